Source: an optimization exercise on an open RTL-to-GDS flow (aim: small area). Production flows keep margins and buffers that such runs may drop. Where RTL was checked, it was by simulation tests only, not by an equivalence proof against the original. The runs stand in the order in which they began. Some may have run side by side, so a run need not build on the results above it, and the first need not be the original design. Not every run is shown, and edits may drop behaviour that the tests do not exercise. Only the layout flow was run in runs 2, 4 to 7, 13, 14 and 22; the RTL was not checked for function there. The clock cells of runs 29 to 32 come from the design's own scripts or RTL, not from TritonCTS. The flow treats the clock pin as an ideal source. Dropping or thinning the clock tree relies on that and would not hold on a real chip. Power and IR drop assume default switching activity.

[design.v]
`default_nettype none
package mlp_pkg;
    typedef logic [16-1:0] word_t;
    typedef enum logic [1:0] {
        SEG_SHR2,
        SEG_SHR3,
        SEG_SHR5,
        SEG_ONE
    } sig_seg_e;
    typedef enum logic [2-1:0] {
        REG_X1     = 2'd0,
        REG_X2_GO  = 2'd1,
        REG_STATUS = 2'd2
    } wb_reg_e;
endpackage
`default_nettype wire
`timescale 1ns/10ps
`default_nettype none
module mlp_input_layer (
    input  logic                  clk,
    input  logic                  rst,
    input  logic                  wb_cyc,
    input  logic                  wb_stb,
    input  logic                  wb_we,
    input  logic [2-1:0] wb_adr,
    input  mlp_pkg::word_t        wb_dat_i,
    output mlp_pkg::word_t        wb_dat_o,
    output logic                  wb_ack,
    output logic                  l1_valid,
    output logic [8-1:0][16-1:0] l1_y
);
    localparam logic [8-1:0] NEG_X1 = 8'hFB;
    localparam logic [8-1:0] NEG_X2 = 8'h27;
    logic [2-1:0][16-1:0] x_q;
    logic [8-1:0][16-1:0] l1_sum;
    logic [8-1:0] launch_cnt;
    logic                  launch;
    logic                  access;
    assign access = wb_cyc && wb_stb && !wb_ack;
    always_ff @(posedge clk)
    begin
        if (rst)
        begin
            wb_ack     <= 1'b0;
            wb_dat_o   <= '0;
            launch     <= 1'b0;
            launch_cnt <= '0;
            for (int i = 0; i < 2; i++)
            begin
                x_q[i] <= '0;
            end
        end
        else
        begin
            wb_ack <= access;
            launch <= 1'b0;
            if (access && wb_we)
            begin
                case (wb_adr)
                    mlp_pkg::REG_X1:
                        x_q[0] <= wb_dat_i;
                    mlp_pkg::REG_X2_GO:
                    begin
                        x_q[1]     <= wb_dat_i;
                        launch     <= 1'b1;
                        launch_cnt <= launch_cnt + 1'b1;
                    end
                    default: ;
                endcase
            end
            else if (access)
            begin
                case (wb_adr)
                    mlp_pkg::REG_X1:     wb_dat_o <= x_q[0];
                    mlp_pkg::REG_X2_GO:  wb_dat_o <= x_q[1];
                    mlp_pkg::REG_STATUS: wb_dat_o <= mlp_pkg::word_t'(launch_cnt);
                    default:             wb_dat_o <= '0;
                endcase
            end
        end
    end
    always_comb
    begin
        for (int i = 0; i < 8; i++)
        begin
            l1_sum[i] = (NEG_X1[i] ? ~x_q[0] : x_q[0])
                      + (NEG_X2[i] ? ~x_q[1] : x_q[1]);
        end
    end
    always_ff @(posedge clk)
    begin
        if (rst)
            l1_valid <= 1'b0;
        else
            l1_valid <= launch;
    end
    always_ff @(posedge clk)
    begin
        if (launch)
        begin
            for (int i = 0; i < 8; i++)
            begin
                l1_y[i] <= l1_sum[i][16-1] ? '0 : l1_sum[i];
            end
        end
    end
endmodule
`default_nettype wire
`timescale 1ns/10ps
`default_nettype none
module mlp_hidden_neuron #(
    parameter logic [8-1:0] NEG_MASK = '0
) (
    input  logic           clk,
    input  logic           rst,
    input  logic           in_valid,
    input  logic [8-1:0][16-1:0] in_y,
    output logic           out_valid,
    output mlp_pkg::word_t out_n
);
    mlp_pkg::word_t acc;
    always_comb
    begin
        acc = '0;
        for (int j = 0; j < 8; j++)
        begin
            acc = acc + (NEG_MASK[j] ? ~in_y[j] : in_y[j]);
        end
    end
    always_ff @(posedge clk)
    begin
        if (rst)
            out_valid <= 1'b0;
        else
            out_valid <= in_valid;
    end
    always_ff @(posedge clk)
    begin
        if (in_valid)
            out_n <= acc[16-1] ? '0 : acc;
    end
endmodule
`default_nettype wire
`timescale 1ns/10ps
`default_nettype none
module mlp_output_stage (
    input  logic           clk,
    input  logic           rst,
    input  logic           in_valid,
    input  logic [12-1:0][16-1:0] in_n,
    output logic           result_valid,
    output mlp_pkg::word_t sig_value,
    output logic           class_out
);
    mlp_pkg::word_t    sum;
    mlp_pkg::sig_seg_e seg;
    mlp_pkg::word_t    s_q;
    mlp_pkg::sig_seg_e seg_q;
    logic              v1_q;
    mlp_pkg::word_t    sig_next;
    always_comb
    begin
        sum = '0;
        for (int k = 0; k < 12; k++)
        begin
            sum = sum + in_n[k];
        end
    end
    always_comb
    begin
        if (sum < 16'd1024)
            seg = mlp_pkg::SEG_SHR2;
        else if (sum < 16'd2432)
            seg = mlp_pkg::SEG_SHR3;
        else if (sum < 16'd5120)
            seg = mlp_pkg::SEG_SHR5;
        else
            seg = mlp_pkg::SEG_ONE;
    end
    always_ff @(posedge clk)
    begin
        if (rst)
            v1_q <= 1'b0;
        else
            v1_q <= in_valid;
    end
    always_ff @(posedge clk)
    begin
        if (in_valid)
        begin
            s_q   <= sum;
            seg_q <= seg;
        end
    end
    always_comb
    begin
        case (seg_q)
            mlp_pkg::SEG_SHR2: sig_next = (s_q >> 2) + 16'd512;
            mlp_pkg::SEG_SHR3: sig_next = (s_q >> 3) + 16'd640;
            mlp_pkg::SEG_SHR5: sig_next = (s_q >> 5) + 16'd864;
            default:           sig_next = 16'd1024;
        endcase
    end
    always_ff @(posedge clk)
    begin
        if (rst)
        begin
            result_valid <= 1'b0;
            sig_value    <= '0;
            class_out    <= 1'b0;
        end
        else
        begin
            result_valid <= v1_q;
            if (v1_q)
            begin
                sig_value <= sig_next;
                class_out <= sig_next > 16'd512;
            end
        end
    end
endmodule
`default_nettype wire
`timescale 1ns/10ps
`default_nettype none
module mlp_top (
    input  logic                  clk,
    input  logic                  rst,
    input  logic                  wb_cyc,
    input  logic                  wb_stb,
    input  logic                  wb_we,
    input  logic [2-1:0] wb_adr,
    input  mlp_pkg::word_t        wb_dat_i,
    output mlp_pkg::word_t        wb_dat_o,
    output logic                  wb_ack,
    output logic                  result_valid,
    output mlp_pkg::word_t        sig_value,
    output logic                  class_out
);
    localparam logic [12*8-1:0] L2_MASKS = {
        8'h18, 8'h36, 8'hD0, 8'h30,
        8'h07,  8'h6D,  8'h71,  8'hD0,
        8'h0E,  8'hDA,  8'h2E,  8'h9A
    };
    logic           l1_valid;
    logic [8-1:0][16-1:0] l1_y;
    logic           l2_valid;
    logic [12-1:0][16-1:0] l2_n;
    mlp_input_layer u_input_layer (
        .clk      (clk),
        .rst      (rst),
        .wb_cyc   (wb_cyc),
        .wb_stb   (wb_stb),
        .wb_we    (wb_we),
        .wb_adr   (wb_adr),
        .wb_dat_i (wb_dat_i),
        .wb_dat_o (wb_dat_o),
        .wb_ack   (wb_ack),
        .l1_valid (l1_valid),
        .l1_y     (l1_y)
    );
    for (genvar i = 0; i < 12; i++)
    begin : g_l2
        if (i == 0)
        begin : g_lead
            mlp_hidden_neuron #(
                .NEG_MASK (L2_MASKS[i*8 +: 8])
            ) u_neuron (
                .clk       (clk),
                .rst       (rst),
                .in_valid  (l1_valid),
                .in_y      (l1_y),
                .out_valid (l2_valid),
                .out_n     (l2_n[i])
            );
        end
        else
        begin : g_rest
            mlp_hidden_neuron #(
                .NEG_MASK (L2_MASKS[i*8 +: 8])
            ) u_neuron (
                .clk       (clk),
                .rst       (rst),
                .in_valid  (l1_valid),
                .in_y      (l1_y),
                .out_valid (),
                .out_n     (l2_n[i])
            );
        end
    end
    mlp_output_stage u_output_stage (
        .clk          (clk),
        .rst          (rst),
        .in_valid     (l2_valid),
        .in_n         (l2_n),
        .result_valid (result_valid),
        .sig_value    (sig_value),
        .class_out    (class_out)
    );
endmodule
`default_nettype wire
[run.sh]
#!/bin/bash
# synth_recipe.tcl (not shown) runs the flow's synth.tcl, then flattens the netlist and writes it again
# the make line also repeats each setting of config.mk as NAME=value (left out here)
make -C /OpenROAD-flow-scripts/flow DESIGN_CONFIG=/design/flow/config.mk WORK_HOME=/design/flow/orfs CLKGATE_MAP_FILE= SYNTH_SCRIPT=/design/flow/synth_recipe.tcl finish
[config.mk]
export PLATFORM = sky130hd
export DESIGN_NAME = mlp_top
export DESIGN_NICKNAME = mlp_top
export VERILOG_FILES = /design/flow/design.v
export SDC_FILE = /design/flow/constraint.sdc
export NUM_CORES = 4
export LEC_CHECK = 0
export CAP_MARGIN = 20
export CORE_MARGIN = 2
export CORE_UTILIZATION = 40
export SLEW_MARGIN = 20
[constraint.sdc]
create_clock -name core_clock -period 7.0 [get_ports {clk}]
set_input_delay 1.4000 -clock core_clock [delete_from_list [all_inputs] [get_ports {clk}]]
set_output_delay 1.4000 -clock core_clock [all_outputs]
set_load 0.01 [all_outputs]
==> results of run 1 <==
timing repair:
action | in CTS | in global routing
setup endpoints to repair | 0 | 19
resized for setup | 0 | 6
hold buffers | 0 | 0
where the power goes:
group,internal [mW],switching [mW]
Combinational,0.812,1.28
Clock,1.16,0.843
Sequential,2.03,0.0126
per-stage QoR:
stage                     util (%)  worst slack (ps)  std cells  power, mW  instance area (um2)
after floorplan                  -              1020       3954       3.52                36700
after global placement        42.7               403       5182       4.14                39000
after detailed placement      42.7               361       5182       4.16                39000
after CTS                     44.0               303       5251       6.19                40300
after global routing          44.1             -7.17       5251       6.50                40300
final                         44.1               420       5252       6.14                40300
cell type report:
class                   instances  area (um2)
repair buffers                124        1090
clock inverters                15         193
clock buffers                  54        1070
flip-flops and latches        304        8360
well taps                    1186        1480
diodes                          1        2.50
multi-input cells            2824       25300
fillers                      8923       51100
inverters                     744        2790
critical path, stage by stage (launching register included):
cell                        delay (ps)
sky130_fd_sc_hd__edfxtp_1          520
sky130_fd_sc_hd__ha_1              310
sky130_fd_sc_hd__fa_1              440
sky130_fd_sc_hd__a211oi_2          350
sky130_fd_sc_hd__o21ai_1           180
sky130_fd_sc_hd__a21oi_1           230
sky130_fd_sc_hd__o21bai_1           90
sky130_fd_sc_hd__a21oi_1           180
sky130_fd_sc_hd__xnor2_1           230
sky130_fd_sc_hd__inv_1              80
sky130_fd_sc_hd__ha_1              370
sky130_fd_sc_hd__nand3_1           100
sky130_fd_sc_hd__a2111oi_0         350
sky130_fd_sc_hd__buf_4             210
sky130_fd_sc_hd__o31ai_1            70
sky130_fd_sc_hd__nand2b_1           90
sky130_fd_sc_hd__xnor2_1           200
sky130_fd_sc_hd__inv_1             110
sky130_fd_sc_hd__fa_1              440
sky130_fd_sc_hd__inv_1              70
sky130_fd_sc_hd__ha_1              270
sky130_fd_sc_hd__and3_1            180
sky130_fd_sc_hd__a2111oi_1         560
sky130_fd_sc_hd__and2_2            360
sky130_fd_sc_hd__nor2_1             70
sky130_fd_sc_hd__mux2_2            260
kinds of logic (layout without fill, tap and decap cells):
| family | Yosys count | in the layout | share of synthesized area (%) |
|---|---|---|---|
| AND/OR/NAND/NOR | 972 | 972 | 12.3 |
| flip-flops | 304 | 304 | 22.7 |
| multiplexers | 45 | 45 | 1.26 |
| other | 1 | 2 | 0.0102 |
| AO/OA/AOI/OAI | 602 | 602 | 10.4 |
| XOR/XNOR | 342 | 342 | 8.25 |
| buffers and inverters | 826 | 937 | 8.50 |
| adder cells (fa/ha/maj) | 862 | 862 | 36.6 |
state kept, by name (all words and copies together), names as in the netlist:
name                            flops
g_l2.g_rest.u_neuron.out_n        150
u_output_stage.sig_value           15
u_input_layer.launch                1
u_output_stage.s_q                 14
u_input_layer.wb_dat_o             16
u_input_layer.l1_y                 45
u_output_stage.class_out            1
u_input_layer.l1_valid              1
u_input_layer.x_q                  32
g_l2.g_lead.u_neuron.out_valid      1
u_input_layer.wb_ack                1
u_output_stage.result_valid         1
u_output_stage.seg_q                2
u_input_layer.launch_cnt            8
u_output_stage.v1_q                 1
g_l2.g_lead.u_neuron.out_n         15
cells in the final DEF (no fill, tap or decap), types with 131 or more instances in the layout:
| master | netlist | layout |
|---|---|---|
| sky130_fd_sc_hd__edfxtp_1 | 226 | 226 |
| sky130_fd_sc_hd__a21oi_1 | 225 | 225 |
| sky130_fd_sc_hd__xnor2_1 | 208 | 208 |
| sky130_fd_sc_hd__nand2_1 | 185 | 184 |
| sky130_fd_sc_hd__xor2_1 | 131 | 131 |
| sky130_fd_sc_hd__nor2_1 | 376 | 376 |
| sky130_fd_sc_hd__fa_1 | 354 | 354 |
| sky130_fd_sc_hd__ha_1 | 508 | 508 |
| sky130_fd_sc_hd__inv_1 | 742 | 742 |
final timing paths:
check                                                start                                         endpoint  slack, ps
hold / removal    u_output_stage.sig_value[8]$_SDFFE_PP0P_         u_output_stage.sig_value[8]$_SDFFE_PP0P_        480
setup reg to reg      u_input_layer.l1_y[80]$_SDFFCE_PP0P_  g_l2[8].g_rest.u_neuron.out_n[12]$_SDFFCE_PP0P_        420
hold reg to reg   u_output_stage.sig_value[8]$_SDFFE_PP0P_         u_output_stage.sig_value[8]$_SDFFE_PP0P_        480
setup / recovery      u_input_layer.l1_y[80]$_SDFFCE_PP0P_  g_l2[8].g_rest.u_neuron.out_n[12]$_SDFFCE_PP0P_        420
metal layers:
| layer | up-vias | routed length [um] | share of wire [%] | track usage (%) |
|---|---|---|---|---|
| li1 | 13000 | - | - | - |
| met1 | 12800 | 44300 | 45 | 28.4 |
| met2 | 638 | 46300 | 47 | 35.7 |
| met3 | 129 | 5150 | 5.2 | 2.36 |
| met4 | 2 | 2690 | 2.7 | 5.79 |
| met5 | - | 12 | 0.012 | 0 |
==> results_tabular.tex, run 1 <==
\begin{tabular}{lr}
\hline
Metric & Value \\
\hline
\multicolumn{2}{l}{\textbf{Timing}} \\
Fin Hold WS & 483 ps \\
Fmax achieved & 0.152 GHz \\
Total negative slack for setup checks & 0 ps \\
Total of endpoints with negative setup slack in the final report & 0 \\
Final Slew Violations & 0 \\
Clock Skew & 27.1 ps \\
Worst relative slew slack & 35.3\% \\
Final count of hold timing violations & 0 \\
Final critical path time including I/O delays and setup & 6580 ps \\
Tcrit/Tclk final & 94.0\% \\
Measured slew at the worst slew-check pin & 967 ps \\
\multicolumn{2}{l}{\textbf{Clock network}} \\
CTS tree & done \\
CTS H-tree depth & 2 \\
CTS Root Buffer Type & sky130\_fd\_sc\_hd\_\_clkbuf\_16 \\
Sink count of the clock tree & 304 \\
Num CTS Buffers & 38 \\
Clock Pin Slew Worst Setup and Hold Paths & 60 ps \\
Post-CTS repair timing setup buffer count & 0 \\
Worst-skew pair later-pin latency & 590 ps \\
CTS max path bufs & 3 \\
\multicolumn{2}{l}{\textbf{Final layout}} \\
Area Growth Syn to Fin & 9.60\% \\
Net count of the finished layout & 4921 \\
Layout cell share with drive strength beyond 1 & 5.07\% \\
\multicolumn{2}{l}{\textbf{Pwr}} \\
Max VDD drop & 0.000146 V \\
Leak Pwr & 18.5 nW \\
Power per standard cell area & 153 nW/um2 \\
\multicolumn{2}{l}{\textbf{Floorplanning}} \\
Total I/O pin count & 58 \\
Area of the core region & 91400 um2 \\
Die Ht & 307 um \\
Horizontal die dimension & 307 um \\
Starting density of the core & 40.2\% \\
Die area & 94300 um2 \\
Row count & 111 \\
\multicolumn{2}{l}{\textbf{Synthesis}} \\
Biggest area consumer among synthesized cells & sky130\_fd\_sc\_hd\_\_fa\_1 \\
EDFF count, synth & 226 \\
FFs w/ async S/R, synth & 0\% \\
Top-count cell post-synth & sky130\_fd\_sc\_hd\_\_inv\_1 \\
Syn avg cell area & 9.29 um2 \\
Post-synth top area share & 19.3\% \\
Yosys synthesis warning count & 13 \\
Post-Synthesis Cells & 3954 \\
Top cells by count, synth & sky130\_fd\_sc\_hd\_\_inv\_1 (742), sky130\_fd\_sc\_hd\_\_ha\_1 (508), sky130\_fd\_sc\_hd\_\_nor2\_1 (376) \\
Cell variety after synth & 78 \\
Flip-flop and latch count after synthesis & 304 \\
Portion of the post-synthesis area used by sequential elements & 22.7\% \\
Cells taking the most area after synthesis & sky130\_fd\_sc\_hd\_\_fa\_1 (19\%), sky130\_fd\_sc\_hd\_\_edfxtp\_1 (18\%), sky130\_fd\_sc\_hd\_\_ha\_1 (17\%) \\
Post-Syn Area & 36700 um2 \\
Most used DFF post-synth & sky130\_fd\_sc\_hd\_\_edfxtp\_1 \\
\multicolumn{2}{l}{\textbf{Route}} \\
DRC violations left & 0 \\
Total wire length after detailed routing & 98400 um \\
Average wire per cell in the routed design & 18.7 um \\
Ratio of routed vias to standard cells & 5.07 \\
Iteration-0 DRC count of the detailed router & 1790 \\
Pre-antenna DRT Iters & 7 \\
Antenna-violating nets left & 0 \\
Routed vias & 26600 \\
\multicolumn{2}{l}{\textbf{Place}} \\
Detailed Place HPWL & 82800 um \\
Count of buffers inserted at the top-level ports & 56 \\
Weighted congestion reported at the end of routability-driven placement & 0.941 \\
\multicolumn{2}{l}{\textbf{GRT}} \\
Pin count of the biggest net entering global routing & 79 \\
First-pass GRT wire length & 152000 um \\
Global router's overall resource usage & 21.0\% \\
Antenna violations before repair & 8 \\
Vias in the first global route & 26700 \\
Total grt overflow & 0 \\
\multicolumn{2}{l}{\textbf{Setup path}} \\
Startpoint type of the worst setup path & flop \\
Highest net fanout along the worst path & 9 \\
Kind of critical path & flop to flop \\
Signal arrival time at the worst endpoint & 6890 ps \\
Count of cells along the worst register-to-register path & 25 \\
Data required, critical path & 7310 ps \\
CP endpoint kind & flop \\
\multicolumn{2}{l}{\textbf{Min path}} \\
Number of cells on the worst hold path & 2 \\
Worst hold path type & flop to flop \\
\multicolumn{2}{l}{\textbf{Flow run}} \\
Max-cap check violation count & 0 \\
\multicolumn{2}{l}{\textbf{Status}} \\
Result of the run & finished clean \\
\hline
\end{tabular}
==> run 2, diff against run 1 <==
==> design.v (replaced) <==
`default_nettype none
package mlp_pkg;
    typedef logic [16-1:0] word_t;
    typedef enum logic [1:0] {
        SEG_SHR2,
        SEG_SHR3,
        SEG_SHR5,
        SEG_ONE
    } sig_seg_e;
    typedef enum logic [2-1:0] {
        REG_X1     = 2'd0,
        REG_X2_GO  = 2'd1,
        REG_STATUS = 2'd2
    } wb_reg_e;
endpackage
`default_nettype wire
`timescale 1ns/10ps
`default_nettype none
module mlp_top (
    input  logic                  clk,
    input  logic                  rst,
    input  logic                  wb_cyc,
    input  logic                  wb_stb,
    input  logic                  wb_we,
    input  logic [2-1:0] wb_adr,
    input  mlp_pkg::word_t        wb_dat_i,
    output mlp_pkg::word_t        wb_dat_o,
    output logic                  wb_ack,
    output logic                  result_valid,
    output mlp_pkg::word_t        sig_value,
    output logic                  class_out
);
    logic [15:0] x1, x2;
    logic [7:0]  cnt;
    logic [1:0]  adr_q;
    logic [3:0]  vld;
    logic        access, launch;
    assign access = wb_cyc && wb_stb && !wb_ack;
    assign launch = access && wb_we && (wb_adr == 2'd1);
    always_ff @(posedge clk)
    begin
        if (rst)
        begin
            wb_ack       <= 1'b0;
            x1           <= '0;
            x2           <= '0;
            cnt          <= '0;
            vld          <= '0;
            result_valid <= 1'b0;
        end
        else
        begin
            wb_ack       <= access;
            vld          <= {vld[2:0], launch};
            result_valid <= vld[3];
            if (access && wb_we && wb_adr == 2'd0)
                x1 <= wb_dat_i;
            if (launch)
            begin
                x2  <= wb_dat_i;
                cnt <= cnt + 1'b1;
            end
        end
    end
    always_ff @(posedge clk)
    begin
        if (access)
            adr_q <= wb_adr;
    end
    always_comb
    begin
        case (adr_q)
            2'd0:    wb_dat_o = x1;
            2'd1:    wb_dat_o = x2;
            2'd2:    wb_dat_o = {8'h00, cnt};
            default: wb_dat_o = '0;
        endcase
    end
    logic [15:0] a_raw, b_raw, c_raw;
    logic [14:0] a_q, b_q, c_q;
    assign a_raw = ~x1 + ~x2;
    assign b_raw =  x1 + ~x2;
    assign c_raw = ~x1 +  x2;
    always_ff @(posedge clk)
    begin
        a_q <= a_raw[15] ? '0 : a_raw[14:0];
        b_q <= b_raw[15] ? '0 : b_raw[14:0];
        c_q <= c_raw[15] ? '0 : c_raw[14:0];
    end
    logic [15:0] a, b, c;
    assign a = {1'b0, a_q};
    assign b = {1'b0, b_q};
    assign c = {1'b0, c_q};
    function automatic logic [15:0] relu(input logic [15:0] v);
        relu = v[15] ? '0 : v;
    endfunction
    logic [15:0] n [10];
    always_comb
    begin
        n[0] = relu(a + b - (c << 1) - 16'd4);
        n[1] = relu((c << 1) - a - b - 16'd4) << 1;
        n[2] = relu(a + b - (c << 2) - 16'd5);
        n[3] = relu(a - b + (c << 1) - 16'd3);
        n[4] = relu(a + (a << 1) + b - (c << 1) - 16'd3) << 1;
        n[5] = relu(b - a - 16'd4);
        n[6] = relu(16'd0 - a - b - 16'd5);
        n[7] = relu((c << 2) - a - b - 16'd3);
        n[8] = relu(a + b + (c << 1) - 16'd2);
        n[9] = relu(a + (a << 1) + b - 16'd2);
    end
    function automatic logic [31:0] csa(input logic [15:0] p, input logic [15:0] q, input logic [15:0] r);
        logic [15:0] s, k;
        s = p ^ q ^ r;
        k = (p & q) | (p & r) | (q & r);
        csa = {k[14:0], 1'b0, s};
    endfunction
    logic [31:0] l0, l1, l2, l3, l4, l5, l6, l7;
    logic [15:0] ss_d, sc_d, ss_q, sc_q;
    always_comb
    begin
        l0 = csa(n[0], n[1], n[2]);
        l1 = csa(n[3], n[4], n[5]);
        l2 = csa(n[6], n[7], n[8]);
        l3 = csa(l0[15:0], l0[31:16], l1[15:0]);
        l4 = csa(l1[31:16], l2[15:0], l2[31:16]);
        l5 = csa(l3[15:0], l3[31:16], l4[15:0]);
        l6 = csa(l4[31:16], n[9], l5[15:0]);
        l7 = csa(l5[31:16], l6[15:0], l6[31:16]);
        ss_d = l7[15:0];
        sc_d = l7[31:16];
    end
    always_ff @(posedge clk)
    begin
        ss_q <= ss_d;
        sc_q <= sc_d;
    end
    logic [15:0] s;
    logic [9:0]  e_d, e_q;
    assign s = ss_q + sc_q;
    always_comb
    begin
        if (s < 16'd1024)
            e_d = {2'b00, s[9:2]};
        else if (s < 16'd2432)
            e_d = 10'((s >> 3) + 16'd128);
        else if (s < 16'd5120)
            e_d = 10'((s >> 5) + 16'd352);
        else
            e_d = 10'd512;
    end
    always_ff @(posedge clk)
    begin
        e_q <= e_d;
    end
    assign sig_value = {5'b00000, e_q[9], ~e_q[9], e_q[8:0]};
    assign class_out = |e_q;
endmodule
`default_nettype wire
==> run 2 against run 1 <==
Against the previous run: the layout now fails its checks (setup timing); sequential cell count fell by 173; utilization up 5.6 points; worst setup slack lost 490 ps; non-clock buffer count increased by 157.
==> results_tabular.tex, run 2 <==
\begin{tabular}{lr}
\hline
Metric & Value \\
\hline
\multicolumn{2}{l}{\textbf{Status}} \\
Result of the run & failed layout checks \\
Failing Checks & setup timing \\
\multicolumn{2}{l}{\textbf{Floorplanning}} \\
Total I/O pin count & 58 (unchanged) \\
Horizontal die dimension & 226 um (-27\%) \\
Row count & 81 (-27\%) \\
Die area & 50900 um2 (-46\%) \\
Area of the core region & 48700 um2 (-47\%) \\
Starting density of the core & 40.3\% (+0.086 points) \\
Die Ht & 226 um (-27\%) \\
\multicolumn{2}{l}{\textbf{Synthesis}} \\
Top-count cell post-synth & sky130\_fd\_sc\_hd\_\_inv\_1 \\
Biggest area consumer among synthesized cells & sky130\_fd\_sc\_hd\_\_ha\_1 \\
FFs w/ async S/R, synth & 0\% (unchanged) \\
Portion of the post-synthesis area used by sequential elements & 13.5\% (-9.3 points) \\
Flip-flop and latch count after synthesis & 131 (-57\%) \\
Yosys synthesis warning count & 2 (-11) \\
Cells taking the most area after synthesis & sky130\_fd\_sc\_hd\_\_ha\_1 (20\%), sky130\_fd\_sc\_hd\_\_fa\_1 (18\%), sky130\_fd\_sc\_hd\_\_dfxtp\_1 (13\%) \\
EDFF count, synth & 2 (-99\%) \\
Most used DFF post-synth & sky130\_fd\_sc\_hd\_\_dfxtp\_1 \\
Cell variety after synth & 79 (+1.3\%) \\
Post-Synthesis Cells & 2296 (-42\%) \\
Syn avg cell area & 8.56 um2 (-7.9\%) \\
Top cells by count, synth & sky130\_fd\_sc\_hd\_\_inv\_1 (357), sky130\_fd\_sc\_hd\_\_ha\_1 (314), sky130\_fd\_sc\_hd\_\_nand2\_1 (187) \\
Post-synth top area share & 20.0\% (+0.71 points) \\
Post-Syn Area & 19600 um2 (-47\%) \\
\multicolumn{2}{l}{\textbf{Clock network}} \\
CTS H-tree depth & 4 (+2) \\
CTS Root Buffer Type & sky130\_fd\_sc\_hd\_\_clkbuf\_16 \\
Number of hold buffers added after cts & 0 (unchanged) \\
Num CTS Buffers & 17 (-55\%) \\
Sink count of the clock tree & 131 (-57\%) \\
Clock Pin Slew Worst Setup and Hold Paths & 70 ps (about the same) \\
CTS max path bufs & 2 (-1) \\
Worst-skew pair later-pin latency & 470 ps (-120 ps) \\
CTS tree & done \\
\multicolumn{2}{l}{\textbf{Timing}} \\
Worst relative slew slack & 33.0\% (-2.4 points) \\
Tcrit/Tclk final & 101\% (+7.0 points) \\
Final critical path time including I/O delays and setup & 7070 ps (+490 ps) \\
Clock Skew & 22.5 ps (-4.58 ps) \\
Final count of hold timing violations & 0 (unchanged) \\
Measured slew at the worst slew-check pin & 1000 ps (+37.6 ps) \\
Total of endpoints with negative setup slack in the final report & 7 (+7) \\
Fmax achieved & 0.141 GHz (-6.9\%) \\
Final worst-path setup slack & -70.1 ps (-490 ps) \\
Final Slew Violations & 0 (unchanged) \\
RSZ-0062 raised after global routing & true \\
\multicolumn{2}{l}{\textbf{Setup path}} \\
Crit-path max cell delay & 550 ps (about the same) \\
CP dominant cell by count & sky130\_fd\_sc\_hd\_\_fa\_1 \\
Startpoint type of the worst setup path & flop \\
CP top delay family & adder cells \\
Kind of critical path & flop to flop \\
Signal arrival time at the worst endpoint & 7420 ps (+530 ps) \\
Data required, critical path & 7350 ps (+40 ps) \\
Master of the slowest instance on the critical path & sky130\_fd\_sc\_hd\_\_fa\_1 \\
CP endpoint kind & flop \\
Buf+Inv Stages, Crit Path & 4 (unchanged) \\
Worst setup slack for register-to-register paths & -70 ps (-490 ps) \\
Highest net fanout along the worst path & 6 (-3) \\
\multicolumn{2}{l}{\textbf{Final layout}} \\
Area of all placed cells without fillers & 24200 um2 (-40\%) \\
Layout Cells excl Fill & 3230 (-38\%) \\
Combined flip-flop and latch cell area & 2650 um2 (-68\%) \\
Area Growth Syn to Fin & 23.2\% \\
Net count of the finished layout & 3071 (-38\%) \\
Top flop regs & x1: 16 flops, x2: 16 flops \\
Layout cell share with drive strength beyond 1 & 17.7\% (+13 points) \\
Diodes inserted & 0 (-1) \\
Highest-count cells in the layout ignoring fill and taps & sky130\_fd\_sc\_hd\_\_inv\_1 (340), sky130\_fd\_sc\_hd\_\_ha\_1 (291), sky130\_fd\_sc\_hd\_\_buf\_4 (212), sky130\_fd\_sc\_hd\_\_nand2\_1 (175), sky130\_fd\_sc\_hd\_\_fa\_1 (163) \\
Area of combinational cells with multiple inputs & 16500 um2 (-35\%) \\
Count of fill cells added during filler insertion & 4572 (-49\%) \\
Most frequent standard cell in the layout excluding fill and tap cells & sky130\_fd\_sc\_hd\_\_inv\_1 \\
\multicolumn{2}{l}{\textbf{Route}} \\
Antenna-violating nets left & 0 (unchanged) \\
Total wire length after detailed routing & 54100 um (-45\%) \\
Routed vias & 16300 (-39\%) \\
Ratio of routed vias to standard cells & 5.04 (-0.55\%) \\
Pre-antenna DRT Iters & 7 (unchanged) \\
Iteration-0 DRC count of the detailed router & 746 (-58\%) \\
DRC violations left & 0 (unchanged) \\
Average wire per cell in the routed design & 16.7 um (-11\%) \\
\multicolumn{2}{l}{\textbf{Place}} \\
Weighted congestion reported at the end of routability-driven placement & 0.948 (+0.75\%) \\
Number of instances in the placed design & 3177 (-39\%) \\
Detailed Place HPWL & 45400 um (-45\%) \\
Count of buffers inserted at the top-level ports & 52 (-7.1\%) \\
DP Area & 22400 um2 (-43\%) \\
Placement-stage worst setup slack & -405 ps (-766 ps) \\
\multicolumn{2}{l}{\textbf{GRT}} \\
Global router's overall resource usage & 21.8\% (+0.72 points) \\
Vias in the first global route & 16900 (-37\%) \\
Pin count of the biggest net entering global routing & 33 (-58\%) \\
First-pass GRT wire length & 86300 um (-43\%) \\
Antenna violations before repair & 0 (-8) \\
Total grt overflow & 0 (unchanged) \\
\multicolumn{2}{l}{\textbf{Min path}} \\
Worst hold path type & flop to flop \\
\multicolumn{2}{l}{\textbf{Flow run}} \\
Max-cap check violation count & 0 (unchanged) \\
\hline
\end{tabular}
==> run 2: cell types whose count changed after synthesis, sizes merged, moves of 51 or more <==
| cell | change |
|---|---|
| a21oi | -84 |
| dfxtp | +51 |
| edfxtp | -224 |
| fa | -173 |
| ha | -194 |
| inv | -386 |
| nor2 | -202 |
| nor3 | -52 |
| xnor2 | -53 |
| xor2 | -78 |
==> run 2: through the flow <==
| step | TNS, ps | utilization (%) | hold WS [ps] |
|---|---|---|---|
| after floorplan | 0 | - | 414 |
| after global placement | -4370 | 45.9 | 436 |
| after detailed placement | -8020 | 45.9 | 425 |
| after CTS | -78.1 | 48.3 | 454 |
| after global routing | -5120 | 49.7 | 461 |
| final | -287 | 49.7 | 451 |
==> run 2: cell type report <==
cell class	instances	share of cell area [%]
multi-input combinational	1764	68.0
tap	664	3.43
clock buffer	20	1.93
sequential	131	11.0
clock inverter	12	0.393
inverter	358	5.56
timing repair buffer	281	9.71
==> run 2: cells by family (layout without fill, tap and decap cells) <==
logic type	count (synthesis)	after routing	synth area share (%)
fa+ha+maj	495	495	38.4
flops	131	131	13.5
buf+inv	406	671	7.94
xor+xnor	212	212	9.89
compound gates	397	397	13.4
mux	38	38	1.95
simple gates	616	616	15.0
other cells	1	6	0.0191
==> run 2: path summary, 6_finish.rpt <==
path,start,endpoint,cells after the start
min,vld[1]$_SDFF_PP0_,vld[2]$_SDFF_PP0_,1
max reg2reg,a_q[1]$_SDFF_PP0_,ss_q[15]$_DFF_P_,30
min reg2reg,vld[1]$_SDFF_PP0_,vld[2]$_SDFF_PP0_,1
max,a_q[1]$_SDFF_PP0_,ss_q[15]$_DFF_P_,30
==> run 2: repair_timing <==
item / CTS / global route
pin swaps: 42 / 58
setup buffers: 15 / 8
resized for setup: 88 / 125
gates cloned: 3 / 0
endpoints found under the setup margin: 28 / 28
endpoints found under the hold margin: 0 / 0
==> run 2: metal layers <==
metal	vias to the layer above	track usage (%)	share of wire [%]
met5	-	0	0
met2	299	39.3	50
met1	7887	27.3	45
met4	0	5.38	1.9
met3	55	2.86	3.2
li1	8043	-	-
Power of run 2 is not shown: default switching activity piles up to over one toggle a cycle in this logic, so the estimate is an artifact.
==> run 3, diff against run 2 <==
--- a/design.v
+++ b/design.v
@@ -76,67 +76,96 @@
             default: wb_dat_o = '0;
         endcase
     end
+    function automatic logic [15:0] relu(input logic [15:0] v);
+        relu = v[15] ? '0 : v;
+    endfunction
+    function automatic logic [31:0] csa(input logic [15:0] p, input logic [15:0] q, input logic [15:0] r);
+        logic [15:0] k;
+        k = (p & q) | (p & r) | (q & r);
+        csa = {k[14:0], 1'b0, p ^ q ^ r};
+    endfunction
+    function automatic logic [15:0] add(input logic [15:0] p, input logic [15:0] q);
+        logic [15:0] g, t;
+        g = p & q;
+        t = p ^ q;
+        for (int d = 1; d < 16; d = d * 2)
+            for (int i = 2 * d - 1; i < 16; i += 2 * d)
+            begin
+                g[i] = g[i] | (t[i] & g[i - d]);
+                t[i] = t[i] & t[i - d];
+            end
+        for (int d = 4; d >= 1; d = d / 2)
+            for (int i = 3 * d - 1; i < 16; i += 2 * d)
+            begin
+                g[i] = g[i] | (t[i] & g[i - d]);
+                t[i] = t[i] & t[i - d];
+            end
+        add = (p ^ q) ^ {g[14:0], 1'b0};
+    endfunction
+    function automatic logic [15:0] add3(input logic [15:0] p, input logic [15:0] q, input logic [15:0] r);
+        logic [31:0] s;
+        s = csa(p, q, r);
+        add3 = add(s[15:0], s[31:16]);
+    endfunction
+    function automatic logic [15:0] add4(input logic [15:0] p, input logic [15:0] q, input logic [15:0] r,
+                                         input logic [15:0] w);
+        logic [31:0] s, u;
+        s = csa(p, q, r);
+        u = csa(s[15:0], s[31:16], w);
+        add4 = add(u[15:0], u[31:16]);
+    endfunction
     logic [15:0] a_raw, b_raw, c_raw;
     logic [14:0] a_q, b_q, c_q;
-    assign a_raw = ~x1 + ~x2;
-    assign b_raw =  x1 + ~x2;
-    assign c_raw = ~x1 +  x2;
+    assign a_raw = add(~x1, ~x2);
+    assign b_raw = add( x1, ~x2);
+    assign c_raw = add(~x1,  x2);
     always_ff @(posedge clk)
     begin
         a_q <= a_raw[15] ? '0 : a_raw[14:0];
         b_q <= b_raw[15] ? '0 : b_raw[14:0];
         c_q <= c_raw[15] ? '0 : c_raw[14:0];
     end
-    logic [15:0] a, b, c;
-    assign a = {1'b0, a_q};
-    assign b = {1'b0, b_q};
-    assign c = {1'b0, c_q};
-    function automatic logic [15:0] relu(input logic [15:0] v);
-        relu = v[15] ? '0 : v;
-    endfunction
-    logic [15:0] n [10];
+    logic        ph;
+    logic [15:0] a, b, c, c2, c4;
+    logic [15:0] u0, u1, u2, u3, u4;
+    logic [15:0] acc_s, acc_c, fb_s, fb_c;
+    logic [31:0] l0, l1, l2, l3, l4;
+    assign ph = vld[1];
+    assign a  = {1'b0, a_q};
+    assign b  = {1'b0, b_q};
+    assign c  = {1'b0, c_q};
+    assign c2 = {c_q, 1'b0};
+    assign c4 = {c_q[13:0], 2'b00};
     always_comb
     begin
-        n[0] = relu(a + b - (c << 1) - 16'd4);
-        n[1] = relu((c << 1) - a - b - 16'd4) << 1;
-        n[2] = relu(a + b - (c << 2) - 16'd5);
-        n[3] = relu(a - b + (c << 1) - 16'd3);
-        n[4] = relu(a + (a << 1) + b - (c << 1) - 16'd3) << 1;
-        n[5] = relu(b - a - 16'd4);
-        n[6] = relu(16'd0 - a - b - 16'd5);
-        n[7] = relu((c << 2) - a - b - 16'd3);
-        n[8] = relu(a + b + (c << 1) - 16'd2);
-        n[9] = relu(a + (a << 1) + b - 16'd2);
+        u0 = relu(add4(a, b, ph ? ~c2 : ~c4, ph ? 16'hFFFD : 16'hFFFC));
+        u1 = relu(add4(~a, ~b, ph ? c2 : c4, ph ? 16'hFFFE : 16'hFFFF));
+        if (ph)
+            u1 = u1 << 1;
+        u2 = relu(add4(a, a << 1, b, ph ? ~c2 - 16'd2 : 16'hFFFE));
+        if (ph)
+            u2 = u2 << 1;
+        u3 = relu(add4(a, ph ? ~b : b, c2, 16'hFFFE));
+        u4 = relu(add4(~a, ph ? b : ~b, 16'hFFFD, 16'h0000));
     end
-    function automatic logic [31:0] csa(input logic [15:0] p, input logic [15:0] q, input logic [15:0] r);
-        logic [15:0] s, k;
-        s = p ^ q ^ r;
-        k = (p & q) | (p & r) | (q & r);
-        csa = {k[14:0], 1'b0, s};
-    endfunction
-    logic [31:0] l0, l1, l2, l3, l4, l5, l6, l7;
-    logic [15:0] ss_d, sc_d, ss_q, sc_q;
+    assign fb_s = ph ? '0 : acc_s;
+    assign fb_c = ph ? '0 : acc_c;
     always_comb
     begin
-        l0 = csa(n[0], n[1], n[2]);
-        l1 = csa(n[3], n[4], n[5]);
-        l2 = csa(n[6], n[7], n[8]);
-        l3 = csa(l0[15:0], l0[31:16], l1[15:0]);
-        l4 = csa(l1[31:16], l2[15:0], l2[31:16]);
-        l5 = csa(l3[15:0], l3[31:16], l4[15:0]);
-        l6 = csa(l4[31:16], n[9], l5[15:0]);
-        l7 = csa(l5[31:16], l6[15:0], l6[31:16]);
-        ss_d = l7[15:0];
-        sc_d = l7[31:16];
+        l0 = csa(u0, u1, u2);
+        l1 = csa(u3, u4, fb_s);
+        l2 = csa(l0[15:0], l0[31:16], l1[15:0]);
+        l3 = csa(l1[31:16], fb_c, l2[15:0]);
+        l4 = csa(l2[31:16], l3[15:0], l3[31:16]);
     end
     always_ff @(posedge clk)
     begin
-        ss_q <= ss_d;
-        sc_q <= sc_d;
+        acc_s <= l4[15:0];
+        acc_c <= l4[31:16];
     end
     logic [15:0] s;
     logic [9:0]  e_d, e_q;
-    assign s = ss_q + sc_q;
+    assign s = add(acc_s, acc_c);
     always_comb
     begin
         if (s < 16'd1024)
==> run 3 against run 2 <==
Against the previous run: the run now finishes clean; wire length decreased by 41%; maximum frequency rose by 6.3%; critical path type unchanged; area after synthesis is 23% lower; critical path depth down 5.
==> results_tabular.tex, run 3 <==
\begin{tabular}{lr}
\hline
Metric & Value \\
\hline
\multicolumn{2}{l}{\textbf{Min path}} \\
Worst hold path type & flop to flop \\
Source of the worst hold timing path & vld[2]\$\_SDFF\_PP0\_ \\
Hold Crit Endpoint & vld[3]\$\_SDFF\_PP0\_ \\
Number of cells on the worst hold path & 1 (unchanged) \\
\multicolumn{2}{l}{\textbf{Synthesis}} \\
Synthesized-area fraction occupied by adder cells & 41.9\% (+3.5 points) \\
Biggest area consumer among synthesized cells & sky130\_fd\_sc\_hd\_\_fa\_1 \\
Mux share of post-synthesis cell area & 1.83\% (-0.12 points) \\
Top-count cell post-synth & sky130\_fd\_sc\_hd\_\_inv\_1 \\
Yosys synthesis warning count & 1 (-1) \\
Top cells by count, synth & sky130\_fd\_sc\_hd\_\_inv\_1 (389), sky130\_fd\_sc\_hd\_\_nand2\_1 (200), sky130\_fd\_sc\_hd\_\_ha\_1 (195) \\
Syn avg cell area & 8.74 um2 (+2.1\%) \\
Cells taking the most area after synthesis & sky130\_fd\_sc\_hd\_\_fa\_1 (26\%), sky130\_fd\_sc\_hd\_\_dfxtp\_1 (17\%), sky130\_fd\_sc\_hd\_\_ha\_1 (16\%) \\
FFs w/ async S/R, synth & 0\% (unchanged) \\
EDFF count, synth & 2 (unchanged) \\
Synthesized-area fraction occupied by ao, oa, aoi and oai cells & 8.11\% (-5.2 points) \\
Post-synth top area share & 25.7\% (+5.7 points) \\
Post-Synthesis Cells & 1722 (-25\%) \\
Simple-gate area share of the yosys netlist & 12.3\% (-2.7 points) \\
Combinational family with the most area after synthesis & adder cells \\
Cell variety after synth & 54 (-32\%) \\
Xor/xnor share of the synthesized area & 6.75\% (-3.1 points) \\
Most used DFF post-synth & sky130\_fd\_sc\_hd\_\_dfxtp\_1 \\
Flip-flop and latch count after synthesis & 133 (+1.5\%) \\
Portion of the post-synthesis area used by sequential elements & 17.8\% (+4.4 points) \\
Post-Syn Area & 15000 um2 (-23\%) \\
\multicolumn{2}{l}{\textbf{Final layout}} \\
Diodes inserted & 0 (unchanged) \\
Area Growth Syn to Fin & 11.5\% \\
Layout cell share with drive strength beyond 1 & 5.46\% (-12 points) \\
Most frequent standard cell in the layout excluding fill and tap cells & sky130\_fd\_sc\_hd\_\_inv\_1 \\
Highest-count cells in the layout ignoring fill and taps & sky130\_fd\_sc\_hd\_\_inv\_1 (387), sky130\_fd\_sc\_hd\_\_nand2\_1 (199), sky130\_fd\_sc\_hd\_\_ha\_1 (193), sky130\_fd\_sc\_hd\_\_fa\_1 (192), sky130\_fd\_sc\_hd\_\_dfxtp\_1 (125) \\
Net count of the finished layout & 2176 (-29\%) \\
Count of fill cells added during filler insertion & 3627 (-21\%) \\
Top flop regs & acc\_s: 16 flops, x1: 16 flops, x2: 16 flops \\
\multicolumn{2}{l}{\textbf{Floorplanning}} \\
Row count & 71 (-12\%) \\
Die area & 39200 um2 (-23\%) \\
Die Ht & 198 um (-12\%) \\
Area of the core region & 37300 um2 (-23\%) \\
Horizontal die dimension & 198 um (-12\%) \\
Total I/O pin count & 58 (unchanged) \\
Starting density of the core & 40.3\% (about the same) \\
\multicolumn{2}{l}{\textbf{Setup path}} \\
Data required, critical path & 7310 ps (-40 ps) \\
Worst setup slack for register-to-register paths & 350 ps (+420 ps) \\
Count of cells along the worst register-to-register path & 25 (-17\%) \\
Kind of critical path & flop to flop \\
Highest net fanout along the worst path & 7 (+1) \\
CP endpoint kind & flop \\
Startpoint type of the worst setup path & flop \\
FF-to-FF End & acc\_s[11]\$\_DFF\_P\_ \\
FF-to-FF Start & a\_q[1]\$\_SDFF\_PP0\_ \\
Signal arrival time at the worst endpoint & 6970 ps (-450 ps) \\
\multicolumn{2}{l}{\textbf{GRT}} \\
Global router's overall resource usage & 17.3\% (-4.5 points) \\
Met2 capacity usage during global routing & 30.0\% (-9.4 points) \\
Antenna violations before repair & 0 (unchanged) \\
Vias in the first global route & 11200 (-34\%) \\
Most heavily used metal layer in global routing & met2 \\
Pin count of the biggest net entering global routing & 49 (+48\%) \\
First-pass GRT wire length & 53700 um (-38\%) \\
Total grt overflow & 0 (unchanged) \\
Fraction of met3 tracks used by global routing & 2.67\% (-0.19 points) \\
GR Util met1 & 22.7\% (-4.5 points) \\
\multicolumn{2}{l}{\textbf{Clock network}} \\
CTS Root Buffer Type & sky130\_fd\_sc\_hd\_\_clkbuf\_16 \\
CTS H-tree depth & 4 (unchanged) \\
Clock Pin Slew Worst Setup and Hold Paths & 60 ps (about the same) \\
CTS tree & done \\
Number of hold buffers added after cts & 0 (unchanged) \\
Worst-skew pair later-pin latency & 440 ps (-30 ps) \\
CTS max path bufs & 2 (unchanged) \\
Num CTS Buffers & 17 (unchanged) \\
Sink count of the clock tree & 133 (+1.5\%) \\
\multicolumn{2}{l}{\textbf{Status}} \\
Result of the run & finished clean \\
\multicolumn{2}{l}{\textbf{Route}} \\
Ratio of routed vias to standard cells & 4.71 (-6.6\%) \\
Iteration-0 DRC count of the detailed router & 326 (-56\%) \\
DRC violations left & 0 (unchanged) \\
Average wire per cell in the routed design & 14.1 um (-16\%) \\
Antenna-violating nets left & 0 (unchanged) \\
Pre-antenna DRT Iters & 4 (-3) \\
Routed vias & 10600 (-35\%) \\
Total wire length after detailed routing & 31700 um (-41\%) \\
\multicolumn{2}{l}{\textbf{Timing}} \\
Final count of hold timing violations & 0 (unchanged) \\
Final Slew Violations & 0 (unchanged) \\
Total negative slack for setup checks & 0 ps (+287 ps) \\
Fmax achieved & 0.150 GHz (+6.3\%) \\
Total of endpoints with negative setup slack in the final report & 0 (-7) \\
Tcrit/Tclk final & 95.1\% (-5.9 points) \\
Measured slew at the worst slew-check pin & 864 ps (-140 ps) \\
Fin Hold WS & 449 ps (-2.15 ps) \\
Final critical path time including I/O delays and setup & 6650 ps (-416 ps) \\
Clock Skew & 17.2 ps (-5.27 ps) \\
Worst relative slew slack & 42.0\% (+9.0 points) \\
\multicolumn{2}{l}{\textbf{Flow run}} \\
Max-cap check violation count & 0 (unchanged) \\
\multicolumn{2}{l}{\textbf{Place}} \\
Weighted congestion reported at the end of routability-driven placement & 0.844 (-11\%) \\
Count of buffers inserted at the top-level ports & 52 (unchanged) \\
Detailed Place HPWL & 26600 um (-41\%) \\
\hline
\end{tabular}
-- run 3: changes by cell type after synthesis, sizes merged, moves of 15 or more --
cell	change
a21o	-22
a21oi	-65
ha	-119
inv	+35
nand3	-23
nor2	-77
nor3	-44
o21bai	-31
or3	-22
xnor2	-78
xor2	-15
-- run 3: area by class of cell --
cell class                 instances  area [um2]  share of cell area (%)
multi-input combinational       1149       10800                    64.3
sequential                       133        2690                    16.1
tap                              474         593                    3.54
clock buffer                      19         454                    2.71
inverter                         392        1470                    8.77
timing repair buffer              72         687                    4.10
clock inverter                    12        93.8                   0.560
-- run 3: worst max-delay path by stage --
stage | from | end | slack [ps] | cells after the start
2_1_floorplan | vld[1]$_SDFF_PP0_ | acc_s[10]$_DFF_P_ | 20 | 31
3_3_place_gp | b_q[1]$_SDFF_PP0_ | acc_s[9]$_DFF_P_ | 180 | 25
3_5_place_dp | a_q[0]$_SDFF_PP0_ | acc_s[11]$_DFF_P_ | 80 | 25
4_1_cts | a_q[0]$_SDFF_PP0_ | acc_s[11]$_DFF_P_ | 60 | 25
5_1_grt | vld[1]$_SDFF_PP0_ | acc_s[4]$_DFF_P_ | -7 | 27
6_report | a_q[1]$_SDFF_PP0_ | acc_s[11]$_DFF_P_ | 350 | 25
-- run 3: logic make-up after synthesis --
group	after synthesis
buf+inv	444
compound gates	199
other cells	1
xor+xnor	116
flops	133
fa+ha+maj	388
mux	27
simple gates	414
-- run 3: stage by stage --
stage	setup WS [ps]	instance area [um2]	util [%]	std cells
2_1_floorplan	23.1	15100	-	1726
3_3_place_gp	176	16100	43.1	2218
3_5_place_dp	84.3	16100	43.2	2218
4_1_cts	56.0	16700	44.6	2249
5_1_grt	-7.14	16800	44.9	2251
6_report	346	16800	44.9	2251
-- run 3: worst max-delay path, stage by stage (launching register included) --
cell and delay [ps]:
sky130_fd_sc_hd__dfxtp_1 400, sky130_fd_sc_hd__inv_1 100, sky130_fd_sc_hd__fa_1 420, sky130_fd_sc_hd__fa_1 510
sky130_fd_sc_hd__inv_1 60, sky130_fd_sc_hd__ha_1 270, sky130_fd_sc_hd__a21o_1 100, sky130_fd_sc_hd__a21oi_1 100
sky130_fd_sc_hd__o211ai_1 280, sky130_fd_sc_hd__a21oi_2 120, sky130_fd_sc_hd__a21o_1 200, sky130_fd_sc_hd__o21a_1 210
sky130_fd_sc_hd__o21a_1 220, sky130_fd_sc_hd__fa_2 400, sky130_fd_sc_hd__xnor2_2 150, sky130_fd_sc_hd__xnor2_2 180
sky130_fd_sc_hd__xnor2_2 270, sky130_fd_sc_hd__buf_6 170, sky130_fd_sc_hd__a21bo_2 240, sky130_fd_sc_hd__fa_1 540
sky130_fd_sc_hd__inv_1 50, sky130_fd_sc_hd__fa_1 470, sky130_fd_sc_hd__inv_1 50, sky130_fd_sc_hd__fa_1 530
sky130_fd_sc_hd__inv_1 50, sky130_fd_sc_hd__fa_1 430
-- run 3: per-layer routing --
metal | routed length (um) | vias up
li1 | - | 5337
met1 | 15300 | 5085
met2 | 14900 | 147
met3 | 1020 | 26
met4 | 400 | 0
met5 | 0 | -
-- run 3: timing repair --
action / 4_1_cts / 5_1_grt
setup buffers: 0 / 1
endpoints found under the setup margin: 0 / 26
gates resized for setup: 0 / 33
Power of run 3 is left out for the same reason.
==> run 4, diff against run 3 <==
--- a/design.v
+++ b/design.v
@@ -102,6 +102,18 @@
             end
         add = (p ^ q) ^ {g[14:0], 1'b0};
     endfunction
+    function automatic logic [15:0] add7(input logic [15:0] v);
+        logic [15:0] r;
+        logic        k;
+        r[2:0] = v[2:0] - 3'd1;
+        k = |v[2:0];
+        for (int i = 3; i < 16; i++)
+        begin
+            r[i] = v[i] ^ k;
+            k = k & v[i];
+        end
+        add7 = r;
+    endfunction
     function automatic logic [15:0] add3(input logic [15:0] p, input logic [15:0] q, input logic [15:0] r);
         logic [31:0] s;
         s = csa(p, q, r);
@@ -127,7 +139,7 @@
     end
     logic        ph;
     logic [15:0] a, b, c, c2, c4;
-    logic [15:0] u0, u1, u2, u3, u4;
+    logic [15:0] z, um, ut, u2, u3, u4;
     logic [15:0] acc_s, acc_c, fb_s, fb_c;
     logic [31:0] l0, l1, l2, l3, l4;
     assign ph = vld[1];
@@ -138,10 +150,11 @@
     assign c4 = {c_q[13:0], 2'b00};
     always_comb
     begin
-        u0 = relu(add4(a, b, ph ? ~c2 : ~c4, ph ? 16'hFFFD : 16'hFFFC));
-        u1 = relu(add4(~a, ~b, ph ? c2 : c4, ph ? 16'hFFFE : 16'hFFFF));
+        z  = add4(a, b, ph ? ~c2 : ~c4, ph ? 16'hFFFD : 16'hFFFC);
+        um = relu(z);
+        ut = relu(~add7(z));
         if (ph)
-            u1 = u1 << 1;
+            ut = ut << 1;
         u2 = relu(add4(a, a << 1, b, ph ? ~c2 - 16'd2 : 16'hFFFE));
         if (ph)
             u2 = u2 << 1;
@@ -152,11 +165,11 @@
     assign fb_c = ph ? '0 : acc_c;
     always_comb
     begin
-        l0 = csa(u0, u1, u2);
-        l1 = csa(u3, u4, fb_s);
+        l0 = csa(fb_s, fb_c, um);
+        l1 = csa(u2, u3, u4);
         l2 = csa(l0[15:0], l0[31:16], l1[15:0]);
-        l3 = csa(l1[31:16], fb_c, l2[15:0]);
-        l4 = csa(l2[31:16], l3[15:0], l3[31:16]);
+        l3 = csa(l2[15:0], l2[31:16], l1[31:16]);
+        l4 = csa(l3[15:0], l3[31:16], ut);
     end
     always_ff @(posedge clk)
     begin
==> run 4 against run 3 <==
Against the previous run: hold slack worse by 3.1 ps; global-route usage decreased by 0.48 points; worst setup slack better by 23 ps; die area shrank 2.0%; via count shrank 5.0%; clock skew decreased by 2.4 ps; register-to-register slack gained 20 ps; synthesized cell count fell by 6.1%; still clean; count of clock-buffer cells in the layout is the same.
==> results_tabular.tex, run 4 <==
\begin{tabular}{lr}
\hline
Metric & Value \\
\hline
\multicolumn{2}{l}{\textbf{Synthesis}} \\
Top-count cell post-synth & sky130\_fd\_sc\_hd\_\_inv\_1 \\
Portion of the post-synthesis area used by sequential elements & 18.3\% (+0.51 points) \\
Post-Synthesis Cells & 1617 (-6.1\%) \\
FFs w/ async S/R, synth & 0\% (unchanged) \\
EDFF count, synth & 2 (unchanged) \\
Biggest area consumer among synthesized cells & sky130\_fd\_sc\_hd\_\_fa\_1 \\
Most used DFF post-synth & sky130\_fd\_sc\_hd\_\_dfxtp\_1 \\
Syn avg cell area & 9.11 um2 (+4.3\%) \\
Flip-flop and latch count after synthesis & 134 (+0.75\%) \\
Post-Syn Area & 14700 um2 (-2.1\%) \\
Yosys synthesis warning count & 1 (unchanged) \\
Post-synth top area share & 25.0\% (-0.68 points) \\
Top cells by count, synth & sky130\_fd\_sc\_hd\_\_inv\_1 (334), sky130\_fd\_sc\_hd\_\_fa\_1 (184), sky130\_fd\_sc\_hd\_\_ha\_1 (184) \\
Cell variety after synth & 62 (+15\%) \\
Cells taking the most area after synthesis & sky130\_fd\_sc\_hd\_\_fa\_1 (25\%), sky130\_fd\_sc\_hd\_\_dfxtp\_1 (18\%), sky130\_fd\_sc\_hd\_\_ha\_1 (16\%) \\
\multicolumn{2}{l}{\textbf{Place}} \\
Weighted congestion reported at the end of routability-driven placement & 0.827 (-2.0\%) \\
Detailed Place HPWL & 25900 um (-2.8\%) \\
Count of buffers inserted at the top-level ports & 52 (unchanged) \\
Number of instances in the placed design & 2105 (-5.1\%) \\
\multicolumn{2}{l}{\textbf{Route}} \\
Pre-antenna DRT Iters & 5 (+1) \\
Routed vias & 10100 (-5.0\%) \\
Iteration-0 DRC count of the detailed router & 333 (+2.1\%) \\
Antenna-violating nets left & 0 (unchanged) \\
DRC violations left & 0 (unchanged) \\
Total wire length after detailed routing & 30500 um (-3.7\%) \\
Ratio of routed vias to standard cells & 4.70 (about the same) \\
Average wire per cell in the routed design & 14.3 um (+1.3\%) \\
\multicolumn{2}{l}{\textbf{Final layout}} \\
Layout Cells excl Fill & 2140 (-4.9\%) \\
Diodes inserted & 0 (unchanged) \\
Combined flip-flop and latch cell area & 2710 um2 (+0.51\%) \\
Count of fill cells added during filler insertion & 3554 (-2.0\%) \\
Area of combinational cells with multiple inputs & 10600 um2 (-1.7\%) \\
Net count of the finished layout & 2050 (-5.8\%) \\
Layout cell share with drive strength beyond 1 & 5.26\% (-0.20 points) \\
Top flop regs & acc\_s: 16 flops, x1: 16 flops, x2: 16 flops \\
Most frequent standard cell in the layout excluding fill and tap cells & sky130\_fd\_sc\_hd\_\_inv\_1 \\
Area Growth Syn to Fin & 11.5\% (about the same) \\
Highest-count cells in the layout ignoring fill and taps & sky130\_fd\_sc\_hd\_\_inv\_1 (334), sky130\_fd\_sc\_hd\_\_fa\_1 (184), sky130\_fd\_sc\_hd\_\_ha\_1 (184), sky130\_fd\_sc\_hd\_\_nor2\_1 (145), sky130\_fd\_sc\_hd\_\_dfxtp\_1 (131) \\
\multicolumn{2}{l}{\textbf{Setup path}} \\
Startpoint type of the worst setup path & flop \\
Cell-by-cell listing of the critical path & inv\_1 > o21ai\_1 > fa\_1 > ha\_1 > inv\_1 > ha\_1 > a21o\_1 > a21o\_1 > a2111oi\_4 > or3\_1 > o21ai\_1 > a31o\_2 > fa\_1 > xor2\_2 > xnor2\_2 > xor2\_2 > buf\_4 > nor2\_1 > fa\_1 > inv\_1 > fa\_1 > fa\_1 > inv\_1 > fa\_1 \\
Buf+Inv Stages, Crit Path & 5 (-1) \\
Count of cells along the worst register-to-register path & 24 (-4.0\%) \\
CP dominant cell by count & sky130\_fd\_sc\_hd\_\_fa\_1 \\
Data required, critical path & 7310 ps (about the same) \\
CP endpoint kind & flop \\
Kind of critical path & flop to flop \\
CP top delay family & adder cells \\
Master of the slowest instance on the critical path & sky130\_fd\_sc\_hd\_\_fa\_1 \\
CP Depth & 24 (-4.0\%) \\
Crit-path max cell delay & 540 ps (about the same) \\
Highest net fanout along the worst path & 11 (+4) \\
Signal arrival time at the worst endpoint & 6940 ps (-30 ps) \\
\multicolumn{2}{l}{\textbf{GRT}} \\
Total grt overflow & 0 (unchanged) \\
Pin count of the biggest net entering global routing & 87 (+78\%) \\
Antenna violations before repair & 0 (unchanged) \\
First-pass GRT wire length & 52000 um (-3.1\%) \\
Vias in the first global route & 10800 (-4.2\%) \\
Global router's overall resource usage & 16.8\% (-0.48 points) \\
\multicolumn{2}{l}{\textbf{Timing}} \\
Final count of hold timing violations & 0 (unchanged) \\
Total negative slack for setup checks & 0 ps (unchanged) \\
Total of endpoints with negative setup slack in the final report & 0 (unchanged) \\
Fmax achieved & 0.151 GHz (+0.34\%) \\
Tcrit/Tclk final & 94.7\% (-0.33 points) \\
Final Slew Violations & 0 (unchanged) \\
Measured slew at the worst slew-check pin & 908 ps (+43.9 ps) \\
Clock Skew & 14.8 ps (-2.44 ps) \\
Final critical path time including I/O delays and setup & 6630 ps (-22.8 ps) \\
Worst relative slew slack & 39.0\% (-2.9 points) \\
\multicolumn{2}{l}{\textbf{Floorplanning}} \\
Area of the core region & 36400 um2 (-2.3\%) \\
Die area & 38400 um2 (-2.0\%) \\
Horizontal die dimension & 196 um (-1.0\%) \\
Row count & 70 (-1.4\%) \\
Starting density of the core & 40.4\% (+0.12 points) \\
Total I/O pin count & 58 (unchanged) \\
Die Ht & 196 um (-1.0\%) \\
\multicolumn{2}{l}{\textbf{Clock network}} \\
Num CTS Buffers & 17 (unchanged) \\
Worst-skew pair later-pin latency & 440 ps (about the same) \\
Clock Pin Slew Worst Setup and Hold Paths & 70 ps (about the same) \\
Number of hold buffers added after cts & 0 (unchanged) \\
CTS max path bufs & 2 (unchanged) \\
CTS H-tree depth & 4 (unchanged) \\
CTS Root Buffer Type & sky130\_fd\_sc\_hd\_\_clkbuf\_16 \\
CTS tree & done \\
Sink count of the clock tree & 134 (+0.75\%) \\
\multicolumn{2}{l}{\textbf{Min path}} \\
Number of cells on the worst hold path & 1 (unchanged) \\
Worst hold path type & flop to flop \\
\multicolumn{2}{l}{\textbf{Flow run}} \\
Max-cap check violation count & 0 (unchanged) \\
\multicolumn{2}{l}{\textbf{Status}} \\
Result of the run & finished clean \\
\hline
\end{tabular}
run 4: changes by cell type in the layout (fill, tap and decap cells not counted), moves of 13 or more:
cell                      previous run  this run
sky130_fd_sc_hd__nor3_1              4        17
sky130_fd_sc_hd__nor2b_1            23        55
sky130_fd_sc_hd__mux2i_1            23        41
sky130_fd_sc_hd__inv_1             387       334
sky130_fd_sc_hd__nor2_1             97       145
sky130_fd_sc_hd__nand2_1           199        78
run 4: logic make-up after synthesis:
family	after synthesis	synth area share (%)
other cells	1	0.0255
simple gates	391	12.8
mux	41	2.79
fa+ha+maj	368	40.6
buf+inv	386	10.1
xor+xnor	114	7.08
compound gates	182	8.21
flops	134	18.3
run 4: stage by stage:
| stage | util, % | area [um2] | hold slack [ps] | setup slack (ps) |
|---|---|---|---|---|
| 5_1_grt | 45.1 | 16400 | 465 | -7.30 |
| 4_1_cts | 44.9 | 16400 | 454 | 166 |
| 6_report | 45.1 | 16400 | 446 | 369 |
| 2_1_floorplan | - | 14800 | 414 | 26.3 |
| 3_5_place_dp | 43.2 | 15700 | 430 | 180 |
| 3_3_place_gp | 43.2 | 15700 | 441 | 292 |
run 4: path summary, 6_finish.rpt:
check                                        from                 endpoint  slack, ps
worst min register to register  vld[3]$_SDFF_PP0_  result_valid$_SDFF_PP0_        450
worst min-delay path            vld[3]$_SDFF_PP0_  result_valid$_SDFF_PP0_        450
worst max-delay path            c_q[0]$_SDFF_PP0_         acc_s[6]$_DFF_P_        370
worst max register to register  c_q[0]$_SDFF_PP0_         acc_s[6]$_DFF_P_        370
run 4: timing repair:
action,CTS,global route
setup endpoints to repair,0,26
hold endpoints to repair,0,0
setup buffers,0,3
resized for setup,0,8
run 4: final cells by class:
class	count	area share, %
multi-input cells	1101	64.5
flip-flops and latches	134	16.5
inverters	334	7.63
repair buffers	71	4.10
well taps	468	3.56
clock buffers	19	2.70
clock inverters	13	1.04
run 4: worst reg2reg max path, stage by stage (launching register included):
cell and delay, ps:
sky130_fd_sc_hd__dfxtp_1 390, sky130_fd_sc_hd__inv_1 90, sky130_fd_sc_hd__o21ai_1 160, sky130_fd_sc_hd__fa_1 440, sky130_fd_sc_hd__ha_1 340, sky130_fd_sc_hd__inv_1 60
sky130_fd_sc_hd__ha_1 270, sky130_fd_sc_hd__a21o_1 170, sky130_fd_sc_hd__a21o_1 240, sky130_fd_sc_hd__a2111oi_4 390, sky130_fd_sc_hd__or3_1 190, sky130_fd_sc_hd__o21ai_1 120
sky130_fd_sc_hd__a31o_2 290, sky130_fd_sc_hd__fa_1 470, sky130_fd_sc_hd__xor2_2 180, sky130_fd_sc_hd__xnor2_2 220, sky130_fd_sc_hd__xor2_2 170, sky130_fd_sc_hd__buf_4 220
sky130_fd_sc_hd__nor2_1 90, sky130_fd_sc_hd__fa_1 540, sky130_fd_sc_hd__inv_1 50, sky130_fd_sc_hd__fa_1 460, sky130_fd_sc_hd__fa_1 490, sky130_fd_sc_hd__inv_1 50
sky130_fd_sc_hd__fa_1 420
run 4: layer usage:
metal / routed length, um / track usage (%)
met3: 712 / 2.41
met1: 14700 / 22.0
met2: 14500 / 28.8
met5: 0 / 0
met4: 630 / 4.97
Power of run 4 is left out for the same reason.
==> run 5, diff against run 4 <==
--- a/config.mk
+++ b/config.mk
@@ -7,5 +7,9 @@
 export LEC_CHECK = 0
 export CAP_MARGIN = 20
 export CORE_MARGIN = 2
-export CORE_UTILIZATION = 40
+export CORE_UTILIZATION = 70
+export CTS_BUF_LIST = sky130_fd_sc_hd__clkbuf_4 sky130_fd_sc_hd__clkbuf_8
+export CTS_CLUSTER_DIAMETER = 100
+export CTS_CLUSTER_SIZE = 30
+export PLACE_DENSITY = 0.75
 export SLEW_MARGIN = 20
==> run 5 against run 4 <==
Against the previous run: hold slack better by 11 ps; non-clock buffer count is 5 lower; final cell count is 9.3% lower; die area is 42% lower; worst setup slack worse by 74 ps; wire length is 5.5% lower.
==> results_tabular.tex, run 5 <==
\begin{tabular}{lr}
\hline
Metric & Value \\
\hline
\multicolumn{2}{l}{\textbf{Floorplanning}} \\
Die Ht & 149 um (-24\%) \\
Horizontal die dimension & 149 um (-24\%) \\
Die area & 22200 um2 (-42\%) \\
Row count & 53 (-24\%) \\
Total I/O pin count & 58 (unchanged) \\
Area of the core region & 20800 um2 (-43\%) \\
Starting density of the core & 70.8\% (+30 points) \\
\multicolumn{2}{l}{\textbf{Setup path}} \\
CP endpoint kind & flop \\
Kind of critical path & flop to flop \\
Data required, critical path & 7350 ps (+40 ps) \\
Signal arrival time at the worst endpoint & 7050 ps (+110 ps) \\
Startpoint type of the worst setup path & flop \\
Highest net fanout along the worst path & 11 (unchanged) \\
\multicolumn{2}{l}{\textbf{GRT}} \\
GR Util met1 & 34.4\% (+12 points) \\
Pin count of the biggest net entering global routing & 89 (+2.3\%) \\
First-pass GRT wire length & 48600 um (-6.5\%) \\
Antenna violations before repair & 0 (unchanged) \\
Global router's overall resource usage & 27.5\% (+11 points) \\
Vias in the first global route & 10600 (-1.5\%) \\
Fraction of met3 tracks used by global routing & 3.73\% (+1.3 points) \\
Total grt overflow & 0 (unchanged) \\
Met2 capacity usage during global routing & 49.2\% (+20 points) \\
Most heavily used metal layer in global routing & met2 \\
\multicolumn{2}{l}{\textbf{Route}} \\
Antenna-violating nets left & 0 (unchanged) \\
Ratio of routed vias to standard cells & 5.22 (+11\%) \\
Pre-antenna DRT Iters & 5 (unchanged) \\
Iteration-0 DRC count of the detailed router & 320 (-3.9\%) \\
Total wire length after detailed routing & 28800 um (-5.5\%) \\
Average wire per cell in the routed design & 14.8 um (+4.2\%) \\
Routed vias & 10100 (+0.79\%) \\
DRC violations left & 0 (unchanged) \\
\multicolumn{2}{l}{\textbf{Clock network}} \\
Worst-skew pair later-pin latency & 480 ps (+40 ps) \\
CTS Root Buffer Type & sky130\_fd\_sc\_hd\_\_clkbuf\_8 \\
CTS H-tree depth & 4 (unchanged) \\
CTS tree & done \\
Num CTS Buffers & 17 (unchanged) \\
Clock Pin Slew Worst Setup and Hold Paths & 110 ps (+40 ps) \\
Sink count of the clock tree & 134 (unchanged) \\
CTS max path bufs & 2 (unchanged) \\
\multicolumn{2}{l}{\textbf{Place}} \\
Weighted congestion reported at the end of routability-driven placement & 0.867 (+4.8\%) \\
Detailed Place HPWL & 24200 um (-6.4\%) \\
Count of buffers inserted at the top-level ports & 52 (unchanged) \\
Number of instances in the placed design & 1908 (-9.4\%) \\
Placement-stage worst setup slack & -271 ps (-451 ps) \\
\multicolumn{2}{l}{\textbf{Final layout}} \\
Highest-count cells in the layout ignoring fill and taps & sky130\_fd\_sc\_hd\_\_inv\_1 (334), sky130\_fd\_sc\_hd\_\_fa\_1 (184), sky130\_fd\_sc\_hd\_\_ha\_1 (184), sky130\_fd\_sc\_hd\_\_nor2\_1 (144), sky130\_fd\_sc\_hd\_\_dfxtp\_1 (131) \\
Most frequent standard cell in the layout excluding fill and tap cells & sky130\_fd\_sc\_hd\_\_inv\_1 \\
Area Growth Syn to Fin & 8.23\% \\
Layout Cells excl Fill & 1942 (-9.3\%) \\
Diodes inserted & 0 (unchanged) \\
Top flop regs & acc\_s: 16 flops, x1: 16 flops, x2: 16 flops \\
Net count of the finished layout & 2045 (-0.24\%) \\
Layout cell share with drive strength beyond 1 & 5.16\% (-0.10 points) \\
\multicolumn{2}{l}{\textbf{Timing}} \\
Clock Skew & 21.3 ps (+6.53 ps) \\
Total of endpoints with negative setup slack in the final report & 0 (unchanged) \\
Final count of hold timing violations & 0 (unchanged) \\
Fmax achieved & 0.149 GHz (-1.1\%) \\
Tcrit/Tclk final & 95.8\% (+1.1 points) \\
Measured slew at the worst slew-check pin & 1080 ps (+176 ps) \\
Worst relative slew slack & 27.5\% (-12 points) \\
Final critical path time including I/O delays and setup & 6700 ps (+73.6 ps) \\
Final worst-path setup slack & 295 ps (-73.6 ps) \\
Total negative slack for setup checks & 0 ps (unchanged) \\
Final Slew Violations & 0 (unchanged) \\
Fin Hold WS & 456 ps (+10.8 ps) \\
\multicolumn{2}{l}{\textbf{Synthesis}} \\
FFs w/ async S/R, synth & 0\% (unchanged) \\
Top cells by count, synth & sky130\_fd\_sc\_hd\_\_inv\_1 (334), sky130\_fd\_sc\_hd\_\_fa\_1 (184), sky130\_fd\_sc\_hd\_\_ha\_1 (184) \\
Biggest area consumer among synthesized cells & sky130\_fd\_sc\_hd\_\_fa\_1 \\
Cells taking the most area after synthesis & sky130\_fd\_sc\_hd\_\_fa\_1 (25\%), sky130\_fd\_sc\_hd\_\_dfxtp\_1 (18\%), sky130\_fd\_sc\_hd\_\_ha\_1 (16\%) \\
Post-Syn Area & 14700 um2 (unchanged) \\
Yosys synthesis warning count & 1 (unchanged) \\
Post-synth top area share & 25.0\% (unchanged) \\
Portion of the post-synthesis area used by sequential elements & 18.3\% (unchanged) \\
EDFF count, synth & 2 (unchanged) \\
Most used DFF post-synth & sky130\_fd\_sc\_hd\_\_dfxtp\_1 \\
Cell variety after synth & 62 (unchanged) \\
Top-count cell post-synth & sky130\_fd\_sc\_hd\_\_inv\_1 \\
Flip-flop and latch count after synthesis & 134 (unchanged) \\
Syn avg cell area & 9.11 um2 (unchanged) \\
Post-Synthesis Cells & 1617 (unchanged) \\
\multicolumn{2}{l}{\textbf{Flow run}} \\
Max-cap check violation count & 0 (unchanged) \\
\multicolumn{2}{l}{\textbf{Status}} \\
Result of the run & finished clean \\
\multicolumn{2}{l}{\textbf{Min path}} \\
Worst hold path type & flop to flop \\
\hline
\end{tabular}
-- run 5: cell counts after synthesis --
No cell type changed its count.
-- run 5: final timing paths --
check / start / end / slack, ps / depth (start not counted)
worst min-delay path: vld[2]$_SDFF_PP0_ / vld[3]$_SDFF_PP0_ / 460 / 1
worst max-delay path: c_q[0]$_SDFF_PP0_ / acc_s[8]$_DFF_P_ / 300 / 24
worst min register to register: vld[2]$_SDFF_PP0_ / vld[3]$_SDFF_PP0_ / 460 / 1
worst max register to register: c_q[0]$_SDFF_PP0_ / acc_s[8]$_DFF_P_ / 300 / 24
-- run 5: area by class of cell --
class	instances	area, um2
Sequential cell	134	2710
Clock buffer	17	234
Clock inverter	15	176
Timing Repair Buffer	66	629
Inverter	334	1250
Fill cell	1516	4880
Tap cell	275	344
Multi-Input combinational cell	1101	10600
-- run 5: per-layer routing --
layer	routed length, um	up-vias	share of wire [%]
met5	0	-	0
li1	-	5071	-
met1	12900	4832	45
met3	823	52	2.9
met2	14500	187	50
met4	609	0	2.1
-- run 5: per-stage QoR --
| stage | instance area [um2] | util, % |
|---|---|---|
| floorplan | 14800 | - |
| global placement | 15500 | 74.3 |
| detailed placement | 15500 | 74.3 |
| CTS | 15900 | 76.3 |
| global route | 15900 | 76.6 |
| finish | 15900 | 76.6 |
-- run 5: cell families (layout without fill, tap and decap cells) --
family / Yosys count / count (layout) / share of synthesized area, %
DFF: 134 / 134 / 18.3
xor gates and xnor gates: 114 / 114 / 7.08
adders and majority gates: 368 / 368 / 40.6
and+or+nand+nor: 391 / 391 / 12.8
buffers and inverters: 386 / 432 / 10.1
AOI/OAI and AO/OA: 182 / 182 / 8.21
muxes: 41 / 41 / 2.79
other: 1 / 5 / 0.0255
-- run 5: worst max-delay path, stage by stage (launching register included) --
cell                        delay (ps)
sky130_fd_sc_hd__dfxtp_1           410
sky130_fd_sc_hd__inv_1              90
sky130_fd_sc_hd__o21ai_0           210
sky130_fd_sc_hd__fa_1              460
sky130_fd_sc_hd__ha_1              330
sky130_fd_sc_hd__inv_1              50
sky130_fd_sc_hd__ha_1              270
sky130_fd_sc_hd__a21o_1            180
sky130_fd_sc_hd__a21o_1            230
sky130_fd_sc_hd__a2111oi_4         400
sky130_fd_sc_hd__or3_1             200
sky130_fd_sc_hd__o21ai_1           120
sky130_fd_sc_hd__a31o_2            280
sky130_fd_sc_hd__fa_1              450
sky130_fd_sc_hd__xor2_2            180
sky130_fd_sc_hd__xnor2_2           220
sky130_fd_sc_hd__xor2_2            170
sky130_fd_sc_hd__buf_4             220
sky130_fd_sc_hd__nor2_1             80
sky130_fd_sc_hd__fa_1              540
sky130_fd_sc_hd__inv_1              50
sky130_fd_sc_hd__fa_1              450
sky130_fd_sc_hd__fa_1              490
sky130_fd_sc_hd__inv_1              50
sky130_fd_sc_hd__fa_1              440
-- run 5: repair_timing --
| action | 4_1_cts | 5_1_grt |
|---|---|---|
| hold buffers | 0 | 0 |
| gates resized for setup | 1 | 7 |
| pin swaps | 1 | 2 |
| endpoints found under the hold margin | 0 | 0 |
| setup buffers | 0 | 2 |
| endpoints found under the setup margin | 27 | 27 |
Power of run 5 is left out for the same reason.
==> run 6, diff against run 5 <==
--- a/config.mk
+++ b/config.mk
@@ -8,8 +8,5 @@
 export CAP_MARGIN = 20
 export CORE_MARGIN = 2
 export CORE_UTILIZATION = 70
-export CTS_BUF_LIST = sky130_fd_sc_hd__clkbuf_4 sky130_fd_sc_hd__clkbuf_8
-export CTS_CLUSTER_DIAMETER = 100
-export CTS_CLUSTER_SIZE = 30
 export PLACE_DENSITY = 0.75
 export SLEW_MARGIN = 20
==> run 6 against run 5 <==
Against the previous run: still clean; sequential share of layout area decreased by 0.20 points; maximum frequency fell by 0.38%; clock skew decreased by 8.1 ps; critical path depth did not move; highest routed layer unchanged.
==> results_tabular.tex, run 6 <==
\begin{tabular}{lr}
\hline
Metric & Value \\
\hline
\multicolumn{2}{l}{\textbf{Setup path}} \\
CP endpoint & acc\_s[4]\$\_DFF\_P\_ \\
Highest net fanout along the worst path & 11 (unchanged) \\
Startpoint type of the worst setup path & flop \\
FF-to-FF End & acc\_s[4]\$\_DFF\_P\_ \\
Signal arrival time at the worst endpoint & 7050 ps (about the same) \\
Kind of critical path & flop to flop \\
Count of cells along the worst register-to-register path & 24 (unchanged) \\
CP endpoint kind & flop \\
Data required, critical path & 7320 ps (-30 ps) \\
Worst setup slack for register-to-register paths & 270 ps (-30 ps) \\
Worst setup path startpoint & c\_q[0]\$\_SDFF\_PP0\_ \\
FF-to-FF Start & c\_q[0]\$\_SDFF\_PP0\_ \\
\multicolumn{2}{l}{\textbf{Clock network}} \\
CTS Root Buffer Type & sky130\_fd\_sc\_hd\_\_clkbuf\_16 \\
Worst-skew pair later-pin latency & 440 ps (-40 ps) \\
CTS tree & done \\
Num CTS Buffers & 17 (unchanged) \\
Clock Pin Slew Worst Setup and Hold Paths & 80 ps (-30 ps) \\
CTS max path bufs & 2 (unchanged) \\
CTS H-tree depth & 4 (unchanged) \\
Sink count of the clock tree & 134 (unchanged) \\
Number of hold buffers added after cts & 0 (unchanged) \\
\multicolumn{2}{l}{\textbf{Synthesis}} \\
Biggest area consumer among synthesized cells & sky130\_fd\_sc\_hd\_\_fa\_1 \\
Cells taking the most area after synthesis & sky130\_fd\_sc\_hd\_\_fa\_1 (25\%), sky130\_fd\_sc\_hd\_\_dfxtp\_1 (18\%), sky130\_fd\_sc\_hd\_\_ha\_1 (16\%) \\
Post-synth top area share & 25.0\% (unchanged) \\
Syn avg cell area & 9.11 um2 (unchanged) \\
Top-count cell post-synth & sky130\_fd\_sc\_hd\_\_inv\_1 \\
Top cells by count, synth & sky130\_fd\_sc\_hd\_\_inv\_1 (334), sky130\_fd\_sc\_hd\_\_fa\_1 (184), sky130\_fd\_sc\_hd\_\_ha\_1 (184) \\
Portion of the post-synthesis area used by sequential elements & 18.3\% (unchanged) \\
Flip-flop and latch count after synthesis & 134 (unchanged) \\
Cell variety after synth & 62 (unchanged) \\
Yosys synthesis warning count & 1 (unchanged) \\
Most used DFF post-synth & sky130\_fd\_sc\_hd\_\_dfxtp\_1 \\
FFs w/ async S/R, synth & 0\% (unchanged) \\
Post-Syn Area & 14700 um2 (unchanged) \\
Post-Synthesis Cells & 1617 (unchanged) \\
EDFF count, synth & 2 (unchanged) \\
\multicolumn{2}{l}{\textbf{Floorplanning}} \\
Die area & 22200 um2 (unchanged) \\
Starting density of the core & 70.8\% (unchanged) \\
Area of the core region & 20800 um2 (unchanged) \\
Die Ht & 149 um (unchanged) \\
Horizontal die dimension & 149 um (unchanged) \\
Row count & 53 (unchanged) \\
Total I/O pin count & 58 (unchanged) \\
\multicolumn{2}{l}{\textbf{GRT}} \\
Vias in the first global route & 10800 (+1.7\%) \\
Fraction of met3 tracks used by global routing & 3.21\% (-0.52 points) \\
Global router's overall resource usage & 28.0\% (+0.47 points) \\
Pin count of the biggest net entering global routing & 89 (unchanged) \\
Most heavily used metal layer in global routing & met2 \\
GR Util met1 & 34.9\% (+0.50 points) \\
Antenna violations before repair & 0 (unchanged) \\
First-pass GRT wire length & 49500 um (+1.9\%) \\
Total grt overflow & 0 (unchanged) \\
Met2 capacity usage during global routing & 50.2\% (+1.0 points) \\
\multicolumn{2}{l}{\textbf{Place}} \\
Count of buffers inserted at the top-level ports & 52 (unchanged) \\
Weighted congestion reported at the end of routability-driven placement & 0.867 (unchanged) \\
Detailed Place HPWL & 24200 um (unchanged) \\
\multicolumn{2}{l}{\textbf{Final layout}} \\
Layout cell share with drive strength beyond 1 & 5.16\% (unchanged) \\
Net count of the finished layout & 2045 (unchanged) \\
Diodes inserted & 0 (unchanged) \\
Area Growth Syn to Fin & 9.53\% \\
Highest-count cells in the layout ignoring fill and taps & sky130\_fd\_sc\_hd\_\_inv\_1 (334), sky130\_fd\_sc\_hd\_\_fa\_1 (184), sky130\_fd\_sc\_hd\_\_ha\_1 (184), sky130\_fd\_sc\_hd\_\_nor2\_1 (144), sky130\_fd\_sc\_hd\_\_dfxtp\_1 (131) \\
Top flop regs & acc\_s: 16 flops, x1: 16 flops, x2: 16 flops \\
Count of fill cells added during filler insertion & 1470 (-3.0\%) \\
Most frequent standard cell in the layout excluding fill and tap cells & sky130\_fd\_sc\_hd\_\_inv\_1 \\
\multicolumn{2}{l}{\textbf{Status}} \\
Result of the run & finished clean \\
\multicolumn{2}{l}{\textbf{Timing}} \\
RSZ-0062 raised after global routing & false \\
Total of endpoints with negative setup slack in the final report & 0 (unchanged) \\
Clock Skew & 13.2 ps (-8.10 ps) \\
Final count of hold timing violations & 0 (unchanged) \\
Fin Hold WS & 450 ps (-6.81 ps) \\
Final Slew Violations & 0 (unchanged) \\
Fmax achieved & 0.149 GHz (-0.38\%) \\
Tcrit/Tclk final & 96.1\% (+0.37 points) \\
Worst relative slew slack & 27.6\% (+0.12 points) \\
Final critical path time including I/O delays and setup & 6730 ps (+25.6 ps) \\
Measured slew at the worst slew-check pin & 1080 ps (-1.75 ps) \\
\multicolumn{2}{l}{\textbf{Min path}} \\
Source of the worst hold timing path & vld[2]\$\_SDFF\_PP0\_ \\
Worst hold path type & flop to flop \\
\multicolumn{2}{l}{\textbf{Route}} \\
Routed vias & 10200 (+0.55\%) \\
DRC violations left & 0 (unchanged) \\
Pre-antenna DRT Iters & 5 (unchanged) \\
Average wire per cell in the routed design & 15.2 um (+2.3\%) \\
Ratio of routed vias to standard cells & 5.25 (+0.55\%) \\
Iteration-0 DRC count of the detailed router & 297 (-7.2\%) \\
Total wire length after detailed routing & 29500 um (+2.3\%) \\
Antenna-violating nets left & 0 (unchanged) \\
\multicolumn{2}{l}{\textbf{Flow run}} \\
Max-cap check violation count & 0 (unchanged) \\
\hline
\end{tabular}
[run 6: logic make-up (layout without fill, tap and decap cells)]
family | Yosys count | in the layout | share of synthesized area (%)
other | 1 | 5 | 0.0255
AOI/OAI and AO/OA | 182 | 182 | 8.21
and+or+nand+nor | 391 | 391 | 12.8
buffers and inverters | 386 | 432 | 10.1
muxes | 41 | 41 | 2.79
DFF | 134 | 134 | 18.3
xor gates and xnor gates | 114 | 114 | 7.08
adders and majority gates | 368 | 368 | 40.6
[run 6: repair_timing]
| action | CTS | global route |
|---|---|---|
| cloned | 0 | 0 |
| pin swaps | 1 | 2 |
| resized for setup | 1 | 7 |
| endpoints found under the hold margin | 0 | 0 |
| setup buffers | 0 | 2 |
| setup endpoints to repair | 27 | 27 |
[run 6: cell type report]
cell class | instances | area, um2 | area share, %
flip-flops and latches | 134 | 2710 | 16.8
well taps | 275 | 344 | 2.13
multi-input cells | 1101 | 10600 | 65.7
inverters | 334 | 1250 | 7.77
repair buffers | 66 | 629 | 3.90
clock inverters | 15 | 176 | 1.09
clock buffers | 17 | 425 | 2.64
[run 6: worst max-delay path, cell delays in order, from the launching register on]
cell and delay [ps]:
sky130_fd_sc_hd__dfxtp_1 400, sky130_fd_sc_hd__inv_1 90, sky130_fd_sc_hd__o21ai_0 210, sky130_fd_sc_hd__fa_1 460
sky130_fd_sc_hd__ha_1 330, sky130_fd_sc_hd__inv_1 50, sky130_fd_sc_hd__ha_1 270, sky130_fd_sc_hd__a21o_1 190
sky130_fd_sc_hd__a21o_1 230, sky130_fd_sc_hd__a2111oi_4 400, sky130_fd_sc_hd__or3_1 210, sky130_fd_sc_hd__o21ai_1 120
sky130_fd_sc_hd__a31o_2 280, sky130_fd_sc_hd__fa_1 450, sky130_fd_sc_hd__xor2_2 170, sky130_fd_sc_hd__xnor2_2 220
sky130_fd_sc_hd__xor2_2 170, sky130_fd_sc_hd__buf_4 220, sky130_fd_sc_hd__nor2_1 80, sky130_fd_sc_hd__fa_1 530
sky130_fd_sc_hd__inv_1 50, sky130_fd_sc_hd__fa_1 450, sky130_fd_sc_hd__fa_1 510, sky130_fd_sc_hd__inv_1 50
sky130_fd_sc_hd__fa_1 430
[run 6: metrics by stage]
step	setup TNS, ps	instances	area [um2]	utilization (%)	setup WS [ps]
after floorplan	0	1621	14800	-	26.3
after global placement	-933	1908	15500	74.3	-86.3
after detailed placement	-4280	1908	15500	74.3	-271
after CTS	0	1940	16100	77.2	9.69
after global routing	0	1942	16100	77.5	6.91
final	0	1942	16100	77.5	270
[run 6: how the worst min path moves through the flow]
stage,depth (start not counted),slack [ps],endpoint
final,1,450,vld[3]$_SDFF_PP0_
after global routing,1,480,vld[3]$_SDFF_PP0_
after CTS,1,460,vld[3]$_SDFF_PP0_
after detailed placement,1,440,vld[3]$_SDFF_PP0_
after global placement,1,420,result_valid$_SDFF_PP0_
after floorplan,1,410,result_valid$_SDFF_PP0_
[run 6: metal layers]
| metal | vias to the layer above | wire length [um] |
|---|---|---|
| met4 | 0 | 742 |
| met5 | - | 0 |
| met1 | 4896 | 13200 |
| met3 | 52 | 716 |
| met2 | 177 | 14900 |
| li1 | 5073 | - |
Power of run 6 is left out for the same reason.
==> run 7, diff against run 6 <==
--- a/design.v
+++ b/design.v
@@ -84,10 +84,11 @@
         k = (p & q) | (p & r) | (q & r);
         csa = {k[14:0], 1'b0, p ^ q ^ r};
     endfunction
-    function automatic logic [15:0] add(input logic [15:0] p, input logic [15:0] q);
-        logic [15:0] g, t;
+    function automatic logic [31:0] add2c(input logic [15:0] p, input logic [15:0] q);
+        logic [15:0] g, t, h;
         g = p & q;
         t = p ^ q;
+        h = t;
         for (int d = 1; d < 16; d = d * 2)
             for (int i = 2 * d - 1; i < 16; i += 2 * d)
             begin
@@ -100,7 +101,12 @@
                 g[i] = g[i] | (t[i] & g[i - d]);
                 t[i] = t[i] & t[i - d];
             end
-        add = (p ^ q) ^ {g[14:0], 1'b0};
+        add2c = {h ^ {g[14:0] | t[14:0], 1'b1}, h ^ {g[14:0], 1'b0}};
+    endfunction
+    function automatic logic [15:0] add(input logic [15:0] p, input logic [15:0] q);
+        logic [31:0] r;
+        r = add2c(p, q);
+        add = r[15:0];
     endfunction
     function automatic logic [15:0] add7(input logic [15:0] v);
         logic [15:0] r;
@@ -126,16 +132,19 @@
         u = csa(s[15:0], s[31:16], w);
         add4 = add(u[15:0], u[31:16]);
     endfunction
-    logic [15:0] a_raw, b_raw, c_raw;
+    logic [31:0] sa, sbc;
+    logic [15:0] fa, b_raw, e;
     logic [14:0] a_q, b_q, c_q;
-    assign a_raw = add(~x1, ~x2);
-    assign b_raw = add( x1, ~x2);
-    assign c_raw = add(~x1,  x2);
-    always_ff @(posedge clk)
-    begin
-        a_q <= a_raw[15] ? '0 : a_raw[14:0];
+    assign sa    = add2c(x1, x2);
+    assign fa    = sa[31:16];
+    assign sbc   = add2c(x1, ~x2);
+    assign b_raw = sbc[15:0];
+    assign e     = sbc[31:16];
+    always_ff @(posedge clk)
+    begin
+        a_q <= fa[15] ? ~fa[14:0] : '0;
         b_q <= b_raw[15] ? '0 : b_raw[14:0];
-        c_q <= c_raw[15] ? '0 : c_raw[14:0];
+        c_q <= e[15] ? ~e[14:0] : '0;
     end
     logic        ph;
     logic [15:0] a, b, c, c2, c4;
--- a/config.mk
+++ b/config.mk
@@ -8,5 +8,8 @@
 export CAP_MARGIN = 20
 export CORE_MARGIN = 2
 export CORE_UTILIZATION = 70
+export CTS_BUF_LIST = sky130_fd_sc_hd__clkbuf_4 sky130_fd_sc_hd__clkbuf_8
+export CTS_CLUSTER_DIAMETER = 100
+export CTS_CLUSTER_SIZE = 30
 export PLACE_DENSITY = 0.75
 export SLEW_MARGIN = 20
==> run 7 against run 6 <==
Against the previous run: die area decreased by 1.8%; largest cell class unchanged; global-route usage decreased by 0.27 points; highest routed layer unchanged; still clean on timing, DRC and antenna; critical path depth increased by 2; via count increased by 2.3%; first-iteration DRC count increased by 16%; utilization increased by 0.71 points.
==> results_tabular.tex, run 7 <==
\begin{tabular}{lr}
\hline
Metric & Value \\
\hline
\multicolumn{2}{l}{\textbf{Timing}} \\
Tcrit/Tclk final & 96.2\% (about the same) \\
Final count of hold timing violations & 0 (unchanged) \\
Final Slew Violations & 0 (unchanged) \\
Final critical path time including I/O delays and setup & 6730 ps (+0.377 ps) \\
Final worst-path setup slack & 269 ps (-0.377 ps) \\
Total of endpoints with negative setup slack in the final report & 0 (unchanged) \\
Fmax achieved & 0.149 GHz (about the same) \\
Worst relative slew slack & 21.8\% (-5.8 points) \\
Measured slew at the worst slew-check pin & 1170 ps (+88.3 ps) \\
Clock Skew & 35.9 ps (+22.7 ps) \\
\multicolumn{2}{l}{\textbf{Clock network}} \\
Num CTS Buffers & 17 (unchanged) \\
Sink count of the clock tree & 134 (unchanged) \\
Worst-skew pair later-pin latency & 480 ps (+40 ps) \\
CTS tree & done \\
Clock Pin Slew Worst Setup and Hold Paths & 90 ps (about the same) \\
CTS H-tree depth & 4 (unchanged) \\
CTS max path bufs & 2 (unchanged) \\
CTS Root Buffer Type & sky130\_fd\_sc\_hd\_\_clkbuf\_8 \\
Number of hold buffers added after cts & 0 (unchanged) \\
\multicolumn{2}{l}{\textbf{Setup path}} \\
CP Depth & 26 (+8.3\%) \\
Highest net fanout along the worst path & 8 (-3) \\
Data required, critical path & 7340 ps (+20 ps) \\
CP top delay family & adder cells \\
Count of cells along the worst register-to-register path & 26 (+8.3\%) \\
CP dominant cell by count & sky130\_fd\_sc\_hd\_\_fa\_1 \\
FF-to-FF Start & c\_q[0]\$\_SDFF\_PN0\_ \\
Master of the slowest instance on the critical path & sky130\_fd\_sc\_hd\_\_fa\_1 \\
Crit-path max cell delay & 540 ps (about the same) \\
Buf+Inv Stages, Crit Path & 5 (unchanged) \\
FF-to-FF End & acc\_s[8]\$\_DFF\_P\_ \\
Signal arrival time at the worst endpoint & 7070 ps (+20 ps) \\
Worst setup slack for register-to-register paths & 270 ps (about the same) \\
Worst setup path startpoint & c\_q[0]\$\_SDFF\_PN0\_ \\
Startpoint type of the worst setup path & flop \\
CP endpoint & acc\_s[8]\$\_DFF\_P\_ \\
Kind of critical path & flop to flop \\
CP endpoint kind & flop \\
\multicolumn{2}{l}{\textbf{GRT}} \\
Vias in the first global route & 10800 (+0.48\%) \\
Total grt overflow & 0 (unchanged) \\
First-pass GRT wire length & 49100 um (-0.81\%) \\
Pin count of the biggest net entering global routing & 69 (-22\%) \\
Global router's overall resource usage & 27.7\% (-0.27 points) \\
Antenna violations before repair & 0 (unchanged) \\
\multicolumn{2}{l}{\textbf{Synthesis}} \\
Cell variety after synth & 58 (-6.5\%) \\
Top cells by count, synth & sky130\_fd\_sc\_hd\_\_inv\_1 (334), sky130\_fd\_sc\_hd\_\_ha\_1 (177), sky130\_fd\_sc\_hd\_\_fa\_1 (168) \\
Post-Syn Area & 14500 um2 (-1.9\%) \\
Cells taking the most area after synthesis & sky130\_fd\_sc\_hd\_\_fa\_1 (23\%), sky130\_fd\_sc\_hd\_\_dfxtp\_1 (18\%), sky130\_fd\_sc\_hd\_\_ha\_1 (15\%) \\
Biggest area consumer among synthesized cells & sky130\_fd\_sc\_hd\_\_fa\_1 \\
Post-Synthesis Cells & 1642 (+1.5\%) \\
Most used DFF post-synth & sky130\_fd\_sc\_hd\_\_dfxtp\_1 \\
Post-synth top area share & 23.3\% (-1.7 points) \\
Flip-flop and latch count after synthesis & 134 (unchanged) \\
Yosys synthesis warning count & 1 (unchanged) \\
Syn avg cell area & 8.80 um2 (-3.4\%) \\
FFs w/ async S/R, synth & 0\% (unchanged) \\
EDFF count, synth & 2 (unchanged) \\
Portion of the post-synthesis area used by sequential elements & 18.7\% (+0.35 points) \\
Top-count cell post-synth & sky130\_fd\_sc\_hd\_\_inv\_1 \\
\multicolumn{2}{l}{\textbf{Floorplanning}} \\
Starting density of the core & 71.5\% (+0.70 points) \\
Die area & 21800 um2 (-1.8\%) \\
Die Ht & 148 um (-0.91\%) \\
Area of the core region & 20200 um2 (-2.8\%) \\
Row count & 52 (-1.9\%) \\
Total I/O pin count & 58 (unchanged) \\
Horizontal die dimension & 148 um (-0.91\%) \\
\multicolumn{2}{l}{\textbf{Route}} \\
Pre-antenna DRT Iters & 5 (unchanged) \\
Routed vias & 10400 (+2.3\%) \\
Total wire length after detailed routing & 29100 um (-1.3\%) \\
DRC violations left & 0 (unchanged) \\
Average wire per cell in the routed design & 14.7 um (-3.0\%) \\
Ratio of routed vias to standard cells & 5.28 (+0.53\%) \\
Antenna-violating nets left & 0 (unchanged) \\
Iteration-0 DRC count of the detailed router & 346 (+16\%) \\
\multicolumn{2}{l}{\textbf{Final layout}} \\
Highest-count cells in the layout ignoring fill and taps & sky130\_fd\_sc\_hd\_\_inv\_1 (334), sky130\_fd\_sc\_hd\_\_ha\_1 (177), sky130\_fd\_sc\_hd\_\_fa\_1 (168), sky130\_fd\_sc\_hd\_\_nor2\_1 (151), sky130\_fd\_sc\_hd\_\_dfxtp\_1 (128) \\
Diodes inserted & 0 (unchanged) \\
Count of fill cells added during filler insertion & 1431 (-2.7\%) \\
Layout cell share with drive strength beyond 1 & 5.69\% (+0.53 points) \\
Area Growth Syn to Fin & 9.45\% (about the same) \\
Utilization after layout & 78.2\% (+0.71 points) \\
Most frequent standard cell in the layout excluding fill and tap cells & sky130\_fd\_sc\_hd\_\_inv\_1 \\
Net count of the finished layout & 2061 (+0.78\%) \\
Top flop regs & acc\_s: 16 flops, x1: 16 flops, x2: 16 flops \\
\multicolumn{2}{l}{\textbf{Flow run}} \\
Max-cap check violation count & 0 (unchanged) \\
\multicolumn{2}{l}{\textbf{Min path}} \\
Worst hold path type & flop to flop \\
\multicolumn{2}{l}{\textbf{Status}} \\
Result of the run & finished clean \\
\multicolumn{2}{l}{\textbf{Place}} \\
Detailed Place HPWL & 24300 um (+0.16\%) \\
Placement-stage worst setup slack & -85.2 ps (+186 ps) \\
Count of buffers inserted at the top-level ports & 52 (unchanged) \\
Weighted congestion reported at the end of routability-driven placement & 0.888 (+2.5\%) \\
\hline
\end{tabular}
## run 7: cell type report
| type | count | area [um2] | area share [%] |
|---|---|---|---|
| multi-input cells | 1124 | 10400 | 65.7 |
| flip-flops and latches | 134 | 2710 | 17.1 |
| inverters | 334 | 1250 | 7.92 |
| repair buffers | 82 | 774 | 4.89 |
| well taps | 270 | 338 | 2.13 |
| clock buffers | 18 | 241 | 1.53 |
| clock inverters | 14 | 118 | 0.743 |
## run 7: through the flow
stage | setup TNS, ps | std cells | cell area, um2 | hold slack, ps
after CTS | 0 | 1972 | 15700 | 447
after global placement | 0 | 1940 | 15300 | 431
after global routing | -25.9 | 1976 | 15800 | 458
after floorplan | 0 | 1646 | 14500 | 414
after detailed placement | -720 | 1940 | 15300 | 434
final | 0 | 1976 | 15800 | 443
## run 7: worst min path at each step
stage,startpoint,depth (start not counted),endpoint,slack [ps]
6_report,vld[0]$_SDFF_PP0_,1,vld[1]$_SDFF_PP0_,440
5_1_grt,vld[0]$_SDFF_PP0_,1,vld[1]$_SDFF_PP0_,460
3_5_place_dp,vld[0]$_SDFF_PP0_,1,vld[1]$_SDFF_PP0_,430
3_3_place_gp,vld[2]$_SDFF_PP0_,1,vld[3]$_SDFF_PP0_,430
2_1_floorplan,vld[3]$_SDFF_PP0_,1,result_valid$_SDFF_PP0_,410
4_1_cts,vld[0]$_SDFF_PP0_,1,vld[1]$_SDFF_PP0_,450
## run 7: timing repair
action / in CTS / in global routing
endpoints found under the setup margin: 19 / 29
cloned: 0 / 1
setup buffers: 0 / 3
resized for setup: 1 / 16
pin swaps: 0 / 3
## run 7: metal layers
layer  vias up  part of all wire [%]  GRT usage (%)
met4         0                   1.3           5.87
li1       5203                     -              -
met2       162                    51           51.6
met3        29                   2.2           2.62
met5         -                     0              0
met1      5038                    45           35.0
## run 7: worst reg2reg max path: stages, from the launching register on
cell	delay (ps)
sky130_fd_sc_hd__dfxtp_2	370
sky130_fd_sc_hd__inv_1	60
sky130_fd_sc_hd__o21ai_0	190
sky130_fd_sc_hd__fa_1	460
sky130_fd_sc_hd__ha_1	340
sky130_fd_sc_hd__inv_1	60
sky130_fd_sc_hd__ha_1	260
sky130_fd_sc_hd__a21o_1	190
sky130_fd_sc_hd__a21oi_2	170
sky130_fd_sc_hd__o21ai_0	100
sky130_fd_sc_hd__a31oi_1	290
sky130_fd_sc_hd__nor2b_1	110
sky130_fd_sc_hd__o21ai_1	180
sky130_fd_sc_hd__a21oi_1	130
sky130_fd_sc_hd__a31o_2	280
sky130_fd_sc_hd__fa_1	450
sky130_fd_sc_hd__xor2_2	180
sky130_fd_sc_hd__xnor2_2	180
sky130_fd_sc_hd__buf_4	160
sky130_fd_sc_hd__xor2_4	300
sky130_fd_sc_hd__nor2_1	120
sky130_fd_sc_hd__fa_1	540
sky130_fd_sc_hd__inv_1	50
sky130_fd_sc_hd__fa_1	470
sky130_fd_sc_hd__fa_1	510
sky130_fd_sc_hd__inv_1	50
sky130_fd_sc_hd__fa_1	410
## run 7: logic make-up after synthesis
| logic type | share of synthesized area (%) |
|---|---|
| AO/OA/AOI/OAI | 7.80 |
| XOR/XNOR | 7.39 |
| adder cells (fa/ha/maj) | 38.6 |
| buffers and inverters | 10.3 |
| flip-flops | 18.7 |
| multiplexers | 2.91 |
| other | 0.0259 |
| AND/OR/NAND/NOR | 14.3 |
Power of run 7 is left out for the same reason.
==> run 8, diff against run 7 <==
--- a/design.v
+++ b/design.v
@@ -120,6 +120,14 @@
         end
         add7 = r;
     endfunction
+    function automatic logic [15:0] add5(input logic [15:0] p, input logic [15:0] q, input logic [15:0] r,
+                                         input logic [15:0] w, input logic [15:0] v);
+        logic [31:0] s, u, x;
+        s = csa(p, q, r);
+        u = csa(s[15:0], s[31:16], w);
+        x = csa(u[15:0], u[31:16], v);
+        add5 = add(x[15:0], x[31:16]);
+    endfunction
     function automatic logic [15:0] add3(input logic [15:0] p, input logic [15:0] q, input logic [15:0] r);
         logic [31:0] s;
         s = csa(p, q, r);
@@ -134,7 +142,8 @@
     endfunction
     logic [31:0] sa, sbc;
     logic [15:0] fa, b_raw, e;
-    logic [14:0] a_q, b_q, c_q;
+    logic [14:0] a_q, p_q, b_q, c_q;
+    logic        fb_q, fc_q;
     assign sa    = add2c(x1, x2);
     assign fa    = sa[31:16];
     assign sbc   = add2c(x1, ~x2);
@@ -143,8 +152,9 @@
     always_ff @(posedge clk)
     begin
         a_q <= fa[15] ? ~fa[14:0] : '0;
-        b_q <= b_raw[15] ? '0 : b_raw[14:0];
-        c_q <= e[15] ? ~e[14:0] : '0;
+        p_q <= b_raw[15] ? ~e[14:0] : b_raw[14:0];
+        fb_q <= ~b_raw[15];
+        fc_q <= e[15];
     end
     logic        ph;
     logic [15:0] a, b, c, c2, c4;
@@ -152,6 +162,8 @@
     logic [15:0] acc_s, acc_c, fb_s, fb_c;
     logic [31:0] l0, l1, l2, l3, l4;
     assign ph = vld[1];
+    assign b_q = fb_q ? p_q : '0;
+    assign c_q = fc_q ? p_q : '0;
     assign a  = {1'b0, a_q};
     assign b  = {1'b0, b_q};
     assign c  = {1'b0, c_q};
@@ -164,7 +176,7 @@
         ut = relu(~add7(z));
         if (ph)
             ut = ut << 1;
-        u2 = relu(add4(a, a << 1, b, ph ? ~c2 - 16'd2 : 16'hFFFE));
+        u2 = relu(add5(a, a << 1, b, ph ? ~c2 : 16'h0000, 16'hFFFE));
         if (ph)
             u2 = u2 << 1;
         u3 = relu(add4(a, ph ? ~b : b, c2, 16'hFFFE));
--- a/config.mk
+++ b/config.mk
@@ -8,7 +8,7 @@
 export CAP_MARGIN = 20
 export CORE_MARGIN = 2
 export CORE_UTILIZATION = 70
-export CTS_BUF_LIST = sky130_fd_sc_hd__clkbuf_4 sky130_fd_sc_hd__clkbuf_8
+export CTS_BUF_LIST = sky130_fd_sc_hd__clkbuf_8
 export CTS_CLUSTER_DIAMETER = 100
 export CTS_CLUSTER_SIZE = 30
 export PLACE_DENSITY = 0.75
==> run 8 against run 7 <==
Against the previous run: register-to-register slack got worse by 20 ps; critical path type unchanged; global-route usage up 0.43 points; critical path depth grew 2; maximum frequency fell by 0.23%; via count fell by 0.95%; largest cell class unchanged; area after synthesis decreased by 1.9%; hold slack better by 9.2 ps.
==> results_tabular.tex, run 8 <==
\begin{tabular}{lr}
\hline
Metric & Value \\
\hline
\multicolumn{2}{l}{\textbf{GRT}} \\
GR Util met1 & 36.1\% (+1.1 points) \\
Pin count of the biggest net entering global routing & 90 (+30\%) \\
Met2 capacity usage during global routing & 50.0\% (-1.6 points) \\
First-pass GRT wire length & 49400 um (+0.62\%) \\
Most heavily used metal layer in global routing & met2 \\
Total grt overflow & 0 (unchanged) \\
Fraction of met3 tracks used by global routing & 3.75\% (+1.1 points) \\
Vias in the first global route & 10900 (+0.30\%) \\
Global router's overall resource usage & 28.1\% (+0.43 points) \\
Antenna violations before repair & 0 (unchanged) \\
\multicolumn{2}{l}{\textbf{Synthesis}} \\
Top cells by count, synth & sky130\_fd\_sc\_hd\_\_inv\_1 (319), sky130\_fd\_sc\_hd\_\_ha\_1 (189), sky130\_fd\_sc\_hd\_\_fa\_1 (169) \\
Top-count cell post-synth & sky130\_fd\_sc\_hd\_\_inv\_1 \\
Biggest area consumer among synthesized cells & sky130\_fd\_sc\_hd\_\_fa\_1 \\
Post-synth top area share & 23.8\% (+0.58 points) \\
FFs w/ async S/R, synth & 0\% (unchanged) \\
Cell variety after synth & 68 (+17\%) \\
Portion of the post-synthesis area used by sequential elements & 17.2\% (-1.5 points) \\
Most used DFF post-synth & sky130\_fd\_sc\_hd\_\_dfxtp\_1 \\
Cells taking the most area after synthesis & sky130\_fd\_sc\_hd\_\_fa\_1 (24\%), sky130\_fd\_sc\_hd\_\_dfxtp\_1 (17\%), sky130\_fd\_sc\_hd\_\_ha\_1 (17\%) \\
Syn avg cell area & 8.85 um2 (+0.46\%) \\
Post-Synthesis Cells & 1604 (-2.3\%) \\
EDFF count, synth & 2 (unchanged) \\
Yosys synthesis warning count & 1 (unchanged) \\
Post-Syn Area & 14200 um2 (-1.9\%) \\
Flip-flop and latch count after synthesis & 121 (-9.7\%) \\
\multicolumn{2}{l}{\textbf{Final layout}} \\
Most frequent standard cell in the layout excluding fill and tap cells & sky130\_fd\_sc\_hd\_\_inv\_1 \\
Area of all placed cells without fillers & 15600 um2 (-1.4\%) \\
Net count of the finished layout & 2040 (-1.0\%) \\
Area Growth Syn to Fin & 9.91\% \\
Diodes inserted & 0 (unchanged) \\
Top flop regs & acc\_s: 16 flops, x1: 16 flops, x2: 16 flops \\
Highest-count cells in the layout ignoring fill and taps & sky130\_fd\_sc\_hd\_\_inv\_1 (318), sky130\_fd\_sc\_hd\_\_ha\_1 (189), sky130\_fd\_sc\_hd\_\_fa\_1 (165), sky130\_fd\_sc\_hd\_\_nor2\_1 (124), sky130\_fd\_sc\_hd\_\_nand2\_1 (117) \\
Layout cell share with drive strength beyond 1 & 6.46\% (+0.77 points) \\
Layout Cells excl Fill & 1942 (-1.7\%) \\
\multicolumn{2}{l}{\textbf{Place}} \\
Number of instances in the placed design & 1906 (-1.8\%) \\
Weighted congestion reported at the end of routability-driven placement & 0.867 (-2.4\%) \\
Count of buffers inserted at the top-level ports & 52 (unchanged) \\
DP Area & 15100 um2 (-1.7\%) \\
Detailed Place HPWL & 23400 um (-3.5\%) \\
\multicolumn{2}{l}{\textbf{Clock network}} \\
CTS Root Buffer Type & sky130\_fd\_sc\_hd\_\_clkbuf\_8 \\
Num CTS Buffers & 17 (unchanged) \\
CTS H-tree depth & 4 (unchanged) \\
Number of hold buffers added after cts & 0 (unchanged) \\
Sink count of the clock tree & 121 (-9.7\%) \\
CTS tree & done \\
CTS max path bufs & 2 (unchanged) \\
Worst-skew pair later-pin latency & 470 ps (about the same) \\
Clock Pin Slew Worst Setup and Hold Paths & 90 ps (about the same) \\
\multicolumn{2}{l}{\textbf{Timing}} \\
Final count of hold timing violations & 0 (unchanged) \\
Fmax achieved & 0.148 GHz (-0.23\%) \\
Total of endpoints with negative setup slack in the final report & 0 (unchanged) \\
Final critical path time including I/O delays and setup & 6750 ps (+15.3 ps) \\
Worst relative slew slack & 37.3\% (+15 points) \\
Tcrit/Tclk final & 96.4\% (+0.22 points) \\
Clock Skew & 17.6 ps (-18.4 ps) \\
Final Slew Violations & 0 (unchanged) \\
Measured slew at the worst slew-check pin & 940 ps (-230 ps) \\
\multicolumn{2}{l}{\textbf{Route}} \\
Pre-antenna DRT Iters & 4 (-1) \\
Average wire per cell in the routed design & 14.6 um (-0.53\%) \\
DRC violations left & 0 (unchanged) \\
Total wire length after detailed routing & 28400 um (-2.2\%) \\
Iteration-0 DRC count of the detailed router & 383 (+11\%) \\
Ratio of routed vias to standard cells & 5.32 (+0.79\%) \\
Antenna-violating nets left & 0 (unchanged) \\
Routed vias & 10300 (-0.95\%) \\
\multicolumn{2}{l}{\textbf{Setup path}} \\
Data required, critical path & 7400 ps (+60 ps) \\
Signal arrival time at the worst endpoint & 7140 ps (+70 ps) \\
CP top delay family & adder cells \\
Count of cells along the worst register-to-register path & 28 (+7.7\%) \\
Kind of critical path & flop to flop \\
Crit-path max cell delay & 540 ps (about the same) \\
Master of the slowest instance on the critical path & sky130\_fd\_sc\_hd\_\_fa\_1 \\
CP Depth & 28 (+7.7\%) \\
Buf+Inv Stages, Crit Path & 3 (-2) \\
Highest net fanout along the worst path & 6 (-2) \\
CP endpoint kind & flop \\
Startpoint type of the worst setup path & flop \\
\multicolumn{2}{l}{\textbf{Status}} \\
Result of the run & finished clean \\
\multicolumn{2}{l}{\textbf{Flow run}} \\
Max-cap check violation count & 0 (unchanged) \\
\multicolumn{2}{l}{\textbf{Min path}} \\
Worst hold path type & flop to flop \\
Number of cells on the worst hold path & 1 (unchanged) \\
\multicolumn{2}{l}{\textbf{Floorplanning}} \\
Die Ht & 146 um (-0.91\%) \\
Area of the core region & 20000 um2 (-0.96\%) \\
Starting density of the core & 70.8\% (-0.65 points) \\
Horizontal die dimension & 146 um (-0.91\%) \\
Total I/O pin count & 58 (unchanged) \\
Die area & 21400 um2 (-1.8\%) \\
Row count & 52 (unchanged) \\
\hline
\end{tabular}
-- run 8: cell count changes after synthesis, moves of 9 or more --
| cell | delta |
|---|---|
| sky130_fd_sc_hd__nand2_1 | +30 |
| sky130_fd_sc_hd__nand2b_1 | -9 |
| sky130_fd_sc_hd__ha_1 | +12 |
| sky130_fd_sc_hd__xor2_1 | -16 |
| sky130_fd_sc_hd__nor3_1 | -14 |
| sky130_fd_sc_hd__inv_1 | -15 |
| sky130_fd_sc_hd__nand3_1 | +11 |
| sky130_fd_sc_hd__dfxtp_1 | -13 |
| sky130_fd_sc_hd__nor2_1 | -27 |
-- run 8: worst register-to-register path, delay by kind of cell, from the launching register on --
family                     cells  cell delay (ps)
DFF                            1              370
AOI/OAI and AO/OA              5             1280
and+or+nand+nor                6              660
buffers and inverters          3              270
adders and majority gates      7             2950
xor gates and xnor gates       7             1150
-- run 8: worst paths after layout --
check	startpoint	to	slack (ps)
worst max-delay path	fc_q$_DFF_P_	acc_s[15]$_DFF_P_	250
worst min-delay path	vld[2]$_SDFF_PP0_	vld[3]$_SDFF_PP0_	450
worst min register to register	vld[2]$_SDFF_PP0_	vld[3]$_SDFF_PP0_	450
worst max register to register	fc_q$_DFF_P_	acc_s[15]$_DFF_P_	250
-- run 8: stage by stage --
| stage | utilization [%] | setup slack, ps | hold WS, ps | setup TNS, ps |
|---|---|---|---|---|
| finish | 77.8 | 254 | 452 | 0 |
| global route | 77.8 | -52.4 | 462 | -84.0 |
| CTS | 77.3 | 34.1 | 456 | 0 |
| detailed placement | 75.2 | -110 | 426 | -351 |
| global placement | 75.2 | 36.6 | 419 | 0 |
| floorplan | - | 19.0 | 414 | 0 |
-- run 8: repair_timing --
item	in CTS	in global routing
resized for setup	4	23
endpoints found under the setup margin	17	27
pin swaps	0	11
setup buffers	0	4
-- run 8: layout make-up --
type / instances / area (um2)
well taps: 270 / 338
fillers: 1472 / 4440
repair buffers: 88 / 815
inverters: 319 / 1200
clock buffers: 17 / 234
flip-flops and latches: 121 / 2450
clock inverters: 15 / 151
multi-input cells: 1112 / 10400
-- run 8: logic make-up (layout without fill, tap and decap cells) --
family / after synthesis / count (layout) / synth area share [%]
mux: 42 / 42 / 2.96
buf+inv: 375 / 439 / 10.2
compound gates: 196 / 196 / 8.58
fa+ha+maj: 358 / 358 / 40.5
xor+xnor: 105 / 105 / 6.93
flops: 121 / 121 / 17.2
simple gates: 406 / 406 / 13.5
other cells: 1 / 5 / 0.0264
-- run 8: metal layers --
layer / part of all wire, % / vias up
met2: 50 / 167
met1: 45 / 4982
met3: 2.7 / 43
met4: 2.3 / 0
met5: 0 / -
li1: - / 5141
Power of run 8 is left out for the same reason.
==> run 9, diff against run 8 <==
--- a/config.mk
+++ b/config.mk
@@ -8,7 +8,7 @@
 export CAP_MARGIN = 20
 export CORE_MARGIN = 2
 export CORE_UTILIZATION = 70
-export CTS_BUF_LIST = sky130_fd_sc_hd__clkbuf_8
+export CTS_BUF_LIST = sky130_fd_sc_hd__clkbuf_4 sky130_fd_sc_hd__clkbuf_8
 export CTS_CLUSTER_DIAMETER = 100
 export CTS_CLUSTER_SIZE = 30
 export PLACE_DENSITY = 0.75
==> run 9 against run 8 <==
Against the previous run: final area is the same; still clean on timing, DRC and antenna; final cell count is the same; critical path type unchanged; global-route usage is the same.
==> results_tabular.tex, run 9 <==
\begin{tabular}{lr}
\hline
Metric & Value \\
\hline
\multicolumn{2}{l}{\textbf{Status}} \\
Result of the run & finished clean \\
\multicolumn{2}{l}{\textbf{Route}} \\
Average wire per cell in the routed design & 14.6 um (unchanged) \\
Pre-antenna DRT Iters & 4 (unchanged) \\
Ratio of routed vias to standard cells & 5.32 (unchanged) \\
Antenna-violating nets left & 0 (unchanged) \\
Routed vias & 10300 (unchanged) \\
Iteration-0 DRC count of the detailed router & 383 (unchanged) \\
Total wire length after detailed routing & 28400 um (unchanged) \\
DRC violations left & 0 (unchanged) \\
\multicolumn{2}{l}{\textbf{Timing}} \\
Tcrit/Tclk final & 96.4\% (unchanged) \\
Worst relative slew slack & 37.3\% (unchanged) \\
Measured slew at the worst slew-check pin & 940 ps (unchanged) \\
Fmax achieved & 0.148 GHz (unchanged) \\
Final Slew Violations & 0 (unchanged) \\
Final worst-path setup slack & 254 ps (unchanged) \\
Fin Hold WS & 452 ps (unchanged) \\
Total of endpoints with negative setup slack in the final report & 0 (unchanged) \\
Clock Skew & 17.6 ps (unchanged) \\
Final critical path time including I/O delays and setup & 6750 ps (unchanged) \\
Final count of hold timing violations & 0 (unchanged) \\
\multicolumn{2}{l}{\textbf{Floorplanning}} \\
Die area & 21400 um2 (unchanged) \\
Horizontal die dimension & 146 um (unchanged) \\
Row count & 52 (unchanged) \\
Starting density of the core & 70.8\% (unchanged) \\
Total I/O pin count & 58 (unchanged) \\
Area of the core region & 20000 um2 (unchanged) \\
Die Ht & 146 um (unchanged) \\
\multicolumn{2}{l}{\textbf{Synthesis}} \\
Flip-flop and latch count after synthesis & 121 (unchanged) \\
Post-Syn Area & 14200 um2 (unchanged) \\
EDFF count, synth & 2 (unchanged) \\
Syn avg cell area & 8.85 um2 (unchanged) \\
Top cells by count, synth & sky130\_fd\_sc\_hd\_\_inv\_1 (319), sky130\_fd\_sc\_hd\_\_ha\_1 (189), sky130\_fd\_sc\_hd\_\_fa\_1 (169) \\
FFs w/ async S/R, synth & 0\% (unchanged) \\
Yosys synthesis warning count & 1 (unchanged) \\
Post-Synthesis Cells & 1604 (unchanged) \\
Portion of the post-synthesis area used by sequential elements & 17.2\% (unchanged) \\
Biggest area consumer among synthesized cells & sky130\_fd\_sc\_hd\_\_fa\_1 \\
Top-count cell post-synth & sky130\_fd\_sc\_hd\_\_inv\_1 \\
Post-synth top area share & 23.8\% (unchanged) \\
Cell variety after synth & 68 (unchanged) \\
Most used DFF post-synth & sky130\_fd\_sc\_hd\_\_dfxtp\_1 \\
Cells taking the most area after synthesis & sky130\_fd\_sc\_hd\_\_fa\_1 (24\%), sky130\_fd\_sc\_hd\_\_dfxtp\_1 (17\%), sky130\_fd\_sc\_hd\_\_ha\_1 (17\%) \\
\multicolumn{2}{l}{\textbf{Final layout}} \\
Layout Cells excl Fill & 1942 (unchanged) \\
Most frequent standard cell in the layout excluding fill and tap cells & sky130\_fd\_sc\_hd\_\_inv\_1 \\
Area Growth Syn to Fin & 9.91\% (unchanged) \\
Highest-count cells in the layout ignoring fill and taps & sky130\_fd\_sc\_hd\_\_inv\_1 (318), sky130\_fd\_sc\_hd\_\_ha\_1 (189), sky130\_fd\_sc\_hd\_\_fa\_1 (165), sky130\_fd\_sc\_hd\_\_nor2\_1 (124), sky130\_fd\_sc\_hd\_\_nand2\_1 (117) \\
Net count of the finished layout & 2040 (unchanged) \\
Count of fill cells added during filler insertion & 1472 (unchanged) \\
Layout cell share with drive strength beyond 1 & 6.46\% (unchanged) \\
Top flop regs & acc\_s: 16 flops, x1: 16 flops, x2: 16 flops \\
Area of all placed cells without fillers & 15600 um2 (unchanged) \\
Diodes inserted & 0 (unchanged) \\
\multicolumn{2}{l}{\textbf{Clock network}} \\
Num CTS Buffers & 17 (unchanged) \\
CTS max path bufs & 2 (unchanged) \\
Sink count of the clock tree & 121 (unchanged) \\
CTS tree & done \\
Clock Pin Slew Worst Setup and Hold Paths & 90 ps (about the same) \\
Worst-skew pair later-pin latency & 470 ps (about the same) \\
Number of hold buffers added after cts & 0 (unchanged) \\
CTS Root Buffer Type & sky130\_fd\_sc\_hd\_\_clkbuf\_8 \\
CTS H-tree depth & 4 (unchanged) \\
\multicolumn{2}{l}{\textbf{Place}} \\
Count of buffers inserted at the top-level ports & 52 (unchanged) \\
Detailed Place HPWL & 23400 um (unchanged) \\
Number of instances in the placed design & 1906 (unchanged) \\
Weighted congestion reported at the end of routability-driven placement & 0.867 (unchanged) \\
Placement-stage worst setup slack & -110 ps (unchanged) \\
DP Area & 15100 um2 (unchanged) \\
\multicolumn{2}{l}{\textbf{Setup path}} \\
CP endpoint kind & flop \\
CP Depth & 28 (unchanged) \\
Worst setup path startpoint & fc\_q\$\_DFF\_P\_ \\
Master of the slowest instance on the critical path & sky130\_fd\_sc\_hd\_\_fa\_1 \\
Crit-path max cell delay & 540 ps (about the same) \\
Signal arrival time at the worst endpoint & 7140 ps (about the same) \\
CP top delay family & adder cells \\
Highest net fanout along the worst path & 6 (unchanged) \\
FF-to-FF Start & fc\_q\$\_DFF\_P\_ \\
Buf+Inv Stages, Crit Path & 3 (unchanged) \\
Data required, critical path & 7400 ps (about the same) \\
Startpoint type of the worst setup path & flop \\
Kind of critical path & flop to flop \\
Count of cells along the worst register-to-register path & 28 (unchanged) \\
\multicolumn{2}{l}{\textbf{GRT}} \\
Antenna violations before repair & 0 (unchanged) \\
Vias in the first global route & 10900 (unchanged) \\
Total grt overflow & 0 (unchanged) \\
Global router's overall resource usage & 28.1\% (unchanged) \\
First-pass GRT wire length & 49400 um (unchanged) \\
Pin count of the biggest net entering global routing & 90 (unchanged) \\
\multicolumn{2}{l}{\textbf{Flow run}} \\
Max-cap check violation count & 0 (unchanged) \\
\multicolumn{2}{l}{\textbf{Min path}} \\
Worst hold path type & flop to flop \\
Source of the worst hold timing path & vld[2]\$\_SDFF\_PP0\_ \\
Number of cells on the worst hold path & 1 (unchanged) \\
\hline
\end{tabular}
run 9: cell counts after synthesis:
Identical to the previous run, type by type.
run 9: cells by family after synthesis:
group                    share of synthesized area (%)
AO/OA/AOI/OAI                                     8.58
XOR/XNOR                                          6.93
adder cells (fa/ha/maj)                           40.5
buffers and inverters                             10.2
flip-flops                                        17.2
multiplexers                                      2.96
other                                           0.0264
AND/OR/NAND/NOR                                   13.5
run 9: final cells by class:
class / instances / area (um2) / area share, %
clock inverter: 15 / 151 / 0.971
timing repair buffer: 88 / 815 / 5.22
sequential: 121 / 2450 / 15.7
clock buffer: 17 / 234 / 1.50
inverter: 319 / 1200 / 7.68
tap: 270 / 338 / 2.17
multi-input combinational: 1112 / 10400 / 66.7
run 9: final timing paths:
kind                                     endpoint  slack (ps)
worst min register to register  vld[3]$_SDFF_PP0_         450
worst max-delay path            acc_s[15]$_DFF_P_         250
worst min-delay path            vld[3]$_SDFF_PP0_         450
worst max register to register  acc_s[15]$_DFF_P_         250
run 9: per-stage QoR:
step | TNS, ps | utilization, %
finish | 0 | 77.8
detailed placement | -351 | 75.2
floorplan | 0 | -
global placement | 0 | 75.2
global route | -84.0 | 77.8
CTS | 0 | 77.3
run 9: metal layers:
metal  share of wire [%]  GRT usage, %  routed length, um  vias to the layer above
met5                   0             0                  0                        -
met4                 2.3          8.25                643                        0
met3                 2.7          3.75                757                       43
met2                  50          50.0              14300                      167
met1                  45          36.1              12700                     4982
li1                    -             -                  -                     5141
run 9: repair_timing:
item                       4_1_cts  5_1_grt
pin swaps                        0       11
setup buffers                    0        4
setup endpoints to repair       17       27
gates resized for setup          4       23
Power of run 9 is left out for the same reason.
==> run 10, diff against run 9 <==
--- a/config.mk
+++ b/config.mk
@@ -5,11 +5,12 @@
 export SDC_FILE = /design/flow/constraint.sdc
 export NUM_CORES = 4
 export LEC_CHECK = 0
-export CAP_MARGIN = 20
+export CAP_MARGIN = 0
 export CORE_MARGIN = 2
 export CORE_UTILIZATION = 70
 export CTS_BUF_LIST = sky130_fd_sc_hd__clkbuf_4 sky130_fd_sc_hd__clkbuf_8
 export CTS_CLUSTER_DIAMETER = 100
 export CTS_CLUSTER_SIZE = 30
+export GPL_TIMING_DRIVEN = 0
 export PLACE_DENSITY = 0.75
-export SLEW_MARGIN = 20
+export SLEW_MARGIN = 0
==> run 10 against run 9 <==
Against the previous run: the layout now fails its checks (setup timing); global-route usage rose by 4.0 points; synthesized cell count did not move; wire length rose by 17%; count of clock-buffer cells in the layout did not move; die area did not move; critical endpoint is now acc_s[6]$_DFF_P_; area after synthesis did not move; critical path type unchanged; final area rose by 4.8%; non-clock buffer count rose by 53; first-iteration DRC count rose by 8.9%.
==> results_tabular.tex, run 10 <==
\begin{tabular}{lr}
\hline
Metric & Value \\
\hline
\multicolumn{2}{l}{\textbf{Route}} \\
Antenna-violating nets left & 0 (unchanged) \\
Total wire length after detailed routing & 33300 um (+17\%) \\
Ratio of routed vias to standard cells & 5.45 (+2.3\%) \\
Average wire per cell in the routed design & 16.7 um (+14\%) \\
Pre-antenna DRT Iters & 5 (+1) \\
Iteration-0 DRC count of the detailed router & 417 (+8.9\%) \\
Routed vias & 10900 (+5.1\%) \\
DRC violations left & 0 (unchanged) \\
\multicolumn{2}{l}{\textbf{Final layout}} \\
Top flop regs & acc\_s: 16 flops, x1: 16 flops, x2: 16 flops \\
Area Growth Syn to Fin & 15.2\% \\
Layout Cells excl Fill & 1995 (+2.7\%) \\
Most frequent standard cell in the layout excluding fill and tap cells & sky130\_fd\_sc\_hd\_\_inv\_1 \\
Net count of the finished layout & 2093 (+2.6\%) \\
Combined flip-flop and latch cell area & 2450 um2 (about the same) \\
Count of fill cells added during filler insertion & 1320 (-10\%) \\
Area of all placed cells without fillers & 16400 um2 (+4.8\%) \\
Diodes inserted & 0 (unchanged) \\
Area of combinational cells with multiple inputs & 10700 um2 (+2.5\%) \\
Highest-count cells in the layout ignoring fill and taps & sky130\_fd\_sc\_hd\_\_inv\_1 (301), sky130\_fd\_sc\_hd\_\_ha\_1 (182), sky130\_fd\_sc\_hd\_\_fa\_1 (145), sky130\_fd\_sc\_hd\_\_nor2\_1 (119), sky130\_fd\_sc\_hd\_\_dfxtp\_1 (116) \\
Layout cell share with drive strength beyond 1 & 12.3\% (+5.9 points) \\
\multicolumn{2}{l}{\textbf{Timing}} \\
Final Slew Violations & 0 (unchanged) \\
Clock Skew & 16.0 ps (-1.58 ps) \\
Fin Hold WS & 440 ps (-12.0 ps) \\
RSZ-0062 raised after global routing & true \\
Final count of hold timing violations & 0 (unchanged) \\
Fmax achieved & 0.140 GHz (-5.3\%) \\
Worst relative slew slack & 54.3\% (+17 points) \\
Total of endpoints with negative setup slack in the final report & 15 (+15) \\
Final critical path time including I/O delays and setup & 7130 ps (+381 ps) \\
Final worst-path setup slack & -127 ps (-381 ps) \\
Tcrit/Tclk final & 102\% (+5.4 points) \\
Measured slew at the worst slew-check pin & 680 ps (-260 ps) \\
\multicolumn{2}{l}{\textbf{Synthesis}} \\
Yosys synthesis warning count & 1 (unchanged) \\
Most used DFF post-synth & sky130\_fd\_sc\_hd\_\_dfxtp\_1 \\
Syn avg cell area & 8.85 um2 (unchanged) \\
FFs w/ async S/R, synth & 0\% (unchanged) \\
EDFF count, synth & 2 (unchanged) \\
Flip-flop and latch count after synthesis & 121 (unchanged) \\
Biggest area consumer among synthesized cells & sky130\_fd\_sc\_hd\_\_fa\_1 \\
Top-count cell post-synth & sky130\_fd\_sc\_hd\_\_inv\_1 \\
Portion of the post-synthesis area used by sequential elements & 17.2\% (unchanged) \\
Cells taking the most area after synthesis & sky130\_fd\_sc\_hd\_\_fa\_1 (24\%), sky130\_fd\_sc\_hd\_\_dfxtp\_1 (17\%), sky130\_fd\_sc\_hd\_\_ha\_1 (17\%) \\
Post-synth top area share & 23.8\% (unchanged) \\
Top cells by count, synth & sky130\_fd\_sc\_hd\_\_inv\_1 (319), sky130\_fd\_sc\_hd\_\_ha\_1 (189), sky130\_fd\_sc\_hd\_\_fa\_1 (169) \\
Cell variety after synth & 68 (unchanged) \\
Post-Synthesis Cells & 1604 (unchanged) \\
Post-Syn Area & 14200 um2 (unchanged) \\
\multicolumn{2}{l}{\textbf{GRT}} \\
Pin count of the biggest net entering global routing & 17 (-81\%) \\
Global router's overall resource usage & 32.2\% (+4.0 points) \\
Vias in the first global route & 11700 (+7.5\%) \\
Antenna violations before repair & 0 (unchanged) \\
First-pass GRT wire length & 54400 um (+10\%) \\
Total grt overflow & 0 (unchanged) \\
\multicolumn{2}{l}{\textbf{Min path}} \\
Worst hold path type & flop to flop \\
\multicolumn{2}{l}{\textbf{Setup path}} \\
CP endpoint kind & flop \\
Crit-path max cell delay & 580 ps (+40 ps) \\
Startpoint type of the worst setup path & flop \\
Highest net fanout along the worst path & 5 (-1) \\
Worst setup slack for register-to-register paths & -130 ps (-380 ps) \\
Data required, critical path & 7370 ps (-30 ps) \\
CP dominant cell by count & sky130\_fd\_sc\_hd\_\_fa\_1 \\
Master of the slowest instance on the critical path & sky130\_fd\_sc\_hd\_\_fa\_1 \\
Signal arrival time at the worst endpoint & 7490 ps (+350 ps) \\
Kind of critical path & flop to flop \\
\multicolumn{2}{l}{\textbf{Clock network}} \\
Num CTS Buffers & 17 (unchanged) \\
Worst-skew pair later-pin latency & 490 ps (+20 ps) \\
Sink count of the clock tree & 121 (unchanged) \\
CTS tree & done \\
CTS H-tree depth & 4 (unchanged) \\
CTS Root Buffer Type & sky130\_fd\_sc\_hd\_\_clkbuf\_8 \\
CTS max path bufs & 2 (unchanged) \\
Clock Pin Slew Worst Setup and Hold Paths & 90 ps (about the same) \\
\multicolumn{2}{l}{\textbf{Floorplanning}} \\
Row count & 52 (unchanged) \\
Die area & 21400 um2 (unchanged) \\
Area of the core region & 20000 um2 (unchanged) \\
Total I/O pin count & 58 (unchanged) \\
Die Ht & 146 um (unchanged) \\
Starting density of the core & 70.8\% (unchanged) \\
Horizontal die dimension & 146 um (unchanged) \\
\multicolumn{2}{l}{\textbf{Place}} \\
Number of instances in the placed design & 1929 (+1.2\%) \\
Weighted congestion reported at the end of routability-driven placement & 0.850 (-1.9\%) \\
Count of buffers inserted at the top-level ports & 51 (-1.9\%) \\
Placement-stage worst setup slack & -1670 ps (-1560 ps) \\
Detailed Place HPWL & 26400 um (+13\%) \\
DP Area & 15100 um2 (+0.22\%) \\
\multicolumn{2}{l}{\textbf{Status}} \\
Failing Checks & setup timing \\
Result of the run & failed layout checks \\
\multicolumn{2}{l}{\textbf{Flow run}} \\
Max-cap check violation count & 0 (unchanged) \\
\hline
\end{tabular}
[run 10: worst paths after layout]
| check | start | end | cells after the start |
|---|---|---|---|
| setup / recovery | vld[1]$_SDFF_PP0_ | acc_s[6]$_DFF_P_ | 29 |
| hold / removal | vld[0]$_SDFF_PP0_ | vld[1]$_SDFF_PP0_ | 1 |
| setup reg to reg | vld[1]$_SDFF_PP0_ | acc_s[6]$_DFF_P_ | 29 |
| hold reg to reg | vld[0]$_SDFF_PP0_ | vld[1]$_SDFF_PP0_ | 1 |
[run 10: stage by stage]
| step | util, % | TNS, ps |
|---|---|---|
| floorplan | - | 0 |
| global placement | 75.4 | -41430 |
| detailed placement | 75.4 | -46120 |
| CTS | 80.2 | -925 |
| global route | 81.6 | -4840 |
| finish | 81.6 | -1130 |
[run 10: cell type report]
type / instances / share of cell area, %
sequential: 121 / 15.0
tap: 270 / 2.07
buffer: 54 / 2.77
clock inverter: 15 / 0.941
timing repair buffer: 87 / 5.13
clock buffer: 17 / 1.43
inverter: 319 / 7.41
multi-input combinational: 1112 / 65.3
[run 10: timing repair]
action	in CTS	in global routing
pin swaps	43	52
gates resized for setup	99	59
setup endpoints to repair	31	29
setup buffers	22	14
hold buffers	0	0
gates cloned	1	0
[run 10: critical path: cells and delay by family, from the launching register on]
| kind | cells | cell delay [ps] |
|---|---|---|
| simple gates | 3 | 230 |
| buf+inv | 9 | 980 |
| compound gates | 6 | 1450 |
| xor+xnor | 3 | 580 |
| fa+ha+maj | 8 | 3320 |
| flops | 1 | 440 |
[run 10: routing by layer]
metal	vias up	wire length (um)	GRT usage [%]
li1	5248	-	-
met1	5245	12900	36.1
met2	283	17400	59.6
met3	88	1390	4.13
met4	0	1620	16.8
met5	-	0	0
[run 10: cell families after synthesis]
kind of cell	Yosys count	share of synthesized area, %
flip-flops	121	17.2
AND/OR/NAND/NOR	406	13.5
buffers and inverters	375	10.2
other	1	0.0264
XOR/XNOR	105	6.93
multiplexers	42	2.96
AO/OA/AOI/OAI	196	8.58
adder cells (fa/ha/maj)	358	40.5
Power of run 10 is left out for the same reason.
==> run 11, diff against run 10 <==
--- a/config.mk
+++ b/config.mk
@@ -5,7 +5,7 @@
 export SDC_FILE = /design/flow/constraint.sdc
 export NUM_CORES = 4
 export LEC_CHECK = 0
-export CAP_MARGIN = 0
+export CAP_MARGIN = 20
 export CORE_MARGIN = 2
 export CORE_UTILIZATION = 70
 export CTS_BUF_LIST = sky130_fd_sc_hd__clkbuf_4 sky130_fd_sc_hd__clkbuf_8
@@ -13,4 +13,4 @@
 export CTS_CLUSTER_SIZE = 30
 export GPL_TIMING_DRIVEN = 0
 export PLACE_DENSITY = 0.75
-export SLEW_MARGIN = 0
+export SLEW_MARGIN = 20
==> run 11 against run 10 <==
Against the previous run: sequential share of layout area stayed put; non-clock buffer count unchanged; still fails the layout checks on setup timing; worst setup slack unchanged.
==> results_tabular.tex, run 11 <==
\begin{tabular}{lr}
\hline
Metric & Value \\
\hline
\multicolumn{2}{l}{\textbf{Status}} \\
Result of the run & failed layout checks \\
Failing Checks & setup timing \\
\multicolumn{2}{l}{\textbf{Clock network}} \\
CTS tree & done \\
CTS max path bufs & 2 (unchanged) \\
CTS Root Buffer Type & sky130\_fd\_sc\_hd\_\_clkbuf\_8 \\
CTS H-tree depth & 4 (unchanged) \\
Clock Pin Slew Worst Setup and Hold Paths & 90 ps (about the same) \\
Sink count of the clock tree & 121 (unchanged) \\
Number of hold buffers added after cts & 0 (unchanged) \\
Num CTS Buffers & 17 (unchanged) \\
Worst-skew pair later-pin latency & 490 ps (about the same) \\
\multicolumn{2}{l}{\textbf{Timing}} \\
Final Slew Violations & 0 (unchanged) \\
Total negative slack for setup checks & -1130 ps (unchanged) \\
Worst relative slew slack & 54.3\% (unchanged) \\
Clock Skew & 16.0 ps (unchanged) \\
Tcrit/Tclk final & 102\% (unchanged) \\
Fmax achieved & 0.140 GHz (unchanged) \\
Measured slew at the worst slew-check pin & 680 ps (unchanged) \\
Final count of hold timing violations & 0 (unchanged) \\
Final critical path time including I/O delays and setup & 7130 ps (unchanged) \\
RSZ-0062 raised after global routing & true \\
Final worst-path setup slack & -127 ps (unchanged) \\
Total of endpoints with negative setup slack in the final report & 15 (unchanged) \\
\multicolumn{2}{l}{\textbf{Final layout}} \\
Top flop regs & acc\_s: 16 flops, x1: 16 flops, x2: 16 flops \\
Highest-count cells in the layout ignoring fill and taps & sky130\_fd\_sc\_hd\_\_inv\_1 (301), sky130\_fd\_sc\_hd\_\_ha\_1 (182), sky130\_fd\_sc\_hd\_\_fa\_1 (145), sky130\_fd\_sc\_hd\_\_nor2\_1 (119), sky130\_fd\_sc\_hd\_\_dfxtp\_1 (116) \\
Count of fill cells added during filler insertion & 1320 (unchanged) \\
Diodes inserted & 0 (unchanged) \\
Net count of the finished layout & 2093 (unchanged) \\
Area of all placed cells without fillers & 16400 um2 (unchanged) \\
Layout cell share with drive strength beyond 1 & 12.3\% (unchanged) \\
Most frequent standard cell in the layout excluding fill and tap cells & sky130\_fd\_sc\_hd\_\_inv\_1 \\
Area Growth Syn to Fin & 15.2\% (unchanged) \\
\multicolumn{2}{l}{\textbf{Setup path}} \\
Startpoint type of the worst setup path & flop \\
Master of the slowest instance on the critical path & sky130\_fd\_sc\_hd\_\_fa\_1 \\
Crit-path max cell delay & 580 ps (about the same) \\
Data required, critical path & 7370 ps (about the same) \\
CP endpoint kind & flop \\
CP dominant cell by count & sky130\_fd\_sc\_hd\_\_fa\_1 \\
Signal arrival time at the worst endpoint & 7490 ps (about the same) \\
Highest net fanout along the worst path & 5 (unchanged) \\
Kind of critical path & flop to flop \\
\multicolumn{2}{l}{\textbf{Synthesis}} \\
Cell variety after synth & 68 (unchanged) \\
Flip-flop and latch count after synthesis & 121 (unchanged) \\
Post-synth top area share & 23.8\% (unchanged) \\
Top cells by count, synth & sky130\_fd\_sc\_hd\_\_inv\_1 (319), sky130\_fd\_sc\_hd\_\_ha\_1 (189), sky130\_fd\_sc\_hd\_\_fa\_1 (169) \\
Top-count cell post-synth & sky130\_fd\_sc\_hd\_\_inv\_1 \\
Syn avg cell area & 8.85 um2 (unchanged) \\
Portion of the post-synthesis area used by sequential elements & 17.2\% (unchanged) \\
Cells taking the most area after synthesis & sky130\_fd\_sc\_hd\_\_fa\_1 (24\%), sky130\_fd\_sc\_hd\_\_dfxtp\_1 (17\%), sky130\_fd\_sc\_hd\_\_ha\_1 (17\%) \\
EDFF count, synth & 2 (unchanged) \\
FFs w/ async S/R, synth & 0\% (unchanged) \\
Biggest area consumer among synthesized cells & sky130\_fd\_sc\_hd\_\_fa\_1 \\
Most used DFF post-synth & sky130\_fd\_sc\_hd\_\_dfxtp\_1 \\
Post-Synthesis Cells & 1604 (unchanged) \\
Post-Syn Area & 14200 um2 (unchanged) \\
Yosys synthesis warning count & 1 (unchanged) \\
\multicolumn{2}{l}{\textbf{Floorplanning}} \\
Horizontal die dimension & 146 um (unchanged) \\
Die area & 21400 um2 (unchanged) \\
Area of the core region & 20000 um2 (unchanged) \\
Die Ht & 146 um (unchanged) \\
Starting density of the core & 70.8\% (unchanged) \\
Total I/O pin count & 58 (unchanged) \\
Row count & 52 (unchanged) \\
\multicolumn{2}{l}{\textbf{Route}} \\
Average wire per cell in the routed design & 16.7 um (unchanged) \\
Routed vias & 10900 (unchanged) \\
Ratio of routed vias to standard cells & 5.45 (unchanged) \\
Total wire length after detailed routing & 33300 um (unchanged) \\
Iteration-0 DRC count of the detailed router & 417 (unchanged) \\
DRC violations left & 0 (unchanged) \\
Pre-antenna DRT Iters & 5 (unchanged) \\
Antenna-violating nets left & 0 (unchanged) \\
\multicolumn{2}{l}{\textbf{GRT}} \\
Total grt overflow & 0 (unchanged) \\
Pin count of the biggest net entering global routing & 17 (unchanged) \\
Global router's overall resource usage & 32.2\% (unchanged) \\
First-pass GRT wire length & 54400 um (unchanged) \\
Antenna violations before repair & 0 (unchanged) \\
Vias in the first global route & 11700 (unchanged) \\
\multicolumn{2}{l}{\textbf{Place}} \\
Weighted congestion reported at the end of routability-driven placement & 0.850 (unchanged) \\
Detailed Place HPWL & 26400 um (unchanged) \\
DP Area & 15100 um2 (unchanged) \\
Count of buffers inserted at the top-level ports & 51 (unchanged) \\
\multicolumn{2}{l}{\textbf{Min path}} \\
Worst hold path type & flop to flop \\
\multicolumn{2}{l}{\textbf{Flow run}} \\
Max-cap check violation count & 0 (unchanged) \\
\hline
\end{tabular}
## run 11: cell counts after synthesis
Identical to the previous run, type by type.
## run 11: metal layers
metal  GRT usage (%)  share of wire (%)
met4            16.8                4.9
met3            4.13                4.2
met1            36.1                 39
met5               0                  0
met2            59.6                 52
## run 11: layout make-up
cell class / instances / area [um2] / share of cell area, %
Buffer: 54 / 453 / 2.77
Sequential cell: 121 / 2450 / 15.0
Inverter: 319 / 1210 / 7.41
Tap cell: 270 / 338 / 2.07
Clock inverter: 15 / 154 / 0.941
Clock buffer: 17 / 234 / 1.43
Multi-Input combinational cell: 1112 / 10700 / 65.3
Timing Repair Buffer: 87 / 838 / 5.13
## run 11: cells by family (layout without fill, tap and decap cells)
kind of cell,after synthesis,in the layout,share of synthesized area [%]
AND/OR/NAND/NOR,406,406,13.5
buffers and inverters,375,492,10.2
adder cells (fa/ha/maj),358,358,40.5
AO/OA/AOI/OAI,196,196,8.58
flip-flops,121,121,17.2
XOR/XNOR,105,105,6.93
multiplexers,42,42,2.96
other,1,5,0.0264
## run 11: critical path: cells and delay by family, from the launching register on
kind	cells	cell delay (ps)
AND/OR/NAND/NOR	3	230
AO/OA/AOI/OAI	6	1450
adder cells (fa/ha/maj)	8	3320
flip-flops	1	440
buffers and inverters	9	980
XOR/XNOR	3	580
## run 11: repair_timing
| action | 4_1_cts | 5_1_grt |
|---|---|---|
| setup buffers | 22 | 14 |
| gates cloned | 1 | 0 |
| gates resized for setup | 99 | 59 |
| setup endpoints to repair | 31 | 29 |
| pin swaps | 43 | 52 |
## run 11: path summary, 6_finish.rpt
check,startpoint,end,slack (ps),cells after the start
worst max-delay path,vld[1]$_SDFF_PP0_,acc_s[6]$_DFF_P_,-130,29
worst min-delay path,vld[0]$_SDFF_PP0_,vld[1]$_SDFF_PP0_,440,1
worst max register to register,vld[1]$_SDFF_PP0_,acc_s[6]$_DFF_P_,-130,29
worst min register to register,vld[0]$_SDFF_PP0_,vld[1]$_SDFF_PP0_,440,1
## run 11: metrics by stage
step                      std cells  setup WS [ps]  utilization (%)  hold WS (ps)
final                          1995           -127             81.6           440
after global routing           1995           -306             81.6           448
after CTS                      1983           -135             80.2           443
after detailed placement       1929          -1670             75.4           429
after global placement         1929          -1530             75.4           420
after floorplan                1608           19.0                -           414
Power of run 11 is left out for the same reason.
==> run 12, diff against run 11 <==
==> flow/run.sh (new file) <==
#!/bin/bash
# The standard layout (standard.sh, ORFS from synthesis to finish) with two changes:
#  - the port buffers that global placement adds are the smallest buffer, buf_1;
#  - clock tree synthesis adds no dummy loads and uses clkbuf_4/clkbuf_8.
# Make's full output goes to flow_make.log here; each ORFS step keeps its own log under
# orfs/logs/.
set -euo pipefail
WORK="$(cd "$(dirname "$0")/.." && pwd)"
cd "$WORK"
bash standard.sh \
    "BUFFER_PORTS_ARGS=-buffer_cell sky130_fd_sc_hd__buf_1" \
    "CTS_ARGS=-sink_clustering_enable -repair_clock_nets -sink_clustering_size 30 -sink_clustering_max_diameter 100 -buf_list {sky130_fd_sc_hd__clkbuf_4 sky130_fd_sc_hd__clkbuf_8} -dont_use_dummy_load" \
    finish > "$WORK/flow_make.log" 2>&1
==> standard.sh (new file) <==
#!/bin/bash
# synth_recipe.tcl (not shown) runs the flow's synth.tcl, then flattens the netlist and writes it again
# the make line also repeats each setting of config.mk as NAME=value (left out here)
make -C /OpenROAD-flow-scripts/flow DESIGN_CONFIG=/design/flow/config.mk WORK_HOME=/design/flow/orfs CLKGATE_MAP_FILE= SYNTH_SCRIPT=/design/flow/synth_recipe.tcl "${@:-finish}"
removed: run.sh
==> run 12 against run 11 <==
Against the previous run: still fails the layout checks on setup timing; worst setup slack gained 100 ps; count of clock-buffer cells in the layout is the same; global-route usage grew 0.10 points; die area is the same; hold slack gained 3.8 ps; critical endpoint is now acc_s[10]$_DFF_P_.
==> results_tabular.tex, run 12 <==
\begin{tabular}{lr}
\hline
Metric & Value \\
\hline
\multicolumn{2}{l}{\textbf{Status}} \\
Result of the run & failed layout checks \\
Failing Checks & setup timing \\
\multicolumn{2}{l}{\textbf{Floorplanning}} \\
Row count & 52 (unchanged) \\
Starting density of the core & 70.8\% (unchanged) \\
Area of the core region & 20000 um2 (unchanged) \\
Die Ht & 146 um (unchanged) \\
Horizontal die dimension & 146 um (unchanged) \\
Total I/O pin count & 58 (unchanged) \\
Die area & 21400 um2 (unchanged) \\
\multicolumn{2}{l}{\textbf{Route}} \\
Ratio of routed vias to standard cells & 5.46 (+0.19\%) \\
Top routing layer in use & met4 \\
Antenna-violating nets left & 0 (unchanged) \\
Routed vias & 10900 (+0.037\%) \\
Sum of met2 wire segment lengths after detailed routing & 17100 um (-1.8\%) \\
Iteration-0 DRC count of the detailed router & 437 (+4.8\%) \\
Routed length on met3 & 1340 um (-3.6\%) \\
Average wire per cell in the routed design & 16.9 um (+0.92\%) \\
M1 WL & 13300 um (+2.5\%) \\
Total wire length after detailed routing & 33600 um (+0.77\%) \\
DRC violations left & 0 (unchanged) \\
Pre-antenna DRT Iters & 5 (unchanged) \\
\multicolumn{2}{l}{\textbf{Min path}} \\
Worst hold path type & flop to flop \\
Source of the worst hold timing path & vld[0]\$\_SDFF\_PP0\_ \\
Hold Crit Endpoint & vld[1]\$\_SDFF\_PP0\_ \\
Number of cells on the worst hold path & 1 (unchanged) \\
\multicolumn{2}{l}{\textbf{Final layout}} \\
Net count of the finished layout & 2105 (+0.57\%) \\
Diodes inserted & 0 (unchanged) \\
Count of fill cells added during filler insertion & 1395 (+5.7\%) \\
Area Growth Syn to Fin & 12.9\% \\
Combined flip-flop and latch cell area & 2460 um2 (+0.20\%) \\
Highest-count cells in the layout ignoring fill and taps & sky130\_fd\_sc\_hd\_\_inv\_1 (297), sky130\_fd\_sc\_hd\_\_ha\_1 (182), sky130\_fd\_sc\_hd\_\_fa\_1 (149), sky130\_fd\_sc\_hd\_\_nor2\_1 (118), sky130\_fd\_sc\_hd\_\_dfxtp\_1 (114) \\
Layout cell share with drive strength beyond 1 & 12.9\% (+0.54 points) \\
Top flop regs & acc\_s: 16 flops, x1: 16 flops, x2: 16 flops \\
Most frequent standard cell in the layout excluding fill and tap cells & sky130\_fd\_sc\_hd\_\_inv\_1 \\
Area of all placed cells without fillers & 16000 um2 (-2.0\%) \\
Area of combinational cells with multiple inputs & 10800 um2 (+0.88\%) \\
\multicolumn{2}{l}{\textbf{Setup path}} \\
Highest net fanout along the worst path & 5 (unchanged) \\
Worst setup slack for register-to-register paths & -30 ps (+100 ps) \\
Startpoint type of the worst setup path & flop \\
Crit-path max cell delay & 540 ps (-40 ps) \\
Master of the slowest instance on the critical path & sky130\_fd\_sc\_hd\_\_fa\_2 \\
CP top delay family & adder cells \\
Data required, critical path & 7410 ps (+40 ps) \\
Kind of critical path & flop to flop \\
FF-to-FF Start & vld[1]\$\_SDFF\_PP0\_ \\
CP endpoint kind & flop \\
Buf+Inv Stages, Crit Path & 10 (+1) \\
Signal arrival time at the worst endpoint & 7440 ps (-50 ps) \\
CP Depth & 30 (+3.4\%) \\
FF-to-FF End & acc\_s[10]\$\_DFF\_P\_ \\
Count of cells along the worst register-to-register path & 30 (+3.4\%) \\
\multicolumn{2}{l}{\textbf{Synthesis}} \\
Post-synth top area share & 23.8\% (unchanged) \\
Portion of the post-synthesis area used by sequential elements & 17.2\% (unchanged) \\
Flip-flop and latch count after synthesis & 121 (unchanged) \\
EDFF count, synth & 2 (unchanged) \\
Biggest area consumer among synthesized cells & sky130\_fd\_sc\_hd\_\_fa\_1 \\
Yosys synthesis warning count & 1 (unchanged) \\
Syn avg cell area & 8.85 um2 (unchanged) \\
Post-Syn Area & 14200 um2 (unchanged) \\
FFs w/ async S/R, synth & 0\% (unchanged) \\
Top-count cell post-synth & sky130\_fd\_sc\_hd\_\_inv\_1 \\
Top cells by count, synth & sky130\_fd\_sc\_hd\_\_inv\_1 (319), sky130\_fd\_sc\_hd\_\_ha\_1 (189), sky130\_fd\_sc\_hd\_\_fa\_1 (169) \\
Cells taking the most area after synthesis & sky130\_fd\_sc\_hd\_\_fa\_1 (24\%), sky130\_fd\_sc\_hd\_\_dfxtp\_1 (17\%), sky130\_fd\_sc\_hd\_\_ha\_1 (17\%) \\
Cell variety after synth & 68 (unchanged) \\
Post-Synthesis Cells & 1604 (unchanged) \\
Most used DFF post-synth & sky130\_fd\_sc\_hd\_\_dfxtp\_1 \\
\multicolumn{2}{l}{\textbf{GRT}} \\
Pin count of the biggest net entering global routing & 17 (unchanged) \\
Global router's overall resource usage & 32.3\% (+0.10 points) \\
Total grt overflow & 0 (unchanged) \\
Vias in the first global route & 11600 (-1.1\%) \\
First-pass GRT wire length & 54500 um (about the same) \\
Antenna violations before repair & 0 (unchanged) \\
\multicolumn{2}{l}{\textbf{Clock network}} \\
CTS tree & done \\
CTS Root Buffer Type & sky130\_fd\_sc\_hd\_\_clkbuf\_8 \\
CTS H-tree depth & 4 (unchanged) \\
Worst-skew pair later-pin latency & 480 ps (about the same) \\
Number of hold buffers added after cts & 0 (unchanged) \\
Sink count of the clock tree & 121 (unchanged) \\
Num CTS Buffers & 17 (unchanged) \\
Clock Pin Slew Worst Setup and Hold Paths & 80 ps (about the same) \\
CTS max path bufs & 2 (unchanged) \\
\multicolumn{2}{l}{\textbf{Timing}} \\
Final Slew Violations & 0 (unchanged) \\
RSZ-0062 raised after global routing & true \\
Fmax achieved & 0.142 GHz (+1.4\%) \\
Final critical path time including I/O delays and setup & 7030 ps (-100 ps) \\
Worst relative slew slack & 53.6\% (-0.72 points) \\
Clock Skew & 45.2 ps (+29.2 ps) \\
Tcrit/Tclk final & 100\% (-1.4 points) \\
Total of endpoints with negative setup slack in the final report & 5 (-10) \\
Final worst-path setup slack & -26.6 ps (+100 ps) \\
Measured slew at the worst slew-check pin & 691 ps (+10.7 ps) \\
Total negative slack for setup checks & -91.4 ps (+1040 ps) \\
Final count of hold timing violations & 0 (unchanged) \\
\multicolumn{2}{l}{\textbf{Place}} \\
Weighted congestion reported at the end of routability-driven placement & 0.839 (-1.4\%) \\
Detailed Place HPWL & 26100 um (-1.3\%) \\
Count of buffers inserted at the top-level ports & 51 (unchanged) \\
DP Area & 14800 um2 (-2.1\%) \\
Placement-stage worst setup slack & -1710 ps (-33.4 ps) \\
\multicolumn{2}{l}{\textbf{Flow run}} \\
Max-cap check violation count & 0 (unchanged) \\
\hline
\end{tabular}
[run 12: cell families (layout without fill, tap and decap cells)]
group                      count (synthesis)  after routing  synth area share (%)
and+or+nand+nor                          406            406                  13.5
DFF                                      121            121                  17.2
AOI/OAI and AO/OA                        196            196                  8.58
adders and majority gates                358            358                  40.5
xor gates and xnor gates                 105            105                  6.93
other                                      1              5                0.0264
buffers and inverters                    375            489                  10.2
muxes                                     42             42                  2.96
[run 12: how the worst max path moves through the flow]
stage	endpoint	from
finish	acc_s[10]$_DFF_P_	vld[1]$_SDFF_PP0_
detailed placement	acc_s[13]$_DFF_P_	vld[1]$_SDFF_PP0_
CTS	acc_s[10]$_DFF_P_	vld[1]$_SDFF_PP0_
global route	acc_s[3]$_DFF_P_	vld[1]$_SDFF_PP0_
floorplan	acc_s[10]$_DFF_P_	vld[1]$_SDFF_PP0_
global placement	acc_s[13]$_DFF_P_	vld[1]$_SDFF_PP0_
[run 12: what timing repair did]
action                                  CTS  global route
endpoints found under the setup margin   31            29
gates resized for setup                 114            70
pin swaps                                54            57
setup buffers                            32            16
cloned                                    3             0
[run 12: stage by stage]
step | hold WS (ps) | utilization [%] | std cells
after floorplan | 414 | - | 1608
after global placement | 419 | 73.8 | 1929
after detailed placement | 435 | 73.8 | 1929
after CTS | 447 | 78.5 | 1979
after global routing | 462 | 80.0 | 1992
final | 444 | 80.0 | 1992
[run 12: per-layer routing]
layer | GRT usage, % | up-vias
met5 | 0 | -
met4 | 17.1 | 0
met3 | 5.28 | 113
met2 | 59.0 | 311
met1 | 36.0 | 5193
li1 | - | 5251
[run 12: cell type report]
cell class                 count  share of cell area, %
buffer                        53                   2.73
clock buffer                  17                   1.46
inverter                     319                   7.55
multi-input combinational   1112                   67.2
sequential                   121                   15.3
tap                          270                   2.11
timing repair buffer         100                   3.64
Power of run 12 is left out for the same reason.
==> run 13, diff against run 12 <==
--- a/design.v
+++ b/design.v
@@ -140,47 +140,48 @@
         u = csa(s[15:0], s[31:16], w);
         add4 = add(u[15:0], u[31:16]);
     endfunction
-    logic [31:0] sa, sbc;
-    logic [15:0] fa, b_raw, e;
-    logic [14:0] a_q, p_q, b_q, c_q;
+    logic [31:0] sa;
+    logic [15:0] fa, d;
+    logic [14:0] a_q, p_q;
     logic        fb_q, fc_q;
-    assign sa    = add2c(x1, x2);
-    assign fa    = sa[31:16];
-    assign sbc   = add2c(x1, ~x2);
-    assign b_raw = sbc[15:0];
-    assign e     = sbc[31:16];
-    always_ff @(posedge clk)
-    begin
-        a_q <= fa[15] ? ~fa[14:0] : '0;
-        p_q <= b_raw[15] ? ~e[14:0] : b_raw[14:0];
-        fb_q <= ~b_raw[15];
-        fc_q <= e[15];
+    assign sa = add2c(x1, x2);
+    assign fa = sa[31:16];
+    assign d  = add(x1, ~x2);
+    always_ff @(posedge clk)
+    begin
+        a_q  <= fa[15] ? ~fa[14:0] : '0;
+        p_q  <= d[15] ? ~d[14:0] : d[14:0];
+        fb_q <= ~d[15];
+        fc_q <= d[15] ^ (&d[14:0]);
     end
     logic        ph;
-    logic [15:0] a, b, c, c2, c4;
+    logic [14:0] b_q, k_q;
+    logic [15:0] a, b, bx, k2, m_op, v_op;
     logic [15:0] z, um, ut, u2, u3, u4;
     logic [15:0] acc_s, acc_c, fb_s, fb_c;
     logic [31:0] l0, l1, l2, l3, l4;
-    assign ph = vld[1];
+    assign ph  = vld[1];
     assign b_q = fb_q ? p_q : '0;
-    assign c_q = fc_q ? p_q : '0;
-    assign a  = {1'b0, a_q};
-    assign b  = {1'b0, b_q};
-    assign c  = {1'b0, c_q};
-    assign c2 = {c_q, 1'b0};
-    assign c4 = {c_q[13:0], 2'b00};
-    always_comb
-    begin
-        z  = add4(a, b, ph ? ~c2 : ~c4, ph ? 16'hFFFD : 16'hFFFC);
+    assign k_q = fc_q ? (fb_q ? '0 : p_q) : 15'd1;
+    assign a   = {1'b0, a_q};
+    assign b   = {1'b0, b_q};
+    assign bx  = ph ? ~b : b;
+    assign k2  = {k_q[14:0], 1'b0};
+    assign m_op = ph ? {~k_q[14:0], 1'b0} : {~k_q[13:0], 2'b11};
+    assign v_op = ph ? {~k_q[14:0], 1'b1} : 16'hFFFE;
+    always_comb
+    begin
+        z  = add3(a, b, m_op);
         um = relu(z);
         ut = relu(~add7(z));
         if (ph)
             ut = ut << 1;
-        u2 = relu(add5(a, a << 1, b, ph ? ~c2 : 16'h0000, 16'hFFFE));
+        u2 = relu(add4(a, a << 1, b, v_op));
         if (ph)
             u2 = u2 << 1;
-        u3 = relu(add4(a, ph ? ~b : b, c2, 16'hFFFE));
-        u4 = relu(add4(~a, ph ? b : ~b, 16'hFFFD, 16'h0000));
+        u3 = relu(add4(a, bx, k2, 16'hFFFC));
+        u4 = add3(a, bx, 16'd4);
+        u4 = u4[15] ? ~u4 : '0;
     end
     assign fb_s = ph ? '0 : acc_s;
     assign fb_c = ph ? '0 : acc_c;
==> run 13 against run 12 <==
Against the previous run: now clean on timing, DRC and antenna; critical path type unchanged; synthesized cell count fell by 8.4%; area after synthesis fell by 6.1%; die area fell by 6.0%; critical endpoint is now acc_s[15]$_DFF_P_; count of clock-buffer cells in the layout did not move; final cell count fell by 11%; register-to-register slack improved by 300 ps; final area fell by 11%; largest cell class unchanged.
==> results_tabular.tex, run 13 <==
\begin{tabular}{lr}
\hline
Metric & Value \\
\hline
\multicolumn{2}{l}{\textbf{Setup path}} \\
Startpoint type of the worst setup path & flop \\
Crit-path max cell delay & 500 ps (-40 ps) \\
CP dominant cell by count & sky130\_fd\_sc\_hd\_\_fa\_1 \\
Highest net fanout along the worst path & 10 (+5) \\
Master of the slowest instance on the critical path & sky130\_fd\_sc\_hd\_\_fa\_1 \\
CP endpoint kind & flop \\
Kind of critical path & flop to flop \\
Data required, critical path & 7380 ps (-30 ps) \\
Signal arrival time at the worst endpoint & 7100 ps (-340 ps) \\
\multicolumn{2}{l}{\textbf{Route}} \\
Average wire per cell in the routed design & 16.2 um (-4.0\%) \\
Ratio of routed vias to standard cells & 5.48 (+0.40\%) \\
DRC violations left & 0 (unchanged) \\
Total wire length after detailed routing & 28800 um (-14\%) \\
Iteration-0 DRC count of the detailed router & 340 (-22\%) \\
Pre-antenna DRT Iters & 5 (unchanged) \\
Routed vias & 9761 (-10\%) \\
Antenna-violating nets left & 0 (unchanged) \\
\multicolumn{2}{l}{\textbf{Clock network}} \\
CTS tree & done \\
Worst-skew pair later-pin latency & 470 ps (about the same) \\
CTS H-tree depth & 4 (unchanged) \\
CTS max path bufs & 2 (unchanged) \\
Sink count of the clock tree & 121 (unchanged) \\
CTS Root Buffer Type & sky130\_fd\_sc\_hd\_\_clkbuf\_8 \\
Num CTS Buffers & 17 (unchanged) \\
Number of hold buffers added after cts & 0 (unchanged) \\
Clock Pin Slew Worst Setup and Hold Paths & 70 ps (about the same) \\
\multicolumn{2}{l}{\textbf{Final layout}} \\
Most frequent standard cell in the layout excluding fill and tap cells & sky130\_fd\_sc\_hd\_\_inv\_1 \\
Layout Cells excl Fill & 1782 (-11\%) \\
Area Growth Syn to Fin & 7.53\% \\
Count of fill cells added during filler insertion & 1390 (-0.36\%) \\
Diodes inserted & 0 (unchanged) \\
Highest-count cells in the layout ignoring fill and taps & sky130\_fd\_sc\_hd\_\_inv\_1 (266), sky130\_fd\_sc\_hd\_\_fa\_1 (166), sky130\_fd\_sc\_hd\_\_ha\_1 (149), sky130\_fd\_sc\_hd\_\_nor2\_1 (118), sky130\_fd\_sc\_hd\_\_dfxtp\_1 (116) \\
Layout cell share with drive strength beyond 1 & 7.30\% (-5.6 points) \\
Net count of the finished layout & 1890 (-10\%) \\
Top flop regs & acc\_s: 16 flops, x1: 16 flops, x2: 16 flops \\
\multicolumn{2}{l}{\textbf{Synthesis}} \\
FFs w/ async S/R, synth & 0\% (unchanged) \\
Post-Syn Area & 13300 um2 (-6.1\%) \\
Cell variety after synth & 71 (+4.4\%) \\
Post-synth top area share & 25.3\% (+1.4 points) \\
Cells taking the most area after synthesis & sky130\_fd\_sc\_hd\_\_fa\_1 (25\%), sky130\_fd\_sc\_hd\_\_dfxtp\_1 (18\%), sky130\_fd\_sc\_hd\_\_ha\_1 (14\%) \\
Syn avg cell area & 9.06 um2 (+2.4\%) \\
Yosys synthesis warning count & 1 (unchanged) \\
Simple-gate area share of the yosys netlist & 13.5\% (about the same) \\
Biggest area consumer among synthesized cells & sky130\_fd\_sc\_hd\_\_fa\_1 \\
Flip-flop and latch count after synthesis & 121 (unchanged) \\
Synthesized-area fraction occupied by adder cells & 39.3\% (-1.3 points) \\
Post-Synthesis Cells & 1470 (-8.4\%) \\
Top-count cell post-synth & sky130\_fd\_sc\_hd\_\_inv\_1 \\
Xor/xnor share of the synthesized area & 7.34\% (+0.41 points) \\
EDFF count, synth & 2 (unchanged) \\
Synthesized-area fraction occupied by ao, oa, aoi and oai cells & 9.65\% (+1.1 points) \\
Mux share of post-synthesis cell area & 2.64\% (-0.32 points) \\
Top cells by count, synth & sky130\_fd\_sc\_hd\_\_inv\_1 (267), sky130\_fd\_sc\_hd\_\_fa\_1 (168), sky130\_fd\_sc\_hd\_\_ha\_1 (149) \\
Most used DFF post-synth & sky130\_fd\_sc\_hd\_\_dfxtp\_1 \\
Portion of the post-synthesis area used by sequential elements & 18.3\% (+1.1 points) \\
Combinational family with the most area after synthesis & adder cells \\
\multicolumn{2}{l}{\textbf{GRT}} \\
Global router's overall resource usage & 31.0\% (-1.2 points) \\
Antenna violations before repair & 0 (unchanged) \\
Pin count of the biggest net entering global routing & 17 (unchanged) \\
First-pass GRT wire length & 48800 um (-10\%) \\
Total grt overflow & 0 (unchanged) \\
Vias in the first global route & 10400 (-9.9\%) \\
\multicolumn{2}{l}{\textbf{Min path}} \\
Worst hold path type & flop to flop \\
\multicolumn{2}{l}{\textbf{Floorplanning}} \\
Horizontal die dimension & 142 um (-3.0\%) \\
Area of the core region & 18700 um2 (-6.7\%) \\
Die area & 20100 um2 (-6.0\%) \\
Row count & 50 (-3.8\%) \\
Die Ht & 142 um (-3.0\%) \\
Total I/O pin count & 58 (unchanged) \\
Starting density of the core & 71.2\% (+0.39 points) \\
\multicolumn{2}{l}{\textbf{Timing}} \\
Total of endpoints with negative setup slack in the final report & 0 (-5) \\
Clock Skew & 37.4 ps (-7.86 ps) \\
Worst relative slew slack & 54.9\% (+1.3 points) \\
Total negative slack for setup checks & 0 ps (+91.4 ps) \\
Final Slew Violations & 0 (unchanged) \\
Fin Hold WS & 442 ps (-1.36 ps) \\
Fmax achieved & 0.149 GHz (+4.5\%) \\
Measured slew at the worst slew-check pin & 672 ps (-19.3 ps) \\
Tcrit/Tclk final & 96.0\% (-4.3 points) \\
RSZ-0062 raised after global routing & false \\
Final critical path time including I/O delays and setup & 6720 ps (-304 ps) \\
Final count of hold timing violations & 0 (unchanged) \\
\multicolumn{2}{l}{\textbf{Place}} \\
Count of buffers inserted at the top-level ports & 51 (unchanged) \\
Number of instances in the placed design & 1759 (-8.8\%) \\
Detailed Place HPWL & 24400 um (-6.4\%) \\
Weighted congestion reported at the end of routability-driven placement & 0.865 (+3.1\%) \\
\multicolumn{2}{l}{\textbf{Flow run}} \\
Max-cap check violation count & 0 (unchanged) \\
\multicolumn{2}{l}{\textbf{Status}} \\
Result of the run & finished clean \\
\hline
\end{tabular}
-- run 13: worst max-delay path, delay by kind of cell (launching register included) --
| family | cells | cell delay (ps) |
|---|---|---|
| adders and majority gates | 7 | 2910 |
| AOI/OAI and AO/OA | 6 | 1220 |
| xor gates and xnor gates | 7 | 1170 |
| buffers and inverters | 4 | 520 |
| and+or+nand+nor | 3 | 430 |
| DFF | 1 | 430 |
-- run 13: per-stage QoR --
stage,util [%],cell area (um2),setup slack [ps]
floorplan,-,13300,314
global placement,73.9,13800,-1590
detailed placement,73.9,13800,-1630
CTS,76.0,14200,9.92
global route,76.6,14300,5.67
finish,76.6,14300,277
-- run 13: kinds of logic after synthesis --
group,count (synthesis)
xor gates and xnor gates,106
DFF,121
buffers and inverters,317
other,1
adders and majority gates,317
muxes,35
AOI/OAI and AO/OA,193
and+or+nand+nor,380
-- run 13: metal layers --
layer | GRT usage, % | vias up | routed length [um]
li1 | - | 4774 | -
met1 | 36.3 | 4693 | 11700
met2 | 55.8 | 222 | 14500
met3 | 4.91 | 72 | 1350
met4 | 14.9 | 0 | 1270
met5 | 0 | - | 0
-- run 13: worst paths after layout --
kind                      from                 endpoint  slack, ps  cells past startpoint
max               fb_q$_DFF_P_        acc_s[15]$_DFF_P_        280                     27
min          vld[3]$_SDFF_PP0_  result_valid$_SDFF_PP0_        440                      1
max reg2reg       fb_q$_DFF_P_        acc_s[15]$_DFF_P_        280                     27
min reg2reg  vld[3]$_SDFF_PP0_  result_valid$_SDFF_PP0_        440                      1
-- run 13: what timing repair did --
item,in CTS,in global routing
pin swaps,5,10
setup buffers,3,6
endpoints found under the setup margin,31,28
resized for setup,45,28
-- run 13: final cells by class --
cell class / count / area (um2) / share of cell area (%)
Tap cell: 234 / 293 / 2.04
Timing Repair Buffer: 60 / 259 / 1.81
Inverter: 269 / 1010 / 7.08
Buffer: 45 / 269 / 1.88
Multi-Input combinational cell: 1036 / 9800 / 68.4
Sequential cell: 121 / 2450 / 17.1
Clock buffer: 17 / 234 / 1.63
Power of run 13 is not shown: the default activity estimate is doubtful for this run.
==> run 14, diff against run 13 <==
==> run.sh (new file) <==
#!/bin/bash
# synth_recipe.tcl (not shown) runs the flow's synth.tcl, then flattens the netlist and writes it again
# the make line also repeats each setting of config.mk as NAME=value (left out here)
make -C /OpenROAD-flow-scripts/flow DESIGN_CONFIG=/design/flow/config.mk WORK_HOME=/design/flow/orfs CLKGATE_MAP_FILE= SYNTH_SCRIPT=/design/flow/synth_recipe.tcl finish
--- a/config.mk
+++ b/config.mk
@@ -11,6 +11,5 @@
 export CTS_BUF_LIST = sky130_fd_sc_hd__clkbuf_4 sky130_fd_sc_hd__clkbuf_8
 export CTS_CLUSTER_DIAMETER = 100
 export CTS_CLUSTER_SIZE = 30
-export GPL_TIMING_DRIVEN = 0
 export PLACE_DENSITY = 0.75
 export SLEW_MARGIN = 20
removed: flow/run.sh
removed: standard.sh
==> run 14 against run 13 <==
Against the previous run: first-iteration DRC count increased by 18%; sequential share of layout area decreased by 0.21 points; hold slack improved by 0.64 ps; final cell count decreased by 1.5%; sequential cell count unchanged; via count decreased by 2.5%; maximum frequency increased by 1.4%; wire length decreased by 9.6%; critical path type unchanged; largest cell class unchanged.
==> results_tabular.tex, run 14 <==
\begin{tabular}{lr}
\hline
Metric & Value \\
\hline
\multicolumn{2}{l}{\textbf{Timing}} \\
Tcrit/Tclk final & 94.8\% (-1.3 points) \\
Total of endpoints with negative setup slack in the final report & 0 (unchanged) \\
Final Slew Violations & 0 (unchanged) \\
RSZ-0062 raised after global routing & false \\
Final critical path time including I/O delays and setup & 6630 ps (-90.4 ps) \\
Worst relative slew slack & 27.0\% (-28 points) \\
Clock Skew & 24.3 ps (-13.0 ps) \\
Fmax achieved & 0.151 GHz (+1.4\%) \\
Total negative slack for setup checks & 0 ps (unchanged) \\
Measured slew at the worst slew-check pin & 1090 ps (+419 ps) \\
Final count of hold timing violations & 0 (unchanged) \\
\multicolumn{2}{l}{\textbf{Final layout}} \\
Area of combinational cells with multiple inputs & 9700 um2 (-1.0\%) \\
Count of fill cells added during filler insertion & 1354 (-2.6\%) \\
Layout cell share with drive strength beyond 1 & 5.52\% (-1.8 points) \\
Diodes inserted & 0 (unchanged) \\
Most frequent standard cell in the layout excluding fill and tap cells & sky130\_fd\_sc\_hd\_\_inv\_1 \\
Highest-count cells in the layout ignoring fill and taps & sky130\_fd\_sc\_hd\_\_inv\_1 (267), sky130\_fd\_sc\_hd\_\_fa\_1 (168), sky130\_fd\_sc\_hd\_\_ha\_1 (149), sky130\_fd\_sc\_hd\_\_nor2\_1 (120), sky130\_fd\_sc\_hd\_\_dfxtp\_1 (117) \\
Area Growth Syn to Fin & 8.67\% \\
Net count of the finished layout & 1848 (-2.2\%) \\
Combined flip-flop and latch cell area & 2450 um2 (-0.15\%) \\
Top flop regs & acc\_s: 16 flops, x1: 16 flops, x2: 16 flops \\
\multicolumn{2}{l}{\textbf{Floorplanning}} \\
Die area & 20100 um2 (unchanged) \\
Horizontal die dimension & 142 um (unchanged) \\
Row count & 50 (unchanged) \\
Die Ht & 142 um (unchanged) \\
Starting density of the core & 71.2\% (unchanged) \\
Area of the core region & 18700 um2 (unchanged) \\
Total I/O pin count & 58 (unchanged) \\
\multicolumn{2}{l}{\textbf{Clock network}} \\
Sink count of the clock tree & 121 (unchanged) \\
Clock Pin Slew Worst Setup and Hold Paths & 80 ps (about the same) \\
CTS Root Buffer Type & sky130\_fd\_sc\_hd\_\_clkbuf\_8 \\
Worst-skew pair later-pin latency & 470 ps (about the same) \\
Number of hold buffers added after cts & 0 (unchanged) \\
Num CTS Buffers & 17 (unchanged) \\
CTS tree & done \\
CTS max path bufs & 2 (unchanged) \\
Post-CTS repair timing setup buffer count & 0 (-3) \\
CTS H-tree depth & 4 (unchanged) \\
\multicolumn{2}{l}{\textbf{Route}} \\
Pre-antenna DRT Iters & 6 (+1) \\
Ratio of routed vias to standard cells & 5.43 (-0.96\%) \\
Antenna-violating nets left & 0 (unchanged) \\
Routed vias & 9521 (-2.5\%) \\
Iteration-0 DRC count of the detailed router & 401 (+18\%) \\
Total wire length after detailed routing & 26100 um (-9.6\%) \\
Average wire per cell in the routed design & 14.8 um (-8.2\%) \\
DRC violations left & 0 (unchanged) \\
\multicolumn{2}{l}{\textbf{Place}} \\
Detailed Place HPWL & 21600 um (-11\%) \\
Count of buffers inserted at the top-level ports & 52 (+2.0\%) \\
Weighted congestion reported at the end of routability-driven placement & 0.858 (-0.80\%) \\
\multicolumn{2}{l}{\textbf{Setup path}} \\
Master of the slowest instance on the critical path & sky130\_fd\_sc\_hd\_\_fa\_1 \\
Crit-path max cell delay & 510 ps (about the same) \\
FF-to-FF Start & fb\_q\$\_DFF\_P\_ \\
CP dominant cell by count & sky130\_fd\_sc\_hd\_\_fa\_1 \\
Worst setup slack for register-to-register paths & 370 ps (+90 ps) \\
Startpoint type of the worst setup path & flop \\
Data required, critical path & 7340 ps (-40 ps) \\
Count of cells along the worst register-to-register path & 24 (-11\%) \\
Signal arrival time at the worst endpoint & 6970 ps (-130 ps) \\
Kind of critical path & flop to flop \\
Highest net fanout along the worst path & 15 (+5) \\
Cell-by-cell listing of the critical path & buf\_4 > nand2\_1 > fa\_1 > fa\_1 > inv\_1 > ha\_1 > a21oi\_1 > nand2b\_1 > a21oi\_1 > nand3\_1 > o21ai\_1 > o41ai\_2 > fa\_1 > xnor2\_1 > xnor2\_1 > xnor2\_1 > buf\_6 > a21oi\_1 > fa\_1 > inv\_1 > fa\_1 > fa\_1 > inv\_1 > fa\_1 \\
CP endpoint kind & flop \\
FF-to-FF End & acc\_s[3]\$\_DFF\_P\_ \\
\multicolumn{2}{l}{\textbf{Synthesis}} \\
Post-Synthesis Cells & 1470 (unchanged) \\
Yosys synthesis warning count & 1 (unchanged) \\
Top cells by count, synth & sky130\_fd\_sc\_hd\_\_inv\_1 (267), sky130\_fd\_sc\_hd\_\_fa\_1 (168), sky130\_fd\_sc\_hd\_\_ha\_1 (149) \\
Post-Syn Area & 13300 um2 (unchanged) \\
Syn avg cell area & 9.06 um2 (unchanged) \\
Flip-flop and latch count after synthesis & 121 (unchanged) \\
Most used DFF post-synth & sky130\_fd\_sc\_hd\_\_dfxtp\_1 \\
Biggest area consumer among synthesized cells & sky130\_fd\_sc\_hd\_\_fa\_1 \\
Cells taking the most area after synthesis & sky130\_fd\_sc\_hd\_\_fa\_1 (25\%), sky130\_fd\_sc\_hd\_\_dfxtp\_1 (18\%), sky130\_fd\_sc\_hd\_\_ha\_1 (14\%) \\
EDFF count, synth & 2 (unchanged) \\
Post-synth top area share & 25.3\% (unchanged) \\
Portion of the post-synthesis area used by sequential elements & 18.3\% (unchanged) \\
Top-count cell post-synth & sky130\_fd\_sc\_hd\_\_inv\_1 \\
FFs w/ async S/R, synth & 0\% (unchanged) \\
Cell variety after synth & 71 (unchanged) \\
\multicolumn{2}{l}{\textbf{GRT}} \\
Vias in the first global route & 9932 (-4.8\%) \\
Total grt overflow & 0 (unchanged) \\
First-pass GRT wire length & 45000 um (-7.9\%) \\
Global router's overall resource usage & 27.8\% (-3.2 points) \\
Pin count of the biggest net entering global routing & 64 (+47) \\
Antenna violations before repair & 0 (unchanged) \\
\multicolumn{2}{l}{\textbf{Min path}} \\
Worst hold path type & flop to flop \\
Hold Crit Endpoint & vld[3]\$\_SDFF\_PP0\_ \\
Number of cells on the worst hold path & 1 (unchanged) \\
Source of the worst hold timing path & vld[2]\$\_SDFF\_PP0\_ \\
\multicolumn{2}{l}{\textbf{Flow run}} \\
Max-cap check violation count & 0 (unchanged) \\
\multicolumn{2}{l}{\textbf{Status}} \\
Result of the run & finished clean \\
\hline
\end{tabular}
[run 14: cell count changes in the layout (fill, tap and decap cells not counted), moves of 6 or more]
cell                              delta
sky130_fd_sc_hd__buf_1              -52
sky130_fd_sc_hd__clkdlybuf4s50_1    +52
sky130_fd_sc_hd__clkbuf_1           -16
sky130_fd_sc_hd__buf_2               -8
sky130_fd_sc_hd__buf_4               -8
sky130_fd_sc_hd__xnor2_1             +7
sky130_fd_sc_hd__xnor2_2             -7
sky130_fd_sc_hd__clkinv_4            +6
[run 14: final cells by class]
| class | instances | area share (%) |
|---|---|---|
| sequential | 121 | 16.9 |
| clock inverter | 13 | 1.10 |
| multi-input combinational | 1036 | 67.0 |
| timing repair buffer | 63 | 4.19 |
| inverter | 269 | 6.98 |
| clock buffer | 19 | 1.76 |
| tap | 234 | 2.02 |
[run 14: what timing repair did]
| action | in CTS | in global routing |
|---|---|---|
| resized for setup | 0 | 7 |
| endpoints found under the setup margin | 0 | 26 |
| hold endpoints to repair | 0 | 0 |
[run 14: kinds of logic (layout without fill, tap and decap cells)]
logic type	Yosys count	after routing	share of synthesized area, %
buffers and inverters	317	364	9.22
other	1	5	0.0282
XOR/XNOR	106	106	7.34
AND/OR/NAND/NOR	380	380	13.5
multiplexers	35	35	2.64
flip-flops	121	121	18.3
adder cells (fa/ha/maj)	317	317	39.3
AO/OA/AOI/OAI	193	193	9.65
[run 14: worst max-delay path by stage]
| stage | start | to |
|---|---|---|
| finish | fb_q$_DFF_P_ | acc_s[3]$_DFF_P_ |
| global route | fb_q$_DFF_P_ | acc_s[3]$_DFF_P_ |
| CTS | fb_q$_DFF_P_ | acc_s[11]$_DFF_P_ |
| detailed placement | fb_q$_DFF_P_ | acc_s[11]$_DFF_P_ |
| global placement | fb_q$_DFF_P_ | acc_s[13]$_DFF_P_ |
| floorplan | vld[1]$_SDFF_PP0_ | acc_s[15]$_DFF_P_ |
[run 14: stage by stage]
stage	instance area, um2	hold WS (ps)	worst slack [ps]	std cells	utilization, %
after floorplan	13300	414	314	1474	-
after global placement	14000	417	323	1723	74.9
after global routing	14500	460	2.46	1755	77.4
final	14500	443	367	1755	77.4
after CTS	14400	446	209	1755	77.2
after detailed placement	14000	432	193	1723	74.9
[run 14: per-layer routing]
layer | share of wire [%] | track usage [%] | vias to the layer above
met5 | 0 | 0 | -
met4 | 1.3 | 7.63 | 0
met3 | 3.1 | 3.33 | 26
met2 | 51 | 50.1 | 160
met1 | 45 | 35.5 | 4619
li1 | - | - | 4716
[run 14: critical path: cells and delay by family, from the launching register on]
kind / cells / cell delay, ps
adders and majority gates: 8 / 3660
AOI/OAI and AO/OA: 5 / 770
xor gates and xnor gates: 3 / 620
buffers and inverters: 5 / 600
and+or+nand+nor: 3 / 490
DFF: 1 / 390
Power of run 14 is not shown: the default activity estimate is doubtful for this run.
==> run 15, diff against run 14 <==
--- a/design.v
+++ b/design.v
@@ -201,14 +201,18 @@
     logic [15:0] s;
     logic [9:0]  e_d, e_q;
     assign s = add(acc_s, acc_c);
-    always_comb
-    begin
-        if (s < 16'd1024)
+    logic lt1, lt2, lt3;
+    assign lt1 = s[15:10] == 6'd0;
+    assign lt2 = s[15:12] == 4'd0 && !(s[11] && (s[10] || s[9] || (s[8] && s[7])));
+    assign lt3 = s[15:13] == 3'd0 && !(s[12] && (s[11] || s[10]));
+    always_comb
+    begin
+        if (lt1)
             e_d = {2'b00, s[9:2]};
-        else if (s < 16'd2432)
-            e_d = 10'((s >> 3) + 16'd128);
-        else if (s < 16'd5120)
-            e_d = 10'((s >> 5) + 16'd352);
+        else if (lt2)
+            e_d = {2'b01, ~s[10], s[9:3]};
+        else if (lt3)
+            e_d = {3'b011, ~(s[11] ^ s[10]), ~s[10], s[9:5]};
         else
             e_d = 10'd512;
     end
==> run 15 against run 14 <==
Against the previous run: via count shrank 0.16%; first-iteration DRC count shrank 27%; sequential share of layout area grew 0.085 points; die area shrank 0.30%; synthesized cell count grew 1.2%; critical path depth is the same; area after synthesis shrank 0.31%; still clean; sequential cell count is the same; clock skew shrank 8.9 ps; final area shrank 0.55%; utilization shrank 0.17 points; maximum frequency shrank 0.76%.
==> results_tabular.tex, run 15 <==
\begin{tabular}{lr}
\hline
Metric & Value \\
\hline
\multicolumn{2}{l}{\textbf{Setup path}} \\
CP endpoint kind & flop \\
Worst setup slack for register-to-register paths & 320 ps (-50 ps) \\
Data required, critical path & 7390 ps (+50 ps) \\
FF-to-FF End & acc\_s[15]\$\_DFF\_P\_ \\
Count of cells along the worst register-to-register path & 24 (unchanged) \\
FF-to-FF Start & fb\_q\$\_DFF\_P\_ \\
Highest net fanout along the worst path & 16 (+1) \\
Signal arrival time at the worst endpoint & 7080 ps (+110 ps) \\
Startpoint type of the worst setup path & flop \\
Kind of critical path & flop to flop \\
\multicolumn{2}{l}{\textbf{Route}} \\
Pre-antenna DRT Iters & 5 (-1) \\
Antenna-violating nets left & 0 (unchanged) \\
Average wire per cell in the routed design & 14.6 um (-1.8\%) \\
Total wire length after detailed routing & 25800 um (-0.91\%) \\
Routed vias & 9506 (-0.16\%) \\
Ratio of routed vias to standard cells & 5.37 (-1.0\%) \\
Iteration-0 DRC count of the detailed router & 293 (-27\%) \\
DRC violations left & 0 (unchanged) \\
\multicolumn{2}{l}{\textbf{GRT}} \\
Global router's overall resource usage & 27.5\% (-0.29 points) \\
Pin count of the biggest net entering global routing & 64 (unchanged) \\
Vias in the first global route & 9991 (+0.59\%) \\
Total grt overflow & 0 (unchanged) \\
First-pass GRT wire length & 44600 um (-0.95\%) \\
Antenna violations before repair & 0 (unchanged) \\
\multicolumn{2}{l}{\textbf{Place}} \\
Placement-stage worst setup slack & 241 ps (+47.9 ps) \\
DP Area & 14000 um2 (-0.23\%) \\
Detailed Place HPWL & 21700 um (+0.44\%) \\
Weighted congestion reported at the end of routability-driven placement & 0.858 (about the same) \\
Count of buffers inserted at the top-level ports & 52 (unchanged) \\
\multicolumn{2}{l}{\textbf{Final layout}} \\
Top flop regs & acc\_s: 16 flops, x1: 16 flops, x2: 16 flops \\
Combined flip-flop and latch cell area & 2450 um2 (about the same) \\
Most frequent standard cell in the layout excluding fill and tap cells & sky130\_fd\_sc\_hd\_\_inv\_1 \\
Area Growth Syn to Fin & 8.41\% \\
Layout cell share with drive strength beyond 1 & 4.43\% (-1.1 points) \\
Net count of the finished layout & 1861 (+0.70\%) \\
Area of all placed cells without fillers & 14400 um2 (-0.55\%) \\
Area of combinational cells with multiple inputs & 9690 um2 (-0.17\%) \\
Diodes inserted & 0 (unchanged) \\
Count of fill cells added during filler insertion & 1385 (+2.3\%) \\
Highest-count cells in the layout ignoring fill and taps & sky130\_fd\_sc\_hd\_\_inv\_1 (257), sky130\_fd\_sc\_hd\_\_fa\_1 (168), sky130\_fd\_sc\_hd\_\_nand2\_1 (147), sky130\_fd\_sc\_hd\_\_ha\_1 (147), sky130\_fd\_sc\_hd\_\_dfxtp\_1 (118) \\
\multicolumn{2}{l}{\textbf{Timing}} \\
Measured slew at the worst slew-check pin & 1030 ps (-59.9 ps) \\
Tcrit/Tclk final & 95.5\% (+0.73 points) \\
Worst relative slew slack & 30.9\% (+4.0 points) \\
Final Slew Violations & 0 (unchanged) \\
Final worst-path setup slack & 316 ps (-50.9 ps) \\
Total of endpoints with negative setup slack in the final report & 0 (unchanged) \\
Final count of hold timing violations & 0 (unchanged) \\
Clock Skew & 15.5 ps (-8.85 ps) \\
Fmax achieved & 0.150 GHz (-0.76\%) \\
Final critical path time including I/O delays and setup & 6680 ps (+50.9 ps) \\
\multicolumn{2}{l}{\textbf{Synthesis}} \\
Post-Synthesis Cells & 1488 (+1.2\%) \\
Syn avg cell area & 8.92 um2 (-1.5\%) \\
Flip-flop and latch count after synthesis & 121 (unchanged) \\
FFs w/ async S/R, synth & 0\% (unchanged) \\
EDFF count, synth & 2 (unchanged) \\
Most used DFF post-synth & sky130\_fd\_sc\_hd\_\_dfxtp\_1 \\
Portion of the post-synthesis area used by sequential elements & 18.4\% (+0.057 points) \\
Top-count cell post-synth & sky130\_fd\_sc\_hd\_\_inv\_1 \\
Biggest area consumer among synthesized cells & sky130\_fd\_sc\_hd\_\_fa\_1 \\
Post-synth top area share & 25.3\% (+0.079 points) \\
Cells taking the most area after synthesis & sky130\_fd\_sc\_hd\_\_fa\_1 (25\%), sky130\_fd\_sc\_hd\_\_dfxtp\_1 (18\%), sky130\_fd\_sc\_hd\_\_ha\_1 (14\%) \\
Cell variety after synth & 65 (-8.5\%) \\
Yosys synthesis warning count & 1 (unchanged) \\
Post-Syn Area & 13300 um2 (-0.31\%) \\
Top cells by count, synth & sky130\_fd\_sc\_hd\_\_inv\_1 (257), sky130\_fd\_sc\_hd\_\_fa\_1 (168), sky130\_fd\_sc\_hd\_\_ha\_1 (147), sky130\_fd\_sc\_hd\_\_nand2\_1 (147), sky130\_fd\_sc\_hd\_\_dfxtp\_1 (119) \\
\multicolumn{2}{l}{\textbf{Min path}} \\
Source of the worst hold timing path & vld[3]\$\_SDFF\_PP0\_ \\
Worst hold path type & flop to flop \\
Hold Crit Endpoint & result\_valid\$\_SDFF\_PP0\_ \\
Number of cells on the worst hold path & 1 (unchanged) \\
\multicolumn{2}{l}{\textbf{Clock network}} \\
Num CTS Buffers & 17 (unchanged) \\
CTS tree & done \\
CTS H-tree depth & 4 (unchanged) \\
Clock Pin Slew Worst Setup and Hold Paths & 80 ps (about the same) \\
Post-CTS repair timing setup buffer count & 0 (unchanged) \\
CTS Root Buffer Type & sky130\_fd\_sc\_hd\_\_clkbuf\_8 \\
CTS max path bufs & 2 (unchanged) \\
Number of hold buffers added after cts & 0 (unchanged) \\
Worst-skew pair later-pin latency & 460 ps (about the same) \\
Sink count of the clock tree & 121 (unchanged) \\
\multicolumn{2}{l}{\textbf{Floorplanning}} \\
Die Ht & 142 um (-0.15\%) \\
Area of the core region & 18600 um2 (-0.33\%) \\
Starting density of the core & 71.2\% (about the same) \\
Total I/O pin count & 58 (unchanged) \\
Row count & 50 (unchanged) \\
Die area & 20100 um2 (-0.30\%) \\
Horizontal die dimension & 142 um (-0.15\%) \\
\multicolumn{2}{l}{\textbf{Status}} \\
Result of the run & finished clean \\
\multicolumn{2}{l}{\textbf{Flow run}} \\
Max-cap check violation count & 0 (unchanged) \\
\hline
\end{tabular}
run 15: cell count changes in the layout (fill, tap and decap cells not counted), moves of 5 or more:
cell / change
sky130_fd_sc_hd__a21oi_1: +17
sky130_fd_sc_hd__and2_1: -5
sky130_fd_sc_hd__and3_1: -6
sky130_fd_sc_hd__inv_1: -10
sky130_fd_sc_hd__mux2i_1: -9
sky130_fd_sc_hd__nand2_1: +37
sky130_fd_sc_hd__nand2b_1: +5
sky130_fd_sc_hd__nor2_1: -17
sky130_fd_sc_hd__nor2_2: -9
sky130_fd_sc_hd__nor2b_1: +14
sky130_fd_sc_hd__nor3_1: -6
sky130_fd_sc_hd__o21a_1: +9
sky130_fd_sc_hd__o21ai_0: +11
sky130_fd_sc_hd__o21ai_1: -9
run 15: metrics by stage:
stage / hold slack [ps] / utilization [%] / setup TNS [ps] / instances
3_5_place_dp: 427 / 75.0 / 0 / 1738
2_1_floorplan: 414 / - / 0 / 1492
6_report: 452 / 77.2 / 0 / 1770
3_3_place_gp: 414 / 75.0 / 0 / 1738
4_1_cts: 456 / 77.1 / 0 / 1770
5_1_grt: 469 / 77.2 / -37.0 / 1770
run 15: area by class of cell:
cell class / instances / share of cell area (%)
well taps: 234 / 2.03
clock buffers: 17 / 1.63
flip-flops and latches: 121 / 17.0
repair buffers: 65 / 4.29
clock inverters: 15 / 1.05
inverters: 257 / 6.70
multi-input cells: 1061 / 67.3
run 15: what timing repair did:
action	4_1_cts	5_1_grt
hold endpoints to repair	0	0
setup endpoints to repair	0	14
gates resized for setup	0	2
run 15: critical path, stage by stage, from the launching register on:
cell and delay, ps:
sky130_fd_sc_hd__dfxtp_1 420, sky130_fd_sc_hd__and2_1 290, sky130_fd_sc_hd__fa_1 490, sky130_fd_sc_hd__fa_1 490
sky130_fd_sc_hd__ha_1 330, sky130_fd_sc_hd__a211oi_1 330, sky130_fd_sc_hd__nor2_1 110, sky130_fd_sc_hd__o41a_1 360
sky130_fd_sc_hd__and4_1 250, sky130_fd_sc_hd__o22ai_2 210, sky130_fd_sc_hd__o21a_1 200, sky130_fd_sc_hd__fa_1 190
sky130_fd_sc_hd__xnor2_1 140, sky130_fd_sc_hd__xnor2_1 160, sky130_fd_sc_hd__xnor2_1 90, sky130_fd_sc_hd__buf_4 200
sky130_fd_sc_hd__a211o_1 300, sky130_fd_sc_hd__fa_1 480, sky130_fd_sc_hd__inv_1 50, sky130_fd_sc_hd__fa_1 500
sky130_fd_sc_hd__fa_1 400, sky130_fd_sc_hd__xnor2_1 200, sky130_fd_sc_hd__xnor2_1 160, sky130_fd_sc_hd__xnor2_1 150
sky130_fd_sc_hd__xnor2_1 130
run 15: worst max-delay path by stage:
| stage | to | startpoint | cells after the start | slack [ps] |
|---|---|---|---|---|
| floorplan | acc_s[13]$_DFF_P_ | vld[1]$_SDFF_PP0_ | 26 | 30 |
| global placement | acc_s[15]$_DFF_P_ | fb_q$_DFF_P_ | 24 | 460 |
| detailed placement | acc_s[15]$_DFF_P_ | fb_q$_DFF_P_ | 24 | 240 |
| CTS | acc_s[15]$_DFF_P_ | fb_q$_DFF_P_ | 24 | 230 |
| global route | acc_s[15]$_DFF_P_ | fb_q$_DFF_P_ | 24 | -40 |
| finish | acc_s[15]$_DFF_P_ | fb_q$_DFF_P_ | 24 | 320 |
run 15: cell families (layout without fill, tap and decap cells):
| logic type | Yosys count | in the layout | share of synthesized area [%] |
|---|---|---|---|
| AO/OA/AOI/OAI | 224 | 224 | 10.7 |
| adder cells (fa/ha/maj) | 315 | 315 | 39.2 |
| buffers and inverters | 310 | 354 | 9.01 |
| multiplexers | 26 | 26 | 1.97 |
| XOR/XNOR | 101 | 101 | 6.99 |
| AND/OR/NAND/NOR | 390 | 390 | 13.7 |
| flip-flops | 121 | 121 | 18.4 |
| other | 1 | 5 | 0.0282 |
run 15: per-layer routing:
metal	part of all wire [%]	global-route usage [%]	vias up	routed length, um
li1	-	-	4780	-
met5	0	0	-	0
met1	45	34.7	4553	11600
met4	1.6	7.11	0	419
met2	50	49.7	139	13000
met3	3.0	3.88	34	775
Power of run 15 is not shown: the default activity estimate is doubtful for this run.
==> run 16, diff against run 15 <==
--- a/design.v
+++ b/design.v
@@ -128,6 +128,15 @@
         x = csa(u[15:0], u[31:16], v);
         add5 = add(x[15:0], x[31:16]);
     endfunction
+    function automatic logic [15:0] addr(input logic [15:0] p, input logic [15:0] q, input logic ci);
+        logic k;
+        k = ci;
+        for (int i = 0; i < 16; i++)
+        begin
+            addr[i] = p[i] ^ q[i] ^ k;
+            k = (p[i] & q[i]) | (k & (p[i] ^ q[i]));
+        end
+    endfunction
     function automatic logic [15:0] add3(input logic [15:0] p, input logic [15:0] q, input logic [15:0] r);
         logic [31:0] s;
         s = csa(p, q, r);
@@ -140,13 +149,11 @@
         u = csa(s[15:0], s[31:16], w);
         add4 = add(u[15:0], u[31:16]);
     endfunction
-    logic [31:0] sa;
     logic [15:0] fa, d;
     logic [14:0] a_q, p_q;
     logic        fb_q, fc_q;
-    assign sa = add2c(x1, x2);
-    assign fa = sa[31:16];
-    assign d  = add(x1, ~x2);
+    assign fa = addr(x1, x2, 1'b1);
+    assign d  = addr(x1, ~x2, 1'b0);
     always_ff @(posedge clk)
     begin
         a_q  <= fa[15] ? ~fa[14:0] : '0;
@@ -200,7 +207,7 @@
     end
     logic [15:0] s;
     logic [9:0]  e_d, e_q;
-    assign s = add(acc_s, acc_c);
+    assign s = addr(acc_s, acc_c, 1'b0);
     logic lt1, lt2, lt3;
     assign lt1 = s[15:10] == 6'd0;
     assign lt2 = s[15:12] == 4'd0 && !(s[11] && (s[10] || s[9] || (s[8] && s[7])));
==> run 16 against run 15 <==
Against the previous run: wire length decreased by 0.72%; sequential share of layout area increased by 0.79 points; area after synthesis decreased by 5.7%; via count decreased by 8.0%; critical path depth increased by 1; clock skew about the same; non-clock buffer count increased by 4; critical path type unchanged; critical endpoint is now acc_s[2]$_DFF_P_; highest routed layer unchanged.
==> results_tabular.tex, run 16 <==
\begin{tabular}{lr}
\hline
Metric & Value \\
\hline
\multicolumn{2}{l}{\textbf{Final layout}} \\
Count of fill cells added during filler insertion & 1235 (-11\%) \\
Highest-count cells in the layout ignoring fill and taps & sky130\_fd\_sc\_hd\_\_inv\_1 (270), sky130\_fd\_sc\_hd\_\_fa\_1 (193), sky130\_fd\_sc\_hd\_\_dfxtp\_1 (116), sky130\_fd\_sc\_hd\_\_nor2\_1 (108), sky130\_fd\_sc\_hd\_\_ha\_1 (106) \\
Diodes inserted & 0 (unchanged) \\
Area Growth Syn to Fin & 9.93\% \\
Top flop regs & acc\_s: 16 flops, x1: 16 flops, x2: 16 flops \\
Layout Cells excl Fill & 1617 (-8.6\%) \\
Most frequent standard cell in the layout excluding fill and tap cells & sky130\_fd\_sc\_hd\_\_inv\_1 \\
Layout cell share with drive strength beyond 1 & 5.32\% (+0.89 points) \\
Net count of the finished layout & 1702 (-8.5\%) \\
\multicolumn{2}{l}{\textbf{Setup path}} \\
Crit-path max cell delay & 620 ps (+120 ps) \\
CP endpoint kind & flop \\
Data required, critical path & 7340 ps (-50 ps) \\
Buf+Inv Stages, Crit Path & 8 (+6) \\
Highest net fanout along the worst path & 34 (+18) \\
Startpoint type of the worst setup path & flop \\
Kind of critical path & flop to flop \\
Signal arrival time at the worst endpoint & 7080 ps (about the same) \\
Master of the slowest instance on the critical path & sky130\_fd\_sc\_hd\_\_or4b\_2 \\
CP top delay family & adder cells \\
CP dominant cell by count & sky130\_fd\_sc\_hd\_\_fa\_1 \\
\multicolumn{2}{l}{\textbf{Timing}} \\
Tcrit/Tclk final & 96.3\% (+0.83 points) \\
Fmax achieved & 0.148 GHz (-0.86\%) \\
Final Slew Violations & 0 (unchanged) \\
Measured slew at the worst slew-check pin & 756 ps (-275 ps) \\
Final worst-path setup slack & 259 ps (-57.9 ps) \\
Worst relative slew slack & 49.6\% (+19 points) \\
Final critical path time including I/O delays and setup & 6740 ps (+57.9 ps) \\
Final count of hold timing violations & 0 (unchanged) \\
Clock Skew & 15.2 ps (-0.258 ps) \\
Total of endpoints with negative setup slack in the final report & 0 (unchanged) \\
Fin Hold WS & 443 ps (-9.16 ps) \\
\multicolumn{2}{l}{\textbf{GRT}} \\
Pin count of the biggest net entering global routing & 52 (-19\%) \\
First-pass GRT wire length & 42300 um (-5.0\%) \\
Global router's overall resource usage & 28.9\% (+1.4 points) \\
Total grt overflow & 0 (unchanged) \\
Antenna violations before repair & 0 (unchanged) \\
Vias in the first global route & 9217 (-7.7\%) \\
\multicolumn{2}{l}{\textbf{Route}} \\
Routed vias & 8749 (-8.0\%) \\
DRC violations left & 0 (unchanged) \\
Pre-antenna DRT Iters & 5 (unchanged) \\
Iteration-0 DRC count of the detailed router & 331 (+13\%) \\
Antenna-violating nets left & 0 (unchanged) \\
Total wire length after detailed routing & 25600 um (-0.72\%) \\
Average wire per cell in the routed design & 15.9 um (+8.7\%) \\
Ratio of routed vias to standard cells & 5.41 (+0.75\%) \\
\multicolumn{2}{l}{\textbf{Min path}} \\
Worst hold path type & flop to flop \\
\multicolumn{2}{l}{\textbf{Synthesis}} \\
Post-Syn Area & 12500 um2 (-5.7\%) \\
Top-count cell post-synth & sky130\_fd\_sc\_hd\_\_inv\_1 \\
Cell variety after synth & 56 (-14\%) \\
Post-Synthesis Cells & 1334 (-10\%) \\
FFs w/ async S/R, synth & 0\% (unchanged) \\
EDFF count, synth & 2 (unchanged) \\
Flip-flop and latch count after synthesis & 121 (unchanged) \\
Top cells by count, synth & sky130\_fd\_sc\_hd\_\_inv\_1 (270), sky130\_fd\_sc\_hd\_\_fa\_1 (194), sky130\_fd\_sc\_hd\_\_dfxtp\_1 (119) \\
Portion of the post-synthesis area used by sequential elements & 19.5\% (+1.1 points) \\
Biggest area consumer among synthesized cells & sky130\_fd\_sc\_hd\_\_fa\_1 \\
Most used DFF post-synth & sky130\_fd\_sc\_hd\_\_dfxtp\_1 \\
Cells taking the most area after synthesis & sky130\_fd\_sc\_hd\_\_fa\_1 (31\%), sky130\_fd\_sc\_hd\_\_dfxtp\_1 (19\%), sky130\_fd\_sc\_hd\_\_ha\_1 (11\%) \\
Syn avg cell area & 9.39 um2 (+5.2\%) \\
Post-synth top area share & 31.0\% (+5.7 points) \\
Yosys synthesis warning count & 1 (unchanged) \\
\multicolumn{2}{l}{\textbf{Status}} \\
Result of the run & finished clean \\
\multicolumn{2}{l}{\textbf{Floorplanning}} \\
Total I/O pin count & 58 (unchanged) \\
Area of the core region & 17400 um2 (-6.6\%) \\
Die Ht & 138 um (-2.8\%) \\
Die area & 19000 um2 (-5.5\%) \\
Starting density of the core & 71.9\% (+0.67 points) \\
Row count & 48 (-4.0\%) \\
Horizontal die dimension & 138 um (-2.8\%) \\
\multicolumn{2}{l}{\textbf{Clock network}} \\
CTS Root Buffer Type & sky130\_fd\_sc\_hd\_\_clkbuf\_8 \\
CTS tree & done \\
Number of hold buffers added after cts & 0 (unchanged) \\
Clock Pin Slew Worst Setup and Hold Paths & 80 ps (about the same) \\
Worst-skew pair later-pin latency & 460 ps (about the same) \\
CTS H-tree depth & 4 (unchanged) \\
Sink count of the clock tree & 121 (unchanged) \\
CTS max path bufs & 2 (unchanged) \\
Num CTS Buffers & 17 (unchanged) \\
\multicolumn{2}{l}{\textbf{Place}} \\
Detailed Place HPWL & 20600 um (-5.0\%) \\
Weighted congestion reported at the end of routability-driven placement & 0.860 (+0.20\%) \\
Number of instances in the placed design & 1582 (-9.0\%) \\
Count of buffers inserted at the top-level ports & 52 (unchanged) \\
Placement-stage worst setup slack & 127 ps (-114 ps) \\
\multicolumn{2}{l}{\textbf{Flow run}} \\
Max-cap check violation count & 0 (unchanged) \\
\hline
\end{tabular}
==> run 16: cell type report <==
type | instances | area [um2] | share of cell area [%]
Multi-Input combinational cell | 899 | 8940 | 64.9
Sequential cell | 121 | 2450 | 17.8
Inverter | 271 | 1020 | 7.39
Timing Repair Buffer | 69 | 664 | 4.83
Tap cell | 225 | 282 | 2.05
Clock buffer | 21 | 264 | 1.92
Clock inverter | 11 | 149 | 1.08
==> run 16: path summary, 6_finish.rpt <==
| path | from | end | slack, ps | cells after the start |
|---|---|---|---|---|
| worst min-delay path | vld[3]$_SDFF_PP0_ | result_valid$_SDFF_PP0_ | 440 | 1 |
| worst max register to register | vld[1]$_SDFF_PP0_ | acc_s[2]$_DFF_P_ | 260 | 25 |
| worst max-delay path | vld[1]$_SDFF_PP0_ | acc_s[2]$_DFF_P_ | 260 | 25 |
| worst min register to register | vld[3]$_SDFF_PP0_ | result_valid$_SDFF_PP0_ | 440 | 1 |
==> run 16: metal layers <==
| metal | routed length, um | track usage (%) |
|---|---|---|
| met5 | 0 | 0 |
| met2 | 12800 | 50.4 |
| met4 | 626 | 9.41 |
| met1 | 11200 | 37.5 |
| met3 | 1050 | 3.94 |
==> run 16: cell families (layout without fill, tap and decap cells) <==
group	count (synthesis)	in the layout	share of synthesized area (%)
adder cells (fa/ha/maj)	300	300	41.6
multiplexers	34	34	2.72
flip-flops	121	121	19.5
other	1	5	0.0300
AO/OA/AOI/OAI	145	145	7.54
XOR/XNOR	83	83	6.20
buffers and inverters	318	372	9.82
AND/OR/NAND/NOR	332	332	12.6
==> run 16: metrics by stage <==
step	util [%]	area, um2	setup TNS [ps]
finish	79.0	13800	0
global placement	76.0	13200	0
detailed placement	76.0	13200	0
floorplan	-	12500	0
CTS	78.4	13700	0
global route	79.0	13800	-16.2
==> run 16: timing repair <==
item,in CTS,in global routing
setup buffers,0,1
setup endpoints to repair,0,28
resized for setup,0,17
Power of run 16 is not shown: the default activity estimate is doubtful for this run.
==> run 17, diff against run 16 <==
--- a/design.v
+++ b/design.v
@@ -16,6 +16,28 @@
 `default_nettype wire
 `timescale 1ns/10ps
 `default_nettype none
+module mlp_fa (
+    input  logic a,
+    input  logic b,
+    input  logic c,
+    output logic s,
+    output logic co
+);
+    assign s  = a ^ b ^ c;
+    assign co = (a & b) | (a & c) | (b & c);
+endmodule
+module mlp_ha (
+    input  logic a,
+    input  logic b,
+    output logic s,
+    output logic co
+);
+    assign s  = a ^ b;
+    assign co = a & b;
+endmodule
+`default_nettype wire
+`timescale 1ns/10ps
+`default_nettype none
 module mlp_top (
     input  logic                  clk,
     input  logic                  rst,
@@ -79,16 +101,10 @@
     function automatic logic [15:0] relu(input logic [15:0] v);
         relu = v[15] ? '0 : v;
     endfunction
-    function automatic logic [31:0] csa(input logic [15:0] p, input logic [15:0] q, input logic [15:0] r);
-        logic [15:0] k;
-        k = (p & q) | (p & r) | (q & r);
-        csa = {k[14:0], 1'b0, p ^ q ^ r};
-    endfunction
-    function automatic logic [31:0] add2c(input logic [15:0] p, input logic [15:0] q);
-        logic [15:0] g, t, h;
-        g = p & q;
-        t = p ^ q;
-        h = t;
+    function automatic logic [15:0] bk(input logic [15:0] g0, input logic [15:0] t0);
+        logic [15:0] g, t;
+        g = g0;
+        t = t0;
         for (int d = 1; d < 16; d = d * 2)
             for (int i = 2 * d - 1; i < 16; i += 2 * d)
             begin
@@ -101,12 +117,16 @@
                 g[i] = g[i] | (t[i] & g[i - d]);
                 t[i] = t[i] & t[i - d];
             end
-        add2c = {h ^ {g[14:0] | t[14:0], 1'b1}, h ^ {g[14:0], 1'b0}};
+        bk = t0 ^ {g[14:0], 1'b0};
     endfunction
-    function automatic logic [15:0] add(input logic [15:0] p, input logic [15:0] q);
-        logic [31:0] r;
-        r = add2c(p, q);
-        add = r[15:0];
+    function automatic logic [15:0] addr(input logic [15:0] p, input logic [15:0] q, input logic ci);
+        logic k;
+        k = ci;
+        for (int i = 0; i < 16; i++)
+        begin
+            addr[i] = p[i] ^ q[i] ^ k;
+            k = (p[i] & q[i]) | (k & (p[i] ^ q[i]));
+        end
     endfunction
     function automatic logic [15:0] add7(input logic [15:0] v);
         logic [15:0] r;
@@ -120,35 +140,6 @@
         end
         add7 = r;
     endfunction
-    function automatic logic [15:0] add5(input logic [15:0] p, input logic [15:0] q, input logic [15:0] r,
-                                         input logic [15:0] w, input logic [15:0] v);
-        logic [31:0] s, u, x;
-        s = csa(p, q, r);
-        u = csa(s[15:0], s[31:16], w);
-        x = csa(u[15:0], u[31:16], v);
-        add5 = add(x[15:0], x[31:16]);
-    endfunction
-    function automatic logic [15:0] addr(input logic [15:0] p, input logic [15:0] q, input logic ci);
-        logic k;
-        k = ci;
-        for (int i = 0; i < 16; i++)
-        begin
-            addr[i] = p[i] ^ q[i] ^ k;
-            k = (p[i] & q[i]) | (k & (p[i] ^ q[i]));
-        end
-    endfunction
-    function automatic logic [15:0] add3(input logic [15:0] p, input logic [15:0] q, input logic [15:0] r);
-        logic [31:0] s;
-        s = csa(p, q, r);
-        add3 = add(s[15:0], s[31:16]);
-    endfunction
-    function automatic logic [15:0] add4(input logic [15:0] p, input logic [15:0] q, input logic [15:0] r,
-                                         input logic [15:0] w);
-        logic [31:0] s, u;
-        s = csa(p, q, r);
-        u = csa(s[15:0], s[31:16], w);
-        add4 = add(u[15:0], u[31:16]);
-    endfunction
     logic [15:0] fa, d;
     logic [14:0] a_q, p_q;
     logic        fb_q, fc_q;
@@ -166,7 +157,21 @@
     logic [15:0] a, b, bx, k2, m_op, v_op;
     logic [15:0] z, um, ut, u2, u3, u4;
     logic [15:0] acc_s, acc_c, fb_s, fb_c;
-    logic [31:0] l0, l1, l2, l3, l4;
+    logic [15:0] m_s, m_k;
+    logic [15:0] z_g, z_t;
+    logic [15:0] v1_s, v1_k;
+    logic [15:0] v2_s, v2_k;
+    logic [15:0] w_g, w_t;
+    logic [15:0] r1_s, r1_k;
+    logic [15:0] r2_s, r2_k;
+    logic [15:0] r_g, r_t;
+    logic [15:0] q1_s, q1_k;
+    logic [15:0] q_g, q_t;
+    logic [15:0] l0_s, l0_k;
+    logic [15:0] l1_s, l1_k;
+    logic [15:0] l2_s, l2_k;
+    logic [15:0] l3_s, l3_k;
+    logic [15:0] l4_s, l4_k;
     assign ph  = vld[1];
     assign b_q = fb_q ? p_q : '0;
     assign k_q = fc_q ? (fb_q ? '0 : p_q) : 15'd1;
@@ -176,34 +181,302 @@
     assign k2  = {k_q[14:0], 1'b0};
     assign m_op = ph ? {~k_q[14:0], 1'b0} : {~k_q[13:0], 2'b11};
     assign v_op = ph ? {~k_q[14:0], 1'b1} : 16'hFFFE;
+    mlp_fa u_m_0 (.a(a[0]), .b(b[0]), .c(m_op[0]), .s(m_s[0]), .co(m_k[1]));
+    mlp_fa u_m_1 (.a(a[1]), .b(b[1]), .c(m_op[1]), .s(m_s[1]), .co(m_k[2]));
+    mlp_fa u_m_2 (.a(a[2]), .b(b[2]), .c(m_op[2]), .s(m_s[2]), .co(m_k[3]));
+    mlp_fa u_m_3 (.a(a[3]), .b(b[3]), .c(m_op[3]), .s(m_s[3]), .co(m_k[4]));
+    mlp_fa u_m_4 (.a(a[4]), .b(b[4]), .c(m_op[4]), .s(m_s[4]), .co(m_k[5]));
+    mlp_fa u_m_5 (.a(a[5]), .b(b[5]), .c(m_op[5]), .s(m_s[5]), .co(m_k[6]));
+    mlp_fa u_m_6 (.a(a[6]), .b(b[6]), .c(m_op[6]), .s(m_s[6]), .co(m_k[7]));
+    mlp_fa u_m_7 (.a(a[7]), .b(b[7]), .c(m_op[7]), .s(m_s[7]), .co(m_k[8]));
+    mlp_fa u_m_8 (.a(a[8]), .b(b[8]), .c(m_op[8]), .s(m_s[8]), .co(m_k[9]));
+    mlp_fa u_m_9 (.a(a[9]), .b(b[9]), .c(m_op[9]), .s(m_s[9]), .co(m_k[10]));
+    mlp_fa u_m_10 (.a(a[10]), .b(b[10]), .c(m_op[10]), .s(m_s[10]), .co(m_k[11]));
+    mlp_fa u_m_11 (.a(a[11]), .b(b[11]), .c(m_op[11]), .s(m_s[11]), .co(m_k[12]));
+    mlp_fa u_m_12 (.a(a[12]), .b(b[12]), .c(m_op[12]), .s(m_s[12]), .co(m_k[13]));
+    mlp_fa u_m_13 (.a(a[13]), .b(b[13]), .c(m_op[13]), .s(m_s[13]), .co(m_k[14]));
+    mlp_fa u_m_14 (.a(a[14]), .b(b[14]), .c(m_op[14]), .s(m_s[14]), .co(m_k[15]));
+    assign m_s[15] = m_op[15];
+    assign m_k[0] = 1'b0;
+    assign z_t[0] = m_s[0];
+    assign z_g[0] = 1'b0;
+    mlp_ha u_z_1 (.a(m_s[1]), .b(m_k[1]), .s(z_t[1]), .co(z_g[1]));
+    mlp_ha u_z_2 (.a(m_s[2]), .b(m_k[2]), .s(z_t[2]), .co(z_g[2]));
+    mlp_ha u_z_3 (.a(m_s[3]), .b(m_k[3]), .s(z_t[3]), .co(z_g[3]));
+    mlp_ha u_z_4 (.a(m_s[4]), .b(m_k[4]), .s(z_t[4]), .co(z_g[4]));
+    mlp_ha u_z_5 (.a(m_s[5]), .b(m_k[5]), .s(z_t[5]), .co(z_g[5]));
+    mlp_ha u_z_6 (.a(m_s[6]), .b(m_k[6]), .s(z_t[6]), .co(z_g[6]));
+    mlp_ha u_z_7 (.a(m_s[7]), .b(m_k[7]), .s(z_t[7]), .co(z_g[7]));
+    mlp_ha u_z_8 (.a(m_s[8]), .b(m_k[8]), .s(z_t[8]), .co(z_g[8]));
+    mlp_ha u_z_9 (.a(m_s[9]), .b(m_k[9]), .s(z_t[9]), .co(z_g[9]));
+    mlp_ha u_z_10 (.a(m_s[10]), .b(m_k[10]), .s(z_t[10]), .co(z_g[10]));
+    mlp_ha u_z_11 (.a(m_s[11]), .b(m_k[11]), .s(z_t[11]), .co(z_g[11]));
+    mlp_ha u_z_12 (.a(m_s[12]), .b(m_k[12]), .s(z_t[12]), .co(z_g[12]));
+    mlp_ha u_z_13 (.a(m_s[13]), .b(m_k[13]), .s(z_t[13]), .co(z_g[13]));
+    mlp_ha u_z_14 (.a(m_s[14]), .b(m_k[14]), .s(z_t[14]), .co(z_g[14]));
+    assign z_t[15] = m_op[15] ^ m_k[15];
+    assign z_g[15] = 1'b0;
+    mlp_ha u_v1_0 (.a(a[0]), .b(b[0]), .s(v1_s[0]), .co(v1_k[1]));
+    mlp_fa u_v1_1 (.a(a[1]), .b(a[0]), .c(b[1]), .s(v1_s[1]), .co(v1_k[2]));
+    mlp_fa u_v1_2 (.a(a[2]), .b(a[1]), .c(b[2]), .s(v1_s[2]), .co(v1_k[3]));
+    mlp_fa u_v1_3 (.a(a[3]), .b(a[2]), .c(b[3]), .s(v1_s[3]), .co(v1_k[4]));
+    mlp_fa u_v1_4 (.a(a[4]), .b(a[3]), .c(b[4]), .s(v1_s[4]), .co(v1_k[5]));
+    mlp_fa u_v1_5 (.a(a[5]), .b(a[4]), .c(b[5]), .s(v1_s[5]), .co(v1_k[6]));
+    mlp_fa u_v1_6 (.a(a[6]), .b(a[5]), .c(b[6]), .s(v1_s[6]), .co(v1_k[7]));
+    mlp_fa u_v1_7 (.a(a[7]), .b(a[6]), .c(b[7]), .s(v1_s[7]), .co(v1_k[8]));
+    mlp_fa u_v1_8 (.a(a[8]), .b(a[7]), .c(b[8]), .s(v1_s[8]), .co(v1_k[9]));
+    mlp_fa u_v1_9 (.a(a[9]), .b(a[8]), .c(b[9]), .s(v1_s[9]), .co(v1_k[10]));
+    mlp_fa u_v1_10 (.a(a[10]), .b(a[9]), .c(b[10]), .s(v1_s[10]), .co(v1_k[11]));
+    mlp_fa u_v1_11 (.a(a[11]), .b(a[10]), .c(b[11]), .s(v1_s[11]), .co(v1_k[12]));
+    mlp_fa u_v1_12 (.a(a[12]), .b(a[11]), .c(b[12]), .s(v1_s[12]), .co(v1_k[13]));
+    mlp_fa u_v1_13 (.a(a[13]), .b(a[12]), .c(b[13]), .s(v1_s[13]), .co(v1_k[14]));
+    mlp_fa u_v1_14 (.a(a[14]), .b(a[13]), .c(b[14]), .s(v1_s[14]), .co(v1_k[15]));
+    assign v1_s[15] = a[14];
+    assign v1_k[0] = 1'b0;
+    mlp_ha u_v2_0 (.a(v1_s[0]), .b(v_op[0]), .s(v2_s[0]), .co(v2_k[1]));
+    mlp_fa u_v2_1 (.a(v1_s[1]), .b(v1_k[1]), .c(v_op[1]), .s(v2_s[1]), .co(v2_k[2]));
+    mlp_fa u_v2_2 (.a(v1_s[2]), .b(v1_k[2]), .c(v_op[2]), .s(v2_s[2]), .co(v2_k[3]));
+    mlp_fa u_v2_3 (.a(v1_s[3]), .b(v1_k[3]), .c(v_op[3]), .s(v2_s[3]), .co(v2_k[4]));
+    mlp_fa u_v2_4 (.a(v1_s[4]), .b(v1_k[4]), .c(v_op[4]), .s(v2_s[4]), .co(v2_k[5]));
+    mlp_fa u_v2_5 (.a(v1_s[5]), .b(v1_k[5]), .c(v_op[5]), .s(v2_s[5]), .co(v2_k[6]));
+    mlp_fa u_v2_6 (.a(v1_s[6]), .b(v1_k[6]), .c(v_op[6]), .s(v2_s[6]), .co(v2_k[7]));
+    mlp_fa u_v2_7 (.a(v1_s[7]), .b(v1_k[7]), .c(v_op[7]), .s(v2_s[7]), .co(v2_k[8]));
+    mlp_fa u_v2_8 (.a(v1_s[8]), .b(v1_k[8]), .c(v_op[8]), .s(v2_s[8]), .co(v2_k[9]));
+    mlp_fa u_v2_9 (.a(v1_s[9]), .b(v1_k[9]), .c(v_op[9]), .s(v2_s[9]), .co(v2_k[10]));
+    mlp_fa u_v2_10 (.a(v1_s[10]), .b(v1_k[10]), .c(v_op[10]), .s(v2_s[10]), .co(v2_k[11]));
+    mlp_fa u_v2_11 (.a(v1_s[11]), .b(v1_k[11]), .c(v_op[11]), .s(v2_s[11]), .co(v2_k[12]));
+    mlp_fa u_v2_12 (.a(v1_s[12]), .b(v1_k[12]), .c(v_op[12]), .s(v2_s[12]), .co(v2_k[13]));
+    mlp_fa u_v2_13 (.a(v1_s[13]), .b(v1_k[13]), .c(v_op[13]), .s(v2_s[13]), .co(v2_k[14]));
+    mlp_fa u_v2_14 (.a(v1_s[14]), .b(v1_k[14]), .c(v_op[14]), .s(v2_s[14]), .co(v2_k[15]));
+    assign v2_s[15] = a[14] ^ v1_k[15] ^ v_op[15];
+    assign v2_k[0] = 1'b0;
+    assign w_t[0] = v2_s[0];
+    assign w_g[0] = 1'b0;
+    mlp_ha u_w_1 (.a(v2_s[1]), .b(v2_k[1]), .s(w_t[1]), .co(w_g[1]));
+    mlp_ha u_w_2 (.a(v2_s[2]), .b(v2_k[2]), .s(w_t[2]), .co(w_g[2]));
+    mlp_ha u_w_3 (.a(v2_s[3]), .b(v2_k[3]), .s(w_t[3]), .co(w_g[3]));
+    mlp_ha u_w_4 (.a(v2_s[4]), .b(v2_k[4]), .s(w_t[4]), .co(w_g[4]));
+    mlp_ha u_w_5 (.a(v2_s[5]), .b(v2_k[5]), .s(w_t[5]), .co(w_g[5]));
+    mlp_ha u_w_6 (.a(v2_s[6]), .b(v2_k[6]), .s(w_t[6]), .co(w_g[6]));
+    mlp_ha u_w_7 (.a(v2_s[7]), .b(v2_k[7]), .s(w_t[7]), .co(w_g[7]));
+    mlp_ha u_w_8 (.a(v2_s[8]), .b(v2_k[8]), .s(w_t[8]), .co(w_g[8]));
+    mlp_ha u_w_9 (.a(v2_s[9]), .b(v2_k[9]), .s(w_t[9]), .co(w_g[9]));
+    mlp_ha u_w_10 (.a(v2_s[10]), .b(v2_k[10]), .s(w_t[10]), .co(w_g[10]));
+    mlp_ha u_w_11 (.a(v2_s[11]), .b(v2_k[11]), .s(w_t[11]), .co(w_g[11]));
+    mlp_ha u_w_12 (.a(v2_s[12]), .b(v2_k[12]), .s(w_t[12]), .co(w_g[12]));
+    mlp_ha u_w_13 (.a(v2_s[13]), .b(v2_k[13]), .s(w_t[13]), .co(w_g[13]));
+    mlp_ha u_w_14 (.a(v2_s[14]), .b(v2_k[14]), .s(w_t[14]), .co(w_g[14]));
+    assign w_t[15] = v2_s[15] ^ v2_k[15];
+    assign w_g[15] = 1'b0;
+    mlp_ha u_r1_0 (.a(a[0]), .b(bx[0]), .s(r1_s[0]), .co(r1_k[1]));
+    mlp_fa u_r1_1 (.a(a[1]), .b(bx[1]), .c(k2[1]), .s(r1_s[1]), .co(r1_k[2]));
+    mlp_fa u_r1_2 (.a(a[2]), .b(bx[2]), .c(k2[2]), .s(r1_s[2]), .co(r1_k[3]));
+    mlp_fa u_r1_3 (.a(a[3]), .b(bx[3]), .c(k2[3]), .s(r1_s[3]), .co(r1_k[4]));
+    mlp_fa u_r1_4 (.a(a[4]), .b(bx[4]), .c(k2[4]), .s(r1_s[4]), .co(r1_k[5]));
+    mlp_fa u_r1_5 (.a(a[5]), .b(bx[5]), .c(k2[5]), .s(r1_s[5]), .co(r1_k[6]));
+    mlp_fa u_r1_6 (.a(a[6]), .b(bx[6]), .c(k2[6]), .s(r1_s[6]), .co(r1_k[7]));
+    mlp_fa u_r1_7 (.a(a[7]), .b(bx[7]), .c(k2[7]), .s(r1_s[7]), .co(r1_k[8]));
+    mlp_fa u_r1_8 (.a(a[8]), .b(bx[8]), .c(k2[8]), .s(r1_s[8]), .co(r1_k[9]));
+    mlp_fa u_r1_9 (.a(a[9]), .b(bx[9]), .c(k2[9]), .s(r1_s[9]), .co(r1_k[10]));
+    mlp_fa u_r1_10 (.a(a[10]), .b(bx[10]), .c(k2[10]), .s(r1_s[10]), .co(r1_k[11]));
+    mlp_fa u_r1_11 (.a(a[11]), .b(bx[11]), .c(k2[11]), .s(r1_s[11]), .co(r1_k[12]));
+    mlp_fa u_r1_12 (.a(a[12]), .b(bx[12]), .c(k2[12]), .s(r1_s[12]), .co(r1_k[13]));
+    mlp_fa u_r1_13 (.a(a[13]), .b(bx[13]), .c(k2[13]), .s(r1_s[13]), .co(r1_k[14]));
+    mlp_fa u_r1_14 (.a(a[14]), .b(bx[14]), .c(k2[14]), .s(r1_s[14]), .co(r1_k[15]));
+    assign r1_s[15] = bx[15] ^ k2[15];
+    assign r1_k[0] = 1'b0;
+    mlp_ha u_r2_1 (.a(r1_s[1]), .b(r1_k[1]), .s(r2_s[1]), .co(r2_k[2]));
+    assign r2_s[2] = ~(r1_s[2] ^ r1_k[2]);
+    assign r2_k[3] = r1_s[2] | r1_k[2];
+    assign r2_s[3] = ~(r1_s[3] ^ r1_k[3]);
+    assign r2_k[4] = r1_s[3] | r1_k[3];
+    assign r2_s[4] = ~(r1_s[4] ^ r1_k[4]);
+    assign r2_k[5] = r1_s[4] | r1_k[4];
+    assign r2_s[5] = ~(r1_s[5] ^ r1_k[5]);
+    assign r2_k[6] = r1_s[5] | r1_k[5];
+    assign r2_s[6] = ~(r1_s[6] ^ r1_k[6]);
+    assign r2_k[7] = r1_s[6] | r1_k[6];
+    assign r2_s[7] = ~(r1_s[7] ^ r1_k[7]);
+    assign r2_k[8] = r1_s[7] | r1_k[7];
+    assign r2_s[8] = ~(r1_s[8] ^ r1_k[8]);
+    assign r2_k[9] = r1_s[8] | r1_k[8];
+    assign r2_s[9] = ~(r1_s[9] ^ r1_k[9]);
+    assign r2_k[10] = r1_s[9] | r1_k[9];
+    assign r2_s[10] = ~(r1_s[10] ^ r1_k[10]);
+    assign r2_k[11] = r1_s[10] | r1_k[10];
+    assign r2_s[11] = ~(r1_s[11] ^ r1_k[11]);
+    assign r2_k[12] = r1_s[11] | r1_k[11];
+    assign r2_s[12] = ~(r1_s[12] ^ r1_k[12]);
+    assign r2_k[13] = r1_s[12] | r1_k[12];
+    assign r2_s[13] = ~(r1_s[13] ^ r1_k[13]);
+    assign r2_k[14] = r1_s[13] | r1_k[13];
+    assign r2_s[14] = ~(r1_s[14] ^ r1_k[14]);
+    assign r2_k[15] = r1_s[14] | r1_k[14];
+    assign r2_s[15] = ~(r1_s[15] ^ r1_k[15]);
+    assign r2_s[0] = r1_s[0];
+    assign r2_k[0] = 1'b0;
+    assign r2_k[1] = 1'b0;
+    assign r_t[0] = r1_s[0];
+    assign r_g[0] = 1'b0;
+    assign r_t[1] = r2_s[1];
+    assign r_g[1] = 1'b0;
+    mlp_ha u_r_2 (.a(r2_s[2]), .b(r2_k[2]), .s(r_t[2]), .co(r_g[2]));
+    mlp_ha u_r_3 (.a(r2_s[3]), .b(r2_k[3]), .s(r_t[3]), .co(r_g[3]));
+    mlp_ha u_r_4 (.a(r2_s[4]), .b(r2_k[4]), .s(r_t[4]), .co(r_g[4]));
+    mlp_ha u_r_5 (.a(r2_s[5]), .b(r2_k[5]), .s(r_t[5]), .co(r_g[5]));
+    mlp_ha u_r_6 (.a(r2_s[6]), .b(r2_k[6]), .s(r_t[6]), .co(r_g[6]));
+    mlp_ha u_r_7 (.a(r2_s[7]), .b(r2_k[7]), .s(r_t[7]), .co(r_g[7]));
+    mlp_ha u_r_8 (.a(r2_s[8]), .b(r2_k[8]), .s(r_t[8]), .co(r_g[8]));
+    mlp_ha u_r_9 (.a(r2_s[9]), .b(r2_k[9]), .s(r_t[9]), .co(r_g[9]));
+    mlp_ha u_r_10 (.a(r2_s[10]), .b(r2_k[10]), .s(r_t[10]), .co(r_g[10]));
+    mlp_ha u_r_11 (.a(r2_s[11]), .b(r2_k[11]), .s(r_t[11]), .co(r_g[11]));
+    mlp_ha u_r_12 (.a(r2_s[12]), .b(r2_k[12]), .s(r_t[12]), .co(r_g[12]));
+    mlp_ha u_r_13 (.a(r2_s[13]), .b(r2_k[13]), .s(r_t[13]), .co(r_g[13]));
+    mlp_ha u_r_14 (.a(r2_s[14]), .b(r2_k[14]), .s(r_t[14]), .co(r_g[14]));
+    assign r_t[15] = r2_s[15] ^ r2_k[15];
+    assign r_g[15] = 1'b0;
+    mlp_ha u_q1_0 (.a(a[0]), .b(bx[0]), .s(q1_s[0]), .co(q1_k[1]));
+    mlp_ha u_q1_1 (.a(a[1]), .b(bx[1]), .s(q1_s[1]), .co(q1_k[2]));
+    assign q1_s[2] = ~(a[2] ^ bx[2]);
+    assign q1_k[3] = a[2] | bx[2];
+    mlp_ha u_q1_3 (.a(a[3]), .b(bx[3]), .s(q1_s[3]), .co(q1_k[4]));
+    mlp_ha u_q1_4 (.a(a[4]), .b(bx[4]), .s(q1_s[4]), .co(q1_k[5]));
+    mlp_ha u_q1_5 (.a(a[5]), .b(bx[5]), .s(q1_s[5]), .co(q1_k[6]));
+    mlp_ha u_q1_6 (.a(a[6]), .b(bx[6]), .s(q1_s[6]), .co(q1_k[7]));
+    mlp_ha u_q1_7 (.a(a[7]), .b(bx[7]), .s(q1_s[7]), .co(q1_k[8]));
+    mlp_ha u_q1_8 (.a(a[8]), .b(bx[8]), .s(q1_s[8]), .co(q1_k[9]));
+    mlp_ha u_q1_9 (.a(a[9]), .b(bx[9]), .s(q1_s[9]), .co(q1_k[10]));
+    mlp_ha u_q1_10 (.a(a[10]), .b(bx[10]), .s(q1_s[10]), .co(q1_k[11]));
+    mlp_ha u_q1_11 (.a(a[11]), .b(bx[11]), .s(q1_s[11]), .co(q1_k[12]));
+    mlp_ha u_q1_12 (.a(a[12]), .b(bx[12]), .s(q1_s[12]), .co(q1_k[13]));
+    mlp_ha u_q1_13 (.a(a[13]), .b(bx[13]), .s(q1_s[13]), .co(q1_k[14]));
+    mlp_ha u_q1_14 (.a(a[14]), .b(bx[14]), .s(q1_s[14]), .co(q1_k[15]));
+    assign q1_s[15] = bx[15];
+    assign q1_k[0] = 1'b0;
+    assign q_t[0] = q1_s[0];
+    assign q_g[0] = 1'b0;
+    mlp_ha u_q_1 (.a(q1_s[1]), .b(q1_k[1]), .s(q_t[1]), .co(q_g[1]));
+    mlp_ha u_q_2 (.a(q1_s[2]), .b(q1_k[2]), .s(q_t[2]), .co(q_g[2]));
+    mlp_ha u_q_3 (.a(q1_s[3]), .b(q1_k[3]), .s(q_t[3]), .co(q_g[3]));
+    mlp_ha u_q_4 (.a(q1_s[4]), .b(q1_k[4]), .s(q_t[4]), .co(q_g[4]));
+    mlp_ha u_q_5 (.a(q1_s[5]), .b(q1_k[5]), .s(q_t[5]), .co(q_g[5]));
+    mlp_ha u_q_6 (.a(q1_s[6]), .b(q1_k[6]), .s(q_t[6]), .co(q_g[6]));
+    mlp_ha u_q_7 (.a(q1_s[7]), .b(q1_k[7]), .s(q_t[7]), .co(q_g[7]));
+    mlp_ha u_q_8 (.a(q1_s[8]), .b(q1_k[8]), .s(q_t[8]), .co(q_g[8]));
+    mlp_ha u_q_9 (.a(q1_s[9]), .b(q1_k[9]), .s(q_t[9]), .co(q_g[9]));
+    mlp_ha u_q_10 (.a(q1_s[10]), .b(q1_k[10]), .s(q_t[10]), .co(q_g[10]));
+    mlp_ha u_q_11 (.a(q1_s[11]), .b(q1_k[11]), .s(q_t[11]), .co(q_g[11]));
+    mlp_ha u_q_12 (.a(q1_s[12]), .b(q1_k[12]), .s(q_t[12]), .co(q_g[12]));
+    mlp_ha u_q_13 (.a(q1_s[13]), .b(q1_k[13]), .s(q_t[13]), .co(q_g[13]));
+    mlp_ha u_q_14 (.a(q1_s[14]), .b(q1_k[14]), .s(q_t[14]), .co(q_g[14]));
+    assign q_t[15] = bx[15] ^ q1_k[15];
+    assign q_g[15] = 1'b0;
     always_comb
     begin
-        z  = add3(a, b, m_op);
+        z  = bk(z_g, z_t);
         um = relu(z);
         ut = relu(~add7(z));
         if (ph)
             ut = ut << 1;
-        u2 = relu(add4(a, a << 1, b, v_op));
+        u2 = relu(bk(w_g, w_t));
         if (ph)
             u2 = u2 << 1;
-        u3 = relu(add4(a, bx, k2, 16'hFFFC));
-        u4 = add3(a, bx, 16'd4);
+        u3 = relu(bk(r_g, r_t));
+        u4 = bk(q_g, q_t);
         u4 = u4[15] ? ~u4 : '0;
     end
     assign fb_s = ph ? '0 : acc_s;
     assign fb_c = ph ? '0 : acc_c;
-    always_comb
-    begin
-        l0 = csa(fb_s, fb_c, um);
-        l1 = csa(u2, u3, u4);
-        l2 = csa(l0[15:0], l0[31:16], l1[15:0]);
-        l3 = csa(l2[15:0], l2[31:16], l1[31:16]);
-        l4 = csa(l3[15:0], l3[31:16], ut);
-    end
+    mlp_ha u_l0_0 (.a(fb_s[0]), .b(um[0]), .s(l0_s[0]), .co(l0_k[1]));
+    mlp_fa u_l0_1 (.a(fb_s[1]), .b(fb_c[1]), .c(um[1]), .s(l0_s[1]), .co(l0_k[2]));
+    mlp_fa u_l0_2 (.a(fb_s[2]), .b(fb_c[2]), .c(um[2]), .s(l0_s[2]), .co(l0_k[3]));
+    mlp_fa u_l0_3 (.a(fb_s[3]), .b(fb_c[3]), .c(um[3]), .s(l0_s[3]), .co(l0_k[4]));
+    mlp_fa u_l0_4 (.a(fb_s[4]), .b(fb_c[4]), .c(um[4]), .s(l0_s[4]), .co(l0_k[5]));
+    mlp_fa u_l0_5 (.a(fb_s[5]), .b(fb_c[5]), .c(um[5]), .s(l0_s[5]), .co(l0_k[6]));
+    mlp_fa u_l0_6 (.a(fb_s[6]), .b(fb_c[6]), .c(um[6]), .s(l0_s[6]), .co(l0_k[7]));
+    mlp_fa u_l0_7 (.a(fb_s[7]), .b(fb_c[7]), .c(um[7]), .s(l0_s[7]), .co(l0_k[8]));
+    mlp_fa u_l0_8 (.a(fb_s[8]), .b(fb_c[8]), .c(um[8]), .s(l0_s[8]), .co(l0_k[9]));
+    mlp_fa u_l0_9 (.a(fb_s[9]), .b(fb_c[9]), .c(um[9]), .s(l0_s[9]), .co(l0_k[10]));
+    mlp_fa u_l0_10 (.a(fb_s[10]), .b(fb_c[10]), .c(um[10]), .s(l0_s[10]), .co(l0_k[11]));
+    mlp_fa u_l0_11 (.a(fb_s[11]), .b(fb_c[11]), .c(um[11]), .s(l0_s[11]), .co(l0_k[12]));
+    mlp_fa u_l0_12 (.a(fb_s[12]), .b(fb_c[12]), .c(um[12]), .s(l0_s[12]), .co(l0_k[13]));
+    mlp_fa u_l0_13 (.a(fb_s[13]), .b(fb_c[13]), .c(um[13]), .s(l0_s[13]), .co(l0_k[14]));
+    mlp_fa u_l0_14 (.a(fb_s[14]), .b(fb_c[14]), .c(um[14]), .s(l0_s[14]), .co(l0_k[15]));
+    assign l0_s[15] = fb_s[15] ^ fb_c[15];
+    assign l0_k[0] = 1'b0;
+    mlp_fa u_l1_0 (.a(u2[0]), .b(u3[0]), .c(u4[0]), .s(l1_s[0]), .co(l1_k[1]));
+    mlp_fa u_l1_1 (.a(u2[1]), .b(u3[1]), .c(u4[1]), .s(l1_s[1]), .co(l1_k[2]));
+    mlp_fa u_l1_2 (.a(u2[2]), .b(u3[2]), .c(u4[2]), .s(l1_s[2]), .co(l1_k[3]));
+    mlp_fa u_l1_3 (.a(u2[3]), .b(u3[3]), .c(u4[3]), .s(l1_s[3]), .co(l1_k[4]));
+    mlp_fa u_l1_4 (.a(u2[4]), .b(u3[4]), .c(u4[4]), .s(l1_s[4]), .co(l1_k[5]));
+    mlp_fa u_l1_5 (.a(u2[5]), .b(u3[5]), .c(u4[5]), .s(l1_s[5]), .co(l1_k[6]));
+    mlp_fa u_l1_6 (.a(u2[6]), .b(u3[6]), .c(u4[6]), .s(l1_s[6]), .co(l1_k[7]));
+    mlp_fa u_l1_7 (.a(u2[7]), .b(u3[7]), .c(u4[7]), .s(l1_s[7]), .co(l1_k[8]));
+    mlp_fa u_l1_8 (.a(u2[8]), .b(u3[8]), .c(u4[8]), .s(l1_s[8]), .co(l1_k[9]));
+    mlp_fa u_l1_9 (.a(u2[9]), .b(u3[9]), .c(u4[9]), .s(l1_s[9]), .co(l1_k[10]));
+    mlp_fa u_l1_10 (.a(u2[10]), .b(u3[10]), .c(u4[10]), .s(l1_s[10]), .co(l1_k[11]));
+    mlp_fa u_l1_11 (.a(u2[11]), .b(u3[11]), .c(u4[11]), .s(l1_s[11]), .co(l1_k[12]));
+    mlp_fa u_l1_12 (.a(u2[12]), .b(u3[12]), .c(u4[12]), .s(l1_s[12]), .co(l1_k[13]));
+    mlp_fa u_l1_13 (.a(u2[13]), .b(u3[13]), .c(u4[13]), .s(l1_s[13]), .co(l1_k[14]));
+    mlp_fa u_l1_14 (.a(u2[14]), .b(u3[14]), .c(u4[14]), .s(l1_s[14]), .co(l1_k[15]));
+    assign l1_s[15] = u2[15];
+    assign l1_k[0] = 1'b0;
+    mlp_ha u_l2_0 (.a(l0_s[0]), .b(l1_s[0]), .s(l2_s[0]), .co(l2_k[1]));
+    mlp_fa u_l2_1 (.a(l0_s[1]), .b(l0_k[1]), .c(l1_s[1]), .s(l2_s[1]), .co(l2_k[2]));
+    mlp_fa u_l2_2 (.a(l0_s[2]), .b(l0_k[2]), .c(l1_s[2]), .s(l2_s[2]), .co(l2_k[3]));
+    mlp_fa u_l2_3 (.a(l0_s[3]), .b(l0_k[3]), .c(l1_s[3]), .s(l2_s[3]), .co(l2_k[4]));
+    mlp_fa u_l2_4 (.a(l0_s[4]), .b(l0_k[4]), .c(l1_s[4]), .s(l2_s[4]), .co(l2_k[5]));
+    mlp_fa u_l2_5 (.a(l0_s[5]), .b(l0_k[5]), .c(l1_s[5]), .s(l2_s[5]), .co(l2_k[6]));
+    mlp_fa u_l2_6 (.a(l0_s[6]), .b(l0_k[6]), .c(l1_s[6]), .s(l2_s[6]), .co(l2_k[7]));
+    mlp_fa u_l2_7 (.a(l0_s[7]), .b(l0_k[7]), .c(l1_s[7]), .s(l2_s[7]), .co(l2_k[8]));
+    mlp_fa u_l2_8 (.a(l0_s[8]), .b(l0_k[8]), .c(l1_s[8]), .s(l2_s[8]), .co(l2_k[9]));
+    mlp_fa u_l2_9 (.a(l0_s[9]), .b(l0_k[9]), .c(l1_s[9]), .s(l2_s[9]), .co(l2_k[10]));
+    mlp_fa u_l2_10 (.a(l0_s[10]), .b(l0_k[10]), .c(l1_s[10]), .s(l2_s[10]), .co(l2_k[11]));
+    mlp_fa u_l2_11 (.a(l0_s[11]), .b(l0_k[11]), .c(l1_s[11]), .s(l2_s[11]), .co(l2_k[12]));
+    mlp_fa u_l2_12 (.a(l0_s[12]), .b(l0_k[12]), .c(l1_s[12]), .s(l2_s[12]), .co(l2_k[13]));
+    mlp_fa u_l2_13 (.a(l0_s[13]), .b(l0_k[13]), .c(l1_s[13]), .s(l2_s[13]), .co(l2_k[14]));
+    mlp_fa u_l2_14 (.a(l0_s[14]), .b(l0_k[14]), .c(l1_s[14]), .s(l2_s[14]), .co(l2_k[15]));
+    assign l2_s[15] = l0_s[15] ^ l0_k[15] ^ u2[15];
+    assign l2_k[0] = 1'b0;
+    mlp_fa u_l3_1 (.a(l2_s[1]), .b(l2_k[1]), .c(l1_k[1]), .s(l3_s[1]), .co(l3_k[2]));
+    mlp_fa u_l3_2 (.a(l2_s[2]), .b(l2_k[2]), .c(l1_k[2]), .s(l3_s[2]), .co(l3_k[3]));
+    mlp_fa u_l3_3 (.a(l2_s[3]), .b(l2_k[3]), .c(l1_k[3]), .s(l3_s[3]), .co(l3_k[4]));
+    mlp_fa u_l3_4 (.a(l2_s[4]), .b(l2_k[4]), .c(l1_k[4]), .s(l3_s[4]), .co(l3_k[5]));
+    mlp_fa u_l3_5 (.a(l2_s[5]), .b(l2_k[5]), .c(l1_k[5]), .s(l3_s[5]), .co(l3_k[6]));
+    mlp_fa u_l3_6 (.a(l2_s[6]), .b(l2_k[6]), .c(l1_k[6]), .s(l3_s[6]), .co(l3_k[7]));
+    mlp_fa u_l3_7 (.a(l2_s[7]), .b(l2_k[7]), .c(l1_k[7]), .s(l3_s[7]), .co(l3_k[8]));
+    mlp_fa u_l3_8 (.a(l2_s[8]), .b(l2_k[8]), .c(l1_k[8]), .s(l3_s[8]), .co(l3_k[9]));
+    mlp_fa u_l3_9 (.a(l2_s[9]), .b(l2_k[9]), .c(l1_k[9]), .s(l3_s[9]), .co(l3_k[10]));
+    mlp_fa u_l3_10 (.a(l2_s[10]), .b(l2_k[10]), .c(l1_k[10]), .s(l3_s[10]), .co(l3_k[11]));
+    mlp_fa u_l3_11 (.a(l2_s[11]), .b(l2_k[11]), .c(l1_k[11]), .s(l3_s[11]), .co(l3_k[12]));
+    mlp_fa u_l3_12 (.a(l2_s[12]), .b(l2_k[12]), .c(l1_k[12]), .s(l3_s[12]), .co(l3_k[13]));
+    mlp_fa u_l3_13 (.a(l2_s[13]), .b(l2_k[13]), .c(l1_k[13]), .s(l3_s[13]), .co(l3_k[14]));
+    mlp_fa u_l3_14 (.a(l2_s[14]), .b(l2_k[14]), .c(l1_k[14]), .s(l3_s[14]), .co(l3_k[15]));
+    assign l3_s[15] = l2_s[15] ^ l2_k[15] ^ l1_k[15];
+    assign l3_s[0] = l2_s[0];
+    assign l3_k[0] = 1'b0;
+    assign l3_k[1] = 1'b0;
+    mlp_ha u_l4_0 (.a(l2_s[0]), .b(ut[0]), .s(l4_s[0]), .co(l4_k[1]));
+    mlp_ha u_l4_1 (.a(l3_s[1]), .b(ut[1]), .s(l4_s[1]), .co(l4_k[2]));
+    mlp_fa u_l4_2 (.a(l3_s[2]), .b(l3_k[2]), .c(ut[2]), .s(l4_s[2]), .co(l4_k[3]));
+    mlp_fa u_l4_3 (.a(l3_s[3]), .b(l3_k[3]), .c(ut[3]), .s(l4_s[3]), .co(l4_k[4]));
+    mlp_fa u_l4_4 (.a(l3_s[4]), .b(l3_k[4]), .c(ut[4]), .s(l4_s[4]), .co(l4_k[5]));
+    mlp_fa u_l4_5 (.a(l3_s[5]), .b(l3_k[5]), .c(ut[5]), .s(l4_s[5]), .co(l4_k[6]));
+    mlp_fa u_l4_6 (.a(l3_s[6]), .b(l3_k[6]), .c(ut[6]), .s(l4_s[6]), .co(l4_k[7]));
+    mlp_fa u_l4_7 (.a(l3_s[7]), .b(l3_k[7]), .c(ut[7]), .s(l4_s[7]), .co(l4_k[8]));
+    mlp_fa u_l4_8 (.a(l3_s[8]), .b(l3_k[8]), .c(ut[8]), .s(l4_s[8]), .co(l4_k[9]));
+    mlp_fa u_l4_9 (.a(l3_s[9]), .b(l3_k[9]), .c(ut[9]), .s(l4_s[9]), .co(l4_k[10]));
+    mlp_fa u_l4_10 (.a(l3_s[10]), .b(l3_k[10]), .c(ut[10]), .s(l4_s[10]), .co(l4_k[11]));
+    mlp_fa u_l4_11 (.a(l3_s[11]), .b(l3_k[11]), .c(ut[11]), .s(l4_s[11]), .co(l4_k[12]));
+    mlp_fa u_l4_12 (.a(l3_s[12]), .b(l3_k[12]), .c(ut[12]), .s(l4_s[12]), .co(l4_k[13]));
+    mlp_fa u_l4_13 (.a(l3_s[13]), .b(l3_k[13]), .c(ut[13]), .s(l4_s[13]), .co(l4_k[14]));
+    mlp_fa u_l4_14 (.a(l3_s[14]), .b(l3_k[14]), .c(ut[14]), .s(l4_s[14]), .co(l4_k[15]));
+    assign l4_s[15] = l3_s[15] ^ l3_k[15] ^ ut[15];
+    assign l4_k[0] = 1'b0;
     always_ff @(posedge clk)
     begin
-        acc_s <= l4[15:0];
-        acc_c <= l4[31:16];
+        acc_s <= l4_s;
+        acc_c <= l4_k;
     end
     logic [15:0] s;
     logic [9:0]  e_d, e_q;
--- a/config.mk
+++ b/config.mk
@@ -13,3 +13,4 @@
 export CTS_CLUSTER_SIZE = 30
 export PLACE_DENSITY = 0.75
 export SLEW_MARGIN = 20
+export SYNTH_HIERARCHICAL = 1
==> run 17 against run 16 <==
Against the previous run: area after synthesis is 4.3% lower; register-to-register slack better by 30 ps; wire length is 9.4% lower; die area is 4.2% lower; clock skew is 3.6 ps higher; critical path depth is 5 lower; still clean on timing, DRC and antenna; first-iteration DRC count is 7.9% lower.
==> results_tabular.tex, run 17 <==
\begin{tabular}{lr}
\hline
Metric & Value \\
\hline
\multicolumn{2}{l}{\textbf{Setup path}} \\
Highest net fanout along the worst path & 15 (-56\%) \\
Master of the slowest instance on the critical path & sky130\_fd\_sc\_hd\_\_fa\_1 \\
Signal arrival time at the worst endpoint & 7110 ps (+30 ps) \\
CP dominant cell by count & sky130\_fd\_sc\_hd\_\_fa\_1 \\
Cell-by-cell listing of the critical path & inv\_1 > ha\_1 > fa\_1 > fa\_1 > fa\_1 > fa\_1 > fa\_1 > fa\_1 > fa\_1 > fa\_1 > fa\_1 > fa\_1 > fa\_1 > inv\_1 > fa\_1 > inv\_1 > fa\_1 > fa\_1 > xnor2\_4 > and2\_1 \\
Worst setup slack for register-to-register paths & 280 ps (+30 ps) \\
Startpoint type of the worst setup path & flop \\
Data required, critical path & 7400 ps (+60 ps) \\
Kind of critical path & flop to flop \\
Crit-path max cell delay & 470 ps (-150 ps) \\
CP endpoint kind & flop \\
\multicolumn{2}{l}{\textbf{Synthesis}} \\
Top-count cell post-synth & sky130\_fd\_sc\_hd\_\_fa\_1 \\
Syn avg cell area & 9.88 um2 (+5.2\%) \\
Flip-flop and latch count after synthesis & 121 (unchanged) \\
Post-Syn Area & 12000 um2 (-4.3\%) \\
Yosys synthesis warning count & 7 (+6) \\
Cell variety after synth & 52 (-7.1\%) \\
Post-Synthesis Cells & 1213 (-9.1\%) \\
Biggest area consumer among synthesized cells & sky130\_fd\_sc\_hd\_\_fa\_1 \\
Most used DFF post-synth & sky130\_fd\_sc\_hd\_\_dfxtp\_1 \\
Portion of the post-synthesis area used by sequential elements & 20.4\% (+0.88 points) \\
Cells taking the most area after synthesis & sky130\_fd\_sc\_hd\_\_fa\_1 (28\%), sky130\_fd\_sc\_hd\_\_dfxtp\_1 (20\%), sky130\_fd\_sc\_hd\_\_ha\_1 (14\%) \\
Post-synth top area share & 28.1\% (-2.9 points) \\
EDFF count, synth & 2 (unchanged) \\
FFs w/ async S/R, synth & 0\% (unchanged) \\
Top cells by count, synth & sky130\_fd\_sc\_hd\_\_fa\_1 (168), sky130\_fd\_sc\_hd\_\_ha\_1 (137), sky130\_fd\_sc\_hd\_\_dfxtp\_1 (119) \\
\multicolumn{2}{l}{\textbf{Clock network}} \\
CTS tree & done \\
Worst-skew pair later-pin latency & 470 ps (about the same) \\
CTS Root Buffer Type & sky130\_fd\_sc\_hd\_\_clkbuf\_8 \\
CTS max path bufs & 2 (unchanged) \\
Number of hold buffers added after cts & 0 (unchanged) \\
Num CTS Buffers & 17 (unchanged) \\
Post-CTS repair timing setup buffer count & 0 (unchanged) \\
Sink count of the clock tree & 121 (unchanged) \\
CTS H-tree depth & 4 (unchanged) \\
Clock Pin Slew Worst Setup and Hold Paths & 80 ps (about the same) \\
\multicolumn{2}{l}{\textbf{Route}} \\
Ratio of routed vias to standard cells & 5.52 (+2.0\%) \\
Antenna-violating nets left & 0 (unchanged) \\
Pre-antenna DRT Iters & 5 (unchanged) \\
Total wire length after detailed routing & 23200 um (-9.4\%) \\
DRC violations left & 0 (unchanged) \\
Average wire per cell in the routed design & 15.6 um (-1.6\%) \\
Routed vias & 8209 (-6.2\%) \\
Iteration-0 DRC count of the detailed router & 305 (-7.9\%) \\
\multicolumn{2}{l}{\textbf{Place}} \\
Weighted congestion reported at the end of routability-driven placement & 0.875 (+1.7\%) \\
Count of buffers inserted at the top-level ports & 52 (unchanged) \\
Detailed Place HPWL & 19300 um (-6.7\%) \\
Placement-stage worst setup slack & -21.4 ps (-148 ps) \\
\multicolumn{2}{l}{\textbf{Timing}} \\
Final Slew Violations & 0 (unchanged) \\
Fin Hold WS & 441 ps (-1.65 ps) \\
Worst relative slew slack & 40.8\% (-8.8 points) \\
Total of endpoints with negative setup slack in the final report & 0 (unchanged) \\
Final count of hold timing violations & 0 (unchanged) \\
RSZ-0062 raised after global routing & false \\
Final critical path time including I/O delays and setup & 6720 ps (-25.5 ps) \\
Clock Skew & 18.8 ps (+3.61 ps) \\
Total negative slack for setup checks & 0 ps (unchanged) \\
Final worst-path setup slack & 284 ps (+25.5 ps) \\
Tcrit/Tclk final & 95.9\% (-0.36 points) \\
Measured slew at the worst slew-check pin & 884 ps (+128 ps) \\
Fmax achieved & 0.149 GHz (+0.38\%) \\
\multicolumn{2}{l}{\textbf{Final layout}} \\
Net count of the finished layout & 1583 (-7.0\%) \\
Utilization after layout & 79.2\% (+0.14 points) \\
Diodes inserted & 0 (unchanged) \\
Layout cell share with drive strength beyond 1 & 5.21\% (-0.11 points) \\
Top flop regs & acc\_s: 16 flops, x1: 16 flops, x2: 16 flops \\
Most frequent standard cell in the layout excluding fill and tap cells & sky130\_fd\_sc\_hd\_\_fa\_1 \\
Area Growth Syn to Fin & 9.96\% (about the same) \\
Highest-count cells in the layout ignoring fill and taps & sky130\_fd\_sc\_hd\_\_fa\_1 (168), sky130\_fd\_sc\_hd\_\_ha\_1 (137), sky130\_fd\_sc\_hd\_\_dfxtp\_1 (117), sky130\_fd\_sc\_hd\_\_inv\_1 (114), sky130\_fd\_sc\_hd\_\_nand2\_1 (106) \\
\multicolumn{2}{l}{\textbf{GRT}} \\
Total grt overflow & 0 (unchanged) \\
Vias in the first global route & 8648 (-6.2\%) \\
Global router's overall resource usage & 28.0\% (-0.92 points) \\
First-pass GRT wire length & 40000 um (-5.4\%) \\
Pin count of the biggest net entering global routing & 65 (+25\%) \\
Antenna violations before repair & 0 (unchanged) \\
\multicolumn{2}{l}{\textbf{Floorplanning}} \\
Area of the core region & 16600 um2 (-4.4\%) \\
Row count & 47 (-2.1\%) \\
Starting density of the core & 72.0\% (+0.11 points) \\
Die Ht & 135 um (-2.1\%) \\
Die area & 18200 um2 (-4.2\%) \\
Horizontal die dimension & 135 um (-2.1\%) \\
Total I/O pin count & 58 (unchanged) \\
\multicolumn{2}{l}{\textbf{Status}} \\
Result of the run & finished clean \\
\multicolumn{2}{l}{\textbf{Flow run}} \\
Max-cap check violation count & 0 (unchanged) \\
\multicolumn{2}{l}{\textbf{Min path}} \\
Worst hold path type & flop to flop \\
\hline
\end{tabular}
==> run 17: per-layer routing <==
metal  part of all wire, %  global-route usage [%]  wire length [um]
met5                     0                       0                 0
met4                   1.5                    9.01               341
met3                   2.7                    3.42               634
met2                    50                    48.3             11700
met1                    45                    37.1             10500
==> run 17: worst max-delay path, delay by kind of cell, from the launching register on <==
kind,cells,cell delay [ps]
and+or+nand+nor,1,180
DFF,1,390
adders and majority gates,15,5550
buffers and inverters,3,180
xor gates and xnor gates,1,330
==> run 17: layout make-up <==
| cell class | count | area (um2) |
|---|---|---|
| multi-input cells | 937 | 9000 |
| fillers | 1151 | 3470 |
| flip-flops and latches | 121 | 2440 |
| repair buffers | 64 | 611 |
| inverters | 114 | 428 |
| well taps | 220 | 275 |
| clock buffers | 19 | 249 |
| clock inverters | 13 | 169 |
==> run 17: per-module statistics from Yosys (local to each module, per instance) <==
| module | cells inside | copies in the design | flops+latches | cell area, um2 |
|---|---|---|---|---|
| mlp_fa | 1 | 127 | 0 | 20.0 |
| mlp_ha | 1 | 77 | 0 | 12.5 |
| mlp_top | 1009 | 1 | 121 | 8480 |
==> run 17: cell families (layout without fill, tap and decap cells) <==
family	after synthesis	after routing	share of synthesized area, %
AO/OA/AOI/OAI	161	161	8.52
XOR/XNOR	79	79	6.14
adder cells (fa/ha/maj)	305	305	42.4
buffers and inverters	159	210	5.28
flip-flops	121	121	20.4
multiplexers	32	32	2.67
other	1	5	0.0313
AND/OR/NAND/NOR	355	355	14.6
==> run 17: final timing paths <==
| check | startpoint | to | cells past startpoint |
|---|---|---|---|
| setup / recovery | x1[0]$_SDFFE_PP0P_ | a_q[3]$_SDFF_PN0_ | 20 |
| hold / removal | vld[0]$_SDFF_PP0_ | vld[1]$_SDFF_PP0_ | 1 |
| setup reg to reg | x1[0]$_SDFFE_PP0P_ | a_q[3]$_SDFF_PN0_ | 20 |
| hold reg to reg | vld[0]$_SDFF_PP0_ | vld[1]$_SDFF_PP0_ | 1 |
==> run 17: per-stage QoR <==
step	std cells	instance area, um2
6_report	1488	13200
5_1_grt	1488	13200
4_1_cts	1488	13100
3_5_place_dp	1456	12700
3_3_place_gp	1456	12700
2_1_floorplan	1217	12000
==> run 17: what timing repair did <==
| item | in CTS | in global routing |
|---|---|---|
| pin swaps | 0 | 2 |
| endpoints found under the setup margin | 15 | 17 |
| endpoints found under the hold margin | 0 | 0 |
| resized for setup | 1 | 7 |
Power of run 17 is not shown: the default activity estimate is doubtful for this run.
==> run 18, diff against run 17 <==
==> flow/run.sh (new file) <==
#!/bin/bash
# The standard layout (standard.sh, ORFS from synthesis to finish) with two changes:
#  - the port buffers that global placement adds are the smallest buffer, buf_1;
#  - clock tree synthesis adds no dummy loads and uses clkbuf_4/clkbuf_8.
# Make's full output goes to flow_make.log here; each ORFS step keeps its own log under
# orfs/logs/.
set -euo pipefail
WORK="$(cd "$(dirname "$0")/.." && pwd)"
cd "$WORK"
bash standard.sh \
    "BUFFER_PORTS_ARGS=-buffer_cell sky130_fd_sc_hd__buf_1" \
    "CTS_ARGS=-sink_clustering_enable -repair_clock_nets -sink_clustering_size 30 -sink_clustering_max_diameter 100 -buf_list {sky130_fd_sc_hd__clkbuf_4 sky130_fd_sc_hd__clkbuf_8} -dont_use_dummy_load" \
    finish > "$WORK/flow_make.log" 2>&1
==> standard.sh (new file) <==
#!/bin/bash
# synth_recipe.tcl (not shown) runs the flow's synth.tcl, then flattens the netlist and writes it again
# the make line also repeats each setting of config.mk as NAME=value (left out here)
make -C /OpenROAD-flow-scripts/flow DESIGN_CONFIG=/design/flow/config.mk WORK_HOME=/design/flow/orfs CLKGATE_MAP_FILE= SYNTH_SCRIPT=/design/flow/synth_recipe.tcl "${@:-finish}"
removed: run.sh
==> run 18 against run 17 <==
Against the previous run: count of clock-buffer cells in the layout shrank 2; clock skew increased by 18 ps; synthesized cell count is the same; still clean; wire length barely moved; maximum frequency fell by 0.23%; critical path type unchanged; final area decreased by 4.0%; critical path depth stayed put; area after synthesis did not move; die area unchanged; register-to-register slack got worse by 20 ps; non-clock buffer count decreased by 1.
==> results_tabular.tex, run 18 <==
\begin{tabular}{lr}
\hline
Metric & Value \\
\hline
\multicolumn{2}{l}{\textbf{Status}} \\
Result of the run & finished clean \\
\multicolumn{2}{l}{\textbf{Final layout}} \\
Most frequent standard cell in the layout excluding fill and tap cells & sky130\_fd\_sc\_hd\_\_fa\_1 \\
Top flop regs & acc\_s: 16 flops, x1: 16 flops, x2: 16 flops \\
Count of fill cells added during filler insertion & 1242 (+7.9\%) \\
Layout cell share with drive strength beyond 1 & 3.91\% (-1.3 points) \\
Diodes inserted & 0 (unchanged) \\
Net count of the finished layout & 1582 (-0.063\%) \\
Highest-count cells in the layout ignoring fill and taps & sky130\_fd\_sc\_hd\_\_fa\_1 (168), sky130\_fd\_sc\_hd\_\_ha\_1 (137), sky130\_fd\_sc\_hd\_\_dfxtp\_1 (117), sky130\_fd\_sc\_hd\_\_inv\_1 (114), sky130\_fd\_sc\_hd\_\_nand2\_1 (106) \\
Area Growth Syn to Fin & 5.59\% \\
Combined flip-flop and latch cell area & 2440 um2 (unchanged) \\
Area of combinational cells with multiple inputs & 8990 um2 (about the same) \\
\multicolumn{2}{l}{\textbf{Clock network}} \\
CTS max path bufs & 2 (unchanged) \\
CTS tree & done \\
Sink count of the clock tree & 121 (unchanged) \\
CTS Root Buffer Type & sky130\_fd\_sc\_hd\_\_clkbuf\_8 \\
Post-CTS repair timing setup buffer count & 0 (unchanged) \\
Number of hold buffers added after cts & 0 (unchanged) \\
Num CTS Buffers & 17 (unchanged) \\
Clock Pin Slew Worst Setup and Hold Paths & 90 ps (about the same) \\
Worst-skew pair later-pin latency & 450 ps (-20 ps) \\
CTS H-tree depth & 4 (unchanged) \\
\multicolumn{2}{l}{\textbf{Synthesis}} \\
Cells taking the most area after synthesis & sky130\_fd\_sc\_hd\_\_fa\_1 (28\%), sky130\_fd\_sc\_hd\_\_dfxtp\_1 (20\%), sky130\_fd\_sc\_hd\_\_ha\_1 (14\%) \\
Flip-flop and latch count after synthesis & 121 (unchanged) \\
Biggest area consumer among synthesized cells & sky130\_fd\_sc\_hd\_\_fa\_1 \\
Most used DFF post-synth & sky130\_fd\_sc\_hd\_\_dfxtp\_1 \\
Syn avg cell area & 9.88 um2 (unchanged) \\
Portion of the post-synthesis area used by sequential elements & 20.4\% (unchanged) \\
Top cells by count, synth & sky130\_fd\_sc\_hd\_\_fa\_1 (168), sky130\_fd\_sc\_hd\_\_ha\_1 (137), sky130\_fd\_sc\_hd\_\_dfxtp\_1 (119) \\
Post-Synthesis Cells & 1213 (unchanged) \\
Yosys synthesis warning count & 7 (unchanged) \\
EDFF count, synth & 2 (unchanged) \\
FFs w/ async S/R, synth & 0\% (unchanged) \\
Post-synth top area share & 28.1\% (unchanged) \\
Cell variety after synth & 52 (unchanged) \\
Top-count cell post-synth & sky130\_fd\_sc\_hd\_\_fa\_1 \\
Post-Syn Area & 12000 um2 (unchanged) \\
\multicolumn{2}{l}{\textbf{Setup path}} \\
Signal arrival time at the worst endpoint & 7090 ps (-20 ps) \\
Startpoint type of the worst setup path & flop \\
Master of the slowest instance on the critical path & sky130\_fd\_sc\_hd\_\_fa\_1 \\
CP dominant cell by count & sky130\_fd\_sc\_hd\_\_fa\_1 \\
Kind of critical path & flop to flop \\
CP endpoint kind & flop \\
Crit-path max cell delay & 460 ps (about the same) \\
Buf+Inv Stages, Crit Path & 3 (unchanged) \\
FF-to-FF End & a\_q[12]\$\_SDFF\_PN0\_ \\
Worst setup slack for register-to-register paths & 270 ps (-20 ps) \\
Data required, critical path & 7360 ps (-40 ps) \\
Cell-by-cell listing of the critical path & inv\_1 > ha\_1 > fa\_1 > fa\_1 > fa\_1 > fa\_1 > fa\_1 > fa\_1 > fa\_1 > fa\_1 > fa\_1 > fa\_1 > fa\_1 > inv\_1 > fa\_1 > inv\_1 > fa\_1 > fa\_1 > xnor2\_4 > nor2b\_1 \\
Count of cells along the worst register-to-register path & 20 (unchanged) \\
Highest net fanout along the worst path & 15 (unchanged) \\
CP top delay family & adder cells \\
FF-to-FF Start & x1[0]\$\_SDFFE\_PP0P\_ \\
\multicolumn{2}{l}{\textbf{Min path}} \\
Number of cells on the worst hold path & 1 (unchanged) \\
Worst hold path type & flop to flop \\
Hold Crit Endpoint & result\_valid\$\_SDFF\_PP0\_ \\
Source of the worst hold timing path & vld[3]\$\_SDFF\_PP0\_ \\
\multicolumn{2}{l}{\textbf{GRT}} \\
Pin count of the biggest net entering global routing & 65 (unchanged) \\
Global router's overall resource usage & 28.0\% (-0.063 points) \\
Vias in the first global route & 8590 (-0.67\%) \\
Total grt overflow & 0 (unchanged) \\
First-pass GRT wire length & 40100 um (+0.10\%) \\
Antenna violations before repair & 0 (unchanged) \\
\multicolumn{2}{l}{\textbf{Floorplanning}} \\
Area of the core region & 16600 um2 (unchanged) \\
Total I/O pin count & 58 (unchanged) \\
Horizontal die dimension & 135 um (unchanged) \\
Die Ht & 135 um (unchanged) \\
Die area & 18200 um2 (unchanged) \\
Starting density of the core & 72.0\% (unchanged) \\
Row count & 47 (unchanged) \\
\multicolumn{2}{l}{\textbf{Timing}} \\
Tcrit/Tclk final & 96.2\% (+0.22 points) \\
Worst relative slew slack & 38.0\% (-2.8 points) \\
Total of endpoints with negative setup slack in the final report & 0 (unchanged) \\
Final count of hold timing violations & 0 (unchanged) \\
Clock Skew & 36.4 ps (+17.6 ps) \\
Fmax achieved & 0.149 GHz (-0.23\%) \\
Final Slew Violations & 0 (unchanged) \\
RSZ-0062 raised after global routing & false \\
Final critical path time including I/O delays and setup & 6730 ps (+15.6 ps) \\
Fin Hold WS & 425 ps (-16.3 ps) \\
Measured slew at the worst slew-check pin & 926 ps (+41.7 ps) \\
\multicolumn{2}{l}{\textbf{Route}} \\
Routed vias & 8133 (-0.93\%) \\
Iteration-0 DRC count of the detailed router & 319 (+4.6\%) \\
DRC violations left & 0 (unchanged) \\
Pre-antenna DRT Iters & 4 (-1) \\
Average wire per cell in the routed design & 15.8 um (+1.2\%) \\
Antenna-violating nets left & 0 (unchanged) \\
Total wire length after detailed routing & 23200 um (about the same) \\
Ratio of routed vias to standard cells & 5.53 (+0.15\%) \\
\multicolumn{2}{l}{\textbf{Flow run}} \\
Max-cap check violation count & 0 (unchanged) \\
\multicolumn{2}{l}{\textbf{Place}} \\
Count of buffers inserted at the top-level ports & 52 (unchanged) \\
Weighted congestion reported at the end of routability-driven placement & 0.883 (+0.94\%) \\
Detailed Place HPWL & 19500 um (+1.2\%) \\
\hline
\end{tabular}
[run 18: worst reg2reg max path, cell delays in order (launching register included)]
cell	delay [ps]
sky130_fd_sc_hd__dfxtp_1	370
sky130_fd_sc_hd__inv_1	60
sky130_fd_sc_hd__ha_1	200
sky130_fd_sc_hd__fa_1	380
sky130_fd_sc_hd__fa_1	390
sky130_fd_sc_hd__fa_1	410
sky130_fd_sc_hd__fa_1	410
sky130_fd_sc_hd__fa_1	390
sky130_fd_sc_hd__fa_1	400
sky130_fd_sc_hd__fa_1	390
sky130_fd_sc_hd__fa_1	400
sky130_fd_sc_hd__fa_1	400
sky130_fd_sc_hd__fa_1	400
sky130_fd_sc_hd__fa_1	360
sky130_fd_sc_hd__inv_1	70
sky130_fd_sc_hd__fa_1	160
sky130_fd_sc_hd__inv_1	50
sky130_fd_sc_hd__fa_1	380
sky130_fd_sc_hd__fa_1	460
sky130_fd_sc_hd__xnor2_4	370
sky130_fd_sc_hd__nor2b_1	190
[run 18: Yosys stat by module, one instance, submodules excluded]
module | cells inside | times used
mlp_ha | 1 | 77
mlp_fa | 1 | 127
mlp_top | 1009 | 1
[run 18: layout make-up]
type                            instances  share of cell area (%)
Tap cell                              220                    2.18
Timing Repair Buffer                   63                    2.21
Clock buffer                           17                    1.85
Multi-Input combinational cell        937                    71.1
Inverter                              114                    3.38
Sequential cell                       121                    19.3
[run 18: layer usage]
layer | up-vias | part of all wire (%) | global-route usage [%]
met3 | 15 | 2.8 | 3.57
met5 | - | 0 | 0
met2 | 126 | 50 | 48.1
li1 | 4018 | - | -
met1 | 3974 | 46 | 37.9
met4 | 0 | 1.1 | 6.90
[run 18: worst max-delay path by stage]
| stage | to | depth (start not counted) | slack [ps] | start |
|---|---|---|---|---|
| global route | a_q[7]$_SDFF_PN0_ | 20 | 0.2 | x1[0]$_SDFFE_PP0P_ |
| finish | a_q[12]$_SDFF_PN0_ | 20 | 270 | x1[0]$_SDFFE_PP0P_ |
| global placement | a_q[0]$_SDFF_PN0_ | 20 | 60 | x1[0]$_SDFFE_PP0P_ |
| floorplan | acc_s[15]$_DFF_P_ | 28 | 420 | vld[1]$_SDFF_PP0_ |
| CTS | fc_q$_DFF_P_ | 20 | 110 | x2[0]$_SDFFE_PP0P_ |
| detailed placement | a_q[12]$_SDFF_PN0_ | 20 | -30 | x1[0]$_SDFFE_PP0P_ |
[run 18: cells by family after synthesis]
family,count (synthesis),synth area share [%]
adder cells (fa/ha/maj),305,42.4
XOR/XNOR,79,6.14
AND/OR/NAND/NOR,355,14.6
AO/OA/AOI/OAI,161,8.52
buffers and inverters,159,5.28
other,1,0.0313
multiplexers,32,2.67
flip-flops,121,20.4
[run 18: through the flow]
| step | util (%) | TNS, ps | cell area, um2 | std cells | setup slack, ps |
|---|---|---|---|---|---|
| after global placement | 74.3 | 0 | 12400 | 1455 | 57.1 |
| after detailed placement | 74.3 | -216 | 12400 | 1455 | -26.3 |
| after CTS | 75.7 | 0 | 12600 | 1472 | 113 |
| after floorplan | - | 0 | 12000 | 1217 | 415 |
| after global routing | 76.0 | 0 | 12700 | 1472 | 0.218 |
| final | 76.0 | 0 | 12700 | 1472 | 268 |
[run 18: timing repair]
| action | 4_1_cts | 5_1_grt |
|---|---|---|
| gates cloned | 0 | 0 |
| gates resized for setup | 1 | 5 |
| endpoints found under the setup margin | 15 | 22 |
| pin swaps | 0 | 1 |
Power of run 18 is not shown: the default activity estimate is doubtful for this run.
==> run 19, diff against run 18 <==
==> flow/run.sh (replaced) <==
#!/bin/bash
# The standard layout (standard.sh, ORFS from synthesis to finish) with two changes:
#  - the port buffers that global placement adds are the smallest buffer, buf_1;
#  - clock tree synthesis adds no dummy loads and uses its own buffer list and clustering.
# Make's full output goes to flow_make.log here; each ORFS step keeps its own log under
# orfs/logs/.
set -euo pipefail
WORK="$(cd "$(dirname "$0")/.." && pwd)"
cd "$WORK"
bash standard.sh \
    "BUFFER_PORTS_ARGS=-buffer_cell sky130_fd_sc_hd__buf_1" \
    "CTS_ARGS=-sink_clustering_enable -repair_clock_nets -sink_clustering_size 30 -sink_clustering_max_diameter 100 -buf_list {sky130_fd_sc_hd__clkbuf_16} -dont_use_dummy_load" \
    finish > "$WORK/flow_make.log" 2>&1
==> run 19 against run 18 <==
Against the previous run: synthesized cell count stayed put; global-route usage up 0.53 points; worst setup slack worse by 56 ps; via count grew 0.44%; non-clock buffer count unchanged; utilization up 1.1 points; die area is the same; still clean on timing, DRC and antenna; area after synthesis is the same; wire length increased by 3.2%; first-iteration DRC count grew 4.1%.
==> results_tabular.tex, run 19 <==
\begin{tabular}{lr}
\hline
Metric & Value \\
\hline
\multicolumn{2}{l}{\textbf{Status}} \\
Result of the run & finished clean \\
\multicolumn{2}{l}{\textbf{Clock network}} \\
CTS H-tree depth & 4 (unchanged) \\
Sink count of the clock tree & 121 (unchanged) \\
Post-CTS repair timing setup buffer count & 0 (unchanged) \\
CTS tree & done \\
CTS Root Buffer Type & sky130\_fd\_sc\_hd\_\_clkbuf\_16 \\
Worst-skew pair later-pin latency & 430 ps (-20 ps) \\
Number of hold buffers added after cts & 0 (unchanged) \\
Num CTS Buffers & 17 (unchanged) \\
CTS max path bufs & 2 (unchanged) \\
Clock Pin Slew Worst Setup and Hold Paths & 60 ps (-30 ps) \\
\multicolumn{2}{l}{\textbf{Final layout}} \\
Highest-count cells in the layout ignoring fill and taps & sky130\_fd\_sc\_hd\_\_fa\_1 (168), sky130\_fd\_sc\_hd\_\_ha\_1 (137), sky130\_fd\_sc\_hd\_\_dfxtp\_1 (117), sky130\_fd\_sc\_hd\_\_inv\_1 (114), sky130\_fd\_sc\_hd\_\_nand2\_1 (106) \\
Layout cell share with drive strength beyond 1 & 3.83\% (-0.080 points) \\
Most frequent standard cell in the layout excluding fill and tap cells & sky130\_fd\_sc\_hd\_\_fa\_1 \\
Utilization after layout & 77.1\% (+1.1 points) \\
Diodes inserted & 0 (unchanged) \\
Net count of the finished layout & 1582 (unchanged) \\
Area Growth Syn to Fin & 7.12\% \\
Top flop regs & acc\_s: 16 flops, x1: 16 flops, x2: 16 flops \\
Layout Cells excl Fill & 1472 (unchanged) \\
\multicolumn{2}{l}{\textbf{Place}} \\
Number of instances in the placed design & 1455 (unchanged) \\
Count of buffers inserted at the top-level ports & 52 (unchanged) \\
Detailed Place HPWL & 19500 um (unchanged) \\
Weighted congestion reported at the end of routability-driven placement & 0.883 (unchanged) \\
Placement-stage worst setup slack & -26.3 ps (unchanged) \\
\multicolumn{2}{l}{\textbf{Min path}} \\
Number of cells on the worst hold path & 1 (unchanged) \\
Hold Crit Endpoint & vld[1]\$\_SDFF\_PP0\_ \\
Worst hold path type & flop to flop \\
Source of the worst hold timing path & vld[0]\$\_SDFF\_PP0\_ \\
\multicolumn{2}{l}{\textbf{Route}} \\
Pre-antenna DRT Iters & 4 (unchanged) \\
Average wire per cell in the routed design & 16.3 um (+3.2\%) \\
Iteration-0 DRC count of the detailed router & 332 (+4.1\%) \\
Ratio of routed vias to standard cells & 5.55 (+0.44\%) \\
DRC violations left & 0 (unchanged) \\
Routed vias & 8169 (+0.44\%) \\
Total wire length after detailed routing & 24000 um (+3.2\%) \\
Antenna-violating nets left & 0 (unchanged) \\
\multicolumn{2}{l}{\textbf{Synthesis}} \\
Synthesized-area fraction occupied by ao, oa, aoi and oai cells & 8.52\% (unchanged) \\
Synthesized-area fraction occupied by adder cells & 42.4\% (unchanged) \\
Portion of the post-synthesis area used by sequential elements & 20.4\% (unchanged) \\
Cells taking the most area after synthesis & sky130\_fd\_sc\_hd\_\_fa\_1 (28\%), sky130\_fd\_sc\_hd\_\_dfxtp\_1 (20\%), sky130\_fd\_sc\_hd\_\_ha\_1 (14\%) \\
Most used DFF post-synth & sky130\_fd\_sc\_hd\_\_dfxtp\_1 \\
Combinational family with the most area after synthesis & adder cells \\
Post-Syn Area & 12000 um2 (unchanged) \\
Biggest area consumer among synthesized cells & sky130\_fd\_sc\_hd\_\_fa\_1 \\
Post-Synthesis Cells & 1213 (unchanged) \\
Flip-flop and latch count after synthesis & 121 (unchanged) \\
FFs w/ async S/R, synth & 0\% (unchanged) \\
Xor/xnor share of the synthesized area & 6.14\% (unchanged) \\
Syn avg cell area & 9.88 um2 (unchanged) \\
Post-synth top area share & 28.1\% (unchanged) \\
Top cells by count, synth & sky130\_fd\_sc\_hd\_\_fa\_1 (168), sky130\_fd\_sc\_hd\_\_ha\_1 (137), sky130\_fd\_sc\_hd\_\_dfxtp\_1 (119) \\
Simple-gate area share of the yosys netlist & 14.6\% (unchanged) \\
EDFF count, synth & 2 (unchanged) \\
Mux share of post-synthesis cell area & 2.67\% (unchanged) \\
Cell variety after synth & 52 (unchanged) \\
Top-count cell post-synth & sky130\_fd\_sc\_hd\_\_fa\_1 \\
Yosys synthesis warning count & 7 (unchanged) \\
\multicolumn{2}{l}{\textbf{Flow run}} \\
Max-cap check violation count & 0 (unchanged) \\
\multicolumn{2}{l}{\textbf{Floorplanning}} \\
Die area & 18200 um2 (unchanged) \\
Area of the core region & 16600 um2 (unchanged) \\
Horizontal die dimension & 135 um (unchanged) \\
Starting density of the core & 72.0\% (unchanged) \\
Total I/O pin count & 58 (unchanged) \\
Die Ht & 135 um (unchanged) \\
Row count & 47 (unchanged) \\
\multicolumn{2}{l}{\textbf{Timing}} \\
Final worst-path setup slack & 213 ps (-55.8 ps) \\
Total negative slack for setup checks & 0 ps (unchanged) \\
Measured slew at the worst slew-check pin & 922 ps (-3.56 ps) \\
Worst relative slew slack & 38.3\% (+0.24 points) \\
Clock Skew & 27.8 ps (-8.63 ps) \\
Tcrit/Tclk final & 97.0\% (+0.80 points) \\
Final critical path time including I/O delays and setup & 6790 ps (+55.8 ps) \\
Fmax achieved & 0.147 GHz (-0.82\%) \\
Total of endpoints with negative setup slack in the final report & 0 (unchanged) \\
Final count of hold timing violations & 0 (unchanged) \\
Final Slew Violations & 0 (unchanged) \\
\multicolumn{2}{l}{\textbf{Setup path}} \\
FF-to-FF End & a\_q[0]\$\_SDFF\_PN0\_ \\
Highest net fanout along the worst path & 15 (unchanged) \\
Crit-path max cell delay & 460 ps (about the same) \\
Cell-by-cell listing of the critical path & inv\_1 > ha\_1 > fa\_1 > fa\_1 > fa\_1 > fa\_1 > fa\_1 > fa\_1 > fa\_1 > fa\_1 > fa\_1 > fa\_1 > fa\_1 > inv\_1 > fa\_1 > inv\_1 > fa\_1 > fa\_1 > xnor2\_4 > and2\_1 \\
Startpoint type of the worst setup path & flop \\
Kind of critical path & flop to flop \\
CP endpoint kind & flop \\
Worst setup slack for register-to-register paths & 210 ps (-60 ps) \\
Data required, critical path & 7350 ps (about the same) \\
Master of the slowest instance on the critical path & sky130\_fd\_sc\_hd\_\_fa\_1 \\
FF-to-FF Start & x1[0]\$\_SDFFE\_PP0P\_ \\
Count of cells along the worst register-to-register path & 20 (unchanged) \\
Signal arrival time at the worst endpoint & 7140 ps (+50 ps) \\
CP dominant cell by count & sky130\_fd\_sc\_hd\_\_fa\_1 \\
\multicolumn{2}{l}{\textbf{GRT}} \\
First-pass GRT wire length & 40600 um (+1.4\%) \\
Pin count of the biggest net entering global routing & 65 (unchanged) \\
Total grt overflow & 0 (unchanged) \\
Antenna violations before repair & 0 (unchanged) \\
Vias in the first global route & 8712 (+1.4\%) \\
Global router's overall resource usage & 28.5\% (+0.53 points) \\
\hline
\end{tabular}
## run 19: cell count changes in the layout (fill, tap and decap cells not counted)
cell,previous run,this run
sky130_fd_sc_hd__clkbuf_8,17,0
sky130_fd_sc_hd__xnor2_1,61,62
sky130_fd_sc_hd__xnor2_2,1,0
sky130_fd_sc_hd__clkbuf_16,0,17
## run 19: kinds of logic after synthesis
logic type,after synthesis
and+or+nand+nor,355
adders and majority gates,305
AOI/OAI and AO/OA,161
buffers and inverters,159
DFF,121
xor gates and xnor gates,79
muxes,32
other,1
## run 19: final cells by class
class	count	area (um2)
Inverter	114	428
Tap cell	220	275
Sequential cell	121	2440
Timing Repair Buffer	63	279
Fill cell	1210	3810
Multi-Input combinational cell	937	8980
Clock buffer	17	425
## run 19: repair_timing
action,4_1_cts,5_1_grt
resized for setup,1,4
endpoints found under the setup margin,15,22
pin swaps,0,2
## run 19: worst max-delay path, delay by kind of cell (launching register included)
kind	cells	cell delay, ps
adders and majority gates	15	5600
DFF	1	370
xor gates and xnor gates	1	350
and+or+nand+nor	1	190
buffers and inverters	3	180
## run 19: worst max path at each step
stage                        from                  to  slack [ps]
5_1_grt              fb_q$_DFF_P_   acc_s[15]$_DFF_P_        -0.6
3_5_place_dp   x1[0]$_SDFFE_PP0P_  a_q[12]$_SDFF_PN0_         -30
4_1_cts        x1[0]$_SDFFE_PP0P_   a_q[0]$_SDFF_PN0_          70
3_3_place_gp   x1[0]$_SDFFE_PP0P_   a_q[0]$_SDFF_PN0_          60
2_1_floorplan   vld[1]$_SDFF_PP0_   acc_s[15]$_DFF_P_         420
6_report       x1[0]$_SDFFE_PP0P_   a_q[0]$_SDFF_PN0_         210
## run 19: stage by stage
stage | hold slack [ps] | area, um2
after global routing | 444 | 12800
after CTS | 436 | 12800
final | 431 | 12800
after floorplan | 414 | 12000
after global placement | 425 | 12400
after detailed placement | 424 | 12400
## run 19: per-module statistics from Yosys (local to each module, per instance)
module / cells / times used / cell area [um2]
mlp_ha: 1 / 77 / 12.5
mlp_top: 1009 / 1 / 8480
mlp_fa: 1 / 127 / 20.0
## run 19: layer usage
metal  wire, um  vias to the layer above  GRT usage (%)
met1      10900                     3992           37.8
met5          0                        -              0
li1           -                     4015              -
met3        596                       31           3.34
met4        414                        0           8.48
met2      12000                      131           49.5
Power of run 19 is not shown: the default activity estimate is doubtful for this run.
==> run 20, diff against run 19 <==
--- a/flow/run.sh
+++ b/flow/run.sh
@@ -9,5 +9,5 @@
 cd "$WORK"
 bash standard.sh \
     "BUFFER_PORTS_ARGS=-buffer_cell sky130_fd_sc_hd__buf_1" \
-    "CTS_ARGS=-sink_clustering_enable -repair_clock_nets -sink_clustering_size 30 -sink_clustering_max_diameter 100 -buf_list {sky130_fd_sc_hd__clkbuf_16} -dont_use_dummy_load" \
+    "CTS_ARGS=-sink_clustering_enable -repair_clock_nets -sink_clustering_size 40 -sink_clustering_max_diameter 200 -sink_clustering_levels 2 -buf_list {sky130_fd_sc_hd__clkbuf_4 sky130_fd_sc_hd__clkbuf_8} -dont_use_dummy_load" \
     finish > "$WORK/flow_make.log" 2>&1
==> run 20 against run 19 <==
Against the previous run: still clean; wire length down 3.1%; final area fell by 1.4%; via count down 0.44%; sequential share of layout area increased by 0.28 points; non-clock buffer count is the same; register-to-register slack gained 60 ps; utilization is 1.1 points lower; maximum frequency increased by 0.83%; sequential cell count stayed put; clock skew grew 8.6 ps; final cell count stayed put.
==> results_tabular.tex, run 20 <==
\begin{tabular}{lr}
\hline
Metric & Value \\
\hline
\multicolumn{2}{l}{\textbf{Floorplanning}} \\
Die area & 18200 um2 (unchanged) \\
Total I/O pin count & 58 (unchanged) \\
Starting density of the core & 72.0\% (unchanged) \\
Area of the core region & 16600 um2 (unchanged) \\
Horizontal die dimension & 135 um (unchanged) \\
Row count & 47 (unchanged) \\
Die Ht & 135 um (unchanged) \\
\multicolumn{2}{l}{\textbf{Final layout}} \\
Area Growth Syn to Fin & 5.59\% \\
Net count of the finished layout & 1582 (unchanged) \\
Diodes inserted & 0 (unchanged) \\
Count of fill cells added during filler insertion & 1242 (+2.6\%) \\
Highest-count cells in the layout ignoring fill and taps & sky130\_fd\_sc\_hd\_\_fa\_1 (168), sky130\_fd\_sc\_hd\_\_ha\_1 (137), sky130\_fd\_sc\_hd\_\_dfxtp\_1 (117), sky130\_fd\_sc\_hd\_\_inv\_1 (114), sky130\_fd\_sc\_hd\_\_nand2\_1 (106) \\
Most frequent standard cell in the layout excluding fill and tap cells & sky130\_fd\_sc\_hd\_\_fa\_1 \\
Layout cell share with drive strength beyond 1 & 3.91\% (+0.080 points) \\
Top flop regs & acc\_s: 16 flops, x1: 16 flops, x2: 16 flops \\
\multicolumn{2}{l}{\textbf{Timing}} \\
Tcrit/Tclk final & 96.2\% (-0.80 points) \\
Final count of hold timing violations & 0 (unchanged) \\
Final worst-path setup slack & 268 ps (+55.8 ps) \\
Measured slew at the worst slew-check pin & 926 ps (+3.56 ps) \\
Worst relative slew slack & 38.0\% (-0.24 points) \\
Total of endpoints with negative setup slack in the final report & 0 (unchanged) \\
Fmax achieved & 0.149 GHz (+0.83\%) \\
RSZ-0062 raised after global routing & false \\
Final critical path time including I/O delays and setup & 6730 ps (-55.8 ps) \\
Clock Skew & 36.4 ps (+8.63 ps) \\
Final Slew Violations & 0 (unchanged) \\
\multicolumn{2}{l}{\textbf{Clock network}} \\
CTS max path bufs & 2 (unchanged) \\
Sink count of the clock tree & 121 (unchanged) \\
Worst-skew pair later-pin latency & 450 ps (+20 ps) \\
CTS tree & done \\
CTS H-tree depth & 4 (unchanged) \\
Num CTS Buffers & 17 (unchanged) \\
CTS Root Buffer Type & sky130\_fd\_sc\_hd\_\_clkbuf\_8 \\
Clock Pin Slew Worst Setup and Hold Paths & 90 ps (+30 ps) \\
Number of hold buffers added after cts & 0 (unchanged) \\
\multicolumn{2}{l}{\textbf{Synthesis}} \\
EDFF count, synth & 2 (unchanged) \\
Portion of the post-synthesis area used by sequential elements & 20.4\% (unchanged) \\
Cell variety after synth & 52 (unchanged) \\
Cells taking the most area after synthesis & sky130\_fd\_sc\_hd\_\_fa\_1 (28\%), sky130\_fd\_sc\_hd\_\_dfxtp\_1 (20\%), sky130\_fd\_sc\_hd\_\_ha\_1 (14\%) \\
Post-Syn Area & 12000 um2 (unchanged) \\
Flip-flop and latch count after synthesis & 121 (unchanged) \\
Post-Synthesis Cells & 1213 (unchanged) \\
Top-count cell post-synth & sky130\_fd\_sc\_hd\_\_fa\_1 \\
Top cells by count, synth & sky130\_fd\_sc\_hd\_\_fa\_1 (168), sky130\_fd\_sc\_hd\_\_ha\_1 (137), sky130\_fd\_sc\_hd\_\_dfxtp\_1 (119) \\
Syn avg cell area & 9.88 um2 (unchanged) \\
FFs w/ async S/R, synth & 0\% (unchanged) \\
Most used DFF post-synth & sky130\_fd\_sc\_hd\_\_dfxtp\_1 \\
Post-synth top area share & 28.1\% (unchanged) \\
Biggest area consumer among synthesized cells & sky130\_fd\_sc\_hd\_\_fa\_1 \\
Yosys synthesis warning count & 7 (unchanged) \\
\multicolumn{2}{l}{\textbf{Min path}} \\
Worst hold path type & flop to flop \\
\multicolumn{2}{l}{\textbf{Setup path}} \\
Highest net fanout along the worst path & 15 (unchanged) \\
Startpoint type of the worst setup path & flop \\
Kind of critical path & flop to flop \\
CP endpoint kind & flop \\
Worst setup slack for register-to-register paths & 270 ps (+60 ps) \\
Data required, critical path & 7360 ps (about the same) \\
Signal arrival time at the worst endpoint & 7090 ps (-50 ps) \\
\multicolumn{2}{l}{\textbf{Place}} \\
Placement-stage worst setup slack & -26.3 ps (unchanged) \\
Weighted congestion reported at the end of routability-driven placement & 0.883 (unchanged) \\
Count of buffers inserted at the top-level ports & 52 (unchanged) \\
Detailed Place HPWL & 19500 um (unchanged) \\
\multicolumn{2}{l}{\textbf{GRT}} \\
Total grt overflow & 0 (unchanged) \\
Antenna violations before repair & 0 (unchanged) \\
First-pass GRT wire length & 40100 um (-1.4\%) \\
Global router's overall resource usage & 28.0\% (-0.53 points) \\
Vias in the first global route & 8590 (-1.4\%) \\
Pin count of the biggest net entering global routing & 65 (unchanged) \\
\multicolumn{2}{l}{\textbf{Route}} \\
Antenna-violating nets left & 0 (unchanged) \\
Routed vias & 8133 (-0.44\%) \\
Total wire length after detailed routing & 23200 um (-3.1\%) \\
Iteration-0 DRC count of the detailed router & 319 (-3.9\%) \\
Ratio of routed vias to standard cells & 5.53 (-0.44\%) \\
DRC violations left & 0 (unchanged) \\
Average wire per cell in the routed design & 15.8 um (-3.1\%) \\
Pre-antenna DRT Iters & 4 (unchanged) \\
\multicolumn{2}{l}{\textbf{Status}} \\
Result of the run & finished clean \\
\multicolumn{2}{l}{\textbf{Flow run}} \\
Max-cap check violation count & 0 (unchanged) \\
\hline
\end{tabular}
==> run 20: cell types whose count changed in the layout (fill, tap and decap cells not counted) <==
cell	previous run	this run
sky130_fd_sc_hd__xnor2_2	0	1
sky130_fd_sc_hd__clkbuf_16	17	0
sky130_fd_sc_hd__clkbuf_8	0	17
sky130_fd_sc_hd__xnor2_1	62	61
==> run 20: logic make-up after synthesis <==
family	Yosys count	synth area share [%]
flip-flops	121	20.4
AND/OR/NAND/NOR	355	14.6
AO/OA/AOI/OAI	161	8.52
multiplexers	32	2.67
adder cells (fa/ha/maj)	305	42.4
XOR/XNOR	79	6.14
buffers and inverters	159	5.28
other	1	0.0313
==> run 20: layout make-up <==
cell class | instances | area (um2) | share of cell area, %
Sequential cell | 121 | 2440 | 19.3
Clock buffer | 17 | 234 | 1.85
Tap cell | 220 | 275 | 2.18
Inverter | 114 | 428 | 3.38
Multi-Input combinational cell | 937 | 8990 | 71.1
Timing Repair Buffer | 63 | 279 | 2.21
==> run 20: modules after synthesis (local to each module, per instance) <==
module	flops+latches	times used	cells inside	cell area [um2]
mlp_fa	0	127	1	20.0
mlp_ha	0	77	1	12.5
mlp_top	121	1	1009	8480
==> run 20: worst max-delay path, stage by stage (launching register included) <==
cell and delay (ps):
sky130_fd_sc_hd__dfxtp_1 370, sky130_fd_sc_hd__inv_1 60, sky130_fd_sc_hd__ha_1 200, sky130_fd_sc_hd__fa_1 380, sky130_fd_sc_hd__fa_1 390, sky130_fd_sc_hd__fa_1 410
sky130_fd_sc_hd__fa_1 410, sky130_fd_sc_hd__fa_1 390, sky130_fd_sc_hd__fa_1 400, sky130_fd_sc_hd__fa_1 390, sky130_fd_sc_hd__fa_1 390, sky130_fd_sc_hd__fa_1 400
sky130_fd_sc_hd__fa_1 400, sky130_fd_sc_hd__fa_1 360, sky130_fd_sc_hd__inv_1 70, sky130_fd_sc_hd__fa_1 160, sky130_fd_sc_hd__inv_1 50, sky130_fd_sc_hd__fa_1 380
sky130_fd_sc_hd__fa_1 460, sky130_fd_sc_hd__xnor2_4 370, sky130_fd_sc_hd__nor2b_1 180
==> run 20: metrics by stage <==
stage | area, um2 | utilization, % | std cells | hold WS [ps] | TNS (ps)
6_report | 12700 | 76.0 | 1472 | 425 | 0
4_1_cts | 12600 | 75.7 | 1472 | 433 | 0
2_1_floorplan | 12000 | - | 1217 | 414 | 0
3_5_place_dp | 12400 | 74.3 | 1455 | 424 | -216
3_3_place_gp | 12400 | 74.3 | 1455 | 425 | 0
5_1_grt | 12700 | 76.0 | 1472 | 441 | 0
==> run 20: repair_timing <==
item                                    CTS  global route
endpoints found under the setup margin   15            22
hold endpoints to repair                  0             0
pin swaps                                 0             1
resized for setup                         1             5
gates cloned                              0             0
setup buffers                             0             0
==> run 20: final timing paths <==
check             cells past startpoint               start                      end
setup / recovery                     20  x1[0]$_SDFFE_PP0P_       a_q[12]$_SDFF_PN0_
hold / removal                        1   vld[3]$_SDFF_PP0_  result_valid$_SDFF_PP0_
setup reg to reg                     20  x1[0]$_SDFFE_PP0P_       a_q[12]$_SDFF_PN0_
hold reg to reg                       1   vld[3]$_SDFF_PP0_  result_valid$_SDFF_PP0_
==> run 20: metal layers <==
| layer | wire (um) | vias to the layer above | global-route usage (%) |
|---|---|---|---|
| met5 | 0 | - | 0 |
| met4 | 265 | 0 | 6.90 |
| li1 | - | 4018 | - |
| met1 | 10700 | 3974 | 37.9 |
| met2 | 11700 | 126 | 48.1 |
| met3 | 650 | 15 | 3.57 |
Power of run 20 is not shown: the default activity estimate is doubtful for this run.
==> run 21, diff against run 20 <==
--- a/flow/run.sh
+++ b/flow/run.sh
@@ -9,5 +9,5 @@
 cd "$WORK"
 bash standard.sh \
     "BUFFER_PORTS_ARGS=-buffer_cell sky130_fd_sc_hd__buf_1" \
-    "CTS_ARGS=-sink_clustering_enable -repair_clock_nets -sink_clustering_size 40 -sink_clustering_max_diameter 200 -sink_clustering_levels 2 -buf_list {sky130_fd_sc_hd__clkbuf_4 sky130_fd_sc_hd__clkbuf_8} -dont_use_dummy_load" \
+    "CTS_ARGS=-sink_clustering_enable -repair_clock_nets -sink_clustering_size 30 -sink_clustering_max_diameter 100 -sink_clustering_levels 1 -buf_list {sky130_fd_sc_hd__clkbuf_4 sky130_fd_sc_hd__clkbuf_8} -dont_use_dummy_load" \
     finish > "$WORK/flow_make.log" 2>&1
==> run 21 against run 20 <==
Against the previous run: clock skew stayed put; non-clock buffer count stayed put; wire length unchanged; highest routed layer unchanged; still clean on timing, DRC and antenna; critical path depth stayed put; die area is the same; register-to-register slack hardly changed; first-iteration DRC count unchanged.
==> results_tabular.tex, run 21 <==
\begin{tabular}{lr}
\hline
Metric & Value \\
\hline
\multicolumn{2}{l}{\textbf{Synthesis}} \\
Cells taking the most area after synthesis & sky130\_fd\_sc\_hd\_\_fa\_1 (28\%), sky130\_fd\_sc\_hd\_\_dfxtp\_1 (20\%), sky130\_fd\_sc\_hd\_\_ha\_1 (14\%) \\
Post-Synthesis Cells & 1213 (unchanged) \\
Post-Syn Area & 12000 um2 (unchanged) \\
Xor/xnor share of the synthesized area & 6.14\% (unchanged) \\
Biggest area consumer among synthesized cells & sky130\_fd\_sc\_hd\_\_fa\_1 \\
Flip-flop and latch count after synthesis & 121 (unchanged) \\
Post-synth top area share & 28.1\% (unchanged) \\
FFs w/ async S/R, synth & 0\% (unchanged) \\
Top cells by count, synth & sky130\_fd\_sc\_hd\_\_fa\_1 (168), sky130\_fd\_sc\_hd\_\_ha\_1 (137), sky130\_fd\_sc\_hd\_\_dfxtp\_1 (119) \\
EDFF count, synth & 2 (unchanged) \\
Cell variety after synth & 52 (unchanged) \\
Combinational family with the most area after synthesis & adder cells \\
Simple-gate area share of the yosys netlist & 14.6\% (unchanged) \\
Syn avg cell area & 9.88 um2 (unchanged) \\
Synthesized-area fraction occupied by ao, oa, aoi and oai cells & 8.52\% (unchanged) \\
Top-count cell post-synth & sky130\_fd\_sc\_hd\_\_fa\_1 \\
Yosys synthesis warning count & 7 (unchanged) \\
Most used DFF post-synth & sky130\_fd\_sc\_hd\_\_dfxtp\_1 \\
Synthesized-area fraction occupied by adder cells & 42.4\% (unchanged) \\
Portion of the post-synthesis area used by sequential elements & 20.4\% (unchanged) \\
Mux share of post-synthesis cell area & 2.67\% (unchanged) \\
\multicolumn{2}{l}{\textbf{Final layout}} \\
Layout cell share with drive strength beyond 1 & 3.91\% (unchanged) \\
Utilization after layout & 76.0\% (unchanged) \\
Most frequent standard cell in the layout excluding fill and tap cells & sky130\_fd\_sc\_hd\_\_fa\_1 \\
Highest-count cells in the layout ignoring fill and taps & sky130\_fd\_sc\_hd\_\_fa\_1 (168), sky130\_fd\_sc\_hd\_\_ha\_1 (137), sky130\_fd\_sc\_hd\_\_dfxtp\_1 (117), sky130\_fd\_sc\_hd\_\_inv\_1 (114), sky130\_fd\_sc\_hd\_\_nand2\_1 (106) \\
Count of fill cells added during filler insertion & 1242 (unchanged) \\
Diodes inserted & 0 (unchanged) \\
Area Growth Syn to Fin & 5.59\% (unchanged) \\
Top flop regs & acc\_s: 16 flops, x1: 16 flops, x2: 16 flops \\
Area of all placed cells without fillers & 12700 um2 (unchanged) \\
Net count of the finished layout & 1582 (unchanged) \\
\multicolumn{2}{l}{\textbf{Timing}} \\
Clock Skew & 36.4 ps (unchanged) \\
Final count of hold timing violations & 0 (unchanged) \\
Fmax achieved & 0.149 GHz (unchanged) \\
Measured slew at the worst slew-check pin & 926 ps (unchanged) \\
Final critical path time including I/O delays and setup & 6730 ps (unchanged) \\
Final Slew Violations & 0 (unchanged) \\
RSZ-0062 raised after global routing & false \\
Fin Hold WS & 425 ps (unchanged) \\
Total negative slack for setup checks & 0 ps (unchanged) \\
Tcrit/Tclk final & 96.2\% (unchanged) \\
Total of endpoints with negative setup slack in the final report & 0 (unchanged) \\
Worst relative slew slack & 38.0\% (unchanged) \\
\multicolumn{2}{l}{\textbf{Clock network}} \\
Post-CTS repair timing setup buffer count & 0 (unchanged) \\
Worst-skew pair later-pin latency & 450 ps (about the same) \\
Num CTS Buffers & 17 (unchanged) \\
CTS max path bufs & 2 (unchanged) \\
Clock Pin Slew Worst Setup and Hold Paths & 90 ps (about the same) \\
CTS Root Buffer Type & sky130\_fd\_sc\_hd\_\_clkbuf\_8 \\
Number of hold buffers added after cts & 0 (unchanged) \\
CTS tree & done \\
CTS H-tree depth & 4 (unchanged) \\
Sink count of the clock tree & 121 (unchanged) \\
\multicolumn{2}{l}{\textbf{Place}} \\
Detailed Place HPWL & 19500 um (unchanged) \\
Count of buffers inserted at the top-level ports & 52 (unchanged) \\
Weighted congestion reported at the end of routability-driven placement & 0.883 (unchanged) \\
DP Area & 12400 um2 (unchanged) \\
\multicolumn{2}{l}{\textbf{Setup path}} \\
Worst setup slack for register-to-register paths & 270 ps (about the same) \\
Data required, critical path & 7360 ps (about the same) \\
FF-to-FF End & a\_q[12]\$\_SDFF\_PN0\_ \\
FF-to-FF Start & x1[0]\$\_SDFFE\_PP0P\_ \\
CP endpoint & a\_q[12]\$\_SDFF\_PN0\_ \\
Kind of critical path & flop to flop \\
Signal arrival time at the worst endpoint & 7090 ps (about the same) \\
Startpoint type of the worst setup path & flop \\
CP endpoint kind & flop \\
Worst setup path startpoint & x1[0]\$\_SDFFE\_PP0P\_ \\
Count of cells along the worst register-to-register path & 20 (unchanged) \\
Highest net fanout along the worst path & 15 (unchanged) \\
\multicolumn{2}{l}{\textbf{Status}} \\
Result of the run & finished clean \\
\multicolumn{2}{l}{\textbf{Route}} \\
Total wire length after detailed routing & 23200 um (unchanged) \\
Pre-antenna DRT Iters & 4 (unchanged) \\
DRC violations left & 0 (unchanged) \\
Ratio of routed vias to standard cells & 5.53 (unchanged) \\
Average wire per cell in the routed design & 15.8 um (unchanged) \\
Antenna-violating nets left & 0 (unchanged) \\
Iteration-0 DRC count of the detailed router & 319 (unchanged) \\
Routed vias & 8133 (unchanged) \\
\multicolumn{2}{l}{\textbf{GRT}} \\
Fraction of met3 tracks used by global routing & 3.57\% (unchanged) \\
Global router's overall resource usage & 28.0\% (unchanged) \\
First-pass GRT wire length & 40100 um (unchanged) \\
Antenna violations before repair & 0 (unchanged) \\
Met2 capacity usage during global routing & 48.1\% (unchanged) \\
Pin count of the biggest net entering global routing & 65 (unchanged) \\
Total grt overflow & 0 (unchanged) \\
Most heavily used metal layer in global routing & met2 \\
Vias in the first global route & 8590 (unchanged) \\
GR Util met1 & 37.9\% (unchanged) \\
\multicolumn{2}{l}{\textbf{Floorplanning}} \\
Die Ht & 135 um (unchanged) \\
Row count & 47 (unchanged) \\
Die area & 18200 um2 (unchanged) \\
Area of the core region & 16600 um2 (unchanged) \\
Total I/O pin count & 58 (unchanged) \\
Horizontal die dimension & 135 um (unchanged) \\
Starting density of the core & 72.0\% (unchanged) \\
\multicolumn{2}{l}{\textbf{Flow run}} \\
Max-cap check violation count & 0 (unchanged) \\
\multicolumn{2}{l}{\textbf{Min path}} \\
Source of the worst hold timing path & vld[3]\$\_SDFF\_PP0\_ \\
Worst hold path type & flop to flop \\
\hline
\end{tabular}
[run 21: cell counts after synthesis]
No cell type changed its count.
[run 21: timing repair]
item                                    4_1_cts  5_1_grt
gates resized for setup                       1        5
gates cloned                                  0        0
pin swaps                                     0        1
endpoints found under the setup margin       15       22
[run 21: routing by layer]
layer,up-vias,wire length [um]
met5,-,0
met4,0,265
met3,15,650
met2,126,11700
met1,3974,10700
li1,4018,-
[run 21: metrics by stage]
stage,instances,setup slack [ps]
after detailed placement,1455,-26.3
after global routing,1472,0.218
after CTS,1472,113
after global placement,1455,57.1
final,1472,268
after floorplan,1217,415
[run 21: worst min path at each step]
stage	end	slack, ps	depth (start not counted)
2_1_floorplan	result_valid$_SDFF_PP0_	410	1
3_3_place_gp	vld[1]$_SDFF_PP0_	420	1
3_5_place_dp	vld[1]$_SDFF_PP0_	420	1
4_1_cts	result_valid$_SDFF_PP0_	430	1
5_1_grt	result_valid$_SDFF_PP0_	440	1
6_report	result_valid$_SDFF_PP0_	420	1
[run 21: per-module statistics from Yosys, one instance, submodules excluded]
module | flops+latches | cells
mlp_ha | 0 | 1
mlp_top | 121 | 1009
mlp_fa | 0 | 1
[run 21: area by class of cell]
cell class                 instances  area (um2)  share of cell area (%)
sequential                       121        2440                    19.3
timing repair buffer              63         279                    2.21
inverter                         114         428                    3.38
multi-input combinational        937        8990                    71.1
tap                              220         275                    2.18
clock buffer                      17         234                    1.85
[run 21: cells by family after synthesis]
group / Yosys count
AND/OR/NAND/NOR: 355
adder cells (fa/ha/maj): 305
AO/OA/AOI/OAI: 161
buffers and inverters: 159
flip-flops: 121
XOR/XNOR: 79
multiplexers: 32
other: 1
[run 21: worst max-delay path, stage by stage, from the launching register on]
cell,delay [ps]
sky130_fd_sc_hd__dfxtp_1,370
sky130_fd_sc_hd__inv_1,60
sky130_fd_sc_hd__ha_1,200
sky130_fd_sc_hd__fa_1,380
sky130_fd_sc_hd__fa_1,390
sky130_fd_sc_hd__fa_1,410
sky130_fd_sc_hd__fa_1,410
sky130_fd_sc_hd__fa_1,390
sky130_fd_sc_hd__fa_1,400
sky130_fd_sc_hd__fa_1,390
sky130_fd_sc_hd__fa_1,390
sky130_fd_sc_hd__fa_1,400
sky130_fd_sc_hd__fa_1,400
sky130_fd_sc_hd__fa_1,360
sky130_fd_sc_hd__inv_1,70
sky130_fd_sc_hd__fa_1,160
sky130_fd_sc_hd__inv_1,50
sky130_fd_sc_hd__fa_1,380
sky130_fd_sc_hd__fa_1,460
sky130_fd_sc_hd__xnor2_4,370
sky130_fd_sc_hd__nor2b_1,180
Power of run 21 is not shown: the default activity estimate is doubtful for this run.
==> run 22, diff against run 21 <==
--- a/design.v
+++ b/design.v
@@ -142,7 +142,7 @@
     endfunction
     logic [15:0] fa, d;
     logic [14:0] a_q, p_q;
-    logic        fb_q, fc_q;
+    logic        fb_q;
     assign fa = addr(x1, x2, 1'b1);
     assign d  = addr(x1, ~x2, 1'b0);
     always_ff @(posedge clk)
@@ -150,7 +150,6 @@
         a_q  <= fa[15] ? ~fa[14:0] : '0;
         p_q  <= d[15] ? ~d[14:0] : d[14:0];
         fb_q <= ~d[15];
-        fc_q <= d[15] ^ (&d[14:0]);
     end
     logic        ph;
     logic [14:0] b_q, k_q;
@@ -174,7 +173,7 @@
     logic [15:0] l4_s, l4_k;
     assign ph  = vld[1];
     assign b_q = fb_q ? p_q : '0;
-    assign k_q = fc_q ? (fb_q ? '0 : p_q) : 15'd1;
+    assign k_q = fb_q ? {14'd0, ~&p_q} : {p_q[14:1], p_q[0] | ~|p_q};
     assign a   = {1'b0, a_q};
     assign b   = {1'b0, b_q};
     assign bx  = ph ? ~b : b;
==> flow/run.sh (replaced) <==
#!/bin/bash
# The standard layout (standard.sh, ORFS from synthesis to finish) with two changes:
#  - the port buffers that global placement adds are the smallest buffer, buf_1;
#  - clock tree synthesis adds no dummy loads and uses clkbuf_4/clkbuf_8.
# Make's full output goes to flow_make.log here; each ORFS step keeps its own log under
# orfs/logs/.
set -euo pipefail
WORK="$(cd "$(dirname "$0")/.." && pwd)"
cd "$WORK"
bash standard.sh \
    "BUFFER_PORTS_ARGS=-buffer_cell sky130_fd_sc_hd__buf_1" \
    "CTS_ARGS=-sink_clustering_enable -repair_clock_nets -sink_clustering_size 30 -sink_clustering_max_diameter 100 -buf_list {sky130_fd_sc_hd__clkbuf_4 sky130_fd_sc_hd__clkbuf_8} -dont_use_dummy_load" \
    finish > "$WORK/flow_make.log" 2>&1
==> run 22 against run 21 <==
Against the previous run: utilization shrank 0.25 points; first-iteration DRC count is 13% lower; worst setup slack worse by 14 ps; die area is 0.28% higher; final area about the same; non-clock buffer count unchanged; hold slack improved by 17 ps; critical path depth is the same.
==> results_tabular.tex, run 22 <==
\begin{tabular}{lr}
\hline
Metric & Value \\
\hline
\multicolumn{2}{l}{\textbf{GRT}} \\
Total grt overflow & 0 (unchanged) \\
Pin count of the biggest net entering global routing & 68 (+4.6\%) \\
Global router's overall resource usage & 27.6\% (-0.36 points) \\
Vias in the first global route & 8539 (-0.59\%) \\
Antenna violations before repair & 0 (unchanged) \\
First-pass GRT wire length & 39500 um (-1.5\%) \\
\multicolumn{2}{l}{\textbf{Final layout}} \\
Count of fill cells added during filler insertion & 1271 (+2.3\%) \\
Area Growth Syn to Fin & 5.32\% \\
Combined flip-flop and latch cell area & 2420 um2 (-0.87\%) \\
Top flop regs & acc\_s: 16 flops, x1: 16 flops, x2: 16 flops \\
Layout cell share with drive strength beyond 1 & 4.06\% (+0.14 points) \\
Highest-count cells in the layout ignoring fill and taps & sky130\_fd\_sc\_hd\_\_fa\_1 (168), sky130\_fd\_sc\_hd\_\_ha\_1 (137), sky130\_fd\_sc\_hd\_\_dfxtp\_1 (117), sky130\_fd\_sc\_hd\_\_nor2\_1 (110), sky130\_fd\_sc\_hd\_\_inv\_1 (109) \\
Diodes inserted & 0 (unchanged) \\
Most frequent standard cell in the layout excluding fill and tap cells & sky130\_fd\_sc\_hd\_\_fa\_1 \\
Area of combinational cells with multiple inputs & 9020 um2 (+0.35\%) \\
Net count of the finished layout & 1563 (-1.2\%) \\
Utilization after layout & 75.8\% (-0.25 points) \\
\multicolumn{2}{l}{\textbf{Setup path}} \\
Highest net fanout along the worst path & 15 (unchanged) \\
CP endpoint kind & flop \\
Startpoint type of the worst setup path & flop \\
Data required, critical path & 7360 ps (about the same) \\
Worst setup slack for register-to-register paths & 250 ps (about the same) \\
FF-to-FF Start & x1[0]\$\_SDFFE\_PP0P\_ \\
FF-to-FF End & a\_q[8]\$\_SDFF\_PN0\_ \\
Signal arrival time at the worst endpoint & 7100 ps (about the same) \\
Count of cells along the worst register-to-register path & 20 (unchanged) \\
Worst setup path startpoint & x1[0]\$\_SDFFE\_PP0P\_ \\
Kind of critical path & flop to flop \\
\multicolumn{2}{l}{\textbf{Clock network}} \\
Sink count of the clock tree & 120 (-0.83\%) \\
Clock Pin Slew Worst Setup and Hold Paths & 80 ps (about the same) \\
CTS Root Buffer Type & sky130\_fd\_sc\_hd\_\_clkbuf\_8 \\
CTS H-tree depth & 4 (unchanged) \\
Post-CTS repair timing setup buffer count & 0 (unchanged) \\
CTS tree & done \\
Worst-skew pair later-pin latency & 440 ps (about the same) \\
Number of hold buffers added after cts & 0 (unchanged) \\
CTS max path bufs & 2 (unchanged) \\
Num CTS Buffers & 17 (unchanged) \\
\multicolumn{2}{l}{\textbf{Floorplanning}} \\
Horizontal die dimension & 135 um (+0.14\%) \\
Starting density of the core & 71.9\% (about the same) \\
Total I/O pin count & 58 (unchanged) \\
Area of the core region & 16700 um2 (+0.35\%) \\
Row count & 47 (unchanged) \\
Die area & 18200 um2 (+0.28\%) \\
Die Ht & 135 um (+0.14\%) \\
\multicolumn{2}{l}{\textbf{Synthesis}} \\
Biggest area consumer among synthesized cells & sky130\_fd\_sc\_hd\_\_fa\_1 \\
Top-count cell post-synth & sky130\_fd\_sc\_hd\_\_fa\_1 \\
Syn avg cell area & 10.0 um2 (+1.7\%) \\
Post-synth top area share & 28.0\% (-0.079 points) \\
Yosys synthesis warning count & 7 (unchanged) \\
Flip-flop and latch count after synthesis & 120 (-0.83\%) \\
Top cells by count, synth & sky130\_fd\_sc\_hd\_\_fa\_1 (168), sky130\_fd\_sc\_hd\_\_ha\_1 (137), sky130\_fd\_sc\_hd\_\_dfxtp\_1 (118) \\
Post-Syn Area & 12000 um2 (+0.28\%) \\
Post-Synthesis Cells & 1196 (-1.4\%) \\
Cells taking the most area after synthesis & sky130\_fd\_sc\_hd\_\_fa\_1 (28\%), sky130\_fd\_sc\_hd\_\_dfxtp\_1 (20\%), sky130\_fd\_sc\_hd\_\_ha\_1 (14\%) \\
FFs w/ async S/R, synth & 0\% (unchanged) \\
Most used DFF post-synth & sky130\_fd\_sc\_hd\_\_dfxtp\_1 \\
Portion of the post-synthesis area used by sequential elements & 20.2\% (-0.22 points) \\
Cell variety after synth & 53 (+1.9\%) \\
EDFF count, synth & 2 (unchanged) \\
\multicolumn{2}{l}{\textbf{Status}} \\
Result of the run & finished clean \\
\multicolumn{2}{l}{\textbf{Timing}} \\
Total of endpoints with negative setup slack in the final report & 0 (unchanged) \\
Final count of hold timing violations & 0 (unchanged) \\
Final Slew Violations & 0 (unchanged) \\
RSZ-0062 raised after global routing & false \\
Clock Skew & 26.7 ps (-9.71 ps) \\
Fmax achieved & 0.148 GHz (-0.20\%) \\
Measured slew at the worst slew-check pin & 1090 ps (+162 ps) \\
Total negative slack for setup checks & 0 ps (unchanged) \\
Fin Hold WS & 441 ps (+16.5 ps) \\
Worst relative slew slack & 27.3\% (-11 points) \\
Tcrit/Tclk final & 96.4\% (+0.20 points) \\
Final critical path time including I/O delays and setup & 6750 ps (+13.7 ps) \\
\multicolumn{2}{l}{\textbf{Min path}} \\
Worst hold path type & flop to flop \\
Hold Crit Endpoint & vld[1]\$\_SDFF\_PP0\_ \\
Number of cells on the worst hold path & 1 (unchanged) \\
Source of the worst hold timing path & vld[0]\$\_SDFF\_PP0\_ \\
\multicolumn{2}{l}{\textbf{Route}} \\
Total wire length after detailed routing & 23200 um (-0.16\%) \\
Average wire per cell in the routed design & 16.0 um (+1.1\%) \\
Ratio of routed vias to standard cells & 5.55 (+0.54\%) \\
DRC violations left & 0 (unchanged) \\
Iteration-0 DRC count of the detailed router & 279 (-13\%) \\
Routed vias & 8071 (-0.76\%) \\
Pre-antenna DRT Iters & 6 (+2) \\
Antenna-violating nets left & 0 (unchanged) \\
\multicolumn{2}{l}{\textbf{Flow run}} \\
Max-cap check violation count & 0 (unchanged) \\
\multicolumn{2}{l}{\textbf{Place}} \\
Weighted congestion reported at the end of routability-driven placement & 0.845 (-4.3\%) \\
Count of buffers inserted at the top-level ports & 52 (unchanged) \\
Detailed Place HPWL & 19400 um (-0.42\%) \\
\hline
\end{tabular}
## run 22: worst max-delay path by stage
| stage | to | slack (ps) | cells past startpoint |
|---|---|---|---|
| 3_5_place_dp | a_q[0]$_SDFF_PN0_ | -80 | 20 |
| 3_3_place_gp | a_q[1]$_SDFF_PN0_ | 60 | 20 |
| 5_1_grt | a_q[12]$_SDFF_PN0_ | 5 | 20 |
| 6_report | a_q[8]$_SDFF_PN0_ | 250 | 20 |
| 4_1_cts | a_q[8]$_SDFF_PN0_ | 120 | 20 |
| 2_1_floorplan | acc_s[15]$_DFF_P_ | 340 | 28 |
## run 22: cell type report
| type | count | area share, % |
|---|---|---|
| inverter | 109 | 3.23 |
| sequential | 120 | 19.2 |
| timing repair buffer | 63 | 2.30 |
| clock buffer | 17 | 1.85 |
| tap | 220 | 2.18 |
| multi-input combinational | 924 | 71.3 |
## run 22: Yosys stat by module, one instance, submodules excluded
module | cells inside | area [um2] | copies in the design
mlp_top | 992 | 8510 | 1
mlp_fa | 1 | 20.0 | 127
mlp_ha | 1 | 12.5 | 77
## run 22: what timing repair did
action | in CTS | in global routing
pin swaps | 0 | 1
endpoints found under the setup margin | 15 | 39
gates cloned | 0 | 0
gates resized for setup | 1 | 4
## run 22: cells by family after synthesis
kind of cell	Yosys count	synth area share, %
AO/OA/AOI/OAI	147	7.96
XOR/XNOR	78	6.15
buffers and inverters	156	5.35
multiplexers	48	4.00
other	1	0.0312
adder cells (fa/ha/maj)	305	42.3
AND/OR/NAND/NOR	341	14.1
flip-flops	120	20.2
## run 22: per-layer routing
layer | global-route usage, % | vias up | part of all wire (%)
met2 | 47.6 | 128 | 50
met3 | 3.75 | 26 | 2.9
met1 | 36.9 | 3964 | 46
li1 | - | 3953 | -
met5 | 0 | - | 0
met4 | 7.41 | 0 | 1.6
## run 22: through the flow
step,std cells,instance area [um2],worst slack [ps]
after detailed placement,1436,12400,-79.5
final,1453,12700,255
after global placement,1436,12400,56.4
after CTS,1453,12600,117
after floorplan,1200,12000,335
after global routing,1453,12700,4.94
## run 22: worst max-delay path, stage by stage, from the launching register on
cell	delay [ps]
sky130_fd_sc_hd__dfxtp_1	390
sky130_fd_sc_hd__inv_1	60
sky130_fd_sc_hd__ha_1	210
sky130_fd_sc_hd__fa_1	380
sky130_fd_sc_hd__fa_1	400
sky130_fd_sc_hd__fa_1	400
sky130_fd_sc_hd__fa_1	400
sky130_fd_sc_hd__fa_1	400
sky130_fd_sc_hd__fa_1	400
sky130_fd_sc_hd__fa_1	420
sky130_fd_sc_hd__fa_1	410
sky130_fd_sc_hd__fa_1	390
sky130_fd_sc_hd__fa_1	390
sky130_fd_sc_hd__fa_1	370
sky130_fd_sc_hd__inv_1	80
sky130_fd_sc_hd__fa_1	160
sky130_fd_sc_hd__inv_1	50
sky130_fd_sc_hd__fa_1	380
sky130_fd_sc_hd__fa_1	460
sky130_fd_sc_hd__xnor2_4	320
sky130_fd_sc_hd__and2_1	180
Power of run 22 is not shown: the default activity estimate is doubtful for this run.
==> run 23, diff against run 22 <==
--- a/design.v
+++ b/design.v
@@ -142,7 +142,7 @@
     endfunction
     logic [15:0] fa, d;
     logic [14:0] a_q, p_q;
-    logic        fb_q;
+    logic        fb_q, fc_q;
     assign fa = addr(x1, x2, 1'b1);
     assign d  = addr(x1, ~x2, 1'b0);
     always_ff @(posedge clk)
@@ -150,6 +150,7 @@
         a_q  <= fa[15] ? ~fa[14:0] : '0;
         p_q  <= d[15] ? ~d[14:0] : d[14:0];
         fb_q <= ~d[15];
+        fc_q <= d[15] ^ (&d[14:0]);
     end
     logic        ph;
     logic [14:0] b_q, k_q;
@@ -173,7 +174,7 @@
     logic [15:0] l4_s, l4_k;
     assign ph  = vld[1];
     assign b_q = fb_q ? p_q : '0;
-    assign k_q = fb_q ? {14'd0, ~&p_q} : {p_q[14:1], p_q[0] | ~|p_q};
+    assign k_q = fc_q ? (fb_q ? '0 : p_q) : 15'd1;
     assign a   = {1'b0, a_q};
     assign b   = {1'b0, b_q};
     assign bx  = ph ? ~b : b;
--- a/config.mk
+++ b/config.mk
@@ -7,10 +7,10 @@
 export LEC_CHECK = 0
 export CAP_MARGIN = 20
 export CORE_MARGIN = 2
-export CORE_UTILIZATION = 70
+export CORE_UTILIZATION = 85
 export CTS_BUF_LIST = sky130_fd_sc_hd__clkbuf_4 sky130_fd_sc_hd__clkbuf_8
 export CTS_CLUSTER_DIAMETER = 100
 export CTS_CLUSTER_SIZE = 30
-export PLACE_DENSITY = 0.75
+export PLACE_DENSITY = 0.9
 export SLEW_MARGIN = 20
 export SYNTH_HIERARCHICAL = 1
==> run 23 against run 22 <==
Against the previous run: critical path type unchanged; critical endpoint is now a_q[11]$_SDFF_PN0_; utilization up 16 points; count of clock-buffer cells in the layout unchanged; still clean; global-route usage up 11 points; area after synthesis down 0.28%; hold slack better by 25 ps; synthesized cell count up 1.4%.
==> results_tabular.tex, run 23 <==
\begin{tabular}{lr}
\hline
Metric & Value \\
\hline
\multicolumn{2}{l}{\textbf{Timing}} \\
Final Slew Violations & 0 (unchanged) \\
Final worst-path setup slack & 130 ps (-125 ps) \\
Fmax achieved & 0.146 GHz (-1.8\%) \\
Clock Skew & 26.2 ps (-0.497 ps) \\
Worst relative slew slack & 37.2\% (+9.9 points) \\
Total negative slack for setup checks & 0 ps (unchanged) \\
Final count of hold timing violations & 0 (unchanged) \\
Measured slew at the worst slew-check pin & 942 ps (-146 ps) \\
Tcrit/Tclk final & 98.1\% (+1.8 points) \\
Total of endpoints with negative setup slack in the final report & 0 (unchanged) \\
Final critical path time including I/O delays and setup & 6870 ps (+125 ps) \\
Fin Hold WS & 466 ps (+25.0 ps) \\
\multicolumn{2}{l}{\textbf{GRT}} \\
Antenna violations before repair & 0 (unchanged) \\
Vias in the first global route & 9340 (+9.4\%) \\
First-pass GRT wire length & 44200 um (+12\%) \\
Global router's overall resource usage & 38.4\% (+11 points) \\
Total grt overflow & 0 (unchanged) \\
Pin count of the biggest net entering global routing & 65 (-4.4\%) \\
\multicolumn{2}{l}{\textbf{Floorplanning}} \\
Area of the core region & 13800 um2 (-17\%) \\
Total I/O pin count & 58 (unchanged) \\
Die area & 15100 um2 (-17\%) \\
Starting density of the core & 86.7\% (+15 points) \\
Row count & 43 (-8.5\%) \\
Horizontal die dimension & 123 um (-9.1\%) \\
Die Ht & 123 um (-9.1\%) \\
\multicolumn{2}{l}{\textbf{Route}} \\
Ratio of routed vias to standard cells & 6.33 (+14\%) \\
Total wire length after detailed routing & 28300 um (+22\%) \\
Routed vias & 9074 (+12\%) \\
Antenna-violating nets left & 0 (unchanged) \\
Iteration-0 DRC count of the detailed router & 769 (+180\%) \\
Pre-antenna DRT Iters & 5 (-1) \\
DRC violations left & 0 (unchanged) \\
Average wire per cell in the routed design & 19.7 um (+23\%) \\
\multicolumn{2}{l}{\textbf{Synthesis}} \\
Biggest area consumer among synthesized cells & sky130\_fd\_sc\_hd\_\_fa\_1 \\
FFs w/ async S/R, synth & 0\% (unchanged) \\
Top-count cell post-synth & sky130\_fd\_sc\_hd\_\_fa\_1 \\
Most used DFF post-synth & sky130\_fd\_sc\_hd\_\_dfxtp\_1 \\
Post-Synthesis Cells & 1213 (+1.4\%) \\
Cells taking the most area after synthesis & sky130\_fd\_sc\_hd\_\_fa\_1 (28\%), sky130\_fd\_sc\_hd\_\_dfxtp\_1 (20\%), sky130\_fd\_sc\_hd\_\_ha\_1 (14\%) \\
Post-synth top area share & 28.1\% (+0.079 points) \\
Portion of the post-synthesis area used by sequential elements & 20.4\% (+0.22 points) \\
Cell variety after synth & 52 (-1.9\%) \\
Post-Syn Area & 12000 um2 (-0.28\%) \\
Yosys synthesis warning count & 7 (unchanged) \\
Flip-flop and latch count after synthesis & 121 (+0.83\%) \\
EDFF count, synth & 2 (unchanged) \\
Syn avg cell area & 9.88 um2 (-1.7\%) \\
Top cells by count, synth & sky130\_fd\_sc\_hd\_\_fa\_1 (168), sky130\_fd\_sc\_hd\_\_ha\_1 (137), sky130\_fd\_sc\_hd\_\_dfxtp\_1 (119) \\
\multicolumn{2}{l}{\textbf{Clock network}} \\
CTS H-tree depth & 4 (unchanged) \\
Num CTS Buffers & 17 (unchanged) \\
Clock Pin Slew Worst Setup and Hold Paths & 80 ps (about the same) \\
Worst-skew pair later-pin latency & 460 ps (+20 ps) \\
CTS Root Buffer Type & sky130\_fd\_sc\_hd\_\_clkbuf\_8 \\
CTS tree & done \\
Sink count of the clock tree & 121 (+0.83\%) \\
CTS max path bufs & 2 (unchanged) \\
\multicolumn{2}{l}{\textbf{Place}} \\
DP Area & 12300 um2 (-0.49\%) \\
Weighted congestion reported at the end of routability-driven placement & 0.877 (+3.9\%) \\
Placement-stage worst setup slack & -73.9 ps (+5.63 ps) \\
Detailed Place HPWL & 20900 um (+7.6\%) \\
Count of buffers inserted at the top-level ports & 52 (unchanged) \\
\multicolumn{2}{l}{\textbf{Setup path}} \\
Buf+Inv Stages, Crit Path & 4 (+1) \\
CP top delay family & adder cells \\
Master of the slowest instance on the critical path & sky130\_fd\_sc\_hd\_\_fa\_1 \\
Signal arrival time at the worst endpoint & 7200 ps (+100 ps) \\
Cell-by-cell listing of the critical path & inv\_1 > ha\_1 > fa\_1 > fa\_1 > fa\_1 > fa\_1 > fa\_1 > fa\_1 > fa\_1 > fa\_1 > fa\_1 > fa\_1 > fa\_1 > inv\_1 > fa\_1 > inv\_1 > fa\_1 > fa\_2 > xnor2\_4 > buf\_12 > and2\_1 \\
Kind of critical path & flop to flop \\
Highest net fanout along the worst path & 15 (unchanged) \\
CP dominant cell by count & sky130\_fd\_sc\_hd\_\_fa\_1 \\
Data required, critical path & 7330 ps (-30 ps) \\
Worst setup slack for register-to-register paths & 130 ps (-130 ps) \\
Count of cells along the worst register-to-register path & 21 (+5.0\%) \\
Crit-path max cell delay & 430 ps (-30 ps) \\
FF-to-FF End & a\_q[11]\$\_SDFF\_PN0\_ \\
Startpoint type of the worst setup path & flop \\
FF-to-FF Start & x1[0]\$\_SDFFE\_PP0P\_ \\
CP endpoint kind & flop \\
\multicolumn{2}{l}{\textbf{Final layout}} \\
Highest-count cells in the layout ignoring fill and taps & sky130\_fd\_sc\_hd\_\_fa\_1 (166), sky130\_fd\_sc\_hd\_\_ha\_1 (137), sky130\_fd\_sc\_hd\_\_dfxtp\_1 (117), sky130\_fd\_sc\_hd\_\_inv\_1 (114), sky130\_fd\_sc\_hd\_\_nand2\_1 (106) \\
Net count of the finished layout & 1584 (+1.3\%) \\
Area of combinational cells with multiple inputs & 8990 um2 (-0.29\%) \\
Diodes inserted & 0 (unchanged) \\
Most frequent standard cell in the layout excluding fill and tap cells & sky130\_fd\_sc\_hd\_\_fa\_1 \\
Combined flip-flop and latch cell area & 2440 um2 (+0.88\%) \\
Count of fill cells added during filler insertion & 565 (-56\%) \\
Area of all placed cells without fillers & 12600 um2 (-0.17\%) \\
Layout cell share with drive strength beyond 1 & 4.47\% (+0.41 points) \\
Top flop regs & acc\_s: 16 flops, x1: 16 flops, x2: 16 flops \\
Area Growth Syn to Fin & 5.44\% \\
\multicolumn{2}{l}{\textbf{Min path}} \\
Number of cells on the worst hold path & 1 (unchanged) \\
Source of the worst hold timing path & vld[3]\$\_SDFF\_PP0\_ \\
Worst hold path type & flop to flop \\
Hold Crit Endpoint & result\_valid\$\_SDFF\_PP0\_ \\
\multicolumn{2}{l}{\textbf{Flow run}} \\
Max-cap check violation count & 0 (unchanged) \\
\multicolumn{2}{l}{\textbf{Status}} \\
Result of the run & finished clean \\
\hline
\end{tabular}
-- run 23: how the worst max path moves through the flow --
stage,from,end,slack (ps),cells past startpoint
finish,x1[0]$_SDFFE_PP0P_,a_q[11]$_SDFF_PN0_,130,21
global route,fb_q$_DFF_P_,acc_s[15]$_DFF_P_,-6,21
CTS,x1[0]$_SDFFE_PP0P_,a_q[11]$_SDFF_PN0_,50,20
detailed placement,x1[0]$_SDFFE_PP0P_,a_q[10]$_SDFF_PN0_,-70,20
global placement,x1[0]$_SDFFE_PP0P_,a_q[0]$_SDFF_PN0_,110,20
floorplan,vld[1]$_SDFF_PP0_,acc_s[15]$_DFF_P_,420,28
-- run 23: layer usage --
layer | share of wire [%] | vias up | wire length [um] | GRT usage (%)
met3 | 6.1 | 140 | 1730 | 6.37
met5 | 0 | - | 0 | 0
met4 | 5.2 | 0 | 1480 | 17.4
met2 | 51 | 470 | 14300 | 67.6
li1 | - | 4017 | - | -
met1 | 38 | 4447 | 10700 | 46.3
-- run 23: what timing repair did --
item / CTS / global route
setup endpoints to repair: 15 / 37
gates resized for setup: 1 / 11
setup buffers: 0 / 1
pin swaps: 0 / 2
hold buffers: 0 / 0
-- run 23: area by class of cell --
cell class | count | area share (%)
Multi-Input combinational cell | 937 | 71.2
Clock buffer | 17 | 1.85
Timing Repair Buffer | 65 | 2.43
Sequential cell | 121 | 19.4
Inverter | 114 | 3.39
Tap cell | 180 | 1.78
-- run 23: per-stage QoR --
step	utilization, %	std cells
floorplan	-	1217
global placement	89.0	1416
detailed placement	89.0	1416
CTS	90.8	1433
global route	91.4	1434
finish	91.4	1434
-- run 23: Yosys stat by module (local to each module, per instance) --
module | flops+latches | copies in the design | cells inside | cell area (um2)
mlp_fa | 0 | 127 | 1 | 20.0
mlp_ha | 0 | 77 | 1 | 12.5
mlp_top | 121 | 1 | 1009 | 8480
-- run 23: cell families (layout without fill, tap and decap cells) --
kind of cell	after synthesis	count (layout)	share of synthesized area (%)
buffers and inverters	159	196	5.28
muxes	32	32	2.67
and+or+nand+nor	355	355	14.6
AOI/OAI and AO/OA	161	161	8.52
adders and majority gates	305	305	42.4
xor gates and xnor gates	79	79	6.14
DFF	121	121	20.4
other	1	5	0.0313
-- run 23: worst reg2reg max path, delay by kind of cell, from the launching register on --
family	cells	cell delay [ps]
adder cells (fa/ha/maj)	15	5590
flip-flops	1	410
buffers and inverters	4	390
AND/OR/NAND/NOR	1	190
XOR/XNOR	1	150
Power of run 23 is not shown: the default activity estimate is doubtful for this run.
==> run 24, diff against run 23 <==
--- a/config.mk
+++ b/config.mk
@@ -7,10 +7,10 @@
 export LEC_CHECK = 0
 export CAP_MARGIN = 20
 export CORE_MARGIN = 2
-export CORE_UTILIZATION = 85
+export CORE_UTILIZATION = 60
 export CTS_BUF_LIST = sky130_fd_sc_hd__clkbuf_4 sky130_fd_sc_hd__clkbuf_8
 export CTS_CLUSTER_DIAMETER = 100
 export CTS_CLUSTER_SIZE = 30
-export PLACE_DENSITY = 0.9
+export PLACE_DENSITY = 0.65
 export SLEW_MARGIN = 20
 export SYNTH_HIERARCHICAL = 1
==> run 24 against run 23 <==
Against the previous run: worst setup slack improved by 180 ps; die area grew 40%; hold slack got worse by 39 ps; critical endpoint is now a_q[4]$_SDFF_PN0_.
==> results_tabular.tex, run 24 <==
\begin{tabular}{lr}
\hline
Metric & Value \\
\hline
\multicolumn{2}{l}{\textbf{Timing}} \\
Final critical path time including I/O delays and setup & 6690 ps (-182 ps) \\
Fmax achieved & 0.150 GHz (+2.7\%) \\
Measured slew at the worst slew-check pin & 939 ps (-2.63 ps) \\
Final Slew Violations & 0 (unchanged) \\
Clock Skew & 35.3 ps (+9.06 ps) \\
Total of endpoints with negative setup slack in the final report & 0 (unchanged) \\
Final count of hold timing violations & 0 (unchanged) \\
Total negative slack for setup checks & 0 ps (unchanged) \\
RSZ-0062 raised after global routing & false \\
Tcrit/Tclk final & 95.5\% (-2.6 points) \\
Worst relative slew slack & 37.4\% (+0.18 points) \\
\multicolumn{2}{l}{\textbf{Clock network}} \\
CTS H-tree depth & 4 (unchanged) \\
Sink count of the clock tree & 121 (unchanged) \\
Clock Pin Slew Worst Setup and Hold Paths & 90 ps (about the same) \\
Num CTS Buffers & 17 (unchanged) \\
CTS Root Buffer Type & sky130\_fd\_sc\_hd\_\_clkbuf\_8 \\
Number of hold buffers added after cts & 0 (unchanged) \\
CTS tree & done \\
Worst-skew pair later-pin latency & 440 ps (-20 ps) \\
CTS max path bufs & 2 (unchanged) \\
\multicolumn{2}{l}{\textbf{GRT}} \\
Antenna violations before repair & 0 (unchanged) \\
Global router's overall resource usage & 23.7\% (-15 points) \\
Vias in the first global route & 8685 (-7.0\%) \\
Pin count of the biggest net entering global routing & 64 (-1.5\%) \\
First-pass GRT wire length & 40900 um (-7.5\%) \\
Total grt overflow & 0 (unchanged) \\
\multicolumn{2}{l}{\textbf{Route}} \\
Iteration-0 DRC count of the detailed router & 248 (-68\%) \\
Antenna-violating nets left & 0 (unchanged) \\
Total wire length after detailed routing & 23300 um (-17\%) \\
Ratio of routed vias to standard cells & 5.30 (-16\%) \\
Routed vias & 8058 (-11\%) \\
Pre-antenna DRT Iters & 5 (unchanged) \\
DRC violations left & 0 (unchanged) \\
Average wire per cell in the routed design & 15.3 um (-22\%) \\
\multicolumn{2}{l}{\textbf{Synthesis}} \\
Cells taking the most area after synthesis & sky130\_fd\_sc\_hd\_\_fa\_1 (28\%), sky130\_fd\_sc\_hd\_\_dfxtp\_1 (20\%), sky130\_fd\_sc\_hd\_\_ha\_1 (14\%) \\
Post-synth top area share & 28.1\% (unchanged) \\
Cell variety after synth & 52 (unchanged) \\
Top-count cell post-synth & sky130\_fd\_sc\_hd\_\_fa\_1 \\
Post-Syn Area & 12000 um2 (unchanged) \\
Top cells by count, synth & sky130\_fd\_sc\_hd\_\_fa\_1 (168), sky130\_fd\_sc\_hd\_\_ha\_1 (137), sky130\_fd\_sc\_hd\_\_dfxtp\_1 (119) \\
Portion of the post-synthesis area used by sequential elements & 20.4\% (unchanged) \\
Yosys synthesis warning count & 7 (unchanged) \\
Post-Synthesis Cells & 1213 (unchanged) \\
Syn avg cell area & 9.88 um2 (unchanged) \\
Biggest area consumer among synthesized cells & sky130\_fd\_sc\_hd\_\_fa\_1 \\
Most used DFF post-synth & sky130\_fd\_sc\_hd\_\_dfxtp\_1 \\
EDFF count, synth & 2 (unchanged) \\
Flip-flop and latch count after synthesis & 121 (unchanged) \\
FFs w/ async S/R, synth & 0\% (unchanged) \\
\multicolumn{2}{l}{\textbf{Setup path}} \\
CP endpoint kind & flop \\
Cell-by-cell listing of the critical path & inv\_1 > ha\_1 > fa\_1 > fa\_1 > fa\_1 > fa\_1 > fa\_1 > fa\_1 > fa\_1 > fa\_1 > fa\_1 > fa\_1 > fa\_1 > inv\_1 > fa\_1 > inv\_1 > fa\_1 > fa\_1 > xnor2\_4 > buf\_12 > and2\_1 \\
Count of cells along the worst register-to-register path & 21 (unchanged) \\
Data required, critical path & 7300 ps (-30 ps) \\
CP endpoint & a\_q[4]\$\_SDFF\_PN0\_ \\
Crit-path max cell delay & 460 ps (+30 ps) \\
Startpoint type of the worst setup path & flop \\
Buf+Inv Stages, Crit Path & 4 (unchanged) \\
CP dominant cell by count & sky130\_fd\_sc\_hd\_\_fa\_1 \\
Master of the slowest instance on the critical path & sky130\_fd\_sc\_hd\_\_fa\_1 \\
Signal arrival time at the worst endpoint & 6990 ps (-210 ps) \\
Kind of critical path & flop to flop \\
Highest net fanout along the worst path & 15 (unchanged) \\
FF-to-FF Start & x1[0]\$\_SDFFE\_PP0P\_ \\
CP Depth & 21 (unchanged) \\
Worst setup slack for register-to-register paths & 310 ps (+180 ps) \\
Worst setup path startpoint & x1[0]\$\_SDFFE\_PP0P\_ \\
CP top delay family & adder cells \\
FF-to-FF End & a\_q[4]\$\_SDFF\_PN0\_ \\
\multicolumn{2}{l}{\textbf{Floorplanning}} \\
Row count & 51 (+19\%) \\
Die area & 21100 um2 (+40\%) \\
Starting density of the core & 61.4\% (-25 points) \\
Horizontal die dimension & 145 um (+18\%) \\
Area of the core region & 19500 um2 (+41\%) \\
Total I/O pin count & 58 (unchanged) \\
Die Ht & 145 um (+18\%) \\
\multicolumn{2}{l}{\textbf{Place}} \\
Weighted congestion reported at the end of routability-driven placement & 0.833 (-5.1\%) \\
Detailed Place HPWL & 19700 um (-5.8\%) \\
DP Area & 12400 um2 (+1.0\%) \\
Count of buffers inserted at the top-level ports & 52 (unchanged) \\
Number of instances in the placed design & 1502 (+6.1\%) \\
\multicolumn{2}{l}{\textbf{Final layout}} \\
Area of all placed cells without fillers & 12700 um2 (+0.73\%) \\
Area of combinational cells with multiple inputs & 8970 um2 (-0.24\%) \\
Count of fill cells added during filler insertion & 1689 (+200\%) \\
Layout Cells excl Fill & 1520 (+6.0\%) \\
Layout cell share with drive strength beyond 1 & 4.22\% (-0.24 points) \\
Combined flip-flop and latch cell area & 2440 um2 (unchanged) \\
Diodes inserted & 0 (unchanged) \\
Top flop regs & acc\_s: 16 flops, x1: 16 flops, x2: 16 flops \\
Highest-count cells in the layout ignoring fill and taps & sky130\_fd\_sc\_hd\_\_fa\_1 (168), sky130\_fd\_sc\_hd\_\_ha\_1 (137), sky130\_fd\_sc\_hd\_\_dfxtp\_1 (117), sky130\_fd\_sc\_hd\_\_inv\_1 (114), sky130\_fd\_sc\_hd\_\_nand2\_1 (106) \\
Net count of the finished layout & 1585 (+0.063\%) \\
Area Growth Syn to Fin & 6.21\% \\
Most frequent standard cell in the layout excluding fill and tap cells & sky130\_fd\_sc\_hd\_\_fa\_1 \\
\multicolumn{2}{l}{\textbf{Min path}} \\
Worst hold path type & flop to flop \\
\multicolumn{2}{l}{\textbf{Status}} \\
Result of the run & finished clean \\
\multicolumn{2}{l}{\textbf{Flow run}} \\
Max-cap check violation count & 0 (unchanged) \\
\hline
\end{tabular}
[run 24: changes by cell type in the layout (fill, tap and decap cells not counted), sizes merged]
cell / previous run / this run
buf: 64 / 65
[run 24: worst reg2reg max path: cells and delay by family, from the launching register on]
family        cells  cell delay (ps)
xor+xnor          1              170
fa+ha+maj        15             5540
buf+inv           4              360
flops             1              370
simple gates      1              150
[run 24: stage by stage]
stage | util, % | hold slack (ps) | setup WS (ps)
after detailed placement | 63.7 | 420 | -88.3
final | 65.2 | 428 | 312
after global placement | 63.6 | 421 | 21.9
after floorplan | - | 414 | 415
after CTS | 64.9 | 435 | 158
after global routing | 65.2 | 447 | 13.0
[run 24: cell type report]
type	instances	share of cell area (%)
flip-flops and latches	121	19.2
repair buffers	66	2.47
clock buffers	17	1.84
well taps	265	2.61
multi-input cells	937	70.5
inverters	114	3.36
[run 24: cells by family after synthesis]
kind of cell,Yosys count,synth area share (%)
xor+xnor,79,6.14
compound gates,161,8.52
simple gates,355,14.6
flops,121,20.4
other cells,1,0.0313
buf+inv,159,5.28
fa+ha+maj,305,42.4
mux,32,2.67
[run 24: what timing repair did]
item | in CTS | in global routing
hold endpoints to repair | 0 | 0
pin swaps | 0 | 1
setup buffers | 0 | 1
resized for setup | 1 | 5
endpoints found under the setup margin | 15 | 33
[run 24: metal layers]
layer	global-route usage, %	share of wire, %	vias up	wire [um]
li1	-	-	4013	-
met1	32.7	48	3921	11100
met2	40.1	49	108	11400
met3	3.30	2.3	16	525
met4	5.00	1.3	0	293
met5	0	0	-	0
[run 24: Yosys stat by module (local to each module, per instance)]
module	cell area (um2)	flip-flops and latches
mlp_fa	20.0	0
mlp_ha	12.5	0
mlp_top	8480	121
[run 24: worst min-delay path by stage]
stage                     cells past startpoint  slack (ps)              start                      end
after floorplan                               1         410  vld[3]$_SDFF_PP0_  result_valid$_SDFF_PP0_
after global placement                        1         420  vld[0]$_SDFF_PP0_        vld[1]$_SDFF_PP0_
after detailed placement                      1         420  vld[0]$_SDFF_PP0_        vld[1]$_SDFF_PP0_
after CTS                                     1         430  vld[3]$_SDFF_PP0_  result_valid$_SDFF_PP0_
after global routing                          1         450  vld[3]$_SDFF_PP0_  result_valid$_SDFF_PP0_
final                                         1         430  vld[3]$_SDFF_PP0_  result_valid$_SDFF_PP0_
Power of run 24 is not shown: the default activity estimate is doubtful for this run.
==> run 25, diff against run 24 <==
--- a/design.v
+++ b/design.v
@@ -155,7 +155,8 @@
     logic        ph;
     logic [14:0] b_q, k_q;
     logic [15:0] a, b, bx, k2, m_op, v_op;
-    logic [15:0] z, um, ut, u2, u3, u4;
+    logic [15:0] z, um, ut, uq, u2, u3, u4;
+    logic        zq;
     logic [15:0] acc_s, acc_c, fb_s, fb_c;
     logic [15:0] m_s, m_k;
     logic [15:0] z_g, z_t;
@@ -167,7 +168,6 @@
     logic [15:0] r_g, r_t;
     logic [15:0] q1_s, q1_k;
     logic [15:0] q_g, q_t;
-    logic [15:0] l0_s, l0_k;
     logic [15:0] l1_s, l1_k;
     logic [15:0] l2_s, l2_k;
     logic [15:0] l3_s, l3_k;
@@ -378,6 +378,11 @@
         ut = relu(~add7(z));
         if (ph)
             ut = ut << 1;
+        zq = (z[15:3] == 13'h0FFF) && (z[2:0] != 3'd0);
+        if (zq)
+            uq = ph ? {12'h7FF, 1'b0, 3'd0 - z[2:0]} : 16'hFFF8;
+        else
+            uq = um | ut;
         u2 = relu(bk(w_g, w_t));
         if (ph)
             u2 = u2 << 1;
@@ -387,91 +392,73 @@
     end
     assign fb_s = ph ? '0 : acc_s;
     assign fb_c = ph ? '0 : acc_c;
-    mlp_ha u_l0_0 (.a(fb_s[0]), .b(um[0]), .s(l0_s[0]), .co(l0_k[1]));
-    mlp_fa u_l0_1 (.a(fb_s[1]), .b(fb_c[1]), .c(um[1]), .s(l0_s[1]), .co(l0_k[2]));
-    mlp_fa u_l0_2 (.a(fb_s[2]), .b(fb_c[2]), .c(um[2]), .s(l0_s[2]), .co(l0_k[3]));
-    mlp_fa u_l0_3 (.a(fb_s[3]), .b(fb_c[3]), .c(um[3]), .s(l0_s[3]), .co(l0_k[4]));
-    mlp_fa u_l0_4 (.a(fb_s[4]), .b(fb_c[4]), .c(um[4]), .s(l0_s[4]), .co(l0_k[5]));
-    mlp_fa u_l0_5 (.a(fb_s[5]), .b(fb_c[5]), .c(um[5]), .s(l0_s[5]), .co(l0_k[6]));
-    mlp_fa u_l0_6 (.a(fb_s[6]), .b(fb_c[6]), .c(um[6]), .s(l0_s[6]), .co(l0_k[7]));
-    mlp_fa u_l0_7 (.a(fb_s[7]), .b(fb_c[7]), .c(um[7]), .s(l0_s[7]), .co(l0_k[8]));
-    mlp_fa u_l0_8 (.a(fb_s[8]), .b(fb_c[8]), .c(um[8]), .s(l0_s[8]), .co(l0_k[9]));
-    mlp_fa u_l0_9 (.a(fb_s[9]), .b(fb_c[9]), .c(um[9]), .s(l0_s[9]), .co(l0_k[10]));
-    mlp_fa u_l0_10 (.a(fb_s[10]), .b(fb_c[10]), .c(um[10]), .s(l0_s[10]), .co(l0_k[11]));
-    mlp_fa u_l0_11 (.a(fb_s[11]), .b(fb_c[11]), .c(um[11]), .s(l0_s[11]), .co(l0_k[12]));
-    mlp_fa u_l0_12 (.a(fb_s[12]), .b(fb_c[12]), .c(um[12]), .s(l0_s[12]), .co(l0_k[13]));
-    mlp_fa u_l0_13 (.a(fb_s[13]), .b(fb_c[13]), .c(um[13]), .s(l0_s[13]), .co(l0_k[14]));
-    mlp_fa u_l0_14 (.a(fb_s[14]), .b(fb_c[14]), .c(um[14]), .s(l0_s[14]), .co(l0_k[15]));
-    assign l0_s[15] = fb_s[15] ^ fb_c[15];
-    assign l0_k[0] = 1'b0;
-    mlp_fa u_l1_0 (.a(u2[0]), .b(u3[0]), .c(u4[0]), .s(l1_s[0]), .co(l1_k[1]));
-    mlp_fa u_l1_1 (.a(u2[1]), .b(u3[1]), .c(u4[1]), .s(l1_s[1]), .co(l1_k[2]));
-    mlp_fa u_l1_2 (.a(u2[2]), .b(u3[2]), .c(u4[2]), .s(l1_s[2]), .co(l1_k[3]));
-    mlp_fa u_l1_3 (.a(u2[3]), .b(u3[3]), .c(u4[3]), .s(l1_s[3]), .co(l1_k[4]));
-    mlp_fa u_l1_4 (.a(u2[4]), .b(u3[4]), .c(u4[4]), .s(l1_s[4]), .co(l1_k[5]));
-    mlp_fa u_l1_5 (.a(u2[5]), .b(u3[5]), .c(u4[5]), .s(l1_s[5]), .co(l1_k[6]));
-    mlp_fa u_l1_6 (.a(u2[6]), .b(u3[6]), .c(u4[6]), .s(l1_s[6]), .co(l1_k[7]));
-    mlp_fa u_l1_7 (.a(u2[7]), .b(u3[7]), .c(u4[7]), .s(l1_s[7]), .co(l1_k[8]));
-    mlp_fa u_l1_8 (.a(u2[8]), .b(u3[8]), .c(u4[8]), .s(l1_s[8]), .co(l1_k[9]));
-    mlp_fa u_l1_9 (.a(u2[9]), .b(u3[9]), .c(u4[9]), .s(l1_s[9]), .co(l1_k[10]));
-    mlp_fa u_l1_10 (.a(u2[10]), .b(u3[10]), .c(u4[10]), .s(l1_s[10]), .co(l1_k[11]));
-    mlp_fa u_l1_11 (.a(u2[11]), .b(u3[11]), .c(u4[11]), .s(l1_s[11]), .co(l1_k[12]));
-    mlp_fa u_l1_12 (.a(u2[12]), .b(u3[12]), .c(u4[12]), .s(l1_s[12]), .co(l1_k[13]));
-    mlp_fa u_l1_13 (.a(u2[13]), .b(u3[13]), .c(u4[13]), .s(l1_s[13]), .co(l1_k[14]));
-    mlp_fa u_l1_14 (.a(u2[14]), .b(u3[14]), .c(u4[14]), .s(l1_s[14]), .co(l1_k[15]));
-    assign l1_s[15] = u2[15];
+    mlp_ha u_l1_0 (.a(fb_s[0]), .b(u4[0]), .s(l1_s[0]), .co(l1_k[1]));
+    mlp_fa u_l1_1 (.a(fb_s[1]), .b(fb_c[1]), .c(u4[1]), .s(l1_s[1]), .co(l1_k[2]));
+    mlp_fa u_l1_2 (.a(fb_s[2]), .b(fb_c[2]), .c(u4[2]), .s(l1_s[2]), .co(l1_k[3]));
+    mlp_fa u_l1_3 (.a(fb_s[3]), .b(fb_c[3]), .c(u4[3]), .s(l1_s[3]), .co(l1_k[4]));
+    mlp_fa u_l1_4 (.a(fb_s[4]), .b(fb_c[4]), .c(u4[4]), .s(l1_s[4]), .co(l1_k[5]));
+    mlp_fa u_l1_5 (.a(fb_s[5]), .b(fb_c[5]), .c(u4[5]), .s(l1_s[5]), .co(l1_k[6]));
+    mlp_fa u_l1_6 (.a(fb_s[6]), .b(fb_c[6]), .c(u4[6]), .s(l1_s[6]), .co(l1_k[7]));
+    mlp_fa u_l1_7 (.a(fb_s[7]), .b(fb_c[7]), .c(u4[7]), .s(l1_s[7]), .co(l1_k[8]));
+    mlp_fa u_l1_8 (.a(fb_s[8]), .b(fb_c[8]), .c(u4[8]), .s(l1_s[8]), .co(l1_k[9]));
+    mlp_fa u_l1_9 (.a(fb_s[9]), .b(fb_c[9]), .c(u4[9]), .s(l1_s[9]), .co(l1_k[10]));
+    mlp_fa u_l1_10 (.a(fb_s[10]), .b(fb_c[10]), .c(u4[10]), .s(l1_s[10]), .co(l1_k[11]));
+    mlp_fa u_l1_11 (.a(fb_s[11]), .b(fb_c[11]), .c(u4[11]), .s(l1_s[11]), .co(l1_k[12]));
+    mlp_fa u_l1_12 (.a(fb_s[12]), .b(fb_c[12]), .c(u4[12]), .s(l1_s[12]), .co(l1_k[13]));
+    mlp_fa u_l1_13 (.a(fb_s[13]), .b(fb_c[13]), .c(u4[13]), .s(l1_s[13]), .co(l1_k[14]));
+    mlp_fa u_l1_14 (.a(fb_s[14]), .b(fb_c[14]), .c(u4[14]), .s(l1_s[14]), .co(l1_k[15]));
+    assign l1_s[15] = fb_s[15] ^ fb_c[15];
     assign l1_k[0] = 1'b0;
-    mlp_ha u_l2_0 (.a(l0_s[0]), .b(l1_s[0]), .s(l2_s[0]), .co(l2_k[1]));
-    mlp_fa u_l2_1 (.a(l0_s[1]), .b(l0_k[1]), .c(l1_s[1]), .s(l2_s[1]), .co(l2_k[2]));
-    mlp_fa u_l2_2 (.a(l0_s[2]), .b(l0_k[2]), .c(l1_s[2]), .s(l2_s[2]), .co(l2_k[3]));
-    mlp_fa u_l2_3 (.a(l0_s[3]), .b(l0_k[3]), .c(l1_s[3]), .s(l2_s[3]), .co(l2_k[4]));
-    mlp_fa u_l2_4 (.a(l0_s[4]), .b(l0_k[4]), .c(l1_s[4]), .s(l2_s[4]), .co(l2_k[5]));
-    mlp_fa u_l2_5 (.a(l0_s[5]), .b(l0_k[5]), .c(l1_s[5]), .s(l2_s[5]), .co(l2_k[6]));
-    mlp_fa u_l2_6 (.a(l0_s[6]), .b(l0_k[6]), .c(l1_s[6]), .s(l2_s[6]), .co(l2_k[7]));
-    mlp_fa u_l2_7 (.a(l0_s[7]), .b(l0_k[7]), .c(l1_s[7]), .s(l2_s[7]), .co(l2_k[8]));
-    mlp_fa u_l2_8 (.a(l0_s[8]), .b(l0_k[8]), .c(l1_s[8]), .s(l2_s[8]), .co(l2_k[9]));
-    mlp_fa u_l2_9 (.a(l0_s[9]), .b(l0_k[9]), .c(l1_s[9]), .s(l2_s[9]), .co(l2_k[10]));
-    mlp_fa u_l2_10 (.a(l0_s[10]), .b(l0_k[10]), .c(l1_s[10]), .s(l2_s[10]), .co(l2_k[11]));
-    mlp_fa u_l2_11 (.a(l0_s[11]), .b(l0_k[11]), .c(l1_s[11]), .s(l2_s[11]), .co(l2_k[12]));
-    mlp_fa u_l2_12 (.a(l0_s[12]), .b(l0_k[12]), .c(l1_s[12]), .s(l2_s[12]), .co(l2_k[13]));
-    mlp_fa u_l2_13 (.a(l0_s[13]), .b(l0_k[13]), .c(l1_s[13]), .s(l2_s[13]), .co(l2_k[14]));
-    mlp_fa u_l2_14 (.a(l0_s[14]), .b(l0_k[14]), .c(l1_s[14]), .s(l2_s[14]), .co(l2_k[15]));
-    assign l2_s[15] = l0_s[15] ^ l0_k[15] ^ u2[15];
+    mlp_ha u_l2_0 (.a(l1_s[0]), .b(u3[0]), .s(l2_s[0]), .co(l2_k[1]));
+    mlp_fa u_l2_1 (.a(l1_s[1]), .b(l1_k[1]), .c(u3[1]), .s(l2_s[1]), .co(l2_k[2]));
+    mlp_fa u_l2_2 (.a(l1_s[2]), .b(l1_k[2]), .c(u3[2]), .s(l2_s[2]), .co(l2_k[3]));
+    mlp_fa u_l2_3 (.a(l1_s[3]), .b(l1_k[3]), .c(u3[3]), .s(l2_s[3]), .co(l2_k[4]));
+    mlp_fa u_l2_4 (.a(l1_s[4]), .b(l1_k[4]), .c(u3[4]), .s(l2_s[4]), .co(l2_k[5]));
+    mlp_fa u_l2_5 (.a(l1_s[5]), .b(l1_k[5]), .c(u3[5]), .s(l2_s[5]), .co(l2_k[6]));
+    mlp_fa u_l2_6 (.a(l1_s[6]), .b(l1_k[6]), .c(u3[6]), .s(l2_s[6]), .co(l2_k[7]));
+    mlp_fa u_l2_7 (.a(l1_s[7]), .b(l1_k[7]), .c(u3[7]), .s(l2_s[7]), .co(l2_k[8]));
+    mlp_fa u_l2_8 (.a(l1_s[8]), .b(l1_k[8]), .c(u3[8]), .s(l2_s[8]), .co(l2_k[9]));
+    mlp_fa u_l2_9 (.a(l1_s[9]), .b(l1_k[9]), .c(u3[9]), .s(l2_s[9]), .co(l2_k[10]));
+    mlp_fa u_l2_10 (.a(l1_s[10]), .b(l1_k[10]), .c(u3[10]), .s(l2_s[10]), .co(l2_k[11]));
+    mlp_fa u_l2_11 (.a(l1_s[11]), .b(l1_k[11]), .c(u3[11]), .s(l2_s[11]), .co(l2_k[12]));
+    mlp_fa u_l2_12 (.a(l1_s[12]), .b(l1_k[12]), .c(u3[12]), .s(l2_s[12]), .co(l2_k[13]));
+    mlp_fa u_l2_13 (.a(l1_s[13]), .b(l1_k[13]), .c(u3[13]), .s(l2_s[13]), .co(l2_k[14]));
+    mlp_fa u_l2_14 (.a(l1_s[14]), .b(l1_k[14]), .c(u3[14]), .s(l2_s[14]), .co(l2_k[15]));
+    assign l2_s[15] = l1_s[15] ^ l1_k[15];
     assign l2_k[0] = 1'b0;
-    mlp_fa u_l3_1 (.a(l2_s[1]), .b(l2_k[1]), .c(l1_k[1]), .s(l3_s[1]), .co(l3_k[2]));
-    mlp_fa u_l3_2 (.a(l2_s[2]), .b(l2_k[2]), .c(l1_k[2]), .s(l3_s[2]), .co(l3_k[3]));
-    mlp_fa u_l3_3 (.a(l2_s[3]), .b(l2_k[3]), .c(l1_k[3]), .s(l3_s[3]), .co(l3_k[4]));
-    mlp_fa u_l3_4 (.a(l2_s[4]), .b(l2_k[4]), .c(l1_k[4]), .s(l3_s[4]), .co(l3_k[5]));
-    mlp_fa u_l3_5 (.a(l2_s[5]), .b(l2_k[5]), .c(l1_k[5]), .s(l3_s[5]), .co(l3_k[6]));
-    mlp_fa u_l3_6 (.a(l2_s[6]), .b(l2_k[6]), .c(l1_k[6]), .s(l3_s[6]), .co(l3_k[7]));
-    mlp_fa u_l3_7 (.a(l2_s[7]), .b(l2_k[7]), .c(l1_k[7]), .s(l3_s[7]), .co(l3_k[8]));
-    mlp_fa u_l3_8 (.a(l2_s[8]), .b(l2_k[8]), .c(l1_k[8]), .s(l3_s[8]), .co(l3_k[9]));
-    mlp_fa u_l3_9 (.a(l2_s[9]), .b(l2_k[9]), .c(l1_k[9]), .s(l3_s[9]), .co(l3_k[10]));
-    mlp_fa u_l3_10 (.a(l2_s[10]), .b(l2_k[10]), .c(l1_k[10]), .s(l3_s[10]), .co(l3_k[11]));
-    mlp_fa u_l3_11 (.a(l2_s[11]), .b(l2_k[11]), .c(l1_k[11]), .s(l3_s[11]), .co(l3_k[12]));
-    mlp_fa u_l3_12 (.a(l2_s[12]), .b(l2_k[12]), .c(l1_k[12]), .s(l3_s[12]), .co(l3_k[13]));
-    mlp_fa u_l3_13 (.a(l2_s[13]), .b(l2_k[13]), .c(l1_k[13]), .s(l3_s[13]), .co(l3_k[14]));
-    mlp_fa u_l3_14 (.a(l2_s[14]), .b(l2_k[14]), .c(l1_k[14]), .s(l3_s[14]), .co(l3_k[15]));
-    assign l3_s[15] = l2_s[15] ^ l2_k[15] ^ l1_k[15];
-    assign l3_s[0] = l2_s[0];
+    mlp_ha u_l3_0 (.a(l2_s[0]), .b(u2[0]), .s(l3_s[0]), .co(l3_k[1]));
+    mlp_fa u_l3_1 (.a(l2_s[1]), .b(l2_k[1]), .c(u2[1]), .s(l3_s[1]), .co(l3_k[2]));
+    mlp_fa u_l3_2 (.a(l2_s[2]), .b(l2_k[2]), .c(u2[2]), .s(l3_s[2]), .co(l3_k[3]));
+    mlp_fa u_l3_3 (.a(l2_s[3]), .b(l2_k[3]), .c(u2[3]), .s(l3_s[3]), .co(l3_k[4]));
+    mlp_fa u_l3_4 (.a(l2_s[4]), .b(l2_k[4]), .c(u2[4]), .s(l3_s[4]), .co(l3_k[5]));
+    mlp_fa u_l3_5 (.a(l2_s[5]), .b(l2_k[5]), .c(u2[5]), .s(l3_s[5]), .co(l3_k[6]));
+    mlp_fa u_l3_6 (.a(l2_s[6]), .b(l2_k[6]), .c(u2[6]), .s(l3_s[6]), .co(l3_k[7]));
+    mlp_fa u_l3_7 (.a(l2_s[7]), .b(l2_k[7]), .c(u2[7]), .s(l3_s[7]), .co(l3_k[8]));
+    mlp_fa u_l3_8 (.a(l2_s[8]), .b(l2_k[8]), .c(u2[8]), .s(l3_s[8]), .co(l3_k[9]));
+    mlp_fa u_l3_9 (.a(l2_s[9]), .b(l2_k[9]), .c(u2[9]), .s(l3_s[9]), .co(l3_k[10]));
+    mlp_fa u_l3_10 (.a(l2_s[10]), .b(l2_k[10]), .c(u2[10]), .s(l3_s[10]), .co(l3_k[11]));
+    mlp_fa u_l3_11 (.a(l2_s[11]), .b(l2_k[11]), .c(u2[11]), .s(l3_s[11]), .co(l3_k[12]));
+    mlp_fa u_l3_12 (.a(l2_s[12]), .b(l2_k[12]), .c(u2[12]), .s(l3_s[12]), .co(l3_k[13]));
+    mlp_fa u_l3_13 (.a(l2_s[13]), .b(l2_k[13]), .c(u2[13]), .s(l3_s[13]), .co(l3_k[14]));
+    mlp_fa u_l3_14 (.a(l2_s[14]), .b(l2_k[14]), .c(u2[14]), .s(l3_s[14]), .co(l3_k[15]));
+    assign l3_s[15] = l2_s[15] ^ l2_k[15] ^ u2[15];
     assign l3_k[0] = 1'b0;
-    assign l3_k[1] = 1'b0;
-    mlp_ha u_l4_0 (.a(l2_s[0]), .b(ut[0]), .s(l4_s[0]), .co(l4_k[1]));
-    mlp_ha u_l4_1 (.a(l3_s[1]), .b(ut[1]), .s(l4_s[1]), .co(l4_k[2]));
-    mlp_fa u_l4_2 (.a(l3_s[2]), .b(l3_k[2]), .c(ut[2]), .s(l4_s[2]), .co(l4_k[3]));
-    mlp_fa u_l4_3 (.a(l3_s[3]), .b(l3_k[3]), .c(ut[3]), .s(l4_s[3]), .co(l4_k[4]));
-    mlp_fa u_l4_4 (.a(l3_s[4]), .b(l3_k[4]), .c(ut[4]), .s(l4_s[4]), .co(l4_k[5]));
-    mlp_fa u_l4_5 (.a(l3_s[5]), .b(l3_k[5]), .c(ut[5]), .s(l4_s[5]), .co(l4_k[6]));
-    mlp_fa u_l4_6 (.a(l3_s[6]), .b(l3_k[6]), .c(ut[6]), .s(l4_s[6]), .co(l4_k[7]));
-    mlp_fa u_l4_7 (.a(l3_s[7]), .b(l3_k[7]), .c(ut[7]), .s(l4_s[7]), .co(l4_k[8]));
-    mlp_fa u_l4_8 (.a(l3_s[8]), .b(l3_k[8]), .c(ut[8]), .s(l4_s[8]), .co(l4_k[9]));
-    mlp_fa u_l4_9 (.a(l3_s[9]), .b(l3_k[9]), .c(ut[9]), .s(l4_s[9]), .co(l4_k[10]));
-    mlp_fa u_l4_10 (.a(l3_s[10]), .b(l3_k[10]), .c(ut[10]), .s(l4_s[10]), .co(l4_k[11]));
-    mlp_fa u_l4_11 (.a(l3_s[11]), .b(l3_k[11]), .c(ut[11]), .s(l4_s[11]), .co(l4_k[12]));
-    mlp_fa u_l4_12 (.a(l3_s[12]), .b(l3_k[12]), .c(ut[12]), .s(l4_s[12]), .co(l4_k[13]));
-    mlp_fa u_l4_13 (.a(l3_s[13]), .b(l3_k[13]), .c(ut[13]), .s(l4_s[13]), .co(l4_k[14]));
-    mlp_fa u_l4_14 (.a(l3_s[14]), .b(l3_k[14]), .c(ut[14]), .s(l4_s[14]), .co(l4_k[15]));
-    assign l4_s[15] = l3_s[15] ^ l3_k[15] ^ ut[15];
+    mlp_ha u_l4_0 (.a(l3_s[0]), .b(uq[0]), .s(l4_s[0]), .co(l4_k[1]));
+    mlp_fa u_l4_1 (.a(l3_s[1]), .b(l3_k[1]), .c(uq[1]), .s(l4_s[1]), .co(l4_k[2]));
+    mlp_fa u_l4_2 (.a(l3_s[2]), .b(l3_k[2]), .c(uq[2]), .s(l4_s[2]), .co(l4_k[3]));
+    mlp_fa u_l4_3 (.a(l3_s[3]), .b(l3_k[3]), .c(uq[3]), .s(l4_s[3]), .co(l4_k[4]));
+    mlp_fa u_l4_4 (.a(l3_s[4]), .b(l3_k[4]), .c(uq[4]), .s(l4_s[4]), .co(l4_k[5]));
+    mlp_fa u_l4_5 (.a(l3_s[5]), .b(l3_k[5]), .c(uq[5]), .s(l4_s[5]), .co(l4_k[6]));
+    mlp_fa u_l4_6 (.a(l3_s[6]), .b(l3_k[6]), .c(uq[6]), .s(l4_s[6]), .co(l4_k[7]));
+    mlp_fa u_l4_7 (.a(l3_s[7]), .b(l3_k[7]), .c(uq[7]), .s(l4_s[7]), .co(l4_k[8]));
+    mlp_fa u_l4_8 (.a(l3_s[8]), .b(l3_k[8]), .c(uq[8]), .s(l4_s[8]), .co(l4_k[9]));
+    mlp_fa u_l4_9 (.a(l3_s[9]), .b(l3_k[9]), .c(uq[9]), .s(l4_s[9]), .co(l4_k[10]));
+    mlp_fa u_l4_10 (.a(l3_s[10]), .b(l3_k[10]), .c(uq[10]), .s(l4_s[10]), .co(l4_k[11]));
+    mlp_fa u_l4_11 (.a(l3_s[11]), .b(l3_k[11]), .c(uq[11]), .s(l4_s[11]), .co(l4_k[12]));
+    mlp_fa u_l4_12 (.a(l3_s[12]), .b(l3_k[12]), .c(uq[12]), .s(l4_s[12]), .co(l4_k[13]));
+    mlp_fa u_l4_13 (.a(l3_s[13]), .b(l3_k[13]), .c(uq[13]), .s(l4_s[13]), .co(l4_k[14]));
+    mlp_fa u_l4_14 (.a(l3_s[14]), .b(l3_k[14]), .c(uq[14]), .s(l4_s[14]), .co(l4_k[15]));
+    assign l4_s[15] = l3_s[15] ^ l3_k[15] ^ uq[15];
     assign l4_k[0] = 1'b0;
     always_ff @(posedge clk)
     begin
--- a/config.mk
+++ b/config.mk
@@ -7,10 +7,10 @@
 export LEC_CHECK = 0
 export CAP_MARGIN = 20
 export CORE_MARGIN = 2
-export CORE_UTILIZATION = 60
+export CORE_UTILIZATION = 70
 export CTS_BUF_LIST = sky130_fd_sc_hd__clkbuf_4 sky130_fd_sc_hd__clkbuf_8
 export CTS_CLUSTER_DIAMETER = 100
 export CTS_CLUSTER_SIZE = 30
-export PLACE_DENSITY = 0.65
+export PLACE_DENSITY = 0.75
 export SLEW_MARGIN = 20
 export SYNTH_HIERARCHICAL = 1
==> run 25 against run 24 <==
Against the previous run: still clean on timing, DRC and antenna; global-route usage grew 5.3 points; utilization is 10 points higher; sequential share of layout area increased by 0.46 points; synthesized cell count decreased by 1.7%; hold slack better by 4.8 ps; clock skew down 6.2 ps; non-clock buffer count down 2; first-iteration DRC count rose by 75%; critical path depth fell by 1; die area down 15%; critical path type unchanged; critical endpoint is now a_q[8]$_SDFF_PN0_; largest cell class unchanged.
==> results_tabular.tex, run 25 <==
\begin{tabular}{lr}
\hline
Metric & Value \\
\hline
\multicolumn{2}{l}{\textbf{Floorplanning}} \\
Area of the core region & 16500 um2 (-15\%) \\
Row count & 47 (-7.8\%) \\
Total I/O pin count & 58 (unchanged) \\
Horizontal die dimension & 134 um (-8.1\%) \\
Die area & 17800 um2 (-15\%) \\
Die Ht & 134 um (-8.1\%) \\
Starting density of the core & 71.1\% (+9.8 points) \\
\multicolumn{2}{l}{\textbf{Clock network}} \\
CTS max path bufs & 2 (unchanged) \\
Worst-skew pair later-pin latency & 450 ps (about the same) \\
CTS tree & done \\
Sink count of the clock tree & 121 (unchanged) \\
CTS H-tree depth & 4 (unchanged) \\
Num CTS Buffers & 17 (unchanged) \\
Clock Pin Slew Worst Setup and Hold Paths & 90 ps (about the same) \\
CTS Root Buffer Type & sky130\_fd\_sc\_hd\_\_clkbuf\_8 \\
\multicolumn{2}{l}{\textbf{Min path}} \\
Worst hold path type & flop to flop \\
\multicolumn{2}{l}{\textbf{Timing}} \\
Tcrit/Tclk final & 95.2\% (-0.33 points) \\
Final critical path time including I/O delays and setup & 6670 ps (-23.1 ps) \\
Final Slew Violations & 0 (unchanged) \\
Worst relative slew slack & 39.4\% (+2.0 points) \\
Total of endpoints with negative setup slack in the final report & 0 (unchanged) \\
Fmax achieved & 0.150 GHz (+0.35\%) \\
Final count of hold timing violations & 0 (unchanged) \\
Measured slew at the worst slew-check pin & 909 ps (-30.0 ps) \\
Clock Skew & 29.1 ps (-6.17 ps) \\
Total negative slack for setup checks & 0 ps (unchanged) \\
Fin Hold WS & 432 ps (+4.75 ps) \\
\multicolumn{2}{l}{\textbf{Setup path}} \\
Worst setup slack for register-to-register paths & 330 ps (+20 ps) \\
Crit-path max cell delay & 460 ps (about the same) \\
CP dominant cell by count & sky130\_fd\_sc\_hd\_\_fa\_1 \\
Highest net fanout along the worst path & 15 (unchanged) \\
Master of the slowest instance on the critical path & sky130\_fd\_sc\_hd\_\_fa\_1 \\
Data required, critical path & 7370 ps (+70 ps) \\
Kind of critical path & flop to flop \\
CP top delay family & adder cells \\
Signal arrival time at the worst endpoint & 7030 ps (+40 ps) \\
Startpoint type of the worst setup path & flop \\
Cell-by-cell listing of the critical path & inv\_1 > ha\_1 > fa\_1 > fa\_1 > fa\_1 > fa\_1 > fa\_1 > fa\_1 > fa\_1 > fa\_1 > fa\_1 > fa\_1 > fa\_1 > inv\_1 > fa\_1 > inv\_1 > fa\_1 > fa\_1 > xnor2\_4 > and2\_1 \\
CP endpoint kind & flop \\
Buf+Inv Stages, Crit Path & 3 (-1) \\
\multicolumn{2}{l}{\textbf{Synthesis}} \\
Cell variety after synth & 54 (+3.8\%) \\
Most used DFF post-synth & sky130\_fd\_sc\_hd\_\_dfxtp\_1 \\
Post-Synthesis Cells & 1192 (-1.7\%) \\
Yosys synthesis warning count & 7 (unchanged) \\
Top-count cell post-synth & sky130\_fd\_sc\_hd\_\_fa\_1 \\
EDFF count, synth & 2 (unchanged) \\
Cells taking the most area after synthesis & sky130\_fd\_sc\_hd\_\_fa\_1 (26\%), sky130\_fd\_sc\_hd\_\_dfxtp\_1 (20\%), sky130\_fd\_sc\_hd\_\_ha\_1 (15\%) \\
Top cells by count, synth & sky130\_fd\_sc\_hd\_\_fa\_1 (154), sky130\_fd\_sc\_hd\_\_ha\_1 (139), sky130\_fd\_sc\_hd\_\_inv\_1 (122) \\
Portion of the post-synthesis area used by sequential elements & 20.8\% (+0.39 points) \\
Flip-flop and latch count after synthesis & 121 (unchanged) \\
Biggest area consumer among synthesized cells & sky130\_fd\_sc\_hd\_\_fa\_1 \\
Syn avg cell area & 9.86 um2 (-0.16\%) \\
Post-synth top area share & 26.2\% (-1.8 points) \\
FFs w/ async S/R, synth & 0\% (unchanged) \\
Post-Syn Area & 11800 um2 (-1.9\%) \\
\multicolumn{2}{l}{\textbf{Final layout}} \\
Count of fill cells added during filler insertion & 1230 (-27\%) \\
Diodes inserted & 0 (unchanged) \\
Most frequent standard cell in the layout excluding fill and tap cells & sky130\_fd\_sc\_hd\_\_fa\_1 \\
Layout cell share with drive strength beyond 1 & 3.57\% (-0.65 points) \\
Layout Cells excl Fill & 1453 (-4.4\%) \\
Highest-count cells in the layout ignoring fill and taps & sky130\_fd\_sc\_hd\_\_fa\_1 (154), sky130\_fd\_sc\_hd\_\_ha\_1 (139), sky130\_fd\_sc\_hd\_\_inv\_1 (122), sky130\_fd\_sc\_hd\_\_dfxtp\_1 (118), sky130\_fd\_sc\_hd\_\_nor2\_1 (116) \\
Top flop regs & acc\_s: 16 flops, x1: 16 flops, x2: 16 flops \\
Area Growth Syn to Fin & 5.68\% \\
Net count of the finished layout & 1551 (-2.1\%) \\
\multicolumn{2}{l}{\textbf{Route}} \\
Average wire per cell in the routed design & 16.3 um (+6.4\%) \\
DRC violations left & 0 (unchanged) \\
Pre-antenna DRT Iters & 5 (unchanged) \\
Antenna-violating nets left & 0 (unchanged) \\
Routed vias & 8032 (-0.32\%) \\
Ratio of routed vias to standard cells & 5.53 (+4.3\%) \\
Total wire length after detailed routing & 23700 um (+1.7\%) \\
Iteration-0 DRC count of the detailed router & 435 (+75\%) \\
\multicolumn{2}{l}{\textbf{Flow run}} \\
Max-cap check violation count & 0 (unchanged) \\
\multicolumn{2}{l}{\textbf{GRT}} \\
Pin count of the biggest net entering global routing & 60 (-6.3\%) \\
Vias in the first global route & 8545 (-1.6\%) \\
Antenna violations before repair & 0 (unchanged) \\
Global router's overall resource usage & 29.0\% (+5.3 points) \\
Total grt overflow & 0 (unchanged) \\
First-pass GRT wire length & 40900 um (about the same) \\
\multicolumn{2}{l}{\textbf{Place}} \\
Detailed Place HPWL & 19900 um (+1.2\%) \\
Count of buffers inserted at the top-level ports & 52 (unchanged) \\
Number of instances in the placed design & 1436 (-4.4\%) \\
Weighted congestion reported at the end of routability-driven placement & 0.870 (+4.4\%) \\
\multicolumn{2}{l}{\textbf{Status}} \\
Result of the run & finished clean \\
\hline
\end{tabular}
run 25: changes by cell type in the layout (fill, tap and decap cells not counted), moves of 11 or more:
| cell | before | now |
|---|---|---|
| sky130_fd_sc_hd__mux2i_1 | 32 | 60 |
| sky130_fd_sc_hd__a211oi_1 | 15 | 0 |
| sky130_fd_sc_hd__nand2_1 | 106 | 78 |
| sky130_fd_sc_hd__nor2b_1 | 42 | 30 |
| sky130_fd_sc_hd__fa_1 | 168 | 154 |
| sky130_fd_sc_hd__a22o_1 | 0 | 11 |
| sky130_fd_sc_hd__and2_1 | 67 | 52 |
| sky130_fd_sc_hd__nor2_1 | 95 | 116 |
run 25: what timing repair did:
item	4_1_cts	5_1_grt
gates resized for setup	1	1
endpoints found under the setup margin	15	15
hold buffers	0	0
setup buffers	0	0
pin swaps	0	1
run 25: cell type report:
type	instances	area, um2	area share (%)
multi-input cells	909	8720	70.2
flip-flops and latches	121	2440	19.7
inverters	122	458	3.69
repair buffers	64	290	2.34
well taps	220	275	2.22
clock buffers	17	234	1.88
run 25: final timing paths:
kind                            from           endpoint  cells past startpoint
hold / removal     vld[0]$_SDFF_PP0_  vld[1]$_SDFF_PP0_                      1
setup / recovery  x1[0]$_SDFFE_PP0P_  a_q[8]$_SDFF_PN0_                     20
hold reg to reg    vld[0]$_SDFF_PP0_  vld[1]$_SDFF_PP0_                      1
setup reg to reg  x1[0]$_SDFFE_PP0P_  a_q[8]$_SDFF_PN0_                     20
run 25: stage by stage:
stage	util [%]	instance area, um2	setup WS, ps
floorplan	-	11800	533
global placement	73.5	12200	32.2
detailed placement	73.7	12200	-45.4
CTS	75.1	12400	167
global route	75.2	12400	-13.1
finish	75.2	12400	335
run 25: modules after synthesis (local to each module, per instance):
| module | cells | times used |
|---|---|---|
| mlp_fa | 1 | 113 |
| mlp_top | 1002 | 1 |
| mlp_ha | 1 | 77 |
run 25: logic make-up (layout without fill, tap and decap cells):
| group | after synthesis | after routing | synth area share [%] |
|---|---|---|---|
| flops | 121 | 121 | 20.8 |
| compound gates | 140 | 140 | 7.77 |
| fa+ha+maj | 293 | 293 | 41.0 |
| other cells | 1 | 5 | 0.0319 |
| simple gates | 334 | 334 | 13.8 |
| xor+xnor | 75 | 75 | 5.78 |
| buf+inv | 166 | 203 | 5.49 |
| mux | 62 | 62 | 5.30 |
run 25: layer usage:
layer	vias to the layer above	global-route usage (%)	part of all wire, %
met5	-	0	0
li1	3965	-	-
met4	0	7.51	1.5
met1	3903	38.7	46
met2	144	50.9	50
met3	20	3.08	2.9
Power of run 25 is not shown: the default activity estimate is doubtful for this run.
==> run 26, diff against run 25 <==
--- a/config.mk
+++ b/config.mk
@@ -5,12 +5,12 @@
 export SDC_FILE = /design/flow/constraint.sdc
 export NUM_CORES = 4
 export LEC_CHECK = 0
-export CAP_MARGIN = 20
+export CAP_MARGIN = 0
 export CORE_MARGIN = 2
 export CORE_UTILIZATION = 70
 export CTS_BUF_LIST = sky130_fd_sc_hd__clkbuf_4 sky130_fd_sc_hd__clkbuf_8
 export CTS_CLUSTER_DIAMETER = 100
 export CTS_CLUSTER_SIZE = 30
 export PLACE_DENSITY = 0.75
-export SLEW_MARGIN = 20
+export SLEW_MARGIN = 0
 export SYNTH_HIERARCHICAL = 1
==> run 26 against run 25 <==
Against the previous run: still clean on timing, DRC and antenna; wire length fell by 0.49%; clock skew rose by 2.7 ps; hold slack barely moved; final cell count barely moved; count of clock-buffer cells in the layout did not move; critical path depth did not move; non-clock buffer count fell by 1; sequential cell count did not move; area after synthesis did not move; critical path type unchanged.
==> results_tabular.tex, run 26 <==
\begin{tabular}{lr}
\hline
Metric & Value \\
\hline
\multicolumn{2}{l}{\textbf{Route}} \\
Pre-antenna DRT Iters & 5 (unchanged) \\
Routed vias & 7993 (-0.49\%) \\
Total wire length after detailed routing & 23600 um (-0.49\%) \\
Ratio of routed vias to standard cells & 5.50 (-0.42\%) \\
Average wire per cell in the routed design & 16.3 um (-0.42\%) \\
Iteration-0 DRC count of the detailed router & 365 (-16\%) \\
Antenna-violating nets left & 0 (unchanged) \\
DRC violations left & 0 (unchanged) \\
\multicolumn{2}{l}{\textbf{Final layout}} \\
Area Growth Syn to Fin & 5.59\% (about the same) \\
Net count of the finished layout & 1550 (-0.064\%) \\
Layout cell share with drive strength beyond 1 & 3.49\% (-0.078 points) \\
Highest-count cells in the layout ignoring fill and taps & sky130\_fd\_sc\_hd\_\_fa\_1 (154), sky130\_fd\_sc\_hd\_\_ha\_1 (139), sky130\_fd\_sc\_hd\_\_inv\_1 (122), sky130\_fd\_sc\_hd\_\_dfxtp\_1 (118), sky130\_fd\_sc\_hd\_\_nor2\_1 (116) \\
Area of all placed cells without fillers & 12400 um2 (about the same) \\
Diodes inserted & 0 (unchanged) \\
Most frequent standard cell in the layout excluding fill and tap cells & sky130\_fd\_sc\_hd\_\_fa\_1 \\
Top flop regs & acc\_s: 16 flops, x1: 16 flops, x2: 16 flops \\
\multicolumn{2}{l}{\textbf{GRT}} \\
Global router's overall resource usage & 28.8\% (-0.20 points) \\
First-pass GRT wire length & 40300 um (-1.6\%) \\
Total grt overflow & 0 (unchanged) \\
Vias in the first global route & 8556 (+0.13\%) \\
Pin count of the biggest net entering global routing & 60 (unchanged) \\
Antenna violations before repair & 0 (unchanged) \\
\multicolumn{2}{l}{\textbf{Clock network}} \\
CTS max path bufs & 2 (unchanged) \\
Number of hold buffers added after cts & 0 (unchanged) \\
Sink count of the clock tree & 121 (unchanged) \\
Worst-skew pair later-pin latency & 460 ps (about the same) \\
Num CTS Buffers & 17 (unchanged) \\
Clock Pin Slew Worst Setup and Hold Paths & 90 ps (about the same) \\
CTS H-tree depth & 4 (unchanged) \\
CTS Root Buffer Type & sky130\_fd\_sc\_hd\_\_clkbuf\_8 \\
CTS tree & done \\
\multicolumn{2}{l}{\textbf{Min path}} \\
Source of the worst hold timing path & vld[0]\$\_SDFF\_PP0\_ \\
Worst hold path type & flop to flop \\
\multicolumn{2}{l}{\textbf{Setup path}} \\
Startpoint type of the worst setup path & flop \\
Signal arrival time at the worst endpoint & 7070 ps (+40 ps) \\
CP endpoint kind & flop \\
Kind of critical path & flop to flop \\
FF-to-FF Start & x2[0]\$\_SDFFE\_PP0P\_ \\
Data required, critical path & 7380 ps (about the same) \\
Worst setup path startpoint & x2[0]\$\_SDFFE\_PP0P\_ \\
Highest net fanout along the worst path & 15 (unchanged) \\
\multicolumn{2}{l}{\textbf{Synthesis}} \\
Cells taking the most area after synthesis & sky130\_fd\_sc\_hd\_\_fa\_1 (26\%), sky130\_fd\_sc\_hd\_\_dfxtp\_1 (20\%), sky130\_fd\_sc\_hd\_\_ha\_1 (15\%) \\
Yosys synthesis warning count & 7 (unchanged) \\
EDFF count, synth & 2 (unchanged) \\
FFs w/ async S/R, synth & 0\% (unchanged) \\
Post-Synthesis Cells & 1192 (unchanged) \\
Top cells by count, synth & sky130\_fd\_sc\_hd\_\_fa\_1 (154), sky130\_fd\_sc\_hd\_\_ha\_1 (139), sky130\_fd\_sc\_hd\_\_inv\_1 (122) \\
Syn avg cell area & 9.86 um2 (unchanged) \\
Cell variety after synth & 54 (unchanged) \\
Post-Syn Area & 11800 um2 (unchanged) \\
Portion of the post-synthesis area used by sequential elements & 20.8\% (unchanged) \\
Flip-flop and latch count after synthesis & 121 (unchanged) \\
Top-count cell post-synth & sky130\_fd\_sc\_hd\_\_fa\_1 \\
Biggest area consumer among synthesized cells & sky130\_fd\_sc\_hd\_\_fa\_1 \\
Post-synth top area share & 26.2\% (unchanged) \\
Most used DFF post-synth & sky130\_fd\_sc\_hd\_\_dfxtp\_1 \\
\multicolumn{2}{l}{\textbf{Place}} \\
Count of buffers inserted at the top-level ports & 52 (unchanged) \\
Detailed Place HPWL & 19800 um (-0.40\%) \\
Weighted congestion reported at the end of routability-driven placement & 0.870 (unchanged) \\
DP Area & 12200 um2 (-0.15\%) \\
\multicolumn{2}{l}{\textbf{Timing}} \\
Clock Skew & 31.8 ps (+2.71 ps) \\
Final count of hold timing violations & 0 (unchanged) \\
Final Slew Violations & 0 (unchanged) \\
RSZ-0062 raised after global routing & false \\
Worst relative slew slack & 22.5\% (-17 points) \\
Fmax achieved & 0.149 GHz (-0.40\%) \\
Tcrit/Tclk final & 95.6\% (+0.38 points) \\
Measured slew at the worst slew-check pin & 1160 ps (+248 ps) \\
Total of endpoints with negative setup slack in the final report & 0 (unchanged) \\
Final critical path time including I/O delays and setup & 6690 ps (+26.5 ps) \\
\multicolumn{2}{l}{\textbf{Floorplanning}} \\
Starting density of the core & 71.1\% (unchanged) \\
Row count & 47 (unchanged) \\
Die area & 17800 um2 (unchanged) \\
Area of the core region & 16500 um2 (unchanged) \\
Die Ht & 134 um (unchanged) \\
Total I/O pin count & 58 (unchanged) \\
Horizontal die dimension & 134 um (unchanged) \\
\multicolumn{2}{l}{\textbf{Flow run}} \\
Max-cap check violation count & 0 (unchanged) \\
\multicolumn{2}{l}{\textbf{Status}} \\
Result of the run & finished clean \\
\hline
\end{tabular}
-- run 26: cell counts after synthesis --
No cell type changed its count.
-- run 26: layer usage --
layer  track usage, %  wire (um)  vias to the layer above
li1                 -          -                     3955
met1             37.4      10800                     3855
met2             49.3      11500                      147
met3             4.41        741                       36
met4             9.99        573                        0
met5                0          0                        -
-- run 26: what timing repair did --
action / 4_1_cts / 5_1_grt
gates resized for setup: 1 / 2
setup endpoints to repair: 15 / 44
setup buffers: 0 / 0
-- run 26: cell type report --
class	instances	area, um2
clock buffers	17	234
fillers	1251	4110
inverters	122	458
multi-input cells	909	8720
flip-flops and latches	121	2440
well taps	220	275
repair buffers	63	279
-- run 26: final timing paths --
| check | end | slack (ps) | depth (start not counted) |
|---|---|---|---|
| setup reg to reg | a_q[8]$_SDFF_PN0_ | 310 | 20 |
| hold / removal | vld[1]$_SDFF_PP0_ | 430 | 1 |
| hold reg to reg | vld[1]$_SDFF_PP0_ | 430 | 1 |
| setup / recovery | a_q[8]$_SDFF_PN0_ | 310 | 20 |
-- run 26: per-module statistics from Yosys (local to each module, per instance) --
module | flip-flops and latches | copies in the design | cells | area [um2]
mlp_top | 121 | 1 | 1002 | 8530
mlp_fa | 0 | 113 | 1 | 20.0
mlp_ha | 0 | 77 | 1 | 12.5
-- run 26: worst max-delay path, stage by stage (launching register included) --
cell and delay (ps):
sky130_fd_sc_hd__dfxtp_1 370, sky130_fd_sc_hd__inv_1 70, sky130_fd_sc_hd__ha_1 190, sky130_fd_sc_hd__fa_1 390
sky130_fd_sc_hd__fa_1 390, sky130_fd_sc_hd__fa_1 410, sky130_fd_sc_hd__fa_1 400, sky130_fd_sc_hd__fa_1 410
sky130_fd_sc_hd__fa_1 400, sky130_fd_sc_hd__fa_1 400, sky130_fd_sc_hd__fa_1 400, sky130_fd_sc_hd__fa_1 390
sky130_fd_sc_hd__fa_1 390, sky130_fd_sc_hd__fa_1 380, sky130_fd_sc_hd__inv_1 70, sky130_fd_sc_hd__fa_1 150
sky130_fd_sc_hd__inv_1 50, sky130_fd_sc_hd__fa_1 370, sky130_fd_sc_hd__fa_1 460, sky130_fd_sc_hd__xnor2_4 360
sky130_fd_sc_hd__and2_1 180
-- run 26: cell families (layout without fill, tap and decap cells) --
family	Yosys count	in the layout	share of synthesized area [%]
AND/OR/NAND/NOR	334	334	13.8
other	1	5	0.0319
XOR/XNOR	75	75	5.78
multiplexers	62	62	5.30
flip-flops	121	121	20.8
AO/OA/AOI/OAI	140	140	7.77
adder cells (fa/ha/maj)	293	293	41.0
buffers and inverters	166	202	5.49
-- run 26: per-stage QoR --
stage	setup TNS (ps)	setup slack (ps)	std cells	hold WS, ps	util [%]
floorplan	0	533	1196	414	-
global placement	0	32.2	1435	417	73.5
detailed placement	-996	-75.9	1435	422	73.5
CTS	0	177	1452	438	75.0
global route	0	23.0	1452	458	75.1
finish	0	308	1452	433	75.1
Power of run 26 is not shown: the default activity estimate is doubtful for this run.
==> run 27, diff against run 26 <==
--- a/config.mk
+++ b/config.mk
@@ -5,12 +5,13 @@
 export SDC_FILE = /design/flow/constraint.sdc
 export NUM_CORES = 4
 export LEC_CHECK = 0
-export CAP_MARGIN = 0
+export CAP_MARGIN = 20
 export CORE_MARGIN = 2
 export CORE_UTILIZATION = 70
 export CTS_BUF_LIST = sky130_fd_sc_hd__clkbuf_4 sky130_fd_sc_hd__clkbuf_8
 export CTS_CLUSTER_DIAMETER = 100
 export CTS_CLUSTER_SIZE = 30
+export GPL_TIMING_DRIVEN = 0
 export PLACE_DENSITY = 0.75
-export SLEW_MARGIN = 0
+export SLEW_MARGIN = 20
 export SYNTH_HIERARCHICAL = 1
==> run 27 against run 26 <==
Against the previous run: critical path depth increased by 6; die area did not move; sequential cell count unchanged; clock skew down 4.7 ps; wire length increased by 9.1%; synthesized cell count did not move; count of clock-buffer cells in the layout unchanged.
==> results_tabular.tex, run 27 <==
\begin{tabular}{lr}
\hline
Metric & Value \\
\hline
\multicolumn{2}{l}{\textbf{Status}} \\
Result of the run & finished clean \\
\multicolumn{2}{l}{\textbf{Floorplanning}} \\
Starting density of the core & 71.1\% (unchanged) \\
Total I/O pin count & 58 (unchanged) \\
Die Ht & 134 um (unchanged) \\
Area of the core region & 16500 um2 (unchanged) \\
Horizontal die dimension & 134 um (unchanged) \\
Die area & 17800 um2 (unchanged) \\
Row count & 47 (unchanged) \\
\multicolumn{2}{l}{\textbf{Clock network}} \\
Sink count of the clock tree & 121 (unchanged) \\
CTS H-tree depth & 4 (unchanged) \\
CTS max path bufs & 2 (unchanged) \\
CTS tree & done \\
Worst-skew pair later-pin latency & 460 ps (about the same) \\
CTS Root Buffer Type & sky130\_fd\_sc\_hd\_\_clkbuf\_8 \\
Clock Pin Slew Worst Setup and Hold Paths & 70 ps (-20 ps) \\
Num CTS Buffers & 17 (unchanged) \\
\multicolumn{2}{l}{\textbf{Final layout}} \\
Layout cell share with drive strength beyond 1 & 4.35\% (+0.86 points) \\
Combined flip-flop and latch cell area & 2450 um2 (+0.10\%) \\
Most frequent standard cell in the layout excluding fill and tap cells & sky130\_fd\_sc\_hd\_\_fa\_1 \\
Diodes inserted & 0 (unchanged) \\
Top flop regs & acc\_s: 16 flops, x1: 16 flops, x2: 16 flops \\
Count of fill cells added during filler insertion & 1215 (-2.9\%) \\
Area of combinational cells with multiple inputs & 8740 um2 (+0.22\%) \\
Highest-count cells in the layout ignoring fill and taps & sky130\_fd\_sc\_hd\_\_fa\_1 (153), sky130\_fd\_sc\_hd\_\_ha\_1 (139), sky130\_fd\_sc\_hd\_\_inv\_1 (122), sky130\_fd\_sc\_hd\_\_dfxtp\_1 (118), sky130\_fd\_sc\_hd\_\_nor2\_1 (116) \\
Net count of the finished layout & 1583 (+2.1\%) \\
Area Growth Syn to Fin & 7.00\% \\
\multicolumn{2}{l}{\textbf{Synthesis}} \\
Xor/xnor share of the synthesized area & 5.78\% (unchanged) \\
Post-Synthesis Cells & 1192 (unchanged) \\
Syn avg cell area & 9.86 um2 (unchanged) \\
Post-synth top area share & 26.2\% (unchanged) \\
Synthesized-area fraction occupied by ao, oa, aoi and oai cells & 7.77\% (unchanged) \\
Mux share of post-synthesis cell area & 5.30\% (unchanged) \\
Post-Syn Area & 11800 um2 (unchanged) \\
Synthesized-area fraction occupied by adder cells & 41.0\% (unchanged) \\
Simple-gate area share of the yosys netlist & 13.8\% (unchanged) \\
FFs w/ async S/R, synth & 0\% (unchanged) \\
Cell variety after synth & 54 (unchanged) \\
EDFF count, synth & 2 (unchanged) \\
Top cells by count, synth & sky130\_fd\_sc\_hd\_\_fa\_1 (154), sky130\_fd\_sc\_hd\_\_ha\_1 (139), sky130\_fd\_sc\_hd\_\_inv\_1 (122) \\
Combinational family with the most area after synthesis & adder cells \\
Yosys synthesis warning count & 7 (unchanged) \\
Cells taking the most area after synthesis & sky130\_fd\_sc\_hd\_\_fa\_1 (26\%), sky130\_fd\_sc\_hd\_\_dfxtp\_1 (20\%), sky130\_fd\_sc\_hd\_\_ha\_1 (15\%) \\
Portion of the post-synthesis area used by sequential elements & 20.8\% (unchanged) \\
Most used DFF post-synth & sky130\_fd\_sc\_hd\_\_dfxtp\_1 \\
Top-count cell post-synth & sky130\_fd\_sc\_hd\_\_fa\_1 \\
Flip-flop and latch count after synthesis & 121 (unchanged) \\
Biggest area consumer among synthesized cells & sky130\_fd\_sc\_hd\_\_fa\_1 \\
\multicolumn{2}{l}{\textbf{Route}} \\
Antenna-violating nets left & 0 (unchanged) \\
Ratio of routed vias to standard cells & 5.62 (+2.1\%) \\
Routed vias & 8346 (+4.4\%) \\
Pre-antenna DRT Iters & 5 (unchanged) \\
Total wire length after detailed routing & 25800 um (+9.1\%) \\
DRC violations left & 0 (unchanged) \\
Iteration-0 DRC count of the detailed router & 405 (+11\%) \\
Average wire per cell in the routed design & 17.3 um (+6.7\%) \\
\multicolumn{2}{l}{\textbf{Place}} \\
Count of buffers inserted at the top-level ports & 51 (-1.9\%) \\
Detailed Place HPWL & 21900 um (+10\%) \\
Weighted congestion reported at the end of routability-driven placement & 0.923 (+6.1\%) \\
\multicolumn{2}{l}{\textbf{Setup path}} \\
CP endpoint kind & flop \\
Kind of critical path & flop to flop \\
Signal arrival time at the worst endpoint & 7110 ps (+40 ps) \\
Data required, critical path & 7320 ps (-60 ps) \\
Startpoint type of the worst setup path & flop \\
Highest net fanout along the worst path & 10 (-5) \\
\multicolumn{2}{l}{\textbf{Timing}} \\
Clock Skew & 27.1 ps (-4.70 ps) \\
Fmax achieved & 0.147 GHz (-1.5\%) \\
Final Slew Violations & 0 (unchanged) \\
Worst relative slew slack & 32.0\% (+9.5 points) \\
Total of endpoints with negative setup slack in the final report & 0 (unchanged) \\
Final count of hold timing violations & 0 (unchanged) \\
Final critical path time including I/O delays and setup & 6790 ps (+101 ps) \\
Fin Hold WS & 440 ps (+7.44 ps) \\
Measured slew at the worst slew-check pin & 1010 ps (-144 ps) \\
Tcrit/Tclk final & 97.0\% (+1.4 points) \\
\multicolumn{2}{l}{\textbf{GRT}} \\
Pin count of the biggest net entering global routing & 17 (-72\%) \\
Vias in the first global route & 8803 (+2.9\%) \\
Antenna violations before repair & 0 (unchanged) \\
Total grt overflow & 0 (unchanged) \\
First-pass GRT wire length & 42600 um (+5.8\%) \\
Global router's overall resource usage & 31.0\% (+2.2 points) \\
\multicolumn{2}{l}{\textbf{Min path}} \\
Worst hold path type & flop to flop \\
\multicolumn{2}{l}{\textbf{Flow run}} \\
Max-cap check violation count & 0 (unchanged) \\
\hline
\end{tabular}
[run 27: changes by cell type in the layout (fill, tap and decap cells not counted), sizes merged]
cell / previous run / this run
clkbuf: 18 / 46
buf: 62 / 67
[run 27: timing repair]
action	CTS	global route
setup buffers	0	2
endpoints found under the setup margin	46	44
hold buffers	0	0
resized for setup	14	14
pin swaps	0	2
[run 27: path summary, 6_finish.rpt]
check	startpoint	end	slack (ps)	cells after the start
min reg2reg	vld[3]$_SDFF_PP0_	result_valid$_SDFF_PP0_	440	1
max	vld[1]$_SDFF_PP0_	acc_s[2]$_DFF_P_	210	26
max reg2reg	vld[1]$_SDFF_PP0_	acc_s[2]$_DFF_P_	210	26
min	vld[3]$_SDFF_PP0_	result_valid$_SDFF_PP0_	440	1
[run 27: area by class of cell]
class	instances	area share [%]
Multi-Input combinational cell	909	69.5
Sequential cell	121	19.4
Inverter	122	3.64
Tap cell	220	2.19
Clock buffer	17	1.86
Timing Repair Buffer	53	1.74
Buffer	43	1.63
[run 27: stage by stage]
step	std cells	utilization, %	area [um2]	setup TNS, ps	setup slack, ps
finish	1485	76.1	12600	0	207
global route	1485	76.1	12600	-2.31	-2.31
CTS	1483	75.7	12500	0	5.80
detailed placement	1467	74.1	12200	-31210	-1060
global placement	1467	74.1	12200	-27340	-929
floorplan	1196	-	11800	0	533
[run 27: routing by layer]
metal	share of wire (%)	wire length [um]	global-route usage [%]
met5	0	0	0
met4	3.2	825	13.2
met3	3.5	902	4.26
met2	51	13000	54.4
met1	43	11000	38.4
[run 27: cell families (layout without fill, tap and decap cells)]
logic type,after synthesis,in the layout
AOI/OAI and AO/OA,140,140
and+or+nand+nor,334,334
adders and majority gates,293,293
DFF,121,121
other,1,5
muxes,62,62
buffers and inverters,166,235
xor gates and xnor gates,75,75
[run 27: critical path, stage by stage, from the launching register on]
cell	delay [ps]
sky130_fd_sc_hd__dfxtp_4	450
sky130_fd_sc_hd__clkbuf_2	260
sky130_fd_sc_hd__clkbuf_4	310
sky130_fd_sc_hd__clkbuf_4	290
sky130_fd_sc_hd__nand2_1	130
sky130_fd_sc_hd__fa_1	390
sky130_fd_sc_hd__ha_1	310
sky130_fd_sc_hd__ha_1	190
sky130_fd_sc_hd__nor2_1	120
sky130_fd_sc_hd__xor2_1	320
sky130_fd_sc_hd__inv_1	90
sky130_fd_sc_hd__ha_1	190
sky130_fd_sc_hd__ha_1	200
sky130_fd_sc_hd__ha_1	200
sky130_fd_sc_hd__ha_1	200
sky130_fd_sc_hd__ha_1	200
sky130_fd_sc_hd__ha_1	200
sky130_fd_sc_hd__ha_1	200
sky130_fd_sc_hd__ha_1	200
sky130_fd_sc_hd__ha_1	200
sky130_fd_sc_hd__ha_1	200
sky130_fd_sc_hd__ha_1	200
sky130_fd_sc_hd__ha_1	290
sky130_fd_sc_hd__mux2_2	290
sky130_fd_sc_hd__or3b_2	460
sky130_fd_sc_hd__o21ai_0	140
sky130_fd_sc_hd__fa_1	460
[run 27: Yosys stat by module (local to each module, per instance)]
| module | cells | flops+latches | area [um2] |
|---|---|---|---|
| mlp_fa | 1 | 0 | 20.0 |
| mlp_top | 1002 | 121 | 8530 |
| mlp_ha | 1 | 0 | 12.5 |
Power of run 27 is not shown: the default activity estimate is doubtful for this run.
==> run 28, diff against run 27 <==
--- a/design.v
+++ b/design.v
@@ -128,6 +128,18 @@
             k = (p[i] & q[i]) | (k & (p[i] ^ q[i]));
         end
     endfunction
+    function automatic logic [15:0] add68(input logic [15:0] v, input logic e);
+        logic [4:0]  l;
+        logic        k;
+        l = {1'b0, v[3:0]} + {1'b0, e, ~e, ~e, 1'b0};
+        add68[3:0] = l[3:0];
+        k = l[4];
+        for (int i = 4; i < 16; i++)
+        begin
+            add68[i] = v[i] ^ k;
+            k = k & v[i];
+        end
+    endfunction
     function automatic logic [15:0] add7(input logic [15:0] v);
         logic [15:0] r;
         logic        k;
@@ -155,8 +167,8 @@
     logic        ph;
     logic [14:0] b_q, k_q;
     logic [15:0] a, b, bx, k2, m_op, v_op;
-    logic [15:0] z, um, ut, uq, u2, u3, u4;
-    logic        zq;
+    logic [15:0] z, um, ut, uq, u2, r3, u3, u4, u4m;
+    logic        zq, c_zero, bc_max, a_top;
     logic [15:0] acc_s, acc_c, fb_s, fb_c;
     logic [15:0] m_s, m_k;
     logic [15:0] z_g, z_t;
@@ -166,21 +178,26 @@
     logic [15:0] r1_s, r1_k;
     logic [15:0] r2_s, r2_k;
     logic [15:0] r_g, r_t;
-    logic [15:0] q1_s, q1_k;
-    logic [15:0] q_g, q_t;
     logic [15:0] l1_s, l1_k;
     logic [15:0] l2_s, l2_k;
     logic [15:0] l3_s, l3_k;
     logic [15:0] l4_s, l4_k;
     assign ph  = vld[1];
+    logic ph_u;
+    always_ff @(posedge clk)
+    begin
+        ph_u <= vld[0];
+    end
     assign b_q = fb_q ? p_q : '0;
     assign k_q = fc_q ? (fb_q ? '0 : p_q) : 15'd1;
     assign a   = {1'b0, a_q};
     assign b   = {1'b0, b_q};
-    assign bx  = ph ? ~b : b;
+    assign bx  = ph_u ? ~b : b;
     assign k2  = {k_q[14:0], 1'b0};
-    assign m_op = ph ? {~k_q[14:0], 1'b0} : {~k_q[13:0], 2'b11};
-    assign v_op = ph ? {~k_q[14:0], 1'b1} : 16'hFFFE;
+    assign c_zero = k_q == 15'd1;
+    assign bc_max = fb_q && fc_q;
+    assign m_op = ph_u ? {~k_q[14:0], 1'b0} : {~k_q[13:0], 2'b11};
+    assign v_op = ph_u ? {~k_q[14:0], 1'b1} : 16'hFFFE;
     mlp_fa u_m_0 (.a(a[0]), .b(b[0]), .c(m_op[0]), .s(m_s[0]), .co(m_k[1]));
     mlp_fa u_m_1 (.a(a[1]), .b(b[1]), .c(m_op[1]), .s(m_s[1]), .co(m_k[2]));
     mlp_fa u_m_2 (.a(a[2]), .b(b[2]), .c(m_op[2]), .s(m_s[2]), .co(m_k[3]));
@@ -335,42 +352,6 @@
     mlp_ha u_r_14 (.a(r2_s[14]), .b(r2_k[14]), .s(r_t[14]), .co(r_g[14]));
     assign r_t[15] = r2_s[15] ^ r2_k[15];
     assign r_g[15] = 1'b0;
-    mlp_ha u_q1_0 (.a(a[0]), .b(bx[0]), .s(q1_s[0]), .co(q1_k[1]));
-    mlp_ha u_q1_1 (.a(a[1]), .b(bx[1]), .s(q1_s[1]), .co(q1_k[2]));
-    assign q1_s[2] = ~(a[2] ^ bx[2]);
-    assign q1_k[3] = a[2] | bx[2];
-    mlp_ha u_q1_3 (.a(a[3]), .b(bx[3]), .s(q1_s[3]), .co(q1_k[4]));
-    mlp_ha u_q1_4 (.a(a[4]), .b(bx[4]), .s(q1_s[4]), .co(q1_k[5]));
-    mlp_ha u_q1_5 (.a(a[5]), .b(bx[5]), .s(q1_s[5]), .co(q1_k[6]));
-    mlp_ha u_q1_6 (.a(a[6]), .b(bx[6]), .s(q1_s[6]), .co(q1_k[7]));
-    mlp_ha u_q1_7 (.a(a[7]), .b(bx[7]), .s(q1_s[7]), .co(q1_k[8]));
-    mlp_ha u_q1_8 (.a(a[8]), .b(bx[8]), .s(q1_s[8]), .co(q1_k[9]));
-    mlp_ha u_q1_9 (.a(a[9]), .b(bx[9]), .s(q1_s[9]), .co(q1_k[10]));
-    mlp_ha u_q1_10 (.a(a[10]), .b(bx[10]), .s(q1_s[10]), .co(q1_k[11]));
-    mlp_ha u_q1_11 (.a(a[11]), .b(bx[11]), .s(q1_s[11]), .co(q1_k[12]));
-    mlp_ha u_q1_12 (.a(a[12]), .b(bx[12]), .s(q1_s[12]), .co(q1_k[13]));
-    mlp_ha u_q1_13 (.a(a[13]), .b(bx[13]), .s(q1_s[13]), .co(q1_k[14]));
-    mlp_ha u_q1_14 (.a(a[14]), .b(bx[14]), .s(q1_s[14]), .co(q1_k[15]));
-    assign q1_s[15] = bx[15];
-    assign q1_k[0] = 1'b0;
-    assign q_t[0] = q1_s[0];
-    assign q_g[0] = 1'b0;
-    mlp_ha u_q_1 (.a(q1_s[1]), .b(q1_k[1]), .s(q_t[1]), .co(q_g[1]));
-    mlp_ha u_q_2 (.a(q1_s[2]), .b(q1_k[2]), .s(q_t[2]), .co(q_g[2]));
-    mlp_ha u_q_3 (.a(q1_s[3]), .b(q1_k[3]), .s(q_t[3]), .co(q_g[3]));
-    mlp_ha u_q_4 (.a(q1_s[4]), .b(q1_k[4]), .s(q_t[4]), .co(q_g[4]));
-    mlp_ha u_q_5 (.a(q1_s[5]), .b(q1_k[5]), .s(q_t[5]), .co(q_g[5]));
-    mlp_ha u_q_6 (.a(q1_s[6]), .b(q1_k[6]), .s(q_t[6]), .co(q_g[6]));
-    mlp_ha u_q_7 (.a(q1_s[7]), .b(q1_k[7]), .s(q_t[7]), .co(q_g[7]));
-    mlp_ha u_q_8 (.a(q1_s[8]), .b(q1_k[8]), .s(q_t[8]), .co(q_g[8]));
-    mlp_ha u_q_9 (.a(q1_s[9]), .b(q1_k[9]), .s(q_t[9]), .co(q_g[9]));
-    mlp_ha u_q_10 (.a(q1_s[10]), .b(q1_k[10]), .s(q_t[10]), .co(q_g[10]));
-    mlp_ha u_q_11 (.a(q1_s[11]), .b(q1_k[11]), .s(q_t[11]), .co(q_g[11]));
-    mlp_ha u_q_12 (.a(q1_s[12]), .b(q1_k[12]), .s(q_t[12]), .co(q_g[12]));
-    mlp_ha u_q_13 (.a(q1_s[13]), .b(q1_k[13]), .s(q_t[13]), .co(q_g[13]));
-    mlp_ha u_q_14 (.a(q1_s[14]), .b(q1_k[14]), .s(q_t[14]), .co(q_g[14]));
-    assign q_t[15] = bx[15] ^ q1_k[15];
-    assign q_g[15] = 1'b0;
     always_comb
     begin
         z  = bk(z_g, z_t);
@@ -386,79 +367,86 @@
         u2 = relu(bk(w_g, w_t));
         if (ph)
             u2 = u2 << 1;
-        u3 = relu(bk(r_g, r_t));
-        u4 = bk(q_g, q_t);
-        u4 = u4[15] ? ~u4 : '0;
+        r3 = bk(r_g, r_t);
+        u3 = relu(r3);
+        u4m = relu(~add68(r3, bc_max));
+        a_top = (&a_q[14:2]) && (!ph || a_q[1:0] != 2'd0);
+        if (c_zero || bc_max)
+            u4 = u4m;
+        else if (a_top)
+            u4 = {1'b0, 13'h1FFF, ph ? 2'd0 - a_q[1:0] : ~a_q[1:0]};
+        else
+            u4 = '0;
     end
     assign fb_s = ph ? '0 : acc_s;
     assign fb_c = ph ? '0 : acc_c;
-    mlp_ha u_l1_0 (.a(fb_s[0]), .b(u4[0]), .s(l1_s[0]), .co(l1_k[1]));
-    mlp_fa u_l1_1 (.a(fb_s[1]), .b(fb_c[1]), .c(u4[1]), .s(l1_s[1]), .co(l1_k[2]));
-    mlp_fa u_l1_2 (.a(fb_s[2]), .b(fb_c[2]), .c(u4[2]), .s(l1_s[2]), .co(l1_k[3]));
-    mlp_fa u_l1_3 (.a(fb_s[3]), .b(fb_c[3]), .c(u4[3]), .s(l1_s[3]), .co(l1_k[4]));
-    mlp_fa u_l1_4 (.a(fb_s[4]), .b(fb_c[4]), .c(u4[4]), .s(l1_s[4]), .co(l1_k[5]));
-    mlp_fa u_l1_5 (.a(fb_s[5]), .b(fb_c[5]), .c(u4[5]), .s(l1_s[5]), .co(l1_k[6]));
-    mlp_fa u_l1_6 (.a(fb_s[6]), .b(fb_c[6]), .c(u4[6]), .s(l1_s[6]), .co(l1_k[7]));
-    mlp_fa u_l1_7 (.a(fb_s[7]), .b(fb_c[7]), .c(u4[7]), .s(l1_s[7]), .co(l1_k[8]));
-    mlp_fa u_l1_8 (.a(fb_s[8]), .b(fb_c[8]), .c(u4[8]), .s(l1_s[8]), .co(l1_k[9]));
-    mlp_fa u_l1_9 (.a(fb_s[9]), .b(fb_c[9]), .c(u4[9]), .s(l1_s[9]), .co(l1_k[10]));
-    mlp_fa u_l1_10 (.a(fb_s[10]), .b(fb_c[10]), .c(u4[10]), .s(l1_s[10]), .co(l1_k[11]));
-    mlp_fa u_l1_11 (.a(fb_s[11]), .b(fb_c[11]), .c(u4[11]), .s(l1_s[11]), .co(l1_k[12]));
-    mlp_fa u_l1_12 (.a(fb_s[12]), .b(fb_c[12]), .c(u4[12]), .s(l1_s[12]), .co(l1_k[13]));
-    mlp_fa u_l1_13 (.a(fb_s[13]), .b(fb_c[13]), .c(u4[13]), .s(l1_s[13]), .co(l1_k[14]));
-    mlp_fa u_l1_14 (.a(fb_s[14]), .b(fb_c[14]), .c(u4[14]), .s(l1_s[14]), .co(l1_k[15]));
+    mlp_ha u_l1_0 (.a(fb_s[0]), .b(u3[0]), .s(l1_s[0]), .co(l1_k[1]));
+    mlp_fa u_l1_1 (.a(fb_s[1]), .b(fb_c[1]), .c(u3[1]), .s(l1_s[1]), .co(l1_k[2]));
+    mlp_fa u_l1_2 (.a(fb_s[2]), .b(fb_c[2]), .c(u3[2]), .s(l1_s[2]), .co(l1_k[3]));
+    mlp_fa u_l1_3 (.a(fb_s[3]), .b(fb_c[3]), .c(u3[3]), .s(l1_s[3]), .co(l1_k[4]));
+    mlp_fa u_l1_4 (.a(fb_s[4]), .b(fb_c[4]), .c(u3[4]), .s(l1_s[4]), .co(l1_k[5]));
+    mlp_fa u_l1_5 (.a(fb_s[5]), .b(fb_c[5]), .c(u3[5]), .s(l1_s[5]), .co(l1_k[6]));
+    mlp_fa u_l1_6 (.a(fb_s[6]), .b(fb_c[6]), .c(u3[6]), .s(l1_s[6]), .co(l1_k[7]));
+    mlp_fa u_l1_7 (.a(fb_s[7]), .b(fb_c[7]), .c(u3[7]), .s(l1_s[7]), .co(l1_k[8]));
+    mlp_fa u_l1_8 (.a(fb_s[8]), .b(fb_c[8]), .c(u3[8]), .s(l1_s[8]), .co(l1_k[9]));
+    mlp_fa u_l1_9 (.a(fb_s[9]), .b(fb_c[9]), .c(u3[9]), .s(l1_s[9]), .co(l1_k[10]));
+    mlp_fa u_l1_10 (.a(fb_s[10]), .b(fb_c[10]), .c(u3[10]), .s(l1_s[10]), .co(l1_k[11]));
+    mlp_fa u_l1_11 (.a(fb_s[11]), .b(fb_c[11]), .c(u3[11]), .s(l1_s[11]), .co(l1_k[12]));
+    mlp_fa u_l1_12 (.a(fb_s[12]), .b(fb_c[12]), .c(u3[12]), .s(l1_s[12]), .co(l1_k[13]));
+    mlp_fa u_l1_13 (.a(fb_s[13]), .b(fb_c[13]), .c(u3[13]), .s(l1_s[13]), .co(l1_k[14]));
+    mlp_fa u_l1_14 (.a(fb_s[14]), .b(fb_c[14]), .c(u3[14]), .s(l1_s[14]), .co(l1_k[15]));
     assign l1_s[15] = fb_s[15] ^ fb_c[15];
     assign l1_k[0] = 1'b0;
-    mlp_ha u_l2_0 (.a(l1_s[0]), .b(u3[0]), .s(l2_s[0]), .co(l2_k[1]));
-    mlp_fa u_l2_1 (.a(l1_s[1]), .b(l1_k[1]), .c(u3[1]), .s(l2_s[1]), .co(l2_k[2]));
-    mlp_fa u_l2_2 (.a(l1_s[2]), .b(l1_k[2]), .c(u3[2]), .s(l2_s[2]), .co(l2_k[3]));
-    mlp_fa u_l2_3 (.a(l1_s[3]), .b(l1_k[3]), .c(u3[3]), .s(l2_s[3]), .co(l2_k[4]));
-    mlp_fa u_l2_4 (.a(l1_s[4]), .b(l1_k[4]), .c(u3[4]), .s(l2_s[4]), .co(l2_k[5]));
-    mlp_fa u_l2_5 (.a(l1_s[5]), .b(l1_k[5]), .c(u3[5]), .s(l2_s[5]), .co(l2_k[6]));
-    mlp_fa u_l2_6 (.a(l1_s[6]), .b(l1_k[6]), .c(u3[6]), .s(l2_s[6]), .co(l2_k[7]));
-    mlp_fa u_l2_7 (.a(l1_s[7]), .b(l1_k[7]), .c(u3[7]), .s(l2_s[7]), .co(l2_k[8]));
-    mlp_fa u_l2_8 (.a(l1_s[8]), .b(l1_k[8]), .c(u3[8]), .s(l2_s[8]), .co(l2_k[9]));
-    mlp_fa u_l2_9 (.a(l1_s[9]), .b(l1_k[9]), .c(u3[9]), .s(l2_s[9]), .co(l2_k[10]));
-    mlp_fa u_l2_10 (.a(l1_s[10]), .b(l1_k[10]), .c(u3[10]), .s(l2_s[10]), .co(l2_k[11]));
-    mlp_fa u_l2_11 (.a(l1_s[11]), .b(l1_k[11]), .c(u3[11]), .s(l2_s[11]), .co(l2_k[12]));
-    mlp_fa u_l2_12 (.a(l1_s[12]), .b(l1_k[12]), .c(u3[12]), .s(l2_s[12]), .co(l2_k[13]));
-    mlp_fa u_l2_13 (.a(l1_s[13]), .b(l1_k[13]), .c(u3[13]), .s(l2_s[13]), .co(l2_k[14]));
-    mlp_fa u_l2_14 (.a(l1_s[14]), .b(l1_k[14]), .c(u3[14]), .s(l2_s[14]), .co(l2_k[15]));
-    assign l2_s[15] = l1_s[15] ^ l1_k[15];
+    mlp_ha u_l2_0 (.a(l1_s[0]), .b(u2[0]), .s(l2_s[0]), .co(l2_k[1]));
+    mlp_fa u_l2_1 (.a(l1_s[1]), .b(l1_k[1]), .c(u2[1]), .s(l2_s[1]), .co(l2_k[2]));
+    mlp_fa u_l2_2 (.a(l1_s[2]), .b(l1_k[2]), .c(u2[2]), .s(l2_s[2]), .co(l2_k[3]));
+    mlp_fa u_l2_3 (.a(l1_s[3]), .b(l1_k[3]), .c(u2[3]), .s(l2_s[3]), .co(l2_k[4]));
+    mlp_fa u_l2_4 (.a(l1_s[4]), .b(l1_k[4]), .c(u2[4]), .s(l2_s[4]), .co(l2_k[5]));
+    mlp_fa u_l2_5 (.a(l1_s[5]), .b(l1_k[5]), .c(u2[5]), .s(l2_s[5]), .co(l2_k[6]));
+    mlp_fa u_l2_6 (.a(l1_s[6]), .b(l1_k[6]), .c(u2[6]), .s(l2_s[6]), .co(l2_k[7]));
+    mlp_fa u_l2_7 (.a(l1_s[7]), .b(l1_k[7]), .c(u2[7]), .s(l2_s[7]), .co(l2_k[8]));
+    mlp_fa u_l2_8 (.a(l1_s[8]), .b(l1_k[8]), .c(u2[8]), .s(l2_s[8]), .co(l2_k[9]));
+    mlp_fa u_l2_9 (.a(l1_s[9]), .b(l1_k[9]), .c(u2[9]), .s(l2_s[9]), .co(l2_k[10]));
+    mlp_fa u_l2_10 (.a(l1_s[10]), .b(l1_k[10]), .c(u2[10]), .s(l2_s[10]), .co(l2_k[11]));
+    mlp_fa u_l2_11 (.a(l1_s[11]), .b(l1_k[11]), .c(u2[11]), .s(l2_s[11]), .co(l2_k[12]));
+    mlp_fa u_l2_12 (.a(l1_s[12]), .b(l1_k[12]), .c(u2[12]), .s(l2_s[12]), .co(l2_k[13]));
+    mlp_fa u_l2_13 (.a(l1_s[13]), .b(l1_k[13]), .c(u2[13]), .s(l2_s[13]), .co(l2_k[14]));
+    mlp_fa u_l2_14 (.a(l1_s[14]), .b(l1_k[14]), .c(u2[14]), .s(l2_s[14]), .co(l2_k[15]));
+    assign l2_s[15] = l1_s[15] ^ l1_k[15] ^ u2[15];
     assign l2_k[0] = 1'b0;
-    mlp_ha u_l3_0 (.a(l2_s[0]), .b(u2[0]), .s(l3_s[0]), .co(l3_k[1]));
-    mlp_fa u_l3_1 (.a(l2_s[1]), .b(l2_k[1]), .c(u2[1]), .s(l3_s[1]), .co(l3_k[2]));
-    mlp_fa u_l3_2 (.a(l2_s[2]), .b(l2_k[2]), .c(u2[2]), .s(l3_s[2]), .co(l3_k[3]));
-    mlp_fa u_l3_3 (.a(l2_s[3]), .b(l2_k[3]), .c(u2[3]), .s(l3_s[3]), .co(l3_k[4]));
-    mlp_fa u_l3_4 (.a(l2_s[4]), .b(l2_k[4]), .c(u2[4]), .s(l3_s[4]), .co(l3_k[5]));
-    mlp_fa u_l3_5 (.a(l2_s[5]), .b(l2_k[5]), .c(u2[5]), .s(l3_s[5]), .co(l3_k[6]));
-    mlp_fa u_l3_6 (.a(l2_s[6]), .b(l2_k[6]), .c(u2[6]), .s(l3_s[6]), .co(l3_k[7]));
-    mlp_fa u_l3_7 (.a(l2_s[7]), .b(l2_k[7]), .c(u2[7]), .s(l3_s[7]), .co(l3_k[8]));
-    mlp_fa u_l3_8 (.a(l2_s[8]), .b(l2_k[8]), .c(u2[8]), .s(l3_s[8]), .co(l3_k[9]));
-    mlp_fa u_l3_9 (.a(l2_s[9]), .b(l2_k[9]), .c(u2[9]), .s(l3_s[9]), .co(l3_k[10]));
-    mlp_fa u_l3_10 (.a(l2_s[10]), .b(l2_k[10]), .c(u2[10]), .s(l3_s[10]), .co(l3_k[11]));
-    mlp_fa u_l3_11 (.a(l2_s[11]), .b(l2_k[11]), .c(u2[11]), .s(l3_s[11]), .co(l3_k[12]));
-    mlp_fa u_l3_12 (.a(l2_s[12]), .b(l2_k[12]), .c(u2[12]), .s(l3_s[12]), .co(l3_k[13]));
-    mlp_fa u_l3_13 (.a(l2_s[13]), .b(l2_k[13]), .c(u2[13]), .s(l3_s[13]), .co(l3_k[14]));
-    mlp_fa u_l3_14 (.a(l2_s[14]), .b(l2_k[14]), .c(u2[14]), .s(l3_s[14]), .co(l3_k[15]));
-    assign l3_s[15] = l2_s[15] ^ l2_k[15] ^ u2[15];
+    mlp_ha u_l3_0 (.a(l2_s[0]), .b(uq[0]), .s(l3_s[0]), .co(l3_k[1]));
+    mlp_fa u_l3_1 (.a(l2_s[1]), .b(l2_k[1]), .c(uq[1]), .s(l3_s[1]), .co(l3_k[2]));
+    mlp_fa u_l3_2 (.a(l2_s[2]), .b(l2_k[2]), .c(uq[2]), .s(l3_s[2]), .co(l3_k[3]));
+    mlp_fa u_l3_3 (.a(l2_s[3]), .b(l2_k[3]), .c(uq[3]), .s(l3_s[3]), .co(l3_k[4]));
+    mlp_fa u_l3_4 (.a(l2_s[4]), .b(l2_k[4]), .c(uq[4]), .s(l3_s[4]), .co(l3_k[5]));
+    mlp_fa u_l3_5 (.a(l2_s[5]), .b(l2_k[5]), .c(uq[5]), .s(l3_s[5]), .co(l3_k[6]));
+    mlp_fa u_l3_6 (.a(l2_s[6]), .b(l2_k[6]), .c(uq[6]), .s(l3_s[6]), .co(l3_k[7]));
+    mlp_fa u_l3_7 (.a(l2_s[7]), .b(l2_k[7]), .c(uq[7]), .s(l3_s[7]), .co(l3_k[8]));
+    mlp_fa u_l3_8 (.a(l2_s[8]), .b(l2_k[8]), .c(uq[8]), .s(l3_s[8]), .co(l3_k[9]));
+    mlp_fa u_l3_9 (.a(l2_s[9]), .b(l2_k[9]), .c(uq[9]), .s(l3_s[9]), .co(l3_k[10]));
+    mlp_fa u_l3_10 (.a(l2_s[10]), .b(l2_k[10]), .c(uq[10]), .s(l3_s[10]), .co(l3_k[11]));
+    mlp_fa u_l3_11 (.a(l2_s[11]), .b(l2_k[11]), .c(uq[11]), .s(l3_s[11]), .co(l3_k[12]));
+    mlp_fa u_l3_12 (.a(l2_s[12]), .b(l2_k[12]), .c(uq[12]), .s(l3_s[12]), .co(l3_k[13]));
+    mlp_fa u_l3_13 (.a(l2_s[13]), .b(l2_k[13]), .c(uq[13]), .s(l3_s[13]), .co(l3_k[14]));
+    mlp_fa u_l3_14 (.a(l2_s[14]), .b(l2_k[14]), .c(uq[14]), .s(l3_s[14]), .co(l3_k[15]));
+    assign l3_s[15] = l2_s[15] ^ l2_k[15] ^ uq[15];
     assign l3_k[0] = 1'b0;
-    mlp_ha u_l4_0 (.a(l3_s[0]), .b(uq[0]), .s(l4_s[0]), .co(l4_k[1]));
-    mlp_fa u_l4_1 (.a(l3_s[1]), .b(l3_k[1]), .c(uq[1]), .s(l4_s[1]), .co(l4_k[2]));
-    mlp_fa u_l4_2 (.a(l3_s[2]), .b(l3_k[2]), .c(uq[2]), .s(l4_s[2]), .co(l4_k[3]));
-    mlp_fa u_l4_3 (.a(l3_s[3]), .b(l3_k[3]), .c(uq[3]), .s(l4_s[3]), .co(l4_k[4]));
-    mlp_fa u_l4_4 (.a(l3_s[4]), .b(l3_k[4]), .c(uq[4]), .s(l4_s[4]), .co(l4_k[5]));
-    mlp_fa u_l4_5 (.a(l3_s[5]), .b(l3_k[5]), .c(uq[5]), .s(l4_s[5]), .co(l4_k[6]));
-    mlp_fa u_l4_6 (.a(l3_s[6]), .b(l3_k[6]), .c(uq[6]), .s(l4_s[6]), .co(l4_k[7]));
-    mlp_fa u_l4_7 (.a(l3_s[7]), .b(l3_k[7]), .c(uq[7]), .s(l4_s[7]), .co(l4_k[8]));
-    mlp_fa u_l4_8 (.a(l3_s[8]), .b(l3_k[8]), .c(uq[8]), .s(l4_s[8]), .co(l4_k[9]));
-    mlp_fa u_l4_9 (.a(l3_s[9]), .b(l3_k[9]), .c(uq[9]), .s(l4_s[9]), .co(l4_k[10]));
-    mlp_fa u_l4_10 (.a(l3_s[10]), .b(l3_k[10]), .c(uq[10]), .s(l4_s[10]), .co(l4_k[11]));
-    mlp_fa u_l4_11 (.a(l3_s[11]), .b(l3_k[11]), .c(uq[11]), .s(l4_s[11]), .co(l4_k[12]));
-    mlp_fa u_l4_12 (.a(l3_s[12]), .b(l3_k[12]), .c(uq[12]), .s(l4_s[12]), .co(l4_k[13]));
-    mlp_fa u_l4_13 (.a(l3_s[13]), .b(l3_k[13]), .c(uq[13]), .s(l4_s[13]), .co(l4_k[14]));
-    mlp_fa u_l4_14 (.a(l3_s[14]), .b(l3_k[14]), .c(uq[14]), .s(l4_s[14]), .co(l4_k[15]));
-    assign l4_s[15] = l3_s[15] ^ l3_k[15] ^ uq[15];
+    mlp_ha u_l4_0 (.a(l3_s[0]), .b(u4[0]), .s(l4_s[0]), .co(l4_k[1]));
+    mlp_fa u_l4_1 (.a(l3_s[1]), .b(l3_k[1]), .c(u4[1]), .s(l4_s[1]), .co(l4_k[2]));
+    mlp_fa u_l4_2 (.a(l3_s[2]), .b(l3_k[2]), .c(u4[2]), .s(l4_s[2]), .co(l4_k[3]));
+    mlp_fa u_l4_3 (.a(l3_s[3]), .b(l3_k[3]), .c(u4[3]), .s(l4_s[3]), .co(l4_k[4]));
+    mlp_fa u_l4_4 (.a(l3_s[4]), .b(l3_k[4]), .c(u4[4]), .s(l4_s[4]), .co(l4_k[5]));
+    mlp_fa u_l4_5 (.a(l3_s[5]), .b(l3_k[5]), .c(u4[5]), .s(l4_s[5]), .co(l4_k[6]));
+    mlp_fa u_l4_6 (.a(l3_s[6]), .b(l3_k[6]), .c(u4[6]), .s(l4_s[6]), .co(l4_k[7]));
+    mlp_fa u_l4_7 (.a(l3_s[7]), .b(l3_k[7]), .c(u4[7]), .s(l4_s[7]), .co(l4_k[8]));
+    mlp_fa u_l4_8 (.a(l3_s[8]), .b(l3_k[8]), .c(u4[8]), .s(l4_s[8]), .co(l4_k[9]));
+    mlp_fa u_l4_9 (.a(l3_s[9]), .b(l3_k[9]), .c(u4[9]), .s(l4_s[9]), .co(l4_k[10]));
+    mlp_fa u_l4_10 (.a(l3_s[10]), .b(l3_k[10]), .c(u4[10]), .s(l4_s[10]), .co(l4_k[11]));
+    mlp_fa u_l4_11 (.a(l3_s[11]), .b(l3_k[11]), .c(u4[11]), .s(l4_s[11]), .co(l4_k[12]));
+    mlp_fa u_l4_12 (.a(l3_s[12]), .b(l3_k[12]), .c(u4[12]), .s(l4_s[12]), .co(l4_k[13]));
+    mlp_fa u_l4_13 (.a(l3_s[13]), .b(l3_k[13]), .c(u4[13]), .s(l4_s[13]), .co(l4_k[14]));
+    mlp_fa u_l4_14 (.a(l3_s[14]), .b(l3_k[14]), .c(u4[14]), .s(l4_s[14]), .co(l4_k[15]));
+    assign l4_s[15] = l3_s[15] ^ l3_k[15];
     assign l4_k[0] = 1'b0;
     always_ff @(posedge clk)
     begin
--- a/config.mk
+++ b/config.mk
@@ -11,7 +11,6 @@
 export CTS_BUF_LIST = sky130_fd_sc_hd__clkbuf_4 sky130_fd_sc_hd__clkbuf_8
 export CTS_CLUSTER_DIAMETER = 100
 export CTS_CLUSTER_SIZE = 30
-export GPL_TIMING_DRIVEN = 0
 export PLACE_DENSITY = 0.75
 export SLEW_MARGIN = 20
 export SYNTH_HIERARCHICAL = 1
==> run 28 against run 27 <==
Against the previous run: area after synthesis decreased by 2.0%; via count fell by 3.6%; count of clock-buffer cells in the layout stayed put; final area down 3.3%; maximum frequency grew 0.85%; critical path depth decreased by 5; largest cell class unchanged; highest routed layer unchanged.
==> results_tabular.tex, run 28 <==
\begin{tabular}{lr}
\hline
Metric & Value \\
\hline
\multicolumn{2}{l}{\textbf{Status}} \\
Result of the run & finished clean \\
\multicolumn{2}{l}{\textbf{Setup path}} \\
CP endpoint kind & flop \\
Kind of critical path & flop to flop \\
Data required, critical path & 7340 ps (+20 ps) \\
Worst setup slack for register-to-register paths & 260 ps (+60 ps) \\
Signal arrival time at the worst endpoint & 7080 ps (-30 ps) \\
Count of cells along the worst register-to-register path & 21 (-19\%) \\
Highest net fanout along the worst path & 15 (+5) \\
FF-to-FF Start & x1[0]\$\_SDFFE\_PP0P\_ \\
Startpoint type of the worst setup path & flop \\
FF-to-FF End & a\_q[4]\$\_SDFF\_PN0\_ \\
\multicolumn{2}{l}{\textbf{Synthesis}} \\
Synthesized-area fraction occupied by adder cells & 39.8\% (-1.3 points) \\
Cell variety after synth & 57 (+5.6\%) \\
Yosys synthesis warning count & 7 (unchanged) \\
EDFF count, synth & 2 (unchanged) \\
Post-synth top area share & 26.9\% (+0.71 points) \\
Mux share of post-synthesis cell area & 5.14\% (-0.16 points) \\
Xor/xnor share of the synthesized area & 5.55\% (-0.23 points) \\
Syn avg cell area & 9.81 um2 (-0.51\%) \\
Combinational family with the most area after synthesis & adder cells \\
Most used DFF post-synth & sky130\_fd\_sc\_hd\_\_dfxtp\_1 \\
Simple-gate area share of the yosys netlist & 14.5\% (+0.65 points) \\
Post-Syn Area & 11500 um2 (-2.0\%) \\
Portion of the post-synthesis area used by sequential elements & 21.4\% (+0.60 points) \\
Biggest area consumer among synthesized cells & sky130\_fd\_sc\_hd\_\_fa\_1 \\
Post-Synthesis Cells & 1174 (-1.5\%) \\
Synthesized-area fraction occupied by ao, oa, aoi and oai cells & 8.01\% (+0.24 points) \\
Top-count cell post-synth & sky130\_fd\_sc\_hd\_\_fa\_1 \\
Top cells by count, synth & sky130\_fd\_sc\_hd\_\_fa\_1 (155), sky130\_fd\_sc\_hd\_\_dfxtp\_1 (120), sky130\_fd\_sc\_hd\_\_inv\_1 (119) \\
Flip-flop and latch count after synthesis & 122 (+0.83\%) \\
FFs w/ async S/R, synth & 0\% (unchanged) \\
Cells taking the most area after synthesis & sky130\_fd\_sc\_hd\_\_fa\_1 (27\%), sky130\_fd\_sc\_hd\_\_dfxtp\_1 (21\%), sky130\_fd\_sc\_hd\_\_ha\_1 (13\%) \\
\multicolumn{2}{l}{\textbf{Min path}} \\
Number of cells on the worst hold path & 0 (-1) \\
Hold Crit Endpoint & ph\_u\$\_DFF\_P\_ \\
Source of the worst hold timing path & vld[0]\$\_SDFF\_PP0\_ \\
Worst hold path type & flop to flop \\
\multicolumn{2}{l}{\textbf{Floorplanning}} \\
Die area & 17500 um2 (-2.0\%) \\
Starting density of the core & 72.0\% (+0.85 points) \\
Horizontal die dimension & 132 um (-0.98\%) \\
Die Ht & 132 um (-0.98\%) \\
Row count & 46 (-2.1\%) \\
Total I/O pin count & 58 (unchanged) \\
Area of the core region & 16000 um2 (-3.2\%) \\
\multicolumn{2}{l}{\textbf{Clock network}} \\
Sink count of the clock tree & 122 (+0.83\%) \\
Post-CTS repair timing setup buffer count & 0 (unchanged) \\
Clock Pin Slew Worst Setup and Hold Paths & 90 ps (+20 ps) \\
CTS H-tree depth & 4 (unchanged) \\
Number of hold buffers added after cts & 0 (unchanged) \\
CTS max path bufs & 2 (unchanged) \\
CTS tree & done \\
CTS Root Buffer Type & sky130\_fd\_sc\_hd\_\_clkbuf\_8 \\
Resize count post-CTS & 0 (-14) \\
Worst-skew pair later-pin latency & 470 ps (about the same) \\
Num CTS Buffers & 17 (unchanged) \\
\multicolumn{2}{l}{\textbf{GRT}} \\
Global router's overall resource usage & 29.7\% (-1.3 points) \\
Most heavily used metal layer in global routing & met2 \\
Fraction of met3 tracks used by global routing & 4.73\% (+0.47 points) \\
First-pass GRT wire length & 41000 um (-3.8\%) \\
Total grt overflow & 0 (unchanged) \\
Vias in the first global route & 8582 (-2.5\%) \\
GR Util met1 & 36.2\% (-2.2 points) \\
Antenna violations before repair & 0 (unchanged) \\
Met2 capacity usage during global routing & 53.6\% (-0.76 points) \\
Pin count of the biggest net entering global routing & 64 (+47) \\
\multicolumn{2}{l}{\textbf{Timing}} \\
Fmax achieved & 0.148 GHz (+0.85\%) \\
Worst relative slew slack & 25.4\% (-6.6 points) \\
Final critical path time including I/O delays and setup & 6740 ps (-57.2 ps) \\
Final Slew Violations & 0 (unchanged) \\
RSZ-0062 raised after global routing & false \\
Final count of hold timing violations & 0 (unchanged) \\
Clock Skew & 31.5 ps (+4.36 ps) \\
Total negative slack for setup checks & 0 ps (unchanged) \\
Measured slew at the worst slew-check pin & 1120 ps (+103 ps) \\
Tcrit/Tclk final & 96.2\% (-0.82 points) \\
Total of endpoints with negative setup slack in the final report & 0 (unchanged) \\
\multicolumn{2}{l}{\textbf{Route}} \\
Pre-antenna DRT Iters & 5 (unchanged) \\
DRC violations left & 0 (unchanged) \\
Average wire per cell in the routed design & 17.1 um (-1.5\%) \\
Iteration-0 DRC count of the detailed router & 402 (-0.74\%) \\
Ratio of routed vias to standard cells & 5.63 (+0.15\%) \\
Total wire length after detailed routing & 24400 um (-5.1\%) \\
Routed vias & 8049 (-3.6\%) \\
Antenna-violating nets left & 0 (unchanged) \\
\multicolumn{2}{l}{\textbf{Place}} \\
Weighted congestion reported at the end of routability-driven placement & 0.882 (-4.4\%) \\
Count of buffers inserted at the top-level ports & 52 (+2.0\%) \\
Detailed Place HPWL & 20100 um (-7.9\%) \\
\multicolumn{2}{l}{\textbf{Final layout}} \\
Top flop regs & acc\_s: 16 flops, x1: 16 flops, x2: 16 flops \\
Most frequent standard cell in the layout excluding fill and tap cells & sky130\_fd\_sc\_hd\_\_fa\_1 \\
Highest-count cells in the layout ignoring fill and taps & sky130\_fd\_sc\_hd\_\_fa\_1 (155), sky130\_fd\_sc\_hd\_\_inv\_1 (119), sky130\_fd\_sc\_hd\_\_ha\_1 (118), sky130\_fd\_sc\_hd\_\_dfxtp\_1 (118), sky130\_fd\_sc\_hd\_\_nor2\_1 (92) \\
Area Growth Syn to Fin & 5.58\% \\
Net count of the finished layout & 1512 (-4.5\%) \\
Diodes inserted & 0 (unchanged) \\
Layout cell share with drive strength beyond 1 & 4.04\% (-0.31 points) \\
\multicolumn{2}{l}{\textbf{Flow run}} \\
Max-cap check violation count & 0 (unchanged) \\
\hline
\end{tabular}
run 28: cell types whose count changed in the layout (fill, tap and decap cells not counted), sizes merged, moves of 5 or more:
cell / delta
clkbuf: -28
nor2: -24
ha: -21
o21ai: +10
and2: +9
nand2b: +8
a21o: -7
a31oi: +5
nand2: +5
run 28: through the flow:
step           cells  area (um2)  setup WS (ps)  utilization, %  hold slack [ps]
2_1_floorplan   1178       11500            475               -              324
3_3_place_gp    1413       11900            286            74.4              330
3_5_place_dp    1413       11900            235            74.4              337
4_1_cts         1430       12100            210            75.9              353
5_1_grt         1430       12200           8.17            76.0              359
6_report        1430       12200            264            76.0              351
run 28: layout make-up:
cell class	count	area, um2
Clock buffer	17	234
Timing Repair Buffer	65	294
Sequential cell	122	2460
Tap cell	216	270
Inverter	120	450
Multi-Input combinational cell	890	8450
Fill cell	1205	3840
run 28: Yosys stat by module, one instance, submodules excluded:
module   times used  cells
mlp_ha           49      1
mlp_fa          113      1
mlp_top           1   1012
run 28: how the worst max path moves through the flow:
stage	startpoint	to	slack [ps]	depth (start not counted)
after floorplan	ph_u$_DFF_P_	acc_s[13]$_DFF_P_	470	26
after global placement	fb_q$_DFF_P_	acc_s[3]$_DFF_P_	290	26
after CTS	fb_q$_DFF_P_	acc_s[3]$_DFF_P_	210	26
after detailed placement	fb_q$_DFF_P_	acc_s[11]$_DFF_P_	230	24
after global routing	fc_q$_DFF_P_	acc_s[13]$_DFF_P_	8	26
final	x1[0]$_SDFFE_PP0P_	a_q[4]$_SDFF_PN0_	260	21
run 28: cells by family (layout without fill, tap and decap cells):
| family | Yosys count | after routing |
|---|---|---|
| buffers and inverters | 166 | 202 |
| DFF | 122 | 122 |
| AOI/OAI and AO/OA | 145 | 145 |
| xor gates and xnor gates | 73 | 73 |
| adders and majority gates | 273 | 273 |
| other | 1 | 5 |
| muxes | 59 | 59 |
| and+or+nand+nor | 335 | 335 |
run 28: critical path, stage by stage, from the launching register on:
cell and delay [ps]:
sky130_fd_sc_hd__dfxtp_1 400, sky130_fd_sc_hd__inv_1 70, sky130_fd_sc_hd__ha_1 210, sky130_fd_sc_hd__fa_1 380, sky130_fd_sc_hd__fa_1 400, sky130_fd_sc_hd__fa_1 410, sky130_fd_sc_hd__fa_1 390, sky130_fd_sc_hd__fa_1 410
sky130_fd_sc_hd__fa_1 390, sky130_fd_sc_hd__fa_1 410, sky130_fd_sc_hd__fa_1 400, sky130_fd_sc_hd__fa_1 390, sky130_fd_sc_hd__fa_1 390, sky130_fd_sc_hd__fa_1 360, sky130_fd_sc_hd__inv_1 70, sky130_fd_sc_hd__fa_1 150
sky130_fd_sc_hd__inv_1 60, sky130_fd_sc_hd__fa_1 390, sky130_fd_sc_hd__fa_1 390, sky130_fd_sc_hd__xnor2_1 140, sky130_fd_sc_hd__buf_4 200, sky130_fd_sc_hd__and2_1 170
run 28: layer usage:
| metal | routed length [um] | share of wire [%] |
|---|---|---|
| met5 | 0 | 0 |
| met2 | 12500 | 51 |
| met1 | 10400 | 42 |
| met3 | 973 | 4.0 |
| met4 | 584 | 2.4 |
Power of run 28 is not shown: default switching activity piles up to over one toggle a cycle in this logic, so the estimate is an artifact.
==> run 29, diff against run 28 <==
==> flow/run.sh (replaced) <==
#!/bin/bash
# The standard layout (standard.sh, ORFS from synthesis to finish) with two changes:
#  - the port buffers that global placement adds are the smallest buffer, buf_1;
#  - clock tree synthesis adds no dummy loads and uses clkbuf_4/clkbuf_8, and its
#    leaf level is rebuilt with fewer, stronger buffers (flow/leaf_clusters.tcl).
# Make's full output goes to flow_make.log here; each ORFS step keeps its own log under
# orfs/logs/.
set -euo pipefail
WORK="$(cd "$(dirname "$0")/.." && pwd)"
cd "$WORK"
bash standard.sh \
    "BUFFER_PORTS_ARGS=-buffer_cell sky130_fd_sc_hd__buf_1" \
    "CTS_ARGS=-sink_clustering_enable -repair_clock_nets -sink_clustering_size 30 -sink_clustering_max_diameter 100 -buf_list {sky130_fd_sc_hd__clkbuf_4 sky130_fd_sc_hd__clkbuf_8} -dont_use_dummy_load" \
    "POST_CTS_TCL=$WORK/flow/leaf_clusters.tcl" \
    finish > "$WORK/flow_make.log" 2>&1
==> flow/leaf_clusters.tcl (new file) <==
# Runs after clock tree synthesis (POST_CTS_TCL). TritonCTS builds an H-tree that
# ends in one leaf buffer per at most 15 flip-flops (16 leaves here). This replaces
# the leaf level with fewer, stronger buffers: the flip-flops are split into
# groups by position (k-means on their locations), each group driven by one
# clkbuf_16 placed at its centre and fed by the tree's root buffer. Then the
# placement is legalized again and timing repaired, as the CTS step does.
set n_groups 6
set block [ord::get_db_block]
set db [ord::get_db]
set root [$block findInst clkbuf_0_clk]
set root_net [[$root findITerm X] getNet]

set leaves {}
foreach it [$root_net getITerms] {
  set inst [$it getInst]
  if {[$inst getName] ne [$root getName]} { lappend leaves $inst }
}
set sinks {}
foreach leaf $leaves {
  set net [[$leaf findITerm X] getNet]
  foreach it [$net getITerms] {
    if {[[$it getInst] getName] ne [$leaf getName]} { lappend sinks $it }
  }
}
puts "leaf_clusters: [llength $leaves] leaf buffers, [llength $sinks] sinks"

# sink positions
set xs {}
set ys {}
foreach it $sinks {
  set loc [[$it getInst] getLocation]
  lappend xs [lindex $loc 0]
  lappend ys [lindex $loc 1]
}
# k-means, seeded with sinks spread along the sorted x+y order
set order [lsort -integer -indices [lmap x $xs y $ys {expr {$x + $y}}]]
set n [llength $sinks]
set cx {}
set cy {}
for {set k 0} {$k < $n_groups} {incr k} {
  set i [lindex $order [expr {($k * 2 + 1) * $n / (2 * $n_groups)}]]
  lappend cx [lindex $xs $i]
  lappend cy [lindex $ys $i]
}
for {set iter 0} {$iter < 50} {incr iter} {
  set assign {}
  for {set i 0} {$i < $n} {incr i} {
    set best 0
    set bd -1
    for {set k 0} {$k < $n_groups} {incr k} {
      set dx [expr {[lindex $xs $i] - [lindex $cx $k]}]
      set dy [expr {[lindex $ys $i] - [lindex $cy $k]}]
      set d [expr {abs($dx) + abs($dy)}]
      if {$bd < 0 || $d < $bd} { set bd $d; set best $k }
    }
    lappend assign $best
  }
  for {set k 0} {$k < $n_groups} {incr k} {
    set sx 0; set sy 0; set c 0
    for {set i 0} {$i < $n} {incr i} {
      if {[lindex $assign $i] == $k} {
        incr sx [lindex $xs $i]; incr sy [lindex $ys $i]; incr c
      }
    }
    if {$c > 0} {
      lset cx $k [expr {$sx / $c}]
      lset cy $k [expr {$sy / $c}]
    }
  }
}

# remove the old leaf level
foreach leaf $leaves {
  set net [[$leaf findITerm X] getNet]
  foreach it [$net getITerms] { $it disconnect }
  odb::dbNet_destroy $net
  odb::dbInst_destroy $leaf
}

# new leaf buffers
set master [$db findMaster sky130_fd_sc_hd__clkbuf_16]
for {set k 0} {$k < $n_groups} {incr k} {
  set inst [odb::dbInst_create $block $master "clkbuf_leaf_${k}_clk"]
  set net [odb::dbNet_create $block "clknet_leaf_${k}_clk"]
  $net setSigType CLOCK
  [$inst findITerm A] connect $root_net
  [$inst findITerm X] connect $net
  $inst setLocation [lindex $cx $k] [lindex $cy $k]
  $inst setPlacementStatus PLACED
  set c 0
  for {set i 0} {$i < $n} {incr i} {
    if {[lindex $assign $i] == $k} { [lindex $sinks $i] connect $net; incr c }
  }
  puts "leaf_clusters: group $k at ([lindex $cx $k], [lindex $cy $k]) drives $c sinks"
}

detailed_placement
estimate_parasitics -placement
repair_timing_helper
detailed_placement
check_placement -verbose
report_clock_skew
==> run 29 against run 28 <==
Against the previous run: clock skew is 23 ps lower; register-to-register slack better by 20 ps; worst setup slack better by 24 ps; critical path type unchanged; critical endpoint is now a_q[3]$_SDFF_PN0_; highest routed layer unchanged.
==> results_tabular.tex, run 29 <==
\begin{tabular}{lr}
\hline
Metric & Value \\
\hline
\multicolumn{2}{l}{\textbf{Route}} \\
DRC violations left & 0 (unchanged) \\
Pre-antenna DRT Iters & 5 (unchanged) \\
Iteration-0 DRC count of the detailed router & 358 (-11\%) \\
Routed vias & 7982 (-0.83\%) \\
Antenna-violating nets left & 0 (unchanged) \\
Ratio of routed vias to standard cells & 5.62 (-0.13\%) \\
Total wire length after detailed routing & 24100 um (-1.6\%) \\
Average wire per cell in the routed design & 16.9 um (-0.86\%) \\
\multicolumn{2}{l}{\textbf{Timing}} \\
Final critical path time including I/O delays and setup & 6710 ps (-24.1 ps) \\
Worst relative slew slack & 25.0\% (-0.41 points) \\
Tcrit/Tclk final & 95.9\% (-0.34 points) \\
Clock Skew & 8.43 ps (-23.0 ps) \\
Total negative slack for setup checks & 0 ps (unchanged) \\
RSZ-0062 raised after global routing & false \\
Total of endpoints with negative setup slack in the final report & 0 (unchanged) \\
Final count of hold timing violations & 0 (unchanged) \\
Measured slew at the worst slew-check pin & 1120 ps (+6.18 ps) \\
Fmax achieved & 0.149 GHz (+0.36\%) \\
Final Slew Violations & 0 (unchanged) \\
\multicolumn{2}{l}{\textbf{Setup path}} \\
Kind of critical path & flop to flop \\
Crit-path max cell delay & 420 ps (about the same) \\
FF-to-FF End & a\_q[3]\$\_SDFF\_PN0\_ \\
Master of the slowest instance on the critical path & sky130\_fd\_sc\_hd\_\_fa\_1 \\
Worst setup path startpoint & x1[0]\$\_SDFFE\_PP0P\_ \\
Cell-by-cell listing of the critical path & inv\_1 > ha\_1 > fa\_1 > fa\_1 > fa\_1 > fa\_1 > fa\_1 > fa\_1 > fa\_1 > fa\_1 > fa\_1 > fa\_1 > fa\_1 > inv\_1 > fa\_1 > inv\_1 > fa\_1 > fa\_1 > xnor2\_1 > buf\_4 > and2\_1 \\
Highest net fanout along the worst path & 15 (unchanged) \\
Data required, critical path & 7290 ps (-50 ps) \\
FF-to-FF Start & x1[0]\$\_SDFFE\_PP0P\_ \\
Signal arrival time at the worst endpoint & 7000 ps (-80 ps) \\
Worst setup slack for register-to-register paths & 290 ps (+20 ps) \\
Count of cells along the worst register-to-register path & 21 (unchanged) \\
Startpoint type of the worst setup path & flop \\
CP endpoint & a\_q[3]\$\_SDFF\_PN0\_ \\
CP dominant cell by count & sky130\_fd\_sc\_hd\_\_fa\_1 \\
CP Depth & 21 (unchanged) \\
Buf+Inv Stages, Crit Path & 4 (unchanged) \\
CP endpoint kind & flop \\
CP top delay family & adder cells \\
\multicolumn{2}{l}{\textbf{Place}} \\
DP Area & 11900 um2 (unchanged) \\
Detailed Place HPWL & 20100 um (unchanged) \\
Weighted congestion reported at the end of routability-driven placement & 0.882 (unchanged) \\
Count of buffers inserted at the top-level ports & 52 (unchanged) \\
\multicolumn{2}{l}{\textbf{Clock network}} \\
Worst-skew pair later-pin latency & 400 ps (-70 ps) \\
Sink count of the clock tree & 122 (unchanged) \\
Clock Pin Slew Worst Setup and Hold Paths & 80 ps (about the same) \\
\multicolumn{2}{l}{\textbf{Synthesis}} \\
Portion of the post-synthesis area used by sequential elements & 21.4\% (unchanged) \\
Cell variety after synth & 57 (unchanged) \\
FFs w/ async S/R, synth & 0\% (unchanged) \\
Cells taking the most area after synthesis & sky130\_fd\_sc\_hd\_\_fa\_1 (27\%), sky130\_fd\_sc\_hd\_\_dfxtp\_1 (21\%), sky130\_fd\_sc\_hd\_\_ha\_1 (13\%) \\
Flip-flop and latch count after synthesis & 122 (unchanged) \\
EDFF count, synth & 2 (unchanged) \\
Biggest area consumer among synthesized cells & sky130\_fd\_sc\_hd\_\_fa\_1 \\
Syn avg cell area & 9.81 um2 (unchanged) \\
Post-synth top area share & 26.9\% (unchanged) \\
Post-Syn Area & 11500 um2 (unchanged) \\
Most used DFF post-synth & sky130\_fd\_sc\_hd\_\_dfxtp\_1 \\
Post-Synthesis Cells & 1174 (unchanged) \\
Yosys synthesis warning count & 7 (unchanged) \\
Top cells by count, synth & sky130\_fd\_sc\_hd\_\_fa\_1 (155), sky130\_fd\_sc\_hd\_\_dfxtp\_1 (120), sky130\_fd\_sc\_hd\_\_inv\_1 (119) \\
Top-count cell post-synth & sky130\_fd\_sc\_hd\_\_fa\_1 \\
\multicolumn{2}{l}{\textbf{GRT}} \\
Vias in the first global route & 8517 (-0.76\%) \\
First-pass GRT wire length & 40500 um (-1.2\%) \\
Pin count of the biggest net entering global routing & 64 (unchanged) \\
Global router's overall resource usage & 29.1\% (-0.58 points) \\
Total grt overflow & 0 (unchanged) \\
Antenna violations before repair & 0 (unchanged) \\
\multicolumn{2}{l}{\textbf{Final layout}} \\
Count of fill cells added during filler insertion & 1208 (+0.25\%) \\
Diodes inserted & 0 (unchanged) \\
Highest-count cells in the layout ignoring fill and taps & sky130\_fd\_sc\_hd\_\_fa\_1 (155), sky130\_fd\_sc\_hd\_\_inv\_1 (119), sky130\_fd\_sc\_hd\_\_ha\_1 (118), sky130\_fd\_sc\_hd\_\_dfxtp\_1 (118), sky130\_fd\_sc\_hd\_\_nor2\_1 (92) \\
Area of all placed cells without fillers & 12100 um2 (-0.51\%) \\
Top flop regs & acc\_s: 16 flops, x1: 16 flops, x2: 16 flops \\
Area Growth Syn to Fin & 5.04\% \\
Net count of the finished layout & 1502 (-0.66\%) \\
Most frequent standard cell in the layout excluding fill and tap cells & sky130\_fd\_sc\_hd\_\_fa\_1 \\
Layout cell share with drive strength beyond 1 & 3.32\% (-0.71 points) \\
\multicolumn{2}{l}{\textbf{Min path}} \\
Worst hold path type & flop to flop \\
\multicolumn{2}{l}{\textbf{Floorplanning}} \\
Area of the core region & 16000 um2 (unchanged) \\
Total I/O pin count & 58 (unchanged) \\
Die area & 17500 um2 (unchanged) \\
Starting density of the core & 72.0\% (unchanged) \\
Horizontal die dimension & 132 um (unchanged) \\
Die Ht & 132 um (unchanged) \\
Row count & 46 (unchanged) \\
\multicolumn{2}{l}{\textbf{Status}} \\
Result of the run & finished clean \\
\multicolumn{2}{l}{\textbf{Flow run}} \\
Max-cap check violation count & 0 (unchanged) \\
\hline
\end{tabular}
==> run 29: changes by cell type in the layout (fill, tap and decap cells not counted), sizes merged <==
| cell | change |
|---|---|
| clkbuf | -10 |
==> run 29: worst min path at each step <==
stage,from,to,slack [ps],cells past startpoint
after floorplan,vld[0]$_SDFF_PP0_,ph_u$_DFF_P_,320,0
after global placement,vld[0]$_SDFF_PP0_,ph_u$_DFF_P_,330,0
after detailed placement,vld[0]$_SDFF_PP0_,ph_u$_DFF_P_,340,0
after global routing,vld[0]$_SDFF_PP0_,ph_u$_DFF_P_,360,0
final,vld[0]$_SDFF_PP0_,ph_u$_DFF_P_,350,0
==> run 29: cell families (layout without fill, tap and decap cells) <==
family	count (synthesis)	in the layout	share of synthesized area, %
buffers and inverters	166	192	5.66
muxes	59	59	5.14
DFF	122	122	21.4
adders and majority gates	273	273	39.8
and+or+nand+nor	335	335	14.5
AOI/OAI and AO/OA	145	145	8.01
other	1	5	0.0326
xor gates and xnor gates	73	73	5.55
==> run 29: per-stage QoR <==
step / worst slack (ps) / utilization (%) / instances / hold slack, ps
2_1_floorplan: 475 / - / 1178 / 324
3_3_place_gp: 286 / 74.4 / 1413 / 330
3_5_place_dp: 235 / 74.4 / 1413 / 337
5_1_grt: 6.14 / 75.6 / 1420 / 361
6_report: 288 / 75.6 / 1420 / 353
==> run 29: modules after synthesis (local to each module, per instance) <==
module | cells inside | flip-flops and latches
mlp_top | 1012 | 122
mlp_ha | 1 | 0
mlp_fa | 1 | 0
==> run 29: routing by layer <==
layer  GRT usage, %  wire, um
met1           35.7     10200
met2           53.4     12400
met3           3.54       867
met4           9.68       596
met5              0         0
==> run 29: cell type report, without the clock buffers <==
class	count	area (um2)	share of cell area, %
Buffer	6	150	1.24
Inverter	120	450	3.72
Multi-Input combinational cell	890	8460	69.9
Sequential cell	122	2460	20.4
Tap cell	216	270	2.23
Timing Repair Buffer	65	294	2.43
Power of run 29 is left out for the same reason.
==> run 30, diff against run 29 <==
--- a/flow/leaf_clusters.tcl
+++ b/flow/leaf_clusters.tcl
@@ -4,7 +4,7 @@
 # groups by position (k-means on their locations), each group driven by one
 # clkbuf_16 placed at its centre and fed by the tree's root buffer. Then the
 # placement is legalized again and timing repaired, as the CTS step does.
-set n_groups 6
+set n_groups 5
 set block [ord::get_db_block]
 set db [ord::get_db]
 set root [$block findInst clkbuf_0_clk]
@@ -32,15 +32,28 @@
   lappend xs [lindex $loc 0]
   lappend ys [lindex $loc 1]
 }
-# k-means, seeded with sinks spread along the sorted x+y order
-set order [lsort -integer -indices [lmap x $xs y $ys {expr {$x + $y}}]]
+# k-means with farthest-point seeding, then groups above cap shed their farthest
+# members to the nearest group with room
 set n [llength $sinks]
-set cx {}
-set cy {}
-for {set k 0} {$k < $n_groups} {incr k} {
-  set i [lindex $order [expr {($k * 2 + 1) * $n / (2 * $n_groups)}]]
-  lappend cx [lindex $xs $i]
-  lappend cy [lindex $ys $i]
+set cap [expr {($n + $n_groups - 1) / $n_groups + 1}]
+set cx [list [lindex $xs 0]]
+set cy [list [lindex $ys 0]]
+while {[llength $cx] < $n_groups} {
+  set far -1
+  set fi 0
+  for {set i 0} {$i < $n} {incr i} {
+    set bd -1
+    foreach x $cx y $cy {
+      set d [expr {abs([lindex $xs $i] - $x) + abs([lindex $ys $i] - $y)}]
+      if {$bd < 0 || $d < $bd} { set bd $d }
+    }
+    if {$bd > $far} { set far $bd; set fi $i }
+  }
+  lappend cx [lindex $xs $fi]
+  lappend cy [lindex $ys $fi]
+}
+proc dist {x y cx cy k} {
+  return [expr {abs($x - [lindex $cx $k]) + abs($y - [lindex $cy $k])}]
 }
 for {set iter 0} {$iter < 50} {incr iter} {
   set assign {}
@@ -48,12 +61,36 @@
     set best 0
     set bd -1
     for {set k 0} {$k < $n_groups} {incr k} {
-      set dx [expr {[lindex $xs $i] - [lindex $cx $k]}]
-      set dy [expr {[lindex $ys $i] - [lindex $cy $k]}]
-      set d [expr {abs($dx) + abs($dy)}]
+      set d [dist [lindex $xs $i] [lindex $ys $i] $cx $cy $k]
       if {$bd < 0 || $d < $bd} { set bd $d; set best $k }
     }
     lappend assign $best
+  }
+  # enforce the cap
+  set changed 1
+  while {$changed} {
+    set changed 0
+    for {set k 0} {$k < $n_groups} {incr k} {
+      set members {}
+      for {set i 0} {$i < $n} {incr i} {
+        if {[lindex $assign $i] == $k} { lappend members [list [dist [lindex $xs $i] [lindex $ys $i] $cx $cy $k] $i] }
+      }
+      if {[llength $members] <= $cap} continue
+      set members [lsort -integer -decreasing -index 0 $members]
+      set m [lindex [lindex $members 0] 1]
+      set best -1
+      set bd -1
+      for {set j 0} {$j < $n_groups} {incr j} {
+        if {$j == $k} continue
+        set cnt 0
+        foreach a $assign { if {$a == $j} { incr cnt } }
+        if {$cnt >= $cap} continue
+        set d [dist [lindex $xs $m] [lindex $ys $m] $cx $cy $j]
+        if {$bd < 0 || $d < $bd} { set bd $d; set best $j }
+      }
+      lset assign $m $best
+      set changed 1
+    }
   }
   for {set k 0} {$k < $n_groups} {incr k} {
     set sx 0; set sy 0; set c 0
==> run 30 against run 29 <==
Against the previous run: still clean; wire length grew 0.53%; clock skew rose by 3.0 ps; critical path depth up 4; die area stayed put; final cell count is essentially flat; area after synthesis is the same.
==> results_tabular.tex, run 30 <==
\begin{tabular}{lr}
\hline
Metric & Value \\
\hline
\multicolumn{2}{l}{\textbf{Route}} \\
Antenna-violating nets left & 0 (unchanged) \\
Routed length on met3 & 824 um (-5.0\%) \\
Routed vias & 7973 (-0.11\%) \\
Iteration-0 DRC count of the detailed router & 326 (-8.9\%) \\
Total wire length after detailed routing & 24200 um (+0.53\%) \\
M1 WL & 10200 um (+0.29\%) \\
Ratio of routed vias to standard cells & 5.62 (about the same) \\
DRC violations left & 0 (unchanged) \\
Average wire per cell in the routed design & 17.0 um (+0.60\%) \\
Top routing layer in use & met4 \\
Pre-antenna DRT Iters & 5 (unchanged) \\
Sum of met2 wire segment lengths after detailed routing & 12500 um (+1.2\%) \\
\multicolumn{2}{l}{\textbf{Synthesis}} \\
Post-Synthesis Cells & 1174 (unchanged) \\
EDFF count, synth & 2 (unchanged) \\
Most used DFF post-synth & sky130\_fd\_sc\_hd\_\_dfxtp\_1 \\
Top-count cell post-synth & sky130\_fd\_sc\_hd\_\_fa\_1 \\
Portion of the post-synthesis area used by sequential elements & 21.4\% (unchanged) \\
Post-Syn Area & 11500 um2 (unchanged) \\
Top cells by count, synth & sky130\_fd\_sc\_hd\_\_fa\_1 (155), sky130\_fd\_sc\_hd\_\_dfxtp\_1 (120), sky130\_fd\_sc\_hd\_\_inv\_1 (119) \\
Yosys synthesis warning count & 7 (unchanged) \\
FFs w/ async S/R, synth & 0\% (unchanged) \\
Syn avg cell area & 9.81 um2 (unchanged) \\
Biggest area consumer among synthesized cells & sky130\_fd\_sc\_hd\_\_fa\_1 \\
Cells taking the most area after synthesis & sky130\_fd\_sc\_hd\_\_fa\_1 (27\%), sky130\_fd\_sc\_hd\_\_dfxtp\_1 (21\%), sky130\_fd\_sc\_hd\_\_ha\_1 (13\%) \\
Cell variety after synth & 57 (unchanged) \\
Flip-flop and latch count after synthesis & 122 (unchanged) \\
Post-synth top area share & 26.9\% (unchanged) \\
\multicolumn{2}{l}{\textbf{Timing}} \\
Fmax achieved & 0.149 GHz (-0.14\%) \\
RSZ-0062 raised after global routing & false \\
Final Slew Violations & 0 (unchanged) \\
Total of endpoints with negative setup slack in the final report & 0 (unchanged) \\
Final critical path time including I/O delays and setup & 6720 ps (+9.60 ps) \\
Total negative slack for setup checks & 0 ps (unchanged) \\
Tcrit/Tclk final & 96.0\% (+0.14 points) \\
Final worst-path setup slack & 279 ps (-9.60 ps) \\
Clock Skew & 11.5 ps (+3.03 ps) \\
Worst relative slew slack & 25.2\% (+0.29 points) \\
Final count of hold timing violations & 0 (unchanged) \\
Measured slew at the worst slew-check pin & 1120 ps (-4.27 ps) \\
\multicolumn{2}{l}{\textbf{Clock network}} \\
Clock Pin Slew Worst Setup and Hold Paths & 100 ps (+20 ps) \\
Sink count of the clock tree & 122 (unchanged) \\
Worst-skew pair later-pin latency & 410 ps (about the same) \\
\multicolumn{2}{l}{\textbf{Floorplanning}} \\
Row count & 46 (unchanged) \\
Area of the core region & 16000 um2 (unchanged) \\
Total I/O pin count & 58 (unchanged) \\
Die Ht & 132 um (unchanged) \\
Horizontal die dimension & 132 um (unchanged) \\
Die area & 17500 um2 (unchanged) \\
Starting density of the core & 72.0\% (unchanged) \\
\multicolumn{2}{l}{\textbf{Place}} \\
Placement-stage worst setup slack & 235 ps (unchanged) \\
Count of buffers inserted at the top-level ports & 52 (unchanged) \\
Weighted congestion reported at the end of routability-driven placement & 0.882 (unchanged) \\
Detailed Place HPWL & 20100 um (unchanged) \\
\multicolumn{2}{l}{\textbf{Final layout}} \\
Net count of the finished layout & 1501 (-0.067\%) \\
Layout cell share with drive strength beyond 1 & 3.24\% (-0.080 points) \\
Diodes inserted & 0 (unchanged) \\
Area Growth Syn to Fin & 4.82\% \\
Most frequent standard cell in the layout excluding fill and tap cells & sky130\_fd\_sc\_hd\_\_fa\_1 \\
Top flop regs & acc\_s: 16 flops, x1: 16 flops, x2: 16 flops \\
Count of fill cells added during filler insertion & 1214 (+0.50\%) \\
Highest-count cells in the layout ignoring fill and taps & sky130\_fd\_sc\_hd\_\_fa\_1 (155), sky130\_fd\_sc\_hd\_\_inv\_1 (119), sky130\_fd\_sc\_hd\_\_ha\_1 (118), sky130\_fd\_sc\_hd\_\_dfxtp\_1 (118), sky130\_fd\_sc\_hd\_\_nor2\_1 (92) \\
\multicolumn{2}{l}{\textbf{GRT}} \\
Pin count of the biggest net entering global routing & 64 (unchanged) \\
Antenna violations before repair & 0 (unchanged) \\
Vias in the first global route & 8504 (-0.15\%) \\
Total grt overflow & 0 (unchanged) \\
First-pass GRT wire length & 40500 um (+0.12\%) \\
Global router's overall resource usage & 29.2\% (+0.052 points) \\
\multicolumn{2}{l}{\textbf{Setup path}} \\
Worst setup path startpoint & fc\_q\$\_DFF\_P\_ \\
CP endpoint kind & flop \\
Count of cells along the worst register-to-register path & 25 (+19\%) \\
FF-to-FF Start & fc\_q\$\_DFF\_P\_ \\
Startpoint type of the worst setup path & flop \\
Highest net fanout along the worst path & 5 (-10) \\
Signal arrival time at the worst endpoint & 7010 ps (about the same) \\
Worst setup slack for register-to-register paths & 280 ps (about the same) \\
Data required, critical path & 7280 ps (about the same) \\
Kind of critical path & flop to flop \\
FF-to-FF End & acc\_s[2]\$\_DFF\_P\_ \\
CP endpoint & acc\_s[2]\$\_DFF\_P\_ \\
\multicolumn{2}{l}{\textbf{Min path}} \\
Worst hold path type & flop to flop \\
Number of cells on the worst hold path & 0 (unchanged) \\
\multicolumn{2}{l}{\textbf{Status}} \\
Result of the run & finished clean \\
\multicolumn{2}{l}{\textbf{Flow run}} \\
Max-cap check violation count & 0 (unchanged) \\
\hline
\end{tabular}
## run 30: how the worst min path moves through the flow
stage                      start           end
6_report       vld[0]$_SDFF_PP0_  ph_u$_DFF_P_
3_5_place_dp   vld[0]$_SDFF_PP0_  ph_u$_DFF_P_
5_1_grt        vld[0]$_SDFF_PP0_  ph_u$_DFF_P_
3_3_place_gp   vld[0]$_SDFF_PP0_  ph_u$_DFF_P_
2_1_floorplan  vld[0]$_SDFF_PP0_  ph_u$_DFF_P_
## run 30: worst max-delay path: stages (launching register included)
cell                       delay (ps)
sky130_fd_sc_hd__dfxtp_1          440
sky130_fd_sc_hd__nor2b_2          210
sky130_fd_sc_hd__and2_1           220
sky130_fd_sc_hd__nand2_1          120
sky130_fd_sc_hd__a21boi_1         170
sky130_fd_sc_hd__fa_1             440
sky130_fd_sc_hd__ha_1             340
sky130_fd_sc_hd__a21o_1           190
sky130_fd_sc_hd__ha_1             180
sky130_fd_sc_hd__or3_1            320
sky130_fd_sc_hd__and2_1           180
sky130_fd_sc_hd__ha_1             180
sky130_fd_sc_hd__ha_1             190
sky130_fd_sc_hd__ha_1             220
sky130_fd_sc_hd__ha_1             210
sky130_fd_sc_hd__ha_1             200
sky130_fd_sc_hd__ha_1             200
sky130_fd_sc_hd__ha_1             190
sky130_fd_sc_hd__ha_1             200
sky130_fd_sc_hd__ha_1             200
sky130_fd_sc_hd__ha_1             290
sky130_fd_sc_hd__xnor2_1          230
sky130_fd_sc_hd__a22oi_1          110
sky130_fd_sc_hd__o31ai_1          370
sky130_fd_sc_hd__fa_1             510
sky130_fd_sc_hd__fa_1             480
## run 30: through the flow
step	util, %	instance area (um2)	hold WS, ps	instances
3_3_place_gp	74.4	11900	330	1413
5_1_grt	75.5	12100	363	1419
6_report	75.5	12100	355	1419
2_1_floorplan	-	11500	324	1178
3_5_place_dp	74.4	11900	337	1413
## run 30: per-module statistics from Yosys (local to each module, per instance)
module	flops+latches	cells inside	cell area [um2]
mlp_top	122	1012	8640
mlp_fa	0	1	20.0
mlp_ha	0	1	12.5
## run 30: logic make-up after synthesis
group | share of synthesized area [%]
AND/OR/NAND/NOR | 14.5
adder cells (fa/ha/maj) | 39.8
buffers and inverters | 5.66
AO/OA/AOI/OAI | 8.01
flip-flops | 21.4
XOR/XNOR | 5.55
multiplexers | 5.14
other | 0.0326
## run 30: area by class of cell, without the clock buffers
type | count | area [um2] | area share [%]
tap | 216 | 270 | 2.24
buffer | 5 | 125 | 1.04
sequential | 122 | 2460 | 20.4
inverter | 120 | 450 | 3.73
multi-input combinational | 890 | 8460 | 70.0
timing repair buffer | 65 | 294 | 2.44
## run 30: metal layers
| layer | GRT usage (%) | up-vias |
|---|---|---|
| li1 | - | 3883 |
| met1 | 35.3 | 3875 |
| met2 | 53.8 | 181 |
| met3 | 3.77 | 34 |
| met4 | 9.62 | 0 |
| met5 | 0 | - |
Power of run 30 is left out for the same reason.
==> run 31, diff against run 30 <==
--- a/design.v
+++ b/design.v
@@ -128,6 +128,28 @@
             k = (p[i] & q[i]) | (k & (p[i] ^ q[i]));
         end
     endfunction
+    function automatic logic [15:0] sub4(input logic [15:0] v);
+        logic [15:0] m;
+        sub4[1:0] = v[1:0];
+        for (int i = 2; i < 16; i++)
+        begin
+            m = ((16'd1 << i) - 16'd1) & ~16'd3;
+            sub4[i] = v[i] ^ ((v & m) == 16'd0);
+        end
+    endfunction
+    function automatic logic [15:0] add24(input logic [15:0] v, input logic e);
+        logic [3:0]  l;
+        logic        k;
+        add24[0] = v[0];
+        l = {1'b0, v[2:1]} + {1'b0, e, ~e};
+        add24[2:1] = l[1:0];
+        k = l[2];
+        for (int i = 3; i < 16; i++)
+        begin
+            add24[i] = v[i] ^ k;
+            k = k & v[i];
+        end
+    endfunction
     function automatic logic [15:0] add68(input logic [15:0] v, input logic e);
         logic [4:0]  l;
         logic        k;
@@ -176,7 +198,6 @@
     logic [15:0] v2_s, v2_k;
     logic [15:0] w_g, w_t;
     logic [15:0] r1_s, r1_k;
-    logic [15:0] r2_s, r2_k;
     logic [15:0] r_g, r_t;
     logic [15:0] l1_s, l1_k;
     logic [15:0] l2_s, l2_k;
@@ -302,55 +323,23 @@
     mlp_fa u_r1_14 (.a(a[14]), .b(bx[14]), .c(k2[14]), .s(r1_s[14]), .co(r1_k[15]));
     assign r1_s[15] = bx[15] ^ k2[15];
     assign r1_k[0] = 1'b0;
-    mlp_ha u_r2_1 (.a(r1_s[1]), .b(r1_k[1]), .s(r2_s[1]), .co(r2_k[2]));
-    assign r2_s[2] = ~(r1_s[2] ^ r1_k[2]);
-    assign r2_k[3] = r1_s[2] | r1_k[2];
-    assign r2_s[3] = ~(r1_s[3] ^ r1_k[3]);
-    assign r2_k[4] = r1_s[3] | r1_k[3];
-    assign r2_s[4] = ~(r1_s[4] ^ r1_k[4]);
-    assign r2_k[5] = r1_s[4] | r1_k[4];
-    assign r2_s[5] = ~(r1_s[5] ^ r1_k[5]);
-    assign r2_k[6] = r1_s[5] | r1_k[5];
-    assign r2_s[6] = ~(r1_s[6] ^ r1_k[6]);
-    assign r2_k[7] = r1_s[6] | r1_k[6];
-    assign r2_s[7] = ~(r1_s[7] ^ r1_k[7]);
-    assign r2_k[8] = r1_s[7] | r1_k[7];
-    assign r2_s[8] = ~(r1_s[8] ^ r1_k[8]);
-    assign r2_k[9] = r1_s[8] | r1_k[8];
-    assign r2_s[9] = ~(r1_s[9] ^ r1_k[9]);
-    assign r2_k[10] = r1_s[9] | r1_k[9];
-    assign r2_s[10] = ~(r1_s[10] ^ r1_k[10]);
-    assign r2_k[11] = r1_s[10] | r1_k[10];
-    assign r2_s[11] = ~(r1_s[11] ^ r1_k[11]);
-    assign r2_k[12] = r1_s[11] | r1_k[11];
-    assign r2_s[12] = ~(r1_s[12] ^ r1_k[12]);
-    assign r2_k[13] = r1_s[12] | r1_k[12];
-    assign r2_s[13] = ~(r1_s[13] ^ r1_k[13]);
-    assign r2_k[14] = r1_s[13] | r1_k[13];
-    assign r2_s[14] = ~(r1_s[14] ^ r1_k[14]);
-    assign r2_k[15] = r1_s[14] | r1_k[14];
-    assign r2_s[15] = ~(r1_s[15] ^ r1_k[15]);
-    assign r2_s[0] = r1_s[0];
-    assign r2_k[0] = 1'b0;
-    assign r2_k[1] = 1'b0;
     assign r_t[0] = r1_s[0];
     assign r_g[0] = 1'b0;
-    assign r_t[1] = r2_s[1];
-    assign r_g[1] = 1'b0;
-    mlp_ha u_r_2 (.a(r2_s[2]), .b(r2_k[2]), .s(r_t[2]), .co(r_g[2]));
-    mlp_ha u_r_3 (.a(r2_s[3]), .b(r2_k[3]), .s(r_t[3]), .co(r_g[3]));
-    mlp_ha u_r_4 (.a(r2_s[4]), .b(r2_k[4]), .s(r_t[4]), .co(r_g[4]));
-    mlp_ha u_r_5 (.a(r2_s[5]), .b(r2_k[5]), .s(r_t[5]), .co(r_g[5]));
-    mlp_ha u_r_6 (.a(r2_s[6]), .b(r2_k[6]), .s(r_t[6]), .co(r_g[6]));
-    mlp_ha u_r_7 (.a(r2_s[7]), .b(r2_k[7]), .s(r_t[7]), .co(r_g[7]));
-    mlp_ha u_r_8 (.a(r2_s[8]), .b(r2_k[8]), .s(r_t[8]), .co(r_g[8]));
-    mlp_ha u_r_9 (.a(r2_s[9]), .b(r2_k[9]), .s(r_t[9]), .co(r_g[9]));
-    mlp_ha u_r_10 (.a(r2_s[10]), .b(r2_k[10]), .s(r_t[10]), .co(r_g[10]));
-    mlp_ha u_r_11 (.a(r2_s[11]), .b(r2_k[11]), .s(r_t[11]), .co(r_g[11]));
-    mlp_ha u_r_12 (.a(r2_s[12]), .b(r2_k[12]), .s(r_t[12]), .co(r_g[12]));
-    mlp_ha u_r_13 (.a(r2_s[13]), .b(r2_k[13]), .s(r_t[13]), .co(r_g[13]));
-    mlp_ha u_r_14 (.a(r2_s[14]), .b(r2_k[14]), .s(r_t[14]), .co(r_g[14]));
-    assign r_t[15] = r2_s[15] ^ r2_k[15];
+    mlp_ha u_r_1 (.a(r1_s[1]), .b(r1_k[1]), .s(r_t[1]), .co(r_g[1]));
+    mlp_ha u_r_2 (.a(r1_s[2]), .b(r1_k[2]), .s(r_t[2]), .co(r_g[2]));
+    mlp_ha u_r_3 (.a(r1_s[3]), .b(r1_k[3]), .s(r_t[3]), .co(r_g[3]));
+    mlp_ha u_r_4 (.a(r1_s[4]), .b(r1_k[4]), .s(r_t[4]), .co(r_g[4]));
+    mlp_ha u_r_5 (.a(r1_s[5]), .b(r1_k[5]), .s(r_t[5]), .co(r_g[5]));
+    mlp_ha u_r_6 (.a(r1_s[6]), .b(r1_k[6]), .s(r_t[6]), .co(r_g[6]));
+    mlp_ha u_r_7 (.a(r1_s[7]), .b(r1_k[7]), .s(r_t[7]), .co(r_g[7]));
+    mlp_ha u_r_8 (.a(r1_s[8]), .b(r1_k[8]), .s(r_t[8]), .co(r_g[8]));
+    mlp_ha u_r_9 (.a(r1_s[9]), .b(r1_k[9]), .s(r_t[9]), .co(r_g[9]));
+    mlp_ha u_r_10 (.a(r1_s[10]), .b(r1_k[10]), .s(r_t[10]), .co(r_g[10]));
+    mlp_ha u_r_11 (.a(r1_s[11]), .b(r1_k[11]), .s(r_t[11]), .co(r_g[11]));
+    mlp_ha u_r_12 (.a(r1_s[12]), .b(r1_k[12]), .s(r_t[12]), .co(r_g[12]));
+    mlp_ha u_r_13 (.a(r1_s[13]), .b(r1_k[13]), .s(r_t[13]), .co(r_g[13]));
+    mlp_ha u_r_14 (.a(r1_s[14]), .b(r1_k[14]), .s(r_t[14]), .co(r_g[14]));
+    assign r_t[15] = r1_s[15] ^ r1_k[15];
     assign r_g[15] = 1'b0;
     always_comb
     begin
@@ -368,8 +357,8 @@
         if (ph)
             u2 = u2 << 1;
         r3 = bk(r_g, r_t);
-        u3 = relu(r3);
-        u4m = relu(~add68(r3, bc_max));
+        u3 = relu(sub4(r3));
+        u4m = relu(~add24(r3, bc_max));
         a_top = (&a_q[14:2]) && (!ph || a_q[1:0] != 2'd0);
         if (c_zero || bc_max)
             u4 = u4m;
@@ -380,39 +369,39 @@
     end
     assign fb_s = ph ? '0 : acc_s;
     assign fb_c = ph ? '0 : acc_c;
-    mlp_ha u_l1_0 (.a(fb_s[0]), .b(u3[0]), .s(l1_s[0]), .co(l1_k[1]));
-    mlp_fa u_l1_1 (.a(fb_s[1]), .b(fb_c[1]), .c(u3[1]), .s(l1_s[1]), .co(l1_k[2]));
-    mlp_fa u_l1_2 (.a(fb_s[2]), .b(fb_c[2]), .c(u3[2]), .s(l1_s[2]), .co(l1_k[3]));
-    mlp_fa u_l1_3 (.a(fb_s[3]), .b(fb_c[3]), .c(u3[3]), .s(l1_s[3]), .co(l1_k[4]));
-    mlp_fa u_l1_4 (.a(fb_s[4]), .b(fb_c[4]), .c(u3[4]), .s(l1_s[4]), .co(l1_k[5]));
-    mlp_fa u_l1_5 (.a(fb_s[5]), .b(fb_c[5]), .c(u3[5]), .s(l1_s[5]), .co(l1_k[6]));
-    mlp_fa u_l1_6 (.a(fb_s[6]), .b(fb_c[6]), .c(u3[6]), .s(l1_s[6]), .co(l1_k[7]));
-    mlp_fa u_l1_7 (.a(fb_s[7]), .b(fb_c[7]), .c(u3[7]), .s(l1_s[7]), .co(l1_k[8]));
-    mlp_fa u_l1_8 (.a(fb_s[8]), .b(fb_c[8]), .c(u3[8]), .s(l1_s[8]), .co(l1_k[9]));
-    mlp_fa u_l1_9 (.a(fb_s[9]), .b(fb_c[9]), .c(u3[9]), .s(l1_s[9]), .co(l1_k[10]));
-    mlp_fa u_l1_10 (.a(fb_s[10]), .b(fb_c[10]), .c(u3[10]), .s(l1_s[10]), .co(l1_k[11]));
-    mlp_fa u_l1_11 (.a(fb_s[11]), .b(fb_c[11]), .c(u3[11]), .s(l1_s[11]), .co(l1_k[12]));
-    mlp_fa u_l1_12 (.a(fb_s[12]), .b(fb_c[12]), .c(u3[12]), .s(l1_s[12]), .co(l1_k[13]));
-    mlp_fa u_l1_13 (.a(fb_s[13]), .b(fb_c[13]), .c(u3[13]), .s(l1_s[13]), .co(l1_k[14]));
-    mlp_fa u_l1_14 (.a(fb_s[14]), .b(fb_c[14]), .c(u3[14]), .s(l1_s[14]), .co(l1_k[15]));
-    assign l1_s[15] = fb_s[15] ^ fb_c[15];
+    mlp_ha u_l1_0 (.a(fb_s[0]), .b(u2[0]), .s(l1_s[0]), .co(l1_k[1]));
+    mlp_fa u_l1_1 (.a(fb_s[1]), .b(fb_c[1]), .c(u2[1]), .s(l1_s[1]), .co(l1_k[2]));
+    mlp_fa u_l1_2 (.a(fb_s[2]), .b(fb_c[2]), .c(u2[2]), .s(l1_s[2]), .co(l1_k[3]));
+    mlp_fa u_l1_3 (.a(fb_s[3]), .b(fb_c[3]), .c(u2[3]), .s(l1_s[3]), .co(l1_k[4]));
+    mlp_fa u_l1_4 (.a(fb_s[4]), .b(fb_c[4]), .c(u2[4]), .s(l1_s[4]), .co(l1_k[5]));
+    mlp_fa u_l1_5 (.a(fb_s[5]), .b(fb_c[5]), .c(u2[5]), .s(l1_s[5]), .co(l1_k[6]));
+    mlp_fa u_l1_6 (.a(fb_s[6]), .b(fb_c[6]), .c(u2[6]), .s(l1_s[6]), .co(l1_k[7]));
+    mlp_fa u_l1_7 (.a(fb_s[7]), .b(fb_c[7]), .c(u2[7]), .s(l1_s[7]), .co(l1_k[8]));
+    mlp_fa u_l1_8 (.a(fb_s[8]), .b(fb_c[8]), .c(u2[8]), .s(l1_s[8]), .co(l1_k[9]));
+    mlp_fa u_l1_9 (.a(fb_s[9]), .b(fb_c[9]), .c(u2[9]), .s(l1_s[9]), .co(l1_k[10]));
+    mlp_fa u_l1_10 (.a(fb_s[10]), .b(fb_c[10]), .c(u2[10]), .s(l1_s[10]), .co(l1_k[11]));
+    mlp_fa u_l1_11 (.a(fb_s[11]), .b(fb_c[11]), .c(u2[11]), .s(l1_s[11]), .co(l1_k[12]));
+    mlp_fa u_l1_12 (.a(fb_s[12]), .b(fb_c[12]), .c(u2[12]), .s(l1_s[12]), .co(l1_k[13]));
+    mlp_fa u_l1_13 (.a(fb_s[13]), .b(fb_c[13]), .c(u2[13]), .s(l1_s[13]), .co(l1_k[14]));
+    mlp_fa u_l1_14 (.a(fb_s[14]), .b(fb_c[14]), .c(u2[14]), .s(l1_s[14]), .co(l1_k[15]));
+    assign l1_s[15] = fb_s[15] ^ fb_c[15] ^ u2[15];
     assign l1_k[0] = 1'b0;
-    mlp_ha u_l2_0 (.a(l1_s[0]), .b(u2[0]), .s(l2_s[0]), .co(l2_k[1]));
-    mlp_fa u_l2_1 (.a(l1_s[1]), .b(l1_k[1]), .c(u2[1]), .s(l2_s[1]), .co(l2_k[2]));
-    mlp_fa u_l2_2 (.a(l1_s[2]), .b(l1_k[2]), .c(u2[2]), .s(l2_s[2]), .co(l2_k[3]));
-    mlp_fa u_l2_3 (.a(l1_s[3]), .b(l1_k[3]), .c(u2[3]), .s(l2_s[3]), .co(l2_k[4]));
-    mlp_fa u_l2_4 (.a(l1_s[4]), .b(l1_k[4]), .c(u2[4]), .s(l2_s[4]), .co(l2_k[5]));
-    mlp_fa u_l2_5 (.a(l1_s[5]), .b(l1_k[5]), .c(u2[5]), .s(l2_s[5]), .co(l2_k[6]));
-    mlp_fa u_l2_6 (.a(l1_s[6]), .b(l1_k[6]), .c(u2[6]), .s(l2_s[6]), .co(l2_k[7]));
-    mlp_fa u_l2_7 (.a(l1_s[7]), .b(l1_k[7]), .c(u2[7]), .s(l2_s[7]), .co(l2_k[8]));
-    mlp_fa u_l2_8 (.a(l1_s[8]), .b(l1_k[8]), .c(u2[8]), .s(l2_s[8]), .co(l2_k[9]));
-    mlp_fa u_l2_9 (.a(l1_s[9]), .b(l1_k[9]), .c(u2[9]), .s(l2_s[9]), .co(l2_k[10]));
-    mlp_fa u_l2_10 (.a(l1_s[10]), .b(l1_k[10]), .c(u2[10]), .s(l2_s[10]), .co(l2_k[11]));
-    mlp_fa u_l2_11 (.a(l1_s[11]), .b(l1_k[11]), .c(u2[11]), .s(l2_s[11]), .co(l2_k[12]));
-    mlp_fa u_l2_12 (.a(l1_s[12]), .b(l1_k[12]), .c(u2[12]), .s(l2_s[12]), .co(l2_k[13]));
-    mlp_fa u_l2_13 (.a(l1_s[13]), .b(l1_k[13]), .c(u2[13]), .s(l2_s[13]), .co(l2_k[14]));
-    mlp_fa u_l2_14 (.a(l1_s[14]), .b(l1_k[14]), .c(u2[14]), .s(l2_s[14]), .co(l2_k[15]));
-    assign l2_s[15] = l1_s[15] ^ l1_k[15] ^ u2[15];
+    mlp_ha u_l2_0 (.a(l1_s[0]), .b(u3[0]), .s(l2_s[0]), .co(l2_k[1]));
+    mlp_fa u_l2_1 (.a(l1_s[1]), .b(l1_k[1]), .c(u3[1]), .s(l2_s[1]), .co(l2_k[2]));
+    mlp_fa u_l2_2 (.a(l1_s[2]), .b(l1_k[2]), .c(u3[2]), .s(l2_s[2]), .co(l2_k[3]));
+    mlp_fa u_l2_3 (.a(l1_s[3]), .b(l1_k[3]), .c(u3[3]), .s(l2_s[3]), .co(l2_k[4]));
+    mlp_fa u_l2_4 (.a(l1_s[4]), .b(l1_k[4]), .c(u3[4]), .s(l2_s[4]), .co(l2_k[5]));
+    mlp_fa u_l2_5 (.a(l1_s[5]), .b(l1_k[5]), .c(u3[5]), .s(l2_s[5]), .co(l2_k[6]));
+    mlp_fa u_l2_6 (.a(l1_s[6]), .b(l1_k[6]), .c(u3[6]), .s(l2_s[6]), .co(l2_k[7]));
+    mlp_fa u_l2_7 (.a(l1_s[7]), .b(l1_k[7]), .c(u3[7]), .s(l2_s[7]), .co(l2_k[8]));
+    mlp_fa u_l2_8 (.a(l1_s[8]), .b(l1_k[8]), .c(u3[8]), .s(l2_s[8]), .co(l2_k[9]));
+    mlp_fa u_l2_9 (.a(l1_s[9]), .b(l1_k[9]), .c(u3[9]), .s(l2_s[9]), .co(l2_k[10]));
+    mlp_fa u_l2_10 (.a(l1_s[10]), .b(l1_k[10]), .c(u3[10]), .s(l2_s[10]), .co(l2_k[11]));
+    mlp_fa u_l2_11 (.a(l1_s[11]), .b(l1_k[11]), .c(u3[11]), .s(l2_s[11]), .co(l2_k[12]));
+    mlp_fa u_l2_12 (.a(l1_s[12]), .b(l1_k[12]), .c(u3[12]), .s(l2_s[12]), .co(l2_k[13]));
+    mlp_fa u_l2_13 (.a(l1_s[13]), .b(l1_k[13]), .c(u3[13]), .s(l2_s[13]), .co(l2_k[14]));
+    mlp_fa u_l2_14 (.a(l1_s[14]), .b(l1_k[14]), .c(u3[14]), .s(l2_s[14]), .co(l2_k[15]));
+    assign l2_s[15] = l1_s[15] ^ l1_k[15];
     assign l2_k[0] = 1'b0;
     mlp_ha u_l3_0 (.a(l2_s[0]), .b(uq[0]), .s(l3_s[0]), .co(l3_k[1]));
     mlp_fa u_l3_1 (.a(l2_s[1]), .b(l2_k[1]), .c(uq[1]), .s(l3_s[1]), .co(l3_k[2]));
==> run 31 against run 30 <==
Against the previous run: sequential cell count did not move; final area fell by 0.97%; hold slack got worse by 4.2 ps; critical path depth fell by 4; first-iteration DRC count fell by 2.8%; critical path type unchanged.
==> results_tabular.tex, run 31 <==
\begin{tabular}{lr}
\hline
Metric & Value \\
\hline
\multicolumn{2}{l}{\textbf{Setup path}} \\
CP endpoint kind & flop \\
CP dominant cell by count & sky130\_fd\_sc\_hd\_\_fa\_1 \\
Data required, critical path & 7300 ps (+20 ps) \\
Signal arrival time at the worst endpoint & 7010 ps (about the same) \\
CP top delay family & adder cells \\
Cell-by-cell listing of the critical path & inv\_1 > ha\_1 > fa\_1 > fa\_1 > fa\_1 > fa\_1 > fa\_1 > fa\_1 > fa\_1 > fa\_1 > fa\_1 > fa\_1 > fa\_1 > inv\_1 > fa\_1 > inv\_1 > fa\_1 > fa\_2 > xnor2\_4 > buf\_12 > and2\_1 \\
Crit-path max cell delay & 420 ps (-90 ps) \\
Startpoint type of the worst setup path & flop \\
Buf+Inv Stages, Crit Path & 4 (+4) \\
Highest net fanout along the worst path & 15 (+10) \\
Kind of critical path & flop to flop \\
Master of the slowest instance on the critical path & sky130\_fd\_sc\_hd\_\_fa\_1 \\
\multicolumn{2}{l}{\textbf{Synthesis}} \\
FFs w/ async S/R, synth & 0\% (unchanged) \\
Top cells by count, synth & sky130\_fd\_sc\_hd\_\_fa\_1 (155), sky130\_fd\_sc\_hd\_\_dfxtp\_1 (120), sky130\_fd\_sc\_hd\_\_ha\_1 (108) \\
Post-synth top area share & 27.4\% (+0.41 points) \\
Top-count cell post-synth & sky130\_fd\_sc\_hd\_\_fa\_1 \\
Syn avg cell area & 9.93 um2 (+1.2\%) \\
Post-Syn Area & 11300 um2 (-1.5\%) \\
Post-Synthesis Cells & 1143 (-2.6\%) \\
EDFF count, synth & 2 (unchanged) \\
Cells taking the most area after synthesis & sky130\_fd\_sc\_hd\_\_fa\_1 (27\%), sky130\_fd\_sc\_hd\_\_dfxtp\_1 (21\%), sky130\_fd\_sc\_hd\_\_ha\_1 (12\%) \\
Cell variety after synth & 58 (+1.8\%) \\
Most used DFF post-synth & sky130\_fd\_sc\_hd\_\_dfxtp\_1 \\
Yosys synthesis warning count & 7 (unchanged) \\
Biggest area consumer among synthesized cells & sky130\_fd\_sc\_hd\_\_fa\_1 \\
Portion of the post-synthesis area used by sequential elements & 21.7\% (+0.33 points) \\
Flip-flop and latch count after synthesis & 122 (unchanged) \\
\multicolumn{2}{l}{\textbf{Final layout}} \\
Top flop regs & acc\_s: 16 flops, x1: 16 flops, x2: 16 flops \\
Area Growth Syn to Fin & 5.39\% \\
Diodes inserted & 0 (unchanged) \\
Layout cell share with drive strength beyond 1 & 3.41\% (+0.17 points) \\
Layout Cells excl Fill & 1389 (-2.1\%) \\
Net count of the finished layout & 1461 (-2.7\%) \\
Highest-count cells in the layout ignoring fill and taps & sky130\_fd\_sc\_hd\_\_fa\_1 (154), sky130\_fd\_sc\_hd\_\_dfxtp\_1 (118), sky130\_fd\_sc\_hd\_\_nor2\_1 (107), sky130\_fd\_sc\_hd\_\_ha\_1 (107), sky130\_fd\_sc\_hd\_\_nand2\_1 (86) \\
Most frequent standard cell in the layout excluding fill and tap cells & sky130\_fd\_sc\_hd\_\_fa\_1 \\
\multicolumn{2}{l}{\textbf{Floorplanning}} \\
Area of the core region & 15900 um2 (-0.72\%) \\
Total I/O pin count & 58 (unchanged) \\
Starting density of the core & 71.4\% (-0.57 points) \\
Die area & 17200 um2 (-1.5\%) \\
Row count & 46 (unchanged) \\
Horizontal die dimension & 131 um (-0.73\%) \\
Die Ht & 131 um (-0.73\%) \\
\multicolumn{2}{l}{\textbf{Timing}} \\
Final count of hold timing violations & 0 (unchanged) \\
Fmax achieved & 0.149 GHz (+0.14\%) \\
Final critical path time including I/O delays and setup & 6710 ps (-9.55 ps) \\
Tcrit/Tclk final & 95.9\% (-0.14 points) \\
Measured slew at the worst slew-check pin & 911 ps (-207 ps) \\
Clock Skew & 8.58 ps (-2.88 ps) \\
Worst relative slew slack & 39.3\% (+14 points) \\
Final Slew Violations & 0 (unchanged) \\
Total of endpoints with negative setup slack in the final report & 0 (unchanged) \\
RSZ-0062 raised after global routing & false \\
\multicolumn{2}{l}{\textbf{GRT}} \\
Pin count of the biggest net entering global routing & 64 (unchanged) \\
Vias in the first global route & 8267 (-2.8\%) \\
Antenna violations before repair & 0 (unchanged) \\
First-pass GRT wire length & 39800 um (-1.8\%) \\
Total grt overflow & 0 (unchanged) \\
Global router's overall resource usage & 28.7\% (-0.52 points) \\
\multicolumn{2}{l}{\textbf{Route}} \\
Routed vias & 7911 (-0.78\%) \\
M1 WL & 10400 um (+1.5\%) \\
Ratio of routed vias to standard cells & 5.70 (+1.4\%) \\
Iteration-0 DRC count of the detailed router & 317 (-2.8\%) \\
Top routing layer in use & met4 \\
Total wire length after detailed routing & 23500 um (-2.9\%) \\
Routed length on met3 & 641 um (-22\%) \\
Pre-antenna DRT Iters & 5 (unchanged) \\
Average wire per cell in the routed design & 16.9 um (-0.81\%) \\
Antenna-violating nets left & 0 (unchanged) \\
Sum of met2 wire segment lengths after detailed routing & 11700 um (-6.4\%) \\
DRC violations left & 0 (unchanged) \\
\multicolumn{2}{l}{\textbf{Flow run}} \\
Max-cap check violation count & 0 (unchanged) \\
\multicolumn{2}{l}{\textbf{Clock network}} \\
Worst-skew pair later-pin latency & 400 ps (about the same) \\
Sink count of the clock tree & 122 (unchanged) \\
Clock Pin Slew Worst Setup and Hold Paths & 100 ps (about the same) \\
\multicolumn{2}{l}{\textbf{Min path}} \\
Worst hold path type & flop to flop \\
\multicolumn{2}{l}{\textbf{Place}} \\
Detailed Place HPWL & 19400 um (-3.7\%) \\
Weighted congestion reported at the end of routability-driven placement & 0.858 (-2.8\%) \\
Count of buffers inserted at the top-level ports & 52 (unchanged) \\
Number of instances in the placed design & 1382 (-2.2\%) \\
\multicolumn{2}{l}{\textbf{Status}} \\
Result of the run & finished clean \\
\hline
\end{tabular}
-- run 31: changes by cell type after synthesis, moves of 3 or more --
cell	delta
sky130_fd_sc_hd__inv_1	-47
sky130_fd_sc_hd__nor2_1	+15
sky130_fd_sc_hd__and2_1	-11
sky130_fd_sc_hd__ha_1	-10
sky130_fd_sc_hd__clkbuf_1	-4
sky130_fd_sc_hd__buf_1	+3
sky130_fd_sc_hd__nand2_1	+3
sky130_fd_sc_hd__o21ai_0	+3
sky130_fd_sc_hd__xor2_1	+3
-- run 31: final cells by class, without the clock buffers --
cell class	count	area (um2)
Multi-Input combinational cell	907	8500
Timing Repair Buffer	65	310
Sequential cell	122	2460
Tap cell	216	270
Fill cell	1185	3930
Inverter	73	274
Buffer	5	125
-- run 31: kinds of logic (layout without fill, tap and decap cells) --
logic type	Yosys count	count (layout)	share of synthesized area, %
multiplexers	59	59	5.22
flip-flops	122	122	21.7
XOR/XNOR	76	76	5.87
AND/OR/NAND/NOR	350	350	15.2
adder cells (fa/ha/maj)	263	263	39.3
AO/OA/AOI/OAI	154	154	8.60
other	1	5	0.0331
buffers and inverters	118	144	4.16
-- run 31: worst register-to-register path: cells and delay by family (launching register included) --
kind,cells,cell delay (ps)
AND/OR/NAND/NOR,1,160
XOR/XNOR,1,150
adder cells (fa/ha/maj),15,5550
buffers and inverters,4,390
flip-flops,1,370
-- run 31: metrics by stage --
stage	util [%]	setup TNS (ps)	worst slack [ps]	cell area [um2]	hold WS, ps
2_1_floorplan	-	0	474	11400	324
3_3_place_gp	73.8	0	52.4	11700	325
3_5_place_dp	73.8	-1030	-83.8	11700	330
5_1_grt	75.3	0	20.1	12000	361
6_report	75.3	0	288	12000	350
-- run 31: metal layers --
layer / global-route usage [%] / up-vias
met2: 49.9 / 164
met5: 0 / -
met4: 11.0 / 0
li1: - / 3852
met1: 37.2 / 3856
met3: 2.89 / 39
-- run 31: worst paths after layout --
path	startpoint	end	slack, ps	cells past startpoint
setup / recovery	x2[0]$_SDFFE_PP0P_	a_q[7]$_SDFF_PN0_	290	21
hold / removal	vld[0]$_SDFF_PP0_	ph_u$_DFF_P_	350	0
setup reg to reg	x2[0]$_SDFFE_PP0P_	a_q[7]$_SDFF_PN0_	290	21
hold reg to reg	vld[0]$_SDFF_PP0_	ph_u$_DFF_P_	350	0
-- run 31: per-module statistics from Yosys (local to each module, per instance) --
| module | flip-flops and latches | area (um2) |
|---|---|---|
| mlp_top | 122 | 8470 |
| mlp_fa | 0 | 20.0 |
| mlp_ha | 0 | 12.5 |
Power of run 31 is not shown: the default activity estimate is doubtful for this run.
==> run 32, diff against run 31 <==
--- a/flow/leaf_clusters.tcl
+++ b/flow/leaf_clusters.tcl
@@ -2,9 +2,9 @@
 # ends in one leaf buffer per at most 15 flip-flops (16 leaves here). This replaces
 # the leaf level with fewer, stronger buffers: the flip-flops are split into
 # groups by position (k-means on their locations), each group driven by one
-# clkbuf_16 placed at its centre and fed by the tree's root buffer. Then the
+# clkbuf_8 placed at its centre and fed by the tree's root buffer. Then the
 # placement is legalized again and timing repaired, as the CTS step does.
-set n_groups 5
+set n_groups 7
 set block [ord::get_db_block]
 set db [ord::get_db]
 set root [$block findInst clkbuf_0_clk]
@@ -115,7 +115,7 @@
 }
 
 # new leaf buffers
-set master [$db findMaster sky130_fd_sc_hd__clkbuf_16]
+set master [$db findMaster sky130_fd_sc_hd__clkbuf_8]
 for {set k 0} {$k < $n_groups} {incr k} {
   set inst [odb::dbInst_create $block $master "clkbuf_leaf_${k}_clk"]
   set net [odb::dbNet_create $block "clknet_leaf_${k}_clk"]
==> run 32 against run 31 <==
Against the previous run: critical endpoint unchanged; first-iteration DRC count up 6.0%; largest cell class unchanged; die area stayed put; critical path depth did not move; hold slack better by 1.7 ps.
==> results_tabular.tex, run 32 <==
\begin{tabular}{lr}
\hline
Metric & Value \\
\hline
\multicolumn{2}{l}{\textbf{Route}} \\
Antenna-violating nets left & 0 (unchanged) \\
Iteration-0 DRC count of the detailed router & 336 (+6.0\%) \\
Average wire per cell in the routed design & 17.1 um (+0.93\%) \\
Routed vias & 7905 (-0.076\%) \\
Pre-antenna DRT Iters & 5 (unchanged) \\
Total wire length after detailed routing & 23700 um (+1.1\%) \\
DRC violations left & 0 (unchanged) \\
Ratio of routed vias to standard cells & 5.68 (-0.22\%) \\
\multicolumn{2}{l}{\textbf{Setup path}} \\
Kind of critical path & flop to flop \\
Startpoint type of the worst setup path & flop \\
Highest net fanout along the worst path & 15 (unchanged) \\
Data required, critical path & 7300 ps (about the same) \\
Signal arrival time at the worst endpoint & 7020 ps (about the same) \\
CP endpoint kind & flop \\
\multicolumn{2}{l}{\textbf{Final layout}} \\
Area Growth Syn to Fin & 5.12\% \\
Top flop regs & acc\_s: 16 flops, x1: 16 flops, x2: 16 flops \\
Diodes inserted & 0 (unchanged) \\
Area of all placed cells without fillers & 11900 um2 (-0.26\%) \\
Count of fill cells added during filler insertion & 1206 (+1.8\%) \\
Net count of the finished layout & 1463 (+0.14\%) \\
Highest-count cells in the layout ignoring fill and taps & sky130\_fd\_sc\_hd\_\_fa\_1 (155), sky130\_fd\_sc\_hd\_\_dfxtp\_1 (118), sky130\_fd\_sc\_hd\_\_nor2\_1 (107), sky130\_fd\_sc\_hd\_\_ha\_1 (107), sky130\_fd\_sc\_hd\_\_nand2\_1 (86) \\
Area of combinational cells with multiple inputs & 8500 um2 (about the same) \\
Most frequent standard cell in the layout excluding fill and tap cells & sky130\_fd\_sc\_hd\_\_fa\_1 \\
Combined flip-flop and latch cell area & 2460 um2 (unchanged) \\
Layout cell share with drive strength beyond 1 & 3.49\% (+0.079 points) \\
\multicolumn{2}{l}{\textbf{GRT}} \\
Vias in the first global route & 8276 (+0.11\%) \\
First-pass GRT wire length & 39900 um (about the same) \\
Pin count of the biggest net entering global routing & 64 (unchanged) \\
Total grt overflow & 0 (unchanged) \\
Global router's overall resource usage & 28.9\% (+0.21 points) \\
Antenna violations before repair & 0 (unchanged) \\
\multicolumn{2}{l}{\textbf{Synthesis}} \\
Post-Syn Area & 11300 um2 (unchanged) \\
Yosys synthesis warning count & 7 (unchanged) \\
Biggest area consumer among synthesized cells & sky130\_fd\_sc\_hd\_\_fa\_1 \\
Portion of the post-synthesis area used by sequential elements & 21.7\% (unchanged) \\
Mux share of post-synthesis cell area & 5.22\% (unchanged) \\
Simple-gate area share of the yosys netlist & 15.2\% (unchanged) \\
Post-Synthesis Cells & 1143 (unchanged) \\
Synthesized-area fraction occupied by ao, oa, aoi and oai cells & 8.60\% (unchanged) \\
Most used DFF post-synth & sky130\_fd\_sc\_hd\_\_dfxtp\_1 \\
Top-count cell post-synth & sky130\_fd\_sc\_hd\_\_fa\_1 \\
EDFF count, synth & 2 (unchanged) \\
Flip-flop and latch count after synthesis & 122 (unchanged) \\
Top cells by count, synth & sky130\_fd\_sc\_hd\_\_fa\_1 (155), sky130\_fd\_sc\_hd\_\_dfxtp\_1 (120), sky130\_fd\_sc\_hd\_\_ha\_1 (108) \\
Post-synth top area share & 27.4\% (unchanged) \\
Syn avg cell area & 9.93 um2 (unchanged) \\
Cells taking the most area after synthesis & sky130\_fd\_sc\_hd\_\_fa\_1 (27\%), sky130\_fd\_sc\_hd\_\_dfxtp\_1 (21\%), sky130\_fd\_sc\_hd\_\_ha\_1 (12\%) \\
Cell variety after synth & 58 (unchanged) \\
Combinational family with the most area after synthesis & adder cells \\
FFs w/ async S/R, synth & 0\% (unchanged) \\
Xor/xnor share of the synthesized area & 5.87\% (unchanged) \\
Synthesized-area fraction occupied by adder cells & 39.3\% (unchanged) \\
\multicolumn{2}{l}{\textbf{Floorplanning}} \\
Die area & 17200 um2 (unchanged) \\
Total I/O pin count & 58 (unchanged) \\
Area of the core region & 15900 um2 (unchanged) \\
Starting density of the core & 71.4\% (unchanged) \\
Die Ht & 131 um (unchanged) \\
Horizontal die dimension & 131 um (unchanged) \\
Row count & 46 (unchanged) \\
\multicolumn{2}{l}{\textbf{Timing}} \\
Final critical path time including I/O delays and setup & 6720 ps (+4.28 ps) \\
Tcrit/Tclk final & 95.9\% (about the same) \\
Worst relative slew slack & 39.2\% (-0.13 points) \\
Final Slew Violations & 0 (unchanged) \\
Total of endpoints with negative setup slack in the final report & 0 (unchanged) \\
Final count of hold timing violations & 0 (unchanged) \\
Clock Skew & 9.60 ps (+1.02 ps) \\
Fmax achieved & 0.149 GHz (about the same) \\
Measured slew at the worst slew-check pin & 913 ps (+1.99 ps) \\
\multicolumn{2}{l}{\textbf{Min path}} \\
Worst hold path type & flop to flop \\
\multicolumn{2}{l}{\textbf{Status}} \\
Result of the run & finished clean \\
\multicolumn{2}{l}{\textbf{Clock network}} \\
Clock Pin Slew Worst Setup and Hold Paths & 110 ps (about the same) \\
Worst-skew pair later-pin latency & 410 ps (about the same) \\
Sink count of the clock tree & 122 (unchanged) \\
\multicolumn{2}{l}{\textbf{Place}} \\
Detailed Place HPWL & 19400 um (unchanged) \\
Count of buffers inserted at the top-level ports & 52 (unchanged) \\
Weighted congestion reported at the end of routability-driven placement & 0.858 (unchanged) \\
DP Area & 11700 um2 (unchanged) \\
\multicolumn{2}{l}{\textbf{Flow run}} \\
Max-cap check violation count & 0 (unchanged) \\
\hline
\end{tabular}
-- run 32: area by class of cell, without the clock buffers --
cell class	count	area share (%)
timing repair buffer	65	2.60
tap	216	2.27
inverter	73	2.30
sequential	122	20.7
buffer	7	0.808
multi-input combinational	907	71.2
-- run 32: worst max-delay path: stages, from the launching register on --
cell and delay (ps):
sky130_fd_sc_hd__dfxtp_1 360, sky130_fd_sc_hd__inv_1 70, sky130_fd_sc_hd__ha_1 190, sky130_fd_sc_hd__fa_1 380
sky130_fd_sc_hd__fa_1 400, sky130_fd_sc_hd__fa_1 420, sky130_fd_sc_hd__fa_1 410, sky130_fd_sc_hd__fa_1 400
sky130_fd_sc_hd__fa_1 400, sky130_fd_sc_hd__fa_1 390, sky130_fd_sc_hd__fa_1 390, sky130_fd_sc_hd__fa_1 400
sky130_fd_sc_hd__fa_1 390, sky130_fd_sc_hd__fa_1 370, sky130_fd_sc_hd__inv_1 90, sky130_fd_sc_hd__fa_1 160
sky130_fd_sc_hd__inv_1 50, sky130_fd_sc_hd__fa_1 370, sky130_fd_sc_hd__fa_1 470, sky130_fd_sc_hd__xnor2_4 170
sky130_fd_sc_hd__buf_12 170, sky130_fd_sc_hd__and2_1 150
-- run 32: final timing paths --
path | startpoint | end | slack (ps) | cells past startpoint
hold / removal | vld[0]$_SDFF_PP0_ | ph_u$_DFF_P_ | 350 | 0
setup / recovery | x2[0]$_SDFFE_PP0P_ | a_q[7]$_SDFF_PN0_ | 280 | 21
setup reg to reg | x2[0]$_SDFFE_PP0P_ | a_q[7]$_SDFF_PN0_ | 280 | 21
hold reg to reg | vld[0]$_SDFF_PP0_ | ph_u$_DFF_P_ | 350 | 0
-- run 32: cells by family (layout without fill, tap and decap cells) --
kind of cell             Yosys count  in the layout
XOR/XNOR                          76             76
AO/OA/AOI/OAI                    154            154
adder cells (fa/ha/maj)          263            263
other                              1              5
flip-flops                       122            122
multiplexers                      59             59
AND/OR/NAND/NOR                  350            350
buffers and inverters            118            146
-- run 32: metrics by stage --
step                      setup TNS, ps  setup slack, ps  hold WS (ps)  utilization (%)  cells
final                                 0              284           352             75.1   1391
after global routing              -7.76            -7.76           363             75.1   1391
after detailed placement          -1030            -83.8           330             73.8   1382
after global placement                0             52.4           325             73.8   1382
after floorplan                       0              474           324                -   1147
-- run 32: Yosys stat by module, one instance, submodules excluded --
module | flops+latches | cells inside | cell area (um2)
mlp_ha | 0 | 1 | 12.5
mlp_top | 122 | 981 | 8470
mlp_fa | 0 | 1 | 20.0
-- run 32: routing by layer --
layer / up-vias / share of wire [%] / track usage [%]
met4: 0 / 3.8 / 12.7
met2: 191 / 49 / 49.2
met3: 47 / 4.1 / 4.44
li1: 3862 / - / -
met5: - / 0 / 0
met1: 3805 / 43 / 36.7
Power of run 32 is not shown: the default activity estimate is doubtful for this run.

==> afterwards: timing with drivers on the ports <==
The flow's constraints put no driver on any port. The routed layouts listed below were extracted and timed again, unchanged, in two steps.
Step 1: set_driving_cell puts a clkbuf_16 on clk and a buf_2 on each other input, an assumption about the parent block.
Step 2 moves the port delays by t, midway between the first and last clock arrival at a register: inputs arrive t later, outputs are due t later. That takes back most of the time a late clock gives input paths.
Slacks: ideal / step 1 / step 2; pairs: ideal / step 1.
run	t (ns)	slack for setup (ns)	worst setup path after step 2	worst register clock-pin slew, ns
run 1	0.649	0.420 / 0.420 / 0.420	register to register	0.06 / 0.06
run 2	0.518	-0.070 / -0.070 / -0.070	register to register	0.08 / 0.08
run 3	0.487	0.346 / 0.346 / 0.346	register to register	0.07 / 0.07
run 4	0.482	0.369 / 0.369 / 0.369	register to register	0.07 / 0.07
run 5	0.514	0.295 / 0.295 / 0.295	register to register	0.11 / 0.11
run 6	0.476	0.270 / 0.270 / 0.270	register to register	0.08 / 0.08
run 7	0.497	0.269 / 0.269 / 0.269	register to register	0.12 / 0.12
run 8	0.506	0.254 / 0.254 / 0.254	register to register	0.10 / 0.10
run 9	0.506	0.254 / 0.254 / 0.254	register to register	0.10 / 0.10
run 10	0.524	-0.127 / -0.127 / -0.127	register to register	0.10 / 0.10
run 11	0.524	-0.127 / -0.127 / -0.127	register to register	0.10 / 0.10
run 12	0.502	-0.027 / -0.027 / -0.027	register to register	0.10 / 0.10
run 13	0.496	0.277 / 0.277 / 0.277	register to register	0.09 / 0.09
run 14	0.500	0.367 / 0.367 / 0.367	register to register	0.10 / 0.10
run 15	0.497	0.316 / 0.316 / 0.316	register to register	0.09 / 0.09
run 16	0.493	0.259 / 0.259 / 0.259	register to register	0.09 / 0.09
run 17	0.500	0.284 / 0.284 / 0.284	register to register	0.09 / 0.09
run 18	0.480	0.268 / 0.268 / 0.268	register to register	0.09 / 0.09
run 19	0.460	0.213 / 0.213 / 0.213	register to register	0.07 / 0.07
run 20	0.480	0.268 / 0.268 / 0.268	register to register	0.09 / 0.09
run 21	0.480	0.268 / 0.268 / 0.268	register to register	0.09 / 0.09
run 22	0.469	0.255 / 0.255 / 0.255	register to register	0.08 / 0.08
run 23	0.487	0.130 / 0.130 / 0.130	register to register	0.08 / 0.08
run 24	0.468	0.312 / 0.312 / 0.312	register to register	0.09 / 0.09
run 25	0.475	0.335 / 0.335 / 0.335	register to register	0.09 / 0.09
run 26	0.486	0.308 / 0.308 / 0.308	register to register	0.09 / 0.09
run 27	0.483	0.207 / 0.207 / 0.207	register to register	0.09 / 0.09
run 28	0.493	0.264 / 0.264 / 0.264	register to register	0.09 / 0.09
run 29	0.435	0.288 / 0.288 / 0.288	register to register	0.08 / 0.08
run 30	0.442	0.279 / 0.279 / 0.279	register to register	0.10 / 0.10
run 31	0.441	0.288 / 0.288 / 0.288	register to register	0.10 / 0.10
run 32	0.444	0.284 / 0.284 / 0.284	register to register	0.12 / 0.12
